This design comes from an exercise in tuning for small area and a short achievable clock period on the open sky130 flow, not from production work. At most, simulation tests tie the RTL to the original design; equivalence was not proved. Order is by start time. A run may have started before the one above it ended, and the first run may already hold edits. Not every run is shown, and edits may drop behaviour that the tests do not exercise. For runs 3, 4, 7, 14 and 24 to 29, only the layout was checked, not whether the RTL still works.

--- flow/config.mk ---
export PLATFORM = sky130hd
export DESIGN_NAME = iir_biquad_filter
export DESIGN_NICKNAME = iir_biquad_filter
export VERILOG_FILES = /design/flow/design.v
export SDC_FILE = /design/flow/constraint.sdc
export NUM_CORES = 4
export LEC_CHECK = 0
export CAP_MARGIN = 20
export CORE_MARGIN = 2
export CORE_UTILIZATION = 40
export SLEW_MARGIN = 20
--- flow/design.v ---
module iir_biquad_filter #(
  parameter int unsigned NB   = 10,
  parameter int unsigned NC   = 10,
  parameter int unsigned FRAC = 9
) (
  input  logic                 CLK,
  input  logic                 RST,
  input  logic signed [NB-1:0] DIN,
  input  logic                 VIN,
  input  logic                 COEF_WE,
  input  logic [2:0]           COEF_ADDR,
  input  logic signed [NC-1:0] COEF_DATA,
  input  logic                 COEF_COMMIT,
  input  logic                 FLUSH,
  input  logic                 BYPASS,
  input  logic                 CLR_SAT,
  output logic signed [NB-1:0] DOUT,
  output logic                 VOUT,
  output logic                 SAT
);
  localparam int unsigned ACC_W = NB + NC + 3;
  localparam int unsigned NCOEF = 5;
  localparam int unsigned IDX_B0 = 0;
  localparam int unsigned IDX_B1 = 1;
  localparam int unsigned IDX_B2 = 2;
  localparam int unsigned IDX_A1 = 3;
  localparam int unsigned IDX_A2 = 4;
  localparam logic signed [NB-1:0]    OUT_MAX = {1'b0, {(NB-1){1'b1}}};
  localparam logic signed [NB-1:0]    OUT_MIN = {1'b1, {(NB-1){1'b0}}};
  localparam logic signed [ACC_W-1:0] ACC_MAX = ACC_W'(OUT_MAX);
  localparam logic signed [ACC_W-1:0] ACC_MIN = ACC_W'(OUT_MIN);
  logic signed [NC-1:0] shd_q [NCOEF];
  logic signed [NC-1:0] shd_d [NCOEF];
  logic signed [NC-1:0] act_q [NCOEF];
  logic signed [NC-1:0] act_d [NCOEF];
  logic signed [NB-1:0] x1_q, x1_d, x2_q, x2_d;
  logic signed [NB-1:0] y1_q, y1_d, y2_q, y2_d;
  logic signed [NB-1:0] dout_q, dout_d;
  logic                 vout_q, vout_d;
  logic                 sat_q, sat_d;
  logic signed [ACC_W-1:0] acc_c;
  logic signed [ACC_W-1:0] shf_c;
  logic signed [NB-1:0]    y_c;
  logic                    clip_c;
  logic                    filt_c;
  function automatic logic signed [ACC_W-1:0] mul(
    input logic signed [NC-1:0] c,
    input logic signed [NB-1:0] s
  );
    logic signed [ACC_W-1:0] ce;
    logic signed [ACC_W-1:0] se;
    ce  = ACC_W'(c);
    se  = ACC_W'(s);
    mul = ce * se;
  endfunction
  always_comb begin
    acc_c = mul(act_q[IDX_B0], DIN)
          + mul(act_q[IDX_B1], x1_q)
          + mul(act_q[IDX_B2], x2_q)
          - mul(act_q[IDX_A1], y1_q)
          - mul(act_q[IDX_A2], y2_q);
    shf_c  = acc_c >>> FRAC;
    clip_c = 1'b0;
    y_c    = shf_c[NB-1:0];
    if (shf_c > ACC_MAX) begin
      y_c    = OUT_MAX;
      clip_c = 1'b1;
    end else if (shf_c < ACC_MIN) begin
      y_c    = OUT_MIN;
      clip_c = 1'b1;
    end
  end
  assign filt_c = VIN && !BYPASS;
  always_comb begin
    for (int i = 0; i < NCOEF; i++) begin
      shd_d[i] = shd_q[i];
      act_d[i] = act_q[i];
    end
    x1_d   = x1_q;
    x2_d   = x2_q;
    y1_d   = y1_q;
    y2_d   = y2_q;
    dout_d = dout_q;
    vout_d = 1'b0;
    sat_d  = sat_q;
    for (int i = 0; i < NCOEF; i++) begin
      if (COEF_COMMIT) act_d[i] = shd_q[i];
      if (COEF_WE && (COEF_ADDR == 3'(i))) shd_d[i] = COEF_DATA;
    end
    if (VIN) begin
      vout_d = 1'b1;
      dout_d = BYPASS ? DIN : y_c;
    end
    if (filt_c) begin
      x2_d = x1_q;
      x1_d = DIN;
      y2_d = y1_q;
      y1_d = y_c;
    end
    if (FLUSH) begin
      x1_d = '0;
      x2_d = '0;
      y1_d = '0;
      y2_d = '0;
    end
    if (CLR_SAT) sat_d = 1'b0;
    if (filt_c && clip_c) sat_d = 1'b1;
  end
  always_ff @(posedge CLK or posedge RST) begin
    if (RST) begin
      for (int i = 0; i < NCOEF; i++) begin
        shd_q[i] <= '0;
        act_q[i] <= '0;
      end
      x1_q   <= '0;
      x2_q   <= '0;
      y1_q   <= '0;
      y2_q   <= '0;
      dout_q <= '0;
      vout_q <= 1'b0;
      sat_q  <= 1'b0;
    end else begin
      for (int i = 0; i < NCOEF; i++) begin
        shd_q[i] <= shd_d[i];
        act_q[i] <= act_d[i];
      end
      x1_q   <= x1_d;
      x2_q   <= x2_d;
      y1_q   <= y1_d;
      y2_q   <= y2_d;
      dout_q <= dout_d;
      vout_q <= vout_d;
      sat_q  <= sat_d;
    end
  end
  assign DOUT = dout_q;
  assign VOUT = vout_q;
  assign SAT  = sat_q;
endmodule
--- flow/run.sh ---
#!/bin/bash
# synth_recipe.tcl (not shown) runs the flow's synth.tcl, then flattens the netlist and writes it again
# the make line also repeats each setting of config.mk as NAME=value (left out here)
make -C /OpenROAD-flow-scripts/flow DESIGN_CONFIG=/design/flow/config.mk WORK_HOME=/design/flow/orfs CLKGATE_MAP_FILE= SYNTH_SCRIPT=/design/flow/synth_recipe.tcl finish
--- flow/constraint.sdc ---
create_clock -name core_clock -period 11.0 [get_ports {CLK}]
set_input_delay 2.2000 -clock core_clock [delete_from_list [all_inputs] [get_ports {CLK}]]
set_output_delay 2.2000 -clock core_clock [all_outputs]
set_load 0.01 [all_outputs]
==> reports/metrics.yaml, run 1 <==
cells_and_area:
  area_growth_pct: 6.766
  drive_gt1_share_pct: 6.761
  insertedDiodeCount: 0
  fillers: 6666
  nets: 3607
  layout_commonest_cell: "inv_1"
  layout_common_cells: "inv_1 (770), fa_1 (646), nand2_1 (346)"
clock_network:
  cts_setup_buffers: 0
  cts_root_buf: "clkbuf_16"
  cts.sinks: 152
  cts_tree: "done"
  hold_buffers: 0
  clock_path_buffers: 2
  cts.htree.levels: 4
  numCtsBuffers: 17
  post_cts_resized: 0
  cts.clk_slew.worst_paths_ns: 0.07
  clk_latency_ns: 0.47
critical_path:
  critPathMaxFanout: 12
  critical_path_buf_inv_count: 9
  crit_top_cell: "fa_1"
  endpoint_kind: "flop"
  startpoint_type: "primary input"
  critical-path-slowest-cell: "clkdlybuf4s50_1"
  cp.required_ns: 11.31
  critPathArrivalTime_ns: 10.73
  worstSetupPathType: "in2reg"
  path_delay_family: "adder cells"
  slowest_delay_ns: 0.81
drt:
  routed_via_density: 4.911
  ant_nets: 0
  wire_per_inst_um: 18.93
  vias: 18157
  drt_iter0_drc: 1081
  drt_first_pass_iters: 5
  routed_wl_mm: 69.97
  drcViolationCount: 0
timing:
  rsz0062_at_grt: "false"
  period_share_pct: 94.76
  hold_viol_final: 0
  setup_tns_ns: 0
  period_minus_slack_ns: 10.42
  worst_pin_slew_ns: 1.040
  max_freq_mhz: 95.94
  maxSlewViolCount: 0
  setup_viol: 0
  maxSlewHeadroom_pct: 30.69
  fin_ws_ns: 0.5764
  skew_ns: 0.01057
outcome:
  status: "no timing/DRC/antenna violations"
floorplanning:
  die_width_um: 267.8
  dieArea_mm2: 0.07170
  fp.coreArea_mm2: 0.06871
  initial_utilization_pct: 40.51
  die-height_um: 267.8
  rows: 96
  pin_count: 43
yosys:
  synth_area_mm2: 0.02783
  synth_warnings: 5
  yosys.area_share.simple_pct: 11.50
  synthAdderAreaFrac_pct: 54.43
  postSynthAreaPerCell_um2: 9.954
  synth_compound_area_share_pct: 3.098
  synth_flop_cell: "dfrtp_1"
  synth_comb_area_leader: "adder cells"
  ys_ff_latch: 152
  yosysSeqAreaShare_pct: 13.67
  synth-xor-area-share_pct: 1.025
  muxShareOfSynthArea_pct: 4.087
  synthArstFlopShare_pct: 100.0
  syn-instance-count: 2796
  synth_edf_count: 0
  synth_cell_types: 64
global_routing:
  grt_pass1_wl_mm: 115.0
  grt_antenna_before_repair: 1
  grt_use_total_pct: 21.32
  grt_max_degree: 95
  overflow: 0
  grt_pass1_vias: 20201
job:
  maxCapViolCount: 0
placement:
  dp_slack_ns: 0.1064
  place_congestion: 0.9284
  hpwl_mm: 60.18
  io_buffers: 42
worst_hold_path:
  hold_class: "reg2reg"
==> path summary, 6_finish.rpt <==
check	cells after the start	slack [ns]	end	start
min	1	0.50	act_q[2][3]$_DFFE_PP0P_	shd_q[2][3]$_DFFE_PP0P_
max	28	0.58	y1_q[4]$_DFFE_PP0P_	DIN[4]
max reg2reg	22	2.02	y1_q[4]$_DFFE_PP0P_	y1_q[1]$_DFFE_PP0P_
max in group asynchronous	3	7.24	vout_q$_DFF_PP0_	RST
min in group asynchronous	2	2.29	act_q[2][7]$_DFFE_PP0P_	RST
min reg2reg	1	0.50	act_q[2][3]$_DFFE_PP0P_	shd_q[2][3]$_DFFE_PP0P_
==> worst register-to-register path, stage by stage (launching register included) <==
cell,delay (ns)
dfrtp_1,0.62
nand2_1,0.23
inv_1,0.12
fa_1,0.80
inv_1,0.21
fa_1,0.55
fa_1,0.47
fa_1,0.58
fa_1,0.45
fa_1,0.67
fa_1,0.47
fa_1,0.49
inv_1,0.05
fa_1,0.50
inv_1,0.05
ha_1,0.40
nand4_1,0.21
a211oi_1,0.32
a211oi_2,0.19
o311ai_1,0.72
a41oi_4,0.30
a211oi_1,0.33
nor3_1,0.10
==> kinds of logic (layout without fill, tap and decap cells) <==
kind of cell | Yosys count | in the layout
xor+xnor | 30 | 30
fa+ha+maj | 823 | 823
simple gates | 664 | 664
buf+inv | 899 | 869
mux | 101 | 101
compound gates | 127 | 127
flops | 152 | 152
==> synth_stat cells, types with 3 or more instances <==
cell type / count / share of area (%)
dfrtp_1: 152 / 14
fa_1: 646 / 46
ha_1: 177 / 8.0
o211ai_1: 3 / 0.081
xnor2_1: 21 / 0.66
and2_1: 193 / 4.3
nand3_1: 4 / 0.072
nand2b_1: 26 / 0.58
mux2_2: 101 / 4.1
nand3b_1: 6 / 0.16
nor2b_1: 14 / 0.31
nand2_1: 346 / 4.7
o21a_1: 3 / 0.081
o21ai_0: 20 / 0.36
or2_2: 6 / 0.13
nor2_1: 46 / 0.62
a211oi_2: 3 / 0.13
a211oi_1: 13 / 0.35
a21oi_1: 57 / 1.0
nor3_1: 8 / 0.14
clkbuf_1: 113 / 1.5
xor2_1: 7 / 0.22
o21bai_1: 3 / 0.081
buf_1: 8 / 0.11
a21o_1: 3 / 0.081
nand4_1: 4 / 0.090
inv_1: 771 / 10
==> per-stage QoR <==
stage                     std cells  instance area [um2]  hold slack, ns  utilization [%]
after floorplan                2796                27830          0.4737                -
after global placement         3665                29080          0.4786            42.33
after detailed placement       3665                29080          0.4857            42.33
after CTS                      3697                29710          0.5016            43.25
after global routing           3697                29710          0.5091            43.25
final                          3697                29710          0.4965            43.25
==> flip-flops by register name, indices dropped and copies added, names as in the netlist <==
name and cells:
shd_q 50, vout_q 1, act_q 50, y1_q 10
x1_q 10, dout_q 10, y2_q 10, x2_q 10
sat_q 1
==> layout make-up <==
cell class	count	area, um2	share of cell area [%]
Multi-Input combinational cell	1745	20630	69.44
Sequential cell	152	3804	12.80
Inverter	773	2907	9.782
Tap cell	931	1165	3.920
Timing Repair Buffer	64	575.6	1.937
Clock buffer	19	452.9	1.524
Clock inverter	13	176.4	0.5937
==> layer usage <==
layer  track usage, %  up-vias  share of wire, %
met5                0        -                 0
met4            9.135        0               4.6
met3            2.612      119               4.7
met2            36.32      497                51
met1            27.51     9601                40
li1                 -     7940                 -
Power of run 1 is not shown: default switching activity piles up to over one toggle a cycle in this logic, so the estimate is an artifact.
==> run 2, diff against run 1 <==
==> flow/design.v (replaced) <==
module iir_biquad_filter #(
  parameter int unsigned NB   = 10,
  parameter int unsigned NC   = 10,
  parameter int unsigned FRAC = 9
) (
  input  logic                 CLK,
  input  logic                 RST,
  input  logic signed [NB-1:0] DIN,
  input  logic                 VIN,
  input  logic                 COEF_WE,
  input  logic [2:0]           COEF_ADDR,
  input  logic signed [NC-1:0] COEF_DATA,
  input  logic                 COEF_COMMIT,
  input  logic                 FLUSH,
  input  logic                 BYPASS,
  input  logic                 CLR_SAT,
  output logic signed [NB-1:0] DOUT,
  output logic                 VOUT,
  output logic                 SAT
);
  localparam int unsigned NCOEF = 5;
  logic [NC-1:0] shd_q [NCOEF];
  logic [NC-1:0] act_q [NCOEF];
  logic [NB-1:0] x1_q, x2_q, y1_q, y2_q;
  logic [NB-1:0] dout_q;
  logic          vout_q, sat_q;
  logic [21:0]   acc_c;
  logic [NB-1:0] y_c;
  logic          clip_c;
  logic          filt_c;
  wire pb1_one0, pb1_two0, pb1_neg0;
  assign pb1_one0 = act_q[1][0] ^ 1'b0;
  assign pb1_two0 = (act_q[1][1] & ~act_q[1][0] & ~1'b0) | (~act_q[1][1] & act_q[1][0] & 1'b0);
  assign pb1_neg0 = act_q[1][1] & ~(act_q[1][0] & 1'b0);
  wire [10:0] pb1_r0;
  assign pb1_r0[0] = (pb1_one0 & x1_q[0]) ^ pb1_neg0;
  assign pb1_r0[1] = ((pb1_one0 & x1_q[1]) | (pb1_two0 & x1_q[0])) ^ pb1_neg0;
  assign pb1_r0[2] = ((pb1_one0 & x1_q[2]) | (pb1_two0 & x1_q[1])) ^ pb1_neg0;
  assign pb1_r0[3] = ((pb1_one0 & x1_q[3]) | (pb1_two0 & x1_q[2])) ^ pb1_neg0;
  assign pb1_r0[4] = ((pb1_one0 & x1_q[4]) | (pb1_two0 & x1_q[3])) ^ pb1_neg0;
  assign pb1_r0[5] = ((pb1_one0 & x1_q[5]) | (pb1_two0 & x1_q[4])) ^ pb1_neg0;
  assign pb1_r0[6] = ((pb1_one0 & x1_q[6]) | (pb1_two0 & x1_q[5])) ^ pb1_neg0;
  assign pb1_r0[7] = ((pb1_one0 & x1_q[7]) | (pb1_two0 & x1_q[6])) ^ pb1_neg0;
  assign pb1_r0[8] = ((pb1_one0 & x1_q[8]) | (pb1_two0 & x1_q[7])) ^ pb1_neg0;
  assign pb1_r0[9] = ((pb1_one0 & x1_q[9]) | (pb1_two0 & x1_q[8])) ^ pb1_neg0;
  assign pb1_r0[10] = ~(((pb1_one0 | pb1_two0) & x1_q[9]) ^ pb1_neg0);
  wire pb1_one1, pb1_two1, pb1_neg1;
  assign pb1_one1 = act_q[1][2] ^ act_q[1][1];
  assign pb1_two1 = (act_q[1][3] & ~act_q[1][2] & ~act_q[1][1]) | (~act_q[1][3] & act_q[1][2] & act_q[1][1]);
  assign pb1_neg1 = act_q[1][3] & ~(act_q[1][2] & act_q[1][1]);
  wire [10:0] pb1_r1;
  assign pb1_r1[0] = (pb1_one1 & x1_q[0]) ^ pb1_neg1;
  assign pb1_r1[1] = ((pb1_one1 & x1_q[1]) | (pb1_two1 & x1_q[0])) ^ pb1_neg1;
  assign pb1_r1[2] = ((pb1_one1 & x1_q[2]) | (pb1_two1 & x1_q[1])) ^ pb1_neg1;
  assign pb1_r1[3] = ((pb1_one1 & x1_q[3]) | (pb1_two1 & x1_q[2])) ^ pb1_neg1;
  assign pb1_r1[4] = ((pb1_one1 & x1_q[4]) | (pb1_two1 & x1_q[3])) ^ pb1_neg1;
  assign pb1_r1[5] = ((pb1_one1 & x1_q[5]) | (pb1_two1 & x1_q[4])) ^ pb1_neg1;
  assign pb1_r1[6] = ((pb1_one1 & x1_q[6]) | (pb1_two1 & x1_q[5])) ^ pb1_neg1;
  assign pb1_r1[7] = ((pb1_one1 & x1_q[7]) | (pb1_two1 & x1_q[6])) ^ pb1_neg1;
  assign pb1_r1[8] = ((pb1_one1 & x1_q[8]) | (pb1_two1 & x1_q[7])) ^ pb1_neg1;
  assign pb1_r1[9] = ((pb1_one1 & x1_q[9]) | (pb1_two1 & x1_q[8])) ^ pb1_neg1;
  assign pb1_r1[10] = ~(((pb1_one1 | pb1_two1) & x1_q[9]) ^ pb1_neg1);
  wire pb1_one2, pb1_two2, pb1_neg2;
  assign pb1_one2 = act_q[1][4] ^ act_q[1][3];
  assign pb1_two2 = (act_q[1][5] & ~act_q[1][4] & ~act_q[1][3]) | (~act_q[1][5] & act_q[1][4] & act_q[1][3]);
  assign pb1_neg2 = act_q[1][5] & ~(act_q[1][4] & act_q[1][3]);
  wire [10:0] pb1_r2;
  assign pb1_r2[0] = (pb1_one2 & x1_q[0]) ^ pb1_neg2;
  assign pb1_r2[1] = ((pb1_one2 & x1_q[1]) | (pb1_two2 & x1_q[0])) ^ pb1_neg2;
  assign pb1_r2[2] = ((pb1_one2 & x1_q[2]) | (pb1_two2 & x1_q[1])) ^ pb1_neg2;
  assign pb1_r2[3] = ((pb1_one2 & x1_q[3]) | (pb1_two2 & x1_q[2])) ^ pb1_neg2;
  assign pb1_r2[4] = ((pb1_one2 & x1_q[4]) | (pb1_two2 & x1_q[3])) ^ pb1_neg2;
  assign pb1_r2[5] = ((pb1_one2 & x1_q[5]) | (pb1_two2 & x1_q[4])) ^ pb1_neg2;
  assign pb1_r2[6] = ((pb1_one2 & x1_q[6]) | (pb1_two2 & x1_q[5])) ^ pb1_neg2;
  assign pb1_r2[7] = ((pb1_one2 & x1_q[7]) | (pb1_two2 & x1_q[6])) ^ pb1_neg2;
  assign pb1_r2[8] = ((pb1_one2 & x1_q[8]) | (pb1_two2 & x1_q[7])) ^ pb1_neg2;
  assign pb1_r2[9] = ((pb1_one2 & x1_q[9]) | (pb1_two2 & x1_q[8])) ^ pb1_neg2;
  assign pb1_r2[10] = ~(((pb1_one2 | pb1_two2) & x1_q[9]) ^ pb1_neg2);
  wire pb1_one3, pb1_two3, pb1_neg3;
  assign pb1_one3 = act_q[1][6] ^ act_q[1][5];
  assign pb1_two3 = (act_q[1][7] & ~act_q[1][6] & ~act_q[1][5]) | (~act_q[1][7] & act_q[1][6] & act_q[1][5]);
  assign pb1_neg3 = act_q[1][7] & ~(act_q[1][6] & act_q[1][5]);
  wire [10:0] pb1_r3;
  assign pb1_r3[0] = (pb1_one3 & x1_q[0]) ^ pb1_neg3;
  assign pb1_r3[1] = ((pb1_one3 & x1_q[1]) | (pb1_two3 & x1_q[0])) ^ pb1_neg3;
  assign pb1_r3[2] = ((pb1_one3 & x1_q[2]) | (pb1_two3 & x1_q[1])) ^ pb1_neg3;
  assign pb1_r3[3] = ((pb1_one3 & x1_q[3]) | (pb1_two3 & x1_q[2])) ^ pb1_neg3;
  assign pb1_r3[4] = ((pb1_one3 & x1_q[4]) | (pb1_two3 & x1_q[3])) ^ pb1_neg3;
  assign pb1_r3[5] = ((pb1_one3 & x1_q[5]) | (pb1_two3 & x1_q[4])) ^ pb1_neg3;
  assign pb1_r3[6] = ((pb1_one3 & x1_q[6]) | (pb1_two3 & x1_q[5])) ^ pb1_neg3;
  assign pb1_r3[7] = ((pb1_one3 & x1_q[7]) | (pb1_two3 & x1_q[6])) ^ pb1_neg3;
  assign pb1_r3[8] = ((pb1_one3 & x1_q[8]) | (pb1_two3 & x1_q[7])) ^ pb1_neg3;
  assign pb1_r3[9] = ((pb1_one3 & x1_q[9]) | (pb1_two3 & x1_q[8])) ^ pb1_neg3;
  assign pb1_r3[10] = ~(((pb1_one3 | pb1_two3) & x1_q[9]) ^ pb1_neg3);
  wire pb1_one4, pb1_two4, pb1_neg4;
  assign pb1_one4 = act_q[1][8] ^ act_q[1][7];
  assign pb1_two4 = (act_q[1][9] & ~act_q[1][8] & ~act_q[1][7]) | (~act_q[1][9] & act_q[1][8] & act_q[1][7]);
  assign pb1_neg4 = act_q[1][9] & ~(act_q[1][8] & act_q[1][7]);
  wire [10:0] pb1_r4;
  assign pb1_r4[0] = (pb1_one4 & x1_q[0]) ^ pb1_neg4;
  assign pb1_r4[1] = ((pb1_one4 & x1_q[1]) | (pb1_two4 & x1_q[0])) ^ pb1_neg4;
  assign pb1_r4[2] = ((pb1_one4 & x1_q[2]) | (pb1_two4 & x1_q[1])) ^ pb1_neg4;
  assign pb1_r4[3] = ((pb1_one4 & x1_q[3]) | (pb1_two4 & x1_q[2])) ^ pb1_neg4;
  assign pb1_r4[4] = ((pb1_one4 & x1_q[4]) | (pb1_two4 & x1_q[3])) ^ pb1_neg4;
  assign pb1_r4[5] = ((pb1_one4 & x1_q[5]) | (pb1_two4 & x1_q[4])) ^ pb1_neg4;
  assign pb1_r4[6] = ((pb1_one4 & x1_q[6]) | (pb1_two4 & x1_q[5])) ^ pb1_neg4;
  assign pb1_r4[7] = ((pb1_one4 & x1_q[7]) | (pb1_two4 & x1_q[6])) ^ pb1_neg4;
  assign pb1_r4[8] = ((pb1_one4 & x1_q[8]) | (pb1_two4 & x1_q[7])) ^ pb1_neg4;
  assign pb1_r4[9] = ((pb1_one4 & x1_q[9]) | (pb1_two4 & x1_q[8])) ^ pb1_neg4;
  assign pb1_r4[10] = ~(((pb1_one4 | pb1_two4) & x1_q[9]) ^ pb1_neg4);
  wire pb2_one0, pb2_two0, pb2_neg0;
  assign pb2_one0 = act_q[2][0] ^ 1'b0;
  assign pb2_two0 = (act_q[2][1] & ~act_q[2][0] & ~1'b0) | (~act_q[2][1] & act_q[2][0] & 1'b0);
  assign pb2_neg0 = act_q[2][1] & ~(act_q[2][0] & 1'b0);
  wire [10:0] pb2_r0;
  assign pb2_r0[0] = (pb2_one0 & x2_q[0]) ^ pb2_neg0;
  assign pb2_r0[1] = ((pb2_one0 & x2_q[1]) | (pb2_two0 & x2_q[0])) ^ pb2_neg0;
  assign pb2_r0[2] = ((pb2_one0 & x2_q[2]) | (pb2_two0 & x2_q[1])) ^ pb2_neg0;
  assign pb2_r0[3] = ((pb2_one0 & x2_q[3]) | (pb2_two0 & x2_q[2])) ^ pb2_neg0;
  assign pb2_r0[4] = ((pb2_one0 & x2_q[4]) | (pb2_two0 & x2_q[3])) ^ pb2_neg0;
  assign pb2_r0[5] = ((pb2_one0 & x2_q[5]) | (pb2_two0 & x2_q[4])) ^ pb2_neg0;
  assign pb2_r0[6] = ((pb2_one0 & x2_q[6]) | (pb2_two0 & x2_q[5])) ^ pb2_neg0;
  assign pb2_r0[7] = ((pb2_one0 & x2_q[7]) | (pb2_two0 & x2_q[6])) ^ pb2_neg0;
  assign pb2_r0[8] = ((pb2_one0 & x2_q[8]) | (pb2_two0 & x2_q[7])) ^ pb2_neg0;
  assign pb2_r0[9] = ((pb2_one0 & x2_q[9]) | (pb2_two0 & x2_q[8])) ^ pb2_neg0;
  assign pb2_r0[10] = ~(((pb2_one0 | pb2_two0) & x2_q[9]) ^ pb2_neg0);
  wire pb2_one1, pb2_two1, pb2_neg1;
  assign pb2_one1 = act_q[2][2] ^ act_q[2][1];
  assign pb2_two1 = (act_q[2][3] & ~act_q[2][2] & ~act_q[2][1]) | (~act_q[2][3] & act_q[2][2] & act_q[2][1]);
  assign pb2_neg1 = act_q[2][3] & ~(act_q[2][2] & act_q[2][1]);
  wire [10:0] pb2_r1;
  assign pb2_r1[0] = (pb2_one1 & x2_q[0]) ^ pb2_neg1;
  assign pb2_r1[1] = ((pb2_one1 & x2_q[1]) | (pb2_two1 & x2_q[0])) ^ pb2_neg1;
  assign pb2_r1[2] = ((pb2_one1 & x2_q[2]) | (pb2_two1 & x2_q[1])) ^ pb2_neg1;
  assign pb2_r1[3] = ((pb2_one1 & x2_q[3]) | (pb2_two1 & x2_q[2])) ^ pb2_neg1;
  assign pb2_r1[4] = ((pb2_one1 & x2_q[4]) | (pb2_two1 & x2_q[3])) ^ pb2_neg1;
  assign pb2_r1[5] = ((pb2_one1 & x2_q[5]) | (pb2_two1 & x2_q[4])) ^ pb2_neg1;
  assign pb2_r1[6] = ((pb2_one1 & x2_q[6]) | (pb2_two1 & x2_q[5])) ^ pb2_neg1;
  assign pb2_r1[7] = ((pb2_one1 & x2_q[7]) | (pb2_two1 & x2_q[6])) ^ pb2_neg1;
  assign pb2_r1[8] = ((pb2_one1 & x2_q[8]) | (pb2_two1 & x2_q[7])) ^ pb2_neg1;
  assign pb2_r1[9] = ((pb2_one1 & x2_q[9]) | (pb2_two1 & x2_q[8])) ^ pb2_neg1;
  assign pb2_r1[10] = ~(((pb2_one1 | pb2_two1) & x2_q[9]) ^ pb2_neg1);
  wire pb2_one2, pb2_two2, pb2_neg2;
  assign pb2_one2 = act_q[2][4] ^ act_q[2][3];
  assign pb2_two2 = (act_q[2][5] & ~act_q[2][4] & ~act_q[2][3]) | (~act_q[2][5] & act_q[2][4] & act_q[2][3]);
  assign pb2_neg2 = act_q[2][5] & ~(act_q[2][4] & act_q[2][3]);
  wire [10:0] pb2_r2;
  assign pb2_r2[0] = (pb2_one2 & x2_q[0]) ^ pb2_neg2;
  assign pb2_r2[1] = ((pb2_one2 & x2_q[1]) | (pb2_two2 & x2_q[0])) ^ pb2_neg2;
  assign pb2_r2[2] = ((pb2_one2 & x2_q[2]) | (pb2_two2 & x2_q[1])) ^ pb2_neg2;
  assign pb2_r2[3] = ((pb2_one2 & x2_q[3]) | (pb2_two2 & x2_q[2])) ^ pb2_neg2;
  assign pb2_r2[4] = ((pb2_one2 & x2_q[4]) | (pb2_two2 & x2_q[3])) ^ pb2_neg2;
  assign pb2_r2[5] = ((pb2_one2 & x2_q[5]) | (pb2_two2 & x2_q[4])) ^ pb2_neg2;
  assign pb2_r2[6] = ((pb2_one2 & x2_q[6]) | (pb2_two2 & x2_q[5])) ^ pb2_neg2;
  assign pb2_r2[7] = ((pb2_one2 & x2_q[7]) | (pb2_two2 & x2_q[6])) ^ pb2_neg2;
  assign pb2_r2[8] = ((pb2_one2 & x2_q[8]) | (pb2_two2 & x2_q[7])) ^ pb2_neg2;
  assign pb2_r2[9] = ((pb2_one2 & x2_q[9]) | (pb2_two2 & x2_q[8])) ^ pb2_neg2;
  assign pb2_r2[10] = ~(((pb2_one2 | pb2_two2) & x2_q[9]) ^ pb2_neg2);
  wire pb2_one3, pb2_two3, pb2_neg3;
  assign pb2_one3 = act_q[2][6] ^ act_q[2][5];
  assign pb2_two3 = (act_q[2][7] & ~act_q[2][6] & ~act_q[2][5]) | (~act_q[2][7] & act_q[2][6] & act_q[2][5]);
  assign pb2_neg3 = act_q[2][7] & ~(act_q[2][6] & act_q[2][5]);
  wire [10:0] pb2_r3;
  assign pb2_r3[0] = (pb2_one3 & x2_q[0]) ^ pb2_neg3;
  assign pb2_r3[1] = ((pb2_one3 & x2_q[1]) | (pb2_two3 & x2_q[0])) ^ pb2_neg3;
  assign pb2_r3[2] = ((pb2_one3 & x2_q[2]) | (pb2_two3 & x2_q[1])) ^ pb2_neg3;
  assign pb2_r3[3] = ((pb2_one3 & x2_q[3]) | (pb2_two3 & x2_q[2])) ^ pb2_neg3;
  assign pb2_r3[4] = ((pb2_one3 & x2_q[4]) | (pb2_two3 & x2_q[3])) ^ pb2_neg3;
  assign pb2_r3[5] = ((pb2_one3 & x2_q[5]) | (pb2_two3 & x2_q[4])) ^ pb2_neg3;
  assign pb2_r3[6] = ((pb2_one3 & x2_q[6]) | (pb2_two3 & x2_q[5])) ^ pb2_neg3;
  assign pb2_r3[7] = ((pb2_one3 & x2_q[7]) | (pb2_two3 & x2_q[6])) ^ pb2_neg3;
  assign pb2_r3[8] = ((pb2_one3 & x2_q[8]) | (pb2_two3 & x2_q[7])) ^ pb2_neg3;
  assign pb2_r3[9] = ((pb2_one3 & x2_q[9]) | (pb2_two3 & x2_q[8])) ^ pb2_neg3;
  assign pb2_r3[10] = ~(((pb2_one3 | pb2_two3) & x2_q[9]) ^ pb2_neg3);
  wire pb2_one4, pb2_two4, pb2_neg4;
  assign pb2_one4 = act_q[2][8] ^ act_q[2][7];
  assign pb2_two4 = (act_q[2][9] & ~act_q[2][8] & ~act_q[2][7]) | (~act_q[2][9] & act_q[2][8] & act_q[2][7]);
  assign pb2_neg4 = act_q[2][9] & ~(act_q[2][8] & act_q[2][7]);
  wire [10:0] pb2_r4;
  assign pb2_r4[0] = (pb2_one4 & x2_q[0]) ^ pb2_neg4;
  assign pb2_r4[1] = ((pb2_one4 & x2_q[1]) | (pb2_two4 & x2_q[0])) ^ pb2_neg4;
  assign pb2_r4[2] = ((pb2_one4 & x2_q[2]) | (pb2_two4 & x2_q[1])) ^ pb2_neg4;
  assign pb2_r4[3] = ((pb2_one4 & x2_q[3]) | (pb2_two4 & x2_q[2])) ^ pb2_neg4;
  assign pb2_r4[4] = ((pb2_one4 & x2_q[4]) | (pb2_two4 & x2_q[3])) ^ pb2_neg4;
  assign pb2_r4[5] = ((pb2_one4 & x2_q[5]) | (pb2_two4 & x2_q[4])) ^ pb2_neg4;
  assign pb2_r4[6] = ((pb2_one4 & x2_q[6]) | (pb2_two4 & x2_q[5])) ^ pb2_neg4;
  assign pb2_r4[7] = ((pb2_one4 & x2_q[7]) | (pb2_two4 & x2_q[6])) ^ pb2_neg4;
  assign pb2_r4[8] = ((pb2_one4 & x2_q[8]) | (pb2_two4 & x2_q[7])) ^ pb2_neg4;
  assign pb2_r4[9] = ((pb2_one4 & x2_q[9]) | (pb2_two4 & x2_q[8])) ^ pb2_neg4;
  assign pb2_r4[10] = ~(((pb2_one4 | pb2_two4) & x2_q[9]) ^ pb2_neg4);
  wire pa1_one0, pa1_two0, pa1_neg0;
  assign pa1_one0 = act_q[3][0] ^ 1'b0;
  assign pa1_two0 = (act_q[3][1] & ~act_q[3][0] & ~1'b0) | (~act_q[3][1] & act_q[3][0] & 1'b0);
  assign pa1_neg0 = ~act_q[3][1] & (act_q[3][0] | 1'b0);
  wire [10:0] pa1_r0;
  assign pa1_r0[0] = (pa1_one0 & y1_q[0]) ^ pa1_neg0;
  assign pa1_r0[1] = ((pa1_one0 & y1_q[1]) | (pa1_two0 & y1_q[0])) ^ pa1_neg0;
  assign pa1_r0[2] = ((pa1_one0 & y1_q[2]) | (pa1_two0 & y1_q[1])) ^ pa1_neg0;
  assign pa1_r0[3] = ((pa1_one0 & y1_q[3]) | (pa1_two0 & y1_q[2])) ^ pa1_neg0;
  assign pa1_r0[4] = ((pa1_one0 & y1_q[4]) | (pa1_two0 & y1_q[3])) ^ pa1_neg0;
  assign pa1_r0[5] = ((pa1_one0 & y1_q[5]) | (pa1_two0 & y1_q[4])) ^ pa1_neg0;
  assign pa1_r0[6] = ((pa1_one0 & y1_q[6]) | (pa1_two0 & y1_q[5])) ^ pa1_neg0;
  assign pa1_r0[7] = ((pa1_one0 & y1_q[7]) | (pa1_two0 & y1_q[6])) ^ pa1_neg0;
  assign pa1_r0[8] = ((pa1_one0 & y1_q[8]) | (pa1_two0 & y1_q[7])) ^ pa1_neg0;
  assign pa1_r0[9] = ((pa1_one0 & y1_q[9]) | (pa1_two0 & y1_q[8])) ^ pa1_neg0;
  assign pa1_r0[10] = ~(((pa1_one0 | pa1_two0) & y1_q[9]) ^ pa1_neg0);
  wire pa1_one1, pa1_two1, pa1_neg1;
  assign pa1_one1 = act_q[3][2] ^ act_q[3][1];
  assign pa1_two1 = (act_q[3][3] & ~act_q[3][2] & ~act_q[3][1]) | (~act_q[3][3] & act_q[3][2] & act_q[3][1]);
  assign pa1_neg1 = ~act_q[3][3] & (act_q[3][2] | act_q[3][1]);
  wire [10:0] pa1_r1;
  assign pa1_r1[0] = (pa1_one1 & y1_q[0]) ^ pa1_neg1;
  assign pa1_r1[1] = ((pa1_one1 & y1_q[1]) | (pa1_two1 & y1_q[0])) ^ pa1_neg1;
  assign pa1_r1[2] = ((pa1_one1 & y1_q[2]) | (pa1_two1 & y1_q[1])) ^ pa1_neg1;
  assign pa1_r1[3] = ((pa1_one1 & y1_q[3]) | (pa1_two1 & y1_q[2])) ^ pa1_neg1;
  assign pa1_r1[4] = ((pa1_one1 & y1_q[4]) | (pa1_two1 & y1_q[3])) ^ pa1_neg1;
  assign pa1_r1[5] = ((pa1_one1 & y1_q[5]) | (pa1_two1 & y1_q[4])) ^ pa1_neg1;
  assign pa1_r1[6] = ((pa1_one1 & y1_q[6]) | (pa1_two1 & y1_q[5])) ^ pa1_neg1;
  assign pa1_r1[7] = ((pa1_one1 & y1_q[7]) | (pa1_two1 & y1_q[6])) ^ pa1_neg1;
  assign pa1_r1[8] = ((pa1_one1 & y1_q[8]) | (pa1_two1 & y1_q[7])) ^ pa1_neg1;
  assign pa1_r1[9] = ((pa1_one1 & y1_q[9]) | (pa1_two1 & y1_q[8])) ^ pa1_neg1;
  assign pa1_r1[10] = ~(((pa1_one1 | pa1_two1) & y1_q[9]) ^ pa1_neg1);
  wire pa1_one2, pa1_two2, pa1_neg2;
  assign pa1_one2 = act_q[3][4] ^ act_q[3][3];
  assign pa1_two2 = (act_q[3][5] & ~act_q[3][4] & ~act_q[3][3]) | (~act_q[3][5] & act_q[3][4] & act_q[3][3]);
  assign pa1_neg2 = ~act_q[3][5] & (act_q[3][4] | act_q[3][3]);
  wire [10:0] pa1_r2;
  assign pa1_r2[0] = (pa1_one2 & y1_q[0]) ^ pa1_neg2;
  assign pa1_r2[1] = ((pa1_one2 & y1_q[1]) | (pa1_two2 & y1_q[0])) ^ pa1_neg2;
  assign pa1_r2[2] = ((pa1_one2 & y1_q[2]) | (pa1_two2 & y1_q[1])) ^ pa1_neg2;
  assign pa1_r2[3] = ((pa1_one2 & y1_q[3]) | (pa1_two2 & y1_q[2])) ^ pa1_neg2;
  assign pa1_r2[4] = ((pa1_one2 & y1_q[4]) | (pa1_two2 & y1_q[3])) ^ pa1_neg2;
  assign pa1_r2[5] = ((pa1_one2 & y1_q[5]) | (pa1_two2 & y1_q[4])) ^ pa1_neg2;
  assign pa1_r2[6] = ((pa1_one2 & y1_q[6]) | (pa1_two2 & y1_q[5])) ^ pa1_neg2;
  assign pa1_r2[7] = ((pa1_one2 & y1_q[7]) | (pa1_two2 & y1_q[6])) ^ pa1_neg2;
  assign pa1_r2[8] = ((pa1_one2 & y1_q[8]) | (pa1_two2 & y1_q[7])) ^ pa1_neg2;
  assign pa1_r2[9] = ((pa1_one2 & y1_q[9]) | (pa1_two2 & y1_q[8])) ^ pa1_neg2;
  assign pa1_r2[10] = ~(((pa1_one2 | pa1_two2) & y1_q[9]) ^ pa1_neg2);
  wire pa1_one3, pa1_two3, pa1_neg3;
  assign pa1_one3 = act_q[3][6] ^ act_q[3][5];
  assign pa1_two3 = (act_q[3][7] & ~act_q[3][6] & ~act_q[3][5]) | (~act_q[3][7] & act_q[3][6] & act_q[3][5]);
  assign pa1_neg3 = ~act_q[3][7] & (act_q[3][6] | act_q[3][5]);
  wire [10:0] pa1_r3;
  assign pa1_r3[0] = (pa1_one3 & y1_q[0]) ^ pa1_neg3;
  assign pa1_r3[1] = ((pa1_one3 & y1_q[1]) | (pa1_two3 & y1_q[0])) ^ pa1_neg3;
  assign pa1_r3[2] = ((pa1_one3 & y1_q[2]) | (pa1_two3 & y1_q[1])) ^ pa1_neg3;
  assign pa1_r3[3] = ((pa1_one3 & y1_q[3]) | (pa1_two3 & y1_q[2])) ^ pa1_neg3;
  assign pa1_r3[4] = ((pa1_one3 & y1_q[4]) | (pa1_two3 & y1_q[3])) ^ pa1_neg3;
  assign pa1_r3[5] = ((pa1_one3 & y1_q[5]) | (pa1_two3 & y1_q[4])) ^ pa1_neg3;
  assign pa1_r3[6] = ((pa1_one3 & y1_q[6]) | (pa1_two3 & y1_q[5])) ^ pa1_neg3;
  assign pa1_r3[7] = ((pa1_one3 & y1_q[7]) | (pa1_two3 & y1_q[6])) ^ pa1_neg3;
  assign pa1_r3[8] = ((pa1_one3 & y1_q[8]) | (pa1_two3 & y1_q[7])) ^ pa1_neg3;
  assign pa1_r3[9] = ((pa1_one3 & y1_q[9]) | (pa1_two3 & y1_q[8])) ^ pa1_neg3;
  assign pa1_r3[10] = ~(((pa1_one3 | pa1_two3) & y1_q[9]) ^ pa1_neg3);
  wire pa1_one4, pa1_two4, pa1_neg4;
  assign pa1_one4 = act_q[3][8] ^ act_q[3][7];
  assign pa1_two4 = (act_q[3][9] & ~act_q[3][8] & ~act_q[3][7]) | (~act_q[3][9] & act_q[3][8] & act_q[3][7]);
  assign pa1_neg4 = ~act_q[3][9] & (act_q[3][8] | act_q[3][7]);
  wire [10:0] pa1_r4;
  assign pa1_r4[0] = (pa1_one4 & y1_q[0]) ^ pa1_neg4;
  assign pa1_r4[1] = ((pa1_one4 & y1_q[1]) | (pa1_two4 & y1_q[0])) ^ pa1_neg4;
  assign pa1_r4[2] = ((pa1_one4 & y1_q[2]) | (pa1_two4 & y1_q[1])) ^ pa1_neg4;
  assign pa1_r4[3] = ((pa1_one4 & y1_q[3]) | (pa1_two4 & y1_q[2])) ^ pa1_neg4;
  assign pa1_r4[4] = ((pa1_one4 & y1_q[4]) | (pa1_two4 & y1_q[3])) ^ pa1_neg4;
  assign pa1_r4[5] = ((pa1_one4 & y1_q[5]) | (pa1_two4 & y1_q[4])) ^ pa1_neg4;
  assign pa1_r4[6] = ((pa1_one4 & y1_q[6]) | (pa1_two4 & y1_q[5])) ^ pa1_neg4;
  assign pa1_r4[7] = ((pa1_one4 & y1_q[7]) | (pa1_two4 & y1_q[6])) ^ pa1_neg4;
  assign pa1_r4[8] = ((pa1_one4 & y1_q[8]) | (pa1_two4 & y1_q[7])) ^ pa1_neg4;
  assign pa1_r4[9] = ((pa1_one4 & y1_q[9]) | (pa1_two4 & y1_q[8])) ^ pa1_neg4;
  assign pa1_r4[10] = ~(((pa1_one4 | pa1_two4) & y1_q[9]) ^ pa1_neg4);
  wire pa2_one0, pa2_two0, pa2_neg0;
  assign pa2_one0 = act_q[4][0] ^ 1'b0;
  assign pa2_two0 = (act_q[4][1] & ~act_q[4][0] & ~1'b0) | (~act_q[4][1] & act_q[4][0] & 1'b0);
  assign pa2_neg0 = ~act_q[4][1] & (act_q[4][0] | 1'b0);
  wire [10:0] pa2_r0;
  assign pa2_r0[0] = (pa2_one0 & y2_q[0]) ^ pa2_neg0;
  assign pa2_r0[1] = ((pa2_one0 & y2_q[1]) | (pa2_two0 & y2_q[0])) ^ pa2_neg0;
  assign pa2_r0[2] = ((pa2_one0 & y2_q[2]) | (pa2_two0 & y2_q[1])) ^ pa2_neg0;
  assign pa2_r0[3] = ((pa2_one0 & y2_q[3]) | (pa2_two0 & y2_q[2])) ^ pa2_neg0;
  assign pa2_r0[4] = ((pa2_one0 & y2_q[4]) | (pa2_two0 & y2_q[3])) ^ pa2_neg0;
  assign pa2_r0[5] = ((pa2_one0 & y2_q[5]) | (pa2_two0 & y2_q[4])) ^ pa2_neg0;
  assign pa2_r0[6] = ((pa2_one0 & y2_q[6]) | (pa2_two0 & y2_q[5])) ^ pa2_neg0;
  assign pa2_r0[7] = ((pa2_one0 & y2_q[7]) | (pa2_two0 & y2_q[6])) ^ pa2_neg0;
  assign pa2_r0[8] = ((pa2_one0 & y2_q[8]) | (pa2_two0 & y2_q[7])) ^ pa2_neg0;
  assign pa2_r0[9] = ((pa2_one0 & y2_q[9]) | (pa2_two0 & y2_q[8])) ^ pa2_neg0;
  assign pa2_r0[10] = ~(((pa2_one0 | pa2_two0) & y2_q[9]) ^ pa2_neg0);
  wire pa2_one1, pa2_two1, pa2_neg1;
  assign pa2_one1 = act_q[4][2] ^ act_q[4][1];
  assign pa2_two1 = (act_q[4][3] & ~act_q[4][2] & ~act_q[4][1]) | (~act_q[4][3] & act_q[4][2] & act_q[4][1]);
  assign pa2_neg1 = ~act_q[4][3] & (act_q[4][2] | act_q[4][1]);
  wire [10:0] pa2_r1;
  assign pa2_r1[0] = (pa2_one1 & y2_q[0]) ^ pa2_neg1;
  assign pa2_r1[1] = ((pa2_one1 & y2_q[1]) | (pa2_two1 & y2_q[0])) ^ pa2_neg1;
  assign pa2_r1[2] = ((pa2_one1 & y2_q[2]) | (pa2_two1 & y2_q[1])) ^ pa2_neg1;
  assign pa2_r1[3] = ((pa2_one1 & y2_q[3]) | (pa2_two1 & y2_q[2])) ^ pa2_neg1;
  assign pa2_r1[4] = ((pa2_one1 & y2_q[4]) | (pa2_two1 & y2_q[3])) ^ pa2_neg1;
  assign pa2_r1[5] = ((pa2_one1 & y2_q[5]) | (pa2_two1 & y2_q[4])) ^ pa2_neg1;
  assign pa2_r1[6] = ((pa2_one1 & y2_q[6]) | (pa2_two1 & y2_q[5])) ^ pa2_neg1;
  assign pa2_r1[7] = ((pa2_one1 & y2_q[7]) | (pa2_two1 & y2_q[6])) ^ pa2_neg1;
  assign pa2_r1[8] = ((pa2_one1 & y2_q[8]) | (pa2_two1 & y2_q[7])) ^ pa2_neg1;
  assign pa2_r1[9] = ((pa2_one1 & y2_q[9]) | (pa2_two1 & y2_q[8])) ^ pa2_neg1;
  assign pa2_r1[10] = ~(((pa2_one1 | pa2_two1) & y2_q[9]) ^ pa2_neg1);
  wire pa2_one2, pa2_two2, pa2_neg2;
  assign pa2_one2 = act_q[4][4] ^ act_q[4][3];
  assign pa2_two2 = (act_q[4][5] & ~act_q[4][4] & ~act_q[4][3]) | (~act_q[4][5] & act_q[4][4] & act_q[4][3]);
  assign pa2_neg2 = ~act_q[4][5] & (act_q[4][4] | act_q[4][3]);
  wire [10:0] pa2_r2;
  assign pa2_r2[0] = (pa2_one2 & y2_q[0]) ^ pa2_neg2;
  assign pa2_r2[1] = ((pa2_one2 & y2_q[1]) | (pa2_two2 & y2_q[0])) ^ pa2_neg2;
  assign pa2_r2[2] = ((pa2_one2 & y2_q[2]) | (pa2_two2 & y2_q[1])) ^ pa2_neg2;
  assign pa2_r2[3] = ((pa2_one2 & y2_q[3]) | (pa2_two2 & y2_q[2])) ^ pa2_neg2;
  assign pa2_r2[4] = ((pa2_one2 & y2_q[4]) | (pa2_two2 & y2_q[3])) ^ pa2_neg2;
  assign pa2_r2[5] = ((pa2_one2 & y2_q[5]) | (pa2_two2 & y2_q[4])) ^ pa2_neg2;
  assign pa2_r2[6] = ((pa2_one2 & y2_q[6]) | (pa2_two2 & y2_q[5])) ^ pa2_neg2;
  assign pa2_r2[7] = ((pa2_one2 & y2_q[7]) | (pa2_two2 & y2_q[6])) ^ pa2_neg2;
  assign pa2_r2[8] = ((pa2_one2 & y2_q[8]) | (pa2_two2 & y2_q[7])) ^ pa2_neg2;
  assign pa2_r2[9] = ((pa2_one2 & y2_q[9]) | (pa2_two2 & y2_q[8])) ^ pa2_neg2;
  assign pa2_r2[10] = ~(((pa2_one2 | pa2_two2) & y2_q[9]) ^ pa2_neg2);
  wire pa2_one3, pa2_two3, pa2_neg3;
  assign pa2_one3 = act_q[4][6] ^ act_q[4][5];
  assign pa2_two3 = (act_q[4][7] & ~act_q[4][6] & ~act_q[4][5]) | (~act_q[4][7] & act_q[4][6] & act_q[4][5]);
  assign pa2_neg3 = ~act_q[4][7] & (act_q[4][6] | act_q[4][5]);
  wire [10:0] pa2_r3;
  assign pa2_r3[0] = (pa2_one3 & y2_q[0]) ^ pa2_neg3;
  assign pa2_r3[1] = ((pa2_one3 & y2_q[1]) | (pa2_two3 & y2_q[0])) ^ pa2_neg3;
  assign pa2_r3[2] = ((pa2_one3 & y2_q[2]) | (pa2_two3 & y2_q[1])) ^ pa2_neg3;
  assign pa2_r3[3] = ((pa2_one3 & y2_q[3]) | (pa2_two3 & y2_q[2])) ^ pa2_neg3;
  assign pa2_r3[4] = ((pa2_one3 & y2_q[4]) | (pa2_two3 & y2_q[3])) ^ pa2_neg3;
  assign pa2_r3[5] = ((pa2_one3 & y2_q[5]) | (pa2_two3 & y2_q[4])) ^ pa2_neg3;
  assign pa2_r3[6] = ((pa2_one3 & y2_q[6]) | (pa2_two3 & y2_q[5])) ^ pa2_neg3;
  assign pa2_r3[7] = ((pa2_one3 & y2_q[7]) | (pa2_two3 & y2_q[6])) ^ pa2_neg3;
  assign pa2_r3[8] = ((pa2_one3 & y2_q[8]) | (pa2_two3 & y2_q[7])) ^ pa2_neg3;
  assign pa2_r3[9] = ((pa2_one3 & y2_q[9]) | (pa2_two3 & y2_q[8])) ^ pa2_neg3;
  assign pa2_r3[10] = ~(((pa2_one3 | pa2_two3) & y2_q[9]) ^ pa2_neg3);
  wire pa2_one4, pa2_two4, pa2_neg4;
  assign pa2_one4 = act_q[4][8] ^ act_q[4][7];
  assign pa2_two4 = (act_q[4][9] & ~act_q[4][8] & ~act_q[4][7]) | (~act_q[4][9] & act_q[4][8] & act_q[4][7]);
  assign pa2_neg4 = ~act_q[4][9] & (act_q[4][8] | act_q[4][7]);
  wire [10:0] pa2_r4;
  assign pa2_r4[0] = (pa2_one4 & y2_q[0]) ^ pa2_neg4;
  assign pa2_r4[1] = ((pa2_one4 & y2_q[1]) | (pa2_two4 & y2_q[0])) ^ pa2_neg4;
  assign pa2_r4[2] = ((pa2_one4 & y2_q[2]) | (pa2_two4 & y2_q[1])) ^ pa2_neg4;
  assign pa2_r4[3] = ((pa2_one4 & y2_q[3]) | (pa2_two4 & y2_q[2])) ^ pa2_neg4;
  assign pa2_r4[4] = ((pa2_one4 & y2_q[4]) | (pa2_two4 & y2_q[3])) ^ pa2_neg4;
  assign pa2_r4[5] = ((pa2_one4 & y2_q[5]) | (pa2_two4 & y2_q[4])) ^ pa2_neg4;
  assign pa2_r4[6] = ((pa2_one4 & y2_q[6]) | (pa2_two4 & y2_q[5])) ^ pa2_neg4;
  assign pa2_r4[7] = ((pa2_one4 & y2_q[7]) | (pa2_two4 & y2_q[6])) ^ pa2_neg4;
  assign pa2_r4[8] = ((pa2_one4 & y2_q[8]) | (pa2_two4 & y2_q[7])) ^ pa2_neg4;
  assign pa2_r4[9] = ((pa2_one4 & y2_q[9]) | (pa2_two4 & y2_q[8])) ^ pa2_neg4;
  assign pa2_r4[10] = ~(((pa2_one4 | pa2_two4) & y2_q[9]) ^ pa2_neg4);
  wire pb0_one0, pb0_two0, pb0_neg0;
  assign pb0_one0 = act_q[0][0] ^ 1'b0;
  assign pb0_two0 = (act_q[0][1] & ~act_q[0][0] & ~1'b0) | (~act_q[0][1] & act_q[0][0] & 1'b0);
  assign pb0_neg0 = act_q[0][1] & ~(act_q[0][0] & 1'b0);
  wire [10:0] pb0_r0;
  assign pb0_r0[0] = (pb0_one0 & DIN[0]) ^ pb0_neg0;
  assign pb0_r0[1] = ((pb0_one0 & DIN[1]) | (pb0_two0 & DIN[0])) ^ pb0_neg0;
  assign pb0_r0[2] = ((pb0_one0 & DIN[2]) | (pb0_two0 & DIN[1])) ^ pb0_neg0;
  assign pb0_r0[3] = ((pb0_one0 & DIN[3]) | (pb0_two0 & DIN[2])) ^ pb0_neg0;
  assign pb0_r0[4] = ((pb0_one0 & DIN[4]) | (pb0_two0 & DIN[3])) ^ pb0_neg0;
  assign pb0_r0[5] = ((pb0_one0 & DIN[5]) | (pb0_two0 & DIN[4])) ^ pb0_neg0;
  assign pb0_r0[6] = ((pb0_one0 & DIN[6]) | (pb0_two0 & DIN[5])) ^ pb0_neg0;
  assign pb0_r0[7] = ((pb0_one0 & DIN[7]) | (pb0_two0 & DIN[6])) ^ pb0_neg0;
  assign pb0_r0[8] = ((pb0_one0 & DIN[8]) | (pb0_two0 & DIN[7])) ^ pb0_neg0;
  assign pb0_r0[9] = ((pb0_one0 & DIN[9]) | (pb0_two0 & DIN[8])) ^ pb0_neg0;
  assign pb0_r0[10] = ~(((pb0_one0 | pb0_two0) & DIN[9]) ^ pb0_neg0);
  wire pb0_one1, pb0_two1, pb0_neg1;
  assign pb0_one1 = act_q[0][2] ^ act_q[0][1];
  assign pb0_two1 = (act_q[0][3] & ~act_q[0][2] & ~act_q[0][1]) | (~act_q[0][3] & act_q[0][2] & act_q[0][1]);
  assign pb0_neg1 = act_q[0][3] & ~(act_q[0][2] & act_q[0][1]);
  wire [10:0] pb0_r1;
  assign pb0_r1[0] = (pb0_one1 & DIN[0]) ^ pb0_neg1;
  assign pb0_r1[1] = ((pb0_one1 & DIN[1]) | (pb0_two1 & DIN[0])) ^ pb0_neg1;
  assign pb0_r1[2] = ((pb0_one1 & DIN[2]) | (pb0_two1 & DIN[1])) ^ pb0_neg1;
  assign pb0_r1[3] = ((pb0_one1 & DIN[3]) | (pb0_two1 & DIN[2])) ^ pb0_neg1;
  assign pb0_r1[4] = ((pb0_one1 & DIN[4]) | (pb0_two1 & DIN[3])) ^ pb0_neg1;
  assign pb0_r1[5] = ((pb0_one1 & DIN[5]) | (pb0_two1 & DIN[4])) ^ pb0_neg1;
  assign pb0_r1[6] = ((pb0_one1 & DIN[6]) | (pb0_two1 & DIN[5])) ^ pb0_neg1;
  assign pb0_r1[7] = ((pb0_one1 & DIN[7]) | (pb0_two1 & DIN[6])) ^ pb0_neg1;
  assign pb0_r1[8] = ((pb0_one1 & DIN[8]) | (pb0_two1 & DIN[7])) ^ pb0_neg1;
  assign pb0_r1[9] = ((pb0_one1 & DIN[9]) | (pb0_two1 & DIN[8])) ^ pb0_neg1;
  assign pb0_r1[10] = ~(((pb0_one1 | pb0_two1) & DIN[9]) ^ pb0_neg1);
  wire pb0_one2, pb0_two2, pb0_neg2;
  assign pb0_one2 = act_q[0][4] ^ act_q[0][3];
  assign pb0_two2 = (act_q[0][5] & ~act_q[0][4] & ~act_q[0][3]) | (~act_q[0][5] & act_q[0][4] & act_q[0][3]);
  assign pb0_neg2 = act_q[0][5] & ~(act_q[0][4] & act_q[0][3]);
  wire [10:0] pb0_r2;
  assign pb0_r2[0] = (pb0_one2 & DIN[0]) ^ pb0_neg2;
  assign pb0_r2[1] = ((pb0_one2 & DIN[1]) | (pb0_two2 & DIN[0])) ^ pb0_neg2;
  assign pb0_r2[2] = ((pb0_one2 & DIN[2]) | (pb0_two2 & DIN[1])) ^ pb0_neg2;
  assign pb0_r2[3] = ((pb0_one2 & DIN[3]) | (pb0_two2 & DIN[2])) ^ pb0_neg2;
  assign pb0_r2[4] = ((pb0_one2 & DIN[4]) | (pb0_two2 & DIN[3])) ^ pb0_neg2;
  assign pb0_r2[5] = ((pb0_one2 & DIN[5]) | (pb0_two2 & DIN[4])) ^ pb0_neg2;
  assign pb0_r2[6] = ((pb0_one2 & DIN[6]) | (pb0_two2 & DIN[5])) ^ pb0_neg2;
  assign pb0_r2[7] = ((pb0_one2 & DIN[7]) | (pb0_two2 & DIN[6])) ^ pb0_neg2;
  assign pb0_r2[8] = ((pb0_one2 & DIN[8]) | (pb0_two2 & DIN[7])) ^ pb0_neg2;
  assign pb0_r2[9] = ((pb0_one2 & DIN[9]) | (pb0_two2 & DIN[8])) ^ pb0_neg2;
  assign pb0_r2[10] = ~(((pb0_one2 | pb0_two2) & DIN[9]) ^ pb0_neg2);
  wire pb0_one3, pb0_two3, pb0_neg3;
  assign pb0_one3 = act_q[0][6] ^ act_q[0][5];
  assign pb0_two3 = (act_q[0][7] & ~act_q[0][6] & ~act_q[0][5]) | (~act_q[0][7] & act_q[0][6] & act_q[0][5]);
  assign pb0_neg3 = act_q[0][7] & ~(act_q[0][6] & act_q[0][5]);
  wire [10:0] pb0_r3;
  assign pb0_r3[0] = (pb0_one3 & DIN[0]) ^ pb0_neg3;
  assign pb0_r3[1] = ((pb0_one3 & DIN[1]) | (pb0_two3 & DIN[0])) ^ pb0_neg3;
  assign pb0_r3[2] = ((pb0_one3 & DIN[2]) | (pb0_two3 & DIN[1])) ^ pb0_neg3;
  assign pb0_r3[3] = ((pb0_one3 & DIN[3]) | (pb0_two3 & DIN[2])) ^ pb0_neg3;
  assign pb0_r3[4] = ((pb0_one3 & DIN[4]) | (pb0_two3 & DIN[3])) ^ pb0_neg3;
  assign pb0_r3[5] = ((pb0_one3 & DIN[5]) | (pb0_two3 & DIN[4])) ^ pb0_neg3;
  assign pb0_r3[6] = ((pb0_one3 & DIN[6]) | (pb0_two3 & DIN[5])) ^ pb0_neg3;
  assign pb0_r3[7] = ((pb0_one3 & DIN[7]) | (pb0_two3 & DIN[6])) ^ pb0_neg3;
  assign pb0_r3[8] = ((pb0_one3 & DIN[8]) | (pb0_two3 & DIN[7])) ^ pb0_neg3;
  assign pb0_r3[9] = ((pb0_one3 & DIN[9]) | (pb0_two3 & DIN[8])) ^ pb0_neg3;
  assign pb0_r3[10] = ~(((pb0_one3 | pb0_two3) & DIN[9]) ^ pb0_neg3);
  wire pb0_one4, pb0_two4, pb0_neg4;
  assign pb0_one4 = act_q[0][8] ^ act_q[0][7];
  assign pb0_two4 = (act_q[0][9] & ~act_q[0][8] & ~act_q[0][7]) | (~act_q[0][9] & act_q[0][8] & act_q[0][7]);
  assign pb0_neg4 = act_q[0][9] & ~(act_q[0][8] & act_q[0][7]);
  wire [10:0] pb0_r4;
  assign pb0_r4[0] = (pb0_one4 & DIN[0]) ^ pb0_neg4;
  assign pb0_r4[1] = ((pb0_one4 & DIN[1]) | (pb0_two4 & DIN[0])) ^ pb0_neg4;
  assign pb0_r4[2] = ((pb0_one4 & DIN[2]) | (pb0_two4 & DIN[1])) ^ pb0_neg4;
  assign pb0_r4[3] = ((pb0_one4 & DIN[3]) | (pb0_two4 & DIN[2])) ^ pb0_neg4;
  assign pb0_r4[4] = ((pb0_one4 & DIN[4]) | (pb0_two4 & DIN[3])) ^ pb0_neg4;
  assign pb0_r4[5] = ((pb0_one4 & DIN[5]) | (pb0_two4 & DIN[4])) ^ pb0_neg4;
  assign pb0_r4[6] = ((pb0_one4 & DIN[6]) | (pb0_two4 & DIN[5])) ^ pb0_neg4;
  assign pb0_r4[7] = ((pb0_one4 & DIN[7]) | (pb0_two4 & DIN[6])) ^ pb0_neg4;
  assign pb0_r4[8] = ((pb0_one4 & DIN[8]) | (pb0_two4 & DIN[7])) ^ pb0_neg4;
  assign pb0_r4[9] = ((pb0_one4 & DIN[9]) | (pb0_two4 & DIN[8])) ^ pb0_neg4;
  assign pb0_r4[10] = ~(((pb0_one4 | pb0_two4) & DIN[9]) ^ pb0_neg4);
  wire fs0, fc0;
  iir_fa u_fa0 (.a(pb1_neg0), .b(pb2_neg0), .c(pa1_neg0), .s(fs0), .co(fc0));
  wire fs1, fc1;
  iir_fa u_fa1 (.a(pa2_neg0), .b(pb0_neg0), .c(pb1_r0[0]), .s(fs1), .co(fc1));
  wire fs2, fc2;
  iir_fa u_fa2 (.a(pb2_r0[0]), .b(pa1_r0[0]), .c(pa2_r0[0]), .s(fs2), .co(fc2));
  wire fs3, fc3;
  iir_fa u_fa3 (.a(fs0), .b(fs1), .c(fs2), .s(fs3), .co(fc3));
  wire fs4, fc4;
  iir_fa u_fa4 (.a(pb1_r0[1]), .b(pb2_r0[1]), .c(pa1_r0[1]), .s(fs4), .co(fc4));
  wire fs5, fc5;
  iir_fa u_fa5 (.a(pa2_r0[1]), .b(fc0), .c(fc1), .s(fs5), .co(fc5));
  wire fs6, fc6;
  iir_fa u_fa6 (.a(fc2), .b(fs4), .c(fc3), .s(fs6), .co(fc6));
  wire fs7, fc7;
  iir_fa u_fa7 (.a(fs5), .b(fs6), .c(pb0_r0[1]), .s(fs7), .co(fc7));
  wire fs8, fc8;
  iir_fa u_fa8 (.a(pb1_neg1), .b(pb2_neg1), .c(pa1_neg1), .s(fs8), .co(fc8));
  wire fs9, fc9;
  iir_fa u_fa9 (.a(pa2_neg1), .b(pb0_neg1), .c(pb1_r0[2]), .s(fs9), .co(fc9));
  wire fs10, fc10;
  iir_fa u_fa10 (.a(pb1_r1[0]), .b(pb2_r0[2]), .c(pb2_r1[0]), .s(fs10), .co(fc10));
  wire fs11, fc11;
  iir_fa u_fa11 (.a(pa1_r0[2]), .b(pa1_r1[0]), .c(pa2_r0[2]), .s(fs11), .co(fc11));
  wire fs12, fc12;
  iir_fa u_fa12 (.a(pa2_r1[0]), .b(fs8), .c(fc4), .s(fs12), .co(fc12));
  wire fs13, fc13;
  iir_fa u_fa13 (.a(fs9), .b(fs10), .c(fs11), .s(fs13), .co(fc13));
  wire fs14, fc14;
  iir_fa u_fa14 (.a(fc5), .b(fs12), .c(fs13), .s(fs14), .co(fc14));
  wire fs15, fc15;
  iir_fa u_fa15 (.a(fc6), .b(fs14), .c(pb0_r0[2]), .s(fs15), .co(fc15));
  wire fs16, fc16;
  iir_fa u_fa16 (.a(pb0_r1[0]), .b(fc7), .c(fs15), .s(fs16), .co(fc16));
  wire fs17, fc17;
  iir_fa u_fa17 (.a(pb1_r0[3]), .b(pb1_r1[1]), .c(pb2_r0[3]), .s(fs17), .co(fc17));
  wire fs18, fc18;
  iir_fa u_fa18 (.a(pb2_r1[1]), .b(pa1_r0[3]), .c(pa1_r1[1]), .s(fs18), .co(fc18));
  wire fs19, fc19;
  iir_fa u_fa19 (.a(pa2_r0[3]), .b(pa2_r1[1]), .c(fc8), .s(fs19), .co(fc19));
  wire fs20, fc20;
  iir_fa u_fa20 (.a(fc9), .b(fc10), .c(fc11), .s(fs20), .co(fc20));
  wire fs21, fc21;
  iir_fa u_fa21 (.a(fs17), .b(fs18), .c(fs19), .s(fs21), .co(fc21));
  wire fs22, fc22;
  iir_fa u_fa22 (.a(fc12), .b(fc13), .c(fs20), .s(fs22), .co(fc22));
  wire fs23, fc23;
  iir_fa u_fa23 (.a(fs21), .b(fc14), .c(fs22), .s(fs23), .co(fc23));
  wire fs24, fc24;
  iir_fa u_fa24 (.a(fs23), .b(pb0_r0[3]), .c(pb0_r1[1]), .s(fs24), .co(fc24));
  wire fs25, fc25;
  iir_fa u_fa25 (.a(fc15), .b(fs24), .c(fc16), .s(fs25), .co(fc25));
  wire fs26, fc26;
  iir_fa u_fa26 (.a(pb1_neg2), .b(pb2_neg2), .c(pa1_neg2), .s(fs26), .co(fc26));
  wire fs27, fc27;
  iir_fa u_fa27 (.a(pa2_neg2), .b(pb0_neg2), .c(pb1_r0[4]), .s(fs27), .co(fc27));
  wire fs28, fc28;
  iir_fa u_fa28 (.a(pb1_r1[2]), .b(pb1_r2[0]), .c(pb2_r0[4]), .s(fs28), .co(fc28));
  wire fs29, fc29;
  iir_fa u_fa29 (.a(pb2_r1[2]), .b(pb2_r2[0]), .c(pa1_r0[4]), .s(fs29), .co(fc29));
  wire fs30, fc30;
  iir_fa u_fa30 (.a(pa1_r1[2]), .b(pa1_r2[0]), .c(pa2_r0[4]), .s(fs30), .co(fc30));
  wire fs31, fc31;
  iir_fa u_fa31 (.a(pa2_r1[2]), .b(pa2_r2[0]), .c(fs26), .s(fs31), .co(fc31));
  wire fs32, fc32;
  iir_fa u_fa32 (.a(fc17), .b(fc18), .c(fs27), .s(fs32), .co(fc32));
  wire fs33, fc33;
  iir_fa u_fa33 (.a(fs28), .b(fs29), .c(fs30), .s(fs33), .co(fc33));
  wire fs34, fc34;
  iir_fa u_fa34 (.a(fc19), .b(fs31), .c(fc20), .s(fs34), .co(fc34));
  wire fs35, fc35;
  iir_fa u_fa35 (.a(fs32), .b(fs33), .c(fc21), .s(fs35), .co(fc35));
  wire fs36, fc36;
  iir_fa u_fa36 (.a(fc22), .b(fs34), .c(fs35), .s(fs36), .co(fc36));
  wire fs37, fc37;
  iir_fa u_fa37 (.a(fc23), .b(fs36), .c(pb0_r0[4]), .s(fs37), .co(fc37));
  wire fs38, fc38;
  iir_fa u_fa38 (.a(pb0_r1[2]), .b(pb0_r2[0]), .c(fc24), .s(fs38), .co(fc38));
  wire fs39, fc39;
  iir_fa u_fa39 (.a(fs37), .b(fs38), .c(fc25), .s(fs39), .co(fc39));
  wire fs40, fc40;
  iir_fa u_fa40 (.a(pb1_r0[5]), .b(pb1_r1[3]), .c(pb1_r2[1]), .s(fs40), .co(fc40));
  wire fs41, fc41;
  iir_fa u_fa41 (.a(pb2_r0[5]), .b(pb2_r1[3]), .c(pb2_r2[1]), .s(fs41), .co(fc41));
  wire fs42, fc42;
  iir_fa u_fa42 (.a(pa1_r0[5]), .b(pa1_r1[3]), .c(pa1_r2[1]), .s(fs42), .co(fc42));
  wire fs43, fc43;
  iir_fa u_fa43 (.a(pa2_r0[5]), .b(pa2_r1[3]), .c(pa2_r2[1]), .s(fs43), .co(fc43));
  wire fs44, fc44;
  iir_fa u_fa44 (.a(fc26), .b(fc27), .c(fc28), .s(fs44), .co(fc44));
  wire fs45, fc45;
  iir_fa u_fa45 (.a(fc29), .b(fc30), .c(fs40), .s(fs45), .co(fc45));
  wire fs46, fc46;
  iir_fa u_fa46 (.a(fs41), .b(fs42), .c(fs43), .s(fs46), .co(fc46));
  wire fs47, fc47;
  iir_fa u_fa47 (.a(fc31), .b(fc32), .c(fc33), .s(fs47), .co(fc47));
  wire fs48, fc48;
  iir_fa u_fa48 (.a(fs44), .b(fs45), .c(fs46), .s(fs48), .co(fc48));
  wire fs49, fc49;
  iir_fa u_fa49 (.a(fc34), .b(fs47), .c(fc35), .s(fs49), .co(fc49));
  wire fs50, fc50;
  iir_fa u_fa50 (.a(fs48), .b(fc36), .c(fs49), .s(fs50), .co(fc50));
  wire fs51, fc51;
  iir_fa u_fa51 (.a(pb0_r0[5]), .b(pb0_r1[3]), .c(pb0_r2[1]), .s(fs51), .co(fc51));
  wire fs52, fc52;
  iir_fa u_fa52 (.a(fs50), .b(fc37), .c(fs51), .s(fs52), .co(fc52));
  wire fs53, fc53;
  iir_fa u_fa53 (.a(fc38), .b(fs52), .c(fc39), .s(fs53), .co(fc53));
  wire fs54, fc54;
  iir_fa u_fa54 (.a(pb1_neg3), .b(pb2_neg3), .c(pa1_neg3), .s(fs54), .co(fc54));
  wire fs55, fc55;
  iir_fa u_fa55 (.a(pa2_neg3), .b(pb0_neg3), .c(pb1_r0[6]), .s(fs55), .co(fc55));
  wire fs56, fc56;
  iir_fa u_fa56 (.a(pb1_r1[4]), .b(pb1_r2[2]), .c(pb1_r3[0]), .s(fs56), .co(fc56));
  wire fs57, fc57;
  iir_fa u_fa57 (.a(pb2_r0[6]), .b(pb2_r1[4]), .c(pb2_r2[2]), .s(fs57), .co(fc57));
  wire fs58, fc58;
  iir_fa u_fa58 (.a(pb2_r3[0]), .b(pa1_r0[6]), .c(pa1_r1[4]), .s(fs58), .co(fc58));
  wire fs59, fc59;
  iir_fa u_fa59 (.a(pa1_r2[2]), .b(pa1_r3[0]), .c(pa2_r0[6]), .s(fs59), .co(fc59));
  wire fs60, fc60;
  iir_fa u_fa60 (.a(pa2_r1[4]), .b(pa2_r2[2]), .c(pa2_r3[0]), .s(fs60), .co(fc60));
  wire fs61, fc61;
  iir_fa u_fa61 (.a(fs54), .b(fc40), .c(fc41), .s(fs61), .co(fc61));
  wire fs62, fc62;
  iir_fa u_fa62 (.a(fc42), .b(fc43), .c(fs55), .s(fs62), .co(fc62));
  wire fs63, fc63;
  iir_fa u_fa63 (.a(fs56), .b(fs57), .c(fs58), .s(fs63), .co(fc63));
  wire fs64, fc64;
  iir_fa u_fa64 (.a(fs59), .b(fs60), .c(fc44), .s(fs64), .co(fc64));
  wire fs65, fc65;
  iir_fa u_fa65 (.a(fc45), .b(fc46), .c(fs61), .s(fs65), .co(fc65));
  wire fs66, fc66;
  iir_fa u_fa66 (.a(fs62), .b(fs63), .c(fc47), .s(fs66), .co(fc66));
  wire fs67, fc67;
  iir_fa u_fa67 (.a(fs64), .b(fc48), .c(fs65), .s(fs67), .co(fc67));
  wire fs68, fc68;
  iir_fa u_fa68 (.a(fs66), .b(fc49), .c(fs67), .s(fs68), .co(fc68));
  wire fs69, fc69;
  iir_fa u_fa69 (.a(pb0_r0[6]), .b(pb0_r1[4]), .c(pb0_r2[2]), .s(fs69), .co(fc69));
  wire fs70, fc70;
  iir_fa u_fa70 (.a(pb0_r3[0]), .b(fc50), .c(fs68), .s(fs70), .co(fc70));
  wire fs71, fc71;
  iir_fa u_fa71 (.a(fc51), .b(fs69), .c(fs70), .s(fs71), .co(fc71));
  wire fs72, fc72;
  iir_fa u_fa72 (.a(fc52), .b(fs71), .c(fc53), .s(fs72), .co(fc72));
  wire fs73, fc73;
  iir_fa u_fa73 (.a(pb1_r0[7]), .b(pb1_r1[5]), .c(pb1_r2[3]), .s(fs73), .co(fc73));
  wire fs74, fc74;
  iir_fa u_fa74 (.a(pb1_r3[1]), .b(pb2_r0[7]), .c(pb2_r1[5]), .s(fs74), .co(fc74));
  wire fs75, fc75;
  iir_fa u_fa75 (.a(pb2_r2[3]), .b(pb2_r3[1]), .c(pa1_r0[7]), .s(fs75), .co(fc75));
  wire fs76, fc76;
  iir_fa u_fa76 (.a(pa1_r1[5]), .b(pa1_r2[3]), .c(pa1_r3[1]), .s(fs76), .co(fc76));
  wire fs77, fc77;
  iir_fa u_fa77 (.a(pa2_r0[7]), .b(pa2_r1[5]), .c(pa2_r2[3]), .s(fs77), .co(fc77));
  wire fs78, fc78;
  iir_fa u_fa78 (.a(pa2_r3[1]), .b(fc54), .c(fc55), .s(fs78), .co(fc78));
  wire fs79, fc79;
  iir_fa u_fa79 (.a(fc56), .b(fc57), .c(fc58), .s(fs79), .co(fc79));
  wire fs80, fc80;
  iir_fa u_fa80 (.a(fc59), .b(fc60), .c(fs73), .s(fs80), .co(fc80));
  wire fs81, fc81;
  iir_fa u_fa81 (.a(fs74), .b(fs75), .c(fs76), .s(fs81), .co(fc81));
  wire fs82, fc82;
  iir_fa u_fa82 (.a(fs77), .b(fc61), .c(fc62), .s(fs82), .co(fc82));
  wire fs83, fc83;
  iir_fa u_fa83 (.a(fc63), .b(fs78), .c(fs79), .s(fs83), .co(fc83));
  wire fs84, fc84;
  iir_fa u_fa84 (.a(fs80), .b(fs81), .c(fc64), .s(fs84), .co(fc84));
  wire fs85, fc85;
  iir_fa u_fa85 (.a(fc65), .b(fs82), .c(fs83), .s(fs85), .co(fc85));
  wire fs86, fc86;
  iir_fa u_fa86 (.a(fc66), .b(fs84), .c(fc67), .s(fs86), .co(fc86));
  wire fs87, fc87;
  iir_fa u_fa87 (.a(fs85), .b(pb0_r0[7]), .c(pb0_r1[5]), .s(fs87), .co(fc87));
  wire fs88, fc88;
  iir_fa u_fa88 (.a(pb0_r2[3]), .b(pb0_r3[1]), .c(fc68), .s(fs88), .co(fc88));
  wire fs89, fc89;
  iir_fa u_fa89 (.a(fs86), .b(fc69), .c(fs87), .s(fs89), .co(fc89));
  wire fs90, fc90;
  iir_fa u_fa90 (.a(fc70), .b(fs88), .c(fs89), .s(fs90), .co(fc90));
  wire fs91, fc91;
  iir_fa u_fa91 (.a(fc71), .b(fs90), .c(fc72), .s(fs91), .co(fc91));
  wire fs92, fc92;
  iir_fa u_fa92 (.a(pb1_neg4), .b(pb2_neg4), .c(pa1_neg4), .s(fs92), .co(fc92));
  wire fs93, fc93;
  iir_fa u_fa93 (.a(pa2_neg4), .b(pb0_neg4), .c(pb1_r0[8]), .s(fs93), .co(fc93));
  wire fs94, fc94;
  iir_fa u_fa94 (.a(pb1_r1[6]), .b(pb1_r2[4]), .c(pb1_r3[2]), .s(fs94), .co(fc94));
  wire fs95, fc95;
  iir_fa u_fa95 (.a(pb1_r4[0]), .b(pb2_r0[8]), .c(pb2_r1[6]), .s(fs95), .co(fc95));
  wire fs96, fc96;
  iir_fa u_fa96 (.a(pb2_r2[4]), .b(pb2_r3[2]), .c(pb2_r4[0]), .s(fs96), .co(fc96));
  wire fs97, fc97;
  iir_fa u_fa97 (.a(pa1_r0[8]), .b(pa1_r1[6]), .c(pa1_r2[4]), .s(fs97), .co(fc97));
  wire fs98, fc98;
  iir_fa u_fa98 (.a(pa1_r3[2]), .b(pa1_r4[0]), .c(pa2_r0[8]), .s(fs98), .co(fc98));
  wire fs99, fc99;
  iir_fa u_fa99 (.a(pa2_r1[6]), .b(pa2_r2[4]), .c(pa2_r3[2]), .s(fs99), .co(fc99));
  wire fs100, fc100;
  iir_fa u_fa100 (.a(pa2_r4[0]), .b(fs92), .c(fc73), .s(fs100), .co(fc100));
  wire fs101, fc101;
  iir_fa u_fa101 (.a(fc74), .b(fc75), .c(fc76), .s(fs101), .co(fc101));
  wire fs102, fc102;
  iir_fa u_fa102 (.a(fc77), .b(fs93), .c(fs94), .s(fs102), .co(fc102));
  wire fs103, fc103;
  iir_fa u_fa103 (.a(fs95), .b(fs96), .c(fs97), .s(fs103), .co(fc103));
  wire fs104, fc104;
  iir_fa u_fa104 (.a(fs98), .b(fs99), .c(fc78), .s(fs104), .co(fc104));
  wire fs105, fc105;
  iir_fa u_fa105 (.a(fc79), .b(fc80), .c(fc81), .s(fs105), .co(fc105));
  wire fs106, fc106;
  iir_fa u_fa106 (.a(fs100), .b(fs101), .c(fs102), .s(fs106), .co(fc106));
  wire fs107, fc107;
  iir_fa u_fa107 (.a(fs103), .b(fc82), .c(fc83), .s(fs107), .co(fc107));
  wire fs108, fc108;
  iir_fa u_fa108 (.a(fs104), .b(fs105), .c(fs106), .s(fs108), .co(fc108));
  wire fs109, fc109;
  iir_fa u_fa109 (.a(fc84), .b(fc85), .c(fs107), .s(fs109), .co(fc109));
  wire fs110, fc110;
  iir_fa u_fa110 (.a(fs108), .b(pb0_r0[8]), .c(pb0_r1[6]), .s(fs110), .co(fc110));
  wire fs111, fc111;
  iir_fa u_fa111 (.a(pb0_r2[4]), .b(pb0_r3[2]), .c(pb0_r4[0]), .s(fs111), .co(fc111));
  wire fs112, fc112;
  iir_fa u_fa112 (.a(fc86), .b(fs109), .c(fc87), .s(fs112), .co(fc112));
  wire fs113, fc113;
  iir_fa u_fa113 (.a(fs110), .b(fs111), .c(fc88), .s(fs113), .co(fc113));
  wire fs114, fc114;
  iir_fa u_fa114 (.a(fc89), .b(fs112), .c(fs113), .s(fs114), .co(fc114));
  wire fs115, fc115;
  iir_fa u_fa115 (.a(fc90), .b(fs114), .c(fc91), .s(fs115), .co(fc115));
  wire fs116, fc116;
  iir_fa u_fa116 (.a(pb1_r0[9]), .b(pb1_r1[7]), .c(pb1_r2[5]), .s(fs116), .co(fc116));
  wire fs117, fc117;
  iir_fa u_fa117 (.a(pb1_r3[3]), .b(pb1_r4[1]), .c(pb2_r0[9]), .s(fs117), .co(fc117));
  wire fs118, fc118;
  iir_fa u_fa118 (.a(pb2_r1[7]), .b(pb2_r2[5]), .c(pb2_r3[3]), .s(fs118), .co(fc118));
  wire fs119, fc119;
  iir_fa u_fa119 (.a(pb2_r4[1]), .b(pa1_r0[9]), .c(pa1_r1[7]), .s(fs119), .co(fc119));
  wire fs120, fc120;
  iir_fa u_fa120 (.a(pa1_r2[5]), .b(pa1_r3[3]), .c(pa1_r4[1]), .s(fs120), .co(fc120));
  wire fs121, fc121;
  iir_fa u_fa121 (.a(pa2_r0[9]), .b(pa2_r1[7]), .c(pa2_r2[5]), .s(fs121), .co(fc121));
  wire fs122, fc122;
  iir_fa u_fa122 (.a(pa2_r3[3]), .b(pa2_r4[1]), .c(fc92), .s(fs122), .co(fc122));
  wire fs123, fc123;
  iir_fa u_fa123 (.a(fc93), .b(fc94), .c(fc95), .s(fs123), .co(fc123));
  wire fs124, fc124;
  iir_fa u_fa124 (.a(fc96), .b(fc97), .c(fc98), .s(fs124), .co(fc124));
  wire fs125, fc125;
  iir_fa u_fa125 (.a(fc99), .b(fs116), .c(fs117), .s(fs125), .co(fc125));
  wire fs126, fc126;
  iir_fa u_fa126 (.a(fs118), .b(fs119), .c(fs120), .s(fs126), .co(fc126));
  wire fs127, fc127;
  iir_fa u_fa127 (.a(fs121), .b(fs122), .c(fc100), .s(fs127), .co(fc127));
  wire fs128, fc128;
  iir_fa u_fa128 (.a(fc101), .b(fc102), .c(fc103), .s(fs128), .co(fc128));
  wire fs129, fc129;
  iir_fa u_fa129 (.a(fs123), .b(fs124), .c(fs125), .s(fs129), .co(fc129));
  wire fs130, fc130;
  iir_fa u_fa130 (.a(fs126), .b(fc104), .c(fc105), .s(fs130), .co(fc130));
  wire fs131, fc131;
  iir_fa u_fa131 (.a(fs127), .b(fc106), .c(fs128), .s(fs131), .co(fc131));
  wire fs132, fc132;
  iir_fa u_fa132 (.a(fs129), .b(fc107), .c(fs130), .s(fs132), .co(fc132));
  wire fs133, fc133;
  iir_fa u_fa133 (.a(fc108), .b(fs131), .c(pb0_r0[9]), .s(fs133), .co(fc133));
  wire fs134, fc134;
  iir_fa u_fa134 (.a(pb0_r1[7]), .b(pb0_r2[5]), .c(pb0_r3[3]), .s(fs134), .co(fc134));
  wire fs135, fc135;
  iir_fa u_fa135 (.a(pb0_r4[1]), .b(fc109), .c(fs132), .s(fs135), .co(fc135));
  wire fs136, fc136;
  iir_fa u_fa136 (.a(fc110), .b(fc111), .c(fs133), .s(fs136), .co(fc136));
  wire fs137, fc137;
  iir_fa u_fa137 (.a(fs134), .b(fs135), .c(fc112), .s(fs137), .co(fc137));
  wire fs138, fc138;
  iir_fa u_fa138 (.a(fs136), .b(fc113), .c(fs137), .s(fs138), .co(fc138));
  wire fs139, fc139;
  iir_fa u_fa139 (.a(fc114), .b(fs138), .c(fc115), .s(fs139), .co(fc139));
  wire fs140, fc140;
  iir_fa u_fa140 (.a(1'b1), .b(pb1_r0[10]), .c(pb1_r1[8]), .s(fs140), .co(fc140));
  wire fs141, fc141;
  iir_fa u_fa141 (.a(pb1_r2[6]), .b(pb1_r3[4]), .c(pb1_r4[2]), .s(fs141), .co(fc141));
  wire fs142, fc142;
  iir_fa u_fa142 (.a(pb2_r0[10]), .b(pb2_r1[8]), .c(pb2_r2[6]), .s(fs142), .co(fc142));
  wire fs143, fc143;
  iir_fa u_fa143 (.a(pb2_r3[4]), .b(pb2_r4[2]), .c(pa1_r0[10]), .s(fs143), .co(fc143));
  wire fs144, fc144;
  iir_fa u_fa144 (.a(pa1_r1[8]), .b(pa1_r2[6]), .c(pa1_r3[4]), .s(fs144), .co(fc144));
  wire fs145, fc145;
  iir_fa u_fa145 (.a(pa1_r4[2]), .b(pa2_r0[10]), .c(pa2_r1[8]), .s(fs145), .co(fc145));
  wire fs146, fc146;
  iir_fa u_fa146 (.a(pa2_r2[6]), .b(pa2_r3[4]), .c(pa2_r4[2]), .s(fs146), .co(fc146));
  wire fs147, fc147;
  iir_fa u_fa147 (.a(fc116), .b(fc117), .c(fc118), .s(fs147), .co(fc147));
  wire fs148, fc148;
  iir_fa u_fa148 (.a(fc119), .b(fc120), .c(fc121), .s(fs148), .co(fc148));
  wire fs149, fc149;
  iir_fa u_fa149 (.a(fs140), .b(fs141), .c(fs142), .s(fs149), .co(fc149));
  wire fs150, fc150;
  iir_fa u_fa150 (.a(fs143), .b(fs144), .c(fs145), .s(fs150), .co(fc150));
  wire fs151, fc151;
  iir_fa u_fa151 (.a(fs146), .b(fc122), .c(fc123), .s(fs151), .co(fc151));
  wire fs152, fc152;
  iir_fa u_fa152 (.a(fc124), .b(fc125), .c(fc126), .s(fs152), .co(fc152));
  wire fs153, fc153;
  iir_fa u_fa153 (.a(fs147), .b(fs148), .c(fs149), .s(fs153), .co(fc153));
  wire fs154, fc154;
  iir_fa u_fa154 (.a(fs150), .b(fc127), .c(fc128), .s(fs154), .co(fc154));
  wire fs155, fc155;
  iir_fa u_fa155 (.a(fs151), .b(fc129), .c(fs152), .s(fs155), .co(fc155));
  wire fs156, fc156;
  iir_fa u_fa156 (.a(fs153), .b(fc130), .c(fc131), .s(fs156), .co(fc156));
  wire fs157, fc157;
  iir_fa u_fa157 (.a(fs154), .b(fs155), .c(pb0_r0[10]), .s(fs157), .co(fc157));
  wire fs158, fc158;
  iir_fa u_fa158 (.a(pb0_r1[8]), .b(pb0_r2[6]), .c(pb0_r3[4]), .s(fs158), .co(fc158));
  wire fs159, fc159;
  iir_fa u_fa159 (.a(pb0_r4[2]), .b(fc132), .c(fs156), .s(fs159), .co(fc159));
  wire fs160, fc160;
  iir_fa u_fa160 (.a(fc133), .b(fc134), .c(fs157), .s(fs160), .co(fc160));
  wire fs161, fc161;
  iir_fa u_fa161 (.a(fs158), .b(fc135), .c(fs159), .s(fs161), .co(fc161));
  wire fs162, fc162;
  iir_fa u_fa162 (.a(fc136), .b(fs160), .c(fs161), .s(fs162), .co(fc162));
  wire fs163, fc163;
  iir_fa u_fa163 (.a(fc137), .b(fs162), .c(fc138), .s(fs163), .co(fc163));
  wire fs164, fc164;
  iir_fa u_fa164 (.a(1'b1), .b(pb1_r1[9]), .c(pb1_r2[7]), .s(fs164), .co(fc164));
  wire fs165, fc165;
  iir_fa u_fa165 (.a(pb1_r3[5]), .b(pb1_r4[3]), .c(pb2_r1[9]), .s(fs165), .co(fc165));
  wire fs166, fc166;
  iir_fa u_fa166 (.a(pb2_r2[7]), .b(pb2_r3[5]), .c(pb2_r4[3]), .s(fs166), .co(fc166));
  wire fs167, fc167;
  iir_fa u_fa167 (.a(pa1_r1[9]), .b(pa1_r2[7]), .c(pa1_r3[5]), .s(fs167), .co(fc167));
  wire fs168, fc168;
  iir_fa u_fa168 (.a(pa1_r4[3]), .b(pa2_r1[9]), .c(pa2_r2[7]), .s(fs168), .co(fc168));
  wire fs169, fc169;
  iir_fa u_fa169 (.a(pa2_r3[5]), .b(pa2_r4[3]), .c(fc140), .s(fs169), .co(fc169));
  wire fs170, fc170;
  iir_fa u_fa170 (.a(fc141), .b(fc142), .c(fc143), .s(fs170), .co(fc170));
  wire fs171, fc171;
  iir_fa u_fa171 (.a(fc144), .b(fc145), .c(fc146), .s(fs171), .co(fc171));
  wire fs172, fc172;
  iir_fa u_fa172 (.a(fs164), .b(fs165), .c(fs166), .s(fs172), .co(fc172));
  wire fs173, fc173;
  iir_fa u_fa173 (.a(fs167), .b(fs168), .c(fc147), .s(fs173), .co(fc173));
  wire fs174, fc174;
  iir_fa u_fa174 (.a(fc148), .b(fc149), .c(fc150), .s(fs174), .co(fc174));
  wire fs175, fc175;
  iir_fa u_fa175 (.a(fs169), .b(fs170), .c(fs171), .s(fs175), .co(fc175));
  wire fs176, fc176;
  iir_fa u_fa176 (.a(fs172), .b(fc151), .c(fc152), .s(fs176), .co(fc176));
  wire fs177, fc177;
  iir_fa u_fa177 (.a(fs173), .b(fc153), .c(fs174), .s(fs177), .co(fc177));
  wire fs178, fc178;
  iir_fa u_fa178 (.a(fs175), .b(fc154), .c(fc155), .s(fs178), .co(fc178));
  wire fs179, fc179;
  iir_fa u_fa179 (.a(fs176), .b(fs177), .c(pb0_r1[9]), .s(fs179), .co(fc179));
  wire fs180, fc180;
  iir_fa u_fa180 (.a(pb0_r2[7]), .b(pb0_r3[5]), .c(pb0_r4[3]), .s(fs180), .co(fc180));
  wire fs181, fc181;
  iir_fa u_fa181 (.a(fc156), .b(fs178), .c(fc157), .s(fs181), .co(fc181));
  wire fs182, fc182;
  iir_fa u_fa182 (.a(fc158), .b(fs179), .c(fs180), .s(fs182), .co(fc182));
  wire fs183, fc183;
  iir_fa u_fa183 (.a(fc159), .b(fc160), .c(fs181), .s(fs183), .co(fc183));
  wire fs184, fc184;
  iir_fa u_fa184 (.a(fs182), .b(fc161), .c(fs183), .s(fs184), .co(fc184));
  wire fs185, fc185;
  iir_fa u_fa185 (.a(fc162), .b(fs184), .c(fc163), .s(fs185), .co(fc185));
  wire fs186, fc186;
  iir_fa u_fa186 (.a(1'b1), .b(pb1_r1[10]), .c(pb1_r2[8]), .s(fs186), .co(fc186));
  wire fs187, fc187;
  iir_fa u_fa187 (.a(pb1_r3[6]), .b(pb1_r4[4]), .c(pb2_r1[10]), .s(fs187), .co(fc187));
  wire fs188, fc188;
  iir_fa u_fa188 (.a(pb2_r2[8]), .b(pb2_r3[6]), .c(pb2_r4[4]), .s(fs188), .co(fc188));
  wire fs189, fc189;
  iir_fa u_fa189 (.a(pa1_r1[10]), .b(pa1_r2[8]), .c(pa1_r3[6]), .s(fs189), .co(fc189));
  wire fs190, fc190;
  iir_fa u_fa190 (.a(pa1_r4[4]), .b(pa2_r1[10]), .c(pa2_r2[8]), .s(fs190), .co(fc190));
  wire fs191, fc191;
  iir_fa u_fa191 (.a(pa2_r3[6]), .b(pa2_r4[4]), .c(fc164), .s(fs191), .co(fc191));
  wire fs192, fc192;
  iir_fa u_fa192 (.a(fc165), .b(fc166), .c(fc167), .s(fs192), .co(fc192));
  wire fs193, fc193;
  iir_fa u_fa193 (.a(fc168), .b(fs186), .c(fs187), .s(fs193), .co(fc193));
  wire fs194, fc194;
  iir_fa u_fa194 (.a(fs188), .b(fs189), .c(fs190), .s(fs194), .co(fc194));
  wire fs195, fc195;
  iir_fa u_fa195 (.a(fc169), .b(fc170), .c(fc171), .s(fs195), .co(fc195));
  wire fs196, fc196;
  iir_fa u_fa196 (.a(fc172), .b(fs191), .c(fs192), .s(fs196), .co(fc196));
  wire fs197, fc197;
  iir_fa u_fa197 (.a(fs193), .b(fs194), .c(fc173), .s(fs197), .co(fc197));
  wire fs198, fc198;
  iir_fa u_fa198 (.a(fc174), .b(fc175), .c(fs195), .s(fs198), .co(fc198));
  wire fs199, fc199;
  iir_fa u_fa199 (.a(fs196), .b(fc176), .c(fs197), .s(fs199), .co(fc199));
  wire fs200, fc200;
  iir_fa u_fa200 (.a(fc177), .b(fs198), .c(pb0_r1[10]), .s(fs200), .co(fc200));
  wire fs201, fc201;
  iir_fa u_fa201 (.a(pb0_r2[8]), .b(pb0_r3[6]), .c(pb0_r4[4]), .s(fs201), .co(fc201));
  wire fs202, fc202;
  iir_fa u_fa202 (.a(fc178), .b(fs199), .c(fc179), .s(fs202), .co(fc202));
  wire fs203, fc203;
  iir_fa u_fa203 (.a(fc180), .b(fs200), .c(fs201), .s(fs203), .co(fc203));
  wire fs204, fc204;
  iir_fa u_fa204 (.a(fc181), .b(fc182), .c(fs202), .s(fs204), .co(fc204));
  wire fs205, fc205;
  iir_fa u_fa205 (.a(fs203), .b(fc183), .c(fs204), .s(fs205), .co(fc205));
  wire fs206, fc206;
  iir_fa u_fa206 (.a(fc184), .b(fs205), .c(fc185), .s(fs206), .co(fc206));
  wire fs207, fc207;
  iir_fa u_fa207 (.a(pb1_r2[9]), .b(pb1_r3[7]), .c(pb1_r4[5]), .s(fs207), .co(fc207));
  wire fs208, fc208;
  iir_fa u_fa208 (.a(pb2_r2[9]), .b(pb2_r3[7]), .c(pb2_r4[5]), .s(fs208), .co(fc208));
  wire fs209, fc209;
  iir_fa u_fa209 (.a(pa1_r2[9]), .b(pa1_r3[7]), .c(pa1_r4[5]), .s(fs209), .co(fc209));
  wire fs210, fc210;
  iir_fa u_fa210 (.a(pa2_r2[9]), .b(pa2_r3[7]), .c(pa2_r4[5]), .s(fs210), .co(fc210));
  wire fs211, fc211;
  iir_fa u_fa211 (.a(fc186), .b(fc187), .c(fc188), .s(fs211), .co(fc211));
  wire fs212, fc212;
  iir_fa u_fa212 (.a(fc189), .b(fc190), .c(fs207), .s(fs212), .co(fc212));
  wire fs213, fc213;
  iir_fa u_fa213 (.a(fs208), .b(fs209), .c(fs210), .s(fs213), .co(fc213));
  wire fs214, fc214;
  iir_fa u_fa214 (.a(fc191), .b(fc192), .c(fc193), .s(fs214), .co(fc214));
  wire fs215, fc215;
  iir_fa u_fa215 (.a(fc194), .b(fs211), .c(fs212), .s(fs215), .co(fc215));
  wire fs216, fc216;
  iir_fa u_fa216 (.a(fs213), .b(fc195), .c(fc196), .s(fs216), .co(fc216));
  wire fs217, fc217;
  iir_fa u_fa217 (.a(fs214), .b(fs215), .c(fc197), .s(fs217), .co(fc217));
  wire fs218, fc218;
  iir_fa u_fa218 (.a(fc198), .b(fs216), .c(pb0_r2[9]), .s(fs218), .co(fc218));
  wire fs219, fc219;
  iir_fa u_fa219 (.a(pb0_r3[7]), .b(pb0_r4[5]), .c(fc199), .s(fs219), .co(fc219));
  wire fs220, fc220;
  iir_fa u_fa220 (.a(fs217), .b(fc200), .c(fc201), .s(fs220), .co(fc220));
  wire fs221, fc221;
  iir_fa u_fa221 (.a(fs218), .b(fs219), .c(fc202), .s(fs221), .co(fc221));
  wire fs222, fc222;
  iir_fa u_fa222 (.a(fc203), .b(fs220), .c(fs221), .s(fs222), .co(fc222));
  wire fs223, fc223;
  iir_fa u_fa223 (.a(fc204), .b(fs222), .c(fc205), .s(fs223), .co(fc223));
  wire fs224, fc224;
  iir_fa u_fa224 (.a(1'b1), .b(pb1_r2[10]), .c(pb1_r3[8]), .s(fs224), .co(fc224));
  wire fs225, fc225;
  iir_fa u_fa225 (.a(pb1_r4[6]), .b(pb2_r2[10]), .c(pb2_r3[8]), .s(fs225), .co(fc225));
  wire fs226, fc226;
  iir_fa u_fa226 (.a(pb2_r4[6]), .b(pa1_r2[10]), .c(pa1_r3[8]), .s(fs226), .co(fc226));
  wire fs227, fc227;
  iir_fa u_fa227 (.a(pa1_r4[6]), .b(pa2_r2[10]), .c(pa2_r3[8]), .s(fs227), .co(fc227));
  wire fs228, fc228;
  iir_fa u_fa228 (.a(pa2_r4[6]), .b(fc207), .c(fc208), .s(fs228), .co(fc228));
  wire fs229, fc229;
  iir_fa u_fa229 (.a(fc209), .b(fc210), .c(fs224), .s(fs229), .co(fc229));
  wire fs230, fc230;
  iir_fa u_fa230 (.a(fs225), .b(fs226), .c(fs227), .s(fs230), .co(fc230));
  wire fs231, fc231;
  iir_fa u_fa231 (.a(fc211), .b(fc212), .c(fc213), .s(fs231), .co(fc231));
  wire fs232, fc232;
  iir_fa u_fa232 (.a(fs228), .b(fs229), .c(fs230), .s(fs232), .co(fc232));
  wire fs233, fc233;
  iir_fa u_fa233 (.a(fc214), .b(fc215), .c(fs231), .s(fs233), .co(fc233));
  wire fs234, fc234;
  iir_fa u_fa234 (.a(fs232), .b(fc216), .c(fs233), .s(fs234), .co(fc234));
  wire fs235, fc235;
  iir_fa u_fa235 (.a(pb0_r2[10]), .b(pb0_r3[8]), .c(pb0_r4[6]), .s(fs235), .co(fc235));
  wire fs236, fc236;
  iir_fa u_fa236 (.a(fc217), .b(fs234), .c(fc218), .s(fs236), .co(fc236));
  wire fs237, fc237;
  iir_fa u_fa237 (.a(fc219), .b(fs235), .c(fc220), .s(fs237), .co(fc237));
  wire fs238, fc238;
  iir_fa u_fa238 (.a(fs236), .b(fc221), .c(fs237), .s(fs238), .co(fc238));
  wire fs239, fc239;
  iir_fa u_fa239 (.a(fc222), .b(fs238), .c(fc223), .s(fs239), .co(fc239));
  wire fs240, fc240;
  iir_fa u_fa240 (.a(pb1_r3[9]), .b(pb1_r4[7]), .c(pb2_r3[9]), .s(fs240), .co(fc240));
  wire fs241, fc241;
  iir_fa u_fa241 (.a(pb2_r4[7]), .b(pa1_r3[9]), .c(pa1_r4[7]), .s(fs241), .co(fc241));
  wire fs242, fc242;
  iir_fa u_fa242 (.a(pa2_r3[9]), .b(pa2_r4[7]), .c(fc224), .s(fs242), .co(fc242));
  wire fs243, fc243;
  iir_fa u_fa243 (.a(fc225), .b(fc226), .c(fc227), .s(fs243), .co(fc243));
  wire fs244, fc244;
  iir_fa u_fa244 (.a(fs240), .b(fs241), .c(fc228), .s(fs244), .co(fc244));
  wire fs245, fc245;
  iir_fa u_fa245 (.a(fc229), .b(fc230), .c(fs242), .s(fs245), .co(fc245));
  wire fs246, fc246;
  iir_fa u_fa246 (.a(fs243), .b(fc231), .c(fs244), .s(fs246), .co(fc246));
  wire fs247, fc247;
  iir_fa u_fa247 (.a(fc232), .b(fs245), .c(fc233), .s(fs247), .co(fc247));
  wire fs248, fc248;
  iir_fa u_fa248 (.a(fs246), .b(pb0_r3[9]), .c(pb0_r4[7]), .s(fs248), .co(fc248));
  wire fs249, fc249;
  iir_fa u_fa249 (.a(fc234), .b(fs247), .c(fc235), .s(fs249), .co(fc249));
  wire fs250, fc250;
  iir_fa u_fa250 (.a(fs248), .b(fc236), .c(fs249), .s(fs250), .co(fc250));
  wire fs251, fc251;
  iir_fa u_fa251 (.a(fc237), .b(fs250), .c(fc238), .s(fs251), .co(fc251));
  wire fs252, fc252;
  iir_fa u_fa252 (.a(1'b1), .b(pb1_r3[10]), .c(pb1_r4[8]), .s(fs252), .co(fc252));
  wire fs253, fc253;
  iir_fa u_fa253 (.a(pb2_r3[10]), .b(pb2_r4[8]), .c(pa1_r3[10]), .s(fs253), .co(fc253));
  wire fs254, fc254;
  iir_fa u_fa254 (.a(pa1_r4[8]), .b(pa2_r3[10]), .c(pa2_r4[8]), .s(fs254), .co(fc254));
  wire fs255, fc255;
  iir_fa u_fa255 (.a(fc240), .b(fc241), .c(fs252), .s(fs255), .co(fc255));
  wire fs256, fc256;
  iir_fa u_fa256 (.a(fs253), .b(fs254), .c(fc242), .s(fs256), .co(fc256));
  wire fs257, fc257;
  iir_fa u_fa257 (.a(fc243), .b(fs255), .c(fc244), .s(fs257), .co(fc257));
  wire fs258, fc258;
  iir_fa u_fa258 (.a(fc245), .b(fs256), .c(fc246), .s(fs258), .co(fc258));
  wire fs259, fc259;
  iir_fa u_fa259 (.a(fs257), .b(pb0_r3[10]), .c(pb0_r4[8]), .s(fs259), .co(fc259));
  wire fs260, fc260;
  iir_fa u_fa260 (.a(fc247), .b(fs258), .c(fc248), .s(fs260), .co(fc260));
  wire fs261, fc261;
  iir_fa u_fa261 (.a(fs259), .b(fc249), .c(fs260), .s(fs261), .co(fc261));
  wire fs262, fc262;
  iir_fa u_fa262 (.a(fc250), .b(fs261), .c(fc251), .s(fs262), .co(fc262));
  wire fs263, fc263;
  iir_fa u_fa263 (.a(pb1_r4[9]), .b(pb2_r4[9]), .c(pa1_r4[9]), .s(fs263), .co(fc263));
  wire fs264, fc264;
  iir_fa u_fa264 (.a(pa2_r4[9]), .b(fc252), .c(fc253), .s(fs264), .co(fc264));
  wire fs265, fc265;
  iir_fa u_fa265 (.a(fc254), .b(fs263), .c(fc255), .s(fs265), .co(fc265));
  wire fs266, fc266;
  iir_fa u_fa266 (.a(fs264), .b(fc256), .c(fs265), .s(fs266), .co(fc266));
  wire fs267, fc267;
  iir_fa u_fa267 (.a(fc257), .b(fs266), .c(pb0_r4[9]), .s(fs267), .co(fc267));
  wire fs268, fc268;
  iir_fa u_fa268 (.a(fc258), .b(fc259), .c(fs267), .s(fs268), .co(fc268));
  wire fs269, fc269;
  iir_fa u_fa269 (.a(fc260), .b(fs268), .c(fc261), .s(fs269), .co(fc269));
  wire fs270, fc270;
  iir_fa u_fa270 (.a(1'b1), .b(pb1_r4[10]), .c(pb2_r4[10]), .s(fs270), .co(fc270));
  wire fs271, fc271;
  iir_fa u_fa271 (.a(pa1_r4[10]), .b(pa2_r4[10]), .c(fc263), .s(fs271), .co(fc271));
  wire fs272, fc272;
  iir_fa u_fa272 (.a(fs270), .b(fc264), .c(fs271), .s(fs272), .co(fc272));
  wire fs273, fc273;
  iir_fa u_fa273 (.a(fc265), .b(fs272), .c(fc266), .s(fs273), .co(fc273));
  wire fs274, fc274;
  iir_fa u_fa274 (.a(pb0_r4[10]), .b(fs273), .c(fc267), .s(fs274), .co(fc274));
  wire fs275, fc275;
  iir_fa u_fa275 (.a(fc268), .b(fs274), .c(fc269), .s(fs275), .co(fc275));
  wire fs276, fc276;
  iir_fa u_fa276 (.a(fc270), .b(fc271), .c(fc272), .s(fs276), .co(fc276));
  wire fs277, fc277;
  iir_fa u_fa277 (.a(fs276), .b(fc273), .c(fc274), .s(fs277), .co(fc277));
  wire [21:0] cs_a, cs_b;
  assign cs_a = {1'b1, fc276, fs277, fs275, fs269, fs262, fs251, fs239, fs223, fs206, fs185, fs163, fs139, fs115, fs91, fs72, fs53, fs39, fs25, fs16, fs7, fs3};
  assign cs_b = {1'b0, fc277, fc275, 1'b0, fc262, 1'b0, fc239, 1'b0, fc206, 1'b0, 1'b0, fc139, 1'b0, 1'b0, 1'b0, 1'b0, 1'b0, 1'b0, 1'b0, 1'b0, 1'b0, pb0_r0[0]};
  assign acc_c = cs_a + cs_b;
  assign clip_c = (acc_c[21:18] != {4{acc_c[21]}});
  assign y_c    = clip_c ? {acc_c[21], {(NB-1){~acc_c[21]}}} : acc_c[18:9];
  assign filt_c = VIN && !BYPASS;
  always_ff @(posedge CLK or posedge RST) begin
    if (RST) begin
      for (int i = 0; i < NCOEF; i++) begin
        shd_q[i] <= '0;
        act_q[i] <= '0;
      end
      x1_q   <= '0;
      x2_q   <= '0;
      y1_q   <= '0;
      y2_q   <= '0;
      dout_q <= '0;
      vout_q <= 1'b0;
      sat_q  <= 1'b0;
    end else begin
      for (int i = 0; i < NCOEF; i++) begin
        if (COEF_COMMIT) act_q[i] <= shd_q[i];
        if (COEF_WE && (COEF_ADDR == 3'(i))) shd_q[i] <= COEF_DATA;
      end
      vout_q <= VIN;
      if (VIN) dout_q <= BYPASS ? DIN : y_c;
      if (FLUSH) begin
        x1_q <= '0;
        x2_q <= '0;
        y1_q <= '0;
        y2_q <= '0;
      end else if (filt_c) begin
        x2_q <= x1_q;
        x1_q <= DIN;
        y2_q <= y1_q;
        y1_q <= y_c;
      end
      if (filt_c && clip_c) sat_q <= 1'b1;
      else if (CLR_SAT)     sat_q <= 1'b0;
    end
  end
  assign DOUT = dout_q;
  assign VOUT = vout_q;
  assign SAT  = sat_q;
endmodule
module iir_fa (
  input  logic a,
  input  logic b,
  input  logic c,
  output logic s,
  output logic co
);
  assign s  = a ^ b ^ c;
  assign co = (a & b) | (a & c) | (b & c);
endmodule
--- a/flow/config.mk
+++ b/flow/config.mk
@@ -5,7 +5,10 @@
 export SDC_FILE = /design/flow/constraint.sdc
 export NUM_CORES = 4
 export LEC_CHECK = 0
+export ABC_AREA = 1
 export CAP_MARGIN = 20
 export CORE_MARGIN = 2
 export CORE_UTILIZATION = 40
 export SLEW_MARGIN = 20
+export SYNTH_HIERARCHICAL = 1
+export SYNTH_MINIMUM_KEEP_SIZE = 0
==> run 2 against run 1 <==
  * Final cell count decreased by 34%
  * Register-to-register slack about the same
  * Via count shrank 24%
  * Largest cell class unchanged
==> reports/metrics.yaml, run 2 <==
floorplanning:
  die_width_um: 212.9  # -21%
  rows: 76  # -21%
  pin_count: 43  # unchanged
  die-height_um: 212.9  # -21%
  initial_utilization_pct: 40.51  # about the same
  fp.coreArea_mm2: 0.04308  # -37%
  dieArea_mm2: 0.04531  # -37%
yosys:
  synth_cell_types: 33  # -48%
  yosysMostFrequentCell: "fa_1"
  synthArstFlopShare_pct: 100.0  # unchanged
  yosysSeqAreaShare_pct: 21.80  # +8.1 points
  synth_flop_cell: "dfrtp_1"
  yosysTopAreaCell: "fa_1"
  ys_ff_latch: 152  # unchanged
  postSynthAreaPerCell_um2: 9.452  # -5.0%
  synthTopCellsByCount: "fa_1 (278), nand2_1 (259), o22ai_1 (255), xor2_1 (249), o21ai_0 (163)"
  synth_edf_count: 0  # unchanged
  synth_area_mm2: 0.01745  # -37%
  netlist_top_cells_area: "fa_1 (32%), dfrtp_1 (22%), xor2_1 (12%), o22ai_1 (9.1%), nand2_1 (5.6%)"
  synth_warnings: 9  # +4
  syn-instance-count: 1846  # -34%
  synth_top_area_share_pct: 31.89  # -15 points
cells_and_area:
  area_growth_pct: 8.554
  nets: 2168  # -40%
  drive_gt1_share_pct: 4.984  # -1.8 points
  layout_commonest_cell: "fa_1"
  top_regs: "act_q: 50 flops, shd_q: 50 flops"
  insertedDiodeCount: 0  # unchanged
  layout_common_cells: "fa_1 (278), nand2_1 (259), o22ai_1 (255)"
clock_network:
  clk_latency_ns: 0.49  # +0.02 ns
  clock_path_buffers: 2  # unchanged
  numCtsBuffers: 17  # unchanged
  cts_setup_buffers: 0  # unchanged
  cts_tree: "done"
  post_cts_resized: 0  # unchanged
  cts_root_buf: "clkbuf_16"
  cts.sinks: 152  # unchanged
  hold_buffers: 0  # unchanged
  cts.clk_slew.worst_paths_ns: 0.07  # about the same
  cts.htree.levels: 4  # unchanged
worst_hold_path:
  hold_path_depth: 2  # +1
  hp-start: "shd_q[2][5]$_DFFE_PP0P_"
  hold_end: "act_q[2][5]$_DFFE_PP0P_"
  hold_class: "reg2reg"
critical_path:
  reg2regPathDepth: 31  # +41%
  reg2reg_from: "act_q[2][1]$_DFFE_PP0P_"
  critical-path-slowest-cell: "dfrtp_1"
  reg2reg_slack_ns: 2.03  # about the same
  crit_top_cell: "fa_1"
  r2r-end: "y1_q[7]$_DFFE_PP0P_"
  startpoint_type: "flop"
  critPathMaxFanout: 18  # +6
  cp.required_ns: 11.33  # +0.02 ns
  critical_path_buf_inv_count: 0  # -9
  endpoint_kind: "flop"
  worstSetupPathType: "reg2reg"
  critPathArrivalTime_ns: 9.30  # -1.43 ns
  slowest_delay_ns: 0.78  # -0.03 ns
  path_delay_family: "adder cells"
drt:
  drt_first_pass_iters: 6  # +1
  ant_nets: 0  # unchanged
  drt_iter0_drc: 1594  # +47%
  routed_via_density: 5.680  # +16%
  routed_wl_mm: 57.89  # -17%
  drcViolationCount: 0  # unchanged
  wire_per_inst_um: 23.81  # +26%
  vias: 13808  # -24%
global_routing:
  met1_usage_pct: 36.11  # +8.6 points
  grt_max_degree: 101  # +6.3%
  grt_pass1_wl_mm: 87.73  # -24%
  grt_antenna_before_repair: 0  # -1
  grt_pass1_vias: 14052  # -30%
  grtUsageMet3_pct: 6.457  # +3.8 points
  top_usage_layer: "met2"
  grt_use_total_pct: 26.90  # +5.6 points
  overflow: 0  # unchanged
  grt_util_met2_pct: 40.78  # +4.5 points
job:
  maxCapViolCount: 0  # unchanged
timing:
  max_freq_mhz: 111.5  # +16%
  maxSlewViolCount: 0  # unchanged
  setup_tns_ns: 0  # unchanged
  period_minus_slack_ns: 8.966  # -1.458 ns
  setup_viol: 0  # unchanged
  maxSlewHeadroom_pct: 39.45  # +8.8 points
  rsz0062_at_grt: "false"
  period_share_pct: 81.51  # -13 points
  skew_ns: 0.02798  # +0.01741 ns
  worst_pin_slew_ns: 0.9082  # -0.1314 ns
  hold_viol_final: 0  # unchanged
placement:
  io_buffers: 42  # unchanged
  hpwl_mm: 46.62  # -23%
  place_congestion: 0.9654  # +4.0%
outcome:
  status: "no timing/DRC/antenna violations"
==> run 2: changes by cell type after synthesis, moves of 44 or more <==
cell,change
nand3_1,+44
o22ai_1,+254
mux2_2,-101
inv_1,-640
fa_1,-368
nand2_1,-87
and2_1,-192
o21ai_0,+143
ha_1,-151
xor2_1,+242
==> run 2: logic make-up after synthesis <==
group | after synthesis | synth area share, %
other cells | 1 | 0.02149
buf+inv | 279 | 6.425
compound gates | 440 | 14.52
xor+xnor | 271 | 13.60
simple gates | 399 | 9.874
flops | 152 | 21.80
fa+ha+maj | 304 | 33.76
==> run 2: how the worst max path moves through the flow <==
stage                       startpoint                   to  slack [ns]  cells past startpoint
5_1_grt        act_q[1][1]$_DFFE_PP0P_  y1_q[7]$_DFFE_PP0P_        1.58                     32
4_1_cts        act_q[1][1]$_DFFE_PP0P_  y1_q[7]$_DFFE_PP0P_        2.09                     31
6_report       act_q[2][1]$_DFFE_PP0P_  y1_q[7]$_DFFE_PP0P_        2.03                     31
3_5_place_dp                    DIN[0]  y1_q[7]$_DFFE_PP0P_        1.80                     29
3_3_place_gp                    DIN[0]  y1_q[7]$_DFFE_PP0P_        1.82                     27
2_1_floorplan  act_q[4][1]$_DFFE_PP0P_  y1_q[2]$_DFFE_PP0P_        2.75                     34
==> run 2: metrics by stage <==
| step | instances | hold WS, ns | setup slack (ns) | cell area [um2] | utilization (%) |
|---|---|---|---|---|---|
| final | 2431 | 0.4764 | 2.034 | 18940 | 43.97 |
| after global routing | 2431 | 0.5023 | 1.584 | 18940 | 43.97 |
| after CTS | 2431 | 0.4762 | 2.093 | 18940 | 43.97 |
| after detailed placement | 2399 | 0.4648 | 1.802 | 18350 | 42.59 |
| after global placement | 2399 | 0.4619 | 1.821 | 18340 | 42.58 |
| after floorplan | 1851 | 0.4502 | 2.750 | 17470 | - |
==> run 2: cell type report <==
class	instances	area (um2)
Timing Repair Buffer	67	603.1
Clock buffer	17	425.4
Tap cell	585	732.0
Multi-Input combinational cell	1420	12550
Sequential cell	152	3804
Fill cell	4168	24130
Clock inverter	15	170.2
Inverter	175	661.9
==> run 2: routing by layer <==
layer	vias to the layer above	wire [um]
li1	6079	-
met1	6963	24020
met2	643	26090
met3	123	4920
met4	0	2867
met5	-	0
==> run 2: tightest hold or removal path, stage by stage, from the launching register on <==
cell and delay [ns]:
dfrtp_1 0.34, nand2_1 0.05, o21ai_0 0.06
==> run 2: Yosys stat by module (local to each module, per instance) <==
module | cells | copies in the design
iir_fa | 1 | 278
iir_biquad_filter | 1568 | 1
Power of run 2 is left out for the same reason.
==> run 3, diff against run 2 <==
--- a/flow/design.v
+++ b/flow/design.v
@@ -437,13 +437,13 @@
   wire fs3, fc3;
   iir_fa u_fa3 (.a(fs0), .b(fs1), .c(fs2), .s(fs3), .co(fc3));
   wire fs4, fc4;
-  iir_fa u_fa4 (.a(pb1_r0[1]), .b(pb2_r0[1]), .c(pa1_r0[1]), .s(fs4), .co(fc4));
+  iir_fa u_fa4 (.a(fc0), .b(pb1_r0[1]), .c(pb2_r0[1]), .s(fs4), .co(fc4));
   wire fs5, fc5;
-  iir_fa u_fa5 (.a(pa2_r0[1]), .b(fc0), .c(fc1), .s(fs5), .co(fc5));
+  iir_fa u_fa5 (.a(pa1_r0[1]), .b(pa2_r0[1]), .c(fc1), .s(fs5), .co(fc5));
   wire fs6, fc6;
-  iir_fa u_fa6 (.a(fc2), .b(fs4), .c(fc3), .s(fs6), .co(fc6));
-  wire fs7, fc7;
-  iir_fa u_fa7 (.a(fs5), .b(fs6), .c(pb0_r0[1]), .s(fs7), .co(fc7));
+  iir_fa u_fa6 (.a(fc2), .b(fs4), .c(pb0_r0[1]), .s(fs6), .co(fc6));
+  wire hs7, hc7;
+  iir_ha u_ha7 (.a(fc3), .b(fs5), .s(hs7), .co(hc7));
   wire fs8, fc8;
   iir_fa u_fa8 (.a(pb1_neg1), .b(pb2_neg1), .c(pa1_neg1), .s(fs8), .co(fc8));
   wire fs9, fc9;
@@ -457,29 +457,29 @@
   wire fs13, fc13;
   iir_fa u_fa13 (.a(fs9), .b(fs10), .c(fs11), .s(fs13), .co(fc13));
   wire fs14, fc14;
-  iir_fa u_fa14 (.a(fc5), .b(fs12), .c(fs13), .s(fs14), .co(fc14));
+  iir_fa u_fa14 (.a(fc5), .b(pb0_r0[2]), .c(pb0_r1[0]), .s(fs14), .co(fc14));
   wire fs15, fc15;
-  iir_fa u_fa15 (.a(fc6), .b(fs14), .c(pb0_r0[2]), .s(fs15), .co(fc15));
-  wire fs16, fc16;
-  iir_fa u_fa16 (.a(pb0_r1[0]), .b(fc7), .c(fs15), .s(fs16), .co(fc16));
+  iir_fa u_fa15 (.a(fs12), .b(fs13), .c(hc7), .s(fs15), .co(fc15));
+  wire hs16, hc16;
+  iir_ha u_ha16 (.a(fc6), .b(fs14), .s(hs16), .co(hc16));
   wire fs17, fc17;
-  iir_fa u_fa17 (.a(pb1_r0[3]), .b(pb1_r1[1]), .c(pb2_r0[3]), .s(fs17), .co(fc17));
+  iir_fa u_fa17 (.a(fc8), .b(pb1_r0[3]), .c(pb1_r1[1]), .s(fs17), .co(fc17));
   wire fs18, fc18;
-  iir_fa u_fa18 (.a(pb2_r1[1]), .b(pa1_r0[3]), .c(pa1_r1[1]), .s(fs18), .co(fc18));
+  iir_fa u_fa18 (.a(pb2_r0[3]), .b(pb2_r1[1]), .c(pa1_r0[3]), .s(fs18), .co(fc18));
   wire fs19, fc19;
-  iir_fa u_fa19 (.a(pa2_r0[3]), .b(pa2_r1[1]), .c(fc8), .s(fs19), .co(fc19));
+  iir_fa u_fa19 (.a(pa1_r1[1]), .b(pa2_r0[3]), .c(pa2_r1[1]), .s(fs19), .co(fc19));
   wire fs20, fc20;
   iir_fa u_fa20 (.a(fc9), .b(fc10), .c(fc11), .s(fs20), .co(fc20));
   wire fs21, fc21;
   iir_fa u_fa21 (.a(fs17), .b(fs18), .c(fs19), .s(fs21), .co(fc21));
   wire fs22, fc22;
-  iir_fa u_fa22 (.a(fc12), .b(fc13), .c(fs20), .s(fs22), .co(fc22));
+  iir_fa u_fa22 (.a(fc12), .b(pb0_r0[3]), .c(pb0_r1[1]), .s(fs22), .co(fc22));
   wire fs23, fc23;
-  iir_fa u_fa23 (.a(fs21), .b(fc14), .c(fs22), .s(fs23), .co(fc23));
+  iir_fa u_fa23 (.a(fc13), .b(fs20), .c(fs21), .s(fs23), .co(fc23));
   wire fs24, fc24;
-  iir_fa u_fa24 (.a(fs23), .b(pb0_r0[3]), .c(pb0_r1[1]), .s(fs24), .co(fc24));
+  iir_fa u_fa24 (.a(fc14), .b(fs22), .c(fs23), .s(fs24), .co(fc24));
   wire fs25, fc25;
-  iir_fa u_fa25 (.a(fc15), .b(fs24), .c(fc16), .s(fs25), .co(fc25));
+  iir_fa u_fa25 (.a(fc15), .b(hc16), .c(fs24), .s(fs25), .co(fc25));
   wire fs26, fc26;
   iir_fa u_fa26 (.a(pb1_neg2), .b(pb2_neg2), .c(pa1_neg2), .s(fs26), .co(fc26));
   wire fs27, fc27;
@@ -493,49 +493,49 @@
   wire fs31, fc31;
   iir_fa u_fa31 (.a(pa2_r1[2]), .b(pa2_r2[0]), .c(fs26), .s(fs31), .co(fc31));
   wire fs32, fc32;
-  iir_fa u_fa32 (.a(fc17), .b(fc18), .c(fs27), .s(fs32), .co(fc32));
+  iir_fa u_fa32 (.a(fc17), .b(fc18), .c(fc19), .s(fs32), .co(fc32));
   wire fs33, fc33;
-  iir_fa u_fa33 (.a(fs28), .b(fs29), .c(fs30), .s(fs33), .co(fc33));
+  iir_fa u_fa33 (.a(fs27), .b(fs28), .c(fs29), .s(fs33), .co(fc33));
   wire fs34, fc34;
-  iir_fa u_fa34 (.a(fc19), .b(fs31), .c(fc20), .s(fs34), .co(fc34));
+  iir_fa u_fa34 (.a(fs30), .b(fs31), .c(fc20), .s(fs34), .co(fc34));
   wire fs35, fc35;
-  iir_fa u_fa35 (.a(fs32), .b(fs33), .c(fc21), .s(fs35), .co(fc35));
+  iir_fa u_fa35 (.a(pb0_r0[4]), .b(pb0_r1[2]), .c(pb0_r2[0]), .s(fs35), .co(fc35));
   wire fs36, fc36;
-  iir_fa u_fa36 (.a(fc22), .b(fs34), .c(fs35), .s(fs36), .co(fc36));
+  iir_fa u_fa36 (.a(fc21), .b(fs32), .c(fs33), .s(fs36), .co(fc36));
   wire fs37, fc37;
-  iir_fa u_fa37 (.a(fc23), .b(fs36), .c(pb0_r0[4]), .s(fs37), .co(fc37));
+  iir_fa u_fa37 (.a(fc22), .b(fs34), .c(fs35), .s(fs37), .co(fc37));
   wire fs38, fc38;
-  iir_fa u_fa38 (.a(pb0_r1[2]), .b(pb0_r2[0]), .c(fc24), .s(fs38), .co(fc38));
+  iir_fa u_fa38 (.a(fc23), .b(fs36), .c(fs37), .s(fs38), .co(fc38));
   wire fs39, fc39;
-  iir_fa u_fa39 (.a(fs37), .b(fs38), .c(fc25), .s(fs39), .co(fc39));
+  iir_fa u_fa39 (.a(fc24), .b(fs38), .c(fc25), .s(fs39), .co(fc39));
   wire fs40, fc40;
-  iir_fa u_fa40 (.a(pb1_r0[5]), .b(pb1_r1[3]), .c(pb1_r2[1]), .s(fs40), .co(fc40));
+  iir_fa u_fa40 (.a(fc26), .b(pb1_r0[5]), .c(pb1_r1[3]), .s(fs40), .co(fc40));
   wire fs41, fc41;
-  iir_fa u_fa41 (.a(pb2_r0[5]), .b(pb2_r1[3]), .c(pb2_r2[1]), .s(fs41), .co(fc41));
+  iir_fa u_fa41 (.a(pb1_r2[1]), .b(pb2_r0[5]), .c(pb2_r1[3]), .s(fs41), .co(fc41));
   wire fs42, fc42;
-  iir_fa u_fa42 (.a(pa1_r0[5]), .b(pa1_r1[3]), .c(pa1_r2[1]), .s(fs42), .co(fc42));
+  iir_fa u_fa42 (.a(pb2_r2[1]), .b(pa1_r0[5]), .c(pa1_r1[3]), .s(fs42), .co(fc42));
   wire fs43, fc43;
-  iir_fa u_fa43 (.a(pa2_r0[5]), .b(pa2_r1[3]), .c(pa2_r2[1]), .s(fs43), .co(fc43));
+  iir_fa u_fa43 (.a(pa1_r2[1]), .b(pa2_r0[5]), .c(pa2_r1[3]), .s(fs43), .co(fc43));
   wire fs44, fc44;
-  iir_fa u_fa44 (.a(fc26), .b(fc27), .c(fc28), .s(fs44), .co(fc44));
+  iir_fa u_fa44 (.a(pa2_r2[1]), .b(fc27), .c(fc28), .s(fs44), .co(fc44));
   wire fs45, fc45;
-  iir_fa u_fa45 (.a(fc29), .b(fc30), .c(fs40), .s(fs45), .co(fc45));
+  iir_fa u_fa45 (.a(fc29), .b(fc30), .c(fc31), .s(fs45), .co(fc45));
   wire fs46, fc46;
-  iir_fa u_fa46 (.a(fs41), .b(fs42), .c(fs43), .s(fs46), .co(fc46));
+  iir_fa u_fa46 (.a(fs40), .b(fs41), .c(fs42), .s(fs46), .co(fc46));
   wire fs47, fc47;
-  iir_fa u_fa47 (.a(fc31), .b(fc32), .c(fc33), .s(fs47), .co(fc47));
+  iir_fa u_fa47 (.a(fs43), .b(fc32), .c(pb0_r0[5]), .s(fs47), .co(fc47));
   wire fs48, fc48;
-  iir_fa u_fa48 (.a(fs44), .b(fs45), .c(fs46), .s(fs48), .co(fc48));
+  iir_fa u_fa48 (.a(pb0_r1[3]), .b(pb0_r2[1]), .c(fc33), .s(fs48), .co(fc48));
   wire fs49, fc49;
-  iir_fa u_fa49 (.a(fc34), .b(fs47), .c(fc35), .s(fs49), .co(fc49));
+  iir_fa u_fa49 (.a(fs44), .b(fs45), .c(fs46), .s(fs49), .co(fc49));
   wire fs50, fc50;
-  iir_fa u_fa50 (.a(fs48), .b(fc36), .c(fs49), .s(fs50), .co(fc50));
+  iir_fa u_fa50 (.a(fc34), .b(fc35), .c(fs47), .s(fs50), .co(fc50));
   wire fs51, fc51;
-  iir_fa u_fa51 (.a(pb0_r0[5]), .b(pb0_r1[3]), .c(pb0_r2[1]), .s(fs51), .co(fc51));
+  iir_fa u_fa51 (.a(fc36), .b(fs48), .c(fs49), .s(fs51), .co(fc51));
   wire fs52, fc52;
-  iir_fa u_fa52 (.a(fs50), .b(fc37), .c(fs51), .s(fs52), .co(fc52));
-  wire fs53, fc53;
-  iir_fa u_fa53 (.a(fc38), .b(fs52), .c(fc39), .s(fs53), .co(fc53));
+  iir_fa u_fa52 (.a(fc37), .b(fs50), .c(fs51), .s(fs52), .co(fc52));
+  wire hs53, hc53;
+  iir_ha u_ha53 (.a(fc38), .b(fs52), .s(hs53), .co(hc53));
   wire fs54, fc54;
   iir_fa u_fa54 (.a(pb1_neg3), .b(pb2_neg3), .c(pa1_neg3), .s(fs54), .co(fc54));
   wire fs55, fc55;
@@ -559,33 +559,33 @@
   wire fs64, fc64;
   iir_fa u_fa64 (.a(fs59), .b(fs60), .c(fc44), .s(fs64), .co(fc64));
   wire fs65, fc65;
-  iir_fa u_fa65 (.a(fc45), .b(fc46), .c(fs61), .s(fs65), .co(fc65));
+  iir_fa u_fa65 (.a(fc45), .b(pb0_r0[6]), .c(pb0_r1[4]), .s(fs65), .co(fc65));
   wire fs66, fc66;
-  iir_fa u_fa66 (.a(fs62), .b(fs63), .c(fc47), .s(fs66), .co(fc66));
+  iir_fa u_fa66 (.a(pb0_r2[2]), .b(pb0_r3[0]), .c(fc46), .s(fs66), .co(fc66));
   wire fs67, fc67;
-  iir_fa u_fa67 (.a(fs64), .b(fc48), .c(fs65), .s(fs67), .co(fc67));
+  iir_fa u_fa67 (.a(fs61), .b(fs62), .c(fs63), .s(fs67), .co(fc67));
   wire fs68, fc68;
-  iir_fa u_fa68 (.a(fs66), .b(fc49), .c(fs67), .s(fs68), .co(fc68));
+  iir_fa u_fa68 (.a(fc47), .b(fc48), .c(fs64), .s(fs68), .co(fc68));
   wire fs69, fc69;
-  iir_fa u_fa69 (.a(pb0_r0[6]), .b(pb0_r1[4]), .c(pb0_r2[2]), .s(fs69), .co(fc69));
+  iir_fa u_fa69 (.a(fs65), .b(fc49), .c(fs66), .s(fs69), .co(fc69));
   wire fs70, fc70;
-  iir_fa u_fa70 (.a(pb0_r3[0]), .b(fc50), .c(fs68), .s(fs70), .co(fc70));
+  iir_fa u_fa70 (.a(fs67), .b(fc50), .c(fs68), .s(fs70), .co(fc70));
   wire fs71, fc71;
   iir_fa u_fa71 (.a(fc51), .b(fs69), .c(fs70), .s(fs71), .co(fc71));
   wire fs72, fc72;
-  iir_fa u_fa72 (.a(fc52), .b(fs71), .c(fc53), .s(fs72), .co(fc72));
+  iir_fa u_fa72 (.a(fc52), .b(hc53), .c(fs71), .s(fs72), .co(fc72));
   wire fs73, fc73;
-  iir_fa u_fa73 (.a(pb1_r0[7]), .b(pb1_r1[5]), .c(pb1_r2[3]), .s(fs73), .co(fc73));
+  iir_fa u_fa73 (.a(fc54), .b(pb1_r0[7]), .c(pb1_r1[5]), .s(fs73), .co(fc73));
   wire fs74, fc74;
-  iir_fa u_fa74 (.a(pb1_r3[1]), .b(pb2_r0[7]), .c(pb2_r1[5]), .s(fs74), .co(fc74));
+  iir_fa u_fa74 (.a(pb1_r2[3]), .b(pb1_r3[1]), .c(pb2_r0[7]), .s(fs74), .co(fc74));
   wire fs75, fc75;
-  iir_fa u_fa75 (.a(pb2_r2[3]), .b(pb2_r3[1]), .c(pa1_r0[7]), .s(fs75), .co(fc75));
+  iir_fa u_fa75 (.a(pb2_r1[5]), .b(pb2_r2[3]), .c(pb2_r3[1]), .s(fs75), .co(fc75));
   wire fs76, fc76;
-  iir_fa u_fa76 (.a(pa1_r1[5]), .b(pa1_r2[3]), .c(pa1_r3[1]), .s(fs76), .co(fc76));
+  iir_fa u_fa76 (.a(pa1_r0[7]), .b(pa1_r1[5]), .c(pa1_r2[3]), .s(fs76), .co(fc76));
   wire fs77, fc77;
-  iir_fa u_fa77 (.a(pa2_r0[7]), .b(pa2_r1[5]), .c(pa2_r2[3]), .s(fs77), .co(fc77));
+  iir_fa u_fa77 (.a(pa1_r3[1]), .b(pa2_r0[7]), .c(pa2_r1[5]), .s(fs77), .co(fc77));
   wire fs78, fc78;
-  iir_fa u_fa78 (.a(pa2_r3[1]), .b(fc54), .c(fc55), .s(fs78), .co(fc78));
+  iir_fa u_fa78 (.a(pa2_r2[3]), .b(pa2_r3[1]), .c(fc55), .s(fs78), .co(fc78));
   wire fs79, fc79;
   iir_fa u_fa79 (.a(fc56), .b(fc57), .c(fc58), .s(fs79), .co(fc79));
   wire fs80, fc80;
@@ -593,25 +593,25 @@
   wire fs81, fc81;
   iir_fa u_fa81 (.a(fs74), .b(fs75), .c(fs76), .s(fs81), .co(fc81));
   wire fs82, fc82;
-  iir_fa u_fa82 (.a(fs77), .b(fc61), .c(fc62), .s(fs82), .co(fc82));
+  iir_fa u_fa82 (.a(fs77), .b(fc61), .c(pb0_r0[7]), .s(fs82), .co(fc82));
   wire fs83, fc83;
-  iir_fa u_fa83 (.a(fc63), .b(fs78), .c(fs79), .s(fs83), .co(fc83));
+  iir_fa u_fa83 (.a(pb0_r1[5]), .b(pb0_r2[3]), .c(pb0_r3[1]), .s(fs83), .co(fc83));
   wire fs84, fc84;
-  iir_fa u_fa84 (.a(fs80), .b(fs81), .c(fc64), .s(fs84), .co(fc84));
+  iir_fa u_fa84 (.a(fc62), .b(fc63), .c(fs78), .s(fs84), .co(fc84));
   wire fs85, fc85;
-  iir_fa u_fa85 (.a(fc65), .b(fs82), .c(fs83), .s(fs85), .co(fc85));
+  iir_fa u_fa85 (.a(fs79), .b(fs80), .c(fs81), .s(fs85), .co(fc85));
   wire fs86, fc86;
-  iir_fa u_fa86 (.a(fc66), .b(fs84), .c(fc67), .s(fs86), .co(fc86));
+  iir_fa u_fa86 (.a(fc64), .b(fc65), .c(fc66), .s(fs86), .co(fc86));
   wire fs87, fc87;
-  iir_fa u_fa87 (.a(fs85), .b(pb0_r0[7]), .c(pb0_r1[5]), .s(fs87), .co(fc87));
+  iir_fa u_fa87 (.a(fs82), .b(fs83), .c(fc67), .s(fs87), .co(fc87));
   wire fs88, fc88;
-  iir_fa u_fa88 (.a(pb0_r2[3]), .b(pb0_r3[1]), .c(fc68), .s(fs88), .co(fc88));
+  iir_fa u_fa88 (.a(fs84), .b(fs85), .c(fc68), .s(fs88), .co(fc88));
   wire fs89, fc89;
-  iir_fa u_fa89 (.a(fs86), .b(fc69), .c(fs87), .s(fs89), .co(fc89));
+  iir_fa u_fa89 (.a(fc69), .b(fs86), .c(fs87), .s(fs89), .co(fc89));
   wire fs90, fc90;
   iir_fa u_fa90 (.a(fc70), .b(fs88), .c(fs89), .s(fs90), .co(fc90));
-  wire fs91, fc91;
-  iir_fa u_fa91 (.a(fc71), .b(fs90), .c(fc72), .s(fs91), .co(fc91));
+  wire hs91, hc91;
+  iir_ha u_ha91 (.a(fc71), .b(fs90), .s(hs91), .co(hc91));
   wire fs92, fc92;
   iir_fa u_fa92 (.a(pb1_neg4), .b(pb2_neg4), .c(pa1_neg4), .s(fs92), .co(fc92));
   wire fs93, fc93;
@@ -639,41 +639,41 @@
   wire fs104, fc104;
   iir_fa u_fa104 (.a(fs98), .b(fs99), .c(fc78), .s(fs104), .co(fc104));
   wire fs105, fc105;
-  iir_fa u_fa105 (.a(fc79), .b(fc80), .c(fc81), .s(fs105), .co(fc105));
+  iir_fa u_fa105 (.a(fc79), .b(pb0_r0[8]), .c(pb0_r1[6]), .s(fs105), .co(fc105));
   wire fs106, fc106;
-  iir_fa u_fa106 (.a(fs100), .b(fs101), .c(fs102), .s(fs106), .co(fc106));
+  iir_fa u_fa106 (.a(pb0_r2[4]), .b(pb0_r3[2]), .c(pb0_r4[0]), .s(fs106), .co(fc106));
   wire fs107, fc107;
-  iir_fa u_fa107 (.a(fs103), .b(fc82), .c(fc83), .s(fs107), .co(fc107));
+  iir_fa u_fa107 (.a(fc80), .b(fc81), .c(fs100), .s(fs107), .co(fc107));
   wire fs108, fc108;
-  iir_fa u_fa108 (.a(fs104), .b(fs105), .c(fs106), .s(fs108), .co(fc108));
+  iir_fa u_fa108 (.a(fs101), .b(fs102), .c(fs103), .s(fs108), .co(fc108));
   wire fs109, fc109;
-  iir_fa u_fa109 (.a(fc84), .b(fc85), .c(fs107), .s(fs109), .co(fc109));
+  iir_fa u_fa109 (.a(fc82), .b(fc83), .c(fc84), .s(fs109), .co(fc109));
   wire fs110, fc110;
-  iir_fa u_fa110 (.a(fs108), .b(pb0_r0[8]), .c(pb0_r1[6]), .s(fs110), .co(fc110));
+  iir_fa u_fa110 (.a(fs104), .b(fs105), .c(fs106), .s(fs110), .co(fc110));
   wire fs111, fc111;
-  iir_fa u_fa111 (.a(pb0_r2[4]), .b(pb0_r3[2]), .c(pb0_r4[0]), .s(fs111), .co(fc111));
+  iir_fa u_fa111 (.a(fc85), .b(fs107), .c(fs108), .s(fs111), .co(fc111));
   wire fs112, fc112;
-  iir_fa u_fa112 (.a(fc86), .b(fs109), .c(fc87), .s(fs112), .co(fc112));
+  iir_fa u_fa112 (.a(fc86), .b(fc87), .c(fs109), .s(fs112), .co(fc112));
   wire fs113, fc113;
   iir_fa u_fa113 (.a(fs110), .b(fs111), .c(fc88), .s(fs113), .co(fc113));
   wire fs114, fc114;
   iir_fa u_fa114 (.a(fc89), .b(fs112), .c(fs113), .s(fs114), .co(fc114));
   wire fs115, fc115;
-  iir_fa u_fa115 (.a(fc90), .b(fs114), .c(fc91), .s(fs115), .co(fc115));
+  iir_fa u_fa115 (.a(fc90), .b(hc91), .c(fs114), .s(fs115), .co(fc115));
   wire fs116, fc116;
-  iir_fa u_fa116 (.a(pb1_r0[9]), .b(pb1_r1[7]), .c(pb1_r2[5]), .s(fs116), .co(fc116));
+  iir_fa u_fa116 (.a(fc92), .b(pb1_r0[9]), .c(pb1_r1[7]), .s(fs116), .co(fc116));
   wire fs117, fc117;
-  iir_fa u_fa117 (.a(pb1_r3[3]), .b(pb1_r4[1]), .c(pb2_r0[9]), .s(fs117), .co(fc117));
+  iir_fa u_fa117 (.a(pb1_r2[5]), .b(pb1_r3[3]), .c(pb1_r4[1]), .s(fs117), .co(fc117));
   wire fs118, fc118;
-  iir_fa u_fa118 (.a(pb2_r1[7]), .b(pb2_r2[5]), .c(pb2_r3[3]), .s(fs118), .co(fc118));
+  iir_fa u_fa118 (.a(pb2_r0[9]), .b(pb2_r1[7]), .c(pb2_r2[5]), .s(fs118), .co(fc118));
   wire fs119, fc119;
-  iir_fa u_fa119 (.a(pb2_r4[1]), .b(pa1_r0[9]), .c(pa1_r1[7]), .s(fs119), .co(fc119));
+  iir_fa u_fa119 (.a(pb2_r3[3]), .b(pb2_r4[1]), .c(pa1_r0[9]), .s(fs119), .co(fc119));
   wire fs120, fc120;
-  iir_fa u_fa120 (.a(pa1_r2[5]), .b(pa1_r3[3]), .c(pa1_r4[1]), .s(fs120), .co(fc120));
+  iir_fa u_fa120 (.a(pa1_r1[7]), .b(pa1_r2[5]), .c(pa1_r3[3]), .s(fs120), .co(fc120));
   wire fs121, fc121;
-  iir_fa u_fa121 (.a(pa2_r0[9]), .b(pa2_r1[7]), .c(pa2_r2[5]), .s(fs121), .co(fc121));
+  iir_fa u_fa121 (.a(pa1_r4[1]), .b(pa2_r0[9]), .c(pa2_r1[7]), .s(fs121), .co(fc121));
   wire fs122, fc122;
-  iir_fa u_fa122 (.a(pa2_r3[3]), .b(pa2_r4[1]), .c(fc92), .s(fs122), .co(fc122));
+  iir_fa u_fa122 (.a(pa2_r2[5]), .b(pa2_r3[3]), .c(pa2_r4[1]), .s(fs122), .co(fc122));
   wire fs123, fc123;
   iir_fa u_fa123 (.a(fc93), .b(fc94), .c(fc95), .s(fs123), .co(fc123));
   wire fs124, fc124;
@@ -685,31 +685,32 @@
   wire fs127, fc127;
   iir_fa u_fa127 (.a(fs121), .b(fs122), .c(fc100), .s(fs127), .co(fc127));
   wire fs128, fc128;
-  iir_fa u_fa128 (.a(fc101), .b(fc102), .c(fc103), .s(fs128), .co(fc128));
+  iir_fa u_fa128 (.a(fc101), .b(pb0_r0[9]), .c(pb0_r1[7]), .s(fs128), .co(fc128));
   wire fs129, fc129;
-  iir_fa u_fa129 (.a(fs123), .b(fs124), .c(fs125), .s(fs129), .co(fc129));
+  iir_fa u_fa129 (.a(pb0_r2[5]), .b(pb0_r3[3]), .c(pb0_r4[1]), .s(fs129), .co(fc129));
   wire fs130, fc130;
-  iir_fa u_fa130 (.a(fs126), .b(fc104), .c(fc105), .s(fs130), .co(fc130));
+  iir_fa u_fa130 (.a(fc102), .b(fc103), .c(fs123), .s(fs130), .co(fc130));
   wire fs131, fc131;
-  iir_fa u_fa131 (.a(fs127), .b(fc106), .c(fs128), .s(fs131), .co(fc131));
+  iir_fa u_fa131 (.a(fs124), .b(fs125), .c(fs126), .s(fs131), .co(fc131));
   wire fs132, fc132;
-  iir_fa u_fa132 (.a(fs129), .b(fc107), .c(fs130), .s(fs132), .co(fc132));
+  iir_fa u_fa132 (.a(fc104), .b(fc105), .c(fc106), .s(fs132), .co(fc132));
   wire fs133, fc133;
-  iir_fa u_fa133 (.a(fc108), .b(fs131), .c(pb0_r0[9]), .s(fs133), .co(fc133));
+  iir_fa u_fa133 (.a(fc107), .b(fs127), .c(fs128), .s(fs133), .co(fc133));
   wire fs134, fc134;
-  iir_fa u_fa134 (.a(pb0_r1[7]), .b(pb0_r2[5]), .c(pb0_r3[3]), .s(fs134), .co(fc134));
+  iir_fa u_fa134 (.a(fs129), .b(fc108), .c(fs130), .s(fs134), .co(fc134));
   wire fs135, fc135;
-  iir_fa u_fa135 (.a(pb0_r4[1]), .b(fc109), .c(fs132), .s(fs135), .co(fc135));
+  iir_fa u_fa135 (.a(fs131), .b(fc109), .c(fc110), .s(fs135), .co(fc135));
   wire fs136, fc136;
-  iir_fa u_fa136 (.a(fc110), .b(fc111), .c(fs133), .s(fs136), .co(fc136));
+  iir_fa u_fa136 (.a(fs132), .b(fs133), .c(fc111), .s(fs136), .co(fc136));
   wire fs137, fc137;
-  iir_fa u_fa137 (.a(fs134), .b(fs135), .c(fc112), .s(fs137), .co(fc137));
+  iir_fa u_fa137 (.a(fs134), .b(fc112), .c(fs135), .s(fs137), .co(fc137));
   wire fs138, fc138;
   iir_fa u_fa138 (.a(fs136), .b(fc113), .c(fs137), .s(fs138), .co(fc138));
-  wire fs139, fc139;
-  iir_fa u_fa139 (.a(fc114), .b(fs138), .c(fc115), .s(fs139), .co(fc139));
+  wire hs139, hc139;
+  iir_ha u_ha139 (.a(fc114), .b(fs138), .s(hs139), .co(hc139));
   wire fs140, fc140;
-  iir_fa u_fa140 (.a(1'b1), .b(pb1_r0[10]), .c(pb1_r1[8]), .s(fs140), .co(fc140));
+  assign fs140 = ~(pb1_r0[10] ^ pb1_r1[8]);
+  assign fc140 = pb1_r0[10] | pb1_r1[8];
   wire fs141, fc141;
   iir_fa u_fa141 (.a(pb1_r2[6]), .b(pb1_r3[4]), .c(pb1_r4[2]), .s(fs141), .co(fc141));
   wire fs142, fc142;
@@ -727,37 +728,38 @@
   wire fs148, fc148;
   iir_fa u_fa148 (.a(fc119), .b(fc120), .c(fc121), .s(fs148), .co(fc148));
   wire fs149, fc149;
-  iir_fa u_fa149 (.a(fs140), .b(fs141), .c(fs142), .s(fs149), .co(fc149));
+  iir_fa u_fa149 (.a(fc122), .b(fs140), .c(fs141), .s(fs149), .co(fc149));
   wire fs150, fc150;
-  iir_fa u_fa150 (.a(fs143), .b(fs144), .c(fs145), .s(fs150), .co(fc150));
+  iir_fa u_fa150 (.a(fs142), .b(fs143), .c(fs144), .s(fs150), .co(fc150));
   wire fs151, fc151;
-  iir_fa u_fa151 (.a(fs146), .b(fc122), .c(fc123), .s(fs151), .co(fc151));
+  iir_fa u_fa151 (.a(fs145), .b(fs146), .c(fc123), .s(fs151), .co(fc151));
   wire fs152, fc152;
-  iir_fa u_fa152 (.a(fc124), .b(fc125), .c(fc126), .s(fs152), .co(fc152));
+  iir_fa u_fa152 (.a(fc124), .b(pb0_r0[10]), .c(pb0_r1[8]), .s(fs152), .co(fc152));
   wire fs153, fc153;
-  iir_fa u_fa153 (.a(fs147), .b(fs148), .c(fs149), .s(fs153), .co(fc153));
+  iir_fa u_fa153 (.a(pb0_r2[6]), .b(pb0_r3[4]), .c(pb0_r4[2]), .s(fs153), .co(fc153));
   wire fs154, fc154;
-  iir_fa u_fa154 (.a(fs150), .b(fc127), .c(fc128), .s(fs154), .co(fc154));
+  iir_fa u_fa154 (.a(fc125), .b(fc126), .c(fs147), .s(fs154), .co(fc154));
   wire fs155, fc155;
-  iir_fa u_fa155 (.a(fs151), .b(fc129), .c(fs152), .s(fs155), .co(fc155));
+  iir_fa u_fa155 (.a(fs148), .b(fs149), .c(fs150), .s(fs155), .co(fc155));
   wire fs156, fc156;
-  iir_fa u_fa156 (.a(fs153), .b(fc130), .c(fc131), .s(fs156), .co(fc156));
+  iir_fa u_fa156 (.a(fc127), .b(fc128), .c(fc129), .s(fs156), .co(fc156));
   wire fs157, fc157;
-  iir_fa u_fa157 (.a(fs154), .b(fs155), .c(pb0_r0[10]), .s(fs157), .co(fc157));
+  iir_fa u_fa157 (.a(fc130), .b(fs151), .c(fs152), .s(fs157), .co(fc157));
   wire fs158, fc158;
-  iir_fa u_fa158 (.a(pb0_r1[8]), .b(pb0_r2[6]), .c(pb0_r3[4]), .s(fs158), .co(fc158));
+  iir_fa u_fa158 (.a(fs153), .b(fc131), .c(fs154), .s(fs158), .co(fc158));
   wire fs159, fc159;
-  iir_fa u_fa159 (.a(pb0_r4[2]), .b(fc132), .c(fs156), .s(fs159), .co(fc159));
+  iir_fa u_fa159 (.a(fs155), .b(fc132), .c(fc133), .s(fs159), .co(fc159));
   wire fs160, fc160;
-  iir_fa u_fa160 (.a(fc133), .b(fc134), .c(fs157), .s(fs160), .co(fc160));
+  iir_fa u_fa160 (.a(fs156), .b(fc134), .c(fs157), .s(fs160), .co(fc160));
   wire fs161, fc161;
   iir_fa u_fa161 (.a(fs158), .b(fc135), .c(fs159), .s(fs161), .co(fc161));
   wire fs162, fc162;
-  iir_fa u_fa162 (.a(fc136), .b(fs160), .c(fs161), .s(fs162), .co(fc162));
+  iir_fa u_fa162 (.a(fc136), .b(fs160), .c(fc137), .s(fs162), .co(fc162));
   wire fs163, fc163;
-  iir_fa u_fa163 (.a(fc137), .b(fs162), .c(fc138), .s(fs163), .co(fc163));
+  iir_fa u_fa163 (.a(fs161), .b(fc138), .c(fs162), .s(fs163), .co(fc163));
   wire fs164, fc164;
-  iir_fa u_fa164 (.a(1'b1), .b(pb1_r1[9]), .c(pb1_r2[7]), .s(fs164), .co(fc164));
+  assign fs164 = ~(pb1_r1[9] ^ pb1_r2[7]);
+  assign fc164 = pb1_r1[9] | pb1_r2[7];
   wire fs165, fc165;
   iir_fa u_fa165 (.a(pb1_r3[5]), .b(pb1_r4[3]), .c(pb2_r1[9]), .s(fs165), .co(fc165));
   wire fs166, fc166;
@@ -777,31 +779,32 @@
   wire fs173, fc173;
   iir_fa u_fa173 (.a(fs167), .b(fs168), .c(fc147), .s(fs173), .co(fc173));
   wire fs174, fc174;
-  iir_fa u_fa174 (.a(fc148), .b(fc149), .c(fc150), .s(fs174), .co(fc174));
+  iir_fa u_fa174 (.a(fc148), .b(pb0_r1[9]), .c(pb0_r2[7]), .s(fs174), .co(fc174));
   wire fs175, fc175;
-  iir_fa u_fa175 (.a(fs169), .b(fs170), .c(fs171), .s(fs175), .co(fc175));
+  iir_fa u_fa175 (.a(pb0_r3[5]), .b(pb0_r4[3]), .c(fc149), .s(fs175), .co(fc175));
   wire fs176, fc176;
-  iir_fa u_fa176 (.a(fs172), .b(fc151), .c(fc152), .s(fs176), .co(fc176));
+  iir_fa u_fa176 (.a(fc150), .b(fs169), .c(fs170), .s(fs176), .co(fc176));
   wire fs177, fc177;
-  iir_fa u_fa177 (.a(fs173), .b(fc153), .c(fs174), .s(fs177), .co(fc177));
+  iir_fa u_fa177 (.a(fs171), .b(fs172), .c(fc151), .s(fs177), .co(fc177));
   wire fs178, fc178;
-  iir_fa u_fa178 (.a(fs175), .b(fc154), .c(fc155), .s(fs178), .co(fc178));
+  iir_fa u_fa178 (.a(fc152), .b(fc153), .c(fc154), .s(fs178), .co(fc178));
   wire fs179, fc179;
-  iir_fa u_fa179 (.a(fs176), .b(fs177), .c(pb0_r1[9]), .s(fs179), .co(fc179));
+  iir_fa u_fa179 (.a(fs173), .b(fs174), .c(fc155), .s(fs179), .co(fc179));
   wire fs180, fc180;
-  iir_fa u_fa180 (.a(pb0_r2[7]), .b(pb0_r3[5]), .c(pb0_r4[3]), .s(fs180), .co(fc180));
+  iir_fa u_fa180 (.a(fs175), .b(fs176), .c(fc156), .s(fs180), .co(fc180));
   wire fs181, fc181;
-  iir_fa u_fa181 (.a(fc156), .b(fs178), .c(fc157), .s(fs181), .co(fc181));
+  iir_fa u_fa181 (.a(fs177), .b(fc157), .c(fc158), .s(fs181), .co(fc181));
   wire fs182, fc182;
-  iir_fa u_fa182 (.a(fc158), .b(fs179), .c(fs180), .s(fs182), .co(fc182));
+  iir_fa u_fa182 (.a(fs178), .b(fs179), .c(fc159), .s(fs182), .co(fc182));
   wire fs183, fc183;
-  iir_fa u_fa183 (.a(fc159), .b(fc160), .c(fs181), .s(fs183), .co(fc183));
+  iir_fa u_fa183 (.a(fs180), .b(fc160), .c(fs181), .s(fs183), .co(fc183));
   wire fs184, fc184;
-  iir_fa u_fa184 (.a(fs182), .b(fc161), .c(fs183), .s(fs184), .co(fc184));
-  wire fs185, fc185;
-  iir_fa u_fa185 (.a(fc162), .b(fs184), .c(fc163), .s(fs185), .co(fc185));
+  iir_fa u_fa184 (.a(fc161), .b(fs182), .c(fs183), .s(fs184), .co(fc184));
+  wire hs185, hc185;
+  iir_ha u_ha185 (.a(fc162), .b(fs184), .s(hs185), .co(hc185));
   wire fs186, fc186;
-  iir_fa u_fa186 (.a(1'b1), .b(pb1_r1[10]), .c(pb1_r2[8]), .s(fs186), .co(fc186));
+  assign fs186 = ~(pb1_r1[10] ^ pb1_r2[8]);
+  assign fc186 = pb1_r1[10] | pb1_r2[8];
   wire fs187, fc187;
   iir_fa u_fa187 (.a(pb1_r3[6]), .b(pb1_r4[4]), .c(pb2_r1[10]), .s(fs187), .co(fc187));
   wire fs188, fc188;
@@ -821,27 +824,27 @@
   wire fs195, fc195;
   iir_fa u_fa195 (.a(fc169), .b(fc170), .c(fc171), .s(fs195), .co(fc195));
   wire fs196, fc196;
-  iir_fa u_fa196 (.a(fc172), .b(fs191), .c(fs192), .s(fs196), .co(fc196));
+  iir_fa u_fa196 (.a(pb0_r1[10]), .b(pb0_r2[8]), .c(pb0_r3[6]), .s(fs196), .co(fc196));
   wire fs197, fc197;
-  iir_fa u_fa197 (.a(fs193), .b(fs194), .c(fc173), .s(fs197), .co(fc197));
+  iir_fa u_fa197 (.a(pb0_r4[4]), .b(fc172), .c(fs191), .s(fs197), .co(fc197));
   wire fs198, fc198;
-  iir_fa u_fa198 (.a(fc174), .b(fc175), .c(fs195), .s(fs198), .co(fc198));
+  iir_fa u_fa198 (.a(fs192), .b(fs193), .c(fs194), .s(fs198), .co(fc198));
   wire fs199, fc199;
-  iir_fa u_fa199 (.a(fs196), .b(fc176), .c(fs197), .s(fs199), .co(fc199));
+  iir_fa u_fa199 (.a(fc173), .b(fc174), .c(fc175), .s(fs199), .co(fc199));
   wire fs200, fc200;
-  iir_fa u_fa200 (.a(fc177), .b(fs198), .c(pb0_r1[10]), .s(fs200), .co(fc200));
+  iir_fa u_fa200 (.a(fc176), .b(fs195), .c(fs196), .s(fs200), .co(fc200));
   wire fs201, fc201;
-  iir_fa u_fa201 (.a(pb0_r2[8]), .b(pb0_r3[6]), .c(pb0_r4[4]), .s(fs201), .co(fc201));
+  iir_fa u_fa201 (.a(fs197), .b(fs198), .c(fc177), .s(fs201), .co(fc201));
   wire fs202, fc202;
-  iir_fa u_fa202 (.a(fc178), .b(fs199), .c(fc179), .s(fs202), .co(fc202));
+  iir_fa u_fa202 (.a(fc178), .b(fc179), .c(fs199), .s(fs202), .co(fc202));
   wire fs203, fc203;
-  iir_fa u_fa203 (.a(fc180), .b(fs200), .c(fs201), .s(fs203), .co(fc203));
+  iir_fa u_fa203 (.a(fs200), .b(fc180), .c(fs201), .s(fs203), .co(fc203));
   wire fs204, fc204;
-  iir_fa u_fa204 (.a(fc181), .b(fc182), .c(fs202), .s(fs204), .co(fc204));
+  iir_fa u_fa204 (.a(fc181), .b(fs202), .c(fc182), .s(fs204), .co(fc204));
   wire fs205, fc205;
   iir_fa u_fa205 (.a(fs203), .b(fc183), .c(fs204), .s(fs205), .co(fc205));
-  wire fs206, fc206;
-  iir_fa u_fa206 (.a(fc184), .b(fs205), .c(fc185), .s(fs206), .co(fc206));
+  wire hs206, hc206;
+  iir_ha u_ha206 (.a(fc184), .b(hc185), .s(hs206), .co(hc206));
   wire fs207, fc207;
   iir_fa u_fa207 (.a(pb1_r2[9]), .b(pb1_r3[7]), .c(pb1_r4[5]), .s(fs207), .co(fc207));
   wire fs208, fc208;
@@ -857,27 +860,28 @@
   wire fs213, fc213;
   iir_fa u_fa213 (.a(fs208), .b(fs209), .c(fs210), .s(fs213), .co(fc213));
   wire fs214, fc214;
-  iir_fa u_fa214 (.a(fc191), .b(fc192), .c(fc193), .s(fs214), .co(fc214));
+  iir_fa u_fa214 (.a(fc191), .b(fc192), .c(pb0_r2[9]), .s(fs214), .co(fc214));
   wire fs215, fc215;
-  iir_fa u_fa215 (.a(fc194), .b(fs211), .c(fs212), .s(fs215), .co(fc215));
+  iir_fa u_fa215 (.a(pb0_r3[7]), .b(pb0_r4[5]), .c(fc193), .s(fs215), .co(fc215));
   wire fs216, fc216;
-  iir_fa u_fa216 (.a(fs213), .b(fc195), .c(fc196), .s(fs216), .co(fc216));
+  iir_fa u_fa216 (.a(fc194), .b(fs211), .c(fs212), .s(fs216), .co(fc216));
   wire fs217, fc217;
-  iir_fa u_fa217 (.a(fs214), .b(fs215), .c(fc197), .s(fs217), .co(fc217));
+  iir_fa u_fa217 (.a(fs213), .b(fc195), .c(fc196), .s(fs217), .co(fc217));
   wire fs218, fc218;
-  iir_fa u_fa218 (.a(fc198), .b(fs216), .c(pb0_r2[9]), .s(fs218), .co(fc218));
+  iir_fa u_fa218 (.a(fc197), .b(fs214), .c(fc198), .s(fs218), .co(fc218));
   wire fs219, fc219;
-  iir_fa u_fa219 (.a(pb0_r3[7]), .b(pb0_r4[5]), .c(fc199), .s(fs219), .co(fc219));
+  iir_fa u_fa219 (.a(fs215), .b(fs216), .c(fc199), .s(fs219), .co(fc219));
   wire fs220, fc220;
-  iir_fa u_fa220 (.a(fs217), .b(fc200), .c(fc201), .s(fs220), .co(fc220));
+  iir_fa u_fa220 (.a(fc200), .b(fs217), .c(fs218), .s(fs220), .co(fc220));
   wire fs221, fc221;
-  iir_fa u_fa221 (.a(fs218), .b(fs219), .c(fc202), .s(fs221), .co(fc221));
+  iir_fa u_fa221 (.a(fc201), .b(fc202), .c(fs219), .s(fs221), .co(fc221));
   wire fs222, fc222;
-  iir_fa u_fa222 (.a(fc203), .b(fs220), .c(fs221), .s(fs222), .co(fc222));
+  iir_fa u_fa222 (.a(fs220), .b(fc203), .c(fs221), .s(fs222), .co(fc222));
   wire fs223, fc223;
   iir_fa u_fa223 (.a(fc204), .b(fs222), .c(fc205), .s(fs223), .co(fc223));
   wire fs224, fc224;
-  iir_fa u_fa224 (.a(1'b1), .b(pb1_r2[10]), .c(pb1_r3[8]), .s(fs224), .co(fc224));
+  assign fs224 = ~(pb1_r2[10] ^ pb1_r3[8]);
+  assign fc224 = pb1_r2[10] | pb1_r3[8];
   wire fs225, fc225;
   iir_fa u_fa225 (.a(pb1_r4[6]), .b(pb2_r2[10]), .c(pb2_r3[8]), .s(fs225), .co(fc225));
   wire fs226, fc226;
@@ -891,23 +895,23 @@
   wire fs230, fc230;
   iir_fa u_fa230 (.a(fs225), .b(fs226), .c(fs227), .s(fs230), .co(fc230));
   wire fs231, fc231;
-  iir_fa u_fa231 (.a(fc211), .b(fc212), .c(fc213), .s(fs231), .co(fc231));
+  iir_fa u_fa231 (.a(fc211), .b(pb0_r2[10]), .c(pb0_r3[8]), .s(fs231), .co(fc231));
   wire fs232, fc232;
-  iir_fa u_fa232 (.a(fs228), .b(fs229), .c(fs230), .s(fs232), .co(fc232));
+  iir_fa u_fa232 (.a(pb0_r4[6]), .b(fc212), .c(fc213), .s(fs232), .co(fc232));
   wire fs233, fc233;
-  iir_fa u_fa233 (.a(fc214), .b(fc215), .c(fs231), .s(fs233), .co(fc233));
+  iir_fa u_fa233 (.a(fs228), .b(fs229), .c(fs230), .s(fs233), .co(fc233));
   wire fs234, fc234;
-  iir_fa u_fa234 (.a(fs232), .b(fc216), .c(fs233), .s(fs234), .co(fc234));
+  iir_fa u_fa234 (.a(fc214), .b(fc215), .c(fs231), .s(fs234), .co(fc234));
   wire fs235, fc235;
-  iir_fa u_fa235 (.a(pb0_r2[10]), .b(pb0_r3[8]), .c(pb0_r4[6]), .s(fs235), .co(fc235));
+  iir_fa u_fa235 (.a(fc216), .b(fs232), .c(fs233), .s(fs235), .co(fc235));
   wire fs236, fc236;
-  iir_fa u_fa236 (.a(fc217), .b(fs234), .c(fc218), .s(fs236), .co(fc236));
+  iir_fa u_fa236 (.a(fc217), .b(fc218), .c(fs234), .s(fs236), .co(fc236));
   wire fs237, fc237;
-  iir_fa u_fa237 (.a(fc219), .b(fs235), .c(fc220), .s(fs237), .co(fc237));
+  iir_fa u_fa237 (.a(fs235), .b(fc219), .c(fc220), .s(fs237), .co(fc237));
   wire fs238, fc238;
   iir_fa u_fa238 (.a(fs236), .b(fc221), .c(fs237), .s(fs238), .co(fc238));
-  wire fs239, fc239;
-  iir_fa u_fa239 (.a(fc222), .b(fs238), .c(fc223), .s(fs239), .co(fc239));
+  wire hs239, hc239;
+  iir_ha u_ha239 (.a(fc222), .b(fs238), .s(hs239), .co(hc239));
   wire fs240, fc240;
   iir_fa u_fa240 (.a(pb1_r3[9]), .b(pb1_r4[7]), .c(pb2_r3[9]), .s(fs240), .co(fc240));
   wire fs241, fc241;
@@ -919,13 +923,13 @@
   wire fs244, fc244;
   iir_fa u_fa244 (.a(fs240), .b(fs241), .c(fc228), .s(fs244), .co(fc244));
   wire fs245, fc245;
-  iir_fa u_fa245 (.a(fc229), .b(fc230), .c(fs242), .s(fs245), .co(fc245));
+  iir_fa u_fa245 (.a(pb0_r3[9]), .b(pb0_r4[7]), .c(fc229), .s(fs245), .co(fc245));
   wire fs246, fc246;
-  iir_fa u_fa246 (.a(fs243), .b(fc231), .c(fs244), .s(fs246), .co(fc246));
+  iir_fa u_fa246 (.a(fc230), .b(fs242), .c(fs243), .s(fs246), .co(fc246));
   wire fs247, fc247;
-  iir_fa u_fa247 (.a(fc232), .b(fs245), .c(fc233), .s(fs247), .co(fc247));
+  iir_fa u_fa247 (.a(fc231), .b(fc232), .c(fs244), .s(fs247), .co(fc247));
   wire fs248, fc248;
-  iir_fa u_fa248 (.a(fs246), .b(pb0_r3[9]), .c(pb0_r4[7]), .s(fs248), .co(fc248));
+  iir_fa u_fa248 (.a(fc233), .b(fs245), .c(fs246), .s(fs248), .co(fc248));
   wire fs249, fc249;
   iir_fa u_fa249 (.a(fc234), .b(fs247), .c(fc235), .s(fs249), .co(fc249));
   wire fs250, fc250;
@@ -933,7 +937,8 @@
   wire fs251, fc251;
   iir_fa u_fa251 (.a(fc237), .b(fs250), .c(fc238), .s(fs251), .co(fc251));
   wire fs252, fc252;
-  iir_fa u_fa252 (.a(1'b1), .b(pb1_r3[10]), .c(pb1_r4[8]), .s(fs252), .co(fc252));
+  assign fs252 = ~(pb1_r3[10] ^ pb1_r4[8]);
+  assign fc252 = pb1_r3[10] | pb1_r4[8];
   wire fs253, fc253;
   iir_fa u_fa253 (.a(pb2_r3[10]), .b(pb2_r4[8]), .c(pa1_r3[10]), .s(fs253), .co(fc253));
   wire fs254, fc254;
@@ -943,50 +948,51 @@
   wire fs256, fc256;
   iir_fa u_fa256 (.a(fs253), .b(fs254), .c(fc242), .s(fs256), .co(fc256));
   wire fs257, fc257;
-  iir_fa u_fa257 (.a(fc243), .b(fs255), .c(fc244), .s(fs257), .co(fc257));
+  iir_fa u_fa257 (.a(fc243), .b(pb0_r3[10]), .c(pb0_r4[8]), .s(fs257), .co(fc257));
   wire fs258, fc258;
-  iir_fa u_fa258 (.a(fc245), .b(fs256), .c(fc246), .s(fs258), .co(fc258));
+  iir_fa u_fa258 (.a(fs255), .b(fc244), .c(fc245), .s(fs258), .co(fc258));
   wire fs259, fc259;
-  iir_fa u_fa259 (.a(fs257), .b(pb0_r3[10]), .c(pb0_r4[8]), .s(fs259), .co(fc259));
+  iir_fa u_fa259 (.a(fc246), .b(fs256), .c(fs257), .s(fs259), .co(fc259));
   wire fs260, fc260;
-  iir_fa u_fa260 (.a(fc247), .b(fs258), .c(fc248), .s(fs260), .co(fc260));
+  iir_fa u_fa260 (.a(fc247), .b(fc248), .c(fs258), .s(fs260), .co(fc260));
   wire fs261, fc261;
   iir_fa u_fa261 (.a(fs259), .b(fc249), .c(fs260), .s(fs261), .co(fc261));
-  wire fs262, fc262;
-  iir_fa u_fa262 (.a(fc250), .b(fs261), .c(fc251), .s(fs262), .co(fc262));
+  wire hs262, hc262;
+  iir_ha u_ha262 (.a(fc250), .b(fs261), .s(hs262), .co(hc262));
   wire fs263, fc263;
   iir_fa u_fa263 (.a(pb1_r4[9]), .b(pb2_r4[9]), .c(pa1_r4[9]), .s(fs263), .co(fc263));
   wire fs264, fc264;
   iir_fa u_fa264 (.a(pa2_r4[9]), .b(fc252), .c(fc253), .s(fs264), .co(fc264));
   wire fs265, fc265;
-  iir_fa u_fa265 (.a(fc254), .b(fs263), .c(fc255), .s(fs265), .co(fc265));
+  iir_fa u_fa265 (.a(fc254), .b(fs263), .c(pb0_r4[9]), .s(fs265), .co(fc265));
   wire fs266, fc266;
-  iir_fa u_fa266 (.a(fs264), .b(fc256), .c(fs265), .s(fs266), .co(fc266));
+  iir_fa u_fa266 (.a(fc255), .b(fs264), .c(fc256), .s(fs266), .co(fc266));
   wire fs267, fc267;
-  iir_fa u_fa267 (.a(fc257), .b(fs266), .c(pb0_r4[9]), .s(fs267), .co(fc267));
+  iir_fa u_fa267 (.a(fc257), .b(fs265), .c(fc258), .s(fs267), .co(fc267));
   wire fs268, fc268;
-  iir_fa u_fa268 (.a(fc258), .b(fc259), .c(fs267), .s(fs268), .co(fc268));
+  iir_fa u_fa268 (.a(fs266), .b(fc259), .c(fc260), .s(fs268), .co(fc268));
   wire fs269, fc269;
-  iir_fa u_fa269 (.a(fc260), .b(fs268), .c(fc261), .s(fs269), .co(fc269));
+  iir_fa u_fa269 (.a(fs267), .b(fc261), .c(fs268), .s(fs269), .co(fc269));
   wire fs270, fc270;
-  iir_fa u_fa270 (.a(1'b1), .b(pb1_r4[10]), .c(pb2_r4[10]), .s(fs270), .co(fc270));
+  assign fs270 = ~(pb1_r4[10] ^ pb2_r4[10]);
+  assign fc270 = pb1_r4[10] | pb2_r4[10];
   wire fs271, fc271;
   iir_fa u_fa271 (.a(pa1_r4[10]), .b(pa2_r4[10]), .c(fc263), .s(fs271), .co(fc271));
   wire fs272, fc272;
-  iir_fa u_fa272 (.a(fs270), .b(fc264), .c(fs271), .s(fs272), .co(fc272));
+  iir_fa u_fa272 (.a(fs270), .b(fc264), .c(pb0_r4[10]), .s(fs272), .co(fc272));
   wire fs273, fc273;
-  iir_fa u_fa273 (.a(fc265), .b(fs272), .c(fc266), .s(fs273), .co(fc273));
+  iir_fa u_fa273 (.a(fs271), .b(fc265), .c(fs272), .s(fs273), .co(fc273));
   wire fs274, fc274;
-  iir_fa u_fa274 (.a(pb0_r4[10]), .b(fs273), .c(fc267), .s(fs274), .co(fc274));
-  wire fs275, fc275;
-  iir_fa u_fa275 (.a(fc268), .b(fs274), .c(fc269), .s(fs275), .co(fc275));
+  iir_fa u_fa274 (.a(fc266), .b(fs273), .c(fc267), .s(fs274), .co(fc274));
+  wire hs275, hc275;
+  iir_ha u_ha275 (.a(fc268), .b(fs274), .s(hs275), .co(hc275));
   wire fs276, fc276;
   iir_fa u_fa276 (.a(fc270), .b(fc271), .c(fc272), .s(fs276), .co(fc276));
   wire fs277, fc277;
-  iir_fa u_fa277 (.a(fs276), .b(fc273), .c(fc274), .s(fs277), .co(fc277));
+  iir_fa u_fa277 (.a(fc273), .b(fs276), .c(fc274), .s(fs277), .co(fc277));
   wire [21:0] cs_a, cs_b;
-  assign cs_a = {1'b1, fc276, fs277, fs275, fs269, fs262, fs251, fs239, fs223, fs206, fs185, fs163, fs139, fs115, fs91, fs72, fs53, fs39, fs25, fs16, fs7, fs3};
-  assign cs_b = {1'b0, fc277, fc275, 1'b0, fc262, 1'b0, fc239, 1'b0, fc206, 1'b0, 1'b0, fc139, 1'b0, 1'b0, 1'b0, 1'b0, 1'b0, 1'b0, 1'b0, 1'b0, 1'b0, pb0_r0[0]};
+  assign cs_a = {1'b1, fc276, hc275, hs275, hc262, hs262, hc239, hs239, hc206, fs205, fc163, hc139, fc115, fs115, hs91, fs72, hs53, fs39, fs25, fs15, hs7, pb0_r0[0]};
+  assign cs_b = {1'b0, fc277, fs277, fc269, fs269, fc251, fs251, fc223, fs223, hs206, hs185, fs163, hs139, 1'b0, fc72, 1'b0, fc39, 1'b0, 1'b0, hs16, fs6, fs3};
   assign acc_c = cs_a + cs_b;
   assign clip_c = (acc_c[21:18] != {4{acc_c[21]}});
   assign y_c    = clip_c ? {acc_c[21], {(NB-1){~acc_c[21]}}} : acc_c[18:9];
@@ -1040,3 +1046,12 @@
   assign s  = a ^ b ^ c;
   assign co = (a & b) | (a & c) | (b & c);
 endmodule
+module iir_ha (
+  input  logic a,
+  input  logic b,
+  output logic s,
+  output logic co
+);
+  assign s  = a ^ b;
+  assign co = a & b;
+endmodule
==> run 3 against run 2 <==
  * Critical path depth decreased by 7
  * Maximum frequency increased by 9.4%
  * Global-route usage increased by 0.24 points
  * Clock skew decreased by 0.0098 ns
  * Via count increased by 5.1%
  * Final area increased by 1.8%
  * Area after synthesis increased by 1.8%
  * Wire length increased by 6.4%
  * Largest cell class unchanged
==> reports/metrics.yaml, run 3 <==
outcome:
  status: "no timing/DRC/antenna violations"
cells_and_area:
  insertedDiodeCount: 0  # unchanged
  fin_cells: 2510  # +3.2%
  top_regs: "act_q: 50 flops, shd_q: 50 flops"
  area_growth_pct: 8.541  # about the same
  drive_gt1_share_pct: 5.474  # +0.49 points
  final_core_util_pct: 43.81  # -0.17 points
  nets: 2250  # +3.8%
  layout_commonest_cell: "nand2_1"
  layout_common_cells: "nand2_1 (279), fa_1 (262), o22ai_1 (255)"
critical_path:
  startpoint_type: "primary input"
  reg2regPathDepth: 27  # -13%
  crit_top_cell: "fa_1"
  worstSetupPathType: "in2reg"
  critical-path-slowest-cell: "clkdlybuf4s50_1"
  path_delay_family: "adder cells"
  critPathArrivalTime_ns: 8.49  # -0.81 ns
  cp_cell_sequence: "clkdlybuf4s50_1, clkinv_1, o22ai_1, xor2_1, fa_1, fa_1, fa_1, fa_1, fa_1, fa_1, fa_1, ha_1, a21oi_1, nand2_1, a21oi_1, nand4_1, nand2_1, nand3_2, nand2_4, nand2_4, nand2_8, nand2_1, nand2_1, o21ai_0"
  cp.required_ns: 11.30  # -0.03 ns
  critical_path_buf_inv_count: 2  # +2
  slowest_delay_ns: 0.54  # -0.24 ns
  endpoint_kind: "flop"
  cp.depth: 24  # -23%
  critPathMaxFanout: 18  # unchanged
drt:
  routed_via_density: 5.783  # +1.8%
  wire_per_inst_um: 24.53  # +3.0%
  drt_iter0_drc: 1615  # +1.3%
  routed_wl_mm: 61.58  # +6.4%
  drcViolationCount: 0  # unchanged
  ant_nets: 0  # unchanged
  drt_first_pass_iters: 8  # +2
  vias: 14516  # +5.1%
yosys:
  yosysSeqAreaShare_pct: 21.41  # -0.39 points
  synth_area_mm2: 0.01777  # +1.8%
  synth_edf_count: 0  # unchanged
  synth_top_area_share_pct: 29.52  # -2.4 points
  synthTopCellsByCount: "nand2_1 (280), fa_1 (262), o22ai_1 (255), xor2_1 (251), o21ai_0 (163)"
  netlist_top_cells_area: "fa_1 (30%), dfrtp_1 (21%), xor2_1 (12%), o22ai_1 (9.0%), nand2_1 (5.9%)"
  yosysTopAreaCell: "fa_1"
  synth_flop_cell: "dfrtp_1"
  postSynthAreaPerCell_um2: 9.260  # -2.0%
  yosysMostFrequentCell: "nand2_1"
  synth_warnings: 9  # unchanged
  synth_cell_types: 38  # +15%
  syn-instance-count: 1919  # +4.0%
  ys_ff_latch: 152  # unchanged
  synthArstFlopShare_pct: 100.0  # unchanged
clock_network:
  cts_setup_buffers: 0  # unchanged
  clock_path_buffers: 2  # unchanged
  cts_root_buf: "clkbuf_16"
  hold_buffers: 0  # unchanged
  post_cts_resized: 0  # unchanged
  cts.clk_slew.worst_paths_ns: 0.07  # about the same
  clk_latency_ns: 0.46  # -0.03 ns
  cts.sinks: 152  # unchanged
  cts.htree.levels: 4  # unchanged
  numCtsBuffers: 17  # unchanged
  cts_tree: "done"
floorplanning:
  dieArea_mm2: 0.04613  # +1.8%
  initial_utilization_pct: 40.36  # -0.15 points
  rows: 77  # +1.3%
  die-height_um: 214.8  # +0.90%
  pin_count: 43  # unchanged
  die_width_um: 214.8  # +0.90%
  fp.coreArea_mm2: 0.04403  # +2.2%
placement:
  io_buffers: 42  # unchanged
  place_congestion: 0.9984  # +3.4%
  dp.cells: 2478  # +3.3%
  hpwl_mm: 48.97  # +5.0%
global_routing:
  grt_antenna_before_repair: 0  # unchanged
  grt_use_total_pct: 27.14  # +0.24 points
  grt_max_degree: 101  # unchanged
  grt_pass1_wl_mm: 93.32  # +6.4%
  top_usage_layer: "met2"
  grt_util_met2_pct: 41.13  # +0.35 points
  grtUsageMet3_pct: 5.421  # -1.0 points
  grt_pass1_vias: 14699  # +4.6%
  overflow: 0  # unchanged
  met1_usage_pct: 36.01  # -0.10 points
timing:
  period_share_pct: 74.50  # -7.0 points
  hold_viol_final: 0  # unchanged
  max_freq_mhz: 122.0  # +9.4%
  maxSlewHeadroom_pct: 31.40  # -8.0 points
  setup_viol: 0  # unchanged
  skew_ns: 0.01818  # -0.009800 ns
  period_minus_slack_ns: 8.195  # -0.7714 ns
  maxSlewViolCount: 0  # unchanged
  timing.hold.ws_ns: 0.4833  # +0.006948 ns
  rsz0062_at_grt: "false"
  worst_pin_slew_ns: 1.025  # +0.1171 ns
  setup_tns_ns: 0  # unchanged
worst_hold_path:
  hold_path_depth: 2  # unchanged
  hold_class: "reg2reg"
job:
  maxCapViolCount: 0  # unchanged
[run 3: cell type report]
class                      count  area [um2]
fill                        4362       24740
multi-input combinational   1461       12770
sequential                   152        3804
inverter                     205       774.5
tap                          592       740.7
timing repair buffer          68       610.6
clock buffer                  18       429.2
clock inverter                14       156.4
[run 3: kinds of logic after synthesis]
logic type / count (synthesis) / share of synthesized area [%]
DFF: 152 / 21.41
buffers and inverters: 306 / 6.731
adders and majority gates: 314 / 33.18
AOI/OAI and AO/OA: 451 / 14.68
and+or+nand+nor: 423 / 10.55
xor gates and xnor gates: 273 / 13.46
[run 3: path summary, 6_finish.rpt]
kind / endpoint / slack, ns / start
worst max register to register: y1_q[8]$_DFFE_PP0P_ / 2.94 / act_q[3][1]$_DFFE_PP0P_
worst max-delay path: y1_q[8]$_DFFE_PP0P_ / 2.81 / DIN[9]
worst min-delay path: act_q[3][6]$_DFFE_PP0P_ / 0.48 / shd_q[3][6]$_DFFE_PP0P_
max in group asynchronous: y1_q[2]$_DFFE_PP0P_ / 7.29 / RST
worst min register to register: act_q[3][6]$_DFFE_PP0P_ / 0.48 / shd_q[3][6]$_DFFE_PP0P_
min in group asynchronous: shd_q[2][1]$_DFFE_PP0P_ / 2.29 / RST
[run 3: per-module statistics from Yosys (local to each module, per instance)]
| module | cells inside | flip-flops and latches | copies in the design |
|---|---|---|---|
| iir_fa | 1 | 0 | 262 |
| iir_ha | 1 | 0 | 10 |
| iir_biquad_filter | 1647 | 152 | 1 |
[run 3: worst reg2reg max path, stage by stage, from the launching register on]
cell,delay (ns)
dfrtp_1,0.50
inv_1,0.21
ha_1,0.48
clkinv_1,0.38
o22ai_1,0.30
xor2_1,0.23
fa_1,0.47
fa_1,0.40
fa_1,0.47
fa_1,0.48
fa_1,0.40
fa_1,0.40
fa_1,0.47
fa_1,0.42
fa_1,0.44
ha_1,0.35
a21oi_1,0.25
nand2_1,0.11
a21oi_1,0.26
nand4_1,0.14
nand2_1,0.10
nand3_2,0.10
nand2_4,0.13
nand2_4,0.09
nand2_8,0.14
nand2_1,0.07
nand2_1,0.06
o21ai_0,0.08
[run 3: through the flow]
step	worst slack [ns]	cell area (um2)
6_report	2.805	19290
5_1_grt	2.364	19290
4_1_cts	2.931	19290
3_5_place_dp	2.450	18700
3_3_place_gp	2.581	18700
2_1_floorplan	3.491	17770
[run 3: routing by layer]
| layer | wire length [um] | up-vias | share of wire (%) |
|---|---|---|---|
| li1 | - | 6335 | - |
| met1 | 24980 | 7220 | 41 |
| met2 | 27140 | 795 | 44 |
| met3 | 5199 | 166 | 8.4 |
| met4 | 4264 | 0 | 6.9 |
| met5 | 0 | - | 0 |
Power of run 3 is left out for the same reason.
==> run 4, diff against run 3 <==
--- a/flow/config.mk
+++ b/flow/config.mk
@@ -9,6 +9,7 @@
 export CAP_MARGIN = 20
 export CORE_MARGIN = 2
 export CORE_UTILIZATION = 40
+export SETUP_SLACK_MARGIN = 4
 export SLEW_MARGIN = 20
 export SYNTH_HIERARCHICAL = 1
 export SYNTH_MINIMUM_KEEP_SIZE = 0
==> run 4 against run 3 <==
  * Maximum frequency up 15%
  * Hold slack worse by 0.00071 ns
  * Critical endpoint is now y1_q[0]$_DFFE_PP0P_
  * Largest cell class unchanged
  * Clock skew up 0.011 ns
  * Core utilization up 4.8 points
==> reports/metrics.yaml, run 4 <==
outcome:
  status: "no timing/DRC/antenna violations"
yosys:
  yosysMostFrequentCell: "nand2_1"
  synth_top_area_share_pct: 29.52  # unchanged
  yosysTopAreaCell: "fa_1"
  synth_warnings: 9  # unchanged
  synth_area_mm2: 0.01777  # unchanged
  postSynthAreaPerCell_um2: 9.260  # unchanged
  synth_cell_types: 38  # unchanged
  synth_edf_count: 0  # unchanged
  ys_ff_latch: 152  # unchanged
  syn-instance-count: 1919  # unchanged
  netlist_top_cells_area: "fa_1 (30%), dfrtp_1 (21%), xor2_1 (12%), o22ai_1 (9.0%), nand2_1 (5.9%)"
  yosysSeqAreaShare_pct: 21.41  # unchanged
  synth_flop_cell: "dfrtp_1"
  synthTopCellsByCount: "nand2_1 (280), fa_1 (262), o22ai_1 (255), xor2_1 (251), o21ai_0 (163)"
  synthArstFlopShare_pct: 100.0  # unchanged
critical_path:
  critPathArrivalTime_ns: 7.43  # -1.06 ns
  critPathMaxFanout: 6  # -12
  endpoint_kind: "flop"
  reg2reg_slack_ns: 3.91  # +0.97 ns
  crit_end: "y1_q[0]$_DFFE_PP0P_"
  critical-path-slowest-cell: "fa_1"
  cp.depth: 27  # +13%
  setup.worst_path.start: "DIN[4]"
  cp.required_ns: 11.32  # +0.02 ns
  slowest_delay_ns: 0.60  # +0.06 ns
  worstSetupPathType: "in2reg"
  reg2regPathDepth: 27  # unchanged
  critical_path_buf_inv_count: 6  # +4
  path_delay_family: "adder cells"
  crit_top_cell: "fa_1"
  r2r-end: "y1_q[0]$_DFFE_PP0P_"
  startpoint_type: "primary input"
  reg2reg_from: "y1_q[1]$_DFFE_PP0P_"
timing:
  period_minus_slack_ns: 7.112  # -1.082 ns
  period_share_pct: 64.66  # -9.8 points
  skew_ns: 0.02960  # +0.01142 ns
  setup_viol: 0  # unchanged
  maxSlewHeadroom_pct: 30.18  # -1.2 points
  setup_tns_ns: 0  # unchanged
  rsz0062_at_grt: "true"
  fin_ws_ns: 3.888  # +1.082 ns
  maxSlewViolCount: 0  # unchanged
  worst_pin_slew_ns: 1.044  # +0.01822 ns
  max_freq_mhz: 140.6  # +15%
  hold_viol_final: 0  # unchanged
placement:
  dp_slack_ns: 2.608  # +0.1573 ns
  place_congestion: 1.008  # +0.97%
  io_buffers: 42  # unchanged
  hpwl_mm: 48.87  # -0.20%
floorplanning:
  rows: 77  # unchanged
  initial_utilization_pct: 40.36  # unchanged
  die-height_um: 214.8  # unchanged
  fp.coreArea_mm2: 0.04403  # unchanged
  pin_count: 43  # unchanged
  die_width_um: 214.8  # unchanged
  dieArea_mm2: 0.04613  # unchanged
drt:
  drt_iter0_drc: 1480  # -8.4%
  vias: 15081  # +3.9%
  wl_met2_mm: 28.85  # +6.3%
  wire_per_inst_um: 24.76  # +0.93%
  drt_first_pass_iters: 5  # -3
  routed_via_density: 5.809  # +0.45%
  ant_nets: 0  # unchanged
  wl_met1_mm: 25.33  # +1.4%
  routed_wl_mm: 64.28  # +4.4%
  drcViolationCount: 0  # unchanged
  top_layer: "met4"
  wl_met3_mm: 5.573  # +7.2%
global_routing:
  grt_pass1_wl_mm: 95.94  # +2.8%
  grt_antenna_before_repair: 1  # +1
  grt_use_total_pct: 27.95  # +0.81 points
  overflow: 0  # unchanged
  grt_pass1_vias: 15298  # +4.1%
  grt_max_degree: 101  # unchanged
clock_network:
  cts.htree.levels: 4  # unchanged
  cts_tree: "done"
  cts_root_buf: "clkbuf_16"
  cts.clk_slew.worst_paths_ns: 0.08  # about the same
  cts.sinks: 152  # unchanged
  numCtsBuffers: 17  # unchanged
  clock_path_buffers: 2  # unchanged
  clk_latency_ns: 0.47  # about the same
job:
  maxCapViolCount: 0  # unchanged
cells_and_area:
  top_regs: "act_q: 50 flops, shd_q: 50 flops"
  drive_gt1_share_pct: 22.02  # +17 points
  area_growth_pct: 20.34
  layout_common_cells: "nand2_1 (256), xor2_1 (239), o22ai_1 (226)"
  layout_commonest_cell: "nand2_1"
  nets: 2335  # +3.8%
worst_hold_path:
  hold_class: "reg2reg"
  hp-start: "shd_q[4][7]$_DFFE_PP0P_"
## run 4: cell counts after synthesis
No cell type changed its count.
## run 4: layout make-up
cell class / instances / area, um2
multi-input cells: 1465 / 13930
diodes: 1 / 2.502
clock inverters: 14 / 180.2
repair buffers: 148 / 1259
fillers: 4114 / 22640
inverters: 205 / 1020
flip-flops and latches: 152 / 3820
repair inverters: 1 / 7.507
clock buffers: 18 / 429.2
well taps: 592 / 740.7
## run 4: per-module statistics from Yosys, one instance, submodules excluded
module,flip-flops and latches,cells inside,times used
iir_biquad_filter,152,1647,1
iir_ha,0,1,10
iir_fa,0,1,262
## run 4: metrics by stage
step | instances | cell area, um2 | utilization (%) | hold WS (ns)
after CTS | 2569 | 20640 | 46.89 | 0.4801
after detailed placement | 2476 | 18850 | 42.81 | 0.4674
final | 2596 | 21380 | 48.57 | 0.4826
after floorplan | 1919 | 18000 | - | 0.4502
after global routing | 2595 | 21380 | 48.56 | 0.5055
after global placement | 2475 | 18840 | 42.80 | 0.4621
## run 4: timing repair
action	4_1_cts	5_1_grt
cloned	5	0
endpoints found under the hold margin	0	0
pin swaps	53	25
setup buffers	56	26
resized for setup	244	118
endpoints found under the setup margin	21	20
hold buffers	0	0
## run 4: cell families (layout without fill, tap and decap cells)
logic type	Yosys count	count (layout)	share of synthesized area, %
AO/OA/AOI/OAI	451	451	14.68
XOR/XNOR	273	273	13.46
adder cells (fa/ha/maj)	314	314	33.18
buffers and inverters	306	386	6.731
flip-flops	152	152	21.41
other	0	1	0
AND/OR/NAND/NOR	423	427	10.55
## run 4: worst min path at each step
| stage | end | depth (start not counted) |
|---|---|---|
| floorplan | act_q[1][0]$_DFFE_PP0P_ | 2 |
| global placement | act_q[4][3]$_DFFE_PP0P_ | 2 |
| detailed placement | act_q[0][3]$_DFFE_PP0P_ | 2 |
| CTS | act_q[3][3]$_DFFE_PP0P_ | 2 |
| global route | dout_q[7]$_DFFE_PP0P_ | 2 |
| finish | act_q[4][7]$_DFFE_PP0P_ | 2 |
## run 4: worst min-delay path: stages, from the launching register on
cell	delay, ns
dfrtp_1	0.34
nand2_1	0.05
o21ai_0	0.05
## run 4: layer usage
metal / up-vias / track usage (%)
met4: 0 / 16.41
met5: - / 0
li1: 6495 / -
met2: 846 / 43.34
met1: 7545 / 36.84
met3: 195 / 4.982
Power of run 4 is left out for the same reason.
## Run 5: large edit since run 4, in outline
flow/design.v: 1057 -> 1089 lines; modules unchanged: 2
  iir_biquad_filter: edited, 1038 -> 1070 lines, shown in part
==> module iir_biquad_filter, changes in run 5, first 48 of 1701 lines <==
@@ -21,173 +21,579 @@
   localparam int unsigned NCOEF = 5;
   logic [NC-1:0] shd_q [NCOEF];
   logic [NC-1:0] act_q [NCOEF];
+  logic [NC-1:0] act_d [NCOEF];
   logic [NB-1:0] x1_q, x2_q, y1_q, y2_q;
+  logic [NB-1:0] x1_d, x2_d, y1_d, y2_d;
   logic [NB-1:0] dout_q;
   logic          vout_q, sat_q;
+  logic [21:0]   pre_a_q, pre_b_q;
+  logic [21:0]   pre_a_d, pre_b_d;
   logic [21:0]   acc_c;
   logic [NB-1:0] y_c;
   logic          clip_c;
   logic          filt_c;
+  always_comb begin
+    for (int i = 0; i < NCOEF; i++) act_d[i] = COEF_COMMIT ? shd_q[i] : act_q[i];
+    x1_d = x1_q;
+    x2_d = x2_q;
+    y1_d = y1_q;
+    y2_d = y2_q;
+    if (filt_c) begin
+      x2_d = x1_q;
+      x1_d = DIN;
+      y2_d = y1_q;
+      y1_d = y_c;
+    end
+    if (FLUSH) begin
+      x1_d = '0;
+      x2_d = '0;
+      y1_d = '0;
+      y2_d = '0;
+    end
+  end
   wire pb1_one0, pb1_two0, pb1_neg0;
-  assign pb1_one0 = act_q[1][0] ^ 1'b0;
-  assign pb1_two0 = (act_q[1][1] & ~act_q[1][0] & ~1'b0) | (~act_q[1][1] & act_q[1][0] & 1'b0);
-  assign pb1_neg0 = act_q[1][1] & ~(act_q[1][0] & 1'b0);
+  assign pb1_one0 = act_d[1][0] ^ 1'b0;
+  assign pb1_two0 = (act_d[1][1] & ~act_d[1][0] & ~1'b0) | (~act_d[1][1] & act_d[1][0] & 1'b0);
+  assign pb1_neg0 = act_d[1][1] & ~(act_d[1][0] & 1'b0);
   wire [10:0] pb1_r0;
-  assign pb1_r0[0] = (pb1_one0 & x1_q[0]) ^ pb1_neg0;
-  assign pb1_r0[1] = ((pb1_one0 & x1_q[1]) | (pb1_two0 & x1_q[0])) ^ pb1_neg0;
-  assign pb1_r0[2] = ((pb1_one0 & x1_q[2]) | (pb1_two0 & x1_q[1])) ^ pb1_neg0;
-  assign pb1_r0[3] = ((pb1_one0 & x1_q[3]) | (pb1_two0 & x1_q[2])) ^ pb1_neg0;
-  assign pb1_r0[4] = ((pb1_one0 & x1_q[4]) | (pb1_two0 & x1_q[3])) ^ pb1_neg0;
-  assign pb1_r0[5] = ((pb1_one0 & x1_q[5]) | (pb1_two0 & x1_q[4])) ^ pb1_neg0;
--- a/flow/config.mk
+++ b/flow/config.mk
@@ -9,7 +9,6 @@
 export CAP_MARGIN = 20
 export CORE_MARGIN = 2
 export CORE_UTILIZATION = 40
-export SETUP_SLACK_MARGIN = 4
 export SLEW_MARGIN = 20
 export SYNTH_HIERARCHICAL = 1
 export SYNTH_MINIMUM_KEEP_SIZE = 0
==> run 5 against run 4 <==
  * Still clean on timing, DRC and antenna
  * Clock-buffer cell count rose by 1
  * Sequential cell count rose by 36
  * Non-clock buffer count fell by 73
  * Die area rose by 7.9%
  * Register-to-register slack improved by 0.05 ns
  * Highest routed layer is now met5
==> reports/metrics.yaml, run 5 <==
outcome:
  status: "no timing/DRC/antenna violations"
yosys:
  yosysSeqAreaShare_pct: 24.51  # +3.1 points
  ys_ff_latch: 188  # +24%
  synth-xor-area-share_pct: 11.32  # -2.1 points
  yosys.area_share.simple_pct: 11.10  # +0.55 points
  syn-instance-count: 2036  # +6.1%
  synth_edf_count: 0  # unchanged
  netlist_top_cells_area: "fa_1 (28%), dfrtp_1 (25%), xor2_1 (9.9%), o22ai_1 (6.3%), nand2_1 (6.3%)"
  muxShareOfSynthArea_pct: 0  # unchanged
  synthTopCellsByCount: "nand2_1 (320), fa_1 (265), xor2_1 (217), o22ai_1 (193), dfrtp_1 (188)"
  synth_comb_area_leader: "adder cells"
  postSynthAreaPerCell_um2: 9.427  # +1.8%
  synthArstFlopShare_pct: 100.0  # unchanged
  synth_cell_types: 43  # +13%
  yosysMostFrequentCell: "nand2_1"
  yosysTopAreaCell: "fa_1"
  synthAdderAreaFrac_pct: 31.16  # -2.0 points
  synth_area_mm2: 0.01919  # +8.0%
  synth_top_area_share_pct: 27.64  # -1.9 points
  synth_flop_cell: "dfrtp_1"
  synth_warnings: 10  # +1
  synth_compound_area_share_pct: 14.84  # +0.16 points
placement:
  io_buffers: 42  # unchanged
  hpwl_mm: 46.14  # -5.6%
  place_congestion: 0.9749  # -3.3%
drt:
  vias: 14753  # -2.2%
  routed_via_density: 5.530  # -4.8%
  drt_iter0_drc: 1264  # -15%
  drt_first_pass_iters: 6  # +1
  wire_per_inst_um: 21.67  # -12%
  ant_nets: 0  # unchanged
  drcViolationCount: 0  # unchanged
  routed_wl_mm: 57.82  # -10%
critical_path:
  startpoint_type: "primary input"
  slowest_delay_ns: 0.71  # +0.11 ns
  endpoint_kind: "flop"
  crit_top_cell: "fa_1"
  critical-path-slowest-cell: "o21ai_2"
  worstSetupPathType: "in2reg"
  critPathArrivalTime_ns: 7.85  # +0.42 ns
  cp.required_ns: 11.34  # +0.02 ns
  cp_cell_sequence: "buf_2, buf_4, o21ai_2, inv_1, ha_1, inv_1, o22ai_1, xor2_1, fa_1, fa_1, fa_1, fa_1, fa_1, fa_1"
  critPathMaxFanout: 70  # +64
timing:
  maxSlewHeadroom_pct: 46.43  # +16 points
  maxSlewViolCount: 0  # unchanged
  worst_pin_slew_ns: 0.8036  # -0.2400 ns
  setup_viol: 0  # unchanged
  period_minus_slack_ns: 7.513  # +0.4011 ns
  rsz0062_at_grt: "false"
  max_freq_mhz: 133.1  # -5.3%
  skew_ns: 0.01592  # -0.01367 ns
  setup_tns_ns: 0  # unchanged
  hold_viol_final: 0  # unchanged
  period_share_pct: 68.30  # +3.6 points
clock_network:
  cts.sinks: 188  # +24%
  cts_setup_buffers: 0  # -100%
  clk_latency_ns: 0.47  # about the same
  cts.htree.levels: 4  # unchanged
  post_cts_resized: 0  # -100%
  hold_buffers: 0  # unchanged
  cts.clk_slew.worst_paths_ns: 0.07  # about the same
  cts_tree: "done"
  numCtsBuffers: 17  # unchanged
  clock_path_buffers: 2  # unchanged
  cts_root_buf: "clkbuf_16"
cells_and_area:
  layout_commonest_cell: "nand2_1"
  drive_gt1_share_pct: 8.281  # -14 points
  area_growth_pct: 8.155
  top_regs: "act_q: 50 flops, shd_q: 50 flops, pre_a_q: 21 flops"
  layout_common_cells: "nand2_1 (320), fa_1 (265), xor2_1 (217)"
  nets: 2390  # +2.4%
  insertedDiodeCount: 0  # -1
  fillers: 4567  # +11%
global_routing:
  grt_pass1_wl_mm: 92.09  # -4.0%
  overflow: 0  # unchanged
  grt_use_total_pct: 24.27  # -3.7 points
  grt_max_degree: 110  # +8.9%
  grt_antenna_before_repair: 1  # unchanged
  grt_pass1_vias: 15489  # +1.2%
job:
  maxCapViolCount: 0  # unchanged
worst_hold_path:
  hold_class: "reg2reg"
floorplanning:
  pin_count: 43  # unchanged
  fp.coreArea_mm2: 0.04755  # +8.0%
  die-height_um: 223.1  # +3.9%
  die_width_um: 223.1  # +3.9%
  rows: 80  # +3.9%
  initial_utilization_pct: 40.37  # about the same
  dieArea_mm2: 0.04975  # +7.9%
## run 5: kinds of logic after synthesis
group,after synthesis
buf+inv,321
fa+ha+maj,319
other cells,2
simple gates,491
compound gates,467
xor+xnor,248
flops,188
## run 5: routing by layer
layer / GRT usage [%] / vias up / share of wire (%)
met5: 0 / - / 0.026
met4: 8.573 / 2 / 3.3
met3: 3.991 / 109 / 5.9
met2: 41.08 / 532 / 49
met1: 31.55 / 7416 / 42
li1: - / 6694 / -
## run 5: final timing paths
| kind | endpoint | depth (start not counted) | slack [ns] | from |
|---|---|---|---|---|
| setup / recovery | pre_b_q[10]$_DFF_PP0_ | 14 | 3.49 | COEF_COMMIT |
| setup reg to reg | y1_q[8]$_DFFE_PP0P_ | 28 | 3.96 | act_q[3][8]$_DFFE_PP0P_ |
| max in group asynchronous | shd_q[1][4]$_DFFE_PP0P_ | 3 | 7.55 | RST |
| min in group asynchronous | shd_q[0][0]$_DFFE_PP0P_ | 2 | 2.22 | RST |
| hold / removal | act_q[3][8]$_DFFE_PP0P_ | 2 | 0.48 | shd_q[3][8]$_DFFE_PP0P_ |
| hold reg to reg | act_q[3][8]$_DFFE_PP0P_ | 2 | 0.48 | shd_q[3][8]$_DFFE_PP0P_ |
## run 5: through the flow
stage / setup slack [ns] / instances / utilization [%] / hold slack (ns) / instance area, um2
floorplan: 3.686 / 2040 / - / 0.4455 / 19210
global placement: 2.471 / 2636 / 42.39 / 0.4617 / 20150
detailed placement: 2.776 / 2636 / 42.39 / 0.4688 / 20160
CTS: 3.309 / 2668 / 43.64 / 0.4864 / 20750
global route: 3.136 / 2668 / 43.66 / 0.5109 / 20760
finish: 3.487 / 2668 / 43.66 / 0.4825 / 20760
## run 5: per-module statistics from Yosys, one instance, submodules excluded
module	copies in the design	flops+latches
iir_biquad_filter	1	188
iir_fa	265	0
iir_ha	9	0
## run 5: critical path: cells and delay by family
family                     cells  cell delay [ns]
adders and majority gates      7             3.30
buffers and inverters          4             1.20
xor gates and xnor gates       1             0.23
AOI/OAI and AO/OA              2             0.88
## run 5: layout make-up
| type | count | area [um2] | share of cell area, % |
|---|---|---|---|
| Timing Repair Buffer | 75 | 666.9 | 3.213 |
| Clock buffer | 19 | 452.9 | 2.182 |
| Multi-Input combinational cell | 1531 | 13160 | 63.41 |
| Sequential cell | 188 | 4705 | 22.66 |
| Inverter | 227 | 859.6 | 4.141 |
| Clock inverter | 13 | 141.4 | 0.6811 |
| Tap cell | 615 | 769.5 | 3.707 |
Power of run 5 is left out for the same reason.
==> run 6, diff against run 5 <==
--- a/flow/config.mk
+++ b/flow/config.mk
@@ -9,6 +9,7 @@
 export CAP_MARGIN = 20
 export CORE_MARGIN = 2
 export CORE_UTILIZATION = 40
+export SETUP_SLACK_MARGIN = 4.5
 export SLEW_MARGIN = 20
 export SYNTH_HIERARCHICAL = 1
 export SYNTH_MINIMUM_KEEP_SIZE = 0
==> run 6 against run 5 <==
  * Highest routed layer is now met4
  * First-iteration DRC count grew 8.9%
  * Register-to-register slack gained 0.72 ns
  * Die area is the same
  * Via count grew 5.0%
  * Hold slack gained 0.0043 ns
  * Clock-buffer cell count is the same
  * Critical path depth grew 12
  * Final area grew 12%
  * Area after synthesis is the same
  * Largest cell class unchanged
  * Critical path type unchanged
  * Clock skew grew 0.0032 ns
  * Setup slack gained 1.1 ns
  * Sequential cell count is the same
==> reports/metrics.yaml, run 6 <==
clock_network:
  cts.clk_slew.worst_paths_ns: 0.08  # about the same
  cts.htree.levels: 4  # unchanged
  cts_root_buf: "clkbuf_16"
  cts_tree: "done"
  cts.sinks: 188  # unchanged
  numCtsBuffers: 17  # unchanged
  hold_buffers: 0  # unchanged
  clk_latency_ns: 0.48  # about the same
  clock_path_buffers: 2  # unchanged
floorplanning:
  initial_utilization_pct: 40.37  # unchanged
  dieArea_mm2: 0.04975  # unchanged
  fp.coreArea_mm2: 0.04755  # unchanged
  die-height_um: 223.1  # unchanged
  die_width_um: 223.1  # unchanged
  pin_count: 43  # unchanged
  rows: 80  # unchanged
timing:
  maxSlewViolCount: 0  # unchanged
  setup_viol: 0  # unchanged
  setup_tns_ns: 0  # unchanged
  skew_ns: 0.01912  # +0.003202 ns
  maxSlewHeadroom_pct: 48.31  # +1.9 points
  worst_pin_slew_ns: 0.7737  # -0.02992 ns
  max_freq_mhz: 157.0  # +18%
  rsz0062_at_grt: "true"
  period_share_pct: 57.91  # -10 points
  period_minus_slack_ns: 6.370  # -1.143 ns
  hold_viol_final: 0  # unchanged
cells_and_area:
  layout_common_cells: "nand2_1 (291), fa_1 (226), xor2_1 (209)"
  layout_commonest_cell: "nand2_1"
  drive_gt1_share_pct: 23.87  # +16 points
  area_growth_pct: 20.86
  nets: 2528  # +5.8%
  top_regs: "act_q: 50 flops, shd_q: 50 flops, pre_a_q: 21 flops"
  insertedDiodeCount: 0  # unchanged
global_routing:
  grt_max_degree: 79  # -28%
  grt_pass1_wl_mm: 95.81  # +4.0%
  grt_use_total_pct: 25.66  # +1.4 points
  overflow: 0  # unchanged
  grt_antenna_before_repair: 0  # -1
  grt_pass1_vias: 15938  # +2.9%
drt:
  routed_wl_mm: 63.09  # +9.1%
  drt_first_pass_iters: 8  # +2
  ant_nets: 0  # unchanged
  drcViolationCount: 0  # unchanged
  vias: 15484  # +5.0%
  routed_via_density: 5.518  # -0.21%
  wire_per_inst_um: 22.48  # +3.7%
  drt_iter0_drc: 1376  # +8.9%
job:
  maxCapViolCount: 0  # unchanged
critical_path:
  critPathMaxFanout: 5  # -93%
  worstSetupPathType: "in2reg"
  endpoint_kind: "flop"
  cp.required_ns: 11.34  # about the same
  critPathArrivalTime_ns: 6.71  # -1.14 ns
  startpoint_type: "primary input"
yosys:
  synthTopCellsByCount: "nand2_1 (320), fa_1 (265), xor2_1 (217), o22ai_1 (193), dfrtp_1 (188)"
  postSynthAreaPerCell_um2: 9.427  # unchanged
  synth_area_mm2: 0.01919  # unchanged
  synth_cell_types: 43  # unchanged
  synth_warnings: 10  # unchanged
  ys_ff_latch: 188  # unchanged
  netlist_top_cells_area: "fa_1 (28%), dfrtp_1 (25%), xor2_1 (9.9%), o22ai_1 (6.3%), nand2_1 (6.3%)"
  yosysTopAreaCell: "fa_1"
  syn-instance-count: 2036  # unchanged
  yosysMostFrequentCell: "nand2_1"
  synth_top_area_share_pct: 27.64  # unchanged
  synth_flop_cell: "dfrtp_1"
  yosysSeqAreaShare_pct: 24.51  # unchanged
  synth_edf_count: 0  # unchanged
  synthArstFlopShare_pct: 100.0  # unchanged
placement:
  hpwl_mm: 47.32  # +2.6%
  place_congestion: 0.9522  # -2.3%
  io_buffers: 42  # unchanged
worst_hold_path:
  hold_class: "reg2reg"
outcome:
  status: "no timing/DRC/antenna violations"
run 6: cell count changes in the layout (fill, tap and decap cells not counted), moves of 25 or more:
cell and delta:
nand2_2 +25, nand2_1 -29, fa_1 -39, fa_2 +39, buf_4 +103, inv_1 -31
run 6: cell type report:
| cell class | count | area (um2) |
|---|---|---|
| tap | 615 | 769.5 |
| inverter | 227 | 962.2 |
| timing repair inverter | 3 | 16.27 |
| timing repair buffer | 203 | 1869 |
| sequential | 188 | 4708 |
| fill | 4359 | 24350 |
| multi-input combinational | 1538 | 14270 |
| clock inverter | 13 | 147.6 |
| clock buffer | 19 | 452.9 |
run 6: modules after synthesis (local to each module, per instance):
module	copies in the design	area, um2	flip-flops and latches	cells inside
iir_ha	9	12.51	0	1
iir_biquad_filter	1	13780	188	1762
iir_fa	265	20.02	0	1
run 6: routing by layer:
metal | wire length [um] | track usage, %
met1 | 26420 | 33.47
met2 | 30260 | 42.76
met3 | 3750 | 3.832
met4 | 2662 | 10.80
met5 | 0 | 0
run 6: worst max-delay path: stages:
cell	delay, ns
clkbuf_2	0.10
clkinvlp_4	0.23
buf_12	0.23
o22ai_1	0.18
xor2_1	0.14
fa_2	0.41
fa_2	0.36
fa_1	0.53
fa_1	0.58
ha_4	0.23
nand2_2	0.12
inv_1	0.05
nand2_1	0.06
nand2_1	0.11
nand2_1	0.09
nand2_1	0.08
nand2_2	0.10
nand4_1	0.16
nand2_4	0.10
nand3_2	0.11
nand2_4	0.16
nand2_8	0.10
nand2_8	0.09
nand2_1	0.05
nand2_1	0.05
o21ai_0	0.08
run 6: worst paths after layout:
kind                                        from                       to  slack (ns)  cells past startpoint
setup / recovery                          DIN[6]      y1_q[1]$_DFFE_PP0P_        4.63                     26
hold / removal             dout_q[6]$_DFFE_PP0P_    dout_q[6]$_DFFE_PP0P_        0.49                      2
setup reg to reg             y1_q[0]$_DFFE_PP0P_      y1_q[1]$_DFFE_PP0P_        4.68                     25
hold reg to reg            dout_q[6]$_DFFE_PP0P_    dout_q[6]$_DFFE_PP0P_        0.49                      2
max in group asynchronous                    RST    pre_b_q[14]$_DFF_PP0_        7.61                      3
min in group asynchronous                    RST  act_q[0][7]$_DFFE_PP0P_        2.20                      2
run 6: kinds of logic (layout without fill, tap and decap cells):
| group | after synthesis | after routing | synth area share [%] |
|---|---|---|---|
| xor+xnor | 248 | 248 | 11.32 |
| compound gates | 467 | 468 | 14.84 |
| other cells | 2 | 6 | 0.03913 |
| fa+ha+maj | 319 | 319 | 31.16 |
| flops | 188 | 188 | 24.51 |
| simple gates | 491 | 497 | 11.10 |
| buf+inv | 321 | 465 | 7.034 |
run 6: stage by stage:
step                hold slack, ns  worst slack (ns)  cells  util, %  area, um2
detailed placement          0.4725             2.257   2625    42.58      20240
finish                      0.4868             4.630   2806    48.79      23200
global placement            0.4672             2.183   2625    42.58      20240
floorplan                   0.4455             4.498   2040        -      19500
global route                0.5097             4.456   2806    48.79      23200
CTS                         0.4926             4.483   2754    46.71      22210
run 6: repair_timing:
item	4_1_cts	5_1_grt
gates resized for setup	140	153
setup endpoints to repair	51	35
setup buffers	88	48
gates cloned	9	3
pin swaps	60	58
Power of run 6 is left out for the same reason.
==> run 7: too many edits to list; what changed since run 6 <==
flow/design.v: 1089 -> 1104 lines; modules unchanged: 2
  iir_biquad_filter: edited, 1070 -> 1085 lines, shown in part
==> module iir_biquad_filter, changes in run 7, first 32 of 887 lines <==
@@ -292,308 +292,331 @@
   assign pa2_r4[9] = ((pa2_one4 & y2_d[9]) | (pa2_two4 & y2_d[8])) ^ pa2_neg4;
   assign pa2_r4[10] = ~(((pa2_one4 | pa2_two4) & y2_d[9]) ^ pa2_neg4);
   wire afs0, afc0;
-  iir_fa u_faa0 (.a(pb1_neg0), .b(pa2_neg0), .c(pb2_neg0), .s(afs0), .co(afc0));
+  iir_fa u_faa0 (.a(pb1_neg0), .b(pb2_neg0), .c(pa2_neg0), .s(afs0), .co(afc0));
   wire afs1, afc1;
-  iir_fa u_faa1 (.a(afs0), .b(pb1_r0[0]), .c(pa2_r0[0]), .s(afs1), .co(afc1));
-  wire afs2, afc2;
-  iir_fa u_faa2 (.a(afc0), .b(pb1_r0[1]), .c(pa2_r0[1]), .s(afs2), .co(afc2));
+  iir_fa u_faa1 (.a(afs0), .b(pa2_r0[0]), .c(pb1_r0[0]), .s(afs1), .co(afc1));
+  wire ahs2, ahc2;
+  iir_ha u_haa2 (.a(pb2_r0[0]), .b(afs1), .s(ahs2), .co(ahc2));
   wire afs3, afc3;
-  iir_fa u_faa3 (.a(pb2_r0[1]), .b(afc1), .c(afs2), .s(afs3), .co(afc3));
+  iir_fa u_faa3 (.a(afc0), .b(pa2_r0[1]), .c(pb1_r0[1]), .s(afs3), .co(afc3));
   wire afs4, afc4;
-  iir_fa u_faa4 (.a(pb1_neg1), .b(pa2_neg1), .c(pb2_neg1), .s(afs4), .co(afc4));
-  wire afs5, afc5;
-  iir_fa u_faa5 (.a(afs4), .b(pa2_r1[0]), .c(pa2_r0[2]), .s(afs5), .co(afc5));
+  iir_fa u_faa4 (.a(pb2_r0[1]), .b(afc1), .c(afs3), .s(afs4), .co(afc4));
+  wire ahs5, ahc5;
+  iir_ha u_haa5 (.a(ahc2), .b(afs4), .s(ahs5), .co(ahc5));
   wire afs6, afc6;
-  iir_fa u_faa6 (.a(pb2_r1[0]), .b(pb1_r1[0]), .c(pb1_r0[2]), .s(afs6), .co(afc6));
+  iir_fa u_faa6 (.a(pb1_neg1), .b(pa2_neg1), .c(pb2_neg1), .s(afs6), .co(afc6));
   wire afs7, afc7;
-  iir_fa u_faa7 (.a(pb2_r0[2]), .b(afc2), .c(afs5), .s(afs7), .co(afc7));
+  iir_fa u_faa7 (.a(afs6), .b(pb2_r0[2]), .c(pb2_r1[0]), .s(afs7), .co(afc7));
   wire afs8, afc8;
-  iir_fa u_faa8 (.a(afs6), .b(afc3), .c(afs7), .s(afs8), .co(afc8));
+  iir_fa u_faa8 (.a(pa2_r0[2]), .b(pa2_r1[0]), .c(pb1_r0[2]), .s(afs8), .co(afc8));
==> run 7 against run 6 <==
  * Critical path depth shrank 1
  * Global-route usage shrank 0.50 points
  * Final area shrank 0.19%
  * First-iteration DRC count shrank 16%
  * Critical endpoint is now dout_q[5]$_DFFE_PP0P_
  * Critical path type unchanged
  * Hold slack lost 0.0026 ns
  * Register-to-register slack lost 0.17 ns
==> reports/metrics.yaml, run 7 <==
clock_network:
  cts.htree.levels: 4  # unchanged
  cts.sinks: 187  # -0.53%
  cts_tree: "done"
  cts.clk_slew.worst_paths_ns: 0.07  # about the same
  clk_latency_ns: 0.45  # -0.03 ns
  hold_buffers: 0  # unchanged
  clock_path_buffers: 2  # unchanged
  numCtsBuffers: 17  # unchanged
  cts_root_buf: "clkbuf_16"
worst_hold_path:
  hp-start: "shd_q[1][6]$_DFFE_PP0P_"
  hold_class: "reg2reg"
yosys:
  synth_flop_cell: "dfrtp_1"
  synth_comb_area_leader: "adder cells"
  synth_top_area_share_pct: 27.36  # -0.28 points
  synthArstFlopShare_pct: 100.0  # unchanged
  ys_ff_latch: 187  # -0.53%
  synth_compound_area_share_pct: 14.69  # -0.14 points
  muxShareOfSynthArea_pct: 0  # unchanged
  synthTopCellsByCount: "nand2_1 (308), fa_1 (260), xor2_1 (222), o22ai_1 (209), inv_1 (199)"
  synthAdderAreaFrac_pct: 31.57  # +0.41 points
  netlist_top_cells_area: "fa_1 (27%), dfrtp_1 (25%), xor2_1 (10%), o22ai_1 (6.9%), nand2_1 (6.1%)"
  yosysMostFrequentCell: "nand2_1"
  yosysTopAreaCell: "fa_1"
  yosys.area_share.simple_pct: 10.55  # -0.55 points
  synth_area_mm2: 0.01902  # -0.89%
  synth-xor-area-share_pct: 11.83  # +0.52 points
  synth_edf_count: 0  # unchanged
  syn-instance-count: 2025  # -0.54%
  postSynthAreaPerCell_um2: 9.394  # -0.35%
  yosysSeqAreaShare_pct: 24.60  # +0.089 points
  synth_cell_types: 44  # +2.3%
  synth_warnings: 10  # unchanged
drt:
  wl_met1_mm: 26.22  # -0.75%
  wire_per_inst_um: 22.51  # +0.12%
  ant_nets: 0  # unchanged
  routed_wl_mm: 62.06  # -1.6%
  vias: 15378  # -0.68%
  top_layer: "met4"
  wl_met3_mm: 4.194  # +12%
  drt_first_pass_iters: 5  # -3
  routed_via_density: 5.578  # +1.1%
  drcViolationCount: 0  # unchanged
  wl_met2_mm: 29.09  # -3.9%
  drt_iter0_drc: 1161  # -16%
floorplanning:
  rows: 79  # -1.3%
  initial_utilization_pct: 40.69  # +0.32 points
  dieArea_mm2: 0.04932  # -0.88%
  die_width_um: 222.1  # -0.44%
  pin_count: 43  # unchanged
  die-height_um: 222.1  # -0.44%
  fp.coreArea_mm2: 0.04675  # -1.7%
timing:
  maxSlewViolCount: 0  # unchanged
  rsz0062_at_grt: "true"
  fin_ws_ns: 4.400  # -0.2292 ns
  worst_pin_slew_ns: 0.9681  # +0.1944 ns
  setup_viol: 0  # unchanged
  period_share_pct: 60.00  # +2.1 points
  max_freq_mhz: 151.5  # -3.5%
  setup_tns_ns: 0  # unchanged
  maxSlewHeadroom_pct: 35.46  # -13 points
  period_minus_slack_ns: 6.600  # +0.2292 ns
  skew_ns: 0.01190  # -0.007220 ns
  hold_viol_final: 0  # unchanged
critical_path:
  worstSetupPathType: "in2reg"
  cp.required_ns: 11.34  # about the same
  endpoint_kind: "flop"
  critPathMaxFanout: 5  # unchanged
  reg2reg_from: "act_q[3][1]$_DFFE_PP0P_"
  startpoint_type: "primary input"
  critPathArrivalTime_ns: 6.94  # +0.23 ns
  setup.worst_path.start: "DIN[7]"
global_routing:
  grt_use_total_pct: 25.16  # -0.50 points
  grt_pass1_vias: 15887  # -0.32%
  grt_max_degree: 174  # +120%
  grt_antenna_before_repair: 0  # unchanged
  grt_pass1_wl_mm: 94.56  # -1.3%
  overflow: 0  # unchanged
placement:
  io_buffers: 42  # unchanged
  hpwl_mm: 46.43  # -1.9%
  dp_slack_ns: 2.478  # +0.2216 ns
  place_congestion: 0.9702  # +1.9%
cells_and_area:
  drive_gt1_share_pct: 23.26  # -0.61 points
  layout_common_cells: "nand2_1 (266), fa_1 (222), xor2_1 (213)"
  top_regs: "act_q: 50 flops, shd_q: 50 flops, pre_a_q: 22 flops"
  area_growth_pct: 21.72
  nets: 2493  # -1.4%
  insertedDiodeCount: 0  # unchanged
  layout_commonest_cell: "nand2_1"
  fillers: 4302  # -1.3%
  final_core_util_pct: 49.52  # +0.73 points
outcome:
  status: "no timing/DRC/antenna violations"
job:
  maxCapViolCount: 0  # unchanged
-- run 7: changes by cell type after synthesis, moves of 8 or more --
cell      before  now
o21ai_1       40   48
nand2_1      320  308
ha_1          54   64
inv_1        185  199
o21ai_0      136  117
nand3_1       39   29
clkbuf_8       9    0
o22ai_1      193  209
a21oi_1       43   35
-- run 7: routing by layer --
metal / GRT usage [%] / vias up
met5: 0 / -
met2: 40.93 / 686
li1: - / 6866
met1: 33.07 / 7683
met4: 10.44 / 0
met3: 4.704 / 143
-- run 7: critical path, stage by stage --
cell	delay, ns
buf_4	0.12
clkinvlp_4	0.18
buf_12	0.19
buf_4	0.15
o22ai_4	0.14
xor2_2	0.12
fa_2	0.59
fa_1	0.45
fa_2	0.41
fa_1	0.51
ha_4	0.33
nand2_4	0.08
nor2_4	0.10
nand2_2	0.07
inv_1	0.07
nand2_1	0.10
nand3_4	0.13
nand3_2	0.08
nand2_2	0.13
nand2_2	0.07
o21ai_4	0.29
clkbuf_16	0.22
nand3_1	0.07
nand2_1	0.08
nand2_1	0.05
-- run 7: worst paths after layout --
| check | endpoint | slack (ns) | cells after the start |
|---|---|---|---|
| max in group asynchronous | dout_q[5]$_DFFE_PP0P_ | 7.67 | 3 |
| worst min-delay path | shd_q[1][6]$_DFFE_PP0P_ | 0.48 | 2 |
| min in group asynchronous | act_q[0][1]$_DFFE_PP0P_ | 2.08 | 2 |
| worst max-delay path | dout_q[5]$_DFFE_PP0P_ | 4.40 | 25 |
| worst max register to register | dout_q[5]$_DFFE_PP0P_ | 4.51 | 27 |
| worst min register to register | shd_q[1][6]$_DFFE_PP0P_ | 0.48 | 2 |
-- run 7: cell type report --
type	count	area, um2	area share [%]
Multi-Input combinational cell	1513	14290	61.71
Sequential cell	187	4679	20.21
Timing Repair Buffer	180	1778	7.679
Inverter	237	1016	4.388
Tap cell	607	759.5	3.280
Clock buffer	18	439.2	1.897
Clock inverter	13	183.9	0.7944
Timing Repair inverter	2	10.01	0.04323
-- run 7: repair_timing --
| item | in CTS | in global routing |
|---|---|---|
| setup endpoints to repair | 53 | 39 |
| pin swaps | 53 | 71 |
| setup buffers | 85 | 29 |
| gates resized for setup | 147 | 199 |
| gates cloned | 3 | 4 |
-- run 7: modules after synthesis, one instance, submodules excluded --
| module | flops+latches | area, um2 | cells | copies in the design |
|---|---|---|---|---|
| iir_biquad_filter | 187 | 13570 | 1745 | 1 |
| iir_fa | 0 | 20.02 | 1 | 260 |
| iir_ha | 0 | 12.51 | 1 | 20 |
-- run 7: per-stage QoR --
stage	hold slack, ns	cells	instance area [um2]
final	0.4842	2757	23150
after CTS	0.4868	2724	22070
after global routing	0.5089	2757	23150
after detailed placement	0.4684	2605	20140
after global placement	0.4634	2605	20140
after floorplan	0.4455	2025	19310
-- run 7: logic make-up (layout without fill, tap and decap cells) --
kind of cell	after synthesis	count (layout)
AO/OA/AOI/OAI	460	460
adder cells (fa/ha/maj)	324	324
buffers and inverters	327	450
other	1	1
AND/OR/NAND/NOR	469	471
XOR/XNOR	257	257
flip-flops	187	187
Power of run 7 is left out for the same reason.
==> run 8, diff against run 7 <==
==> flow/design.v: back to that of run 5 <==
--- a/flow/config.mk
+++ b/flow/config.mk
@@ -9,7 +9,7 @@
 export CAP_MARGIN = 20
 export CORE_MARGIN = 2
 export CORE_UTILIZATION = 40
-export SETUP_SLACK_MARGIN = 4.5
+export SETUP_SLACK_MARGIN = 5
 export SLEW_MARGIN = 20
 export SYNTH_HIERARCHICAL = 1
 export SYNTH_MINIMUM_KEEP_SIZE = 0
==> run 8 against run 7 <==
  * Non-clock buffer count rose by 92
  * First-iteration DRC count rose by 26%
  * Critical path type unchanged
  * Die area rose by 0.88%
  * Highest routed layer unchanged
  * Final area rose by 9.2%
  * Hold slack got worse by 0.0011 ns
  * Clock-buffer cell count did not move
  * Wire length rose by 6.0%
  * Maximum frequency rose by 5.5%
==> reports/metrics.yaml, run 8 <==
cells_and_area:
  layout_common_cells: "nand2_1 (257), dfrtp_1 (188), xor2_1 (185)"
  layout_commonest_cell: "nand2_1"
  design_area_mm2: 0.02528  # +9.2%
  multi_input_area_mm2: 0.01554  # +8.8%
  insertedDiodeCount: 0  # unchanged
  seq_area_mm2: 0.004705  # +0.53%
  top_regs: "act_q: 50 flops, shd_q: 50 flops, pre_a_q: 21 flops"
  fillers: 4081  # -5.1%
  fin_cells: 2875  # +4.3%
  drive_gt1_share_pct: 34.69  # +11 points
  area_growth_pct: 31.69
  nets: 2597  # +4.2%
placement:
  placed_area_mm2: 0.02068  # +2.7%
  dp.cells: 2628  # +0.88%
  hpwl_mm: 47.78  # +2.9%
  place_congestion: 0.9752  # +0.52%
  io_buffers: 42  # unchanged
critical_path:
  startpoint_type: "primary input"
  reg2reg_from: "act_q[3][2]$_DFFE_PP0P_"
  critical-path-slowest-cell: "fa_1"
  cp.required_ns: 11.34  # about the same
  critPathArrivalTime_ns: 6.59  # -0.35 ns
  endpoint_kind: "flop"
  slowest_delay_ns: 0.60  # about the same
  worstSetupPathType: "in2reg"
  reg2regPathDepth: 30  # +11%
  reg2reg_slack_ns: 4.87  # +0.36 ns
  crit_end: "y1_q[8]$_DFFE_PP0P_"
  setup.worst_path.start: "DIN[7]"
  cp_cell_sequence: "buf_12, clkinvlp_4, o22ai_2, xor2_1, fa_2, fa_2, fa_1, fa_1, ha_4, nand2_4, inv_4, a21oi_2, nand2_2, a21oi_4, nand2_2, nand2_2, nand3_4, nand2_8, nand2_8, nand2_8, nand2_2, nand2_1, o21ai_1"
  crit_top_cell: "nand2_2"
  critPathMaxFanout: 5  # unchanged
  r2r-end: "y1_q[8]$_DFFE_PP0P_"
timing:
  setup_viol: 0  # unchanged
  maxSlewViolCount: 0  # unchanged
  worst_pin_slew_ns: 0.9799  # +0.01179 ns
  period_minus_slack_ns: 6.254  # -0.3454 ns
  max_freq_mhz: 159.9  # +5.5%
  rsz0062_at_grt: "true"
  setup_tns_ns: 0  # unchanged
  skew_ns: 0.01836  # +0.006455 ns
  hold_viol_final: 0  # unchanged
  period_share_pct: 56.86  # -3.1 points
  maxSlewHeadroom_pct: 34.67  # -0.79 points
global_routing:
  met1_usage_pct: 33.75  # +0.68 points
  grt_use_total_pct: 26.34  # +1.2 points
  grt_antenna_before_repair: 0  # unchanged
  grt_pass1_wl_mm: 98.32  # +4.0%
  grt_pass1_vias: 16623  # +4.6%
  grt_util_met2_pct: 44.51  # +3.6 points
  overflow: 0  # unchanged
  top_usage_layer: "met2"
  grt_max_degree: 78  # -55%
  grtUsageMet3_pct: 3.819  # -0.89 points
clock_network:
  clk_latency_ns: 0.48  # +0.03 ns
  cts.clk_slew.worst_paths_ns: 0.07  # about the same
  cts_tree: "done"
  clock_path_buffers: 2  # unchanged
  cts.htree.levels: 4  # unchanged
  numCtsBuffers: 17  # unchanged
  cts_root_buf: "clkbuf_16"
  cts.sinks: 188  # +0.53%
  hold_buffers: 0  # unchanged
yosys:
  synth_flop_cell: "dfrtp_1"
  synth_cell_types: 43  # -2.3%
  yosysMostFrequentCell: "nand2_1"
  synth_warnings: 10  # unchanged
  postSynthAreaPerCell_um2: 9.427  # +0.36%
  netlist_top_cells_area: "fa_1 (28%), dfrtp_1 (25%), xor2_1 (9.9%), o22ai_1 (6.3%), nand2_1 (6.3%)"
  synth_area_mm2: 0.01919  # +0.90%
  yosysTopAreaCell: "fa_1"
  synthTopCellsByCount: "nand2_1 (320), fa_1 (265), xor2_1 (217), o22ai_1 (193), dfrtp_1 (188)"
  synth_top_area_share_pct: 27.64  # +0.28 points
  ys_ff_latch: 188  # +0.53%
  synth_edf_count: 0  # unchanged
  yosysSeqAreaShare_pct: 24.51  # -0.089 points
  syn-instance-count: 2036  # +0.54%
  synthArstFlopShare_pct: 100.0  # unchanged
drt:
  ant_nets: 0  # unchanged
  drt_iter0_drc: 1467  # +26%
  routed_wl_mm: 65.80  # +6.0%
  drcViolationCount: 0  # unchanged
  drt_first_pass_iters: 7  # +2
  wire_per_inst_um: 22.89  # +1.7%
  vias: 16041  # +4.3%
  routed_via_density: 5.579  # about the same
job:
  maxCapViolCount: 0  # unchanged
worst_hold_path:
  hold_class: "reg2reg"
floorplanning:
  pin_count: 43  # unchanged
  rows: 80  # +1.3%
  die-height_um: 223.1  # +0.44%
  dieArea_mm2: 0.04975  # +0.88%
  die_width_um: 223.1  # +0.44%
  initial_utilization_pct: 40.37  # -0.32 points
  fp.coreArea_mm2: 0.04755  # +1.7%
outcome:
  status: "no timing/DRC/antenna violations"
[run 8: changes by cell type in the layout (fill, tap and decap cells not counted), moves of 20 or more]
cell	previous run	this run
buf_4	97	184
fa_1	222	184
fa_2	38	81
inv_1	166	137
o22ai_1	174	129
o22ai_2	25	45
xor2_1	213	185
xor2_2	9	32
[run 8: worst max-delay path: cells and delay by family]
| family | cells | cell delay [ns] |
|---|---|---|
| buf+inv | 3 | 0.34 |
| xor+xnor | 1 | 0.21 |
| fa+ha+maj | 5 | 2.16 |
| simple gates | 10 | 1.02 |
| compound gates | 4 | 0.64 |
[run 8: worst min path at each step]
stage / startpoint / endpoint / cells after the start
global route: dout_q[5]$_DFFE_PP0P_ / dout_q[5]$_DFFE_PP0P_ / 2
detailed placement: shd_q[3][5]$_DFFE_PP0P_ / act_q[3][5]$_DFFE_PP0P_ / 2
finish: dout_q[2]$_DFFE_PP0P_ / dout_q[2]$_DFFE_PP0P_ / 2
CTS: shd_q[1][4]$_DFFE_PP0P_ / shd_q[1][4]$_DFFE_PP0P_ / 2
global placement: shd_q[1][6]$_DFFE_PP0P_ / shd_q[1][6]$_DFFE_PP0P_ / 2
floorplan: shd_q[1][2]$_DFFE_PP0P_ / shd_q[1][2]$_DFFE_PP0P_ / 2
[run 8: cells by family (layout without fill, tap and decap cells)]
kind of cell / count (synthesis) / after routing / share of synthesized area [%]
flip-flops: 188 / 188 / 24.51
adder cells (fa/ha/maj): 319 / 319 / 31.16
other: 2 / 6 / 0.03913
XOR/XNOR: 248 / 248 / 11.32
AND/OR/NAND/NOR: 491 / 496 / 11.10
AO/OA/AOI/OAI: 467 / 467 / 14.84
buffers and inverters: 321 / 536 / 7.034
[run 8: final cells by class]
class,count,share of cell area (%)
Sequential cell,188,18.61
Tap cell,615,3.044
Clock inverter,14,0.5940
Timing Repair Buffer,272,10.25
Clock buffer,18,1.698
Timing Repair inverter,5,0.1386
Multi-Input combinational cell,1536,61.50
Inverter,227,4.163
[run 8: timing repair]
action | CTS | global route
pin swaps | 131 | 116
setup endpoints to repair | 52 | 38
cloned | 13 | 0
resized for setup | 326 | 224
setup buffers | 146 | 55
[run 8: metal layers]
| layer | routed length [um] | share of wire [%] |
|---|---|---|
| met1 | 26740 | 41 |
| met2 | 32070 | 49 |
| met3 | 3866 | 5.9 |
| met4 | 3123 | 4.7 |
| met5 | 0 | 0 |
[run 8: through the flow]
step / hold WS (ns) / util (%) / setup slack [ns]
final: 0.4831 / 53.16 / 4.746
after detailed placement: 0.4688 / 43.49 / 2.953
after global placement: 0.4654 / 43.49 / 3.037
after floorplan: 0.4455 / - / 4.454
after CTS: 0.4890 / 49.90 / 4.867
after global routing: 0.5052 / 53.16 / 4.641
[run 8: per-module statistics from Yosys (local to each module, per instance)]
module	flops+latches	copies in the design	cells	area, um2
iir_ha	0	9	1	12.51
iir_fa	0	265	1	20.02
iir_biquad_filter	188	1	1762	13780
Power of run 8 is left out for the same reason.
==> run 9, diff against run 8 <==
--- a/flow/config.mk
+++ b/flow/config.mk
@@ -5,11 +5,11 @@
 export SDC_FILE = /design/flow/constraint.sdc
 export NUM_CORES = 4
 export LEC_CHECK = 0
-export ABC_AREA = 1
+export ABC_AREA = 0
 export CAP_MARGIN = 20
 export CORE_MARGIN = 2
 export CORE_UTILIZATION = 40
-export SETUP_SLACK_MARGIN = 5
+export SETUP_SLACK_MARGIN = 4.5
 export SLEW_MARGIN = 20
 export SYNTH_HIERARCHICAL = 1
 export SYNTH_MINIMUM_KEEP_SIZE = 0
==> run 9 against run 8 <==
  * Non-clock buffer count is 98 lower
  * Register-to-register slack got worse by 0.68 ns
  * Setup slack worse by 0.61 ns
  * Area after synthesis shrank 1.6%
  * Clock-buffer cell count is the same
  * Core utilization fell by 4.9 points
  * Via count decreased by 13%
  * Critical path depth is 4 lower
  * Final cell count shrank 16%
==> reports/metrics.yaml, run 9 <==
drt:
  vias: 14008  # -13%
  ant_nets: 0  # unchanged
  drcViolationCount: 0  # unchanged
  wire_per_inst_um: 23.62  # +3.2%
  routed_via_density: 5.767  # +3.4%
  drt_iter0_drc: 1410  # -3.9%
  routed_wl_mm: 57.37  # -13%
  drt_first_pass_iters: 6  # -1
global_routing:
  grt_max_degree: 72  # -7.7%
  grt_use_total_pct: 23.72  # -2.6 points
  grt_pass1_vias: 14648  # -12%
  grt_pass1_wl_mm: 88.78  # -9.7%
  overflow: 0  # unchanged
  grt_antenna_before_repair: 0  # unchanged
yosys:
  muxShareOfSynthArea_pct: 7.114  # +7.1 points
  synth_top_area_share_pct: 28.08  # +0.44 points
  synthArstFlopShare_pct: 100.0  # unchanged
  yosysSeqAreaShare_pct: 24.90  # +0.39 points
  synth_warnings: 10  # unchanged
  synth_compound_area_share_pct: 14.15  # -0.68 points
  netlist_top_cells_area: "fa_1 (28%), dfrtp_1 (25%), xnor2_1 (10%), a22oi_1 (7.2%), mux2_2 (4.2%)"
  synth_area_mm2: 0.01889  # -1.6%
  yosys.area_share.simple_pct: 6.564  # -4.5 points
  syn-instance-count: 1740  # -15%
  synth_edf_count: 0  # unchanged
  yosysTopAreaCell: "fa_1"
  synth_flop_cell: "dfrtp_1"
  postSynthAreaPerCell_um2: 10.86  # +15%
  synthTopCellsByCount: "fa_1 (265), xnor2_1 (219), dfrtp_1 (188), a22oi_1 (180), nand2_1 (152)"
  synth-xor-area-share_pct: 11.64  # +0.32 points
  synth_cell_types: 66  # +53%
  yosysMostFrequentCell: "fa_1"
  ys_ff_latch: 188  # unchanged
  synthAdderAreaFrac_pct: 31.66  # +0.50 points
  synth_comb_area_leader: "adder cells"
timing:
  skew_ns: 0.01491  # -0.003452 ns
  rsz0062_at_grt: "true"
  setup_tns_ns: 0  # unchanged
  setup_viol: 0  # unchanged
  max_freq_mhz: 145.7  # -8.9%
  maxSlewHeadroom_pct: 29.76  # -4.9 points
  period_minus_slack_ns: 6.865  # +0.6111 ns
  hold_viol_final: 0  # unchanged
  timing.hold.ws_ns: 0.4869  # +0.003748 ns
  worst_pin_slew_ns: 1.050  # +0.06978 ns
  period_share_pct: 62.41  # +5.6 points
  maxSlewViolCount: 0  # unchanged
critical_path:
  critPathMaxFanout: 5  # unchanged
  critPathArrivalTime_ns: 7.27  # +0.68 ns
  worstSetupPathType: "in2reg"
  startpoint_type: "primary input"
  reg2regPathDepth: 20  # -33%
  endpoint_kind: "flop"
  cp.required_ns: 11.41  # +0.07 ns
floorplanning:
  rows: 79  # -1.3%
  pin_count: 43  # unchanged
  die-height_um: 221.3  # -0.78%
  dieArea_mm2: 0.04898  # -1.5%
  initial_utilization_pct: 40.58  # +0.21 points
  fp.coreArea_mm2: 0.04656  # -2.1%
  die_width_um: 221.3  # -0.78%
clock_network:
  hold_buffers: 0  # unchanged
  clk_latency_ns: 0.48  # about the same
  numCtsBuffers: 17  # unchanged
  cts.htree.levels: 4  # unchanged
  cts_tree: "done"
  cts.clk_slew.worst_paths_ns: 0.07  # about the same
  cts.sinks: 188  # unchanged
  cts_root_buf: "clkbuf_16"
  clock_path_buffers: 2  # unchanged
placement:
  dp.cells: 2304  # -12%
  io_buffers: 42  # unchanged
  hpwl_mm: 43.61  # -8.7%
  placed_area_mm2: 0.02016  # -2.5%
  place_congestion: 0.9825  # +0.75%
job:
  maxCapViolCount: 0  # unchanged
cells_and_area:
  top_regs: "act_q: 50 flops, shd_q: 50 flops, pre_a_q: 21 flops"
  nets: 2161  # -17%
  layout_commonest_cell: "fa_1"
  layout_common_cells: "fa_1 (234), xnor2_1 (212), dfrtp_1 (183)"
  insertedDiodeCount: 0  # unchanged
  design_area_mm2: 0.02247  # -11%
  fin_cells: 2429  # -16%
  drive_gt1_share_pct: 23.93  # -11 points
  area_growth_pct: 18.95
outcome:
  status: "no timing/DRC/antenna violations"
worst_hold_path:
  hold_path_depth: 2  # unchanged
  hold_class: "reg2reg"
run 9: repair_timing:
| action | in CTS | in global routing |
|---|---|---|
| pin swaps | 43 | 40 |
| cloned | 3 | 0 |
| endpoints found under the setup margin | 51 | 36 |
| resized for setup | 215 | 69 |
| setup buffers | 49 | 43 |
| endpoints found under the hold margin | 0 | 0 |
run 9: metrics by stage:
stage / utilization [%] / setup slack [ns]
floorplan: - / 3.980
global placement: 43.30 / 2.499
detailed placement: 43.31 / 2.466
CTS: 46.93 / 4.274
global route: 48.27 / 4.006
finish: 48.27 / 4.135
run 9: final timing paths:
path                                          from                 endpoint  slack (ns)
hold reg to reg            shd_q[3][7]$_DFFE_PP0P_  act_q[3][7]$_DFFE_PP0P_        0.49
setup reg to reg           act_q[0][6]$_DFFE_PP0P_    dout_q[2]$_DFFE_PP0P_        4.19
min in group asynchronous                      RST  act_q[3][9]$_DFFE_PP0P_        2.28
setup / recovery                            DIN[7]    dout_q[2]$_DFFE_PP0P_        4.13
hold / removal             shd_q[3][7]$_DFFE_PP0P_  act_q[3][7]$_DFFE_PP0P_        0.49
max in group asynchronous                      RST      y1_q[6]$_DFFE_PP0P_        7.35
run 9: Yosys stat by module, one instance, submodules excluded:
module / cells / times used / flip-flops and latches
iir_fa: 1 / 265 / 0
iir_biquad_filter: 1466 / 1 / 188
iir_ha: 1 / 9 / 0
run 9: cell type report:
cell class / count / area (um2)
Clock inverter: 12 / 128.9
Clock buffer: 18 / 439.2
Sequential cell: 188 / 4711
Tap cell: 607 / 759.5
Multi-Input combinational cell: 1362 / 14590
Inverter: 68 / 266.5
Fill cell: 4210 / 24090
Timing Repair Buffer: 174 / 1577
run 9: routing by layer:
| metal | track usage [%] | share of wire, % | up-vias |
|---|---|---|---|
| met5 | 0 | 0 | - |
| met4 | 6.365 | 2.7 | 0 |
| met3 | 4.090 | 6.2 | 104 |
| li1 | - | - | 6124 |
| met1 | 31.55 | 43 | 7259 |
| met2 | 40.04 | 48 | 521 |
run 9: cells by family (layout without fill, tap and decap cells):
logic type / Yosys count / after routing
and+or+nand+nor: 274 / 274
buffers and inverters: 194 / 272
DFF: 188 / 188
xor gates and xnor gates: 251 / 251
muxes: 125 / 125
other: 2 / 6
adders and majority gates: 319 / 319
AOI/OAI and AO/OA: 387 / 387
run 9: worst max-delay path, stage by stage:
cell      delay [ns]
buf_8           0.11
buf_12          0.14
buf_4           0.14
a22oi_2         0.16
xnor2_2         0.16
fa_2            0.47
fa_1            0.52
fa_2            0.60
ha_4            0.20
ha_4            0.28
nand4_1         0.16
or3_4           0.38
a21oi_4         0.20
o211ai_1        0.16
a211o_1         0.40
nor4_4          0.29
buf_4           0.16
or4b_1          0.44
nand3_1         0.09
Power of run 9 is left out for the same reason.
==> run 10, diff against run 9 <==
--- a/flow/config.mk
+++ b/flow/config.mk
@@ -5,10 +5,10 @@
 export SDC_FILE = /design/flow/constraint.sdc
 export NUM_CORES = 4
 export LEC_CHECK = 0
-export ABC_AREA = 0
+export ABC_AREA = 1
 export CAP_MARGIN = 20
 export CORE_MARGIN = 2
-export CORE_UTILIZATION = 40
+export CORE_UTILIZATION = 55
 export SETUP_SLACK_MARGIN = 4.5
 export SLEW_MARGIN = 20
 export SYNTH_HIERARCHICAL = 1
==> run 10 against run 9 <==
  * Still clean
  * Critical endpoint is now y1_q[5]$_DFFE_PP0P_
  * Clock skew grew 0.019 ns
  * Critical path depth grew 6
  * Area after synthesis grew 1.6%
==> reports/metrics.yaml, run 10 <==
timing:
  max_freq_mhz: 155.4  # +6.7%
  maxSlewHeadroom_pct: 34.46  # +4.7 points
  maxSlewViolCount: 0  # unchanged
  skew_ns: 0.03394  # +0.01904 ns
  worst_pin_slew_ns: 0.9830  # -0.06663 ns
  setup_tns_ns: 0  # unchanged
  timing.hold.ws_ns: 0.4875  # +0.0006530 ns
  period_minus_slack_ns: 6.433  # -0.4320 ns
  hold_viol_final: 0  # unchanged
  period_share_pct: 58.49  # -3.9 points
  setup_viol: 0  # unchanged
  rsz0062_at_grt: "true"
drt:
  drt_first_pass_iters: 5  # -1
  drcViolationCount: 0  # unchanged
  routed_via_density: 6.033  # +4.6%
  routed_wl_mm: 63.78  # +11%
  vias: 15926  # +14%
  drt_iter0_drc: 1278  # -9.4%
  ant_nets: 0  # unchanged
  wire_per_inst_um: 24.16  # +2.3%
cells_and_area:
  drive_gt1_share_pct: 24.03  # +0.098 points
  insertedDiodeCount: 0  # unchanged
  area_growth_pct: 20.76
  layout_common_cells: "nand2_1 (282), fa_1 (229), xor2_1 (203)"
  top_regs: "act_q: 50 flops, shd_q: 50 flops, pre_a_q: 21 flops"
  design_area_mm2: 0.02318  # +3.2%
  fillers: 2714  # -36%
  layout_commonest_cell: "nand2_1"
  nets: 2522  # +17%
  final_core_util_pct: 67.27  # +19 points
global_routing:
  overflow: 0  # unchanged
  grt_antenna_before_repair: 0  # unchanged
  grt_max_degree: 80  # +11%
  grt_pass1_vias: 16159  # +10%
  grt_use_total_pct: 35.72  # +12 points
  grt_pass1_wl_mm: 96.21  # +8.4%
yosys:
  synth_warnings: 10  # unchanged
  synth_cell_types: 43  # -35%
  ys_ff_latch: 188  # unchanged
  synth_flop_cell: "dfrtp_1"
  synthTopCellsByCount: "nand2_1 (320), fa_1 (265), xor2_1 (217), o22ai_1 (193), dfrtp_1 (188)"
  yosysMostFrequentCell: "nand2_1"
  yosysSeqAreaShare_pct: 24.51  # -0.39 points
  synth_edf_count: 0  # unchanged
  syn-instance-count: 2036  # +17%
  synth_area_mm2: 0.01919  # +1.6%
  synth_top_area_share_pct: 27.64  # -0.44 points
  synthArstFlopShare_pct: 100.0  # unchanged
  netlist_top_cells_area: "fa_1 (28%), dfrtp_1 (25%), xor2_1 (9.9%), o22ai_1 (6.3%), nand2_1 (6.3%)"
  yosysTopAreaCell: "fa_1"
  postSynthAreaPerCell_um2: 9.427  # -13%
placement:
  io_buffers: 42  # unchanged
  placed_area_mm2: 0.02004  # -0.60%
  hpwl_mm: 46.77  # +7.3%
  place_congestion: 0.9882  # +0.58%
critical_path:
  critical-path-slowest-cell: "fa_2"
  startpoint_type: "primary input"
  worstSetupPathType: "in2reg"
  critPathMaxFanout: 5  # unchanged
  endpoint_kind: "flop"
  slowest_delay_ns: 0.59  # about the same
  cp.required_ns: 11.33  # -0.08 ns
  critPathArrivalTime_ns: 6.77  # -0.50 ns
floorplanning:
  dieArea_mm2: 0.03641  # -26%
  rows: 68  # -14%
  die-height_um: 190.8  # -14%
  fp.coreArea_mm2: 0.03446  # -26%
  pin_count: 43  # unchanged
  die_width_um: 190.8  # -14%
  initial_utilization_pct: 55.70  # +15 points
clock_network:
  cts_tree: "done"
  cts.clk_slew.worst_paths_ns: 0.09  # +0.02 ns
  cts.htree.levels: 4  # unchanged
  numCtsBuffers: 17  # unchanged
  clk_latency_ns: 0.48  # about the same
  cts.sinks: 188  # unchanged
  clock_path_buffers: 2  # unchanged
  cts_root_buf: "clkbuf_16"
worst_hold_path:
  hold_class: "reg2reg"
outcome:
  status: "no timing/DRC/antenna violations"
job:
  maxCapViolCount: 0  # unchanged
[run 10: cell types whose count changed in the layout (fill, tap and decap cells not counted), moves of 69 or more]
| cell | delta |
|---|---|
| xor2_1 | +171 |
| o22ai_1 | +154 |
| xnor2_1 | -181 |
| inv_1 | +96 |
| nand2_1 | +137 |
| mux2_2 | -69 |
| a22oi_1 | -162 |
| o21ai_0 | +82 |
[run 10: metal layers]
metal  part of all wire [%]  track usage (%)  routed length, um  vias to the layer above
li1                       -                -                  -                     6949
met1                     39            45.78              25120                     7960
met2                     48            59.59              30540                      807
met3                    7.3            5.797               4677                      210
met4                    5.4            16.46               3436                        0
met5                      0                0                  0                        -
[run 10: path summary, 6_finish.rpt]
| kind | depth (start not counted) | startpoint | slack, ns | end |
|---|---|---|---|---|
| setup reg to reg | 27 | y1_q[0]$_DFFE_PP0P_ | 4.68 | y1_q[5]$_DFFE_PP0P_ |
| min in group asynchronous | 2 | RST | 2.21 | act_q[0][1]$_DFFE_PP0P_ |
| max in group asynchronous | 3 | RST | 7.32 | dout_q[2]$_DFFE_PP0P_ |
| hold / removal | 2 | shd_q[1][8]$_DFFE_PP0P_ | 0.49 | shd_q[1][8]$_DFFE_PP0P_ |
| hold reg to reg | 2 | shd_q[1][8]$_DFFE_PP0P_ | 0.49 | shd_q[1][8]$_DFFE_PP0P_ |
| setup / recovery | 25 | DIN[4] | 4.57 | y1_q[5]$_DFFE_PP0P_ |
[run 10: stage by stage]
stage / worst slack, ns / std cells
2_1_floorplan: 4.498 / 2040
3_3_place_gp: 2.313 / 2465
3_5_place_dp: 2.369 / 2465
4_1_cts: 4.500 / 2595
5_1_grt: 4.417 / 2640
6_report: 4.567 / 2640
[run 10: area by class of cell]
class                           instances  area (um2)  share of cell area (%)
Clock buffer                           17       425.4                   1.835
Multi-Input combinational cell       1537       14380                   62.05
Tap cell                              455       569.3                   2.456
Timing Repair inverter                  3       18.77                 0.08097
Timing Repair Buffer                  198        1861                   8.027
Sequential cell                       188        4705                   20.30
Inverter                              227       984.7                   4.248
Clock inverter                         15       232.7                   1.004
[run 10: Yosys stat by module, one instance, submodules excluded]
module / area, um2 / flops+latches / times used
iir_fa: 20.02 / 0 / 265
iir_biquad_filter: 13780 / 188 / 1
iir_ha: 12.51 / 0 / 9
[run 10: critical path: cells and delay by family]
| family | cells | cell delay, ns |
|---|---|---|
| adders and majority gates | 6 | 2.32 |
| and+or+nand+nor | 10 | 0.94 |
| buffers and inverters | 4 | 0.62 |
| AOI/OAI and AO/OA | 4 | 0.57 |
| xor gates and xnor gates | 1 | 0.14 |
[run 10: cell families (layout without fill, tap and decap cells)]
group / Yosys count / count (layout) / synth area share, %
AND/OR/NAND/NOR: 491 / 497 / 11.10
AO/OA/AOI/OAI: 467 / 467 / 14.84
buffers and inverters: 321 / 460 / 7.034
adder cells (fa/ha/maj): 319 / 319 / 31.16
XOR/XNOR: 248 / 248 / 11.32
flip-flops: 188 / 188 / 24.51
other: 2 / 6 / 0.03913
[run 10: repair_timing]
action                                 CTS  global route
endpoints found under the hold margin    0             0
hold buffers                             0             0
setup endpoints to repair               52            32
setup buffers                           89            42
pin swaps                               73            74
resized for setup                      172           155
cloned                                   9             3
Power of run 10 is left out for the same reason.
==> run 11, diff against run 10 <==
==> flow/flow/run.sh (new file) <==
#!/bin/bash
# Layout flow: the standard flow (standard.sh) with three changes: the
# ports are buffered with a plain buffer cell, timing repair only resizes
# and swaps cells (no buffer insertion or gate cloning), and after global
# routing gates off the critical paths are sized down again. Each step's
# full output goes to a log file of its own in the work folder.
set -euo pipefail
bash standard.sh synth > synth.log 2>&1
bash standard.sh "BUFFER_PORTS_ARGS=-buffer_cell sky130_fd_sc_hd__buf_2" \
  "SETUP_MOVE_SEQUENCE=unbuffer,sizeup,swap" "RECOVER_POWER=100" finish > layout.log 2>&1
==> flow/standard.sh (new file) <==
#!/bin/bash
# synth_recipe.tcl (not shown) runs the flow's synth.tcl, then flattens the netlist and writes it again
# the make line also repeats each setting of config.mk as NAME=value (left out here)
make -C /OpenROAD-flow-scripts/flow DESIGN_CONFIG=/design/flow/config.mk WORK_HOME=/design/flow/orfs CLKGATE_MAP_FILE= SYNTH_SCRIPT=/design/flow/synth_recipe.tcl "${@:-finish}"
--- a/flow/config.mk
+++ b/flow/config.mk
@@ -8,7 +8,7 @@
 export ABC_AREA = 1
 export CAP_MARGIN = 20
 export CORE_MARGIN = 2
-export CORE_UTILIZATION = 55
+export CORE_UTILIZATION = 40
 export SETUP_SLACK_MARGIN = 4.5
 export SLEW_MARGIN = 20
 export SYNTH_HIERARCHICAL = 1
removed: flow/run.sh
==> run 11 against run 10 <==
  * The layout now fails its checks (max-capacitance violations, max-slew violations)
  * Maximum frequency down 25%
  * Setup slack worse by 2.2 ns
  * Non-clock buffer count down 130
  * Highest routed layer unchanged
==> reports/metrics.yaml, run 11 <==
cells_and_area:
  design_area_mm2: 0.02117  # -8.7%
  insertedDiodeCount: 0  # unchanged
  fin_cells: 2661  # +0.80%
  layout_common_cells: "nand2_1 (298), fa_1 (231), xor2_1 (209)"
  top_regs: "act_q: 50 flops, shd_q: 50 flops, pre_a_q: 21 flops"
  drive_gt1_share_pct: 15.05  # -9.0 points
  nets: 2383  # -5.5%
  layout_commonest_cell: "nand2_1"
  area_growth_pct: 10.31
clock_network:
  numCtsBuffers: 17  # unchanged
  clk_latency_ns: 0.47  # about the same
  cts_setup_buffers: 0  # -100%
  cts_root_buf: "clkbuf_16"
  cts_tree: "done"
  cts.htree.levels: 4  # unchanged
  cts.clk_slew.worst_paths_ns: 0.08  # about the same
  cts.sinks: 188  # unchanged
  clock_path_buffers: 2  # unchanged
timing:
  hold_viol_final: 0  # unchanged
  period_minus_slack_ns: 8.599  # +2.166 ns
  max_freq_mhz: 116.3  # -25%
  setup_tns_ns: 0  # unchanged
  setup_viol: 0  # unchanged
  worst_pin_slew_ns: 4.012  # +3.029 ns
  maxSlewHeadroom_pct: -167.5  # -200 points
  rsz0062_at_grt: "true"
  maxSlewViolCount: 174  # +174
  period_share_pct: 78.18  # +20 points
  skew_ns: 0.01582  # -0.01813 ns
floorplanning:
  dieArea_mm2: 0.04975  # +37%
  initial_utilization_pct: 40.37  # -15 points
  pin_count: 43  # unchanged
  fp.coreArea_mm2: 0.04755  # +38%
  rows: 80  # +18%
  die-height_um: 223.1  # +17%
  die_width_um: 223.1  # +17%
drt:
  drt_first_pass_iters: 5  # unchanged
  vias: 14612  # -8.3%
  wire_per_inst_um: 21.71  # -10%
  drt_iter0_drc: 1181  # -7.6%
  ant_nets: 0  # unchanged
  routed_via_density: 5.491  # -9.0%
  routed_wl_mm: 57.77  # -9.4%
  drcViolationCount: 0  # unchanged
critical_path:
  reg2reg_from: "act_q[3][3]$_DFFE_PP0P_"
  r2r-end: "y1_q[3]$_DFFE_PP0P_"
  crit_top_cell: "nand2_1"
  critPathArrivalTime_ns: 8.93  # +2.16 ns
  startpoint_type: "primary input"
  cp.required_ns: 11.33  # about the same
  reg2regPathDepth: 28  # +3.7%
  path_delay_family: "simple AND/OR/NAND/NOR gates"
  slowest_delay_ns: 0.96  # +0.37 ns
  critical_path_buf_inv_count: 2  # -2
  endpoint_kind: "flop"
  critical-path-slowest-cell: "nand2_1"
  critPathMaxFanout: 18  # +13
  reg2reg_slack_ns: 3.11  # -1.57 ns
  worstSetupPathType: "in2reg"
  setup.worst_path.start: "DIN[7]"
worst_hold_path:
  hold_path_depth: 2  # unchanged
  hold_end: "dout_q[0]$_DFFE_PP0P_"
  hp-start: "dout_q[0]$_DFFE_PP0P_"
  hold_class: "reg2reg"
yosys:
  synthTopCellsByCount: "nand2_1 (320), fa_1 (265), xor2_1 (217), o22ai_1 (193), dfrtp_1 (188)"
  synthArstFlopShare_pct: 100.0  # unchanged
  yosysMostFrequentCell: "nand2_1"
  synth_top_area_share_pct: 27.64  # unchanged
  yosysSeqAreaShare_pct: 24.51  # unchanged
  postSynthAreaPerCell_um2: 9.427  # unchanged
  synth_area_mm2: 0.01919  # unchanged
  ys_ff_latch: 188  # unchanged
  synth_cell_types: 43  # unchanged
  synth_warnings: 10  # unchanged
  netlist_top_cells_area: "fa_1 (28%), dfrtp_1 (25%), xor2_1 (9.9%), o22ai_1 (6.3%), nand2_1 (6.3%)"
  synth_flop_cell: "dfrtp_1"
  yosysTopAreaCell: "fa_1"
  synth_edf_count: 0  # unchanged
  syn-instance-count: 2036  # unchanged
global_routing:
  grt_max_degree: 77  # -3.8%
  overflow: 0  # unchanged
  grt_pass1_wl_mm: 89.84  # -6.6%
  grt_pass1_vias: 15020  # -7.0%
  grt_use_total_pct: 23.92  # -12 points
  grt_antenna_before_repair: 1  # +1
outcome:
  status: "failed layout checks"
  so_faults: "max-capacitance violations, max-slew violations"
job:
  maxCapViolCount: 3  # +3
placement:
  hpwl_mm: 46.64  # -0.28%
  io_buffers: 42  # unchanged
  place_congestion: 0.9724  # -1.6%
  placed_area_mm2: 0.02006  # about the same
  dp.cells: 2628  # +6.6%
run 11: cell counts after synthesis:
Identical to the previous run, type by type.
run 11: cell families (layout without fill, tap and decap cells):
family / Yosys count / in the layout / share of synthesized area (%)
flops: 188 / 188 / 24.51
buf+inv: 321 / 327 / 7.034
other cells: 2 / 6 / 0.03913
fa+ha+maj: 319 / 319 / 31.16
xor+xnor: 248 / 248 / 11.32
simple gates: 491 / 491 / 11.10
compound gates: 467 / 467 / 14.84
run 11: area by class of cell:
| cell class | count | area (um2) |
|---|---|---|
| Timing Repair Buffer | 68 | 384.1 |
| Multi-Input combinational cell | 1531 | 13780 |
| Clock buffer | 18 | 429.2 |
| Fill cell | 4523 | 26370 |
| Tap cell | 615 | 769.5 |
| Clock inverter | 14 | 176.4 |
| Inverter | 227 | 923.4 |
| Sequential cell | 188 | 4707 |
run 11: per-stage QoR:
stage,worst slack (ns),utilization (%),hold slack [ns]
global placement,2.799,42.19,0.4640
floorplan,4.498,-,0.4455
finish,2.401,44.53,0.4839
CTS,4.243,44.89,0.4816
global route,2.046,44.53,0.5081
detailed placement,2.757,42.19,0.4607
run 11: how the worst max path moves through the flow:
| stage | cells after the start | endpoint | slack (ns) |
|---|---|---|---|
| finish | 25 | y1_q[3]$_DFFE_PP0P_ | 2.40 |
| global route | 25 | dout_q[0]$_DFFE_PP0P_ | 2.05 |
| CTS | 15 | pre_b_q[10]$_DFF_PP0_ | 4.24 |
| detailed placement | 15 | pre_b_q[13]$_DFF_PP0_ | 2.76 |
| global placement | 15 | pre_b_q[13]$_DFF_PP0_ | 2.80 |
| floorplan | 17 | pre_b_q[10]$_DFF_PP0_ | 4.50 |
run 11: repair_timing:
item                       in CTS  in global routing
pin swaps                      61                 50
hold buffers                    0                  0
setup endpoints to repair      48                 40
resized for setup             173                 50
run 11: worst reg2reg max path, delay by kind of cell, from the launching register on:
family | cells | cell delay [ns]
and+or+nand+nor | 14 | 2.74
xor gates and xnor gates | 1 | 0.22
buffers and inverters | 2 | 0.30
adders and majority gates | 9 | 3.76
AOI/OAI and AO/OA | 2 | 0.32
DFF | 1 | 0.42
run 11: per-module statistics from Yosys (local to each module, per instance):
module	cells	cell area, um2	times used	flops+latches
iir_fa	1	20.02	265	0
iir_ha	1	12.51	9	0
iir_biquad_filter	1762	13780	1	188
run 11: per-layer routing:
layer	part of all wire [%]	up-vias	global-route usage, %
met2	49	426	40.24
met1	43	7440	31.92
li1	-	6656	-
met3	4.8	90	3.411
met5	0	-	0
met4	2.9	0	7.772
Power of run 11 is left out for the same reason.
==> run 12, diff against run 11 <==
==> flow/flow/run.sh (replaced) <==
#!/bin/bash
# Layout flow: the standard flow (standard.sh) with two changes: the
# ports are buffered with a plain buffer cell, and timing repair only resizes
# and swaps cells (no buffer insertion or gate cloning). Each step's full
# output goes to a log file of its own in the work folder.
set -euo pipefail
bash standard.sh synth > synth.log 2>&1
bash standard.sh "BUFFER_PORTS_ARGS=-buffer_cell sky130_fd_sc_hd__buf_2" \
  "SETUP_MOVE_SEQUENCE=unbuffer,sizeup,swap" finish > layout.log 2>&1
--- a/flow/config.mk
+++ b/flow/config.mk
@@ -9,7 +9,7 @@
 export CAP_MARGIN = 20
 export CORE_MARGIN = 2
 export CORE_UTILIZATION = 40
-export SETUP_SLACK_MARGIN = 4.5
+export SETUP_SLACK_MARGIN = 5
 export SLEW_MARGIN = 20
 export SYNTH_HIERARCHICAL = 1
 export SYNTH_MINIMUM_KEEP_SIZE = 0
==> run 12 against run 11 <==
  * Now clean on timing, DRC and antenna
  * Maximum frequency increased by 28%
  * Final area increased by 4.5%
  * Non-clock buffer count decreased by 1
  * Critical path type unchanged
==> reports/metrics.yaml, run 12 <==
outcome:
  status: "no timing/DRC/antenna violations"
timing:
  skew_ns: 0.01279  # -0.003024 ns
  maxSlewHeadroom_pct: 35.51  # +200 points
  max_freq_mhz: 148.4  # +28%
  setup_viol: 0  # unchanged
  period_share_pct: 61.26  # -17 points
  fin_ws_ns: 4.261  # +1.861 ns
  setup_tns_ns: 0  # unchanged
  worst_pin_slew_ns: 0.9673  # -3.044 ns
  period_minus_slack_ns: 6.739  # -1.861 ns
  rsz0062_at_grt: "true"
  maxSlewViolCount: 0  # -100%
  hold_viol_final: 0  # unchanged
yosys:
  postSynthAreaPerCell_um2: 9.427  # unchanged
  synth_area_mm2: 0.01919  # unchanged
  syn-instance-count: 2036  # unchanged
  synth_warnings: 10  # unchanged
  synth_cell_types: 43  # unchanged
  synth_flop_cell: "dfrtp_1"
  synthTopCellsByCount: "nand2_1 (320), fa_1 (265), xor2_1 (217), o22ai_1 (193), dfrtp_1 (188)"
  synth_top_area_share_pct: 27.64  # unchanged
  synth_edf_count: 0  # unchanged
  ys_ff_latch: 188  # unchanged
  synthArstFlopShare_pct: 100.0  # unchanged
  yosysMostFrequentCell: "nand2_1"
  netlist_top_cells_area: "fa_1 (28%), dfrtp_1 (25%), xor2_1 (9.9%), o22ai_1 (6.3%), nand2_1 (6.3%)"
  yosysSeqAreaShare_pct: 24.51  # unchanged
  yosysTopAreaCell: "fa_1"
drt:
  wire_per_inst_um: 21.91  # +0.95%
  ant_nets: 0  # unchanged
  routed_via_density: 5.564  # +1.3%
  routed_wl_mm: 58.29  # +0.91%
  vias: 14801  # +1.3%
  drt_iter0_drc: 1328  # +12%
  drcViolationCount: 0  # unchanged
  drt_first_pass_iters: 6  # +1
clock_network:
  cts_setup_buffers: 0  # unchanged
  cts.sinks: 188  # unchanged
  hold_buffers: 0  # unchanged
  cts_tree: "done"
  cts.htree.levels: 4  # unchanged
  clock_path_buffers: 2  # unchanged
  clk_latency_ns: 0.47  # about the same
  cts.clk_slew.worst_paths_ns: 0.07  # about the same
  cts_root_buf: "clkbuf_16"
  numCtsBuffers: 17  # unchanged
global_routing:
  met1_usage_pct: 31.70  # -0.23 points
  grt_antenna_before_repair: 0  # -1
  grtUsageMet3_pct: 3.279  # -0.13 points
  grt_util_met2_pct: 40.89  # +0.65 points
  grt_pass1_wl_mm: 91.31  # +1.6%
  top_usage_layer: "met2"
  overflow: 0  # unchanged
  grt_pass1_vias: 15418  # +2.6%
  grt_use_total_pct: 24.17  # +0.25 points
  grt_max_degree: 79  # +2.6%
placement:
  hpwl_mm: 46.69  # about the same
  place_congestion: 0.9520  # -2.1%
  dp_slack_ns: 2.986  # +0.2292 ns
  placed_area_mm2: 0.02047  # +2.0%
  io_buffers: 42  # unchanged
critical_path:
  reg2reg_slack_ns: 4.71  # +1.60 ns
  cp_cell_sequence: "buf_12, buf_16, o21ai_4, clkinvlp_4, ha_4, nor2_4, xor2_1, fa_2, fa_2, fa_2, fa_2, fa_2, fa_2"
  slowest_delay_ns: 0.58  # -0.38 ns
  worstSetupPathType: "in2reg"
  cp.required_ns: 11.34  # about the same
  crit_top_cell: "fa_2"
  critical-path-slowest-cell: "fa_2"
  startpoint_type: "primary input"
  endpoint_kind: "flop"
  critPathMaxFanout: 52  # +34
  critPathArrivalTime_ns: 7.07  # -1.86 ns
cells_and_area:
  seq_area_mm2: 0.004710  # about the same
  final_core_util_pct: 46.54  # +2.0 points
  layout_commonest_cell: "nand2_1"
  nets: 2382  # -0.042%
  multi_input_area_mm2: 0.01455  # +5.6%
  insertedDiodeCount: 0  # unchanged
  design_area_mm2: 0.02213  # +4.5%
  drive_gt1_share_pct: 23.08  # +8.0 points
  layout_common_cells: "nand2_1 (276), xor2_1 (208), fa_1 (189)"
  top_regs: "act_q: 50 flops, shd_q: 50 flops, pre_a_q: 21 flops"
  fillers: 4406  # -2.6%
  area_growth_pct: 15.28
floorplanning:
  die_width_um: 223.1  # unchanged
  die-height_um: 223.1  # unchanged
  dieArea_mm2: 0.04975  # unchanged
  pin_count: 43  # unchanged
  initial_utilization_pct: 40.37  # unchanged
  fp.coreArea_mm2: 0.04755  # unchanged
  rows: 80  # unchanged
worst_hold_path:
  hold_class: "reg2reg"
job:
  maxCapViolCount: 0  # -3
-- run 12: cell counts after synthesis --
Identical to the previous run, type by type.
-- run 12: final cells by class --
cell class,count,area share [%]
Clock buffer,18,1.940
Clock inverter,14,0.7747
Inverter,227,4.541
Multi-Input combinational cell,1531,65.75
Sequential cell,188,21.28
Tap cell,615,3.478
Timing Repair Buffer,67,2.234
-- run 12: critical path, delay by kind of cell --
family          cells  cell delay (ns)
fa+ha+maj           7             3.03
buf+inv             3             0.77
compound gates      1             0.44
simple gates        1             0.40
xor+xnor            1             0.17
-- run 12: cell families after synthesis --
group	share of synthesized area [%]
AO/OA/AOI/OAI	14.84
flip-flops	24.51
buffers and inverters	7.034
adder cells (fa/ha/maj)	31.16
other	0.03913
AND/OR/NAND/NOR	11.10
XOR/XNOR	11.32
-- run 12: per-layer routing --
metal / part of all wire, % / vias up / wire length (um)
li1: - / 6665 / -
met1: 43 / 7494 / 24880
met2: 49 / 522 / 28370
met3: 4.7 / 120 / 2731
met4: 4.0 / 0 / 2310
met5: 0 / - / 0
-- run 12: stage by stage --
| step | cells | hold slack [ns] |
|---|---|---|
| floorplan | 2040 | 0.4455 |
| global placement | 2627 | 0.4640 |
| detailed placement | 2627 | 0.4669 |
| CTS | 2659 | 0.4848 |
| global route | 2660 | 0.5120 |
| finish | 2660 | 0.4837 |
-- run 12: timing repair --
item	CTS	global route
endpoints found under the setup margin	50	46
pin swaps	44	54
gates resized for setup	132	121
-- run 12: Yosys stat by module (local to each module, per instance) --
module | flops+latches | cells
iir_ha | 0 | 1
iir_biquad_filter | 188 | 1762
iir_fa | 0 | 1
-- run 12: worst paths after layout --
| kind | from | to | depth (start not counted) |
|---|---|---|---|
| max reg2reg | act_q[3][5]$_DFFE_PP0P_ | y1_q[1]$_DFFE_PP0P_ | 28 |
| min reg2reg | shd_q[4][1]$_DFFE_PP0P_ | shd_q[4][1]$_DFFE_PP0P_ | 2 |
| max | COEF_COMMIT | pre_b_q[12]$_DFF_PP0_ | 13 |
| min in group asynchronous | RST | act_q[0][6]$_DFFE_PP0P_ | 2 |
| max in group asynchronous | RST | pre_b_q[14]$_DFF_PP0_ | 3 |
| min | shd_q[4][1]$_DFFE_PP0P_ | shd_q[4][1]$_DFFE_PP0P_ | 2 |
Power of run 12 is left out for the same reason.
==> run 13, diff against run 12 <==
--- a/flow/config.mk
+++ b/flow/config.mk
@@ -9,7 +9,8 @@
 export CAP_MARGIN = 20
 export CORE_MARGIN = 2
 export CORE_UTILIZATION = 40
-export SETUP_SLACK_MARGIN = 5
+export CTS_CLUSTER_SIZE = 40
+export SETUP_SLACK_MARGIN = 4.5
 export SLEW_MARGIN = 20
 export SYNTH_HIERARCHICAL = 1
 export SYNTH_MINIMUM_KEEP_SIZE = 0
==> run 13 against run 12 <==
  * Hold slack got worse by 0.0042 ns
  * Non-clock buffer count increased by 1
  * Global-route usage decreased by 0.25 points
  * Setup slack worse by 0.016 ns
  * First-iteration DRC count down 15%
  * Die area did not move
  * Synthesized cell count did not move
  * Via count decreased by 0.99%
  * Critical path depth increased by 2
  * Final area down 2.4%
  * Clock-buffer cell count did not move
  * Sequential cell count did not move
==> reports/metrics.yaml, run 13 <==
yosys:
  synth_area_mm2: 0.01919  # unchanged
  yosysSeqAreaShare_pct: 24.51  # unchanged
  postSynthAreaPerCell_um2: 9.427  # unchanged
  yosysMostFrequentCell: "nand2_1"
  synth_top_area_share_pct: 27.64  # unchanged
  ys_ff_latch: 188  # unchanged
  synth_edf_count: 0  # unchanged
  synthArstFlopShare_pct: 100.0  # unchanged
  syn-instance-count: 2036  # unchanged
  synthTopCellsByCount: "nand2_1 (320), fa_1 (265), xor2_1 (217), o22ai_1 (193), dfrtp_1 (188)"
  synth_warnings: 10  # unchanged
  netlist_top_cells_area: "fa_1 (28%), dfrtp_1 (25%), xor2_1 (9.9%), o22ai_1 (6.3%), nand2_1 (6.3%)"
  synth_cell_types: 43  # unchanged
  yosysTopAreaCell: "fa_1"
  synth_flop_cell: "dfrtp_1"
timing:
  maxSlewHeadroom_pct: 34.96  # -0.55 points
  worst_pin_slew_ns: 0.9756  # +0.008310 ns
  setup_tns_ns: 0  # unchanged
  period_share_pct: 61.40  # +0.14 points
  max_freq_mhz: 148.1  # -0.23%
  hold_viol_final: 0  # unchanged
  period_minus_slack_ns: 6.754  # +0.01561 ns
  maxSlewViolCount: 0  # unchanged
  rsz0062_at_grt: "true"
  skew_ns: 0.01581  # +0.003021 ns
  setup_viol: 0  # unchanged
critical_path:
  critical_path_buf_inv_count: 4  # +1
  critPathArrivalTime_ns: 7.09  # +0.02 ns
  crit_top_cell: "fa_2"
  critPathMaxFanout: 71  # +37%
  startpoint_type: "primary input"
  path_delay_family: "adder cells"
  reg2regPathDepth: 28  # unchanged
  reg2reg_from: "act_q[3][1]$_DFFE_PP0P_"
  critical-path-slowest-cell: "fa_2"
  endpoint_kind: "flop"
  worstSetupPathType: "in2reg"
  cp.required_ns: 11.34  # about the same
  cp_cell_sequence: "buf_8, buf_16, inv_16, or2_4, o21ai_4, clkinvlp_4, ha_4, nor2_4, xor2_2, fa_2, fa_2, fa_2, fa_2, fa_2, fa_2"
  reg2reg_slack_ns: 4.43  # -0.28 ns
  slowest_delay_ns: 0.55  # -0.03 ns
  r2r-end: "y1_q[3]$_DFFE_PP0P_"
clock_network:
  clk_latency_ns: 0.47  # about the same
  cts_setup_buffers: 0  # unchanged
  numCtsBuffers: 17  # unchanged
  cts.sinks: 188  # unchanged
  cts.htree.levels: 4  # unchanged
  cts_root_buf: "clkbuf_16"
  hold_buffers: 0  # unchanged
  cts.clk_slew.worst_paths_ns: 0.08  # about the same
  clock_path_buffers: 2  # unchanged
  cts_tree: "done"
global_routing:
  grt_util_met2_pct: 40.24  # -0.65 points
  grtUsageMet3_pct: 3.411  # +0.13 points
  grt_pass1_vias: 15020  # -2.6%
  top_usage_layer: "met2"
  grt_antenna_before_repair: 1  # +1
  grt_use_total_pct: 23.92  # -0.25 points
  grt_max_degree: 77  # -2.5%
  grt_pass1_wl_mm: 89.84  # -1.6%
  overflow: 0  # unchanged
  met1_usage_pct: 31.92  # +0.23 points
worst_hold_path:
  hp-start: "dout_q[0]$_DFFE_PP0P_"
  hold_class: "reg2reg"
  hold_end: "dout_q[0]$_DFFE_PP0P_"
  hold_path_depth: 2  # unchanged
cells_and_area:
  area_growth_pct: 12.46
  nets: 2383  # +0.042%
  insertedDiodeCount: 0  # unchanged
  fillers: 4443  # +0.84%
  top_regs: "act_q: 50 flops, shd_q: 50 flops, pre_a_q: 21 flops"
  drive_gt1_share_pct: 18.91  # -4.2 points
  layout_common_cells: "nand2_1 (288), fa_1 (222), xor2_1 (209)"
  layout_commonest_cell: "nand2_1"
drt:
  drt_first_pass_iters: 6  # unchanged
  ant_nets: 0  # unchanged
  drt_iter0_drc: 1133  # -15%
  vias: 14655  # -0.99%
  routed_wl_mm: 57.85  # -0.76%
  routed_via_density: 5.507  # -1.0%
  wire_per_inst_um: 21.74  # -0.80%
  drcViolationCount: 0  # unchanged
placement:
  place_congestion: 0.9724  # +2.1%
  hpwl_mm: 46.64  # about the same
  io_buffers: 42  # unchanged
floorplanning:
  die-height_um: 223.1  # unchanged
  die_width_um: 223.1  # unchanged
  pin_count: 43  # unchanged
  fp.coreArea_mm2: 0.04755  # unchanged
  initial_utilization_pct: 40.37  # unchanged
  dieArea_mm2: 0.04975  # unchanged
  rows: 80  # unchanged
job:
  maxCapViolCount: 0  # unchanged
outcome:
  status: "no timing/DRC/antenna violations"
==> run 13: cell counts after synthesis <==
No cell type changed its count.
==> run 13: tightest hold or removal path, cell delays in order, from the launching register on <==
cell and delay, ns:
dfrtp_1 0.34, nand2_1 0.05, nand2_1 0.06
==> run 13: repair_timing <==
item / CTS / global route
gates resized for setup: 173 / 50
setup endpoints to repair: 48 / 40
hold endpoints to repair: 0 / 0
pin swaps: 61 / 50
==> run 13: through the flow <==
stage	area [um2]	setup WS [ns]	std cells	hold WS, ns	util, %
after global placement	20060	2.799	2628	0.4640	42.19
after floorplan	19500	4.498	2040	0.4455	-
after global routing	21580	4.083	2661	0.5032	45.40
after CTS	21350	4.243	2660	0.4816	44.89
final	21580	4.246	2661	0.4795	45.40
after detailed placement	20060	2.757	2628	0.4607	42.19
==> run 13: layer usage <==
layer	share of wire, %	up-vias	wire (um)
met2	49	435	28370
met5	0	-	0
met4	2.9	0	1656
li1	-	6669	-
met3	4.6	83	2651
met1	44	7468	25170
==> run 13: how the worst max path moves through the flow <==
stage	start	end	depth (start not counted)	slack [ns]
global route	COEF_COMMIT	pre_b_q[11]$_DFF_PP0_	14	4.08
finish	COEF_COMMIT	pre_b_q[12]$_DFF_PP0_	15	4.25
floorplan	COEF_COMMIT	pre_b_q[10]$_DFF_PP0_	17	4.50
detailed placement	COEF_COMMIT	pre_b_q[13]$_DFF_PP0_	15	2.76
CTS	COEF_COMMIT	pre_b_q[10]$_DFF_PP0_	15	4.24
global placement	COEF_COMMIT	pre_b_q[13]$_DFF_PP0_	15	2.80
==> run 13: modules after synthesis (local to each module, per instance) <==
module	flip-flops and latches	copies in the design	area, um2	cells inside
iir_biquad_filter	188	1	13780	1762
iir_ha	0	9	12.51	1
iir_fa	0	265	20.02	1
==> run 13: area by class of cell <==
class | count | area [um2] | share of cell area [%]
multi-input cells | 1531 | 14080 | 65.23
flip-flops and latches | 188 | 4707 | 21.81
inverters | 227 | 945.9 | 4.382
well taps | 615 | 769.5 | 3.565
repair buffers | 68 | 478.0 | 2.214
clock buffers | 18 | 429.2 | 1.988
clock inverters | 14 | 176.4 | 0.8173
==> run 13: logic make-up (layout without fill, tap and decap cells) <==
logic type / count (synthesis) / count (layout) / synth area share (%)
and+or+nand+nor: 491 / 491 / 11.10
xor gates and xnor gates: 248 / 248 / 11.32
AOI/OAI and AO/OA: 467 / 467 / 14.84
buffers and inverters: 321 / 327 / 7.034
other: 2 / 6 / 0.03913
DFF: 188 / 188 / 24.51
adders and majority gates: 319 / 319 / 31.16
Power of run 13 is left out for the same reason.
==> run 14, diff against run 13 <==
==> flow/design.v: back to that of run 7 <==
--- a/flow/config.mk
+++ b/flow/config.mk
@@ -9,7 +9,6 @@
 export CAP_MARGIN = 20
 export CORE_MARGIN = 2
 export CORE_UTILIZATION = 40
-export CTS_CLUSTER_SIZE = 40
 export SETUP_SLACK_MARGIN = 4.5
 export SLEW_MARGIN = 20
 export SYNTH_HIERARCHICAL = 1
==> run 14 against run 13 <==
  * Via count increased by 0.82%
  * Critical path depth did not move
  * Sequential cell count down 1
  * Synthesized cell count down 0.54%
  * Still clean on timing, DRC and antenna
  * Area after synthesis down 0.89%
  * Core utilization up 0.60 points
  * Register-to-register slack worse by 0.11 ns
  * Highest routed layer unchanged
==> reports/metrics.yaml, run 14 <==
outcome:
  status: "no timing/DRC/antenna violations"
critical_path:
  cp.required_ns: 11.40  # +0.06 ns
  path_delay_family: "adder cells"
  critPathArrivalTime_ns: 7.26  # +0.17 ns
  slowest_delay_ns: 0.53  # -0.02 ns
  critPathMaxFanout: 71  # unchanged
  critical_path_buf_inv_count: 4  # unchanged
  cp_cell_sequence: "buf_8, buf_16, inv_16, or2_4, o21ai_4, clkinvlp_4, ha_4, nor2_4, fa_1, fa_2, fa_1, fa_1, fa_2, fa_2, fa_2"
  crit_top_cell: "fa_2"
  critical-path-slowest-cell: "fa_2"
  worstSetupPathType: "in2reg"
  endpoint_kind: "flop"
  startpoint_type: "primary input"
placement:
  place_congestion: 1.004  # +3.2%
  hpwl_mm: 46.01  # -1.4%
  io_buffers: 42  # unchanged
drt:
  drt_first_pass_iters: 6  # unchanged
  drt_iter0_drc: 1513  # +34%
  top_layer: "met4"
  drcViolationCount: 0  # unchanged
  wire_per_inst_um: 22.75  # +4.6%
  wl_met2_mm: 28.34  # -0.12%
  ant_nets: 0  # unchanged
  vias: 14775  # +0.82%
  wl_met1_mm: 25.19  # about the same
  wl_met3_mm: 4.368  # +65%
  routed_wl_mm: 59.99  # +3.7%
  routed_via_density: 5.603  # +1.7%
global_routing:
  grt_use_total_pct: 24.85  # +0.93 points
  grt_pass1_vias: 15648  # +4.2%
  overflow: 0  # unchanged
  grt_pass1_wl_mm: 92.42  # +2.9%
  grt_max_degree: 184  # +140%
  grt_antenna_before_repair: 1  # unchanged
yosys:
  synth_top_area_share_pct: 27.36  # -0.28 points
  synth_warnings: 10  # unchanged
  netlist_top_cells_area: "fa_1 (27%), dfrtp_1 (25%), xor2_1 (10%), o22ai_1 (6.9%), nand2_1 (6.1%)"
  ys_ff_latch: 187  # -0.53%
  synth_area_mm2: 0.01902  # -0.89%
  synth_edf_count: 0  # unchanged
  synthTopCellsByCount: "nand2_1 (308), fa_1 (260), xor2_1 (222), o22ai_1 (209), inv_1 (199)"
  postSynthAreaPerCell_um2: 9.394  # -0.35%
  synth_flop_cell: "dfrtp_1"
  yosysSeqAreaShare_pct: 24.60  # +0.089 points
  synthArstFlopShare_pct: 100.0  # unchanged
  syn-instance-count: 2025  # -0.54%
  yosysMostFrequentCell: "nand2_1"
  synth_cell_types: 44  # +2.3%
  yosysTopAreaCell: "fa_1"
timing:
  maxSlewViolCount: 0  # unchanged
  period_minus_slack_ns: 6.853  # +0.09864 ns
  setup_viol: 0  # unchanged
  skew_ns: 0.01508  # -0.0007357 ns
  maxSlewHeadroom_pct: 30.52  # -4.4 points
  hold_viol_final: 0  # unchanged
  max_freq_mhz: 145.9  # -1.4%
  period_share_pct: 62.30  # +0.90 points
  worst_pin_slew_ns: 1.042  # +0.06651 ns
  rsz0062_at_grt: "true"
  setup_tns_ns: 0  # unchanged
cells_and_area:
  fillers: 4422  # -0.47%
  top_regs: "act_q: 50 flops, shd_q: 50 flops, pre_a_q: 22 flops"
  layout_commonest_cell: "nand2_1"
  layout_common_cells: "nand2_1 (283), fa_1 (216), xor2_1 (213)"
  multi_input_area_mm2: 0.01401  # -0.51%
  nets: 2372  # -0.46%
  area_growth_pct: 13.04
  insertedDiodeCount: 0  # unchanged
  drive_gt1_share_pct: 18.33  # -0.59 points
  seq_area_mm2: 0.004679  # -0.58%
clock_network:
  cts_root_buf: "clkbuf_16"
  cts_setup_buffers: 0  # unchanged
  clock_path_buffers: 2  # unchanged
  hold_buffers: 0  # unchanged
  cts.htree.levels: 4  # unchanged
  cts.clk_slew.worst_paths_ns: 0.08  # about the same
  numCtsBuffers: 17  # unchanged
  cts_tree: "done"
  cts.sinks: 187  # -0.53%
  clk_latency_ns: 0.47  # about the same
worst_hold_path:
  hold_class: "reg2reg"
floorplanning:
  fp.coreArea_mm2: 0.04675  # -1.7%
  pin_count: 43  # unchanged
  die_width_um: 222.1  # -0.44%
  initial_utilization_pct: 40.69  # +0.32 points
  die-height_um: 222.1  # -0.44%
  rows: 79  # -1.3%
  dieArea_mm2: 0.04932  # -0.88%
job:
  maxCapViolCount: 0  # unchanged
[run 14: cell types whose count changed after synthesis, sizes merged, moves of 9 or more]
cell,delta
ha,+10
o22ai,+9
nand2,-12
inv,+11
nand3,-13
a21oi,-10
[run 14: metrics by stage]
step / hold WS, ns / std cells / setup WS [ns] / instance area (um2) / util, %
after floorplan: 0.4455 / 2025 / 4.502 / 19310 / -
after global placement: 0.4627 / 2605 / 2.776 / 19930 / 42.63
after detailed placement: 0.4618 / 2605 / 2.653 / 19930 / 42.63
after CTS: 0.4828 / 2637 / 4.194 / 21240 / 45.43
after global routing: 0.5127 / 2637 / 3.985 / 21500 / 45.99
final: 0.4794 / 2637 / 4.147 / 21500 / 45.99
[run 14: layout make-up]
class	instances	area share (%)
clock buffers	19	2.106
clock inverters	13	0.7099
inverters	237	4.684
multi-input cells	1511	65.14
flip-flops and latches	187	21.76
well taps	607	3.532
repair buffers	63	2.066
[run 14: cell families (layout without fill, tap and decap cells)]
group | Yosys count | in the layout | synth area share [%]
buffers and inverters | 327 | 332 | 6.729
other | 1 | 1 | 0.01971
and+or+nand+nor | 469 | 469 | 10.55
adders and majority gates | 324 | 324 | 31.57
xor gates and xnor gates | 257 | 257 | 11.83
DFF | 187 | 187 | 24.60
AOI/OAI and AO/OA | 460 | 460 | 14.69
[run 14: worst paths after layout]
| check | cells past startpoint | end | startpoint | slack, ns |
|---|---|---|---|---|
| worst min register to register | 2 | dout_q[2]$_DFFE_PP0P_ | dout_q[2]$_DFFE_PP0P_ | 0.48 |
| worst max-delay path | 15 | pre_b_q[5]$_DFF_PP0_ | COEF_COMMIT | 4.15 |
| worst min-delay path | 2 | dout_q[2]$_DFFE_PP0P_ | dout_q[2]$_DFFE_PP0P_ | 0.48 |
| max in group asynchronous | 3 | pre_a_q[18]$_DFF_PP0_ | RST | 8.17 |
| min in group asynchronous | 2 | act_q[0][3]$_DFFE_PP0P_ | RST | 1.63 |
| worst max register to register | 26 | y1_q[1]$_DFFE_PP0P_ | act_q[3][7]$_DFFE_PP0P_ | 4.32 |
[run 14: routing by layer]
metal | vias to the layer above | GRT usage [%]
met1 | 7431 | 32.47
li1 | 6624 | -
met4 | 0 | 9.612
met3 | 137 | 5.274
met2 | 583 | 40.50
met5 | - | 0
[run 14: tightest hold or removal path, cell delays in order (launching register included)]
cell and delay (ns):
dfrtp_1 0.35, nand2_1 0.05, nand2_1 0.05
[run 14: per-module statistics from Yosys, one instance, submodules excluded]
module	cells inside	flip-flops and latches	area [um2]	copies in the design
iir_biquad_filter	1745	187	13570	1
iir_fa	1	0	20.02	260
iir_ha	1	0	12.51	20
[run 14: timing repair]
action,CTS,global route
endpoints found under the hold margin,0,0
pin swaps,80,40
setup endpoints to repair,51,51
resized for setup,163,64
Power of run 14 is left out for the same reason.
==> run 15, diff against run 14 <==
==> flow/design.v: back to that of run 5 <==
==> run 15 against run 14 <==
  * Critical path type unchanged
  * Non-clock buffer count is 5 higher
  * Core utilization is 0.60 points lower
  * Clock-buffer cell count is 1 lower
  * Global-route usage is 0.93 points lower
  * Sequential cell count is 1 higher
  * Largest cell class unchanged
==> reports/metrics.yaml, run 15 <==
cells_and_area:
  layout_common_cells: "nand2_1 (288), fa_1 (222), xor2_1 (209)"
  nets: 2383  # +0.46%
  fillers: 4443  # +0.47%
  insertedDiodeCount: 0  # unchanged
  layout_commonest_cell: "nand2_1"
  area_growth_pct: 12.46
  drive_gt1_share_pct: 18.91  # +0.59 points
  final_core_util_pct: 45.40  # -0.60 points
  top_regs: "act_q: 50 flops, shd_q: 50 flops, pre_a_q: 21 flops"
critical_path:
  cp.required_ns: 11.34  # -0.06 ns
  endpoint_kind: "flop"
  worstSetupPathType: "in2reg"
  startpoint_type: "primary input"
  critPathArrivalTime_ns: 7.09  # -0.17 ns
  reg2regPathDepth: 28  # +7.7%
  critPathMaxFanout: 71  # unchanged
clock_network:
  clk_latency_ns: 0.47  # about the same
  clock_path_buffers: 2  # unchanged
  numCtsBuffers: 17  # unchanged
  cts.htree.levels: 4  # unchanged
  cts_tree: "done"
  hold_buffers: 0  # unchanged
  cts.clk_slew.worst_paths_ns: 0.08  # about the same
  cts_setup_buffers: 0  # unchanged
  cts_root_buf: "clkbuf_16"
  cts.sinks: 188  # +0.53%
placement:
  dp_slack_ns: 2.757  # +0.1041 ns
  hpwl_mm: 46.64  # +1.4%
  io_buffers: 42  # unchanged
  place_congestion: 0.9724  # -3.1%
yosys:
  yosysMostFrequentCell: "nand2_1"
  synth_warnings: 10  # unchanged
  synthArstFlopShare_pct: 100.0  # unchanged
  postSynthAreaPerCell_um2: 9.427  # +0.36%
  synth_flop_cell: "dfrtp_1"
  ys_ff_latch: 188  # +0.53%
  synth_cell_types: 43  # -2.3%
  synth_top_area_share_pct: 27.64  # +0.28 points
  yosysTopAreaCell: "fa_1"
  synth_edf_count: 0  # unchanged
  synth_area_mm2: 0.01919  # +0.90%
  syn-instance-count: 2036  # +0.54%
  netlist_top_cells_area: "fa_1 (28%), dfrtp_1 (25%), xor2_1 (9.9%), o22ai_1 (6.3%), nand2_1 (6.3%)"
  synthTopCellsByCount: "nand2_1 (320), fa_1 (265), xor2_1 (217), o22ai_1 (193), dfrtp_1 (188)"
  yosysSeqAreaShare_pct: 24.51  # -0.089 points
floorplanning:
  die_width_um: 223.1  # +0.44%
  rows: 80  # +1.3%
  dieArea_mm2: 0.04975  # +0.88%
  die-height_um: 223.1  # +0.44%
  fp.coreArea_mm2: 0.04755  # +1.7%
  pin_count: 43  # unchanged
  initial_utilization_pct: 40.37  # -0.32 points
timing:
  setup_viol: 0  # unchanged
  max_freq_mhz: 148.1  # +1.5%
  maxSlewHeadroom_pct: 34.96  # +4.4 points
  fin_ws_ns: 4.246  # +0.09864 ns
  hold_viol_final: 0  # unchanged
  period_share_pct: 61.40  # -0.90 points
  worst_pin_slew_ns: 0.9756  # -0.06651 ns
  period_minus_slack_ns: 6.754  # -0.09864 ns
  setup_tns_ns: 0  # unchanged
  maxSlewViolCount: 0  # unchanged
  timing.hold.ws_ns: 0.4795  # +0.0001310 ns
  rsz0062_at_grt: "true"
  skew_ns: 0.01581  # +0.0007357 ns
drt:
  drt_iter0_drc: 1133  # -25%
  ant_nets: 0  # unchanged
  routed_wl_mm: 57.85  # -3.6%
  routed_via_density: 5.507  # -1.7%
  vias: 14655  # -0.81%
  drt_first_pass_iters: 6  # unchanged
  drcViolationCount: 0  # unchanged
  wire_per_inst_um: 21.74  # -4.4%
job:
  maxCapViolCount: 0  # unchanged
global_routing:
  overflow: 0  # unchanged
  grt_pass1_vias: 15020  # -4.0%
  grt_pass1_wl_mm: 89.84  # -2.8%
  grt_use_total_pct: 23.92  # -0.93 points
  grt_max_degree: 77  # -58%
  grt_antenna_before_repair: 1  # unchanged
outcome:
  status: "no timing/DRC/antenna violations"
worst_hold_path:
  hold_class: "reg2reg"
  hold_path_depth: 2  # unchanged
-- run 15: changes by cell type in the layout (fill, tap and decap cells not counted), sizes merged, moves of 5 or more --
| cell | change |
|---|---|
| xor2 | -5 |
| buf | +5 |
| conb | +5 |
| ha | -10 |
| o21ai | +5 |
| fa | +5 |
| a21oi | +10 |
| inv | -10 |
| nand3 | +13 |
| o22ai | -9 |
| nand2 | +12 |
-- run 15: stage by stage --
step	instance area, um2	instances
final	21580	2661
after global routing	21580	2661
after floorplan	19500	2040
after CTS	21350	2660
after global placement	20060	2628
after detailed placement	20060	2628
-- run 15: final timing paths --
path / startpoint / to / slack, ns
setup / recovery: COEF_COMMIT / pre_b_q[12]$_DFF_PP0_ / 4.25
hold / removal: dout_q[0]$_DFFE_PP0P_ / dout_q[0]$_DFFE_PP0P_ / 0.48
setup reg to reg: act_q[3][1]$_DFFE_PP0P_ / y1_q[3]$_DFFE_PP0P_ / 4.43
hold reg to reg: dout_q[0]$_DFFE_PP0P_ / dout_q[0]$_DFFE_PP0P_ / 0.48
max in group asynchronous: RST / act_q[1][3]$_DFF_PP0_ / 7.66
min in group asynchronous: RST / act_q[0][9]$_DFFE_PP0P_ / 1.88
-- run 15: cells by family (layout without fill, tap and decap cells) --
| kind of cell | Yosys count | after routing | share of synthesized area, % |
|---|---|---|---|
| flops | 188 | 188 | 24.51 |
| fa+ha+maj | 319 | 319 | 31.16 |
| compound gates | 467 | 467 | 14.84 |
| xor+xnor | 248 | 248 | 11.32 |
| buf+inv | 321 | 327 | 7.034 |
| simple gates | 491 | 491 | 11.10 |
| other cells | 2 | 6 | 0.03913 |
-- run 15: area by class of cell --
class	count	area [um2]	area share, %
flip-flops and latches	188	4707	21.81
clock buffers	18	429.2	1.988
repair buffers	68	478.0	2.214
clock inverters	14	176.4	0.8173
inverters	227	945.9	4.382
well taps	615	769.5	3.565
multi-input cells	1531	14080	65.23
-- run 15: critical path: stages --
cell        delay [ns]
buf_8             0.08
buf_16            0.27
inv_16            0.09
or2_4             0.25
o21ai_4           0.17
clkinvlp_4        0.41
ha_4              0.28
nor2_4            0.40
xor2_2            0.16
fa_2              0.44
fa_2              0.55
fa_2              0.44
fa_2              0.36
fa_2              0.54
fa_2              0.42
-- run 15: routing by layer --
layer	GRT usage (%)	share of wire, %	routed length (um)
met1	31.92	44	25170
met2	40.24	49	28370
met3	3.411	4.6	2651
met4	7.772	2.9	1656
met5	0	0	0
-- run 15: timing repair --
action | CTS | global route
pin swaps | 61 | 50
resized for setup | 173 | 50
setup endpoints to repair | 48 | 40
-- run 15: modules after synthesis, one instance, submodules excluded --
| module | flip-flops and latches | area, um2 | copies in the design | cells |
|---|---|---|---|---|
| iir_biquad_filter | 188 | 13780 | 1 | 1762 |
| iir_ha | 0 | 12.51 | 9 | 1 |
| iir_fa | 0 | 20.02 | 265 | 1 |
Power of run 15 is left out for the same reason.
==> run 16, diff against run 15 <==
--- a/flow/design.v
+++ b/flow/design.v
@@ -22,6 +22,9 @@
   logic [NC-1:0] shd_q [NCOEF];
   logic [NC-1:0] act_q [NCOEF];
   logic [NC-1:0] act_d [NCOEF];
+  logic [14:0]   shd_enc [NCOEF];
+  logic [14:0]   act_e_q [NCOEF];
+  logic [14:0]   enc_d [NCOEF];
   logic [NB-1:0] x1_q, x2_q, y1_q, y2_q;
   logic [NB-1:0] x1_d, x2_d, y1_d, y2_d;
   logic [NB-1:0] dout_q;
@@ -34,6 +37,7 @@
   logic          filt_c;
   always_comb begin
     for (int i = 0; i < NCOEF; i++) act_d[i] = COEF_COMMIT ? shd_q[i] : act_q[i];
+    for (int i = 0; i < NCOEF; i++) enc_d[i] = COEF_COMMIT ? shd_enc[i] : act_e_q[i];
     x1_d = x1_q;
     x2_d = x2_q;
     y1_d = y1_q;
@@ -51,10 +55,85 @@
       y2_d = '0;
     end
   end
+  assign shd_enc[0][0] = shd_q[0][0] ^ 1'b0;
+  assign shd_enc[0][1] = (shd_q[0][1] & ~shd_q[0][0] & ~1'b0) | (~shd_q[0][1] & shd_q[0][0] & 1'b0);
+  assign shd_enc[0][2] = shd_q[0][1] & ~(shd_q[0][0] & 1'b0);
+  assign shd_enc[0][3] = shd_q[0][2] ^ shd_q[0][1];
+  assign shd_enc[0][4] = (shd_q[0][3] & ~shd_q[0][2] & ~shd_q[0][1]) | (~shd_q[0][3] & shd_q[0][2] & shd_q[0][1]);
+  assign shd_enc[0][5] = shd_q[0][3] & ~(shd_q[0][2] & shd_q[0][1]);
+  assign shd_enc[0][6] = shd_q[0][4] ^ shd_q[0][3];
+  assign shd_enc[0][7] = (shd_q[0][5] & ~shd_q[0][4] & ~shd_q[0][3]) | (~shd_q[0][5] & shd_q[0][4] & shd_q[0][3]);
+  assign shd_enc[0][8] = shd_q[0][5] & ~(shd_q[0][4] & shd_q[0][3]);
+  assign shd_enc[0][9] = shd_q[0][6] ^ shd_q[0][5];
+  assign shd_enc[0][10] = (shd_q[0][7] & ~shd_q[0][6] & ~shd_q[0][5]) | (~shd_q[0][7] & shd_q[0][6] & shd_q[0][5]);
+  assign shd_enc[0][11] = shd_q[0][7] & ~(shd_q[0][6] & shd_q[0][5]);
+  assign shd_enc[0][12] = shd_q[0][8] ^ shd_q[0][7];
+  assign shd_enc[0][13] = (shd_q[0][9] & ~shd_q[0][8] & ~shd_q[0][7]) | (~shd_q[0][9] & shd_q[0][8] & shd_q[0][7]);
+  assign shd_enc[0][14] = shd_q[0][9] & ~(shd_q[0][8] & shd_q[0][7]);
+  assign shd_enc[1][0] = shd_q[1][0] ^ 1'b0;
+  assign shd_enc[1][1] = (shd_q[1][1] & ~shd_q[1][0] & ~1'b0) | (~shd_q[1][1] & shd_q[1][0] & 1'b0);
+  assign shd_enc[1][2] = shd_q[1][1] & ~(shd_q[1][0] & 1'b0);
+  assign shd_enc[1][3] = shd_q[1][2] ^ shd_q[1][1];
+  assign shd_enc[1][4] = (shd_q[1][3] & ~shd_q[1][2] & ~shd_q[1][1]) | (~shd_q[1][3] & shd_q[1][2] & shd_q[1][1]);
+  assign shd_enc[1][5] = shd_q[1][3] & ~(shd_q[1][2] & shd_q[1][1]);
+  assign shd_enc[1][6] = shd_q[1][4] ^ shd_q[1][3];
+  assign shd_enc[1][7] = (shd_q[1][5] & ~shd_q[1][4] & ~shd_q[1][3]) | (~shd_q[1][5] & shd_q[1][4] & shd_q[1][3]);
+  assign shd_enc[1][8] = shd_q[1][5] & ~(shd_q[1][4] & shd_q[1][3]);
+  assign shd_enc[1][9] = shd_q[1][6] ^ shd_q[1][5];
+  assign shd_enc[1][10] = (shd_q[1][7] & ~shd_q[1][6] & ~shd_q[1][5]) | (~shd_q[1][7] & shd_q[1][6] & shd_q[1][5]);
+  assign shd_enc[1][11] = shd_q[1][7] & ~(shd_q[1][6] & shd_q[1][5]);
+  assign shd_enc[1][12] = shd_q[1][8] ^ shd_q[1][7];
+  assign shd_enc[1][13] = (shd_q[1][9] & ~shd_q[1][8] & ~shd_q[1][7]) | (~shd_q[1][9] & shd_q[1][8] & shd_q[1][7]);
+  assign shd_enc[1][14] = shd_q[1][9] & ~(shd_q[1][8] & shd_q[1][7]);
+  assign shd_enc[2][0] = shd_q[2][0] ^ 1'b0;
+  assign shd_enc[2][1] = (shd_q[2][1] & ~shd_q[2][0] & ~1'b0) | (~shd_q[2][1] & shd_q[2][0] & 1'b0);
+  assign shd_enc[2][2] = shd_q[2][1] & ~(shd_q[2][0] & 1'b0);
+  assign shd_enc[2][3] = shd_q[2][2] ^ shd_q[2][1];
+  assign shd_enc[2][4] = (shd_q[2][3] & ~shd_q[2][2] & ~shd_q[2][1]) | (~shd_q[2][3] & shd_q[2][2] & shd_q[2][1]);
+  assign shd_enc[2][5] = shd_q[2][3] & ~(shd_q[2][2] & shd_q[2][1]);
+  assign shd_enc[2][6] = shd_q[2][4] ^ shd_q[2][3];
+  assign shd_enc[2][7] = (shd_q[2][5] & ~shd_q[2][4] & ~shd_q[2][3]) | (~shd_q[2][5] & shd_q[2][4] & shd_q[2][3]);
+  assign shd_enc[2][8] = shd_q[2][5] & ~(shd_q[2][4] & shd_q[2][3]);
+  assign shd_enc[2][9] = shd_q[2][6] ^ shd_q[2][5];
+  assign shd_enc[2][10] = (shd_q[2][7] & ~shd_q[2][6] & ~shd_q[2][5]) | (~shd_q[2][7] & shd_q[2][6] & shd_q[2][5]);
+  assign shd_enc[2][11] = shd_q[2][7] & ~(shd_q[2][6] & shd_q[2][5]);
+  assign shd_enc[2][12] = shd_q[2][8] ^ shd_q[2][7];
+  assign shd_enc[2][13] = (shd_q[2][9] & ~shd_q[2][8] & ~shd_q[2][7]) | (~shd_q[2][9] & shd_q[2][8] & shd_q[2][7]);
+  assign shd_enc[2][14] = shd_q[2][9] & ~(shd_q[2][8] & shd_q[2][7]);
+  assign shd_enc[3][0] = shd_q[3][0] ^ 1'b0;
+  assign shd_enc[3][1] = (shd_q[3][1] & ~shd_q[3][0] & ~1'b0) | (~shd_q[3][1] & shd_q[3][0] & 1'b0);
+  assign shd_enc[3][2] = ~shd_q[3][1] & (shd_q[3][0] | 1'b0);
+  assign shd_enc[3][3] = shd_q[3][2] ^ shd_q[3][1];
+  assign shd_enc[3][4] = (shd_q[3][3] & ~shd_q[3][2] & ~shd_q[3][1]) | (~shd_q[3][3] & shd_q[3][2] & shd_q[3][1]);
+  assign shd_enc[3][5] = ~shd_q[3][3] & (shd_q[3][2] | shd_q[3][1]);
+  assign shd_enc[3][6] = shd_q[3][4] ^ shd_q[3][3];
+  assign shd_enc[3][7] = (shd_q[3][5] & ~shd_q[3][4] & ~shd_q[3][3]) | (~shd_q[3][5] & shd_q[3][4] & shd_q[3][3]);
+  assign shd_enc[3][8] = ~shd_q[3][5] & (shd_q[3][4] | shd_q[3][3]);
+  assign shd_enc[3][9] = shd_q[3][6] ^ shd_q[3][5];
+  assign shd_enc[3][10] = (shd_q[3][7] & ~shd_q[3][6] & ~shd_q[3][5]) | (~shd_q[3][7] & shd_q[3][6] & shd_q[3][5]);
+  assign shd_enc[3][11] = ~shd_q[3][7] & (shd_q[3][6] | shd_q[3][5]);
+  assign shd_enc[3][12] = shd_q[3][8] ^ shd_q[3][7];
+  assign shd_enc[3][13] = (shd_q[3][9] & ~shd_q[3][8] & ~shd_q[3][7]) | (~shd_q[3][9] & shd_q[3][8] & shd_q[3][7]);
+  assign shd_enc[3][14] = ~shd_q[3][9] & (shd_q[3][8] | shd_q[3][7]);
+  assign shd_enc[4][0] = shd_q[4][0] ^ 1'b0;
+  assign shd_enc[4][1] = (shd_q[4][1] & ~shd_q[4][0] & ~1'b0) | (~shd_q[4][1] & shd_q[4][0] & 1'b0);
+  assign shd_enc[4][2] = ~shd_q[4][1] & (shd_q[4][0] | 1'b0);
+  assign shd_enc[4][3] = shd_q[4][2] ^ shd_q[4][1];
+  assign shd_enc[4][4] = (shd_q[4][3] & ~shd_q[4][2] & ~shd_q[4][1]) | (~shd_q[4][3] & shd_q[4][2] & shd_q[4][1]);
+  assign shd_enc[4][5] = ~shd_q[4][3] & (shd_q[4][2] | shd_q[4][1]);
+  assign shd_enc[4][6] = shd_q[4][4] ^ shd_q[4][3];
+  assign shd_enc[4][7] = (shd_q[4][5] & ~shd_q[4][4] & ~shd_q[4][3]) | (~shd_q[4][5] & shd_q[4][4] & shd_q[4][3]);
+  assign shd_enc[4][8] = ~shd_q[4][5] & (shd_q[4][4] | shd_q[4][3]);
+  assign shd_enc[4][9] = shd_q[4][6] ^ shd_q[4][5];
+  assign shd_enc[4][10] = (shd_q[4][7] & ~shd_q[4][6] & ~shd_q[4][5]) | (~shd_q[4][7] & shd_q[4][6] & shd_q[4][5]);
+  assign shd_enc[4][11] = ~shd_q[4][7] & (shd_q[4][6] | shd_q[4][5]);
+  assign shd_enc[4][12] = shd_q[4][8] ^ shd_q[4][7];
+  assign shd_enc[4][13] = (shd_q[4][9] & ~shd_q[4][8] & ~shd_q[4][7]) | (~shd_q[4][9] & shd_q[4][8] & shd_q[4][7]);
+  assign shd_enc[4][14] = ~shd_q[4][9] & (shd_q[4][8] | shd_q[4][7]);
   wire pb1_one0, pb1_two0, pb1_neg0;
-  assign pb1_one0 = act_d[1][0] ^ 1'b0;
-  assign pb1_two0 = (act_d[1][1] & ~act_d[1][0] & ~1'b0) | (~act_d[1][1] & act_d[1][0] & 1'b0);
-  assign pb1_neg0 = act_d[1][1] & ~(act_d[1][0] & 1'b0);
+  assign pb1_one0 = enc_d[1][0];
+  assign pb1_two0 = enc_d[1][1];
+  assign pb1_neg0 = enc_d[1][2];
   wire [10:0] pb1_r0;
   assign pb1_r0[0] = (pb1_one0 & x1_d[0]) ^ pb1_neg0;
   assign pb1_r0[1] = ((pb1_one0 & x1_d[1]) | (pb1_two0 & x1_d[0])) ^ pb1_neg0;
@@ -68,9 +147,9 @@
   assign pb1_r0[9] = ((pb1_one0 & x1_d[9]) | (pb1_two0 & x1_d[8])) ^ pb1_neg0;
   assign pb1_r0[10] = ~(((pb1_one0 | pb1_two0) & x1_d[9]) ^ pb1_neg0);
   wire pb1_one1, pb1_two1, pb1_neg1;
-  assign pb1_one1 = act_d[1][2] ^ act_d[1][1];
-  assign pb1_two1 = (act_d[1][3] & ~act_d[1][2] & ~act_d[1][1]) | (~act_d[1][3] & act_d[1][2] & act_d[1][1]);
-  assign pb1_neg1 = act_d[1][3] & ~(act_d[1][2] & act_d[1][1]);
+  assign pb1_one1 = enc_d[1][3];
+  assign pb1_two1 = enc_d[1][4];
+  assign pb1_neg1 = enc_d[1][5];
   wire [10:0] pb1_r1;
   assign pb1_r1[0] = (pb1_one1 & x1_d[0]) ^ pb1_neg1;
   assign pb1_r1[1] = ((pb1_one1 & x1_d[1]) | (pb1_two1 & x1_d[0])) ^ pb1_neg1;
@@ -84,9 +163,9 @@
   assign pb1_r1[9] = ((pb1_one1 & x1_d[9]) | (pb1_two1 & x1_d[8])) ^ pb1_neg1;
   assign pb1_r1[10] = ~(((pb1_one1 | pb1_two1) & x1_d[9]) ^ pb1_neg1);
   wire pb1_one2, pb1_two2, pb1_neg2;
-  assign pb1_one2 = act_d[1][4] ^ act_d[1][3];
-  assign pb1_two2 = (act_d[1][5] & ~act_d[1][4] & ~act_d[1][3]) | (~act_d[1][5] & act_d[1][4] & act_d[1][3]);
-  assign pb1_neg2 = act_d[1][5] & ~(act_d[1][4] & act_d[1][3]);
+  assign pb1_one2 = enc_d[1][6];
+  assign pb1_two2 = enc_d[1][7];
+  assign pb1_neg2 = enc_d[1][8];
   wire [10:0] pb1_r2;
   assign pb1_r2[0] = (pb1_one2 & x1_d[0]) ^ pb1_neg2;
   assign pb1_r2[1] = ((pb1_one2 & x1_d[1]) | (pb1_two2 & x1_d[0])) ^ pb1_neg2;
@@ -100,9 +179,9 @@
   assign pb1_r2[9] = ((pb1_one2 & x1_d[9]) | (pb1_two2 & x1_d[8])) ^ pb1_neg2;
   assign pb1_r2[10] = ~(((pb1_one2 | pb1_two2) & x1_d[9]) ^ pb1_neg2);
   wire pb1_one3, pb1_two3, pb1_neg3;
-  assign pb1_one3 = act_d[1][6] ^ act_d[1][5];
-  assign pb1_two3 = (act_d[1][7] & ~act_d[1][6] & ~act_d[1][5]) | (~act_d[1][7] & act_d[1][6] & act_d[1][5]);
-  assign pb1_neg3 = act_d[1][7] & ~(act_d[1][6] & act_d[1][5]);
+  assign pb1_one3 = enc_d[1][9];
+  assign pb1_two3 = enc_d[1][10];
+  assign pb1_neg3 = enc_d[1][11];
   wire [10:0] pb1_r3;
   assign pb1_r3[0] = (pb1_one3 & x1_d[0]) ^ pb1_neg3;
   assign pb1_r3[1] = ((pb1_one3 & x1_d[1]) | (pb1_two3 & x1_d[0])) ^ pb1_neg3;
@@ -116,9 +195,9 @@
   assign pb1_r3[9] = ((pb1_one3 & x1_d[9]) | (pb1_two3 & x1_d[8])) ^ pb1_neg3;
   assign pb1_r3[10] = ~(((pb1_one3 | pb1_two3) & x1_d[9]) ^ pb1_neg3);
   wire pb1_one4, pb1_two4, pb1_neg4;
-  assign pb1_one4 = act_d[1][8] ^ act_d[1][7];
-  assign pb1_two4 = (act_d[1][9] & ~act_d[1][8] & ~act_d[1][7]) | (~act_d[1][9] & act_d[1][8] & act_d[1][7]);
-  assign pb1_neg4 = act_d[1][9] & ~(act_d[1][8] & act_d[1][7]);
+  assign pb1_one4 = enc_d[1][12];
+  assign pb1_two4 = enc_d[1][13];
+  assign pb1_neg4 = enc_d[1][14];
   wire [10:0] pb1_r4;
   assign pb1_r4[0] = (pb1_one4 & x1_d[0]) ^ pb1_neg4;
   assign pb1_r4[1] = ((pb1_one4 & x1_d[1]) | (pb1_two4 & x1_d[0])) ^ pb1_neg4;
@@ -132,9 +211,9 @@
   assign pb1_r4[9] = ((pb1_one4 & x1_d[9]) | (pb1_two4 & x1_d[8])) ^ pb1_neg4;
   assign pb1_r4[10] = ~(((pb1_one4 | pb1_two4) & x1_d[9]) ^ pb1_neg4);
   wire pb2_one0, pb2_two0, pb2_neg0;
-  assign pb2_one0 = act_d[2][0] ^ 1'b0;
-  assign pb2_two0 = (act_d[2][1] & ~act_d[2][0] & ~1'b0) | (~act_d[2][1] & act_d[2][0] & 1'b0);
-  assign pb2_neg0 = act_d[2][1] & ~(act_d[2][0] & 1'b0);
+  assign pb2_one0 = enc_d[2][0];
+  assign pb2_two0 = enc_d[2][1];
+  assign pb2_neg0 = enc_d[2][2];
   wire [10:0] pb2_r0;
   assign pb2_r0[0] = (pb2_one0 & x2_d[0]) ^ pb2_neg0;
   assign pb2_r0[1] = ((pb2_one0 & x2_d[1]) | (pb2_two0 & x2_d[0])) ^ pb2_neg0;
@@ -148,9 +227,9 @@
   assign pb2_r0[9] = ((pb2_one0 & x2_d[9]) | (pb2_two0 & x2_d[8])) ^ pb2_neg0;
   assign pb2_r0[10] = ~(((pb2_one0 | pb2_two0) & x2_d[9]) ^ pb2_neg0);
   wire pb2_one1, pb2_two1, pb2_neg1;
-  assign pb2_one1 = act_d[2][2] ^ act_d[2][1];
-  assign pb2_two1 = (act_d[2][3] & ~act_d[2][2] & ~act_d[2][1]) | (~act_d[2][3] & act_d[2][2] & act_d[2][1]);
-  assign pb2_neg1 = act_d[2][3] & ~(act_d[2][2] & act_d[2][1]);
+  assign pb2_one1 = enc_d[2][3];
+  assign pb2_two1 = enc_d[2][4];
+  assign pb2_neg1 = enc_d[2][5];
   wire [10:0] pb2_r1;
   assign pb2_r1[0] = (pb2_one1 & x2_d[0]) ^ pb2_neg1;
   assign pb2_r1[1] = ((pb2_one1 & x2_d[1]) | (pb2_two1 & x2_d[0])) ^ pb2_neg1;
@@ -164,9 +243,9 @@
   assign pb2_r1[9] = ((pb2_one1 & x2_d[9]) | (pb2_two1 & x2_d[8])) ^ pb2_neg1;
   assign pb2_r1[10] = ~(((pb2_one1 | pb2_two1) & x2_d[9]) ^ pb2_neg1);
   wire pb2_one2, pb2_two2, pb2_neg2;
-  assign pb2_one2 = act_d[2][4] ^ act_d[2][3];
-  assign pb2_two2 = (act_d[2][5] & ~act_d[2][4] & ~act_d[2][3]) | (~act_d[2][5] & act_d[2][4] & act_d[2][3]);
-  assign pb2_neg2 = act_d[2][5] & ~(act_d[2][4] & act_d[2][3]);
+  assign pb2_one2 = enc_d[2][6];
+  assign pb2_two2 = enc_d[2][7];
+  assign pb2_neg2 = enc_d[2][8];
   wire [10:0] pb2_r2;
   assign pb2_r2[0] = (pb2_one2 & x2_d[0]) ^ pb2_neg2;
   assign pb2_r2[1] = ((pb2_one2 & x2_d[1]) | (pb2_two2 & x2_d[0])) ^ pb2_neg2;
@@ -180,9 +259,9 @@
   assign pb2_r2[9] = ((pb2_one2 & x2_d[9]) | (pb2_two2 & x2_d[8])) ^ pb2_neg2;
   assign pb2_r2[10] = ~(((pb2_one2 | pb2_two2) & x2_d[9]) ^ pb2_neg2);
   wire pb2_one3, pb2_two3, pb2_neg3;
-  assign pb2_one3 = act_d[2][6] ^ act_d[2][5];
-  assign pb2_two3 = (act_d[2][7] & ~act_d[2][6] & ~act_d[2][5]) | (~act_d[2][7] & act_d[2][6] & act_d[2][5]);
-  assign pb2_neg3 = act_d[2][7] & ~(act_d[2][6] & act_d[2][5]);
+  assign pb2_one3 = enc_d[2][9];
+  assign pb2_two3 = enc_d[2][10];
+  assign pb2_neg3 = enc_d[2][11];
   wire [10:0] pb2_r3;
   assign pb2_r3[0] = (pb2_one3 & x2_d[0]) ^ pb2_neg3;
   assign pb2_r3[1] = ((pb2_one3 & x2_d[1]) | (pb2_two3 & x2_d[0])) ^ pb2_neg3;
@@ -196,9 +275,9 @@
   assign pb2_r3[9] = ((pb2_one3 & x2_d[9]) | (pb2_two3 & x2_d[8])) ^ pb2_neg3;
   assign pb2_r3[10] = ~(((pb2_one3 | pb2_two3) & x2_d[9]) ^ pb2_neg3);
   wire pb2_one4, pb2_two4, pb2_neg4;
-  assign pb2_one4 = act_d[2][8] ^ act_d[2][7];
-  assign pb2_two4 = (act_d[2][9] & ~act_d[2][8] & ~act_d[2][7]) | (~act_d[2][9] & act_d[2][8] & act_d[2][7]);
-  assign pb2_neg4 = act_d[2][9] & ~(act_d[2][8] & act_d[2][7]);
+  assign pb2_one4 = enc_d[2][12];
+  assign pb2_two4 = enc_d[2][13];
+  assign pb2_neg4 = enc_d[2][14];
   wire [10:0] pb2_r4;
   assign pb2_r4[0] = (pb2_one4 & x2_d[0]) ^ pb2_neg4;
   assign pb2_r4[1] = ((pb2_one4 & x2_d[1]) | (pb2_two4 & x2_d[0])) ^ pb2_neg4;
@@ -212,9 +291,9 @@
   assign pb2_r4[9] = ((pb2_one4 & x2_d[9]) | (pb2_two4 & x2_d[8])) ^ pb2_neg4;
   assign pb2_r4[10] = ~(((pb2_one4 | pb2_two4) & x2_d[9]) ^ pb2_neg4);
   wire pa2_one0, pa2_two0, pa2_neg0;
-  assign pa2_one0 = act_d[4][0] ^ 1'b0;
-  assign pa2_two0 = (act_d[4][1] & ~act_d[4][0] & ~1'b0) | (~act_d[4][1] & act_d[4][0] & 1'b0);
-  assign pa2_neg0 = ~act_d[4][1] & (act_d[4][0] | 1'b0);
+  assign pa2_one0 = enc_d[4][0];
+  assign pa2_two0 = enc_d[4][1];
+  assign pa2_neg0 = enc_d[4][2];
   wire [10:0] pa2_r0;
   assign pa2_r0[0] = (pa2_one0 & y2_d[0]) ^ pa2_neg0;
   assign pa2_r0[1] = ((pa2_one0 & y2_d[1]) | (pa2_two0 & y2_d[0])) ^ pa2_neg0;
@@ -228,9 +307,9 @@
   assign pa2_r0[9] = ((pa2_one0 & y2_d[9]) | (pa2_two0 & y2_d[8])) ^ pa2_neg0;
   assign pa2_r0[10] = ~(((pa2_one0 | pa2_two0) & y2_d[9]) ^ pa2_neg0);
   wire pa2_one1, pa2_two1, pa2_neg1;
-  assign pa2_one1 = act_d[4][2] ^ act_d[4][1];
-  assign pa2_two1 = (act_d[4][3] & ~act_d[4][2] & ~act_d[4][1]) | (~act_d[4][3] & act_d[4][2] & act_d[4][1]);
-  assign pa2_neg1 = ~act_d[4][3] & (act_d[4][2] | act_d[4][1]);
+  assign pa2_one1 = enc_d[4][3];
+  assign pa2_two1 = enc_d[4][4];
+  assign pa2_neg1 = enc_d[4][5];
   wire [10:0] pa2_r1;
   assign pa2_r1[0] = (pa2_one1 & y2_d[0]) ^ pa2_neg1;
   assign pa2_r1[1] = ((pa2_one1 & y2_d[1]) | (pa2_two1 & y2_d[0])) ^ pa2_neg1;
@@ -244,9 +323,9 @@
   assign pa2_r1[9] = ((pa2_one1 & y2_d[9]) | (pa2_two1 & y2_d[8])) ^ pa2_neg1;
   assign pa2_r1[10] = ~(((pa2_one1 | pa2_two1) & y2_d[9]) ^ pa2_neg1);
   wire pa2_one2, pa2_two2, pa2_neg2;
-  assign pa2_one2 = act_d[4][4] ^ act_d[4][3];
-  assign pa2_two2 = (act_d[4][5] & ~act_d[4][4] & ~act_d[4][3]) | (~act_d[4][5] & act_d[4][4] & act_d[4][3]);
-  assign pa2_neg2 = ~act_d[4][5] & (act_d[4][4] | act_d[4][3]);
+  assign pa2_one2 = enc_d[4][6];
+  assign pa2_two2 = enc_d[4][7];
+  assign pa2_neg2 = enc_d[4][8];
   wire [10:0] pa2_r2;
   assign pa2_r2[0] = (pa2_one2 & y2_d[0]) ^ pa2_neg2;
   assign pa2_r2[1] = ((pa2_one2 & y2_d[1]) | (pa2_two2 & y2_d[0])) ^ pa2_neg2;
@@ -260,9 +339,9 @@
   assign pa2_r2[9] = ((pa2_one2 & y2_d[9]) | (pa2_two2 & y2_d[8])) ^ pa2_neg2;
   assign pa2_r2[10] = ~(((pa2_one2 | pa2_two2) & y2_d[9]) ^ pa2_neg2);
   wire pa2_one3, pa2_two3, pa2_neg3;
-  assign pa2_one3 = act_d[4][6] ^ act_d[4][5];
-  assign pa2_two3 = (act_d[4][7] & ~act_d[4][6] & ~act_d[4][5]) | (~act_d[4][7] & act_d[4][6] & act_d[4][5]);
-  assign pa2_neg3 = ~act_d[4][7] & (act_d[4][6] | act_d[4][5]);
+  assign pa2_one3 = enc_d[4][9];
+  assign pa2_two3 = enc_d[4][10];
+  assign pa2_neg3 = enc_d[4][11];
   wire [10:0] pa2_r3;
   assign pa2_r3[0] = (pa2_one3 & y2_d[0]) ^ pa2_neg3;
   assign pa2_r3[1] = ((pa2_one3 & y2_d[1]) | (pa2_two3 & y2_d[0])) ^ pa2_neg3;
@@ -276,9 +355,9 @@
   assign pa2_r3[9] = ((pa2_one3 & y2_d[9]) | (pa2_two3 & y2_d[8])) ^ pa2_neg3;
   assign pa2_r3[10] = ~(((pa2_one3 | pa2_two3) & y2_d[9]) ^ pa2_neg3);
   wire pa2_one4, pa2_two4, pa2_neg4;
-  assign pa2_one4 = act_d[4][8] ^ act_d[4][7];
-  assign pa2_two4 = (act_d[4][9] & ~act_d[4][8] & ~act_d[4][7]) | (~act_d[4][9] & act_d[4][8] & act_d[4][7]);
-  assign pa2_neg4 = ~act_d[4][9] & (act_d[4][8] | act_d[4][7]);
+  assign pa2_one4 = enc_d[4][12];
+  assign pa2_two4 = enc_d[4][13];
+  assign pa2_neg4 = enc_d[4][14];
   wire [10:0] pa2_r4;
   assign pa2_r4[0] = (pa2_one4 & y2_d[0]) ^ pa2_neg4;
   assign pa2_r4[1] = ((pa2_one4 & y2_d[1]) | (pa2_two4 & y2_d[0])) ^ pa2_neg4;
@@ -755,181 +834,181 @@
   assign pb0_r4[9] = ((pb0_one4 & DIN[9]) | (pb0_two4 & DIN[8])) ^ pb0_neg4;
   assign pb0_r4[10] = ~(((pb0_one4 | pb0_two4) & DIN[9]) ^ pb0_neg4);
   wire bfs0, bfc0;
-  iir_fa u_fab0 (.a(pre_a_q[0]), .b(pre_b_q[0]), .c(pa1_neg0), .s(bfs0), .co(bfc0));
+  iir_fa u_fab0 (.a(pre_a_q[0]), .b(pre_b_q[0]), .c(pb0_neg0), .s(bfs0), .co(bfc0));
   wire bfs1, bfc1;
-  iir_fa u_fab1 (.a(pb0_neg0), .b(pa1_r0[0]), .c(bfs0), .s(bfs1), .co(bfc1));
+  iir_fa u_fab1 (.a(pa1_neg0), .b(pa1_r0[0]), .c(bfs0), .s(bfs1), .co(bfc1));
   wire bfs2, bfc2;
-  iir_fa u_fab2 (.a(pre_b_q[1]), .b(pre_a_q[1]), .c(bfc0), .s(bfs2), .co(bfc2));
-  wire bfs3, bfc3;
-  iir_fa u_fab3 (.a(pa1_r0[1]), .b(bfc1), .c(bfs2), .s(bfs3), .co(bfc3));
+  iir_fa u_fab2 (.a(pre_a_q[1]), .b(pa1_r0[1]), .c(bfc0), .s(bfs2), .co(bfc2));
+  wire bhs3, bhc3;
+  iir_ha u_hab3 (.a(bfs2), .b(bfc1), .s(bhs3), .co(bhc3));
   wire bfs4, bfc4;
-  iir_fa u_fab4 (.a(pre_a_q[2]), .b(pre_b_q[2]), .c(pa1_neg1), .s(bfs4), .co(bfc4));
+  iir_fa u_fab4 (.a(pre_a_q[2]), .b(pb0_neg1), .c(pa1_neg1), .s(bfs4), .co(bfc4));
   wire bfs5, bfc5;
-  iir_fa u_fab5 (.a(pb0_neg1), .b(pa1_r0[2]), .c(pa1_r1[0]), .s(bfs5), .co(bfc5));
+  iir_fa u_fab5 (.a(pa1_r0[2]), .b(bfs4), .c(pa1_r1[0]), .s(bfs5), .co(bfc5));
   wire bfs6, bfc6;
-  iir_fa u_fab6 (.a(bfs4), .b(bfc2), .c(bfs5), .s(bfs6), .co(bfc6));
-  wire bfs7, bfc7;
-  iir_fa u_fab7 (.a(bfc3), .b(pb0_r1[0]), .c(pb0_r0[2]), .s(bfs7), .co(bfc7));
+  iir_fa u_fab6 (.a(bfc2), .b(bfs5), .c(bhc3), .s(bfs6), .co(bfc6));
+  wire bhs7, bhc7;
+  iir_ha u_hab7 (.a(pb0_r1[0]), .b(pb0_r0[2]), .s(bhs7), .co(bhc7));
   wire bfs8, bfc8;
-  iir_fa u_fab8 (.a(pre_a_q[3]), .b(pre_b_q[3]), .c(bfc4), .s(bfs8), .co(bfc8));
+  iir_fa u_fab8 (.a(pre_a_q[3]), .b(pa1_r0[3]), .c(bfc4), .s(bfs8), .co(bfc8));
   wire bfs9, bfc9;
-  iir_fa u_fab9 (.a(pa1_r0[3]), .b(pa1_r1[1]), .c(bfc5), .s(bfs9), .co(bfc9));
+  iir_fa u_fab9 (.a(pa1_r1[1]), .b(bfc5), .c(bfs8), .s(bfs9), .co(bfc9));
   wire bfs10, bfc10;
-  iir_fa u_fab10 (.a(bfs8), .b(pb0_r1[1]), .c(bfs9), .s(bfs10), .co(bfc10));
-  wire bfs11, bfc11;
-  iir_fa u_fab11 (.a(pb0_r0[3]), .b(bfc6), .c(bfc7), .s(bfs11), .co(bfc11));
+  iir_fa u_fab10 (.a(pb0_r1[1]), .b(pb0_r0[3]), .c(bfs9), .s(bfs10), .co(bfc10));
+  wire bhs11, bhc11;
+  iir_ha u_hab11 (.a(bhc7), .b(bfc6), .s(bhs11), .co(bhc11));
   wire bfs12, bfc12;
-  iir_fa u_fab12 (.a(pre_a_q[4]), .b(pre_b_q[4]), .c(pa1_neg2), .s(bfs12), .co(bfc12));
+  iir_fa u_fab12 (.a(pre_a_q[4]), .b(pre_b_q[4]), .c(pb0_neg2), .s(bfs12), .co(bfc12));
   wire bfs13, bfc13;
-  iir_fa u_fab13 (.a(pb0_neg2), .b(pa1_r0[4]), .c(pa1_r2[0]), .s(bfs13), .co(bfc13));
+  iir_fa u_fab13 (.a(pa1_neg2), .b(pa1_r2[0]), .c(pa1_r1[2]), .s(bfs13), .co(bfc13));
   wire bfs14, bfc14;
-  iir_fa u_fab14 (.a(pa1_r1[2]), .b(bfs12), .c(bfc8), .s(bfs14), .co(bfc14));
+  iir_fa u_fab14 (.a(pa1_r0[4]), .b(bfs12), .c(bfc8), .s(bfs14), .co(bfc14));
   wire bfs15, bfc15;
-  iir_fa u_fab15 (.a(bfs13), .b(bfc9), .c(pb0_r1[2]), .s(bfs15), .co(bfc15));
+  iir_fa u_fab15 (.a(bfs13), .b(pb0_r2[0]), .c(pb0_r0[4]), .s(bfs15), .co(bfc15));
   wire bfs16, bfc16;
-  iir_fa u_fab16 (.a(pb0_r0[4]), .b(pb0_r2[0]), .c(bfs14), .s(bfs16), .co(bfc16));
+  iir_fa u_fab16 (.a(bfs14), .b(pb0_r1[2]), .c(bfc9), .s(bfs16), .co(bfc16));
   wire bfs17, bfc17;
-  iir_fa u_fab17 (.a(bfc10), .b(bfs15), .c(bfs16), .s(bfs17), .co(bfc17));
+  iir_fa u_fab17 (.a(bfs15), .b(bfs16), .c(bfc10), .s(bfs17), .co(bfc17));
   wire bfs18, bfc18;
-  iir_fa u_fab18 (.a(pre_b_q[5]), .b(pre_a_q[5]), .c(pa1_r0[5]), .s(bfs18), .co(bfc18));
+  iir_fa u_fab18 (.a(pre_a_q[5]), .b(bfc12), .c(pa1_r2[1]), .s(bfs18), .co(bfc18));
   wire bfs19, bfc19;
-  iir_fa u_fab19 (.a(bfc12), .b(pa1_r1[3]), .c(pa1_r2[1]), .s(bfs19), .co(bfc19));
+  iir_fa u_fab19 (.a(pa1_r0[5]), .b(pa1_r1[3]), .c(bfc13), .s(bfs19), .co(bfc19));
   wire bfs20, bfc20;
-  iir_fa u_fab20 (.a(bfc13), .b(bfs19), .c(bfs18), .s(bfs20), .co(bfc20));
+  iir_fa u_fab20 (.a(bfs18), .b(bfc14), .c(pb0_r1[3]), .s(bfs20), .co(bfc20));
   wire bfs21, bfc21;
-  iir_fa u_fab21 (.a(bfc14), .b(pb0_r0[5]), .c(pb0_r1[3]), .s(bfs21), .co(bfc21));
+  iir_fa u_fab21 (.a(pb0_r0[5]), .b(bfs19), .c(pb0_r2[1]), .s(bfs21), .co(bfc21));
   wire bfs22, bfc22;
-  iir_fa u_fab22 (.a(pb0_r2[1]), .b(bfs20), .c(bfc16), .s(bfs22), .co(bfc22));
+  iir_fa u_fab22 (.a(bfc16), .b(bfc15), .c(bfs21), .s(bfs22), .co(bfc22));
   wire bfs23, bfc23;
-  iir_fa u_fab23 (.a(bfc15), .b(bfs21), .c(bfs22), .s(bfs23), .co(bfc23));
+  iir_fa u_fab23 (.a(bfs20), .b(bfc17), .c(bfs22), .s(bfs23), .co(bfc23));
   wire bfs24, bfc24;
   iir_fa u_fab24 (.a(pre_b_q[6]), .b(pre_a_q[6]), .c(pb0_neg3), .s(bfs24), .co(bfc24));
   wire bfs25, bfc25;
-  iir_fa u_fab25 (.a(pa1_neg3), .b(pa1_r1[4]), .c(pa1_r0[6]), .s(bfs25), .co(bfc25));
+  iir_fa u_fab25 (.a(pa1_neg3), .b(pa1_r3[0]), .c(pa1_r2[2]), .s(bfs25), .co(bfc25));
   wire bfs26, bfc26;
-  iir_fa u_fab26 (.a(pa1_r3[0]), .b(bfs24), .c(pa1_r2[2]), .s(bfs26), .co(bfc26));
+  iir_fa u_fab26 (.a(pa1_r1[4]), .b(bfs24), .c(pa1_r0[6]), .s(bfs26), .co(bfc26));
   wire bfs27, bfc27;
-  iir_fa u_fab27 (.a(bfc19), .b(bfc18), .c(bfs25), .s(bfs27), .co(bfc27));
+  iir_fa u_fab27 (.a(bfc18), .b(bfs25), .c(bfs26), .s(bfs27), .co(bfc27));
   wire bfs28, bfc28;
-  iir_fa u_fab28 (.a(bfs26), .b(pb0_r0[6]), .c(pb0_r2[2]), .s(bfs28), .co(bfc28));
+  iir_fa u_fab28 (.a(bfc19), .b(pb0_r3[0]), .c(pb0_r2[2]), .s(bfs28), .co(bfc28));
   wire bfs29, bfc29;
-  iir_fa u_fab29 (.a(pb0_r3[0]), .b(pb0_r1[4]), .c(bfc20), .s(bfs29), .co(bfc29));
+  iir_fa u_fab29 (.a(pb0_r1[4]), .b(pb0_r0[6]), .c(bfs27), .s(bfs29), .co(bfc29));
   wire bfs30, bfc30;
-  iir_fa u_fab30 (.a(bfs27), .b(bfc21), .c(bfs28), .s(bfs30), .co(bfc30));
+  iir_fa u_fab30 (.a(bfc20), .b(bfc21), .c(bfs28), .s(bfs30), .co(bfc30));
   wire bfs31, bfc31;
   iir_fa u_fab31 (.a(bfs29), .b(bfc22), .c(bfs30), .s(bfs31), .co(bfc31));
   wire bfs32, bfc32;
-  iir_fa u_fab32 (.a(pre_b_q[7]), .b(pre_a_q[7]), .c(bfc24), .s(bfs32), .co(bfc32));
+  iir_fa u_fab32 (.a(pre_a_q[7]), .b(pa1_r1[5]), .c(pa1_r2[3]), .s(bfs32), .co(bfc32));
   wire bfs33, bfc33;
-  iir_fa u_fab33 (.a(pa1_r3[1]), .b(pa1_r0[7]), .c(pa1_r1[5]), .s(bfs33), .co(bfc33));
+  iir_fa u_fab33 (.a(bfc24), .b(pa1_r0[7]), .c(pa1_r3[1]), .s(bfs33), .co(bfc33));
   wire bfs34, bfc34;
-  iir_fa u_fab34 (.a(pa1_r2[3]), .b(bfc25), .c(bfs32), .s(bfs34), .co(bfc34));
+  iir_fa u_fab34 (.a(bfc25), .b(bfc26), .c(bfs32), .s(bfs34), .co(bfc34));
   wire bfs35, bfc35;
-  iir_fa u_fab35 (.a(bfc26), .b(bfs33), .c(pb0_r2[3]), .s(bfs35), .co(bfc35));
+  iir_fa u_fab35 (.a(bfs33), .b(pb0_r1[5]), .c(pb0_r0[7]), .s(bfs35), .co(bfc35));
   wire bfs36, bfc36;
-  iir_fa u_fab36 (.a(pb0_r3[1]), .b(pb0_r1[5]), .c(pb0_r0[7]), .s(bfs36), .co(bfc36));
+  iir_fa u_fab36 (.a(pb0_r3[1]), .b(bfc27), .c(pb0_r2[3]), .s(bfs36), .co(bfc36));
   wire bfs37, bfc37;
-  iir_fa u_fab37 (.a(bfc27), .b(bfs34), .c(bfc28), .s(bfs37), .co(bfc37));
+  iir_fa u_fab37 (.a(bfs34), .b(bfc28), .c(bfs35), .s(bfs37), .co(bfc37));
   wire bfs38, bfc38;
-  iir_fa u_fab38 (.a(bfc29), .b(bfs36), .c(bfs35), .s(bfs38), .co(bfc38));
+  iir_fa u_fab38 (.a(bfc29), .b(bfs36), .c(bfc30), .s(bfs38), .co(bfc38));
   wire bfs39, bfc39;
-  iir_fa u_fab39 (.a(bfc30), .b(bfs37), .c(bfs38), .s(bfs39), .co(bfc39));
+  iir_fa u_fab39 (.a(bfs37), .b(bfs38), .c(bfc31), .s(bfs39), .co(bfc39));
   wire bfs40, bfc40;
-  iir_fa u_fab40 (.a(pre_b_q[8]), .b(pre_a_q[8]), .c(pa1_neg4), .s(bfs40), .co(bfc40));
+  iir_fa u_fab40 (.a(pre_b_q[8]), .b(pre_a_q[8]), .c(pb0_neg4), .s(bfs40), .co(bfc40));
   wire bfs41, bfc41;
-  iir_fa u_fab41 (.a(pb0_neg4), .b(pa1_r0[8]), .c(pa1_r2[4]), .s(bfs41), .co(bfc41));
+  iir_fa u_fab41 (.a(pa1_neg4), .b(pa1_r3[2]), .c(pa1_r1[6]), .s(bfs41), .co(bfc41));
   wire bfs42, bfc42;
-  iir_fa u_fab42 (.a(pa1_r1[6]), .b(pa1_r4[0]), .c(pa1_r3[2]), .s(bfs42), .co(bfc42));
+  iir_fa u_fab42 (.a(pa1_r2[4]), .b(pa1_r0[8]), .c(pa1_r4[0]), .s(bfs42), .co(bfc42));
   wire bfs43, bfc43;
-  iir_fa u_fab43 (.a(bfs40), .b(bfc32), .c(bfc33), .s(bfs43), .co(bfc43));
+  iir_fa u_fab43 (.a(bfs40), .b(bfc33), .c(bfc32), .s(bfs43), .co(bfc43));
   wire bfs44, bfc44;
-  iir_fa u_fab44 (.a(bfs41), .b(bfs42), .c(pb0_r3[2]), .s(bfs44), .co(bfc44));
+  iir_fa u_fab44 (.a(bfs42), .b(bfs41), .c(pb0_r3[2]), .s(bfs44), .co(bfc44));
   wire bfs45, bfc45;
-  iir_fa u_fab45 (.a(bfc34), .b(pb0_r1[6]), .c(pb0_r4[0]), .s(bfs45), .co(bfc45));
+  iir_fa u_fab45 (.a(pb0_r1[6]), .b(pb0_r4[0]), .c(pb0_r2[4]), .s(bfs45), .co(bfc45));
   wire bfs46, bfc46;
-  iir_fa u_fab46 (.a(pb0_r0[8]), .b(bfs43), .c(pb0_r2[4]), .s(bfs46), .co(bfc46));
+  iir_fa u_fab46 (.a(bfc34), .b(bfs43), .c(pb0_r0[8]), .s(bfs46), .co(bfc46));
   wire bfs47, bfc47;
-  iir_fa u_fab47 (.a(bfc35), .b(bfc36), .c(bfs46), .s(bfs47), .co(bfc47));
+  iir_fa u_fab47 (.a(bfc35), .b(bfc36), .c(bfs44), .s(bfs47), .co(bfc47));
   wire bfs48, bfc48;
-  iir_fa u_fab48 (.a(bfs44), .b(bfs45), .c(bfc37), .s(bfs48), .co(bfc48));
+  iir_fa u_fab48 (.a(bfs46), .b(bfs45), .c(bfc37), .s(bfs48), .co(bfc48));
   wire bfs49, bfc49;
-  iir_fa u_fab49 (.a(bfc38), .b(bfs47), .c(bfs48), .s(bfs49), .co(bfc49));
+  iir_fa u_fab49 (.a(bfs47), .b(bfc38), .c(bfs48), .s(bfs49), .co(bfc49));
   wire bfs50, bfc50;
-  iir_fa u_fab50 (.a(pre_a_q[9]), .b(pre_b_q[9]), .c(pa1_r1[7]), .s(bfs50), .co(bfc50));
+  iir_fa u_fab50 (.a(pre_a_q[9]), .b(pre_b_q[9]), .c(pa1_r0[9]), .s(bfs50), .co(bfc50));
   wire bfs51, bfc51;
-  iir_fa u_fab51 (.a(pa1_r3[3]), .b(bfc40), .c(pa1_r4[1]), .s(bfs51), .co(bfc51));
+  iir_fa u_fab51 (.a(bfc40), .b(pa1_r4[1]), .c(pa1_r2[5]), .s(bfs51), .co(bfc51));
   wire bfs52, bfc52;
-  iir_fa u_fab52 (.a(pa1_r2[5]), .b(pa1_r0[9]), .c(bfc42), .s(bfs52), .co(bfc52));
+  iir_fa u_fab52 (.a(pa1_r3[3]), .b(pa1_r1[7]), .c(bfc42), .s(bfs52), .co(bfc52));
   wire bfs53, bfc53;
-  iir_fa u_fab53 (.a(bfc41), .b(bfs50), .c(bfs51), .s(bfs53), .co(bfc53));
+  iir_fa u_fab53 (.a(bfc41), .b(bfs51), .c(bfs50), .s(bfs53), .co(bfc53));
   wire bfs54, bfc54;
-  iir_fa u_fab54 (.a(bfc43), .b(pb0_r2[5]), .c(pb0_r0[9]), .s(bfs54), .co(bfc54));
+  iir_fa u_fab54 (.a(bfc43), .b(pb0_r0[9]), .c(pb0_r1[7]), .s(bfs54), .co(bfc54));
   wire bfs55, bfc55;
-  iir_fa u_fab55 (.a(pb0_r3[3]), .b(pb0_r1[7]), .c(pb0_r4[1]), .s(bfs55), .co(bfc55));
+  iir_fa u_fab55 (.a(pb0_r4[1]), .b(pb0_r2[5]), .c(pb0_r3[3]), .s(bfs55), .co(bfc55));
   wire bfs56, bfc56;
-  iir_fa u_fab56 (.a(bfs52), .b(bfs53), .c(bfc45), .s(bfs56), .co(bfc56));
+  iir_fa u_fab56 (.a(bfs52), .b(bfs53), .c(bfc46), .s(bfs56), .co(bfc56));
   wire bfs57, bfc57;
-  iir_fa u_fab57 (.a(bfc44), .b(bfc46), .c(bfs55), .s(bfs57), .co(bfc57));
+  iir_fa u_fab57 (.a(bfc45), .b(bfc44), .c(bfs54), .s(bfs57), .co(bfc57));
   wire bfs58, bfc58;
-  iir_fa u_fab58 (.a(bfs54), .b(bfs56), .c(bfc47), .s(bfs58), .co(bfc58));
+  iir_fa u_fab58 (.a(bfs55), .b(bfc47), .c(bfs56), .s(bfs58), .co(bfc58));
   wire bfs59, bfc59;
   iir_fa u_fab59 (.a(bfs57), .b(bfc48), .c(bfs58), .s(bfs59), .co(bfc59));
   wire bfs60, bfc60;
-  iir_fa u_fab60 (.a(pre_a_q[10]), .b(pre_b_q[10]), .c(pa1_r0[10]), .s(bfs60), .co(bfc60));
+  iir_fa u_fab60 (.a(pre_b_q[10]), .b(pre_a_q[10]), .c(pa1_r3[4]), .s(bfs60), .co(bfc60));
   wire bfs61, bfc61;
-  iir_fa u_fab61 (.a(pa1_r4[2]), .b(pa1_r3[4]), .c(pa1_r2[6]), .s(bfs61), .co(bfc61));
+  iir_fa u_fab61 (.a(pa1_r0[10]), .b(pa1_r4[2]), .c(pa1_r2[6]), .s(bfs61), .co(bfc61));
   wire bfs62, bfc62;
   iir_fa u_fab62 (.a(pa1_r1[8]), .b(bfc50), .c(bfc51), .s(bfs62), .co(bfc62));
   wire bfs63, bfc63;
-  iir_fa u_fab63 (.a(bfs60), .b(bfs61), .c(bfc52), .s(bfs63), .co(bfc63));
+  iir_fa u_fab63 (.a(bfs61), .b(bfs60), .c(bfc52), .s(bfs63), .co(bfc63));
   wire bfs64, bfc64;
-  iir_fa u_fab64 (.a(pb0_r3[4]), .b(pb0_r2[6]), .c(pb0_r1[8]), .s(bfs64), .co(bfc64));
+  iir_fa u_fab64 (.a(pb0_r0[10]), .b(pb0_r4[2]), .c(pb0_r1[8]), .s(bfs64), .co(bfc64));
   wire bfs65, bfc65;
-  iir_fa u_fab65 (.a(bfc53), .b(pb0_r0[10]), .c(bfs62), .s(bfs65), .co(bfc65));
+  iir_fa u_fab65 (.a(pb0_r2[6]), .b(bfs62), .c(pb0_r3[4]), .s(bfs65), .co(bfc65));
   wire bfs66, bfc66;
-  iir_fa u_fab66 (.a(pb0_r4[2]), .b(bfs63), .c(bfc54), .s(bfs66), .co(bfc66));
+  iir_fa u_fab66 (.a(bfc53), .b(bfc54), .c(bfc55), .s(bfs66), .co(bfc66));
   wire bfs67, bfc67;
-  iir_fa u_fab67 (.a(bfc55), .b(bfs65), .c(bfs64), .s(bfs67), .co(bfc67));
+  iir_fa u_fab67 (.a(bfs63), .b(bfs64), .c(bfs65), .s(bfs67), .co(bfc67));
   wire bfs68, bfc68;
-  iir_fa u_fab68 (.a(bfc56), .b(bfc57), .c(bfs67), .s(bfs68), .co(bfc68));
+  iir_fa u_fab68 (.a(bfc56), .b(bfs66), .c(bfc57), .s(bfs68), .co(bfc68));
   wire bfs69, bfc69;
-  iir_fa u_fab69 (.a(bfs66), .b(bfc58), .c(bfs68), .s(bfs69), .co(bfc69));
+  iir_fa u_fab69 (.a(bfs67), .b(bfc58), .c(bfs68), .s(bfs69), .co(bfc69));
   wire bfs70, bfc70;
   assign bfs70 = ~(pre_a_q[11] ^ pre_b_q[11]);
   assign bfc70 = pre_a_q[11] | pre_b_q[11];
   wire bfs71, bfc71;
-  iir_fa u_fab71 (.a(bfs70), .b(pa1_r2[7]), .c(pa1_r1[9]), .s(bfs71), .co(bfc71));
+  iir_fa u_fab71 (.a(bfs70), .b(pa1_r2[7]), .c(pa1_r4[3]), .s(bfs71), .co(bfc71));
   wire bfs72, bfc72;
-  iir_fa u_fab72 (.a(pa1_r3[5]), .b(pa1_r4[3]), .c(bfc60), .s(bfs72), .co(bfc72));
+  iir_fa u_fab72 (.a(pa1_r1[9]), .b(pa1_r3[5]), .c(bfc61), .s(bfs72), .co(bfc72));
   wire bfs73, bfc73;
-  iir_fa u_fab73 (.a(bfc61), .b(bfs71), .c(bfc62), .s(bfs73), .co(bfc73));
+  iir_fa u_fab73 (.a(bfc60), .b(bfs71), .c(bfc62), .s(bfs73), .co(bfc73));
   wire bfs74, bfc74;
-  iir_fa u_fab74 (.a(pb0_r1[9]), .b(pb0_r4[3]), .c(pb0_r3[5]), .s(bfs74), .co(bfc74));
+  iir_fa u_fab74 (.a(pb0_r3[5]), .b(pb0_r2[7]), .c(bfs72), .s(bfs74), .co(bfc74));
   wire bfs75, bfc75;
-  iir_fa u_fab75 (.a(pb0_r2[7]), .b(bfs72), .c(bfc63), .s(bfs75), .co(bfc75));
+  iir_fa u_fab75 (.a(pb0_r1[9]), .b(pb0_r4[3]), .c(bfc63), .s(bfs75), .co(bfc75));
   wire bfs76, bfc76;
-  iir_fa u_fab76 (.a(bfc64), .b(bfc65), .c(bfs73), .s(bfs76), .co(bfc76));
+  iir_fa u_fab76 (.a(bfc65), .b(bfs73), .c(bfc64), .s(bfs76), .co(bfc76));
   wire bfs77, bfc77;
-  iir_fa u_fab77 (.a(bfs74), .b(bfc66), .c(bfs75), .s(bfs77), .co(bfc77));
+  iir_fa u_fab77 (.a(bfs74), .b(bfs75), .c(bfc66), .s(bfs77), .co(bfc77));
   wire bfs78, bfc78;
-  iir_fa u_fab78 (.a(bfs76), .b(bfc67), .c(bfs77), .s(bfs78), .co(bfc78));
+  iir_fa u_fab78 (.a(bfc67), .b(bfs76), .c(bfs77), .s(bfs78), .co(bfc78));
   wire bhs79, bhc79;
-  iir_ha u_hab79 (.a(bfc68), .b(bfs78), .s(bhs79), .co(bhc79));
+  iir_ha u_hab79 (.a(bfc68), .b(bfc69), .s(bhs79), .co(bhc79));
   wire bfs80, bfc80;
   assign bfs80 = ~(pre_b_q[12] ^ pre_a_q[12]);
   assign bfc80 = pre_b_q[12] | pre_a_q[12];
   wire bfs81, bfc81;
-  iir_fa u_fab81 (.a(bfc70), .b(bfs80), .c(pa1_r3[6]), .s(bfs81), .co(bfc81));
+  iir_fa u_fab81 (.a(bfc70), .b(bfs80), .c(pa1_r1[10]), .s(bfs81), .co(bfc81));
   wire bfs82, bfc82;
-  iir_fa u_fab82 (.a(pa1_r1[10]), .b(pa1_r2[8]), .c(pa1_r4[4]), .s(bfs82), .co(bfc82));
+  iir_fa u_fab82 (.a(pa1_r2[8]), .b(pa1_r4[4]), .c(pa1_r3[6]), .s(bfs82), .co(bfc82));
   wire bfs83, bfc83;
-  iir_fa u_fab83 (.a(bfc71), .b(bfs81), .c(bfs82), .s(bfs83), .co(bfc83));
+  iir_fa u_fab83 (.a(bfc71), .b(bfs82), .c(bfs81), .s(bfs83), .co(bfc83));
   wire bfs84, bfc84;
-  iir_fa u_fab84 (.a(bfc72), .b(pb0_r2[8]), .c(pb0_r1[10]), .s(bfs84), .co(bfc84));
+  iir_fa u_fab84 (.a(bfc72), .b(pb0_r2[8]), .c(pb0_r4[4]), .s(bfs84), .co(bfc84));
   wire bfs85, bfc85;
-  iir_fa u_fab85 (.a(pb0_r4[4]), .b(pb0_r3[6]), .c(bfs83), .s(bfs85), .co(bfc85));
+  iir_fa u_fab85 (.a(pb0_r3[6]), .b(pb0_r1[10]), .c(bfs83), .s(bfs85), .co(bfc85));
   wire bfs86, bfc86;
-  iir_fa u_fab86 (.a(bfc74), .b(bfc73), .c(bfs84), .s(bfs86), .co(bfc86));
+  iir_fa u_fab86 (.a(bfc73), .b(bfs84), .c(bfc74), .s(bfs86), .co(bfc86));
   wire bfs87, bfc87;
   iir_fa u_fab87 (.a(bfs85), .b(bfc75), .c(bfc76), .s(bfs87), .co(bfc87));
   wire bfs88, bfc88;
@@ -937,19 +1016,19 @@
   wire bhs89, bhc89;
   iir_ha u_hab89 (.a(bfc78), .b(bfs88), .s(bhs89), .co(bhc89));
   wire bfs90, bfc90;
-  iir_fa u_fab90 (.a(pre_a_q[13]), .b(pre_b_q[13]), .c(bfc80), .s(bfs90), .co(bfc90));
+  iir_fa u_fab90 (.a(pre_b_q[13]), .b(pre_a_q[13]), .c(bfc80), .s(bfs90), .co(bfc90));
   wire bfs91, bfc91;
-  iir_fa u_fab91 (.a(pa1_r3[7]), .b(bfs90), .c(pa1_r4[5]), .s(bfs91), .co(bfc91));
+  iir_fa u_fab91 (.a(pa1_r4[5]), .b(bfs90), .c(pa1_r3[7]), .s(bfs91), .co(bfc91));
   wire bfs92, bfc92;
-  iir_fa u_fab92 (.a(pa1_r2[9]), .b(bfc82), .c(bfc81), .s(bfs92), .co(bfc92));
+  iir_fa u_fab92 (.a(pa1_r2[9]), .b(bfc81), .c(bfc82), .s(bfs92), .co(bfc92));
   wire bfs93, bfc93;
-  iir_fa u_fab93 (.a(bfs91), .b(pb0_r3[7]), .c(pb0_r2[9]), .s(bfs93), .co(bfc93));
+  iir_fa u_fab93 (.a(bfs91), .b(bfc83), .c(bfs92), .s(bfs93), .co(bfc93));
   wire bfs94, bfc94;
-  iir_fa u_fab94 (.a(pb0_r4[5]), .b(bfc83), .c(bfs92), .s(bfs94), .co(bfc94));
+  iir_fa u_fab94 (.a(pb0_r2[9]), .b(pb0_r4[5]), .c(pb0_r3[7]), .s(bfs94), .co(bfc94));
   wire bfs95, bfc95;
-  iir_fa u_fab95 (.a(bfc84), .b(bfc85), .c(bfs94), .s(bfs95), .co(bfc95));
+  iir_fa u_fab95 (.a(bfc84), .b(bfs93), .c(bfs94), .s(bfs95), .co(bfc95));
   wire bfs96, bfc96;
-  iir_fa u_fab96 (.a(bfs93), .b(bfc86), .c(bfs95), .s(bfs96), .co(bfc96));
+  iir_fa u_fab96 (.a(bfc85), .b(bfc86), .c(bfs95), .s(bfs96), .co(bfc96));
   wire bfs97, bfc97;
   iir_fa u_fab97 (.a(bfc87), .b(bfs96), .c(bfc88), .s(bfs97), .co(bfc97));
   wire bfs98, bfc98;
@@ -962,49 +1041,49 @@
   wire bfs101, bfc101;
   iir_fa u_fab101 (.a(bfs99), .b(bfc92), .c(pb0_r3[8]), .s(bfs101), .co(bfc101));
   wire bfs102, bfc102;
-  iir_fa u_fab102 (.a(pb0_r4[6]), .b(bfs100), .c(pb0_r2[10]), .s(bfs102), .co(bfc102));
+  iir_fa u_fab102 (.a(pb0_r2[10]), .b(bfs100), .c(pb0_r4[6]), .s(bfs102), .co(bfc102));
   wire bfs103, bfc103;
-  iir_fa u_fab103 (.a(bfc93), .b(bfc94), .c(bfs101), .s(bfs103), .co(bfc103));
+  iir_fa u_fab103 (.a(bfc94), .b(bfc93), .c(bfs101), .s(bfs103), .co(bfc103));
   wire bfs104, bfc104;
   iir_fa u_fab104 (.a(bfs102), .b(bfc95), .c(bfs103), .s(bfs104), .co(bfc104));
   wire bhs105, bhc105;
   iir_ha u_hab105 (.a(bfc96), .b(bfs104), .s(bhs105), .co(bhc105));
   wire bfs106, bfc106;
-  iir_fa u_fab106 (.a(pre_b_q[15]), .b(pre_a_q[15]), .c(bfc98), .s(bfs106), .co(bfc106));
+  iir_fa u_fab106 (.a(pre_a_q[15]), .b(pre_b_q[15]), .c(bfc98), .s(bfs106), .co(bfc106));
   wire bfs107, bfc107;
-  iir_fa u_fab107 (.a(bfs106), .b(pa1_r4[7]), .c(pa1_r3[9]), .s(bfs107), .co(bfc107));
+  iir_fa u_fab107 (.a(pa1_r3[9]), .b(bfs106), .c(pa1_r4[7]), .s(bfs107), .co(bfc107));
   wire bfs108, bfc108;
   iir_fa u_fab108 (.a(bfc99), .b(bfs107), .c(bfc100), .s(bfs108), .co(bfc108));
   wire bfs109, bfc109;
   iir_fa u_fab109 (.a(pb0_r4[7]), .b(pb0_r3[9]), .c(bfc101), .s(bfs109), .co(bfc109));
   wire bfs110, bfc110;
-  iir_fa u_fab110 (.a(bfc102), .b(bfs108), .c(bfs109), .s(bfs110), .co(bfc110));
+  iir_fa u_fab110 (.a(bfs108), .b(bfc102), .c(bfc103), .s(bfs110), .co(bfc110));
   wire bfs111, bfc111;
-  iir_fa u_fab111 (.a(bfc103), .b(bfs110), .c(bfc104), .s(bfs111), .co(bfc111));
+  iir_fa u_fab111 (.a(bfs109), .b(bfs110), .c(bfc104), .s(bfs111), .co(bfc111));
   wire bfs112, bfc112;
-  assign bfs112 = ~(pre_b_q[16] ^ pre_a_q[16]);
-  assign bfc112 = pre_b_q[16] | pre_a_q[16];
+  assign bfs112 = ~(pre_a_q[16] ^ pre_b_q[16]);
+  assign bfc112 = pre_a_q[16] | pre_b_q[16];
   wire bfs113, bfc113;
   iir_fa u_fab113 (.a(bfs112), .b(bfc106), .c(pa1_r3[10]), .s(bfs113), .co(bfc113));
   wire bfs114, bfc114;
   iir_fa u_fab114 (.a(pa1_r4[8]), .b(bfc107), .c(bfs113), .s(bfs114), .co(bfc114));
   wire bfs115, bfc115;
-  iir_fa u_fab115 (.a(pb0_r3[10]), .b(pb0_r4[8]), .c(bfs114), .s(bfs115), .co(bfc115));
+  iir_fa u_fab115 (.a(pb0_r4[8]), .b(pb0_r3[10]), .c(bfs114), .s(bfs115), .co(bfc115));
   wire bfs116, bfc116;
   iir_fa u_fab116 (.a(bfc108), .b(bfs115), .c(bfc109), .s(bfs116), .co(bfc116));
-  wire bfs117, bfc117;
-  iir_fa u_fab117 (.a(bfc110), .b(bfs116), .c(bfc111), .s(bfs117), .co(bfc117));
+  wire bhs117, bhc117;
+  iir_ha u_hab117 (.a(bfs116), .b(bfc110), .s(bhs117), .co(bhc117));
   wire bfs118, bfc118;
   iir_fa u_fab118 (.a(pre_b_q[17]), .b(pre_a_q[17]), .c(bfc112), .s(bfs118), .co(bfc118));
   wire bfs119, bfc119;
   iir_fa u_fab119 (.a(bfs118), .b(pa1_r4[9]), .c(bfc113), .s(bfs119), .co(bfc119));
   wire bfs120, bfc120;
-  iir_fa u_fab120 (.a(bfs119), .b(bfc114), .c(pb0_r4[9]), .s(bfs120), .co(bfc120));
+  iir_fa u_fab120 (.a(bfs119), .b(pb0_r4[9]), .c(bfc114), .s(bfs120), .co(bfc120));
   wire bfs121, bfc121;
   iir_fa u_fab121 (.a(bfc115), .b(bfs120), .c(bfc116), .s(bfs121), .co(bfc121));
   wire bfs122, bfc122;
-  assign bfs122 = ~(pre_a_q[18] ^ pre_b_q[18]);
-  assign bfc122 = pre_a_q[18] | pre_b_q[18];
+  assign bfs122 = ~(pre_b_q[18] ^ pre_a_q[18]);
+  assign bfc122 = pre_b_q[18] | pre_a_q[18];
   wire bfs123, bfc123;
   iir_fa u_fab123 (.a(bfs122), .b(bfc118), .c(pa1_r4[10]), .s(bfs123), .co(bfc123));
   wire bfs124, bfc124;
@@ -1012,22 +1091,18 @@
   wire bhs125, bhc125;
   iir_ha u_hab125 (.a(bfc120), .b(bfs124), .s(bhs125), .co(bhc125));
   wire bfs126, bfc126;
-  iir_fa u_fab126 (.a(pre_b_q[19]), .b(pre_a_q[19]), .c(bfc122), .s(bfs126), .co(bfc126));
+  iir_fa u_fab126 (.a(pre_a_q[19]), .b(pre_b_q[19]), .c(bfc122), .s(bfs126), .co(bfc126));
   wire bfs127, bfc127;
   iir_fa u_fab127 (.a(bfs126), .b(bfc123), .c(bfc124), .s(bfs127), .co(bfc127));
   wire bfs128, bfc128;
-  assign bfs128 = ~(pre_b_q[20] ^ pre_a_q[20]);
-  assign bfc128 = pre_b_q[20] | pre_a_q[20];
+  assign bfs128 = ~(pre_a_q[20] ^ bfc126);
+  assign bfc128 = pre_a_q[20] | bfc126;
   wire bhs129, bhc129;
-  iir_ha u_hab129 (.a(bfs128), .b(bfc126), .s(bhs129), .co(bhc129));
-  wire bfs130, bfc130;
-  assign bfs130 = ~(pre_a_q[21] ^ pre_b_q[21]);
-  assign bfc130 = pre_a_q[21] | pre_b_q[21];
-  wire bfs131, bfc131;
-  iir_fa u_fab131 (.a(bfc128), .b(bfs130), .c(bhc129), .s(bfs131), .co(bfc131));
+  assign bhs129 = ~pre_a_q[21];
+  assign bhc129 = pre_a_q[21];
   wire [21:0] cs_a, cs_b;
-  assign cs_a = {bfs131, bhs129, bhc125, bhs125, bfs121, bfs117, bhc105, bhs105, bhc89, bhc79, bfc69, bfc59, bfc49, bfc39, bfc31, bfc23, bfc17, bfc11, bfs10, bfs6, pb0_r0[1], bfs1};
-  assign cs_b = {1'b0, bfc127, bfs127, bfc121, bfc117, 1'b0, bfs111, bfc97, bfs97, bhs89, bhs79, bfs69, bfs59, bfs49, bfs39, bfs31, bfs23, bfs17, bfs11, bfs7, bfs3, pb0_r0[0]};
+  assign cs_a = {bhs129, bfs128, bhc125, bhs125, bhc117, bhs117, bhc105, bhs105, bhc89, bhc79, bfs78, bfc59, bfc49, bfc39, bfs39, bfc23, bfs23, bhc11, bfs10, bhs7, bhs3, bfs1};
+  assign cs_b = {bfc128, bfc127, bfs127, bfc121, bfs121, bfc111, bfs111, bfc97, bfs97, bhs89, bhs79, bfs69, bfs59, bfs49, 1'b0, bfs31, 1'b0, bfs17, bhs11, bfs6, pb0_r0[1], pb0_r0[0]};
   assign acc_c = cs_a + cs_b;
   assign clip_c = (acc_c[21:18] != {4{acc_c[21]}});
   assign y_c    = clip_c ? {acc_c[21], {(NB-1){~acc_c[21]}}} : acc_c[18:9];
@@ -1035,8 +1110,9 @@
   always_ff @(posedge CLK or posedge RST) begin
     if (RST) begin
       for (int i = 0; i < NCOEF; i++) begin
-        shd_q[i] <= '0;
-        act_q[i] <= '0;
+        shd_q[i]   <= '0;
+        act_q[i]   <= '0;
+        act_e_q[i] <= '0;
       end
       x1_q    <= '0;
       x2_q    <= '0;
@@ -1048,9 +1124,11 @@
       vout_q  <= 1'b0;
       sat_q   <= 1'b0;
     end else begin
-      for (int i = 0; i < NCOEF; i++) begin
-        act_q[i] <= act_d[i];
+      for (int i = 0; i < NCOEF; i++)
         if (COEF_WE && (COEF_ADDR == 3'(i))) shd_q[i] <= COEF_DATA;
+      for (int i = 0; i < NCOEF; i++) begin
+        act_q[i]   <= act_d[i];
+        act_e_q[i] <= enc_d[i];
       end
       x1_q    <= x1_d;
       x2_q    <= x2_d;
@@ -1087,3 +1165,13 @@
   assign s  = a ^ b;
   assign co = a & b;
 endmodule
+module iir_bsel (
+  input  logic x,
+  input  logic xm,
+  input  logic one,
+  input  logic two,
+  input  logic neg,
+  output logic pp
+);
+  assign pp = ((one & x) | (two & xm)) ^ neg;
+endmodule
==> flow/run.sh (new file) <==
#!/bin/bash
# synth_recipe.tcl (not shown) runs the flow's synth.tcl, then flattens the netlist and writes it again
# the make line also repeats each setting of config.mk as NAME=value (left out here)
make -C /OpenROAD-flow-scripts/flow DESIGN_CONFIG=/design/flow/config.mk WORK_HOME=/design/flow/orfs CLKGATE_MAP_FILE= SYNTH_SCRIPT=/design/flow/synth_recipe.tcl finish
removed: flow/flow/run.sh
removed: flow/standard.sh
==> run 16 against run 15 <==
  * Still clean
  * Die area up 1.3%
  * Area after synthesis rose by 1.3%
  * Final area is 8.7% higher
  * Sequential cell count grew 15
  * Setup slack improved by 0.28 ns
  * Global-route usage rose by 1.9 points
  * Hold slack got worse by 0.00094 ns
  * Largest cell class unchanged
==> reports/metrics.yaml, run 16 <==
global_routing:
  grt_use_total_pct: 25.81  # +1.9 points
  overflow: 0  # unchanged
  grt_pass1_vias: 16556  # +10%
  grt_max_degree: 132  # +71%
  grt_antenna_before_repair: 1  # unchanged
  grt_pass1_wl_mm: 98.84  # +10%
drt:
  wire_per_inst_um: 23.17  # +6.6%
  drcViolationCount: 0  # unchanged
  routed_wl_mm: 64.53  # +12%
  ant_nets: 0  # unchanged
  routed_via_density: 5.595  # +1.6%
  vias: 15583  # +6.3%
  drt_first_pass_iters: 5  # -1
  drt_iter0_drc: 1449  # +28%
critical_path:
  cp.required_ns: 11.39  # +0.05 ns
  worstSetupPathType: "in2reg"
  startpoint_type: "primary input"
  critPathMaxFanout: 8  # -89%
  critPathArrivalTime_ns: 6.86  # -0.23 ns
  slowest_delay_ns: 0.51  # -0.04 ns
  critical-path-slowest-cell: "fa_2"
  endpoint_kind: "flop"
cells_and_area:
  seq_area_mm2: 0.005081  # +7.9%
  area_growth_pct: 20.69
  top_regs: "shd_q: 50 flops, act_e_q: 45 flops, pre_a_q: 21 flops"
  fillers: 4409  # -0.77%
  layout_commonest_cell: "nand2_1"
  insertedDiodeCount: 0  # unchanged
  design_area_mm2: 0.02347  # +8.7%
  layout_common_cells: "nand2_1 (269), xor2_1 (235), fa_1 (230)"
  largest_reg_flops: 50
  drive_gt1_share_pct: 20.97  # +2.1 points
  regMostFlops: "shd_q"
  nets: 2499  # +4.9%
  multi_input_area_mm2: 0.01426  # +1.3%
yosys:
  synthArstFlopShare_pct: 100.0  # unchanged
  synth_comb_area_leader: "adder cells"
  netlist_top_cells_area: "fa_1 (27%), dfrtp_1 (26%), xor2_1 (11%), o22ai_1 (7.7%), nand2_1 (6.0%)"
  postSynthAreaPerCell_um2: 9.473  # +0.49%
  synth_cell_types: 42  # -2.3%
  muxShareOfSynthArea_pct: 0  # unchanged
  synth-xor-area-share_pct: 12.52  # +1.2 points
  ys_ff_latch: 203  # +8.0%
  synth_area_mm2: 0.01945  # +1.3%
  synth_compound_area_share_pct: 13.94  # -0.90 points
  yosysTopAreaCell: "fa_1"
  synthAdderAreaFrac_pct: 30.43  # -0.73 points
  yosysSeqAreaShare_pct: 26.12  # +1.6 points
  synth_flop_cell: "dfrtp_1"
  syn-instance-count: 2053  # +0.83%
  yosysMostFrequentCell: "nand2_1"
  synth_top_area_share_pct: 26.76  # -0.88 points
  yosys.area_share.simple_pct: 9.978  # -1.1 points
  synthTopCellsByCount: "nand2_1 (311), fa_1 (260), xor2_1 (244), o22ai_1 (240), dfrtp_1 (203)"
  synth_edf_count: 0  # unchanged
  synth_warnings: 13  # +3
placement:
  hpwl_mm: 47.95  # +2.8%
  placed_area_mm2: 0.02062  # +2.8%
  io_buffers: 42  # unchanged
  place_congestion: 0.9634  # -0.93%
clock_network:
  cts_tree: "done"
  cts.htree.levels: 1  # -3
  cts_root_buf: "clkbuf_16"
  clock_path_buffers: 3  # +1
  cts.clk_slew.worst_paths_ns: 0.05  # -0.03 ns
  cts.sinks: 203  # +8.0%
  numCtsBuffers: 25  # +8
  clk_latency_ns: 0.56  # +0.09 ns
  hold_buffers: 0  # unchanged
timing:
  setup_tns_ns: 0  # unchanged
  rsz0062_at_grt: "true"
  max_freq_mhz: 154.5  # +4.4%
  period_share_pct: 58.83  # -2.6 points
  maxSlewHeadroom_pct: 34.31  # -0.65 points
  period_minus_slack_ns: 6.472  # -0.2823 ns
  maxSlewViolCount: 0  # unchanged
  worst_pin_slew_ns: 0.9854  # +0.009753 ns
  skew_ns: 0.01669  # +0.0008802 ns
  timing.hold.ws_ns: 0.4786  # -0.0009440 ns
  setup_viol: 0  # unchanged
  hold_viol_final: 0  # unchanged
job:
  maxCapViolCount: 0  # unchanged
outcome:
  status: "no timing/DRC/antenna violations"
floorplanning:
  rows: 80  # unchanged
  die_width_um: 224.5  # +0.65%
  pin_count: 43  # unchanged
  fp.coreArea_mm2: 0.04785  # +0.63%
  initial_utilization_pct: 40.65  # +0.28 points
  die-height_um: 224.5  # +0.65%
  dieArea_mm2: 0.05040  # +1.3%
worst_hold_path:
  hold_class: "reg2reg"
==> run 16: Yosys stat by module (local to each module, per instance) <==
module	times used	flops+latches	cell area, um2
iir_biquad_filter	1	203	14090
iir_fa	260	0	20.02
iir_ha	12	0	12.51
==> run 16: cell type report <==
cell class	instances	share of cell area, %
Clock buffer	34	2.894
Clock inverter	12	0.6930
Inverter	263	4.861
Multi-Input combinational cell	1506	60.74
Sequential cell	203	21.65
Tap cell	615	3.278
Timing Repair Buffer	149	5.810
Timing Repair inverter	3	0.07996
==> run 16: worst max-delay path, delay by kind of cell <==
kind | cells | cell delay (ns)
buf+inv | 3 | 0.51
simple gates | 14 | 1.31
xor+xnor | 1 | 0.26
compound gates | 2 | 0.35
fa+ha+maj | 5 | 2.22
==> run 16: worst paths after layout <==
kind                                              start                 endpoint  slack [ns]  cells after the start
worst min register to register    dout_q[1]$_DFFE_PP0P_    dout_q[1]$_DFFE_PP0P_        0.48                      2
min in group asynchronous                           RST  act_q[0][5]$_DFFE_PP0P_        2.18                      3
max in group asynchronous                           RST      y1_q[3]$_DFFE_PP0P_        7.30                      4
worst max register to register  act_q[3][3]$_DFFE_PP0P_      y1_q[3]$_DFFE_PP0P_        4.64                     27
worst min-delay path              dout_q[1]$_DFFE_PP0P_    dout_q[1]$_DFFE_PP0P_        0.48                      2
worst max-delay path                             DIN[5]      y1_q[3]$_DFFE_PP0P_        4.53                     25
==> run 16: metrics by stage <==
step                instances  setup WS, ns  util (%)
finish                   2785         4.528     49.06
global route             2785         4.346     49.06
CTS                      2759         4.512     47.10
detailed placement       2658         2.983     43.10
global placement         2658         3.065     43.10
floorplan                2053         4.501         -
==> run 16: logic make-up after synthesis <==
kind of cell	after synthesis
AOI/OAI and AO/OA	457
xor gates and xnor gates	278
adders and majority gates	317
buffers and inverters	348
DFF	203
other	1
and+or+nand+nor	449
==> run 16: per-layer routing <==
layer	global-route usage, %	wire (um)	vias up
met5	0	0	-
met4	9.442	2821	0
met3	3.201	3864	179
met2	44.09	31320	570
met1	33.79	26520	7866
li1	-	-	6968
==> run 16: repair_timing <==
| action | 4_1_cts | 5_1_grt |
|---|---|---|
| gates cloned | 3 | 4 |
| setup endpoints to repair | 47 | 33 |
| setup buffers | 52 | 22 |
| gates resized for setup | 160 | 183 |
| pin swaps | 41 | 72 |
Power of run 16 is left out for the same reason.
==> run 17, diff against run 16 <==
==> flow/flow/run.sh (new file) <==
#!/bin/bash
# Layout flow: the standard flow (standard.sh) with two changes: the
# ports are buffered with a plain buffer cell, and timing repair only resizes
# and swaps cells and inserts buffers, but does not clone gates. Each step's full
# output goes to a log file of its own in the work folder.
set -euo pipefail
bash standard.sh synth > synth.log 2>&1
bash standard.sh "BUFFER_PORTS_ARGS=-buffer_cell sky130_fd_sc_hd__buf_2" \
  "SETUP_MOVE_SEQUENCE=unbuffer,sizeup,swap,buffer" finish > layout.log 2>&1
==> flow/standard.sh (new file) <==
#!/bin/bash
# synth_recipe.tcl (not shown) runs the flow's synth.tcl, then flattens the netlist and writes it again
# the make line also repeats each setting of config.mk as NAME=value (left out here)
make -C /OpenROAD-flow-scripts/flow DESIGN_CONFIG=/design/flow/config.mk WORK_HOME=/design/flow/orfs CLKGATE_MAP_FILE= SYNTH_SCRIPT=/design/flow/synth_recipe.tcl "${@:-finish}"
removed: flow/run.sh
==> run 17 against run 16 <==
  * Still clean
  * Die area unchanged
  * Setup slack improved by 0.0040 ns
  * Clock skew increased by 0.0080 ns
  * Maximum frequency about the same
  * Global-route usage decreased by 1.5 points
  * Critical path depth decreased by 9
  * Core utilization decreased by 1.9 points
  * Via count decreased by 1.3%
  * Synthesized cell count unchanged
  * Largest cell class unchanged
==> reports/metrics.yaml, run 17 <==
outcome:
  status: "no timing/DRC/antenna violations"
floorplanning:
  die_width_um: 224.5  # unchanged
  initial_utilization_pct: 40.65  # unchanged
  fp.coreArea_mm2: 0.04785  # unchanged
  dieArea_mm2: 0.05040  # unchanged
  die-height_um: 224.5  # unchanged
  pin_count: 43  # unchanged
  rows: 80  # unchanged
critical_path:
  reg2reg_from: "act_q[3][1]$_DFFE_PP0P_"
  startpoint_type: "primary input"
  cp.required_ns: 11.41  # +0.02 ns
  reg2reg_slack_ns: 4.74  # +0.10 ns
  critPathArrivalTime_ns: 6.88  # +0.02 ns
  reg2regPathDepth: 26  # -3.7%
  critPathMaxFanout: 29  # +21
  r2r-end: "y1_q[0]$_DFFE_PP0P_"
  worstSetupPathType: "in2reg"
  endpoint_kind: "flop"
drt:
  wire_per_inst_um: 21.92  # -5.4%
  ant_nets: 0  # unchanged
  routed_via_density: 5.567  # -0.50%
  drcViolationCount: 0  # unchanged
  drt_first_pass_iters: 5  # unchanged
  vias: 15382  # -1.3%
  routed_wl_mm: 60.58  # -6.1%
  drt_iter0_drc: 1346  # -7.1%
yosys:
  syn-instance-count: 2053  # unchanged
  yosysMostFrequentCell: "nand2_1"
  yosysSeqAreaShare_pct: 26.12  # unchanged
  synth_edf_count: 0  # unchanged
  yosysTopAreaCell: "fa_1"
  synth_flop_cell: "dfrtp_1"
  netlist_top_cells_area: "fa_1 (27%), dfrtp_1 (26%), xor2_1 (11%), o22ai_1 (7.7%), nand2_1 (6.0%)"
  synth_area_mm2: 0.01945  # unchanged
  ys_ff_latch: 203  # unchanged
  synthTopCellsByCount: "nand2_1 (311), fa_1 (260), xor2_1 (244), o22ai_1 (240), dfrtp_1 (203)"
  synth_warnings: 13  # unchanged
  synth_top_area_share_pct: 26.76  # unchanged
  synth_cell_types: 42  # unchanged
  postSynthAreaPerCell_um2: 9.473  # unchanged
  synthArstFlopShare_pct: 100.0  # unchanged
clock_network:
  clk_latency_ns: 0.55  # about the same
  clock_path_buffers: 3  # unchanged
  cts_root_buf: "clkbuf_16"
  cts_tree: "done"
  cts.sinks: 203  # unchanged
  cts.clk_slew.worst_paths_ns: 0.06  # about the same
  numCtsBuffers: 24  # -4.0%
  cts.htree.levels: 1  # unchanged
cells_and_area:
  layout_common_cells: "nand2_1 (299), fa_1 (245), xor2_1 (238)"
  final_core_util_pct: 47.12  # -1.9 points
  drive_gt1_share_pct: 17.70  # -3.3 points
  area_growth_pct: 15.93
  regMostFlops: "shd_q"
  fillers: 4489  # +1.8%
  nets: 2483  # -0.64%
  layout_commonest_cell: "nand2_1"
  largest_reg_flops: 50  # unchanged
  top_regs: "shd_q: 50 flops, act_e_q: 45 flops, pre_a_q: 21 flops"
timing:
  setup_viol: 0  # unchanged
  skew_ns: 0.02472  # +0.008029 ns
  timing.hold.ws_ns: 0.4772  # -0.001362 ns
  period_minus_slack_ns: 6.468  # -0.004000 ns
  period_share_pct: 58.80  # about the same
  rsz0062_at_grt: "true"
  worst_pin_slew_ns: 0.9696  # -0.01579 ns
  maxSlewViolCount: 0  # unchanged
  setup_tns_ns: 0  # unchanged
  max_freq_mhz: 154.6  # about the same
  maxSlewHeadroom_pct: 35.36  # +1.1 points
  hold_viol_final: 0  # unchanged
job:
  maxCapViolCount: 0  # unchanged
worst_hold_path:
  hold_path_depth: 2  # unchanged
  hp-start: "dout_q[3]$_DFFE_PP0P_"
  hold_end: "dout_q[3]$_DFFE_PP0P_"
  hold_class: "reg2reg"
placement:
  hpwl_mm: 46.14  # -3.8%
  place_congestion: 0.9619  # -0.16%
  io_buffers: 42  # unchanged
global_routing:
  grt_antenna_before_repair: 0  # -1
  grt_pass1_vias: 15851  # -4.3%
  grt_pass1_wl_mm: 93.69  # -5.2%
  grt_max_degree: 81  # -39%
  grt_use_total_pct: 24.30  # -1.5 points
  overflow: 0  # unchanged
[run 17: cell counts after synthesis]
Identical to the previous run, type by type.
[run 17: cells by family (layout without fill, tap and decap cells)]
| group | after synthesis | in the layout | share of synthesized area [%] |
|---|---|---|---|
| compound gates | 457 | 457 | 13.94 |
| xor+xnor | 278 | 278 | 12.52 |
| fa+ha+maj | 317 | 317 | 30.43 |
| buf+inv | 348 | 442 | 6.993 |
| flops | 203 | 203 | 26.12 |
| other cells | 1 | 2 | 0.01928 |
| simple gates | 449 | 449 | 9.978 |
[run 17: critical path, stage by stage]
cell	delay, ns
buf_2	0.11
clkinvlp_4	0.31
nor2_4	0.27
inv_2	0.06
nor2_4	0.18
inv_8	0.15
o22ai_4	0.24
inv_2	0.15
o22ai_1	0.24
xor2_2	0.27
fa_1	0.51
fa_1	0.41
fa_1	0.43
fa_1	0.42
fa_1	0.51
fa_1	0.40
[run 17: worst max path at each step]
| stage | startpoint | endpoint | slack (ns) | cells past startpoint |
|---|---|---|---|---|
| after global routing | VIN | pre_b_q[11]$_DFF_PP0_ | 4.36 | 16 |
| after global placement | VIN | pre_b_q[10]$_DFF_PP0_ | 2.90 | 16 |
| after CTS | DIN[4] | y1_q[0]$_DFFE_PP0P_ | 4.50 | 26 |
| final | VIN | pre_b_q[10]$_DFF_PP0_ | 4.53 | 16 |
| after floorplan | COEF_COMMIT | pre_b_q[10]$_DFF_PP0_ | 4.50 | 12 |
| after detailed placement | VIN | pre_b_q[10]$_DFF_PP0_ | 2.89 | 16 |
[run 17: Yosys stat by module (local to each module, per instance)]
module	flip-flops and latches	cell area [um2]	cells inside	copies in the design
iir_biquad_filter	203	14090	1781	1
iir_fa	0	20.02	1	260
iir_ha	0	12.51	1	12
[run 17: per-layer routing]
| metal | global-route usage, % | vias to the layer above | share of wire (%) |
|---|---|---|---|
| li1 | - | 6915 | - |
| met1 | 32.11 | 7735 | 42 |
| met2 | 41.12 | 586 | 48 |
| met3 | 2.887 | 146 | 5.8 |
| met4 | 9.186 | 0 | 4.2 |
| met5 | 0 | - | 0 |
[run 17: cell type report]
class	instances	area (um2)	share of cell area, %
diodes	1	2.502	0.01110
repair buffers	141	1089	4.828
clock buffers	31	646.9	2.869
flip-flops and latches	203	5081	22.54
well taps	615	769.5	3.413
inverters	263	1167	5.178
multi-input cells	1502	13720	60.84
clock inverters	7	73.82	0.3274
[run 17: stage by stage]
step                cells  instance area, um2  setup slack (ns)
CTS                  2740               21820             4.503
global placement     2661               20430             2.899
finish               2763               22550             4.532
global route         2762               22540             4.357
floorplan            2053               19560             4.501
detailed placement   2661               20430             2.885
[run 17: timing repair]
action	in CTS	in global routing
hold buffers	0	0
pin swaps	6	27
hold endpoints to repair	0	0
endpoints found under the setup margin	44	35
setup buffers	41	22
resized for setup	76	121
Power of run 17 is left out for the same reason.
==> run 18, diff against run 17 <==
--- a/flow/config.mk
+++ b/flow/config.mk
@@ -9,7 +9,7 @@
 export CAP_MARGIN = 20
 export CORE_MARGIN = 2
 export CORE_UTILIZATION = 40
-export SETUP_SLACK_MARGIN = 4.5
+export SETUP_SLACK_MARGIN = 5
 export SLEW_MARGIN = 20
 export SYNTH_HIERARCHICAL = 1
 export SYNTH_MINIMUM_KEEP_SIZE = 0
==> run 18 against run 17 <==
  * Maximum frequency is 1.9% higher
  * Critical endpoint is now pre_b_q[11]$_DFF_PP0_
  * Final cell count is 1.4% higher
  * Non-clock buffer count is 33 higher
  * Clock-buffer cell count is 2 higher
  * Highest routed layer unchanged
  * Setup slack better by 0.12 ns
  * First-iteration DRC count is 10% lower
  * Sequential cell count stayed put
  * Global-route usage is 1.1 points higher
  * Die area stayed put
  * Area after synthesis stayed put
==> reports/metrics.yaml, run 18 <==
outcome:
  status: "no timing/DRC/antenna violations"
drt:
  drt_iter0_drc: 1212  # -10%
  routed_via_density: 5.582  # +0.26%
  drt_first_pass_iters: 5  # unchanged
  ant_nets: 0  # unchanged
  drcViolationCount: 0  # unchanged
  routed_wl_mm: 62.77  # +3.6%
  vias: 15645  # +1.7%
  wire_per_inst_um: 22.39  # +2.1%
timing:
  maxSlewViolCount: 0  # unchanged
  skew_ns: 0.03340  # +0.008676 ns
  max_freq_mhz: 157.5  # +1.9%
  maxSlewHeadroom_pct: 39.11  # +3.7 points
  period_minus_slack_ns: 6.350  # -0.1183 ns
  worst_pin_slew_ns: 0.9134  # -0.05621 ns
  period_share_pct: 57.72  # -1.1 points
  setup_tns_ns: 0  # unchanged
  rsz0062_at_grt: "true"
  hold_viol_final: 0  # unchanged
  setup_viol: 0  # unchanged
cells_and_area:
  seq_area_mm2: 0.005085  # about the same
  area_growth_pct: 23.53
  layout_common_cells: "nand2_1 (277), xor2_1 (215), dfrtp_1 (201)"
  nets: 2517  # +1.4%
  insertedDiodeCount: 0  # -1
  multi_input_area_mm2: 0.01467  # +6.9%
  fillers: 4320  # -3.8%
  regMostFlops: "shd_q"
  largest_reg_flops: 50  # unchanged
  top_regs: "shd_q: 50 flops, act_e_q: 45 flops, pre_a_q: 21 flops"
  drive_gt1_share_pct: 26.92  # +9.2 points
  layout_commonest_cell: "nand2_1"
clock_network:
  numCtsBuffers: 25  # +4.2%
  clk_latency_ns: 0.57  # +0.02 ns
  cts_tree: "done"
  cts.sinks: 203  # unchanged
  cts_root_buf: "clkbuf_16"
  cts.clk_slew.worst_paths_ns: 0.06  # about the same
  hold_buffers: 0  # unchanged
  cts.htree.levels: 1  # unchanged
  clock_path_buffers: 3  # unchanged
yosys:
  synth_warnings: 13  # unchanged
  synth_flop_cell: "dfrtp_1"
  synth_comb_area_leader: "adder cells"
  synth-xor-area-share_pct: 12.52  # unchanged
  muxShareOfSynthArea_pct: 0  # unchanged
  netlist_top_cells_area: "fa_1 (27%), dfrtp_1 (26%), xor2_1 (11%), o22ai_1 (7.7%), nand2_1 (6.0%)"
  syn-instance-count: 2053  # unchanged
  yosys.area_share.simple_pct: 9.978  # unchanged
  synth_compound_area_share_pct: 13.94  # unchanged
  yosysMostFrequentCell: "nand2_1"
  synth_area_mm2: 0.01945  # unchanged
  synthTopCellsByCount: "nand2_1 (311), fa_1 (260), xor2_1 (244), o22ai_1 (240), dfrtp_1 (203)"
  ys_ff_latch: 203  # unchanged
  synthArstFlopShare_pct: 100.0  # unchanged
  synth_top_area_share_pct: 26.76  # unchanged
  synth_edf_count: 0  # unchanged
  yosysTopAreaCell: "fa_1"
  postSynthAreaPerCell_um2: 9.473  # unchanged
  synth_cell_types: 42  # unchanged
  yosysSeqAreaShare_pct: 26.12  # unchanged
  synthAdderAreaFrac_pct: 30.43  # unchanged
floorplanning:
  die-height_um: 224.5  # unchanged
  die_width_um: 224.5  # unchanged
  fp.coreArea_mm2: 0.04785  # unchanged
  pin_count: 43  # unchanged
  initial_utilization_pct: 40.65  # unchanged
  rows: 80  # unchanged
  dieArea_mm2: 0.05040  # unchanged
global_routing:
  grt_pass1_vias: 16429  # +3.6%
  grt_antenna_before_repair: 0  # unchanged
  grt_pass1_wl_mm: 97.92  # +4.5%
  grt_use_total_pct: 25.43  # +1.1 points
  overflow: 0  # unchanged
  grt_max_degree: 85  # +4.9%
placement:
  place_congestion: 0.9937  # +3.3%
  hpwl_mm: 47.09  # +2.1%
  io_buffers: 42  # unchanged
critical_path:
  endpoint_kind: "flop"
  startpoint_type: "primary input"
  reg2regPathDepth: 27  # +3.8%
  critPathMaxFanout: 29  # unchanged
  critPathArrivalTime_ns: 6.77  # -0.11 ns
  cp.required_ns: 11.42  # about the same
  worstSetupPathType: "in2reg"
worst_hold_path:
  hold_class: "reg2reg"
  hold_path_depth: 2  # unchanged
job:
  maxCapViolCount: 0  # unchanged
-- run 18: what timing repair did --
| item | 4_1_cts | 5_1_grt |
|---|---|---|
| endpoints found under the setup margin | 52 | 43 |
| gates resized for setup | 267 | 83 |
| pin swaps | 91 | 51 |
| endpoints found under the hold margin | 0 | 0 |
| setup buffers | 90 | 10 |
-- run 18: final timing paths --
kind | startpoint | to | slack [ns]
min reg2reg | dout_q[1]$_DFFE_PP0P_ | dout_q[1]$_DFFE_PP0P_ | 0.47
min in group asynchronous | RST | shd_q[0][2]$_DFFE_PP0P_ | 1.84
max in group asynchronous | RST | dout_q[2]$_DFFE_PP0P_ | 7.74
min | dout_q[1]$_DFFE_PP0P_ | dout_q[1]$_DFFE_PP0P_ | 0.47
max | VIN | pre_b_q[11]$_DFF_PP0_ | 4.65
max reg2reg | y1_q[0]$_DFFE_PP0P_ | y1_q[5]$_DFFE_PP0P_ | 4.83
-- run 18: kinds of logic (layout without fill, tap and decap cells) --
family,count (synthesis),count (layout)
AOI/OAI and AO/OA,457,457
and+or+nand+nor,449,449
buffers and inverters,348,483
adders and majority gates,317,317
xor gates and xnor gates,278,278
DFF,203,203
other,1,1
-- run 18: layout make-up --
type                       count  share of cell area, %
clock buffer                  33                  2.937
clock inverter                13                 0.6875
inverter                     263                  5.213
multi-input combinational   1502                  61.06
sequential                   203                  21.17
tap                          615                  3.203
timing repair buffer         174                  5.734
-- run 18: layer usage --
metal / track usage [%] / wire length, um / vias up
met5: 0 / 0 / -
met3: 3.919 / 4182 / 146
li1: - / - / 6976
met2: 42.62 / 30170 / 616
met4: 9.528 / 2641 / 0
met1: 33.38 / 25780 / 7907
-- run 18: worst max-delay path, cell delays in order --
cell	delay (ns)
buf_8	0.07
clkinvlp_4	0.30
nor2_4	0.30
inv_2	0.06
nor2_4	0.11
buf_12	0.13
inv_16	0.08
o22ai_4	0.18
inv_6	0.11
o22ai_2	0.23
xor2_2	0.24
fa_1	0.48
fa_2	0.39
fa_1	0.49
fa_2	0.37
fa_1	0.58
fa_1	0.42
-- run 18: through the flow --
step / hold slack, ns / cells / area (um2) / utilization [%] / setup slack [ns]
5_1_grt: 0.4956 / 2803 / 24020 / 50.21 / 4.501
3_3_place_gp: 0.4638 / 2657 / 20780 / 43.43 / 2.892
6_report: 0.4682 / 2803 / 24020 / 50.21 / 4.651
2_1_floorplan: 0.4502 / 2053 / 20100 / - / 4.601
3_5_place_dp: 0.4606 / 2657 / 20780 / 43.43 / 2.867
4_1_cts: 0.4763 / 2793 / 23510 / 49.14 / 4.622
-- run 18: Yosys stat by module, one instance, submodules excluded --
module / flip-flops and latches / copies in the design
iir_biquad_filter: 203 / 1
iir_fa: 0 / 260
iir_ha: 0 / 12
Power of run 18 is left out for the same reason.
==> run 19, diff against run 18 <==
--- a/flow/config.mk
+++ b/flow/config.mk
@@ -9,7 +9,7 @@
 export CAP_MARGIN = 20
 export CORE_MARGIN = 2
 export CORE_UTILIZATION = 40
-export SETUP_SLACK_MARGIN = 5
+export SETUP_SLACK_MARGIN = 4
 export SLEW_MARGIN = 20
 export SYNTH_HIERARCHICAL = 1
 export SYNTH_MINIMUM_KEEP_SIZE = 0
==> run 19 against run 18 <==
  * Register-to-register slack worse by 0.45 ns
  * Clock-buffer cell count is 6 higher
  * Critical path depth shrank 2
  * First-iteration DRC count rose by 21%
  * Hold slack better by 0.010 ns
  * Final area decreased by 10%
  * Core utilization down 5.2 points
==> reports/metrics.yaml, run 19 <==
worst_hold_path:
  hold_end: "dout_q[3]$_DFFE_PP0P_"
  hold_path_depth: 2  # unchanged
  hold_class: "reg2reg"
  hp-start: "dout_q[3]$_DFFE_PP0P_"
drt:
  ant_nets: 0  # unchanged
  drt_first_pass_iters: 7  # +2
  routed_via_density: 5.619  # +0.66%
  drt_iter0_drc: 1462  # +21%
  wire_per_inst_um: 21.93  # -2.1%
  drcViolationCount: 0  # unchanged
  routed_wl_mm: 59.95  # -4.5%
  vias: 15361  # -1.8%
critical_path:
  reg2reg_slack_ns: 4.38  # -0.45 ns
  critPathMaxFanout: 37  # +28%
  reg2reg_from: "act_q[3][7]$_DFFE_PP0P_"
  reg2regPathDepth: 27  # unchanged
  endpoint_kind: "flop"
  critical-path-slowest-cell: "fa_1"
  critPathArrivalTime_ns: 7.15  # +0.38 ns
  crit_top_cell: "fa_1"
  r2r-end: "y1_q[0]$_DFFE_PP0P_"
  startpoint_type: "primary input"
  critical_path_buf_inv_count: 4  # -2
  slowest_delay_ns: 0.52  # -0.06 ns
  cp_cell_sequence: "buf_2, clkinvlp_4, nor2_4, nor2_2, inv_4, o22ai_1, inv_2, o22ai_1, xor2_1, fa_1, fa_1, fa_1, fa_1, fa_1, fa_1"
  path_delay_family: "adder cells"
  cp.required_ns: 11.40  # -0.02 ns
  worstSetupPathType: "in2reg"
timing:
  skew_ns: 0.01385  # -0.01955 ns
  maxSlewViolCount: 0  # unchanged
  period_share_pct: 61.37  # +3.6 points
  max_freq_mhz: 148.1  # -5.9%
  setup_viol: 0  # unchanged
  worst_pin_slew_ns: 0.9873  # +0.07386 ns
  rsz0062_at_grt: "false"
  setup_tns_ns: 0  # unchanged
  hold_viol_final: 0  # unchanged
  period_minus_slack_ns: 6.751  # +0.4014 ns
  maxSlewHeadroom_pct: 34.18  # -4.9 points
clock_network:
  clock_path_buffers: 3  # unchanged
  cts.sinks: 203  # unchanged
  clk_latency_ns: 0.55  # -0.02 ns
  numCtsBuffers: 25  # unchanged
  cts.clk_slew.worst_paths_ns: 0.05  # about the same
  cts_root_buf: "clkbuf_16"
  cts_tree: "done"
  cts.htree.levels: 1  # unchanged
floorplanning:
  initial_utilization_pct: 40.65  # unchanged
  die_width_um: 224.5  # unchanged
  die-height_um: 224.5  # unchanged
  rows: 80  # unchanged
  dieArea_mm2: 0.05040  # unchanged
  pin_count: 43  # unchanged
  fp.coreArea_mm2: 0.04785  # unchanged
placement:
  io_buffers: 42  # unchanged
  hpwl_mm: 46.63  # -0.98%
  place_congestion: 1.057  # +6.3%
yosys:
  postSynthAreaPerCell_um2: 9.473  # unchanged
  yosysMostFrequentCell: "nand2_1"
  synthArstFlopShare_pct: 100.0  # unchanged
  synth_top_area_share_pct: 26.76  # unchanged
  synth_area_mm2: 0.01945  # unchanged
  synth_warnings: 13  # unchanged
  synthTopCellsByCount: "nand2_1 (311), fa_1 (260), xor2_1 (244), o22ai_1 (240), dfrtp_1 (203)"
  synth_flop_cell: "dfrtp_1"
  synth_edf_count: 0  # unchanged
  netlist_top_cells_area: "fa_1 (27%), dfrtp_1 (26%), xor2_1 (11%), o22ai_1 (7.7%), nand2_1 (6.0%)"
  synth_cell_types: 42  # unchanged
  syn-instance-count: 2053  # unchanged
  ys_ff_latch: 203  # unchanged
  yosysSeqAreaShare_pct: 26.12  # unchanged
  yosysTopAreaCell: "fa_1"
cells_and_area:
  area_growth_pct: 10.81
  final_core_util_pct: 45.04  # -5.2 points
  insertedDiodeCount: 0  # unchanged
  drive_gt1_share_pct: 11.80  # -15 points
  nets: 2451  # -2.6%
  layout_common_cells: "nand2_1 (311), fa_1 (260), xor2_1 (244)"
  seq_area_mm2: 0.005081  # about the same
  layout_commonest_cell: "nand2_1"
  top_regs: "shd_q: 50 flops, act_e_q: 45 flops, pre_a_q: 21 flops"
  fillers: 4595  # +6.4%
  multi_input_area_mm2: 0.01313  # -11%
  largest_reg_flops: 50  # unchanged
  regMostFlops: "shd_q"
global_routing:
  grt_pass1_wl_mm: 93.03  # -5.0%
  overflow: 0  # unchanged
  grt_pass1_vias: 15984  # -2.7%
  grt_max_degree: 174  # +100%
  grt_antenna_before_repair: 0  # unchanged
  grt_use_total_pct: 24.07  # -1.4 points
job:
  maxCapViolCount: 0  # unchanged
outcome:
  status: "no timing/DRC/antenna violations"
-- run 19: changes by cell type in the layout (fill, tap and decap cells not counted), moves of 23 or more --
cell	previous run	this run
buf_4	113	63
fa_1	185	260
fa_2	75	0
nand2_1	277	311
nand2_2	31	7
o22ai_1	180	237
o22ai_2	42	8
o22ai_4	25	2
xor2_1	215	244
xor2_2	29	0
-- run 19: timing repair --
item                       in CTS  in global routing
pin swaps                       0                  1
setup endpoints to repair      17                 35
setup buffers                   0                 32
hold buffers                    0                  0
gates resized for setup         9                 32
-- run 19: worst register-to-register path, stage by stage, from the launching register on --
cell	delay, ns
dfrtp_1	0.41
inv_1	0.10
ha_1	0.44
clkinvlp_4	0.15
o22ai_1	0.19
xor2_1	0.12
fa_1	0.42
fa_1	0.51
fa_1	0.44
fa_1	0.46
fa_1	0.51
fa_1	0.41
ha_1	0.29
ha_1	0.37
nand2_2	0.17
inv_1	0.07
a21oi_2	0.17
nand2_1	0.07
nand2_1	0.13
nand4_1	0.16
nand2_4	0.16
nand3_4	0.11
nand2_8	0.10
nand2_4	0.08
nand2_8	0.11
nand2_1	0.11
nand2_1	0.15
o21ai_1	0.09
-- run 19: per-stage QoR --
stage,std cells,hold slack (ns),cell area [um2],setup slack (ns)
finish,2734,0.4785,21550,4.249
floorplan,2053,0.4502,19450,4.238
detailed placement,2659,0.4682,20370,2.945
CTS,2702,0.4831,21180,4.070
global placement,2659,0.4649,20370,3.054
global route,2734,0.5002,21550,4.005
-- run 19: how the worst max path moves through the flow --
stage                                  to  startpoint  depth (start not counted)  slack, ns
global route          y1_q[0]$_DFFE_PP0P_      DIN[4]                         24       4.01
global placement    pre_b_q[10]$_DFF_PP0_         VIN                         16       3.05
floorplan           dout_q[8]$_DFFE_PP0P_      DIN[6]                         25       4.24
detailed placement  pre_b_q[11]$_DFF_PP0_         VIN                         16       2.95
finish              pre_b_q[11]$_DFF_PP0_         VIN                         15       4.25
CTS                 pre_b_q[11]$_DFF_PP0_         VIN                         16       4.07
-- run 19: cell families (layout without fill, tap and decap cells) --
| group | count (synthesis) | after routing | synth area share (%) |
|---|---|---|---|
| AO/OA/AOI/OAI | 457 | 457 | 13.94 |
| AND/OR/NAND/NOR | 449 | 449 | 9.978 |
| buffers and inverters | 348 | 414 | 6.993 |
| adder cells (fa/ha/maj) | 317 | 317 | 30.43 |
| XOR/XNOR | 278 | 278 | 12.52 |
| flip-flops | 203 | 203 | 26.12 |
| other | 1 | 1 | 0.01928 |
-- run 19: area by class of cell --
class	instances	area share, %
multi-input combinational	1502	60.91
sequential	203	23.58
inverter	263	4.900
tap	615	3.570
timing repair buffer	108	3.425
clock buffer	39	3.332
clock inverter	4	0.2903
-- run 19: routing by layer --
layer	up-vias	routed length, um	global-route usage [%]
met5	-	0	0
met1	7727	24820	31.28
met4	0	2411	9.720
met3	161	3874	3.566
met2	618	28840	40.50
li1	6855	-	-
-- run 19: per-module statistics from Yosys (local to each module, per instance) --
module | cells | cell area, um2 | times used | flip-flops and latches
iir_fa | 1 | 20.02 | 260 | 0
iir_biquad_filter | 1781 | 14090 | 1 | 203
iir_ha | 1 | 12.51 | 12 | 0
Power of run 19 is left out for the same reason.
==> run 20, diff against run 19 <==
==> flow/flow/run.sh (replaced) <==
#!/bin/bash
# Layout flow: the standard flow (standard.sh) with two changes: the
# ports are buffered with a plain buffer cell, and timing repair only resizes
# and swaps cells (no buffer insertion or gate cloning). Each step's full
# output goes to a log file of its own in the work folder.
set -euo pipefail
bash standard.sh synth > synth.log 2>&1
bash standard.sh "BUFFER_PORTS_ARGS=-buffer_cell sky130_fd_sc_hd__buf_2" \
  "SETUP_MOVE_SEQUENCE=unbuffer,sizeup,swap" finish > layout.log 2>&1
--- a/flow/config.mk
+++ b/flow/config.mk
@@ -8,8 +8,8 @@
 export ABC_AREA = 1
 export CAP_MARGIN = 20
 export CORE_MARGIN = 2
-export CORE_UTILIZATION = 40
-export SETUP_SLACK_MARGIN = 4
+export CORE_UTILIZATION = 50
+export SETUP_SLACK_MARGIN = 4.5
 export SLEW_MARGIN = 20
 export SYNTH_HIERARCHICAL = 1
 export SYNTH_MINIMUM_KEEP_SIZE = 0
==> run 20 against run 19 <==
  * Clock-buffer cell count decreased by 3
  * Maximum frequency up 0.76%
  * Largest cell class unchanged
  * Still clean on timing, DRC and antenna
  * Sequential share of layout area is essentially flat
  * Critical path type unchanged
==> reports/metrics.yaml, run 20 <==
outcome:
  status: "no timing/DRC/antenna violations"
critical_path:
  slowest_delay_ns: 0.53  # about the same
  r2r-end: "y1_q[0]$_DFFE_PP0P_"
  crit_top_cell: "fa_2"
  reg2reg_slack_ns: 4.55  # +0.17 ns
  startpoint_type: "primary input"
  critPathArrivalTime_ns: 7.11  # -0.04 ns
  critical_path_buf_inv_count: 5  # +1
  cp_cell_sequence: "buf_6, clkinvlp_4, nor2_4, inv_2, nor2_4, inv_8, o22ai_4, clkinvlp_4, o22ai_2, xor2_1, fa_2, fa_1, fa_2, fa_2, fa_1, fa_2"
  worstSetupPathType: "in2reg"
  cp.depth: 16  # +1
  path_delay_family: "adder cells"
  reg2reg_from: "act_q[3][8]$_DFFE_PP0P_"
  reg2regPathDepth: 29  # +7.4%
  cp.required_ns: 11.41  # about the same
  critical-path-slowest-cell: "fa_1"
  critPathMaxFanout: 29  # -22%
  endpoint_kind: "flop"
floorplanning:
  die-height_um: 201.2  # -10%
  die_width_um: 201.2  # -10%
  dieArea_mm2: 0.04049  # -20%
  rows: 72  # -10%
  pin_count: 43  # unchanged
  fp.coreArea_mm2: 0.03856  # -19%
  initial_utilization_pct: 50.44  # +9.8 points
global_routing:
  grt_pass1_vias: 15746  # -1.5%
  grt_antenna_before_repair: 0  # unchanged
  grt_util_met2_pct: 50.07  # +9.6 points
  met1_usage_pct: 38.25  # +7.0 points
  top_usage_layer: "met2"
  grtUsageMet3_pct: 4.227  # +0.66 points
  overflow: 0  # unchanged
  grt_max_degree: 169  # -2.9%
  grt_pass1_wl_mm: 91.94  # -1.2%
  grt_use_total_pct: 29.58  # +5.5 points
cells_and_area:
  area_growth_pct: 10.91  # about the same
  nets: 2417  # -1.4%
  final_core_util_pct: 55.95  # +11 points
  insertedDiodeCount: 0  # unchanged
  layout_commonest_cell: "nand2_1"
  drive_gt1_share_pct: 13.80  # +2.0 points
  fillers: 3556  # -23%
  layout_common_cells: "nand2_1 (305), fa_1 (243), xor2_1 (237)"
  regMostFlops: "shd_q"
  largest_reg_flops: 50  # unchanged
  top_regs: "shd_q: 50 flops, act_e_q: 45 flops, pre_a_q: 21 flops"
placement:
  hpwl_mm: 46.01  # -1.3%
  io_buffers: 42  # unchanged
  place_congestion: 1.014  # -4.0%
timing:
  period_share_pct: 60.91  # -0.47 points
  setup_tns_ns: 0  # unchanged
  maxSlewHeadroom_pct: 33.54  # -0.65 points
  period_minus_slack_ns: 6.700  # -0.05121 ns
  skew_ns: 0.01429  # +0.0004443 ns
  rsz0062_at_grt: "true"
  setup_viol: 0  # unchanged
  max_freq_mhz: 149.3  # +0.76%
  timing.hold.ws_ns: 0.4807  # +0.002139 ns
  hold_viol_final: 0  # unchanged
  maxSlewViolCount: 0  # unchanged
  worst_pin_slew_ns: 0.9970  # +0.009695 ns
clock_network:
  cts_root_buf: "clkbuf_16"
  cts_tree: "done"
  numCtsBuffers: 24  # -4.0%
  cts.clk_slew.worst_paths_ns: 0.06  # about the same
  cts_setup_buffers: 0  # unchanged
  cts.sinks: 203  # unchanged
  clk_latency_ns: 0.55  # about the same
  clock_path_buffers: 3  # unchanged
  cts.htree.levels: 1  # unchanged
  hold_buffers: 0  # unchanged
worst_hold_path:
  hold_class: "reg2reg"
  hold_end: "dout_q[7]$_DFFE_PP0P_"
  hp-start: "dout_q[7]$_DFFE_PP0P_"
  hold_path_depth: 2  # unchanged
yosys:
  yosysTopAreaCell: "fa_1"
  postSynthAreaPerCell_um2: 9.473  # unchanged
  ys_ff_latch: 203  # unchanged
  synth_flop_cell: "dfrtp_1"
  synth_edf_count: 0  # unchanged
  synth_top_area_share_pct: 26.76  # unchanged
  synth_warnings: 13  # unchanged
  synthTopCellsByCount: "nand2_1 (311), fa_1 (260), xor2_1 (244), o22ai_1 (240), dfrtp_1 (203)"
  yosysSeqAreaShare_pct: 26.12  # unchanged
  synth_cell_types: 42  # unchanged
  netlist_top_cells_area: "fa_1 (27%), dfrtp_1 (26%), xor2_1 (11%), o22ai_1 (7.7%), nand2_1 (6.0%)"
  yosysMostFrequentCell: "nand2_1"
  synthArstFlopShare_pct: 100.0  # unchanged
  syn-instance-count: 2053  # unchanged
  synth_area_mm2: 0.01945  # unchanged
drt:
  drt_iter0_drc: 1133  # -23%
  vias: 15120  # -1.6%
  wire_per_inst_um: 22.51  # +2.6%
  routed_wl_mm: 58.63  # -2.2%
  drt_first_pass_iters: 5  # -2
  drcViolationCount: 0  # unchanged
  routed_via_density: 5.804  # +3.3%
  ant_nets: 0  # unchanged
job:
  maxCapViolCount: 0  # unchanged
==> run 20: worst register-to-register path: cells and delay by family (launching register included) <==
family	cells	cell delay, ns
XOR/XNOR	1	0.12
flip-flops	1	0.37
AND/OR/NAND/NOR	15	1.53
adder cells (fa/ha/maj)	8	3.36
AO/OA/AOI/OAI	3	0.62
buffers and inverters	2	0.33
==> run 20: modules after synthesis (local to each module, per instance) <==
module	cell area [um2]	copies in the design
iir_biquad_filter	14090	1
iir_fa	20.02	260
iir_ha	12.51	12
==> run 20: metrics by stage <==
step	setup slack (ns)	instance area, um2	instances
after floorplan	4.501	19560	2053
after global placement	2.875	20300	2561
after detailed placement	2.935	20300	2561
after CTS	4.338	21370	2605
after global routing	4.124	21570	2605
final	4.300	21570	2605
==> run 20: cell type report <==
cell class	count	area [um2]	area share [%]
clock inverters	8	100.1	0.4640
well taps	518	648.1	3.005
flip-flops and latches	203	5082	23.56
multi-input cells	1502	13470	62.42
clock buffers	36	715.7	3.318
repair buffers	75	491.7	2.280
inverters	263	1067	4.948
==> run 20: kinds of logic after synthesis <==
family,after synthesis,synth area share (%)
compound gates,457,13.94
flops,203,26.12
buf+inv,348,6.993
xor+xnor,278,12.52
other cells,1,0.01928
simple gates,449,9.978
fa+ha+maj,317,30.43
==> run 20: how the worst max path moves through the flow <==
stage	start	to	slack, ns
floorplan	COEF_COMMIT	pre_b_q[10]$_DFF_PP0_	4.50
global placement	VIN	pre_b_q[10]$_DFF_PP0_	2.87
detailed placement	VIN	pre_b_q[11]$_DFF_PP0_	2.93
CTS	VIN	pre_b_q[12]$_DFF_PP0_	4.34
global route	VIN	pre_b_q[12]$_DFF_PP0_	4.12
finish	VIN	pre_b_q[12]$_DFF_PP0_	4.30
==> run 20: metal layers <==
metal / wire (um) / vias to the layer above
met3: 3610 / 131
met1: 24000 / 7616
li1: - / 6792
met2: 28580 / 581
met5: 0 / -
met4: 2445 / 0
==> run 20: what timing repair did <==
| item | 4_1_cts | 5_1_grt |
|---|---|---|
| resized for setup | 68 | 44 |
| pin swaps | 10 | 16 |
| cloned | 0 | 0 |
| endpoints found under the setup margin | 44 | 38 |
Power of run 20 is left out for the same reason.
==> run 21, diff against run 20 <==
==> flow/flow/run.sh (replaced) <==
#!/bin/bash
# Layout flow: the standard flow (standard.sh) with two changes: the
# ports are buffered with a plain buffer cell, and timing repair only resizes
# and swaps cells and inserts buffers, but does not clone gates. Each step's full
# output goes to a log file of its own in the work folder.
set -euo pipefail
bash standard.sh synth > synth.log 2>&1
bash standard.sh "BUFFER_PORTS_ARGS=-buffer_cell sky130_fd_sc_hd__buf_2" \
  "SETUP_MOVE_SEQUENCE=unbuffer,sizeup,swap,buffer" finish > layout.log 2>&1
--- a/flow/config.mk
+++ b/flow/config.mk
@@ -8,7 +8,8 @@
 export ABC_AREA = 1
 export CAP_MARGIN = 20
 export CORE_MARGIN = 2
-export CORE_UTILIZATION = 50
+export CORE_UTILIZATION = 40
+export PLACE_DENSITY = 0.75
 export SETUP_SLACK_MARGIN = 4.5
 export SLEW_MARGIN = 20
 export SYNTH_HIERARCHICAL = 1
==> run 21 against run 20 <==
  * Still clean
  * Area after synthesis stayed put
  * Non-clock buffer count is 60 higher
  * Critical path depth is 9 higher
  * Wire length is 5.2% higher
  * Sequential share of layout area is 1.2 points lower
==> reports/metrics.yaml, run 21 <==
global_routing:
  overflow: 0  # unchanged
  grt_max_degree: 85  # -50%
  grt_pass1_vias: 16347  # +3.8%
  grt_pass1_wl_mm: 93.46  # +1.7%
  grt_antenna_before_repair: 0  # unchanged
  grt_use_total_pct: 24.14  # -5.4 points
yosys:
  synth_edf_count: 0  # unchanged
  netlist_top_cells_area: "fa_1 (27%), dfrtp_1 (26%), xor2_1 (11%), o22ai_1 (7.7%), nand2_1 (6.0%)"
  synthArstFlopShare_pct: 100.0  # unchanged
  yosysTopAreaCell: "fa_1"
  synth_area_mm2: 0.01945  # unchanged
  synthTopCellsByCount: "nand2_1 (311), fa_1 (260), xor2_1 (244), o22ai_1 (240), dfrtp_1 (203)"
  postSynthAreaPerCell_um2: 9.473  # unchanged
  synth_flop_cell: "dfrtp_1"
  synth_cell_types: 42  # unchanged
  syn-instance-count: 2053  # unchanged
  synth_top_area_share_pct: 26.76  # unchanged
  yosysSeqAreaShare_pct: 26.12  # unchanged
  synth_warnings: 13  # unchanged
  yosysMostFrequentCell: "nand2_1"
  ys_ff_latch: 203  # unchanged
placement:
  hpwl_mm: 46.14  # +0.26%
  io_buffers: 42  # unchanged
  place_congestion: 1.005  # -0.91%
floorplanning:
  pin_count: 43  # unchanged
  dieArea_mm2: 0.05040  # +24%
  rows: 80  # +11%
  die_width_um: 224.5  # +12%
  die-height_um: 224.5  # +12%
  fp.coreArea_mm2: 0.04785  # +24%
  initial_utilization_pct: 40.65  # -9.8 points
timing:
  max_freq_mhz: 153.5  # +2.8%
  worst_pin_slew_ns: 0.9125  # -0.08442 ns
  rsz0062_at_grt: "true"
  skew_ns: 0.03949  # +0.02520 ns
  hold_viol_final: 0  # unchanged
  setup_viol: 0  # unchanged
  maxSlewViolCount: 0  # unchanged
  period_share_pct: 59.24  # -1.7 points
  setup_tns_ns: 0  # unchanged
  period_minus_slack_ns: 6.516  # -0.1836 ns
  maxSlewHeadroom_pct: 39.04  # +5.5 points
drt:
  wire_per_inst_um: 22.34  # -0.75%
  drcViolationCount: 0  # unchanged
  ant_nets: 0  # unchanged
  vias: 15860  # +4.9%
  routed_via_density: 5.742  # -1.1%
  routed_wl_mm: 61.70  # +5.2%
  drt_iter0_drc: 1895  # +67%
  drt_first_pass_iters: 7  # +2
critical_path:
  worstSetupPathType: "in2reg"
  critical-path-slowest-cell: "fa_1"
  critical_path_buf_inv_count: 4  # -1
  critPathArrivalTime_ns: 6.90  # -0.21 ns
  endpoint_kind: "flop"
  critPathMaxFanout: 18  # -38%
  startpoint_type: "primary input"
  slowest_delay_ns: 0.53  # about the same
  path_delay_family: "adder cells"
  cp.required_ns: 11.38  # -0.03 ns
cells_and_area:
  largest_reg_flops: 50  # unchanged
  layout_common_cells: "nand2_1 (288), xor2_1 (234), fa_1 (234)"
  drive_gt1_share_pct: 19.28  # +5.5 points
  area_growth_pct: 16.75
  insertedDiodeCount: 0  # unchanged
  regMostFlops: "shd_q"
  fillers: 4347  # +22%
  layout_commonest_cell: "nand2_1"
  nets: 2477  # +2.5%
  top_regs: "shd_q: 50 flops, act_e_q: 45 flops, pre_a_q: 21 flops"
clock_network:
  cts_root_buf: "clkbuf_16"
  clk_latency_ns: 0.56  # about the same
  cts.htree.levels: 1  # unchanged
  numCtsBuffers: 24  # unchanged
  cts_tree: "done"
  cts.clk_slew.worst_paths_ns: 0.06  # about the same
  cts.sinks: 203  # unchanged
  hold_buffers: 0  # unchanged
  clock_path_buffers: 3  # unchanged
outcome:
  status: "no timing/DRC/antenna violations"
job:
  maxCapViolCount: 0  # unchanged
worst_hold_path:
  hold_class: "reg2reg"
[run 21: Yosys stat by module, one instance, submodules excluded]
| module | flip-flops and latches | cells |
|---|---|---|
| iir_biquad_filter | 203 | 1781 |
| iir_fa | 0 | 1 |
| iir_ha | 0 | 1 |
[run 21: final timing paths]
kind                                              start                        to  slack, ns  cells past startpoint
worst max-delay path                             DIN[5]       y1_q[3]$_DFFE_PP0P_       4.48                     25
worst min-delay path              dout_q[7]$_DFFE_PP0P_     dout_q[7]$_DFFE_PP0P_       0.48                      2
worst max register to register  act_q[3][7]$_DFFE_PP0P_       y1_q[3]$_DFFE_PP0P_       4.62                     28
worst min register to register    dout_q[7]$_DFFE_PP0P_     dout_q[7]$_DFFE_PP0P_       0.48                      2
max in group asynchronous                           RST  act_e_q[2][12]$_DFF_PP0_       7.94                      3
min in group asynchronous                           RST   act_q[0][7]$_DFFE_PP0P_       1.83                      2
[run 21: layout make-up]
cell class                      count  area, um2  area share, %
Clock buffer                       36      685.7          3.020
Tap cell                          615      769.5          3.389
Multi-Input combinational cell   1502      13890          61.17
Inverter                          263       1171          5.158
Clock inverter                      8      77.57         0.3417
Timing Repair Buffer              135       1025          4.513
Sequential cell                   203       5089          22.41
[run 21: worst min-delay path, stage by stage, from the launching register on]
cell and delay [ns]:
dfrtp_1 0.34, nand2_1 0.05, nand2_1 0.05
[run 21: cell families after synthesis]
| family | synth area share [%] |
|---|---|
| other | 0.01928 |
| flip-flops | 26.12 |
| AND/OR/NAND/NOR | 9.978 |
| XOR/XNOR | 12.52 |
| AO/OA/AOI/OAI | 13.94 |
| buffers and inverters | 6.993 |
| adder cells (fa/ha/maj) | 30.43 |
[run 21: per-stage QoR]
stage          hold slack, ns  cell area, um2  instances  utilization (%)  worst slack (ns)
6_report               0.4823           22710       2762            47.46             4.484
5_1_grt                0.4991           22710       2762            47.46             4.326
4_1_cts                0.4820           21520       2733            44.97             4.483
3_5_place_dp           0.4657           20430       2662            42.71             3.452
3_3_place_gp           0.4689           20430       2662            42.71             3.562
2_1_floorplan          0.4502           19560       2053                -             4.501
[run 21: what timing repair did]
action | 4_1_cts | 5_1_grt
gates cloned | 0 | 0
endpoints found under the setup margin | 39 | 35
pin swaps | 4 | 49
setup buffers | 27 | 29
gates resized for setup | 44 | 197
[run 21: metal layers]
layer	up-vias	global-route usage, %	wire, um
met5	-	0	0
met4	0	9.806	2931
met3	195	3.462	4389
met2	806	41.18	29830
met1	7958	30.93	24540
li1	6901	-	-
Power of run 21 is left out for the same reason.
==> run 22, diff against run 21 <==
==> flow/flow/run.sh (replaced) <==
#!/bin/bash
# Layout flow: the standard flow (standard.sh) with two changes: the
# ports are buffered with a plain buffer cell, and timing repair only resizes
# and swaps cells (no buffer insertion or gate cloning). Each step's full
# output goes to a log file of its own in the work folder.
set -euo pipefail
bash standard.sh synth > synth.log 2>&1
bash standard.sh "BUFFER_PORTS_ARGS=-buffer_cell sky130_fd_sc_hd__buf_2" \
  "SETUP_MOVE_SEQUENCE=unbuffer,sizeup,swap" finish > layout.log 2>&1
--- a/flow/config.mk
+++ b/flow/config.mk
@@ -9,7 +9,7 @@
 export CAP_MARGIN = 20
 export CORE_MARGIN = 2
 export CORE_UTILIZATION = 40
-export PLACE_DENSITY = 0.75
+export PLACE_DENSITY = 0.85
 export SETUP_SLACK_MARGIN = 4.5
 export SLEW_MARGIN = 20
 export SYNTH_HIERARCHICAL = 1
==> run 22 against run 21 <==
  * Still clean on timing, DRC and antenna
  * Area after synthesis unchanged
  * Sequential cell count unchanged
  * Wire length decreased by 4.1%
  * Core utilization decreased by 0.41 points
==> reports/metrics.yaml, run 22 <==
outcome:
  status: "no timing/DRC/antenna violations"
critical_path:
  reg2reg_slack_ns: 4.38  # -0.24 ns
  reg2reg_from: "act_q[3][3]$_DFFE_PP0P_"
  cp.required_ns: 11.45  # +0.07 ns
  critPathMaxFanout: 18  # unchanged
  worstSetupPathType: "in2reg"
  reg2regPathDepth: 27  # -3.6%
  endpoint_kind: "flop"
  startpoint_type: "primary input"
  critPathArrivalTime_ns: 7.21  # +0.31 ns
  r2r-end: "y1_q[0]$_DFFE_PP0P_"
clock_network:
  cts.sinks: 203  # unchanged
  cts.clk_slew.worst_paths_ns: 0.06  # about the same
  clk_latency_ns: 0.53  # -0.03 ns
  hold_buffers: 0  # unchanged
  cts_setup_buffers: 0  # -100%
  cts_root_buf: "clkbuf_16"
  cts_tree: "done"
  numCtsBuffers: 23  # -4.2%
  clock_path_buffers: 3  # unchanged
  cts.htree.levels: 1  # unchanged
floorplanning:
  fp.coreArea_mm2: 0.04785  # unchanged
  dieArea_mm2: 0.05040  # unchanged
  pin_count: 43  # unchanged
  die_width_um: 224.5  # unchanged
  rows: 80  # unchanged
  die-height_um: 224.5  # unchanged
  initial_utilization_pct: 40.65  # unchanged
placement:
  dp.cells: 2658  # -0.15%
  place_congestion: 0.9875  # -1.8%
  hpwl_mm: 43.62  # -5.5%
  io_buffers: 42  # unchanged
yosys:
  yosysTopAreaCell: "fa_1"
  postSynthAreaPerCell_um2: 9.473  # unchanged
  synth_cell_types: 42  # unchanged
  synthTopCellsByCount: "nand2_1 (311), fa_1 (260), xor2_1 (244), o22ai_1 (240), dfrtp_1 (203)"
  synth_edf_count: 0  # unchanged
  ys_ff_latch: 203  # unchanged
  syn-instance-count: 2053  # unchanged
  netlist_top_cells_area: "fa_1 (27%), dfrtp_1 (26%), xor2_1 (11%), o22ai_1 (7.7%), nand2_1 (6.0%)"
  synth_flop_cell: "dfrtp_1"
  synth_top_area_share_pct: 26.76  # unchanged
  yosysMostFrequentCell: "nand2_1"
  synth_area_mm2: 0.01945  # unchanged
  synth_warnings: 13  # unchanged
  synthArstFlopShare_pct: 100.0  # unchanged
  yosysSeqAreaShare_pct: 26.12  # unchanged
timing:
  period_share_pct: 61.47  # +2.2 points
  hold_viol_final: 0  # unchanged
  skew_ns: 0.01471  # -0.02478 ns
  maxSlewViolCount: 0  # unchanged
  max_freq_mhz: 147.9  # -3.6%
  setup_viol: 0  # unchanged
  maxSlewHeadroom_pct: 38.08  # -0.96 points
  setup_tns_ns: 0  # unchanged
  rsz0062_at_grt: "true"
  period_minus_slack_ns: 6.762  # +0.2460 ns
  worst_pin_slew_ns: 0.9288  # +0.01630 ns
  timing.hold.ws_ns: 0.4770  # -0.005286 ns
global_routing:
  grt_antenna_before_repair: 0  # unchanged
  grt_max_degree: 92  # +8.2%
  overflow: 0  # unchanged
  grt_pass1_wl_mm: 90.36  # -3.3%
  grt_use_total_pct: 23.07  # -1.1 points
  grt_pass1_vias: 16012  # -2.0%
cells_and_area:
  final_core_util_pct: 47.04  # -0.41 points
  top_regs: "shd_q: 50 flops, act_e_q: 45 flops, pre_a_q: 21 flops"
  layout_commonest_cell: "nand2_1"
  fin_cells: 2698  # -2.3%
  largest_reg_flops: 50  # unchanged
  regMostFlops: "shd_q"
  nets: 2416  # -2.5%
  drive_gt1_share_pct: 18.48  # -0.80 points
  area_growth_pct: 15.73
  insertedDiodeCount: 0  # unchanged
  layout_common_cells: "nand2_1 (287), xor2_1 (227), fa_1 (217)"
  fillers: 4203  # -3.3%
drt:
  ant_nets: 0  # unchanged
  routed_wl_mm: 59.19  # -4.1%
  wire_per_inst_um: 21.94  # -1.8%
  drcViolationCount: 0  # unchanged
  drt_first_pass_iters: 6  # -1
  drt_iter0_drc: 1717  # -9.4%
  vias: 15694  # -1.0%
  routed_via_density: 5.817  # +1.3%
worst_hold_path:
  hold_path_depth: 2  # unchanged
  hp-start: "dout_q[5]$_DFFE_PP0P_"
  hold_class: "reg2reg"
  hold_end: "dout_q[5]$_DFFE_PP0P_"
job:
  maxCapViolCount: 0  # unchanged
-- run 22: cell count changes in the layout (fill, tap and decap cells not counted), moves of 5 or more --
cell      before  now
inv_6          1    6
o22ai_2       34   21
xor2_1       234  227
o22ai_1      202  189
clkinv_2       4    9
buf_6         15    2
inv_4         14   20
xor2_2        10   17
o22ai_4       11   37
buf_4         74   32
fa_1         234  217
fa_2          26   43
inv_2         26   15
-- run 22: logic make-up (layout without fill, tap and decap cells) --
group | after synthesis | count (layout) | synth area share (%)
AO/OA/AOI/OAI | 457 | 457 | 13.94
AND/OR/NAND/NOR | 449 | 449 | 9.978
other | 1 | 1 | 0.01928
adder cells (fa/ha/maj) | 317 | 317 | 30.43
flip-flops | 203 | 203 | 26.12
XOR/XNOR | 278 | 278 | 12.52
buffers and inverters | 348 | 378 | 6.993
-- run 22: per-layer routing --
layer	global-route usage, %	routed length, um
met2	38.95	28180
met5	0	0
met1	29.06	22690
met3	4.468	5336
met4	9.656	2991
-- run 22: repair_timing --
| action | in CTS | in global routing |
|---|---|---|
| pin swaps | 35 | 36 |
| endpoints found under the setup margin | 41 | 35 |
| gates cloned | 0 | 0 |
| resized for setup | 146 | 148 |
-- run 22: layout make-up --
class	count	area [um2]	share of cell area [%]
clock inverters	12	131.4	0.5837
flip-flops and latches	203	5081	22.57
inverters	263	1156	5.136
well taps	615	769.5	3.419
multi-input cells	1502	14270	63.41
clock buffers	28	604.3	2.685
repair buffers	75	493.0	2.190
-- run 22: worst max path at each step --
stage,startpoint,cells after the start,slack [ns],to
6_report,DIN[7],24,4.24,y1_q[0]$_DFFE_PP0P_
5_1_grt,DIN[8],24,4.09,y1_q[0]$_DFFE_PP0P_
4_1_cts,VIN,16,4.47,pre_b_q[10]$_DFF_PP0_
3_5_place_dp,VIN,16,3.28,pre_b_q[10]$_DFF_PP0_
3_3_place_gp,VIN,16,3.29,pre_b_q[10]$_DFF_PP0_
2_1_floorplan,COEF_COMMIT,12,4.50,pre_b_q[10]$_DFF_PP0_
-- run 22: worst max-delay path, cell delays in order --
cell and delay (ns):
buf_6 0.07, clkinvlp_4 0.37, o22ai_4 0.38, xor2_2 0.22
fa_2 0.47, fa_2 0.35, fa_1 0.50, fa_2 0.40
ha_4 0.23, ha_4 0.32, nand2_4 0.09, nor2_4 0.15
nand2_2 0.07, nor2_2 0.12, nand2_2 0.10, nand4_1 0.24
nand2_8 0.12, nand3_4 0.12, nand2_8 0.09, nand2_8 0.09
nand2_8 0.12, nand2_1 0.14, nand2_1 0.10, o21ai_1 0.11
-- run 22: Yosys stat by module, one instance, submodules excluded --
module	cell area, um2	cells inside	flip-flops and latches
iir_fa	20.02	1	0
iir_ha	12.51	1	0
iir_biquad_filter	14090	1781	203
-- run 22: through the flow --
stage | area (um2) | setup slack [ns]
after detailed placement | 20400 | 3.278
after global routing | 22510 | 4.089
final | 22510 | 4.238
after global placement | 20400 | 3.293
after floorplan | 19560 | 4.501
after CTS | 21840 | 4.471
Power of run 22 is left out for the same reason.
==> run 23, diff against run 22 <==
--- a/flow/config.mk
+++ b/flow/config.mk
@@ -9,7 +9,7 @@
 export CAP_MARGIN = 20
 export CORE_MARGIN = 2
 export CORE_UTILIZATION = 40
-export PLACE_DENSITY = 0.85
+export PLACE_DENSITY = 0.75
 export SETUP_SLACK_MARGIN = 4.5
 export SLEW_MARGIN = 20
 export SYNTH_HIERARCHICAL = 1
==> run 23 against run 22 <==
  * Still clean on timing, DRC and antenna
  * Core utilization fell by 1.5 points
  * Critical path depth fell by 7
  * Wire length rose by 0.13%
  * Global-route usage rose by 0.83 points
  * Hold slack improved by 0.0054 ns
  * Clock skew rose by 0.020 ns
  * Sequential share of layout area rose by 0.76 points
  * First-iteration DRC count fell by 9.7%
  * Final cell count rose by 0.30%
  * Clock-buffer cell count rose by 8
  * Final area fell by 3.3%
  * Synthesized cell count did not move
  * Critical path type unchanged
  * Largest cell class unchanged
  * Highest routed layer unchanged
==> reports/metrics.yaml, run 23 <==
outcome:
  status: "no timing/DRC/antenna violations"
critical_path:
  worstSetupPathType: "in2reg"
  startpoint_type: "primary input"
  critPathMaxFanout: 29  # +11
  critPathArrivalTime_ns: 6.97  # -0.24 ns
  slowest_delay_ns: 0.50  # about the same
  reg2reg_slack_ns: 4.55  # +0.17 ns
  critical-path-slowest-cell: "fa_2"
  cp.required_ns: 11.41  # -0.04 ns
  cp_cell_sequence: "buf_8, clkinvlp_4, nor2_4, inv_2, nor2_4, inv_8, o22ai_4, buf_6, clkinvlp_4, o22ai_2, xor2_2, fa_2, fa_1, fa_2, fa_2, fa_1, fa_1"
  endpoint_kind: "flop"
yosys:
  yosysSeqAreaShare_pct: 26.12  # unchanged
  synth-xor-area-share_pct: 12.52  # unchanged
  synth_cell_types: 42  # unchanged
  netlist_top_cells_area: "fa_1 (27%), dfrtp_1 (26%), xor2_1 (11%), o22ai_1 (7.7%), nand2_1 (6.0%)"
  postSynthAreaPerCell_um2: 9.473  # unchanged
  synthTopCellsByCount: "nand2_1 (311), fa_1 (260), xor2_1 (244), o22ai_1 (240), dfrtp_1 (203)"
  synth_edf_count: 0  # unchanged
  synth_warnings: 13  # unchanged
  synth_area_mm2: 0.01945  # unchanged
  yosysTopAreaCell: "fa_1"
  synth_top_area_share_pct: 26.76  # unchanged
  synthAdderAreaFrac_pct: 30.43  # unchanged
  synth_compound_area_share_pct: 13.94  # unchanged
  synth_flop_cell: "dfrtp_1"
  muxShareOfSynthArea_pct: 0  # unchanged
  synth_comb_area_leader: "adder cells"
  synthArstFlopShare_pct: 100.0  # unchanged
  yosys.area_share.simple_pct: 9.978  # unchanged
  yosysMostFrequentCell: "nand2_1"
  ys_ff_latch: 203  # unchanged
  syn-instance-count: 2053  # unchanged
global_routing:
  grt_max_degree: 85  # -7.6%
  grt_pass1_vias: 16316  # +1.9%
  overflow: 0  # unchanged
  grt_pass1_wl_mm: 92.82  # +2.7%
  grt_antenna_before_repair: 0  # unchanged
  grt_use_total_pct: 23.90  # +0.83 points
  grt_util_met2_pct: 40.25  # +1.3 points
  met1_usage_pct: 30.85  # +1.8 points
  top_usage_layer: "met2"
  grtUsageMet3_pct: 3.318  # -1.1 points
timing:
  setup_viol: 0  # unchanged
  hold_viol_final: 0  # unchanged
  period_share_pct: 59.68  # -1.8 points
  maxSlewHeadroom_pct: 39.55  # +1.5 points
  worst_pin_slew_ns: 0.9048  # -0.02406 ns
  max_freq_mhz: 152.3  # +3.0%
  rsz0062_at_grt: "true"
  maxSlewViolCount: 0  # unchanged
  setup_tns_ns: 0  # unchanged
  skew_ns: 0.03461  # +0.01989 ns
  timing.hold.ws_ns: 0.4824  # +0.005373 ns
  period_minus_slack_ns: 6.565  # -0.1971 ns
clock_network:
  numCtsBuffers: 24  # +4.3%
  clock_path_buffers: 3  # unchanged
  cts_tree: "done"
  cts.htree.levels: 1  # unchanged
  cts_root_buf: "clkbuf_16"
  cts.clk_slew.worst_paths_ns: 0.06  # about the same
  clk_latency_ns: 0.56  # +0.03 ns
  hold_buffers: 0  # unchanged
  cts.sinks: 203  # unchanged
cells_and_area:
  layout_common_cells: "nand2_1 (300), fa_1 (240), xor2_1 (238)"
  regMostFlops: "shd_q"
  area_growth_pct: 11.94
  drive_gt1_share_pct: 14.78  # -3.7 points
  insertedDiodeCount: 0  # unchanged
  fin_cells: 2706  # +0.30%
  nets: 2421  # +0.21%
  design_area_mm2: 0.02177  # -3.3%
  top_regs: "shd_q: 50 flops, act_e_q: 45 flops, pre_a_q: 21 flops"
  largest_reg_flops: 50  # unchanged
  layout_commonest_cell: "nand2_1"
placement:
  place_congestion: 1.005  # +1.8%
  dp.cells: 2662  # +0.15%
  io_buffers: 42  # unchanged
  placed_area_mm2: 0.02043  # +0.15%
  hpwl_mm: 46.14  # +5.8%
floorplanning:
  die-height_um: 224.5  # unchanged
  dieArea_mm2: 0.05040  # unchanged
  rows: 80  # unchanged
  initial_utilization_pct: 40.65  # unchanged
  pin_count: 43  # unchanged
  fp.coreArea_mm2: 0.04785  # unchanged
  die_width_um: 224.5  # unchanged
drt:
  wire_per_inst_um: 21.90  # -0.17%
  vias: 15438  # -1.6%
  drt_iter0_drc: 1550  # -9.7%
  routed_via_density: 5.705  # -1.9%
  drcViolationCount: 0  # unchanged
  drt_first_pass_iters: 6  # unchanged
  routed_wl_mm: 59.27  # +0.13%
  ant_nets: 0  # unchanged
job:
  maxCapViolCount: 0  # unchanged
worst_hold_path:
  hold_class: "reg2reg"
[run 23: worst paths after layout]
kind | from | end | depth (start not counted)
max reg2reg | act_q[3][7]$_DFFE_PP0P_ | y1_q[1]$_DFFE_PP0P_ | 28
min in group asynchronous | RST | act_q[0][7]$_DFFE_PP0P_ | 2
max in group asynchronous | RST | pre_a_q[20]$_DFF_PP0_ | 3
min | dout_q[7]$_DFFE_PP0P_ | dout_q[7]$_DFFE_PP0P_ | 2
max | VIN | pre_b_q[10]$_DFF_PP0_ | 17
min reg2reg | dout_q[7]$_DFFE_PP0P_ | dout_q[7]$_DFFE_PP0P_ | 2
[run 23: cells by family after synthesis]
logic type / count (synthesis)
xor gates and xnor gates: 278
other: 1
adders and majority gates: 317
DFF: 203
AOI/OAI and AO/OA: 457
and+or+nand+nor: 449
buffers and inverters: 348
[run 23: final cells by class]
type / instances / area, um2
Timing Repair Buffer: 79 / 516.7
Fill cell: 4457 / 26080
Multi-Input combinational cell: 1502 / 13570
Clock buffer: 36 / 685.7
Inverter: 263 / 1074
Tap cell: 615 / 769.5
Clock inverter: 8 / 77.57
Sequential cell: 203 / 5081
[run 23: repair_timing]
action,4_1_cts,5_1_grt
resized for setup,97,41
pin swaps,23,13
setup endpoints to repair,39,37
setup buffers,0,0
cloned,0,0
[run 23: layer usage]
layer | wire [um] | vias up
li1 | - | 6778
met1 | 23830 | 7763
met2 | 28300 | 717
met3 | 4229 | 180
met4 | 2900 | 0
met5 | 0 | -
[run 23: modules after synthesis (local to each module, per instance)]
| module | flops+latches | cells | copies in the design | area, um2 |
|---|---|---|---|---|
| iir_ha | 0 | 1 | 12 | 12.51 |
| iir_fa | 0 | 1 | 260 | 20.02 |
| iir_biquad_filter | 203 | 1781 | 1 | 14090 |
[run 23: critical path: cells and delay by family]
family,cells,cell delay (ns)
AOI/OAI and AO/OA,2,0.38
and+or+nand+nor,2,0.55
adders and majority gates,6,2.60
xor gates and xnor gates,1,0.19
buffers and inverters,6,1.00
[run 23: metrics by stage]
step | setup slack (ns) | utilization, %
after floorplan | 4.501 | -
after CTS | 4.482 | 45.14
after detailed placement | 3.452 | 42.71
final | 4.435 | 45.50
after global placement | 3.562 | 42.71
after global routing | 4.242 | 45.50
Power of run 23 is left out for the same reason.
==> run 24, diff against run 23 <==
--- a/flow/design.v
+++ b/flow/design.v
@@ -1103,8 +1103,14 @@
   wire [21:0] cs_a, cs_b;
   assign cs_a = {bhs129, bfs128, bhc125, bhs125, bhc117, bhs117, bhc105, bhs105, bhc89, bhc79, bfs78, bfc59, bfc49, bfc39, bfs39, bfc23, bfs23, bhc11, bfs10, bhs7, bhs3, bfs1};
   assign cs_b = {bfc128, bfc127, bfs127, bfc121, bfs121, bfc111, bfs111, bfc97, bfs97, bhs89, bhs79, bfs69, bfs59, bfs49, 1'b0, bfs31, 1'b0, bfs17, bhs11, bfs6, pb0_r0[1], pb0_r0[0]};
-  assign acc_c = cs_a + cs_b;
-  assign clip_c = (acc_c[21:18] != {4{acc_c[21]}});
+  wire [18:0] lo_c   = {1'b0, cs_a[17:0]} + {1'b0, cs_b[17:0]};
+  wire [3:0]  top0_c = cs_a[21:18] + cs_b[21:18];
+  wire [3:0]  top1_c = cs_a[21:18] + cs_b[21:18] + 4'd1;
+  wire [3:0]  top_c  = lo_c[18] ? top1_c : top0_c;
+  wire        clip0_c = (top0_c != {4{top0_c[3]}});
+  wire        clip1_c = (top1_c != {4{top1_c[3]}});
+  assign acc_c = {top_c, lo_c[17:0]};
+  assign clip_c = lo_c[18] ? clip1_c : clip0_c;
   assign y_c    = clip_c ? {acc_c[21], {(NB-1){~acc_c[21]}}} : acc_c[18:9];
   assign filt_c = VIN && !BYPASS;
   always_ff @(posedge CLK or posedge RST) begin
==> run 24 against run 23 <==
  * Final cell count down 2.3%
  * Final area grew 1.8%
  * Wire length is 1.0% higher
  * Via count is 1.2% lower
  * Die area shrank 0.44%
  * Clock-buffer cell count decreased by 1
  * Core utilization grew 0.92 points
  * Area after synthesis down 0.44%
  * Register-to-register slack better by 0.09 ns
  * Synthesized cell count shrank 2.6%
  * Hold slack lost 0.0032 ns
  * Critical path type unchanged
  * Critical endpoint unchanged
  * Largest cell class unchanged
  * Highest routed layer unchanged
==> reports/metrics.yaml, run 24 <==
critical_path:
  critical_path_buf_inv_count: 5  # -1
  slowest_delay_ns: 0.56  # +0.06 ns
  cp.depth: 16  # -1
  critical-path-slowest-cell: "fa_2"
  cp_cell_sequence: "buf_8, clkinvlp_4, nor2_8, inv_4, nor2_4, inv_12, o22ai_4, clkinv_4, o22ai_2, xor2_1, fa_2, fa_2, fa_2, fa_2, fa_2, fa_1"
  path_delay_family: "adder cells"
  critPathArrivalTime_ns: 6.97  # about the same
  cp.required_ns: 11.43  # +0.02 ns
  endpoint_kind: "flop"
  reg2regPathDepth: 22  # -21%
  startpoint_type: "primary input"
  crit_top_cell: "fa_2"
  worstSetupPathType: "in2reg"
  critPathMaxFanout: 29  # unchanged
cells_and_area:
  largest_reg_flops: 50  # unchanged
  drive_gt1_share_pct: 17.60  # +2.8 points
  nets: 2363  # -2.4%
  insertedDiodeCount: 0  # unchanged
  top_regs: "shd_q: 50 flops, act_e_q: 45 flops, pre_a_q: 21 flops"
  design_area_mm2: 0.02216  # +1.8%
  layout_common_cells: "nand2_1 (267), xor2_1 (227), fa_1 (224)"
  layout_commonest_cell: "nand2_1"
  area_growth_pct: 14.46
  regMostFlops: "shd_q"
clock_network:
  clk_latency_ns: 0.56  # about the same
  cts.sinks: 203  # unchanged
  cts.clk_slew.worst_paths_ns: 0.06  # about the same
  cts_tree: "done"
  clock_path_buffers: 3  # unchanged
  cts_setup_buffers: 0  # unchanged
  cts.htree.levels: 1  # unchanged
  numCtsBuffers: 24  # unchanged
  cts_root_buf: "clkbuf_16"
yosys:
  ys_ff_latch: 203  # unchanged
  synthArstFlopShare_pct: 100.0  # unchanged
  postSynthAreaPerCell_um2: 9.681  # +2.2%
  synthTopCellsByCount: "nand2_1 (285), fa_1 (261), xor2_1 (241), o22ai_1 (233), dfrtp_1 (203)"
  yosys.area_share.simple_pct: 8.394  # -1.6 points
  yosysTopAreaCell: "fa_1"
  yosysSeqAreaShare_pct: 26.24  # +0.12 points
  synth_comb_area_leader: "adder cells"
  netlist_top_cells_area: "fa_1 (27%), dfrtp_1 (26%), xor2_1 (11%), o22ai_1 (7.5%), nand2_1 (5.5%)"
  syn-instance-count: 2000  # -2.6%
  synth_warnings: 13  # unchanged
  muxShareOfSynthArea_pct: 0  # unchanged
  yosysMostFrequentCell: "nand2_1"
  synth_cell_types: 40  # -4.8%
  synth_area_mm2: 0.01936  # -0.44%
  synth_flop_cell: "dfrtp_1"
  synth_compound_area_share_pct: 14.95  # +1.0 points
  synth_top_area_share_pct: 26.99  # +0.22 points
  synth_edf_count: 0  # unchanged
  synth-xor-area-share_pct: 12.48  # -0.035 points
  synthAdderAreaFrac_pct: 30.73  # +0.30 points
global_routing:
  overflow: 0  # unchanged
  top_usage_layer: "met2"
  met1_usage_pct: 30.57  # -0.28 points
  grt_pass1_wl_mm: 92.92  # +0.11%
  grt_max_degree: 78  # -8.2%
  grtUsageMet3_pct: 3.095  # -0.22 points
  grt_antenna_before_repair: 0  # unchanged
  grt_util_met2_pct: 40.90  # +0.66 points
  grt_pass1_vias: 15910  # -2.5%
  grt_use_total_pct: 24.13  # +0.22 points
timing:
  period_minus_slack_ns: 6.540  # -0.02472 ns
  skew_ns: 0.02730  # -0.007308 ns
  maxSlewHeadroom_pct: 30.76  # -8.8 points
  max_freq_mhz: 152.9  # +0.38%
  hold_viol_final: 0  # unchanged
  period_share_pct: 59.46  # -0.22 points
  setup_viol: 0  # unchanged
  maxSlewViolCount: 0  # unchanged
  worst_pin_slew_ns: 1.028  # +0.1229 ns
  rsz0062_at_grt: "true"
  timing.hold.ws_ns: 0.4792  # -0.003193 ns
  setup_tns_ns: 0  # unchanged
floorplanning:
  rows: 80  # unchanged
  die_width_um: 224.0  # -0.22%
  dieArea_mm2: 0.05018  # -0.44%
  fp.coreArea_mm2: 0.04775  # -0.21%
  initial_utilization_pct: 40.55  # -0.096 points
  pin_count: 43  # unchanged
  die-height_um: 224.0  # -0.22%
outcome:
  status: "no timing/DRC/antenna violations"
drt:
  vias: 15249  # -1.2%
  ant_nets: 0  # unchanged
  drt_first_pass_iters: 7  # +1
  drt_iter0_drc: 1632  # +5.3%
  routed_via_density: 5.770  # +1.1%
  routed_wl_mm: 59.89  # +1.0%
  drcViolationCount: 0  # unchanged
  wire_per_inst_um: 22.66  # +3.5%
placement:
  placed_area_mm2: 0.02017  # -1.3%
  place_congestion: 1.009  # +0.41%
  hpwl_mm: 46.35  # +0.47%
  io_buffers: 42  # unchanged
worst_hold_path:
  hold_class: "reg2reg"
  hold_path_depth: 2  # unchanged
job:
  maxCapViolCount: 0  # unchanged
==> run 24: changes by cell type in the layout (fill, tap and decap cells not counted), moves of 8 or more <==
cell / before / now
o22ai_4: 6 / 32
fa_2: 20 / 37
nor2_1: 34 / 43
xor2_1: 238 / 227
fa_1: 240 / 224
o22ai_1: 210 / 180
inv_2: 31 / 15
inv_4: 6 / 20
nand3_1: 54 / 34
nand2_1: 300 / 267
inv_1: 184 / 176
==> run 24: stage by stage <==
step / util (%) / setup WS [ns] / std cells
finish: 46.42 / 4.460 / 2643
detailed placement: 42.25 / 3.386 / 2602
CTS: 45.03 / 4.483 / 2643
floorplan: - / 4.523 / 2000
global placement: 42.25 / 3.485 / 2602
global route: 46.42 / 4.301 / 2643
==> run 24: layer usage <==
metal,vias to the layer above,wire length (um),share of wire (%)
met1,7722,23640,39
met2,700,28510,48
met4,0,3693,6.2
li1,6625,-,-
met5,-,0,0
met3,202,4041,6.7
==> run 24: worst reg2reg max path, stage by stage (launching register included) <==
cell and delay (ns):
dfrtp_1 0.42, inv_1 0.10, ha_2 0.40, clkinv_2 0.16, o22ai_1 0.21, xor2_1 0.13, fa_1 0.43, fa_1 0.40
fa_1 0.50, fa_2 0.39, fa_1 0.49, fa_2 0.38, fa_2 0.57, ha_4 0.24, a21oi_4 0.18, nand2_4 0.08
a21oi_4 0.16, nand3_4 0.14, o21ai_4 0.28, nand3_4 0.29, nand2_4 0.17, nand2_1 0.08, o21ai_2 0.08
==> run 24: worst paths after layout <==
| check | from | endpoint | slack [ns] |
|---|---|---|---|
| max | VIN | pre_b_q[10]$_DFF_PP0_ | 4.46 |
| min | shd_q[3][6]$_DFFE_PP0P_ | act_q[3][6]$_DFFE_PP0P_ | 0.48 |
| max reg2reg | act_q[3][7]$_DFFE_PP0P_ | y1_q[1]$_DFFE_PP0P_ | 4.64 |
| min reg2reg | shd_q[3][6]$_DFFE_PP0P_ | act_q[3][6]$_DFFE_PP0P_ | 0.48 |
| max in group asynchronous | RST | act_e_q[1][4]$_DFF_PP0_ | 7.65 |
| min in group asynchronous | RST | act_q[0][8]$_DFFE_PP0P_ | 1.90 |
==> run 24: area by class of cell <==
cell class / count / area (um2)
fillers: 4371 / 25580
multi-input cells: 1459 / 13990
flip-flops and latches: 203 / 5082
inverters: 254 / 1095
well taps: 615 / 769.5
clock buffers: 35 / 703.2
repair buffers: 71 / 464.2
clock inverters: 6 / 61.31
==> run 24: per-module statistics from Yosys, one instance, submodules excluded <==
module	flops+latches	cell area, um2	copies in the design	cells
iir_biquad_filter	203	14010	1	1728
iir_fa	0	20.02	260	1
iir_ha	0	12.51	12	1
==> run 24: repair_timing <==
action | in CTS | in global routing
endpoints found under the setup margin | 37 | 37
pin swaps | 29 | 58
gates cloned | 0 | 0
resized for setup | 124 | 157
endpoints found under the hold margin | 0 | 0
hold buffers | 0 | 0
==> run 24: cell families after synthesis <==
logic type | after synthesis
AO/OA/AOI/OAI | 469
AND/OR/NAND/NOR | 394
buffers and inverters | 338
adder cells (fa/ha/maj) | 319
XOR/XNOR | 276
flip-flops | 203
other | 1
Power of run 24 is left out for the same reason.
==> run 25, diff against run 24 <==
--- a/flow/config.mk
+++ b/flow/config.mk
@@ -9,7 +9,6 @@
 export CAP_MARGIN = 20
 export CORE_MARGIN = 2
 export CORE_UTILIZATION = 40
-export PLACE_DENSITY = 0.75
 export SETUP_SLACK_MARGIN = 4.5
 export SLEW_MARGIN = 20
 export SYNTH_HIERARCHICAL = 1
==> run 25 against run 24 <==
  * Clock-buffer cell count increased by 1
  * Final cell count increased by 0.23%
  * Non-clock buffer count increased by 2
  * Die area unchanged
  * Register-to-register slack about the same
  * Sequential share of layout area increased by 0.067 points
  * Final area decreased by 0.32%
  * Maximum frequency decreased by 0.44%
  * Critical path depth unchanged
  * Clock skew decreased by 0.0052 ns
  * Critical endpoint is now pre_b_q[11]$_DFF_PP0_
  * Highest routed layer unchanged
==> reports/metrics.yaml, run 25 <==
outcome:
  status: "no timing/DRC/antenna violations"
drt:
  drt_first_pass_iters: 5  # -2
  vias: 15017  # -1.5%
  ant_nets: 0  # unchanged
  routed_via_density: 5.669  # -1.7%
  routed_wl_mm: 60.66  # +1.3%
  wire_per_inst_um: 22.90  # +1.1%
  drt_iter0_drc: 1447  # -11%
  drcViolationCount: 0  # unchanged
cells_and_area:
  area_growth_pct: 14.10
  top_regs: "shd_q: 50 flops, act_e_q: 45 flops, pre_a_q: 21 flops"
  drive_gt1_share_pct: 16.13  # -1.5 points
  multi_input_area_mm2: 0.01377  # -1.5%
  insertedDiodeCount: 0  # unchanged
  seq_area_mm2: 0.005081  # about the same
  fillers: 4517  # +3.3%
  final_core_util_pct: 46.27  # -0.15 points
  largest_reg_flops: 50  # unchanged
  nets: 2366  # +0.13%
  layout_commonest_cell: "nand2_1"
  layout_common_cells: "nand2_1 (271), xor2_1 (230), fa_1 (229)"
  regMostFlops: "shd_q"
critical_path:
  critPathArrivalTime_ns: 7.00  # +0.03 ns
  cp_cell_sequence: "buf_8, clkinvlp_4, nor2_8, inv_4, nor2_4, inv_12, o22ai_4, inv_4, o22ai_4, xor2_2, fa_2, fa_2, fa_1, fa_2, fa_1, fa_1"
  r2r-end: "y1_q[8]$_DFFE_PP0P_"
  cp.required_ns: 11.43  # about the same
  reg2reg_from: "act_q[3][5]$_DFFE_PP0P_"
  slowest_delay_ns: 0.51  # -0.05 ns
  cp.depth: 16  # unchanged
  setup.worst_path.start: "VIN"
  worstSetupPathType: "in2reg"
  endpoint_kind: "flop"
  critical_path_buf_inv_count: 5  # unchanged
  reg2regPathDepth: 24  # +9.1%
  critical-path-slowest-cell: "fa_1"
  critPathMaxFanout: 29  # unchanged
  reg2reg_slack_ns: 4.63  # about the same
  startpoint_type: "primary input"
  crit_end: "pre_b_q[11]$_DFF_PP0_"
  path_delay_family: "adder cells"
worst_hold_path:
  hold_class: "reg2reg"
  hp-start: "dout_q[2]$_DFFE_PP0P_"
floorplanning:
  rows: 80  # unchanged
  die_width_um: 224.0  # unchanged
  fp.coreArea_mm2: 0.04775  # unchanged
  pin_count: 43  # unchanged
  initial_utilization_pct: 40.55  # unchanged
  die-height_um: 224.0  # unchanged
  dieArea_mm2: 0.05018  # unchanged
yosys:
  yosysTopAreaCell: "fa_1"
  synth_cell_types: 40  # unchanged
  synth_flop_cell: "dfrtp_1"
  yosysSeqAreaShare_pct: 26.24  # unchanged
  ys_ff_latch: 203  # unchanged
  synth_top_area_share_pct: 26.99  # unchanged
  postSynthAreaPerCell_um2: 9.681  # unchanged
  synthTopCellsByCount: "nand2_1 (285), fa_1 (261), xor2_1 (241), o22ai_1 (233), dfrtp_1 (203)"
  synthArstFlopShare_pct: 100.0  # unchanged
  synth_edf_count: 0  # unchanged
  netlist_top_cells_area: "fa_1 (27%), dfrtp_1 (26%), xor2_1 (11%), o22ai_1 (7.5%), nand2_1 (5.5%)"
  synth_area_mm2: 0.01936  # unchanged
  yosysMostFrequentCell: "nand2_1"
  syn-instance-count: 2000  # unchanged
  synth_warnings: 13  # unchanged
clock_network:
  clk_latency_ns: 0.57  # about the same
  cts.clk_slew.worst_paths_ns: 0.06  # about the same
  hold_buffers: 0  # unchanged
  cts_root_buf: "clkbuf_16"
  cts_setup_buffers: 0  # unchanged
  cts.htree.levels: 1  # unchanged
  cts_tree: "done"
  clock_path_buffers: 3  # unchanged
  numCtsBuffers: 25  # +4.2%
  cts.sinks: 203  # unchanged
timing:
  maxSlewHeadroom_pct: 35.73  # +5.0 points
  hold_viol_final: 0  # unchanged
  worst_pin_slew_ns: 0.9539  # -0.07374 ns
  maxSlewViolCount: 0  # unchanged
  period_minus_slack_ns: 6.569  # +0.02898 ns
  period_share_pct: 59.72  # +0.26 points
  setup_tns_ns: 0  # unchanged
  skew_ns: 0.02213  # -0.005166 ns
  max_freq_mhz: 152.2  # -0.44%
  rsz0062_at_grt: "true"
  setup_viol: 0  # unchanged
placement:
  io_buffers: 42  # unchanged
  place_congestion: 0.9585  # -5.0%
  hpwl_mm: 46.03  # -0.71%
global_routing:
  overflow: 0  # unchanged
  grt_use_total_pct: 24.65  # +0.52 points
  grt_pass1_wl_mm: 94.36  # +1.5%
  grt_antenna_before_repair: 0  # unchanged
  grt_pass1_vias: 15766  # -0.91%
  grt_max_degree: 92  # +18%
job:
  maxCapViolCount: 0  # unchanged
## run 25: cell counts after synthesis
No cell type changed its count.
## run 25: cell type report
class	count	area share [%]
Clock buffer	36	3.381
Clock inverter	9	0.6456
Inverter	254	4.978
Multi-Input combinational cell	1459	62.33
Sequential cell	203	23.00
Tap cell	615	3.483
Timing Repair Buffer	73	2.180
## run 25: cells by family (layout without fill, tap and decap cells)
group,Yosys count,count (layout),synth area share (%)
flip-flops,203,203,26.24
buffers and inverters,338,372,7.186
AO/OA/AOI/OAI,469,469,14.95
XOR/XNOR,276,276,12.48
AND/OR/NAND/NOR,394,394,8.394
other,1,1,0.01937
adder cells (fa/ha/maj),319,319,30.73
## run 25: Yosys stat by module (local to each module, per instance)
| module | flops+latches | times used | cell area [um2] | cells inside |
|---|---|---|---|---|
| iir_ha | 0 | 12 | 12.51 | 1 |
| iir_biquad_filter | 203 | 1 | 14010 | 1728 |
| iir_fa | 0 | 260 | 20.02 | 1 |
## run 25: worst min path at each step
stage	to	slack (ns)	depth (start not counted)
after floorplan	act_q[0][9]$_DFFE_PP0P_	0.45	2
after global placement	dout_q[6]$_DFFE_PP0P_	0.46	2
after detailed placement	dout_q[2]$_DFFE_PP0P_	0.46	2
after CTS	dout_q[2]$_DFFE_PP0P_	0.48	2
after global routing	dout_q[0]$_DFFE_PP0P_	0.50	2
final	dout_q[2]$_DFFE_PP0P_	0.47	2
## run 25: metal layers
metal	vias up	GRT usage, %	share of wire, %
li1	6633	-	-
met1	7647	32.84	41
met2	596	41.07	48
met3	141	3.253	6.6
met4	0	9.333	3.9
met5	-	0	0
## run 25: through the flow
stage	area (um2)	setup slack (ns)	hold WS, ns	instances
after floorplan	19380	4.523	0.4502	2000
after global placement	20190	3.278	0.4594	2604
after detailed placement	20190	3.209	0.4621	2604
after CTS	21670	4.459	0.4785	2649
after global routing	22090	4.257	0.4999	2649
final	22090	4.431	0.4707	2649
## run 25: timing repair
action	4_1_cts	5_1_grt
gates resized for setup	133	105
pin swaps	35	37
endpoints found under the setup margin	41	36
## run 25: worst min-delay path: cells and delay by family (launching register included)
family / cells / cell delay, ns
flops: 1 / 0.34
simple gates: 2 / 0.10
Power of run 25 is left out for the same reason.
==> run 26, diff against run 25 <==
--- a/flow/config.mk
+++ b/flow/config.mk
@@ -9,7 +9,7 @@
 export CAP_MARGIN = 20
 export CORE_MARGIN = 2
 export CORE_UTILIZATION = 40
-export SETUP_SLACK_MARGIN = 4.5
+export SETUP_SLACK_MARGIN = 3.5
 export SLEW_MARGIN = 20
 export SYNTH_HIERARCHICAL = 1
 export SYNTH_MINIMUM_KEEP_SIZE = 0
==> run 26 against run 25 <==
  * Still clean on timing, DRC and antenna
  * Final cell count is 0.11% higher
  * Die area stayed put
  * Register-to-register slack worse by 0.42 ns
  * Setup slack worse by 0.55 ns
  * First-iteration DRC count is 2.7% lower
  * Critical path depth stayed put
  * Maximum frequency is 7.7% lower
  * Via count is 0.46% higher
==> reports/metrics.yaml, run 26 <==
global_routing:
  overflow: 0  # unchanged
  grt_pass1_vias: 15842  # +0.48%
  met1_usage_pct: 33.44  # +0.61 points
  top_usage_layer: "met2"
  grt_use_total_pct: 25.13  # +0.48 points
  grt_antenna_before_repair: 0  # unchanged
  grt_util_met2_pct: 41.37  # +0.30 points
  grtUsageMet3_pct: 3.896  # +0.64 points
  grt_pass1_wl_mm: 95.59  # +1.3%
  grt_max_degree: 145  # +58%
yosys:
  synth_top_area_share_pct: 26.99  # unchanged
  yosysMostFrequentCell: "nand2_1"
  synth_cell_types: 40  # unchanged
  ys_ff_latch: 203  # unchanged
  netlist_top_cells_area: "fa_1 (27%), dfrtp_1 (26%), xor2_1 (11%), o22ai_1 (7.5%), nand2_1 (5.5%)"
  synthArstFlopShare_pct: 100.0  # unchanged
  yosysSeqAreaShare_pct: 26.24  # unchanged
  synth_area_mm2: 0.01936  # unchanged
  synth_edf_count: 0  # unchanged
  postSynthAreaPerCell_um2: 9.681  # unchanged
  yosysTopAreaCell: "fa_1"
  synth_flop_cell: "dfrtp_1"
  syn-instance-count: 2000  # unchanged
  synth_warnings: 13  # unchanged
  synthTopCellsByCount: "nand2_1 (285), fa_1 (261), xor2_1 (241), o22ai_1 (233), dfrtp_1 (203)"
critical_path:
  critPathArrivalTime_ns: 7.54  # +0.54 ns
  startpoint_type: "primary input"
  reg2reg_slack_ns: 4.21  # -0.42 ns
  endpoint_kind: "flop"
  worstSetupPathType: "in2reg"
  setup.worst_path.start: "VIN"
  reg2reg_from: "act_q[3][8]$_DFFE_PP0P_"
  critPathMaxFanout: 29  # unchanged
  cp.required_ns: 11.42  # about the same
floorplanning:
  initial_utilization_pct: 40.55  # unchanged
  rows: 80  # unchanged
  die_width_um: 224.0  # unchanged
  pin_count: 43  # unchanged
  fp.coreArea_mm2: 0.04775  # unchanged
  die-height_um: 224.0  # unchanged
  dieArea_mm2: 0.05018  # unchanged
cells_and_area:
  final_core_util_pct: 44.12  # -2.1 points
  insertedDiodeCount: 0  # unchanged
  multi_input_area_mm2: 0.01294  # -6.1%
  seq_area_mm2: 0.005080  # about the same
  layout_common_cells: "nand2_1 (285), fa_1 (261), xor2_1 (241)"
  largest_reg_flops: 50  # unchanged
  drive_gt1_share_pct: 9.082  # -7.0 points
  top_regs: "shd_q: 50 flops, act_e_q: 45 flops, pre_a_q: 21 flops"
  area_growth_pct: 8.808
  fin_cells: 2652  # +0.11%
  layout_commonest_cell: "nand2_1"
  nets: 2367  # +0.042%
  fillers: 4564  # +1.0%
  regMostFlops: "shd_q"
timing:
  hold_viol_final: 0  # unchanged
  fin_ws_ns: 3.881  # -0.5499 ns
  period_minus_slack_ns: 7.119  # +0.5499 ns
  skew_ns: 0.03201  # +0.009874 ns
  setup_tns_ns: 0  # unchanged
  maxSlewHeadroom_pct: 32.12  # -3.6 points
  maxSlewViolCount: 0  # unchanged
  worst_pin_slew_ns: 1.008  # +0.05364 ns
  rsz0062_at_grt: "false"
  max_freq_mhz: 140.5  # -7.7%
  period_share_pct: 64.72  # +5.0 points
  setup_viol: 0  # unchanged
clock_network:
  cts.clk_slew.worst_paths_ns: 0.06  # about the same
  numCtsBuffers: 26  # +4.0%
  cts.htree.levels: 1  # unchanged
  cts.sinks: 203  # unchanged
  post_cts_resized: 0  # -100%
  cts_tree: "done"
  hold_buffers: 0  # unchanged
  clock_path_buffers: 3  # unchanged
  cts_setup_buffers: 0  # unchanged
  cts_root_buf: "clkbuf_16"
  clk_latency_ns: 0.58  # about the same
drt:
  wire_per_inst_um: 23.16  # +1.1%
  drt_iter0_drc: 1408  # -2.7%
  ant_nets: 0  # unchanged
  drt_first_pass_iters: 5  # unchanged
  routed_via_density: 5.689  # +0.35%
  drcViolationCount: 0  # unchanged
  vias: 15086  # +0.46%
  routed_wl_mm: 61.41  # +1.2%
placement:
  io_buffers: 42  # unchanged
  hpwl_mm: 47.32  # +2.8%
  dp.cells: 2603  # -0.038%
  dp_slack_ns: 3.374  # +0.1654 ns
  place_congestion: 0.9850  # +2.8%
outcome:
  status: "no timing/DRC/antenna violations"
worst_hold_path:
  hold_class: "reg2reg"
  hp-start: "dout_q[5]$_DFFE_PP0P_"
job:
  maxCapViolCount: 0  # unchanged
## run 26: cell counts after synthesis
No cell type changed its count.
## run 26: routing by layer
| layer | vias up | part of all wire, % | wire length (um) |
|---|---|---|---|
| li1 | 6630 | - | - |
| met1 | 7588 | 41 | 25390 |
| met5 | - | 0 | 0 |
| met3 | 159 | 7.4 | 4517 |
| met4 | 0 | 4.2 | 2601 |
| met2 | 709 | 47 | 28900 |
## run 26: layout make-up
cell class              instances  share of cell area [%]
multi-input cells            1459                   61.40
well taps                     615                   3.652
clock inverters                13                  0.7364
clock buffers                  35                   3.391
repair buffers                 73                   2.162
inverters                     254                   4.543
flip-flops and latches        203                   24.11
## run 26: path summary, 6_finish.rpt
| check | cells past startpoint | to |
|---|---|---|
| setup / recovery | 16 | pre_b_q[10]$_DFF_PP0_ |
| hold / removal | 2 | dout_q[5]$_DFFE_PP0P_ |
| setup reg to reg | 24 | dout_q[3]$_DFFE_PP0P_ |
| hold reg to reg | 2 | dout_q[5]$_DFFE_PP0P_ |
| max in group asynchronous | 4 | dout_q[5]$_DFFE_PP0P_ |
| min in group asynchronous | 3 | act_q[0][3]$_DFFE_PP0P_ |
## run 26: cell families (layout without fill, tap and decap cells)
family,count (synthesis),in the layout,synth area share [%]
adders and majority gates,319,319,30.73
and+or+nand+nor,394,394,8.394
other,1,1,0.01937
AOI/OAI and AO/OA,469,469,14.95
buffers and inverters,338,375,7.186
DFF,203,203,26.24
xor gates and xnor gates,276,276,12.48
## run 26: worst max-delay path, stage by stage
cell and delay, ns:
buf_2 0.11, inv_1 0.48, nor2_8 0.05, inv_2 0.11
nor2_4 0.07, inv_2 0.62, o22ai_1 0.29, inv_2 0.35
o22ai_1 0.16, xor2_1 0.32, fa_1 0.50, fa_1 0.49
fa_1 0.41, fa_1 0.42, fa_1 0.52, fa_1 0.42
## run 26: per-module statistics from Yosys, one instance, submodules excluded
module             cells inside  times used  flops+latches  area, um2
iir_biquad_filter          1728           1            203      14010
iir_fa                        1         260              0      20.02
iir_ha                        1          12              0      12.51
## run 26: metrics by stage
step,cell area [um2],hold WS (ns)
6_report,21070,0.4692
5_1_grt,21070,0.5055
4_1_cts,21060,0.4768
3_5_place_dp,20190,0.4612
3_3_place_gp,20190,0.4606
2_1_floorplan,19370,0.4502
Power of run 26 is left out for the same reason.
==> run 27, diff against run 26 <==
--- a/flow/config.mk
+++ b/flow/config.mk
@@ -9,7 +9,7 @@
 export CAP_MARGIN = 20
 export CORE_MARGIN = 2
 export CORE_UTILIZATION = 40
-export SETUP_SLACK_MARGIN = 3.5
+export SETUP_SLACK_MARGIN = 4
 export SLEW_MARGIN = 20
 export SYNTH_HIERARCHICAL = 1
 export SYNTH_MINIMUM_KEEP_SIZE = 0
==> run 27 against run 26 <==
  * Synthesized cell count is the same
  * Highest routed layer unchanged
  * Sequential cell count unchanged
  * Register-to-register slack improved by 0.08 ns
  * Critical path type unchanged
==> reports/metrics.yaml, run 27 <==
outcome:
  status: "no timing/DRC/antenna violations"
yosys:
  synthTopCellsByCount: "nand2_1 (285), fa_1 (261), xor2_1 (241), o22ai_1 (233), dfrtp_1 (203)"
  yosysTopAreaCell: "fa_1"
  yosysMostFrequentCell: "nand2_1"
  yosysSeqAreaShare_pct: 26.24  # unchanged
  synth_cell_types: 40  # unchanged
  synth_edf_count: 0  # unchanged
  synth_flop_cell: "dfrtp_1"
  synthArstFlopShare_pct: 100.0  # unchanged
  synth_top_area_share_pct: 26.99  # unchanged
  synth_warnings: 13  # unchanged
  synth_area_mm2: 0.01936  # unchanged
  ys_ff_latch: 203  # unchanged
  netlist_top_cells_area: "fa_1 (27%), dfrtp_1 (26%), xor2_1 (11%), o22ai_1 (7.5%), nand2_1 (5.5%)"
  syn-instance-count: 2000  # unchanged
  postSynthAreaPerCell_um2: 9.681  # unchanged
cells_and_area:
  regMostFlops: "shd_q"
  top_regs: "shd_q: 50 flops, act_e_q: 45 flops, pre_a_q: 21 flops"
  fin_cells: 2652  # unchanged
  layout_common_cells: "nand2_1 (285), fa_1 (261), xor2_1 (241)"
  area_growth_pct: 9.060
  fillers: 4553  # -0.24%
  nets: 2367  # unchanged
  largest_reg_flops: 50  # unchanged
  insertedDiodeCount: 0  # unchanged
  drive_gt1_share_pct: 9.671  # +0.59 points
  layout_commonest_cell: "nand2_1"
  final_core_util_pct: 44.23  # +0.10 points
timing:
  period_minus_slack_ns: 6.807  # -0.3125 ns
  rsz0062_at_grt: "false"
  setup_viol: 0  # unchanged
  skew_ns: 0.02938  # -0.002626 ns
  hold_viol_final: 0  # unchanged
  maxSlewViolCount: 0  # unchanged
  period_share_pct: 61.88  # -2.8 points
  setup_tns_ns: 0  # unchanged
  max_freq_mhz: 146.9  # +4.6%
  maxSlewHeadroom_pct: 28.45  # -3.7 points
  worst_pin_slew_ns: 1.062  # +0.05449 ns
floorplanning:
  dieArea_mm2: 0.05018  # unchanged
  die-height_um: 224.0  # unchanged
  pin_count: 43  # unchanged
  rows: 80  # unchanged
  initial_utilization_pct: 40.55  # unchanged
  die_width_um: 224.0  # unchanged
  fp.coreArea_mm2: 0.04775  # unchanged
job:
  maxCapViolCount: 0  # unchanged
critical_path:
  critPathMaxFanout: 29  # unchanged
  cp.required_ns: 11.42  # about the same
  critPathArrivalTime_ns: 7.23  # -0.31 ns
  startpoint_type: "primary input"
  endpoint_kind: "flop"
  reg2reg_slack_ns: 4.29  # +0.08 ns
  worstSetupPathType: "in2reg"
drt:
  wire_per_inst_um: 23.19  # +0.12%
  drt_iter0_drc: 1399  # -0.64%
  routed_wl_mm: 61.49  # +0.12%
  routed_via_density: 5.691  # about the same
  drcViolationCount: 0  # unchanged
  vias: 15093  # +0.046%
  ant_nets: 0  # unchanged
  drt_first_pass_iters: 7  # +2
global_routing:
  grt_pass1_vias: 15842  # unchanged
  grt_antenna_before_repair: 0  # unchanged
  overflow: 0  # unchanged
  grt_pass1_wl_mm: 95.59  # unchanged
  grt_use_total_pct: 25.13  # unchanged
  grt_max_degree: 145  # unchanged
clock_network:
  clock_path_buffers: 3  # unchanged
  numCtsBuffers: 26  # unchanged
  cts.sinks: 203  # unchanged
  cts.htree.levels: 1  # unchanged
  clk_latency_ns: 0.58  # about the same
  cts.clk_slew.worst_paths_ns: 0.06  # about the same
  cts_tree: "done"
  cts_root_buf: "clkbuf_16"
placement:
  hpwl_mm: 47.32  # unchanged
  io_buffers: 42  # unchanged
  dp.cells: 2603  # unchanged
  place_congestion: 0.9850  # unchanged
worst_hold_path:
  hold_class: "reg2reg"
-- run 27: logic make-up after synthesis --
kind of cell,synth area share (%)
AO/OA/AOI/OAI,14.95
XOR/XNOR,12.48
AND/OR/NAND/NOR,8.394
buffers and inverters,7.186
flip-flops,26.24
adder cells (fa/ha/maj),30.73
other,0.01937
-- run 27: per-module statistics from Yosys (local to each module, per instance) --
| module | cells inside | cell area [um2] | copies in the design | flip-flops and latches |
|---|---|---|---|---|
| iir_biquad_filter | 1728 | 14010 | 1 | 203 |
| iir_fa | 1 | 20.02 | 260 | 0 |
| iir_ha | 1 | 12.51 | 12 | 0 |
-- run 27: worst max-delay path: stages --
cell        delay (ns)
buf_2             0.12
clkinvlp_4        0.32
nor2_8            0.21
inv_2             0.08
nor2_4            0.27
inv_6             0.21
o22ai_1           0.26
inv_2             0.21
o22ai_1           0.23
xor2_1            0.34
fa_1              0.50
fa_1              0.49
fa_1              0.41
fa_1              0.48
fa_1              0.40
fa_1              0.46
-- run 27: path summary, 6_finish.rpt --
path,cells after the start,start,to
worst max-delay path,16,VIN,pre_b_q[10]$_DFF_PP0_
worst min-delay path,2,dout_q[5]$_DFFE_PP0P_,dout_q[5]$_DFFE_PP0P_
worst max register to register,23,act_q[3][7]$_DFFE_PP0P_,dout_q[3]$_DFFE_PP0P_
worst min register to register,2,dout_q[5]$_DFFE_PP0P_,dout_q[5]$_DFFE_PP0P_
max in group asynchronous,4,RST,dout_q[5]$_DFFE_PP0P_
min in group asynchronous,3,RST,act_q[0][3]$_DFFE_PP0P_
-- run 27: final cells by class --
class	instances	area (um2)	area share [%]
timing repair buffer	73	459.2	2.175
inverter	254	979.7	4.639
clock inverter	13	155.1	0.7347
sequential	203	5080	24.06
tap	615	769.5	3.644
multi-input combinational	1459	12960	61.37
clock buffer	35	714.4	3.383
-- run 27: timing repair --
| item | 4_1_cts | 5_1_grt |
|---|---|---|
| setup endpoints to repair | 3 | 32 |
| gates resized for setup | 1 | 17 |
| hold buffers | 0 | 0 |
| setup buffers | 0 | 0 |
| pin swaps | 0 | 0 |
-- run 27: routing by layer --
metal  track usage, %  vias to the layer above  part of all wire (%)
li1                 -                     6628                     -
met1            33.44                     7596                    41
met2            41.37                      710                    47
met3            3.896                      159                   7.2
met4            9.677                        0                   4.3
met5                0                        -                     0
-- run 27: through the flow --
stage | hold slack [ns] | setup slack, ns | instance area [um2]
3_3_place_gp | 0.4606 | 3.367 | 20190
4_1_cts | 0.4768 | 4.089 | 21060
5_1_grt | 0.5055 | 4.024 | 21120
6_report | 0.4692 | 4.193 | 21120
2_1_floorplan | 0.4502 | 4.362 | 19370
3_5_place_dp | 0.4612 | 3.374 | 20190
Power of run 27 is left out for the same reason.
==> run 28, diff against run 27 <==
--- a/flow/config.mk
+++ b/flow/config.mk
@@ -9,7 +9,8 @@
 export CAP_MARGIN = 20
 export CORE_MARGIN = 2
 export CORE_UTILIZATION = 40
-export SETUP_SLACK_MARGIN = 4
+export PLACE_DENSITY = 0.75
+export SETUP_SLACK_MARGIN = 4.2
 export SLEW_MARGIN = 20
 export SYNTH_HIERARCHICAL = 1
 export SYNTH_MINIMUM_KEEP_SIZE = 0
==> run 28 against run 27 <==
  * Still clean
  * Clock skew is 0.010 ns lower
  * Register-to-register slack gained 0.17 ns
  * Global-route usage decreased by 0.78 points
  * Hold slack better by 0.0084 ns
  * Final area up 2.3%
  * Synthesized cell count stayed put
  * Area after synthesis stayed put
  * Clock-buffer cell count decreased by 3
  * Largest cell class unchanged
  * Highest routed layer unchanged
==> reports/metrics.yaml, run 28 <==
clock_network:
  cts.clk_slew.worst_paths_ns: 0.07  # about the same
  hold_buffers: 0  # unchanged
  numCtsBuffers: 24  # -7.7%
  cts_root_buf: "clkbuf_16"
  clock_path_buffers: 3  # unchanged
  cts.sinks: 203  # unchanged
  cts_tree: "done"
  clk_latency_ns: 0.56  # -0.02 ns
  cts_setup_buffers: 0  # unchanged
  cts.htree.levels: 1  # unchanged
timing:
  period_minus_slack_ns: 6.788  # -0.01861 ns
  maxSlewHeadroom_pct: 36.64  # +8.2 points
  maxSlewViolCount: 0  # unchanged
  setup_tns_ns: 0  # unchanged
  timing.hold.ws_ns: 0.4776  # +0.008429 ns
  setup_viol: 0  # unchanged
  period_share_pct: 61.71  # -0.17 points
  rsz0062_at_grt: "true"
  hold_viol_final: 0  # unchanged
  max_freq_mhz: 147.3  # +0.27%
  worst_pin_slew_ns: 0.9405  # -0.1216 ns
  skew_ns: 0.01899  # -0.01040 ns
yosys:
  ys_ff_latch: 203  # unchanged
  synth_warnings: 13  # unchanged
  syn-instance-count: 2000  # unchanged
  netlist_top_cells_area: "fa_1 (27%), dfrtp_1 (26%), xor2_1 (11%), o22ai_1 (7.5%), nand2_1 (5.5%)"
  synth_area_mm2: 0.01936  # unchanged
  yosysMostFrequentCell: "nand2_1"
  synthArstFlopShare_pct: 100.0  # unchanged
  synth_top_area_share_pct: 26.99  # unchanged
  postSynthAreaPerCell_um2: 9.681  # unchanged
  synth_edf_count: 0  # unchanged
  synth_cell_types: 40  # unchanged
  synth_flop_cell: "dfrtp_1"
  yosysSeqAreaShare_pct: 26.24  # unchanged
  synthTopCellsByCount: "nand2_1 (285), fa_1 (261), xor2_1 (241), o22ai_1 (233), dfrtp_1 (203)"
  yosysTopAreaCell: "fa_1"
global_routing:
  grt_use_total_pct: 24.34  # -0.78 points
  grt_max_degree: 173  # +19%
  grt_pass1_wl_mm: 93.52  # -2.2%
  overflow: 0  # unchanged
  grt_antenna_before_repair: 1  # +1
  grt_pass1_vias: 15810  # -0.20%
drt:
  drt_first_pass_iters: 6  # -1
  vias: 15120  # +0.18%
  routed_via_density: 5.721  # +0.52%
  routed_wl_mm: 60.03  # -2.4%
  wl_met1_mm: 24.46  # -4.1%
  top_layer: "met4"
  drt_iter0_drc: 1437  # +2.7%
  drcViolationCount: 0  # unchanged
  wire_per_inst_um: 22.71  # -2.0%
  wl_met3_mm: 3.981  # -11%
  wl_met2_mm: 28.62  # -0.86%
  ant_nets: 0  # unchanged
critical_path:
  reg2reg_slack_ns: 4.46  # +0.17 ns
  r2r-end: "dout_q[8]$_DFFE_PP0P_"
  slowest_delay_ns: 0.56  # +0.06 ns
  critical-path-slowest-cell: "fa_1"
  cp.required_ns: 11.42  # about the same
  cp_cell_sequence: "buf_2, clkinvlp_4, nor2_8, inv_4, nor2_4, inv_12, o22ai_4, clkinv_4, o22ai_4, xor2_2, fa_2, fa_1, fa_2, fa_2, fa_1, fa_1"
  critPathMaxFanout: 29  # unchanged
  worstSetupPathType: "in2reg"
  reg2reg_from: "act_q[3][7]$_DFFE_PP0P_"
  reg2regPathDepth: 24  # +4.3%
  endpoint_kind: "flop"
  critPathArrivalTime_ns: 7.21  # -0.02 ns
  startpoint_type: "primary input"
cells_and_area:
  nets: 2363  # -0.17%
  area_growth_pct: 11.62
  drive_gt1_share_pct: 13.31  # +3.6 points
  regMostFlops: "shd_q"
  layout_commonest_cell: "nand2_1"
  top_regs: "shd_q: 50 flops, act_e_q: 45 flops, pre_a_q: 21 flops"
  largest_reg_flops: 50  # unchanged
  design_area_mm2: 0.02161  # +2.3%
  layout_common_cells: "nand2_1 (285), fa_1 (235), xor2_1 (228)"
  insertedDiodeCount: 0  # unchanged
worst_hold_path:
  hold_path_depth: 2  # unchanged
  hold_class: "reg2reg"
  hold_end: "act_q[0][9]$_DFFE_PP0P_"
  hp-start: "shd_q[0][9]$_DFFE_PP0P_"
floorplanning:
  dieArea_mm2: 0.05018  # unchanged
  fp.coreArea_mm2: 0.04775  # unchanged
  initial_utilization_pct: 40.55  # unchanged
  die-height_um: 224.0  # unchanged
  die_width_um: 224.0  # unchanged
  rows: 80  # unchanged
  pin_count: 43  # unchanged
placement:
  placed_area_mm2: 0.02018  # about the same
  place_congestion: 1.008  # +2.3%
  hpwl_mm: 46.59  # -1.5%
  io_buffers: 42  # unchanged
job:
  maxCapViolCount: 0  # unchanged
outcome:
  status: "no timing/DRC/antenna violations"
==> run 28: cell families after synthesis <==
logic type | count (synthesis) | synth area share, %
AO/OA/AOI/OAI | 469 | 14.95
XOR/XNOR | 276 | 12.48
adder cells (fa/ha/maj) | 319 | 30.73
buffers and inverters | 338 | 7.186
flip-flops | 203 | 26.24
other | 1 | 0.01937
AND/OR/NAND/NOR | 394 | 8.394
==> run 28: worst max-delay path by stage <==
stage / endpoint / slack [ns] / start / cells past startpoint
after detailed placement: pre_b_q[13]$_DFF_PP0_ / 3.06 / VIN / 15
after global placement: pre_b_q[13]$_DFF_PP0_ / 3.17 / VIN / 15
after global routing: pre_b_q[11]$_DFF_PP0_ / 4.11 / VIN / 16
final: pre_b_q[11]$_DFF_PP0_ / 4.21 / VIN / 16
after CTS: pre_b_q[13]$_DFF_PP0_ / 4.14 / VIN / 16
after floorplan: dout_q[1]$_DFFE_PP0P_ / 4.36 / DIN[6] / 21
==> run 28: worst max-delay path: cells and delay by family <==
family | cells | cell delay [ns]
AND/OR/NAND/NOR | 2 | 0.64
AO/OA/AOI/OAI | 2 | 0.52
buffers and inverters | 5 | 0.96
XOR/XNOR | 1 | 0.14
adder cells (fa/ha/maj) | 6 | 2.68
==> run 28: Yosys stat by module, one instance, submodules excluded <==
module	times used	cells inside	area [um2]	flops+latches
iir_fa	260	1	20.02	0
iir_ha	12	1	12.51	0
iir_biquad_filter	1	1728	14010	203
==> run 28: what timing repair did <==
| item | 4_1_cts | 5_1_grt |
|---|---|---|
| endpoints found under the setup margin | 36 | 34 |
| gates resized for setup | 30 | 120 |
| pin swaps | 4 | 33 |
==> run 28: area by class of cell <==
class                      count  area (um2)
clock buffer                  32       681.9
clock inverter                 9       82.58
fill                        4428       26130
inverter                     254        1049
multi-input combinational   1459       13500
sequential                   203        5081
tap                          615       769.5
timing repair buffer          71       447.9
==> run 28: stage by stage <==
stage               utilization, %  worst slack (ns)  std cells
floorplan                        -             4.362       2000
global placement             42.27             3.165       2602
global route                 45.26             4.111       2643
CTS                          44.19             4.144       2643
detailed placement           42.27             3.065       2602
finish                       45.26             4.212       2643
==> run 28: layer usage <==
| layer | vias up | track usage [%] |
|---|---|---|
| met5 | - | 0 |
| met4 | 0 | 9.935 |
| met3 | 171 | 3.332 |
| met2 | 703 | 40.64 |
| met1 | 7632 | 32.01 |
| li1 | 6614 | - |
Power of run 28 is left out for the same reason.
## Run 29: large edit since run 28, in outline
flow/design.v: 1183 -> 1202 lines; modules unchanged: 3
  iir_biquad_filter: edited, 1154 -> 1173 lines, shown in part
==> module iir_biquad_filter, changes in run 29, first 32 of 880 lines <==
@@ -371,308 +371,331 @@
   assign pa2_r4[9] = ((pa2_one4 & y2_d[9]) | (pa2_two4 & y2_d[8])) ^ pa2_neg4;
   assign pa2_r4[10] = ~(((pa2_one4 | pa2_two4) & y2_d[9]) ^ pa2_neg4);
   wire afs0, afc0;
-  iir_fa u_faa0 (.a(pb1_neg0), .b(pa2_neg0), .c(pb2_neg0), .s(afs0), .co(afc0));
+  iir_fa u_faa0 (.a(pb1_neg0), .b(pb2_neg0), .c(pa2_neg0), .s(afs0), .co(afc0));
   wire afs1, afc1;
-  iir_fa u_faa1 (.a(afs0), .b(pb1_r0[0]), .c(pa2_r0[0]), .s(afs1), .co(afc1));
-  wire afs2, afc2;
-  iir_fa u_faa2 (.a(afc0), .b(pb1_r0[1]), .c(pa2_r0[1]), .s(afs2), .co(afc2));
+  iir_fa u_faa1 (.a(afs0), .b(pa2_r0[0]), .c(pb1_r0[0]), .s(afs1), .co(afc1));
+  wire ahs2, ahc2;
+  iir_ha u_haa2 (.a(pb2_r0[0]), .b(afs1), .s(ahs2), .co(ahc2));
   wire afs3, afc3;
-  iir_fa u_faa3 (.a(pb2_r0[1]), .b(afc1), .c(afs2), .s(afs3), .co(afc3));
+  iir_fa u_faa3 (.a(afc0), .b(pa2_r0[1]), .c(pb1_r0[1]), .s(afs3), .co(afc3));
   wire afs4, afc4;
-  iir_fa u_faa4 (.a(pb1_neg1), .b(pa2_neg1), .c(pb2_neg1), .s(afs4), .co(afc4));
-  wire afs5, afc5;
-  iir_fa u_faa5 (.a(afs4), .b(pa2_r1[0]), .c(pa2_r0[2]), .s(afs5), .co(afc5));
+  iir_fa u_faa4 (.a(pb2_r0[1]), .b(afc1), .c(afs3), .s(afs4), .co(afc4));
+  wire ahs5, ahc5;
+  iir_ha u_haa5 (.a(ahc2), .b(afs4), .s(ahs5), .co(ahc5));
   wire afs6, afc6;
-  iir_fa u_faa6 (.a(pb2_r1[0]), .b(pb1_r1[0]), .c(pb1_r0[2]), .s(afs6), .co(afc6));
+  iir_fa u_faa6 (.a(pb1_neg1), .b(pa2_neg1), .c(pb2_neg1), .s(afs6), .co(afc6));
   wire afs7, afc7;
-  iir_fa u_faa7 (.a(pb2_r0[2]), .b(afc2), .c(afs5), .s(afs7), .co(afc7));
+  iir_fa u_faa7 (.a(afs6), .b(pb2_r0[2]), .c(pb2_r1[0]), .s(afs7), .co(afc7));
   wire afs8, afc8;
-  iir_fa u_faa8 (.a(afs6), .b(afc3), .c(afs7), .s(afs8), .co(afc8));
+  iir_fa u_faa8 (.a(pa2_r0[2]), .b(pa2_r1[0]), .c(pb1_r0[2]), .s(afs8), .co(afc8));
--- a/flow/config.mk
+++ b/flow/config.mk
@@ -9,8 +9,7 @@
 export CAP_MARGIN = 20
 export CORE_MARGIN = 2
 export CORE_UTILIZATION = 40
-export PLACE_DENSITY = 0.75
-export SETUP_SLACK_MARGIN = 4.2
+export SETUP_SLACK_MARGIN = 4
 export SLEW_MARGIN = 20
 export SYNTH_HIERARCHICAL = 1
 export SYNTH_MINIMUM_KEEP_SIZE = 0
==> run 29 against run 28 <==
  * Still clean
  * Register-to-register slack lost 0.16 ns
  * First-iteration DRC count grew 11%
  * Global-route usage grew 0.42 points
  * Via count grew 0.40%
  * Die area grew 0.93%
  * Maximum frequency grew 0.14%
  * Clock skew shrank 0.0018 ns
  * Area after synthesis grew 0.94%
  * Critical path depth is the same
  * Sequential cell count shrank 1
  * Largest cell class unchanged
==> reports/metrics.yaml, run 29 <==
critical_path:
  endpoint_kind: "flop"
  critical-path-slowest-cell: "fa_1"
  critPathArrivalTime_ns: 7.22  # about the same
  startpoint_type: "primary input"
  cp.required_ns: 11.44  # +0.02 ns
  critPathMaxFanout: 29  # unchanged
  crit_top_cell: "fa_1"
  cp_cell_sequence: "buf_2, inv_2, nor2_4, inv_2, nor2_4, inv_6, o22ai_4, inv_2, o22ai_1, xor2_1, fa_1, fa_1, fa_1, fa_1, fa_1, fa_1"
  worstSetupPathType: "in2reg"
  slowest_delay_ns: 0.58  # +0.02 ns
yosys:
  syn-instance-count: 2004  # +0.20%
  synth_edf_count: 0  # unchanged
  synth_flop_cell: "dfrtp_1"
  postSynthAreaPerCell_um2: 9.753  # +0.74%
  synth_area_mm2: 0.01954  # +0.94%
  yosysMostFrequentCell: "nand2_1"
  synthTopCellsByCount: "nand2_1 (278), fa_1 (260), xor2_1 (243), o22ai_1 (224), dfrtp_1 (202)"
  yosysTopAreaCell: "fa_1"
  yosysSeqAreaShare_pct: 25.86  # -0.37 points
  netlist_top_cells_area: "fa_1 (27%), dfrtp_1 (26%), xor2_1 (11%), o22ai_1 (7.2%), nand2_1 (5.3%)"
  synthArstFlopShare_pct: 100.0  # unchanged
  synth_warnings: 13  # unchanged
  synth_cell_types: 43  # +7.5%
  synth_top_area_share_pct: 26.63  # -0.35 points
  ys_ff_latch: 202  # -0.49%
cells_and_area:
  nets: 2380  # +0.72%
  multi_input_area_mm2: 0.01329  # -1.6%
  drive_gt1_share_pct: 12.24  # -1.1 points
  area_growth_pct: 10.46
  insertedDiodeCount: 0  # unchanged
  fillers: 4624  # +4.4%
  top_regs: "shd_q: 50 flops, act_e_q: 45 flops, pre_a_q: 22 flops"
  layout_common_cells: "nand2_1 (278), fa_1 (260), xor2_1 (242)"
  seq_area_mm2: 0.005055  # -0.52%
  layout_commonest_cell: "nand2_1"
  regMostFlops: "shd_q"
  largest_reg_flops: 50  # unchanged
timing:
  maxSlewViolCount: 0  # unchanged
  skew_ns: 0.01714  # -0.001848 ns
  period_minus_slack_ns: 6.778  # -0.009650 ns
  rsz0062_at_grt: "false"
  setup_viol: 0  # unchanged
  max_freq_mhz: 147.5  # +0.14%
  setup_tns_ns: 0  # unchanged
  timing.hold.ws_ns: 0.4725  # -0.005108 ns
  period_share_pct: 61.62  # -0.088 points
  worst_pin_slew_ns: 1.180  # +0.2399 ns
  maxSlewHeadroom_pct: 20.48  # -16 points
  hold_viol_final: 0  # unchanged
clock_network:
  clock_path_buffers: 3  # unchanged
  hold_buffers: 0  # unchanged
  cts_tree: "done"
  cts.clk_slew.worst_paths_ns: 0.06  # about the same
  numCtsBuffers: 27  # +13%
  clk_latency_ns: 0.58  # +0.02 ns
  cts_root_buf: "clkbuf_16"
  cts.htree.levels: 1  # unchanged
  cts_setup_buffers: 0  # unchanged
  cts.sinks: 202  # -0.49%
global_routing:
  overflow: 0  # unchanged
  grt_pass1_wl_mm: 94.15  # +0.67%
  grt_use_total_pct: 24.76  # +0.42 points
  grt_max_degree: 180  # +4.0%
  grt_pass1_vias: 15428  # -2.4%
  grt_antenna_before_repair: 0  # -1
placement:
  hpwl_mm: 47.58  # +2.1%
  place_congestion: 0.9932  # -1.5%
  io_buffers: 42  # unchanged
drt:
  vias: 15181  # +0.40%
  drt_iter0_drc: 1590  # +11%
  drcViolationCount: 0  # unchanged
  drt_first_pass_iters: 5  # -1
  routed_via_density: 5.699  # -0.39%
  wire_per_inst_um: 23.27  # +2.5%
  routed_wl_mm: 62.00  # +3.3%
  ant_nets: 0  # unchanged
floorplanning:
  dieArea_mm2: 0.05065  # +0.93%
  initial_utilization_pct: 40.26  # -0.29 points
  pin_count: 43  # unchanged
  die_width_um: 225.1  # +0.46%
  die-height_um: 225.1  # +0.46%
  fp.coreArea_mm2: 0.04855  # +1.7%
  rows: 81  # +1.3%
outcome:
  status: "no timing/DRC/antenna violations"
worst_hold_path:
  hold_class: "reg2reg"
job:
  maxCapViolCount: 0  # unchanged
run 29: changes by cell type in the layout (fill, tap and decap cells not counted), moves of 12 or more:
cell,before,now
xor2_2,13,1
fa_2,26,0
inv_1,181,167
xor2_1,228,242
o22ai_4,32,11
fa_1,235,260
inv_2,24,39
o22ai_1,203,220
run 29: critical path: cells and delay by family:
kind	cells	cell delay (ns)
fa+ha+maj	6	2.84
xor+xnor	1	0.27
buf+inv	5	0.77
compound gates	2	0.54
simple gates	2	0.59
run 29: what timing repair did:
item,CTS,global route
endpoints found under the setup margin,14,47
hold endpoints to repair,0,0
resized for setup,3,39
pin swaps,0,4
run 29: cell type report:
class                           count  share of cell area (%)
Inverter                          245                   4.532
Clock inverter                     13                   1.130
Clock buffer                       35                   3.500
Multi-Input combinational cell   1473                   61.54
Sequential cell                   202                   23.41
Timing Repair Buffer               74                   2.283
Tap cell                          622                   3.605
run 29: cells by family after synthesis:
kind of cell | after synthesis | synth area share [%]
xor gates and xnor gates | 277 | 12.41
adders and majority gates | 326 | 30.86
and+or+nand+nor | 400 | 8.738
other | 1 | 0.01919
AOI/OAI and AO/OA | 469 | 15.17
DFF | 202 | 25.86
buffers and inverters | 329 | 6.939
run 29: path summary, 6_finish.rpt:
check | slack (ns) | from | end | depth (start not counted)
min reg2reg | 0.47 | dout_q[4]$_DFFE_PP0P_ | dout_q[4]$_DFFE_PP0P_ | 2
min | 0.47 | dout_q[4]$_DFFE_PP0P_ | dout_q[4]$_DFFE_PP0P_ | 2
min in group asynchronous | 1.72 | RST | pre_a_q[20]$_DFF_PP0_ | 2
max reg2reg | 4.30 | act_q[3][5]$_DFFE_PP0P_ | y1_q[7]$_DFFE_PP0P_ | 24
max | 4.22 | VIN | pre_b_q[10]$_DFF_PP0_ | 16
max in group asynchronous | 7.94 | RST | pre_a_q[6]$_DFF_PP0_ | 4
run 29: stage by stage:
stage	setup WS (ns)	cell area, um2	util, %	std cells
final	4.222	21590	44.47	2664
after global routing	3.988	21590	44.47	2664
after CTS	4.077	21400	44.09	2663
after detailed placement	3.120	20390	42.01	2615
after global placement	3.215	20390	42.01	2615
after floorplan	4.416	19550	-	2004
run 29: Yosys stat by module, one instance, submodules excluded:
module             flops+latches  cells
iir_fa                         0      1
iir_ha                         0      1
iir_biquad_filter            202   1724
run 29: per-layer routing:
layer	GRT usage (%)	part of all wire, %	wire length (um)
met5	0	0	0
met4	9.165	3.8	2348
met3	4.224	7.3	4536
met2	39.35	46	28720
met1	34.06	43	26390
Power of run 29 is left out for the same reason.

-- port drivers added, routing unchanged --
How much do the figures lean on ideal ports? The routed layouts below were timed once more, with nothing changed but the port constraints. Step 1, drivers: a clkbuf_16 drives CLK and a buf_2 each remaining input, both assumed. Step 2 times the ports against the registers' clock, not the clock port: input delays grow and output delays shrink by t, the midpoint of the rising clock arrivals with the driver on. Slacks: ideal / step 1 / step 2; pairs: ideal / step 1.
run | shift t [ns] | setup slack, ns | latest minus earliest clock arrival (ns) | worst register clock-pin slew, ns
run 1 | 0.530 | 0.576 / 0.611 / 0.081 | 0.012 / 0.011 | 0.08 / 0.08
run 2 | 0.537 | 2.034 / 2.034 / 1.713 | 0.028 / 0.028 | 0.08 / 0.08
run 3 | 0.502 | 2.805 / 2.829 / 2.327 | 0.018 / 0.018 | 0.08 / 0.08
run 4 | 0.506 | 3.888 / 3.892 / 3.386 | 0.030 / 0.030 | 0.09 / 0.09
run 5 | 0.515 | 3.487 / 3.523 / 3.008 | 0.016 / 0.016 | 0.08 / 0.08
run 6 | 0.528 | 4.630 / 4.628 / 4.101 | 0.019 / 0.019 | 0.08 / 0.08
run 7 | 0.498 | 4.400 / 4.426 / 3.928 | 0.014 / 0.013 | 0.07 / 0.07
run 8 | 0.518 | 4.746 / 4.735 / 4.217 | 0.018 / 0.018 | 0.08 / 0.08
run 9 | 0.519 | 4.135 / 4.145 / 3.626 | 0.016 / 0.016 | 0.08 / 0.08
run 10 | 0.523 | 4.567 / 4.601 / 4.078 | 0.034 / 0.034 | 0.10 / 0.10
run 11 | 0.516 | 2.401 / 2.412 / 1.896 | 0.019 / 0.019 | 0.08 / 0.08
run 12 | 0.510 | 4.261 / 4.264 / 3.754 | 0.014 / 0.014 | 0.08 / 0.08
run 13 | 0.516 | 4.246 / 4.243 / 3.727 | 0.019 / 0.019 | 0.08 / 0.08
run 14 | 0.516 | 4.147 / 4.150 / 3.634 | 0.015 / 0.015 | 0.08 / 0.08
run 15 | 0.516 | 4.246 / 4.243 / 3.727 | 0.019 / 0.019 | 0.08 / 0.08
run 16 | 0.606 | 4.528 / 4.558 / 3.952 | 0.022 / 0.022 | 0.07 / 0.07
run 17 | 0.595 | 4.532 / 4.563 / 3.969 | 0.025 / 0.025 | 0.06 / 0.06
run 18 | 0.604 | 4.651 / 4.649 / 4.045 | 0.034 / 0.034 | 0.06 / 0.06
run 19 | 0.585 | 4.249 / 4.274 / 3.689 | 0.014 / 0.015 | 0.06 / 0.06
run 20 | 0.589 | 4.300 / 4.313 / 3.724 | 0.014 / 0.015 | 0.07 / 0.07
run 21 | 0.593 | 4.484 / 4.503 / 3.910 | 0.041 / 0.041 | 0.07 / 0.07
run 22 | 0.577 | 4.238 / 4.249 / 3.671 | 0.015 / 0.015 | 0.07 / 0.07
run 23 | 0.593 | 4.435 / 4.437 / 3.844 | 0.039 / 0.039 | 0.07 / 0.07
run 24 | 0.601 | 4.460 / 4.462 / 3.861 | 0.027 / 0.027 | 0.07 / 0.07
run 25 | 0.617 | 4.431 / 4.433 / 3.816 | 0.022 / 0.022 | 0.06 / 0.06
run 26 | 0.617 | 3.881 / 3.914 / 3.297 | 0.033 / 0.032 | 0.06 / 0.06
run 27 | 0.617 | 4.193 / 4.225 / 3.608 | 0.030 / 0.030 | 0.06 / 0.06
run 28 | 0.596 | 4.212 / 4.238 / 3.642 | 0.020 / 0.020 | 0.07 / 0.07
run 29 | 0.627 | 4.222 / 4.255 / 3.628 | 0.018 / 0.017 | 0.06 / 0.06
For run 25, which loses most, drivers alone change the setup slack by +0.002 ns; drivers and shift together by -0.615 ns.
